Background: an optimization exercise with open tools, aiming at small area and a short achievable clock period. Do not read the settings as production practice.
At most, simulation tests tie the RTL to the original design; equivalence was not proved.
Runs are listed by start time; runs that overlapped did not see each other's results, and the first one shown may already differ from the original design.
Some runs may be left out. An edit can pass the tests and still lose a function that they never use.
Only the layout flow was run in runs 2 to 7, 14, 15, 17 to 21, 33, 39, 40, 43, 44, 51 and 54 to 57; the RTL was not checked for function there.

### design.v
package key_expansion_pkg;
    localparam int NR_DEFAULT = 10;
    typedef enum logic {
        IDLE   = 1'b0,
        ACTIVE = 1'b1
    } state_t;
    function automatic logic [7:0] rcon(input logic [3:0] r);
        logic [7:0] val;
        case (r)
            4'd1:    val = 8'h01;
            4'd2:    val = 8'h02;
            4'd3:    val = 8'h04;
            4'd4:    val = 8'h08;
            4'd5:    val = 8'h10;
            4'd6:    val = 8'h20;
            4'd7:    val = 8'h40;
            4'd8:    val = 8'h80;
            4'd9:    val = 8'h1b;
            4'd10:   val = 8'h36;
            default: val = 8'h00;
        endcase
        rcon = val;
    endfunction
endpackage
module aes_sbox (
    input  logic [7:0] data,
    output logic [7:0] sub
);
    function automatic logic [7:0] gf_mul(input logic [7:0] x, input logic [7:0] y);
        logic [7:0] p;
        logic [7:0] a;
        p = 8'h00;
        a = x;
        for (int i = 0; i < 8; i++) begin
            if (y[i]) p = p ^ a;
            a = {a[6:0], 1'b0} ^ (a[7] ? 8'h1b : 8'h00);
        end
        gf_mul = p;
    endfunction
    function automatic logic [7:0] gf_inv(input logic [7:0] x);
        logic [7:0] r;
        logic [7:0] s;
        r = 8'h01;
        s = x;
        for (int k = 1; k < 8; k++) begin
            s = gf_mul(s, s);
            r = gf_mul(r, s);
        end
        gf_inv = r;
    endfunction
    logic [7:0] inv;
    always_comb begin
        inv = gf_inv(data);
        sub = inv ^ {inv[6:0], inv[7]} ^ {inv[5:0], inv[7:6]}
                  ^ {inv[4:0], inv[7:5]} ^ {inv[3:0], inv[7:4]} ^ 8'h63;
    end
endmodule
module key_expansion
#(
    parameter int NR = key_expansion_pkg::NR_DEFAULT
) (
    input  logic            clk,
    input  logic            rst_n,
    input  logic            start_in,
    input  logic [31:0]     K0_in,
    input  logic [31:0]     K1_in,
    input  logic [31:0]     K2_in,
    input  logic [31:0]     K3_in,
    input  logic            ready_in,
    output logic [31:0]     D0_out,
    output logic [31:0]     D1_out,
    output logic [31:0]     D2_out,
    output logic [31:0]     D3_out,
    output logic            valid_out,
    output logic [3:0]      round_out,
    output logic            busy_out,
    output logic            done_out
);
    key_expansion_pkg::state_t state_q, state_d;
    logic [31:0] w0_q, w1_q, w2_q, w3_q;
    logic [31:0] w0_d, w1_d, w2_d, w3_d;
    logic [3:0]  round_q, round_d;
    logic        done_q, done_d;
    logic [31:0] rot_word;
    logic [31:0] sub_word;
    logic [31:0] t_word;
    logic [31:0] n0, n1, n2, n3;
    assign rot_word = {w3_q[23:0], w3_q[31:24]};
    for (genvar i = 0; i < 4; i++) begin : g_sbox
        aes_sbox u_sbox (
            .data (rot_word[8*i +: 8]),
            .sub  (sub_word[8*i +: 8])
        );
    end
    assign t_word = sub_word ^ {key_expansion_pkg::rcon(round_q + 4'd1), 24'h000000};
    assign n0     = w0_q ^ t_word;
    assign n1     = w1_q ^ n0;
    assign n2     = w2_q ^ n1;
    assign n3     = w3_q ^ n2;
    always_comb begin
        state_d = state_q;
        w0_d    = w0_q;
        w1_d    = w1_q;
        w2_d    = w2_q;
        w3_d    = w3_q;
        round_d = round_q;
        done_d  = 1'b0;
        case (state_q)
            key_expansion_pkg::IDLE: begin
                if (start_in) begin
                    state_d = key_expansion_pkg::ACTIVE;
                    w0_d    = K0_in;
                    w1_d    = K1_in;
                    w2_d    = K2_in;
                    w3_d    = K3_in;
                    round_d = 4'd0;
                end
            end
            key_expansion_pkg::ACTIVE: begin
                if (ready_in) begin
                    if (round_q == 4'(NR)) begin
                        state_d = key_expansion_pkg::IDLE;
                        round_d = 4'd0;
                        done_d  = 1'b1;
                    end else begin
                        w0_d    = n0;
                        w1_d    = n1;
                        w2_d    = n2;
                        w3_d    = n3;
                        round_d = round_q + 4'd1;
                    end
                end
            end
            default: state_d = key_expansion_pkg::IDLE;
        endcase
    end
    always_ff @(posedge clk or negedge rst_n) begin
        if (!rst_n) begin
            state_q <= key_expansion_pkg::IDLE;
            w0_q    <= 32'h0;
            w1_q    <= 32'h0;
            w2_q    <= 32'h0;
            w3_q    <= 32'h0;
            round_q <= 4'd0;
            done_q  <= 1'b0;
        end else begin
            state_q <= state_d;
            w0_q    <= w0_d;
            w1_q    <= w1_d;
            w2_q    <= w2_d;
            w3_q    <= w3_d;
            round_q <= round_d;
            done_q  <= done_d;
        end
    end
    assign D0_out    = w0_q;
    assign D1_out    = w1_q;
    assign D2_out    = w2_q;
    assign D3_out    = w3_q;
    assign round_out = round_q;
    assign valid_out = (state_q == key_expansion_pkg::ACTIVE);
    assign busy_out  = (state_q == key_expansion_pkg::ACTIVE);
    assign done_out  = done_q;
endmodule
### run.sh
#!/bin/bash
# synth_recipe.tcl (not shown) runs the flow's synth.tcl, then flattens the netlist and writes it again
# the make line also repeats each setting of config.mk as NAME=value (left out here)
make -C /OpenROAD-flow-scripts/flow DESIGN_CONFIG=/design/flow/config.mk WORK_HOME=/design/flow/orfs CLKGATE_MAP_FILE= SYNTH_SCRIPT=/design/flow/synth_recipe.tcl finish
### config.mk
export PLATFORM = sky130hd
export DESIGN_NAME = key_expansion
export DESIGN_NICKNAME = key_expansion
export VERILOG_FILES = /design/flow/design.v
export SDC_FILE = /design/flow/constraint.sdc
export NUM_CORES = 4
export LEC_CHECK = 0
export CAP_MARGIN = 20
export CORE_MARGIN = 2
export CORE_UTILIZATION = 40
export SLEW_MARGIN = 20
### constraint.sdc
create_clock -name core_clock -period 17.0 [get_ports {clk}]
set_input_delay 3.4000 -clock core_clock [delete_from_list [all_inputs] [get_ports {clk}]]
set_output_delay 3.4000 -clock core_clock [all_outputs]
set_load 0.01 [all_outputs]
==> summary.md, run 1 <==
| Metric | Value |
|---|---|
| Initial antenna violation count | `27` |
| Reg2reg path depth | `54` |
| Post-synthesis xor/xnor area fraction | `0.471` |
| Most used DFF post-synth | `dfrtp_1` |
| Status | `complete, no violations` |
| Hold Crit Class | `reg -> reg` |
| Crit-path max cell delay | `approximately 660 ps` |
| CORE AREA | `159000 µm²` |
| Die ar. | `~160000 µm²` |
| Largest family of logic cells by synthesized area | `XOR/XNOR gates` |
| Die Y | `404 µm` |
| R2R Path End | `w3_q[6]` |
| Clock period minus worst slack | `approximately 16000 ps` |
| RSZ-0062 raised after global routing | `true` |
| Post-layout nets | `8723` |
| Synth Register Bits | `134` |
| Gr ovfl total | `0` |
| Routed Antenna Nets | `0` |
| Yosys warns | `2` |
| Hold path cells | `2` |
| Post-Layout Inst Area | `a little over 70000 µm²` |
| Placed Area | `a little over 70000 µm²` |
| Data required, critical path | `~17000 ps` |
| Kind of critical path | `reg -> reg` |
| Post-Place Cells | `10600` |
| DPL Wire Length | `176000 µm` |
| Worst skew pair latency | `500 ps` |
| Compound-Gate Fraction of Synth Area | `0.186` |
| Crit path max fanout | `11` |
| Gate Count Post-Synth | `between 8000 and 9000` |
| Drt total wl | `~230000 µm` |
| Largest net degree at the start of global routing | `78` |
| CTS tree | `done` |
| Endpoints failing setup | `0` |
| Setup slack, reg-to-reg | `520 ps` |
| Num rows | `~150` |
| Setup crit start | `w3_q[24]` |
| FMAX | `approximately 61 MHz` |
| Area Overhead vs Synth | `13.2%` |
| H-tree Lvls | `4` |
| CTS Buf Count | `17` |
| Hold path startpoint | `w0_q[8]` |
| PortBufs | `approximately 270` |
| Initial Util | `0.404` |
| Worst-Margin Slew | `around 1100 ps` |
| Slowest-stage cell, CP | `xnor3_1` |
| First-iteration detailed-routing DRC count | `5986` |
| Syn avg cell area | `7.66 µm²` |
| Final RePlAce weighted congestion | `0.961` |
| Fin. max-slew vios | `0` |
| Via count | `62100` |
| All-Layer GR Usage | `0.272` |
| Most Frequent Cell on Critical Path | `xnor2_1` |
| Unique masters post-synth | `~110` |
| Post-synthesis simple-gate area fraction | `0.193` |
| WL per Instance | `roughly 22 µm` |
| Vias/cell | `just under 6` |
| Max-Cap Viols | `0` |
| Drc violations | `0` |
| Sequential cell area fraction in the yosys report | `0.0523` |
| Sink of the worst hold path | `w0_q[8]` |
| Clock Path Buffers | `2` |
| Clock skew | `between 20 and 25 ps` |
| Root Driver | `clkbuf_16` |
| Vias in the first global route | `between 50000 and 60000` |
| Final Cycle Share | `0.969` |
| Sink Count | `about 130` |
| Mux share of post-synthesis cell area | `0.0456` |
| Non-Filler Instances | `~11000` |
| Initial DRT Pass Iterations | `9` |
| Die width | `about 400 µm` |
| CP Data Arrival Time | `~17000 ps` |
| Adder-cell area share of the yosys netlist | `0.00504` |
| CTS Hold Bufs | `0` |
| Share of layout cells above drive strength 1 | `0.113` |
| Post-Syn Area | `around 64000 µm²` |
| Boundary pin count | `~270` |
| EDFF count, synth | `0` |
| Clock slew at reported path FFs | `~80 ps` |
| First-pass GRT wire length | `around 350000 µm` |
| Critical path startpoint category | `register` |
| Worst r2r src | `w3_q[24]` |
| Slew headroom | `0.263` |
| Asr flop ratio synth | `1.00` |
| Final hold vios | `0` |
| Worst setup EP type | `register` |
## cell families (layout without fill, tap and decap cells)
family	after synthesis	in the layout
AO/OA/AOI/OAI	1846	1846
other	0	11
buffers and inverters	668	880
AND/OR/NAND/NOR	2822	2822
XOR/XNOR	2586	2586
adder cells (fa/ha/maj)	26	26
multiplexers	285	285
flip-flops	134	134
## layout make-up
class,instances,area [µm²]
antenna,11,27.5
clock buffer,17,425
clock inverter,15,179
fill,15600,86200
inverter,90,338
multi-input combinational,7565,59200
sequential,134,3360
tap,2072,2590
timing repair buffer,758,6420
## timing repair
item                       4_1_cts  5_1_grt
setup buffers                    0       22
resized for setup               11      137
setup endpoints to repair       16      106
pin swaps                        0       11
## metrics by stage
stage	worst slack (ps)	TNS, ps	hold slack, ps	util
2_1_floorplan	889	0	549	-
3_3_place_gp	-126	-328	515	0.446
3_5_place_dp	-198	-730	519	0.446
4_1_cts	2.75	0	541	0.450
5_1_grt	-63.9	-223	557	0.457
6_report	520	0	538	0.457
## critical path, delay by kind of cell, from the launching register on
| family | cells | cell delay, ps |
|---|---|---|
| muxes | 1 | 230 |
| buffers and inverters | 4 | 800 |
| AOI/OAI and AO/OA | 5 | 1000 |
| DFF | 1 | 450 |
| xor gates and xnor gates | 35 | 11750 |
| and+or+nand+nor | 7 | 1140 |
| adders and majority gates | 2 | 970 |
## sequential cells by signal, summed over array words and instances (netlist names)
signal   count
done_q       1
round_q      4
state_q      1
w0_q        32
w1_q        32
w2_q        32
w3_q        32
## cell usage in the layout, fill, tap and decap left out, types with 31 or more instances in the layout
master | netlist | final
xnor2_1 | 1549 | 1447
nor2_1 | 1151 | 1148
nand2_1 | 807 | 804
buf_4 | 36 | 487
a21oi_1 | 459 | 459
xor2_1 | 452 | 423
o21ai_0 | 415 | 414
xnor3_1 | 389 | 373
clkdlybuf4s50_1 | 0 | 265
mux2i_1 | 242 | 241
nand3_1 | 211 | 211
nor3_1 | 205 | 205
xnor2_2 | 69 | 157
o22ai_1 | 156 | 156
dfrtp_1 | 134 | 130
a211oi_1 | 93 | 89
nor2b_1 | 80 | 78
o211ai_1 | 78 | 78
inv_1 | 70 | 70
nand2b_1 | 64 | 64
a31oi_1 | 64 | 64
and2_1 | 63 | 62
xor2_2 | 36 | 57
xor3_1 | 57 | 51
a22oi_1 | 49 | 49
or3_1 | 47 | 47
o31ai_1 | 39 | 39
xnor3_2 | 23 | 38
and3_1 | 37 | 37
a221oi_1 | 39 | 37
mux2_2 | 36 | 36
o21ai_1 | 35 | 35
o32ai_1 | 32 | 31
## per-layer routing
metal / vias up / track usage / wire [µm]
met1: 29800 / 0.385 / 103000
met2: 2502 / 0.421 / 102000
met5: - / 0 / 167
met4: 24 / 0.0762 / 6350
met3: 317 / 0.0473 / 19400
li1: 29500 / - / -
## Yosys cell counts, types with 24 or more instances
cell      count  area (µm²)
o31ai_1      39         293
mux2_2       36         405
buf_2       123         616
or2_2        24         150
a21o_1       25         188
a221oi_1     39         342
mux2i_1     242        2420
a211o_1      25         219
nand2_1     807        3030
nand2b_1     64         400
a311oi_1     29         254
and2_1       63         394
o32ai_1      32         280
buf_1        39         146
xor2_2       36         586
nor3_1      205        1030
nor2b_1      80         500
xor2_1      452        3960
o211ai_1     78         586
nand3_1     211        1060
buf_4        36         270
dfrtp_1     134        3350
a21oi_1     459        2300
a31oi_1      64         400
o21ai_1      35         175
xnor2_2      69        1120
a22oi_1      49         368
inv_1        70         263
or3_1        47         294
a32oi_1      26         228
nor4_1       27         169
o22ai_1     156         976
xor3_1       57        1360
and3_1       37         231
o21a_1       27         203
ha_1         25         313
a211oi_1     93         698
nor2_1     1151        4320
xnor3_1     389        8760
xnor2_1    1549       13600
o21ai_0     415        2080
clkbuf_1    352        1320
## worst max path at each step
stage	depth (start not counted)	to	slack, ps
5_1_grt	53	w3_q[15]	-60
2_1_floorplan	64	w2_q[24]	890
4_1_cts	52	w3_q[15]	3
3_3_place_gp	51	w3_q[15]	-130
3_5_place_dp	51	w3_q[15]	-200
6_report	54	w3_q[6]	520
Power of run 1 is not shown: default switching activity piles up to over one toggle a cycle in this logic, so the estimate is an artifact.
==> run 2: changes to the inputs <==
==> design.v (replaced) <==
package key_expansion_pkg;
    localparam int NR_DEFAULT = 10;
    function automatic logic [7:0] rcon_next(input logic [3:0] r);
        logic [7:0] val;
        case (r)
            4'd0:    val = 8'h01;
            4'd1:    val = 8'h02;
            4'd2:    val = 8'h04;
            4'd3:    val = 8'h08;
            4'd4:    val = 8'h10;
            4'd5:    val = 8'h20;
            4'd6:    val = 8'h40;
            4'd7:    val = 8'h80;
            4'd8:    val = 8'h1b;
            4'd9:    val = 8'h36;
            default: val = 8'h00;
        endcase
        rcon_next = val;
    endfunction
endpackage
module aes_sbox (
    input  logic [7:0] data,
    output logic [7:0] sub
);
    logic U0, U1, U2, U3, U4, U5, U6, U7;
    logic T1, T2, T3, T4, T5, T6, T7, T8, T9, T10, T11, T12;
    logic T13, T14, T15, T16, T17, T18, T19, T20, T21, T22, T23, T24;
    logic T25, T26, T27, M1, M2, M3, M4, M5, M6, M7, M8, M9;
    logic M10, M11, M12, M13, M14, M15, M16, M17, M18, M19, M20, M21;
    logic M22, M23, M24, M25, M26, M27, M28, M29, M30, M31, M32, M33;
    logic M34, M35, M36, M37, M38, M39, M40, M41, M42, M43, M44, M45;
    logic M46, M47, M48, M49, M50, M51, M52, M53, M54, M55, M56, M57;
    logic M58, M59, M60, M61, M62, M63, L0, L1, L2, L3, L4, L5;
    logic L6, L7, L8, L9, L10, L11, L12, L13, L14, L15, L16, L17;
    logic L18, L19, L20, L21, L22, L23, L24, L25, L26, L27, L28, L29;
    assign {U0, U1, U2, U3, U4, U5, U6, U7} = data;
    assign T1 = U0 ^ U3;
    assign T2 = U0 ^ U5;
    assign T3 = U0 ^ U6;
    assign T4 = U3 ^ U5;
    assign T5 = U4 ^ U6;
    assign T6 = T1 ^ T5;
    assign T7 = U1 ^ U2;
    assign T8 = U7 ^ T6;
    assign T9 = U7 ^ T7;
    assign T10 = T6 ^ T7;
    assign T11 = U1 ^ U5;
    assign T12 = U2 ^ U5;
    assign T13 = T3 ^ T4;
    assign T14 = T6 ^ T11;
    assign T15 = T5 ^ T11;
    assign T16 = T5 ^ T12;
    assign T17 = T9 ^ T16;
    assign T18 = U3 ^ U7;
    assign T19 = T7 ^ T18;
    assign T20 = T1 ^ T19;
    assign T21 = U6 ^ U7;
    assign T22 = T7 ^ T21;
    assign T23 = T2 ^ T22;
    assign T24 = T2 ^ T10;
    assign T25 = T20 ^ T17;
    assign T26 = T3 ^ T16;
    assign T27 = T1 ^ T12;
    assign M1 = T13 & T6;
    assign M2 = T23 & T8;
    assign M3 = T14 ^ M1;
    assign M4 = T19 & U7;
    assign M5 = M4 ^ M1;
    assign M6 = T3 & T16;
    assign M7 = T22 & T9;
    assign M8 = T26 ^ M6;
    assign M9 = T20 & T17;
    assign M10 = M9 ^ M6;
    assign M11 = T1 & T15;
    assign M12 = T4 & T27;
    assign M13 = M12 ^ M11;
    assign M14 = T2 & T10;
    assign M15 = M14 ^ M11;
    assign M16 = M3 ^ M2;
    assign M17 = M5 ^ T24;
    assign M18 = M8 ^ M7;
    assign M19 = M10 ^ M15;
    assign M20 = M16 ^ M13;
    assign M21 = M17 ^ M15;
    assign M22 = M18 ^ M13;
    assign M23 = M19 ^ T25;
    assign M24 = M22 ^ M23;
    assign M25 = M22 & M20;
    assign M26 = M21 ^ M25;
    assign M27 = M20 ^ M21;
    assign M28 = M23 ^ M25;
    assign M29 = M28 & M27;
    assign M30 = M26 & M24;
    assign M31 = M20 & M23;
    assign M32 = M27 & M31;
    assign M33 = M27 ^ M25;
    assign M34 = M21 & M22;
    assign M35 = M24 & M34;
    assign M36 = M24 ^ M25;
    assign M37 = M21 ^ M29;
    assign M38 = M32 ^ M33;
    assign M39 = M23 ^ M30;
    assign M40 = M35 ^ M36;
    assign M41 = M38 ^ M40;
    assign M42 = M37 ^ M39;
    assign M43 = M37 ^ M38;
    assign M44 = M39 ^ M40;
    assign M45 = M42 ^ M41;
    assign M46 = M44 & T6;
    assign M47 = M40 & T8;
    assign M48 = M39 & U7;
    assign M49 = M43 & T16;
    assign M50 = M38 & T9;
    assign M51 = M37 & T17;
    assign M52 = M42 & T15;
    assign M53 = M45 & T27;
    assign M54 = M41 & T10;
    assign M55 = M44 & T13;
    assign M56 = M40 & T23;
    assign M57 = M39 & T19;
    assign M58 = M43 & T3;
    assign M59 = M38 & T22;
    assign M60 = M37 & T20;
    assign M61 = M42 & T1;
    assign M62 = M45 & T4;
    assign M63 = M41 & T2;
    assign L0 = M61 ^ M62;
    assign L1 = M50 ^ M56;
    assign L2 = M46 ^ M48;
    assign L3 = M47 ^ M55;
    assign L4 = M54 ^ M58;
    assign L5 = M49 ^ M61;
    assign L6 = M62 ^ L5;
    assign L7 = M46 ^ L3;
    assign L8 = M51 ^ M59;
    assign L9 = M52 ^ M53;
    assign L10 = M53 ^ L4;
    assign L11 = M60 ^ L2;
    assign L12 = M48 ^ M51;
    assign L13 = M50 ^ L0;
    assign L14 = M52 ^ M61;
    assign L15 = M55 ^ L1;
    assign L16 = M56 ^ L0;
    assign L17 = M57 ^ L1;
    assign L18 = M58 ^ L8;
    assign L19 = M63 ^ L4;
    assign L20 = L0 ^ L1;
    assign L21 = L1 ^ L7;
    assign L22 = L3 ^ L12;
    assign L23 = L18 ^ L2;
    assign L24 = L15 ^ L9;
    assign L25 = L6 ^ L10;
    assign L26 = L7 ^ L9;
    assign L27 = L8 ^ L10;
    assign L28 = L11 ^ L14;
    assign L29 = L11 ^ L17;
    assign sub[7] = L6 ^ L24;
    assign sub[6] = ~(L16 ^ L26);
    assign sub[5] = ~(L19 ^ L28);
    assign sub[4] = L6 ^ L21;
    assign sub[3] = L20 ^ L22;
    assign sub[2] = L25 ^ L29;
    assign sub[1] = ~(L13 ^ L27);
    assign sub[0] = ~(L6 ^ L23);
endmodule
module key_expansion
#(
    parameter int NR = key_expansion_pkg::NR_DEFAULT
) (
    input  logic            clk,
    input  logic            rst_n,
    input  logic            start_in,
    input  logic [31:0]     K0_in,
    input  logic [31:0]     K1_in,
    input  logic [31:0]     K2_in,
    input  logic [31:0]     K3_in,
    input  logic            ready_in,
    output logic [31:0]     D0_out,
    output logic [31:0]     D1_out,
    output logic [31:0]     D2_out,
    output logic [31:0]     D3_out,
    output logic            valid_out,
    output logic [3:0]      round_out,
    output logic            busy_out,
    output logic            done_out
);
    logic        valid_q, done_q;
    logic [31:0] w0_q, w1_q, w2_q, w3_q;
    logic [3:0]  round_q;
    logic [31:0] sub_word;
    logic [31:0] t_word;
    logic [31:0] n0, n1, n2, n3;
    logic        last;
    for (genvar i = 0; i < 4; i++) begin : g_sbox
        aes_sbox u_sbox (
            .data (w3_q[(8*i + 24) % 32 +: 8]),
            .sub  (sub_word[8*i +: 8])
        );
    end
    assign t_word = sub_word ^ {key_expansion_pkg::rcon_next(round_q), 24'h000000};
    assign n0     = w0_q ^ t_word;
    assign n1     = w1_q ^ n0;
    assign n2     = w2_q ^ n1;
    assign n3     = w3_q ^ n2;
    assign last   = (round_q == 4'(NR));
    always_ff @(posedge clk or negedge rst_n) begin
        if (!rst_n) begin
            valid_q <= 1'b0;
            done_q  <= 1'b0;
        end else begin
            valid_q <= valid_q ? !(ready_in && last) : start_in;
            done_q  <= valid_q && ready_in && last;
        end
    end
    always_ff @(posedge clk) begin
        if (!valid_q) begin
            w0_q    <= K0_in;
            w1_q    <= K1_in;
            w2_q    <= K2_in;
            w3_q    <= K3_in;
            round_q <= 4'd0;
        end else if (ready_in) begin
            w0_q    <= n0;
            w1_q    <= n1;
            w2_q    <= n2;
            w3_q    <= n3;
            round_q <= round_q + 4'd1;
        end
    end
    assign D0_out    = w0_q;
    assign D1_out    = w1_q;
    assign D2_out    = w2_q;
    assign D3_out    = w3_q;
    assign round_out = round_q;
    assign valid_out = valid_q;
    assign busy_out  = valid_q;
    assign done_out  = done_q;
endmodule
==> summary.md, run 2 <==
| Metric | Value |
|---|---|
| Status | `complete, no violations (unchanged)` |
| Endpoints failing setup | `0 (unchanged)` |
| Max-Cap Viols | `0 (unchanged)` |
| DPL Wire Length | `36300 µm (was 176000 µm)` |
| Synth Register Bits | `142 (was 134)` |
| Routed Antenna Nets | `0 (unchanged)` |
| CTS Hold Bufs | `0 (unchanged)` |
| Fin. max-slew vios | `0 (unchanged)` |
| Die ar. | `41500 µm² (was 163000 µm²)` |
| Drc violations | `0 (unchanged)` |
| Fillers | `3730 (was 15600)` |
| Final hold vios | `0 (unchanged)` |
| FMAX | `151 MHz (was 60.7 MHz)` |
| First-iteration detailed-routing DRC count | `1134 (was 5986)` |
| Worst skew pair latency | `450 ps (was 500 ps)` |
| Final Cycle Share | `0.389 (was 0.969)` |
| H-tree Lvls | `4 (unchanged)` |
| Multi-input gate area | `11200 µm² (was 59200 µm²)` |
| Crit-path max cell delay | `910 ps (was 660 ps)` |
| EDFF count, synth | `128 (was 0)` |
| Antenna fix cells | `0 (was 11)` |
| Most area-hungry cell type in the Yosys netlist | `edfxtp_1 (was xnor2_1)` |
| CTS Buf Count | `17 (unchanged)` |
| Gate Count Post-Synth | `1693 (was 8367)` |
| Pre-CTS WS | `10480 ps (was -198 ps)` |
| Gr ovfl total | `0 (unchanged)` |
| Vias/cell | `5.60 (was 5.83)` |
| Tightest hold margin | `528 ps (was 538 ps)` |
| Most Frequent Cell on Critical Path | `xnor2_1 (unchanged)` |
| Post-layout nets | `2032 (was 8723)` |
| CTS tree | `done (unchanged)` |
| Post-Place Cells | `2396 (was 10600)` |
| Commonest non-fill, non-tap cells in the layout | `xnor2_1 (267), clkdlybuf4s50_1 (266), nor2_1 (159), a21oi_1 (134), edfxtp_1 (128) (was xnor2_1 (1447), nor2_1 (1148), nand2_1 (804), buf_4 (487), a21oi_1 (459))` |
| Drt total wl | `48700 µm (was 230000 µm)` |
| Syn avg cell area | `9.42 µm² (was 7.66 µm²)` |
| Unique masters post-synth | `104 (was 112)` |
| Post-Syn Area | `15900 µm² (was 64100 µm²)` |
| Leading cell type in the layout, fill and taps excluded | `xnor2_1 (unchanged)` |
| Reg area | `4140 µm² (was 3360 µm²)` |
| Non-Filler Instances | `2428 (was 10700)` |
| Yosys warns | `1 (was 2)` |
| Kind of critical path | `reg -> reg (unchanged)` |
| Top cell type's share of synthesized area | `0.241 (was 0.212)` |
| Slew headroom | `0.257 (was 0.263)` |
| Initial antenna violation count | `1 (was 27)` |
| Post-synth top cells | `xnor2_1 (268), nor2_1 (159), a21oi_1 (134) (was xnor2_1 (1549), nor2_1 (1151), nand2_1 (807))` |
| Initial Util | `0.403 (was 0.404)` |
| Clock period minus worst slack | `6610 ps (was 16480 ps)` |
| Most used DFF post-synth | `edfxtp_1 (was dfrtp_1)` |
| Clock slew at reported path FFs | `60 ps (was 80 ps)` |
| Slack of the critical path | `10390 ps (was 520 ps)` |
| CP Data Arrival Time | `6810 ps (was 16860 ps)` |
| Die Y | `204 µm (was 404 µm)` |
| CP top delay family | `XOR/XNOR gates (unchanged)` |
| Sink Count | `142 (was 134)` |
| Count leader, synth | `xnor2_1 (unchanged)` |
| Synth area leaders | `edfxtp_1 (24%), xnor2_1 (15%), xor2_1 (5.2%) (was xnor2_1 (21%), xnor3_1 (14%), nor2_1 (6.7%))` |
| Setup slack, reg-to-reg | `10390 ps (was 520 ps)` |
| Clock skew | `9.32 ps (was 23.8 ps)` |
| Hold Crit Class | `reg -> reg (unchanged)` |
| Largest net degree at the start of global routing | `71 (was 78)` |
| Crit path max fanout | `15 (was 11)` |
| Buf+Inv Stages, Crit Path | `1 (was 4)` |
| Slowest-stage cell, CP | `xor2_1 (was xnor3_1)` |
| Asr flop ratio synth | `0.0141 (was 1.00)` |
| Sequential cell area fraction in the yosys report | `0.259 (was 0.0523)` |
| Clock Path Buffers | `2 (unchanged)` |
| Setup Buffers After CTS | `0 (unchanged)` |
| Initial DRT Pass Iterations | `7 (was 9)` |
| Num rows | `73 (was 146)` |
| Worst-Margin Slew | `1110 ps (was 1100 ps)` |
[run 2: cell types whose count changed in the layout (fill, tap and decap cells not counted), moves of 345 or more]
cell,previous run,this run
xnor2_1,1447,267
nand2_1,804,112
o21ai_0,414,62
buf_4,487,21
nor2_1,1148,159
xnor3_1,373,28
[run 2: final timing paths]
| kind | start | to | cells after the start |
|---|---|---|---|
| max in group asynchronous | rst_n | valid_q | 1 |
| worst min register to register | round_q[3] | done_q | 1 |
| min in group asynchronous | rst_n | valid_q | 1 |
| worst max-delay path | w3_q[9] | w3_q[23] | 18 |
| worst min-delay path | round_q[3] | done_q | 1 |
| worst max register to register | w3_q[9] | w3_q[23] | 18 |
[run 2: layout make-up]
type,count,share of cell area
Inverter,27,0.00519
Timing Repair Buffer,287,0.144
Clock buffer,21,0.0231
Sequential cell,142,0.212
Clock inverter,11,0.00973
Multi-Input combinational cell,1415,0.572
Tap cell,525,0.0336
[run 2: stage by stage]
stage                     utilization  cell area [µm²]
after floorplan                     -            15900
after global placement          0.478            18900
after detailed placement        0.478            18900
after CTS                       0.494            19500
after global routing            0.494            19500
final                           0.494            19500
[run 2: cell families (layout without fill, tap and decap cells)]
| kind of cell | after synthesis | in the layout | synth area share |
|---|---|---|---|
| AOI/OAI and AO/OA | 402 | 402 | 0.172 |
| muxes | 94 | 94 | 0.0648 |
| xor gates and xnor gates | 458 | 458 | 0.323 |
| adders and majority gates | 11 | 11 | 0.00848 |
| and+or+nand+nor | 450 | 450 | 0.132 |
| DFF | 142 | 142 | 0.259 |
| buffers and inverters | 136 | 346 | 0.0414 |
[run 2: metal layers]
metal / routed length [µm] / vias up / share of wire / global-route usage
li1: - / 6473 / - / -
met3: 2780 / 46 / 0.057 / 0.0439
met4: 804 / 2 / 0.017 / 0.0605
met5: 10 / - / 0.00021 / 0
met2: 22900 / 472 / 0.47 / 0.378
met1: 22200 / 6600 / 0.46 / 0.319
Power of run 2 is left out for the same reason.
==> run 3: changes to the inputs <==
--- a/config.mk
+++ b/config.mk
@@ -7,5 +7,7 @@
 export LEC_CHECK = 0
+export ABC_AREA = 1
 export CAP_MARGIN = 20
 export CORE_MARGIN = 2
-export CORE_UTILIZATION = 40
+export CORE_UTILIZATION = 60
+export SETUP_SLACK_MARGIN = 5
 export SLEW_MARGIN = 20
==> summary.md, run 3 <==
| Metric | Value |
|---|---|
| Count leader, synth | `nand2_1 (was xnor2_1)` |
| CP Data Arrival Time | `5700 ps (was 6810 ps)` |
| Fin. max-slew vios | `0 (unchanged)` |
| First-pass GRT wire length | `77800 µm (was 75800 µm)` |
| First-iteration detailed-routing DRC count | `2050 (was 1134)` |
| Slack of the critical path | `11370 ps (was 10390 ps)` |
| Gate Count Post-Synth | `2493 (was 1693)` |
| Critical path startpoint category | `input pin (was register)` |
| Area Overhead vs Synth | `22.8% (was 22.6%)` |
| Post-Syn Area | `15200 µm² (was 15900 µm²)` |
| DPL Wire Length | `39500 µm (was 36300 µm)` |
| Gr ovfl total | `0 (unchanged)` |
| Pre-CTS WS | `10980 ps (was 10480 ps)` |
| Hold Crit Class | `reg -> reg (unchanged)` |
| PortBufs | `266 (unchanged)` |
| Largest net degree at the start of global routing | `112 (was 71)` |
| CORE AREA | `25000 µm² (was 39500 µm²)` |
| Leading cell type in the layout, fill and taps excluded | `nand2_1 (was xnor2_1)` |
| Clock period minus worst slack | `5630 ps (was 6610 ps)` |
| FMAX | `178 MHz (was 151 MHz)` |
| Worst-Margin Slew | `1090 ps (was 1110 ps)` |
| Commonest non-fill, non-tap cells in the layout | `nand2_1 (1067), nand3_1 (388), clkdlybuf4s50_1 (266), inv_1 (228), nor2_1 (140) (was xnor2_1 (267), clkdlybuf4s50_1 (266), nor2_1 (159), a21oi_1 (134), edfxtp_1 (128))` |
| Max-Cap Viols | `0 (unchanged)` |
| Vias/cell | `5.71 (was 5.60)` |
| Initial Util | `0.608 (was 0.403)` |
| CTS Buf Count | `17 (unchanged)` |
| Boundary pin count | `267 (unchanged)` |
| Final hold vios | `0 (unchanged)` |
| Synth Register Bits | `142 (unchanged)` |
| H-tree Lvls | `4 (unchanged)` |
| Endpoints failing setup | `0 (unchanged)` |
| Die Y | `163 µm (was 204 µm)` |
| Clock slew at reported path FFs | `70 ps (was 60 ps)` |
| Share of layout cells above drive strength 1 | `0.0877 (was 0.115)` |
| EDFF count, synth | `128 (unchanged)` |
| Num rows | `58 (was 73)` |
| Post-synth top cells | `nand2_1 (1068), nand3_1 (388), inv_1 (228) (was xnor2_1 (268), nor2_1 (159), a21oi_1 (134))` |
| Synth area leaders | `nand2_1 (26%), edfxtp_1 (25%), nand3_1 (13%) (was edfxtp_1 (24%), xnor2_1 (15%), xor2_1 (5.2%))` |
| All-Layer GR Usage | `0.367 (was 0.233)` |
| Fillers | `2060 (was 3730)` |
| Die ar. | `26700 µm² (was 41500 µm²)` |
| Cts repair resizes | `0 (unchanged)` |
| RSZ-0062 raised after global routing | `false (unchanged)` |
| Setup TNS | `0 ps (unchanged)` |
| Final Cycle Share | `0.331 (was 0.389)` |
| Reg area | `4140 µm² (unchanged)` |
| Post-layout nets | `2878 (was 2032)` |
| Most used DFF post-synth | `edfxtp_1 (unchanged)` |
| Vias in the first global route | `15700 (was 13300)` |
| Sink Count | `142 (unchanged)` |
| Initial antenna violation count | `9 (was 1)` |
| Final RePlAce weighted congestion | `0.955 (was 0.926)` |
| Drc violations | `0 (unchanged)` |
| Setup Buffers After CTS | `0 (unchanged)` |
| Multi-input gate area | `9770 µm² (was 11200 µm²)` |
| Clock Path Buffers | `2 (unchanged)` |
| Die width | `163 µm (was 204 µm)` |
| Initial DRT Pass Iterations | `6 (was 7)` |
| Drt total wl | `50000 µm (was 48700 µm)` |
| Sequential cell area fraction in the yosys report | `0.272 (was 0.259)` |
| Crit path max fanout | `67 (was 15)` |
| Unique masters post-synth | `41 (was 104)` |
| WL per Instance | `16.2 µm (was 20.1 µm)` |
| CTS Hold Bufs | `0 (unchanged)` |
| Data required, critical path | `17070 ps (was 17200 ps)` |
| Slew headroom | `0.272 (was 0.257)` |
| Asr flop ratio synth | `0.0141 (unchanged)` |
| Syn avg cell area | `6.11 µm² (was 9.42 µm²)` |
| CTS tree | `done (unchanged)` |
| Routed Antenna Nets | `0 (unchanged)` |
| Tightest hold margin | `503 ps (was 528 ps)` |
| Kind of critical path | `in -> reg (was reg -> reg)` |
| Worst skew pair latency | `450 ps (about the same)` |
| Most area-hungry cell type in the Yosys netlist | `nand2_1 (was edfxtp_1)` |
| Via count | `17600 (was 13600)` |
| Top cell type's share of synthesized area | `0.263 (was 0.241)` |
| Worst setup EP type | `register (unchanged)` |
| Clock skew | `14.8 ps (was 9.32 ps)` |
| Yosys warns | `1 (unchanged)` |
| Root Driver | `clkbuf_16 (unchanged)` |
| Status | `complete, no violations (unchanged)` |
## run 3: final cells by class
| class | instances | area share |
|---|---|---|
| timing repair buffer | 270 | 0.144 |
| clock buffer | 17 | 0.0227 |
| sequential | 142 | 0.221 |
| inverter | 278 | 0.0563 |
| tap | 330 | 0.0221 |
| clock inverter | 15 | 0.00977 |
| antenna | 9 | 0.00120 |
| multi-input combinational | 2027 | 0.523 |
## run 3: stage by stage
stage | utilization | std cells | cell area, µm²
after CTS | 0.746 | 3079 | 18700
final | 0.747 | 3088 | 18700
after global routing | 0.747 | 3088 | 18700
after global placement | 0.722 | 3047 | 18100
after floorplan | - | 2493 | 15200
after detailed placement | 0.722 | 3047 | 18100
## run 3: cell families after synthesis
family                   count (synthesis)  share of synthesized area
AND/OR/NAND/NOR                       1789                      0.516
buffers and inverters                  324                     0.0870
flip-flops                             142                      0.272
AO/OA/AOI/OAI                          118                     0.0446
XOR/XNOR                               110                     0.0722
adder cells (fa/ha/maj)                 10                    0.00822
## run 3: per-layer routing
layer | up-vias | wire [µm] | track usage
met5 | - | 0 | 0
met4 | 0 | 1870 | 0.144
met3 | 141 | 5200 | 0.0645
met2 | 953 | 22300 | 0.578
met1 | 8015 | 20600 | 0.502
li1 | 8522 | - | -
## run 3: critical path: stages
cell             delay (ps)
clkdlybuf4s50_1         540
inv_1                   120
nand2_4                 680
buf_4                   810
## run 3: final timing paths
check / startpoint / to / slack [ps] / cells past startpoint
max in group asynchronous: rst_n / valid_q / 13750 / 1
min: round_q[3] / done_q / 500 / 2
min reg2reg: round_q[3] / done_q / 500 / 2
max: ready_in / w2_q[7] / 11370 / 4
min in group asynchronous: rst_n / done_q / 3110 / 1
max reg2reg: w3_q[6] / w3_q[9] / 12020 / 34
Power of run 3 is left out for the same reason.
==> run 4: changes to the inputs <==
--- a/config.mk
+++ b/config.mk
@@ -7,3 +7,3 @@
 export LEC_CHECK = 0
-export ABC_AREA = 1
+export ABC_CLOCK_PERIOD_IN_PS = 3000
 export CAP_MARGIN = 20
==> summary.md, run 4 <==
| Metric | Value |
|---|---|
| Initial antenna violation count | `5 (was 9)` |
| CP Data Arrival Time | `6810 ps (was 5700 ps)` |
| Sequential cell area fraction in the yosys report | `0.259 (was 0.272)` |
| Unique masters post-synth | `104 (was 41)` |
| Slew headroom | `0.293 (was 0.272)` |
| Synth area leaders | `edfxtp_1 (24%), xnor2_1 (15%), xor2_1 (5.2%) (was nand2_1 (26%), edfxtp_1 (25%), nand3_1 (13%))` |
| H-tree Lvls | `4 (unchanged)` |
| Vias in the first global route | `13500 (was 15700)` |
| Most used DFF post-synth | `edfxtp_1 (unchanged)` |
| Post-Syn Area | `15900 µm² (was 15200 µm²)` |
| Die Y | `167 µm (was 163 µm)` |
| Final hold vios | `0 (unchanged)` |
| Routed Antenna Nets | `0 (unchanged)` |
| First-pass GRT wire length | `75500 µm (was 77800 µm)` |
| Via count | `14000 (was 17600)` |
| Drc violations | `0 (unchanged)` |
| Vias/cell | `6.24 (was 5.71)` |
| Status | `complete, no violations (unchanged)` |
| Clock skew | `12.7 ps (was 14.8 ps)` |
| Largest net degree at the start of global routing | `84 (was 112)` |
| Synth Register Bits | `142 (unchanged)` |
| CTS tree | `done (unchanged)` |
| Top cell type's share of synthesized area | `0.241 (was 0.263)` |
| Sink Count | `142 (unchanged)` |
| Post-synth top cells | `xnor2_1 (268), nor2_1 (159), a21oi_1 (134) (was nand2_1 (1068), nand3_1 (388), inv_1 (228))` |
| Die width | `167 µm (was 163 µm)` |
| EDFF count, synth | `128 (unchanged)` |
| Asr flop ratio synth | `0.0141 (unchanged)` |
| WL per Instance | `21.5 µm (was 16.2 µm)` |
| Drt total wl | `48100 µm (was 50000 µm)` |
| Worst skew pair latency | `440 ps (was 450 ps)` |
| Gate Count Post-Synth | `1693 (was 2493)` |
| DPL Wire Length | `35800 µm (was 39500 µm)` |
| CORE AREA | `26100 µm² (was 25000 µm²)` |
| All-Layer GR Usage | `0.339 (was 0.367)` |
| FMAX | `151 MHz (was 178 MHz)` |
| Clock slew at reported path FFs | `80 ps (was 70 ps)` |
| Clock period minus worst slack | `6630 ps (was 5630 ps)` |
| Fin util | `0.737 (was 0.747)` |
| Area Overhead vs Synth | `20.4% (was 22.8%)` |
| Clock Path Buffers | `2 (unchanged)` |
| Boundary pin count | `267 (unchanged)` |
| Commonest non-fill, non-tap cells in the layout | `xnor2_1 (267), clkdlybuf4s50_1 (266), nor2_1 (159), a21oi_1 (134), edfxtp_1 (128) (was nand2_1 (1067), nand3_1 (388), clkdlybuf4s50_1 (266), inv_1 (228), nor2_1 (140))` |
| Cts repair resizes | `0 (unchanged)` |
| Initial Util | `0.612 (was 0.608)` |
| CTS Buf Count | `17 (unchanged)` |
| Initial DRT Pass Iterations | `6 (unchanged)` |
| Critical path startpoint category | `register (was input pin)` |
| Die ar. | `27900 µm² (was 26700 µm²)` |
| Leading cell type in the layout, fill and taps excluded | `xnor2_1 (was nand2_1)` |
| Max-Cap Viols | `0 (unchanged)` |
| Yosys warns | `1 (unchanged)` |
| Setup TNS | `0 ps (unchanged)` |
| CTS Hold Bufs | `0 (unchanged)` |
| Endpoints failing setup | `0 (unchanged)` |
| Root Driver | `clkbuf_16 (unchanged)` |
| Num rows | `59 (was 58)` |
| Gr ovfl total | `0 (unchanged)` |
| Most area-hungry cell type in the Yosys netlist | `edfxtp_1 (was nand2_1)` |
| Final RePlAce weighted congestion | `0.952 (was 0.955)` |
| Crit path max fanout | `22 (was 67)` |
| Kind of critical path | `reg -> reg (was in -> reg)` |
| RSZ-0062 raised after global routing | `false (unchanged)` |
| Data required, critical path | `17180 ps (was 17070 ps)` |
| Worst-Margin Slew | `1060 ps (was 1090 ps)` |
| Count leader, synth | `xnor2_1 (was nand2_1)` |
| Post-layout nets | `2029 (was 2878)` |
| Worst setup EP type | `register (unchanged)` |
| PortBufs | `266 (unchanged)` |
| Syn avg cell area | `9.42 µm² (was 6.11 µm²)` |
| Hold Crit Class | `reg -> reg (unchanged)` |
| Fin. max-slew vios | `0 (unchanged)` |
| Setup Buffers After CTS | `0 (unchanged)` |
| First-iteration detailed-routing DRC count | `1569 (was 2050)` |
| Final Cycle Share | `0.390 (was 0.331)` |
| Share of layout cells above drive strength 1 | `0.115 (was 0.0877)` |
[run 4: cell count changes after synthesis, sizes merged, moves of 44 or more]
cell	change
a21oi	+118
nand2	-1051
nand3	-375
xnor2	+271
buf	+44
mux2	+68
inv	-252
[run 4: final cells by class]
type	count	area, µm²
antenna	5	12.5
clock buffer	17	425
clock inverter	15	136
fill	1984	6860
inverter	27	101
multi-input combinational	1415	11200
sequential	142	4140
tap	335	419
timing repair buffer	284	2800
[run 4: routing by layer]
layer / global-route usage / wire length, µm / vias to the layer above
met5: 0 / 0 / -
li1: - / - / 6466
met2: 0.553 / 23100 / 665
met1: 0.475 / 20600 / 6759
met4: 0.0937 / 1070 / 0
met3: 0.0447 / 3250 / 86
[run 4: critical path, stage by stage (launching register included)]
cell and delay (ps):
edfxtp_1 730, xor3_1 770, xnor2_1 410, inv_1 140, ha_1 330, xnor2_1 170
xnor2_2 440, xnor3_1 820, nand2_1 320, o21ai_0 340, a211o_1 380, xnor2_4 190
xnor3_1 480, xnor2_1 260, xnor2_1 210, xnor2_1 100, mux2_2 280
[run 4: final timing paths]
kind / startpoint / to / slack [ps] / cells after the start
min: round_q[3] / done_q / 610 / 1
min in group asynchronous: rst_n / valid_q / 3120 / 1
max in group asynchronous: rst_n / valid_q / 13750 / 1
max: w3_q[5] / w3_q[8] / 10370 / 16
min reg2reg: round_q[3] / done_q / 610 / 1
max reg2reg: w3_q[5] / w3_q[8] / 10370 / 16
[run 4: kinds of logic after synthesis]
logic type / count (synthesis) / synth area share
simple gates: 450 / 0.132
compound gates: 402 / 0.172
mux: 94 / 0.0648
xor+xnor: 458 / 0.323
buf+inv: 136 / 0.0414
fa+ha+maj: 11 / 0.00848
flops: 142 / 0.259
[run 4: through the flow]
step | cells | setup slack [ps] | hold WS [ps] | cell area (µm²)
after global placement | 2203 | 10560 | 562 | 18600
after CTS | 2235 | 10490 | 597 | 19200
after floorplan | 1693 | 10000 | 535 | 15900
final | 2240 | 10370 | 611 | 19200
after global routing | 2240 | 10000 | 637 | 19200
after detailed placement | 2203 | 10540 | 585 | 18600
Power of run 4 is left out for the same reason.
==> run 5: changes to the inputs <==
--- a/design.v
+++ b/design.v
@@ -4,15 +4,10 @@
         logic [7:0] val;
-        case (r)
-            4'd0:    val = 8'h01;
-            4'd1:    val = 8'h02;
-            4'd2:    val = 8'h04;
-            4'd3:    val = 8'h08;
-            4'd4:    val = 8'h10;
-            4'd5:    val = 8'h20;
-            4'd6:    val = 8'h40;
-            4'd7:    val = 8'h80;
-            4'd8:    val = 8'h1b;
-            4'd9:    val = 8'h36;
-            default: val = 8'h00;
-        endcase
+        val[0] = ~r[2] & ~r[1] & ~r[0];                      
+        val[1] = r[3] | (~r[2] & ~r[1] & r[0]);              
+        val[2] = (~r[2] & r[1] & ~r[0]) | (r[3] & r[0]);     
+        val[3] = (~r[2] & r[1] & r[0]) | (r[3] & ~r[0]);     
+        val[4] = r[3] | (r[2] & ~r[1] & ~r[0]);              
+        val[5] = (r[2] & ~r[1] & r[0]) | (r[3] & r[0]);      
+        val[6] = r[2] & r[1] & ~r[0];                        
+        val[7] = r[2] & r[1] & r[0];                         
         rcon_next = val;
@@ -191,3 +186,5 @@
     logic [31:0] t_word;
-    logic [31:0] n0, n1, n2, n3;
+    logic [31:0] rc_word;
+    logic [31:0] p0, p1, p2, p3;
+    logic [31:0] q0, q1, q2, q3;
     logic        last;
@@ -199,8 +196,13 @@
     end
-    assign t_word = sub_word ^ {key_expansion_pkg::rcon_next(round_q), 24'h000000};
-    assign n0     = w0_q ^ t_word;
-    assign n1     = w1_q ^ n0;
-    assign n2     = w2_q ^ n1;
-    assign n3     = w3_q ^ n2;
-    assign last   = (round_q == 4'(NR));
+    assign rc_word = {key_expansion_pkg::rcon_next(round_q), 24'h000000};
+    assign p0      = w0_q ^ rc_word;
+    assign p1      = p0 ^ w1_q;
+    assign p2      = p1 ^ w2_q;
+    assign p3      = p2 ^ w3_q;
+    assign q0      = valid_q ? p0 : K0_in;
+    assign q1      = valid_q ? p1 : K1_in;
+    assign q2      = valid_q ? p2 : K2_in;
+    assign q3      = valid_q ? p3 : K3_in;
+    assign t_word  = valid_q ? sub_word : 32'h0;
+    assign last    = round_q[3] & round_q[1];    
     always_ff @(posedge clk or negedge rst_n) begin
@@ -215,14 +217,8 @@
     always_ff @(posedge clk) begin
-        if (!valid_q) begin
-            w0_q    <= K0_in;
-            w1_q    <= K1_in;
-            w2_q    <= K2_in;
-            w3_q    <= K3_in;
-            round_q <= 4'd0;
-        end else if (ready_in) begin
-            w0_q    <= n0;
-            w1_q    <= n1;
-            w2_q    <= n2;
-            w3_q    <= n3;
-            round_q <= round_q + 4'd1;
+        if (!valid_q || ready_in) begin
+            w0_q    <= q0 ^ t_word;
+            w1_q    <= q1 ^ t_word;
+            w2_q    <= q2 ^ t_word;
+            w3_q    <= q3 ^ t_word;
+            round_q <= valid_q ? round_q + 4'd1 : 4'd0;
         end
==> flow/run.sh (new file) <==
#!/bin/bash
# Layout flow: the standard ORFS flow (standard.sh), with extra make variables from
# flow/make_args.txt (one VAR=value per line) and, if flow/abc.script exists, that ABC
# script in place of ORFS's abc_speed.script (a copy of ORFS's scripts folder is used).
# Each ORFS step writes its own log under orfs/logs/; make's output goes to make.log.
set -euo pipefail
HERE=$(pwd)
ARGS=()
if [[ -f flow/abc.script ]]; then
  rm -rf "$HERE/scripts"
  cp -r "$FLOW_HOME/scripts" "$HERE/scripts"
  cp flow/abc.script "$HERE/scripts/abc_speed.script"
  ARGS+=("SCRIPTS_DIR=$HERE/scripts")
fi
if [[ -f flow/make_args.txt ]]; then
  while IFS= read -r line; do
    [[ -n "$line" && "$line" != \#* ]] && ARGS+=("$line")
  done < flow/make_args.txt
fi
echo "make args: ${ARGS[*]}" > make.log
bash standard.sh "${ARGS[@]}" finish >> make.log 2>&1
==> flow/make_args.txt (new file) <==
ABC_AREA=1
CORE_UTILIZATION=60
SETUP_SLACK_MARGIN=12.5
BUFFER_PORTS_ARGS=-buffer_cell sky130_fd_sc_hd__buf_2
==> standard.sh (new file) <==
#!/bin/bash
# synth_recipe.tcl (not shown) runs the flow's synth.tcl, then flattens the netlist and writes it again
# the make line also repeats each setting of config.mk as NAME=value (left out here)
make -C /OpenROAD-flow-scripts/flow DESIGN_CONFIG=/design/flow/config.mk WORK_HOME=/design/flow/orfs CLKGATE_MAP_FILE= SYNTH_SCRIPT=/design/flow/synth_recipe.tcl "${@:-finish}"
--- a/config.mk
+++ b/config.mk
@@ -7,7 +7,5 @@
 export LEC_CHECK = 0
-export ABC_CLOCK_PERIOD_IN_PS = 3000
 export CAP_MARGIN = 20
 export CORE_MARGIN = 2
-export CORE_UTILIZATION = 60
-export SETUP_SLACK_MARGIN = 5
+export CORE_UTILIZATION = 40
 export SLEW_MARGIN = 20
removed: run.sh
==> summary.md, run 5 <==
| Metric | Value |
|---|---|
| Asr flop ratio synth | `0.0149 (was 0.0141)` |
| Initial antenna violation count | `4 (was 5)` |
| Max-Cap Viols | `0 (unchanged)` |
| Setup slack, reg-to-reg | `12700 ps (was 10370 ps)` |
| Kind of critical path | `reg -> out (was reg -> reg)` |
| CP Data Arrival Time | `1220 ps (was 6810 ps)` |
| Die width | `169 µm (was 167 µm)` |
| Hold path cells | `2 (was 1)` |
| CTS Buf Count | `17 (unchanged)` |
| Drt total wl | `50500 µm (was 48100 µm)` |
| Multi-input gate area | `11300 µm² (was 11200 µm²)` |
| WL per Instance | `15.5 µm (was 21.5 µm)` |
| Slack of the critical path | `12380 ps (was 10370 ps)` |
| All-Layer GR Usage | `0.334 (was 0.339)` |
| Area Overhead vs Synth | `20.6% (was 20.4%)` |
| Pre-CTS WS | `12170 ps (was 10540 ps)` |
| Clock skew | `13.7 ps (was 12.7 ps)` |
| Synth area leaders | `nand2_1 (24%), edfxtp_1 (24%), nand3_1 (6.3%) (was edfxtp_1 (24%), xnor2_1 (15%), xor2_1 (5.2%))` |
| Fin. max-slew vios | `0 (unchanged)` |
| Initial DRT Pass Iterations | `6 (unchanged)` |
| Sink of the worst hold path | `round_q[0] (was done_q)` |
| FMAX | `217 MHz (was 151 MHz)` |
| Initial Util | `0.608 (was 0.612)` |
| Count leader, synth | `nand2_1 (was xnor2_1)` |
| Syn avg cell area | `6.32 µm² (was 9.42 µm²)` |
| Critical path startpoint category | `register (unchanged)` |
| First-iteration detailed-routing DRC count | `1460 (was 1569)` |
| EDFF count, synth | `132 (was 128)` |
| Final Cycle Share | `0.272 (was 0.390)` |
| Largest net degree at the start of global routing | `133 (was 84)` |
| Met2 wire length | `25000 µm (was 23100 µm)` |
| Gate Count Post-Synth | `2585 (was 1693)` |
| Clock slew at reported path FFs | `70 ps (was 80 ps)` |
| Commonest non-fill, non-tap cells in the layout | `nand2_1 (1013), inv_1 (261), buf_2 (260), nand3_1 (190), nand2_2 (143) (was xnor2_1 (267), clkdlybuf4s50_1 (266), nor2_1 (159), a21oi_1 (134), edfxtp_1 (128))` |
| Synth Register Bits | `134 (was 142)` |
| Gr ovfl total | `0 (unchanged)` |
| Leading cell type in the layout, fill and taps excluded | `nand2_1 (was xnor2_1)` |
| Drc violations | `0 (unchanged)` |
| H-tree Lvls | `4 (unchanged)` |
| Final hold vios | `0 (unchanged)` |
| Num rows | `60 (was 59)` |
| Reg2reg path depth | `31 (was 16)` |
| Boundary pin count | `267 (unchanged)` |
| Post-synth top cells | `nand2_1 (1057), inv_1 (267), nand3_1 (206) (was xnor2_1 (268), nor2_1 (159), a21oi_1 (134))` |
| Crit path max fanout | `3 (was 22)` |
| Most used DFF post-synth | `edfxtp_1 (unchanged)` |
| Setup TNS | `0 ps (unchanged)` |
| Clock period minus worst slack | `4620 ps (was 6630 ps)` |
| Met3 Wirelength | `3130 µm (was 3250 µm)` |
| Placed Area | `17800 µm² (was 18600 µm²)` |
| Reg area | `4020 µm² (was 4140 µm²)` |
| Fillers | `2238 (was 1984)` |
| PortBufs | `266 (unchanged)` |
| Slew headroom | `0.213 (was 0.293)` |
| Worst r2r src | `w3_q[5] (unchanged)` |
| Final RePlAce weighted congestion | `0.934 (was 0.952)` |
| Worst-Margin Slew | `1180 ps (was 1060 ps)` |
| Endpoints failing setup | `0 (unchanged)` |
| Vias/cell | `5.49 (was 6.24)` |
| Share of layout cells above drive strength 1 | `0.268 (was 0.115)` |
| Root Driver | `clkbuf_16 (unchanged)` |
| Status | `complete, no violations (unchanged)` |
| Unique masters post-synth | `51 (was 104)` |
| Sink Count | `134 (was 142)` |
| Die Y | `169 µm (was 167 µm)` |
| Clock Path Buffers | `2 (unchanged)` |
| Post-Layout Inst Area | `19700 µm² (was 19200 µm²)` |
| Yosys warns | `1 (unchanged)` |
| CTS tree | `done (unchanged)` |
| Most area-hungry cell type in the Yosys netlist | `nand2_1 (was edfxtp_1)` |
| Post-Syn Area | `16300 µm² (was 15900 µm²)` |
[run 5: layout make-up]
| class | count | area share |
|---|---|---|
| multi-input combinational | 2071 | 0.574 |
| sequential | 134 | 0.204 |
| timing repair buffer | 358 | 0.109 |
| inverter | 313 | 0.0610 |
| clock buffer | 18 | 0.0218 |
| tap | 341 | 0.0217 |
| clock inverter | 14 | 0.00883 |
| antenna | 3 | 0.000381 |
[run 5: kinds of logic (layout without fill, tap and decap cells)]
logic type                 count (synthesis)  after routing  share of synthesized area
buffers and inverters                    380            703                     0.0972
muxes                                      2              2                    0.00123
DFF                                      134            134                      0.246
other                                      0              3                          0
AOI/OAI and AO/OA                        142            142                     0.0497
xor gates and xnor gates                 172            172                      0.102
and+or+nand+nor                         1746           1746                      0.497
adders and majority gates                  9              9                    0.00689
[run 5: routing by layer]
metal	vias up	GRT usage
met4	2	0.111
li1	8911	-
met5	-	0
met1	8193	0.421
met2	636	0.596
met3	98	0.0367
[run 5: worst max-delay path by stage]
stage,end,start,cells past startpoint
after floorplan,round_q[0],ready_in,2
after global placement,w0_q[9],ready_in,3
after detailed placement,w0_q[7],ready_in,3
after CTS,busy_out,valid_q,2
after global routing,D3_out[5],w3_q[5],2
final,D3_out[5],w3_q[5],2
[run 5: worst max-delay path, stage by stage, from the launching register on]
cell      delay [ps]
edfxtp_1         490
buf_6            170
buf_6            110
[run 5: per-stage QoR]
stage                      util  hold WS, ps  std cells
final                     0.733          728       3252
after floorplan               -          691       2585
after CTS                 0.695          720       3202
after detailed placement  0.661          711       3130
after global routing      0.733          764       3252
after global placement    0.661          690       3130
[run 5: timing repair]
item,in CTS,in global routing
setup buffers,40,45
pin swaps,0,15
gates resized for setup,5,140
cloned,0,2
hold buffers,0,0
setup endpoints to repair,37,135
Power of run 5 is left out for the same reason.
==> run 6: changes to the inputs <==
--- a/flow/run.sh
+++ b/flow/run.sh
@@ -3,3 +3,3 @@
 # flow/make_args.txt (one VAR=value per line) and, if flow/abc.script exists, that ABC
-# script in place of ORFS's abc_speed.script (a copy of ORFS's scripts folder is used).
+# script in place of ORFS's abc_speed.script and abc_area.script (a copy of ORFS's scripts folder is used).
 # Each ORFS step writes its own log under orfs/logs/; make's output goes to make.log.
@@ -12,2 +12,3 @@
   cp flow/abc.script "$HERE/scripts/abc_speed.script"
+  cp flow/abc.script "$HERE/scripts/abc_area.script"
   ARGS+=("SCRIPTS_DIR=$HERE/scripts")
==> flow/abc.script (new file) <==
strash
dch
map -a
topo
stime -c
==> summary.md, run 6 <==
| Metric | Value |
|---|---|
| Synth area leaders | `edfxtp_1 (34%), xor2_1 (17%), xnor2_1 (17%) (was nand2_1 (24%), edfxtp_1 (24%), nand3_1 (6.3%))` |
| Boundary pin count | `267 (unchanged)` |
| Status | `aborted with a tool error (was complete, no violations)` |
| Most used DFF post-synth | `edfxtp_1 (unchanged)` |
| Asr flop ratio synth | `0.0149 (unchanged)` |
| Post-Syn Area | `11500 µm² (was 16300 µm²)` |
| Sink Count | `134 (unchanged)` |
| Num rows | `50 (was 60)` |
| CTS Buf Count | `17 (unchanged)` |
| Die width | `143 µm (was 169 µm)` |
| First Err | `[ERROR GRT-0232] Routing congestion too high. Check the congestion heatmap in the GUI.` |
| Post-synth top cells | `nand2_1 (342), xor2_1 (230), xnor2_1 (223) (was nand2_1 (1057), inv_1 (267), nand3_1 (206))` |
| H-tree Lvls | `4 (unchanged)` |
| Failed at | `5_1_grt` |
| Gr ovfl total | `between 1500 and 2000` |
| Syn avg cell area | `8.49 µm² (was 6.32 µm²)` |
| Initial Util | `0.614 (was 0.608)` |
| Root Driver | `clkbuf_16 (unchanged)` |
| Synth Register Bits | `134 (unchanged)` |
| Most area-hungry cell type in the Yosys netlist | `edfxtp_1 (was nand2_1)` |
| Gate Count Post-Synth | `1358 (was 2585)` |
| Yosys warns | `1 (unchanged)` |
| Die Y | `143 µm (was 169 µm)` |
| Post-GRT worst EP | `w0_q[25]$_DFFE_PP_/D` |
| Top cell type's share of synthesized area | `0.344 (was 0.243)` |
| Count leader, synth | `nand2_1 (unchanged)` |
| Largest net degree at the start of global routing | `81` |
| PortBufs | `266 (unchanged)` |
| Sequential cell area fraction in the yosys report | `0.348 (was 0.246)` |
| Worst-path end type | `register data pin` |
| Clock Path Buffers | `2 (unchanged)` |
| All-Layer GR Usage | `0.978` |
| DPL Wire Length | `21500 µm (was 37100 µm)` |
| Unique masters post-synth | `24 (was 51)` |
| EDFF count, synth | `132 (unchanged)` |
| Final RePlAce weighted congestion | `0.943 (was 0.934)` |
run 6: metal layers:
| metal | overflow | track usage |
|---|---|---|
| met2 | 1159 | 1.28 |
| met3 | 10 | 0.729 |
| met5 | 0 | 0.216 |
| met4 | 379 | 1.14 |
| met1 | 13 | 0.878 |
run 6: timing repair:
item | in CTS
pin swaps | 87
setup buffers | 118
hold endpoints to repair | 0
setup endpoints to repair | 232
gates resized for setup | 224
hold buffers | 0
gates cloned | 0
run 6: kinds of logic after synthesis:
kind of cell	synth area share
buf+inv	0.0391
mux	0.0313
fa+ha+maj	0.00977
simple gates	0.153
flops	0.348
compound gates	0.0740
xor+xnor	0.344
run 6: stage by stage:
stage / utilization / cells / hold slack (ps) / cell area, µm² / setup WS (ps)
after CTS: 0.865 / 2011 / 681 / 16200 / 12270
after detailed placement: 0.726 / 1861 / 663 / 13600 / 11470
after floorplan: - / 1358 / 667 / 12000 / 10300
after global placement: 0.726 / 1861 / 661 / 13600 / 11490
run 6: worst max-delay path by stage:
stage              from          to  slack, ps
3_3_place_gp   ready_in    w0_q[12]      11490
2_1_floorplan  ready_in  round_q[0]      10300
4_1_cts        ready_in    w0_q[30]      12270
3_5_place_dp   ready_in     w0_q[9]      11470
==> run 7: changes to the inputs <==
==> flow/abc.script (replaced) <==
strash
&get -n
&dch
&nf -a
&put
topo
stime -c
==> summary.md, run 7 <==
| Metric | Value |
|---|---|
| CTS Hold Bufs | `0 (unchanged)` |
| Endpoints failing setup | `0` |
| Leading cell type in the layout, fill and taps excluded | `buf_2` |
| Syn avg cell area | `10.5 µm² (was 8.49 µm²)` |
| Clock skew | `14.1 ps` |
| Met3 Wirelength | `4700 µm` |
| Synth Register Bits | `134 (unchanged)` |
| Slew headroom | `0.322` |
| Vias in the first global route | `slightly below 10000` |
| Setup slack, reg-to-reg | `11760 ps` |
| Post-layout nets | `1779` |
| Final hold vios | `0` |
| Asr flop ratio synth | `0.0149 (unchanged)` |
| Final Cycle Share | `0.308` |
| Post-synth top cells | `xnor2_1 (298), xor2_1 (179), edfxtp_1 (132) (was nand2_1 (342), xor2_1 (230), xnor2_1 (223))` |
| Die ar. | `between 20000 and 25000 µm²` |
| Clock period minus worst slack | `around 5200 ps` |
| FMAX | `191 MHz` |
| Clock Path Buffers | `2 (unchanged)` |
| Top Layer Used | `met4` |
| Drc violations | `0` |
| Gate Count Post-Synth | `1126 (was 1358)` |
| Initial Util | `0.608 (was 0.614)` |
| Num rows | `51 (was 50)` |
| Gr ovfl total | `0` |
| Met3 Usage GRT | `0.0689` |
| Fin. max-slew vios | `0` |
| Setup TNS | `0 ps` |
| Hold path cells | `2` |
| Die Y | `144 µm (was 143 µm)` |
| Fillers | `roughly 610` |
| Critical path startpoint category | `register` |
| Vias/cell | `roughly 6.2` |
| Status | `complete, no violations (was aborted with a tool error)` |
| Area Overhead vs Synth | `53.7%` |
| Root Driver | `clkbuf_16 (unchanged)` |
| Largest net degree at the start of global routing | `84` |
| Unique masters post-synth | `40 (was 24)` |
| PortBufs | `266 (unchanged)` |
| Top cell type's share of synthesized area | `0.336 (was 0.344)` |
| First-pass GRT wire length | `around 50000 µm` |
| Met1 WL | `about 16000 µm` |
| Most used DFF post-synth | `edfxtp_1 (unchanged)` |
| Sink of the worst hold path | `w0_q[8]` |
| Antenna fix cells | `0` |
| H-tree Lvls | `4 (unchanged)` |
| All-Layer GR Usage | `0.301` |
| M1 GR Usage | `0.373` |
| Sequential cell area fraction in the yosys report | `0.340 (was 0.348)` |
| Yosys warns | `1 (unchanged)` |
| Most area-hungry cell type in the Yosys netlist | `edfxtp_1 (unchanged)` |
| Routed Antenna Nets | `0` |
| Worst r2r src | `w3_q[2]` |
| Initial antenna violation count | `0` |
| First-iteration detailed-routing DRC count | `approximately 1200` |
| Share of layout cells above drive strength 1 | `0.466` |
| Crit path max fanout | `5` |
| CTS Buf Count | `17 (unchanged)` |
| Reg2reg path depth | `16` |
| Die width | `144 µm (was 143 µm)` |
| Post-Syn Area | `11800 µm² (was 11500 µm²)` |
| Initial DRT Pass Iterations | `9` |
| Met2 Track Usage GR | `0.522` |
| Worst skew pair latency | `roughly 450 ps` |
| Hold path startpoint | `w0_q[8]` |
| Met2 wire length | `between 20000 and 25000 µm` |
| RSZ-0062 raised after global routing | `true` |
| Drt total wl | `48000 µm` |
| R2R Path End | `w0_q[15]` |
| Setup crit start | `w3_q[2]` |
| Final RePlAce weighted congestion | `0.896 (was 0.943)` |
| Worst setup EP type | `register` |
| WL per Instance | `around 25 µm` |
| Synth area leaders | `edfxtp_1 (34%), xnor2_1 (22%), xor2_1 (13%) (was edfxtp_1 (34%), xor2_1 (17%), xnor2_1 (17%))` |
| CP Data Arrival Time | `approximately 5400 ps` |
| Sink Count | `134 (unchanged)` |
| Clock slew at reported path FFs | `approximately 70 ps` |
| Via count | `11900` |
| Data required, critical path | `17190 ps` |
| EDFF count, synth | `132 (unchanged)` |
| Max-Cap Viols | `0` |
| GRT busiest layer | `met2` |
| CTS tree | `done` |
| CORE AREA | `19400 µm²` |
| Boundary pin count | `267 (unchanged)` |
| Commonest non-fill, non-tap cells in the layout | `buf_2 (245), xnor2_1 (193), buf_4 (182), xor2_1 (142), edfxtp_1 (132)` |
| Kind of critical path | `reg -> reg` |
| Count leader, synth | `xnor2_1 (was nand2_1)` |
| DPL Wire Length | `20000 µm (was 21500 µm)` |
| Hold Crit Class | `reg -> reg` |
| Worst-Margin Slew | `approximately 1000 ps` |
[run 7: cell types whose count changed after synthesis, sizes merged, moves of 18 or more]
cell / change
xnor2: +75
o21ai: -63
mux2i: +18
xor2: -51
nand2: -261
xnor3: +42
clkinv: -107
a21oi: +44
nor2: +45
[run 7: kinds of logic after synthesis]
kind of cell / Yosys count / synth area share
simple gates: 250 / 0.0910
fa+ha+maj: 9 / 0.00954
mux: 57 / 0.0487
compound gates: 144 / 0.0705
buf+inv: 12 / 0.00413
xor+xnor: 520 / 0.436
flops: 134 / 0.340
[run 7: area by class of cell]
type | instances | area [µm²] | area share
clock buffers | 21 | 450 | 0.0248
clock inverters | 11 | 151 | 0.00835
inverters | 11 | 41.3 | 0.00228
multi-input cells | 981 | 9770 | 0.539
flip-flops and latches | 134 | 4020 | 0.222
well taps | 265 | 332 | 0.0183
repair buffers | 493 | 3370 | 0.186
[run 7: timing repair]
item,CTS,global route
gates cloned,1,0
pin swaps,76,88
setup endpoints to repair,228,206
resized for setup,140,230
setup buffers,140,83
[run 7: worst max-delay path by stage]
stage	slack [ps]	to
after floorplan	9900	round_q[0]
after global placement	11550	w3_q[14]
after detailed placement	11520	w0_q[13]
after CTS	12380	w0_q[22]
after global routing	11690	w0_q[20]
final	11760	w0_q[15]
[run 7: through the flow]
stage / cell area [µm²] / instances / util / setup slack [ps] / hold WS (ps)
after floorplan: 12000 / 1126 / - / 9900 / 731
after global placement: 13700 / 1660 / 0.708 / 11550 / 690
after detailed placement: 13700 / 1660 / 0.708 / 11520 / 707
after CTS: 16200 / 1833 / 0.833 / 12380 / 717
after global routing: 18100 / 1916 / 0.935 / 11690 / 754
final: 18100 / 1916 / 0.935 / 11760 / 736
[run 7: worst max-delay path, cell delays in order (launching register included)]
cell,delay (ps)
edfxtp_1,540
buf_4,210
xnor2_2,280
xnor2_2,150
nor2_2,260
xor2_1,440
xnor3_1,610
nor2_1,180
xnor2_1,100
buf_4,170
xor2_4,190
xnor2_2,170
nor2_2,260
xnor3_1,520
xnor2_1,370
nand2_1,250
xor2_1,270
Power of run 7 is left out for the same reason.
==> run 8: changes to the inputs <==
--- a/design.v
+++ b/design.v
@@ -185,6 +185,6 @@
     logic [31:0] sub_word;
-    logic [31:0] t_word;
     logic [31:0] rc_word;
     logic [31:0] p0, p1, p2, p3;
-    logic [31:0] q0, q1, q2, q3;
+    logic [31:0] sel_ld, sel_adv, sel_hold;
+    logic [3:0]  round_d;
     logic        last;
@@ -196,13 +196,13 @@
     end
-    assign rc_word = {key_expansion_pkg::rcon_next(round_q), 24'h000000};
-    assign p0      = w0_q ^ rc_word;
-    assign p1      = p0 ^ w1_q;
-    assign p2      = p1 ^ w2_q;
-    assign p3      = p2 ^ w3_q;
-    assign q0      = valid_q ? p0 : K0_in;
-    assign q1      = valid_q ? p1 : K1_in;
-    assign q2      = valid_q ? p2 : K2_in;
-    assign q3      = valid_q ? p3 : K3_in;
-    assign t_word  = valid_q ? sub_word : 32'h0;
-    assign last    = round_q[3] & round_q[1];    
+    assign rc_word  = {key_expansion_pkg::rcon_next(round_q), 24'h000000};
+    assign p0       = w0_q ^ rc_word;
+    assign p1       = p0 ^ w1_q;
+    assign p2       = p1 ^ w2_q;
+    assign p3       = p2 ^ w3_q;
+    assign sel_ld   = {32{~valid_q}};
+    assign sel_adv  = {32{valid_q & ready_in}};
+    assign sel_hold = {32{valid_q & ~ready_in}};
+    assign last     = round_q[3] & round_q[1];    
+    assign round_d  = ({4{valid_q & ready_in}} & (round_q + 4'd1))
+                    | ({4{valid_q & ~ready_in}} & round_q);
     always_ff @(posedge clk or negedge rst_n) begin
@@ -217,9 +217,7 @@
     always_ff @(posedge clk) begin
-        if (!valid_q || ready_in) begin
-            w0_q    <= q0 ^ t_word;
-            w1_q    <= q1 ^ t_word;
-            w2_q    <= q2 ^ t_word;
-            w3_q    <= q3 ^ t_word;
-            round_q <= valid_q ? round_q + 4'd1 : 4'd0;
-        end
+        w0_q    <= (sel_ld & K0_in) | (sel_adv & (p0 ^ sub_word)) | (sel_hold & w0_q);
+        w1_q    <= (sel_ld & K1_in) | (sel_adv & (p1 ^ sub_word)) | (sel_hold & w1_q);
+        w2_q    <= (sel_ld & K2_in) | (sel_adv & (p2 ^ sub_word)) | (sel_hold & w2_q);
+        w3_q    <= (sel_ld & K3_in) | (sel_adv & (p3 ^ sub_word)) | (sel_hold & w3_q);
+        round_q <= round_d;
     end
removed: flow/abc.script
==> summary.md, run 8 <==
| Metric | Value |
|---|---|
| Reg2reg path depth | `25 (was 16)` |
| Max-Cap Viols | `0 (unchanged)` |
| Die ar. | `28300 µm² (was 20800 µm²)` |
| Root Driver | `clkbuf_16 (unchanged)` |
| FMAX | `223 MHz (was 191 MHz)` |
| Routed Antenna Nets | `0 (unchanged)` |
| All-Layer GR Usage | `0.348 (was 0.301)` |
| Final Cycle Share | `0.264 (was 0.308)` |
| Most area-hungry cell type in the Yosys netlist | `nand2_1 (was edfxtp_1)` |
| Drc violations | `0 (unchanged)` |
| Share of layout cells above drive strength 1 | `0.207 (was 0.466)` |
| Critical path startpoint category | `register (unchanged)` |
| Die width | `168 µm (was 144 µm)` |
| Buf+Inv Stages, Crit Path | `1 (was 2)` |
| Initial DRT Pass Iterations | `6 (was 9)` |
| Syn avg cell area | `5.70 µm² (was 10.5 µm²)` |
| Unique masters post-synth | `44 (was 40)` |
| CP Data Arrival Time | `1080 ps (was 5430 ps)` |
| Asr flop ratio synth | `0.0149 (unchanged)` |
| Hold path cells | `2 (unchanged)` |
| Top cell type's share of synthesized area | `0.259 (was 0.336)` |
| Vias/cell | `5.44 (was 6.19)` |
| Slack of the critical path | `12520 ps (was 11760 ps)` |
| Yosys warns | `1 (unchanged)` |
| First-iteration detailed-routing DRC count | `1758 (was 1186)` |
| Most used DFF post-synth | `dfxtp_1 (was edfxtp_1)` |
| Commonest non-fill, non-tap cells in the layout | `nand2_1 (1113), nand3_1 (499), inv_1 (325), buf_2 (266), nand2_2 (129) (was buf_2 (245), xnor2_1 (193), buf_4 (182), xor2_1 (142), edfxtp_1 (132))` |
| Initial Util | `0.605 (was 0.608)` |
| Post-Syn Area | `16200 µm² (was 11800 µm²)` |
| CTS tree | `done (unchanged)` |
| Largest net degree at the start of global routing | `78 (was 84)` |
| Data required, critical path | `13600 ps (was 17190 ps)` |
| Kind of critical path | `reg -> out (was reg -> reg)` |
| Sequential cell area fraction in the yosys report | `0.167 (was 0.340)` |
| Endpoints failing setup | `0 (unchanged)` |
| Hold Crit Class | `reg -> reg (unchanged)` |
| WL per Instance | `14.8 µm (was 25.0 µm)` |
| Num rows | `60 (was 51)` |
| Slowest-stage cell, CP | `dfxtp_4 (was xnor3_1)` |
| First-pass GRT wire length | `80900 µm (was 48600 µm)` |
| Fin. max-slew vios | `0 (unchanged)` |
| Clock skew | `13.4 ps (was 14.1 ps)` |
| Tightest hold margin | `494 ps (was 736 ps)` |
| Count leader, synth | `nand2_1 (was xnor2_1)` |
| Synth area leaders | `nand2_1 (26%), dfxtp_1 (16%), nand3_1 (15%) (was edfxtp_1 (34%), xnor2_1 (22%), xor2_1 (13%))` |
| Boundary pin count | `267 (unchanged)` |
| Gr ovfl total | `0 (unchanged)` |
| DPL Wire Length | `39500 µm (was 20000 µm)` |
| Post-Layout Inst Area | `18500 µm² (was 18100 µm²)` |
| Final RePlAce weighted congestion | `0.948 (was 0.896)` |
| CP top delay family | `flip-flops (was XOR/XNOR gates)` |
| Crit path max fanout | `10 (was 5)` |
| Leading cell type in the layout, fill and taps excluded | `nand2_1 (was buf_2)` |
| Slew headroom | `0.511 (was 0.322)` |
| CORE AREA | `26700 µm² (was 19400 µm²)` |
| H-tree Lvls | `4 (unchanged)` |
| Drt total wl | `50600 µm (was 48000 µm)` |
| Status | `complete, no violations (unchanged)` |
| CTS Buf Count | `17 (unchanged)` |
| Crit-path max cell delay | `460 ps (was 610 ps)` |
| Clock period minus worst slack | `4480 ps (was 5240 ps)` |
| Gate Count Post-Synth | `2838 (was 1126)` |
| Area Overhead vs Synth | `14.6% (was 53.7%)` |
| Worst setup EP type | `output pin (was register)` |
| Setup TNS | `0 ps (unchanged)` |
| Placed Area | `17600 µm² (was 13700 µm²)` |
| Via count | `18700 (was 11900)` |
| Crit-path cells | `buf_2 (was buf_4 -> xnor2_2 -> xnor2_2 -> nor2_2 -> xor2_1 -> xnor3_1 -> nor2_1 -> xnor2_1 -> buf_4 -> xor2_4 -> xnor2_2 -> nor2_2 -> xnor3_1 -> xnor2_1 -> nand2_1 -> xor2_1)` |
| Post-synth top cells | `nand2_1 (1117), nand3_1 (500), inv_1 (328) (was xnor2_1 (298), xor2_1 (179), edfxtp_1 (132))` |
| Worst-Margin Slew | `734 ps (was 1020 ps)` |
| Initial antenna violation count | `4 (was 0)` |
==> run 8: cell types whose count changed after synthesis, moves of 53 or more <==
cell	before	now
a21oi_1	71	4
dfxtp_1	0	132
edfxtp_1	132	0
inv_1	0	328
mux2i_1	54	0
nand2_1	81	1117
nand2_2	0	126
nand3_1	2	500
nand3b_1	2	55
nor2_1	116	53
xnor2_1	298	46
xor2_1	179	117
==> run 8: final timing paths <==
| check | start | to |
|---|---|---|
| worst min-delay path | w2_q[0] | w2_q[0] |
| min in group asynchronous | rst_n | done_q |
| worst max register to register | w3_q[21] | w2_q[31] |
| worst min register to register | w2_q[0] | w2_q[0] |
| worst max-delay path | w3_q[25] | D3_out[25] |
| max in group asynchronous | rst_n | valid_q |
==> run 8: logic make-up (layout without fill, tap and decap cells) <==
group,after synthesis,count (layout),share of synthesized area
adder cells (fa/ha/maj),9,9,0.00696
AND/OR/NAND/NOR,1944,1944,0.553
AO/OA/AOI/OAI,124,124,0.0519
other,0,4,0
XOR/XNOR,180,180,0.110
buffers and inverters,447,692,0.112
flip-flops,134,134,0.167
==> run 8: area by class of cell <==
type	count	area, µm²
Tap cell	341	427
Inverter	385	1490
Multi-Input combinational cell	2257	11800
Timing Repair Buffer	277	1440
Antenna cell	4	10.0
Clock inverter	12	183
Clock buffer	18	429
Sequential cell	134	2780
Fill cell	2475	8200
==> run 8: timing repair <==
item | in CTS | in global routing
hold buffers | 0 | 0
gates cloned | 0 | 0
setup buffers | 1 | 6
resized for setup | 50 | 25
setup endpoints to repair | 103 | 95
==> run 8: metrics by stage <==
stage | utilization | cells
6_report | 0.693 | 3428
3_3_place_gp | 0.660 | 3387
3_5_place_dp | 0.660 | 3387
2_1_floorplan | - | 2838
4_1_cts | 0.687 | 3418
5_1_grt | 0.693 | 3428
==> run 8: per-layer routing <==
metal,up-vias,GRT usage,routed length (µm)
met5,-,0,0
met4,0,0.108,1110
met3,80,0.0428,2930
met2,641,0.598,24000
met1,8525,0.457,22500
li1,9412,-,-
Power of run 8 is left out for the same reason.
==> run 9: changes to the inputs <==
==> flow/make_args.txt (replaced) <==
ABC_AREA=1
CORE_UTILIZATION=60
SETUP_SLACK_MARGIN=13.0
BUFFER_PORTS_ARGS=-buffer_cell sky130_fd_sc_hd__buf_2
==> summary.md, run 9 <==
| Metric | Value |
|---|---|
| Status | `aborted with a tool error (was complete, no violations)` |
| Failed at | `5_1_grt` |
| First Err | `[ERROR DPL-0038] Utilization greater than 100%, impossible to legalize` |
| Post-Syn Area | `16200 µm² (unchanged)` |
| DPL Wire Length | `39600 µm (was 39500 µm)` |
| Gate Count Post-Synth | `2838 (unchanged)` |
| Initial Util | `0.605 (unchanged)` |
| Synth Register Bits | `134 (unchanged)` |
| Count leader, synth | `nand2_1 (unchanged)` |
| EDFF count, synth | `0 (unchanged)` |
| Sink Count | `134 (unchanged)` |
| Yosys warns | `1 (unchanged)` |
| Most area-hungry cell type in the Yosys netlist | `nand2_1 (unchanged)` |
| Unique masters post-synth | `44 (unchanged)` |
| Post-Place Cells | `3387 (unchanged)` |
| Boundary pin count | `267 (unchanged)` |
| Most used DFF post-synth | `dfxtp_1 (unchanged)` |
| Sequential cell area fraction in the yosys report | `0.167 (unchanged)` |
| Largest net degree at the start of global routing | `74` |
| H-tree Lvls | `4 (unchanged)` |
| Post-GRT worst EP | `valid_out` |
| Die Y | `168 µm (unchanged)` |
| Worst-path end type | `primary output` |
| Synth area leaders | `nand2_1 (26%), dfxtp_1 (16%), nand3_1 (15%) (unchanged)` |
| Pre-CTS WS | `11790 ps (was 11720 ps)` |
| Asr flop ratio synth | `0.0149 (unchanged)` |
| PortBufs | `266 (unchanged)` |
| Die width | `168 µm (unchanged)` |
| Num rows | `60 (unchanged)` |
| Root Driver | `clkbuf_16 (unchanged)` |
| Top cell type's share of synthesized area | `0.259 (unchanged)` |
| CTS Hold Bufs | `0 (unchanged)` |
| Clock Path Buffers | `2 (unchanged)` |
| Syn avg cell area | `5.70 µm² (unchanged)` |
| CTS Buf Count | `17 (unchanged)` |
| Post-synth top cells | `nand2_1 (1117), nand3_1 (500), inv_1 (328) (unchanged)` |
| Final RePlAce weighted congestion | `0.922 (was 0.948)` |
## run 9: cell counts after synthesis
No cell type changed its count.
## run 9: metrics by stage
stage,area [µm²],util
floorplan,16400,-
global placement,17700,0.661
detailed placement,17700,0.661
CTS,21200,0.792
## run 9: what timing repair did
action | CTS
setup endpoints to repair | 265
pin swaps | 22
setup buffers | 144
gates cloned | 9
gates resized for setup | 439
## run 9: logic make-up after synthesis
logic type               after synthesis  share of synthesized area
AO/OA/AOI/OAI                        124                     0.0519
XOR/XNOR                             180                      0.110
adder cells (fa/ha/maj)                9                    0.00696
buffers and inverters                447                      0.112
flip-flops                           134                      0.167
AND/OR/NAND/NOR                     1944                      0.553
## run 9: worst max-delay path by stage
stage	to	cells past startpoint
4_1_cts	busy_out	1
3_5_place_dp	w2_q[8]	6
3_3_place_gp	w1_q[8]	6
2_1_floorplan	w2_q[25]	6
==> run 10: changes to the inputs <==
==> flow/abc.script (new file) <==
strash
dch
map -a
topo
stime -c
buffer -c
upsize -c
dnsize -c
==> flow/make_args.txt (replaced) <==
ABC_CLOCK_PERIOD_IN_PS=2500
CORE_UTILIZATION=50
SETUP_SLACK_MARGIN=12.5
BUFFER_PORTS_ARGS=-buffer_cell sky130_fd_sc_hd__buf_2
==> summary.md, run 10 <==
| Metric | Value |
|---|---|
| Non-Filler Instances | `roughly 2100` |
| Critical path startpoint category | `register` |
| Clock period minus worst slack | `roughly 5000 ps` |
| Routed Antenna Nets | `0` |
| Adder-cell area share of the yosys netlist | `0.0104 (was 0.00696)` |
| Final RePlAce weighted congestion | `0.868 (was 0.922)` |
| Synth area leaders | `dfxtp_1 (25%), xor2_1 (19%), xnor2_1 (13%) (was nand2_1 (26%), dfxtp_1 (16%), nand3_1 (15%))` |
| Fin util | `0.819` |
| GRT busiest layer | `met2` |
| CTS tree | `done` |
| Worst skew pair latency | `~440 ps` |
| Clock slew at reported path FFs | `60 ps` |
| Met3 Usage GRT | `0.0440` |
| First-pass GRT wire length | `around 52000 µm` |
| Crit path max fanout | `3` |
| DPL Wire Length | `23100 µm (was 39600 µm)` |
| CTS Buf Count | `17 (unchanged)` |
| Initial DRT Pass Iterations | `5` |
| H-tree Lvls | `4 (unchanged)` |
| Most used DFF post-synth | `dfxtp_1 (unchanged)` |
| Die ar. | `22800 µm²` |
| Gr ovfl total | `0` |
| Max-Cap Viols | `0` |
| Status | `complete, no violations (was aborted with a tool error)` |
| Most Frequent Cell on Critical Path | `xor2_2` |
| Vias/cell | `roughly 5.5` |
| Met3 Wirelength | `roughly 2300 µm` |
| Slew headroom | `0.365` |
| Compound-Gate Fraction of Synth Area | `0.180 (was 0.0519)` |
| Fin. max-slew vios | `0` |
| Worst setup EP type | `register` |
| Unique masters post-synth | `42 (was 44)` |
| Count leader, synth | `nand2_1 (unchanged)` |
| Clock skew | `between 8 and 9 ps` |
| Post-Syn Area | `10800 µm² (was 16200 µm²)` |
| Initial Util | `0.511 (was 0.605)` |
| Post-synthesis simple-gate area fraction | `0.140 (was 0.553)` |
| Largest family of logic cells by synthesized area | `XOR/XNOR gates (was simple AND/OR/NAND/NOR gates)` |
| Area Overhead vs Synth | `60.1%` |
| Post-synthesis xor/xnor area fraction | `0.360 (was 0.110)` |
| Top cell type's share of synthesized area | `0.245 (was 0.259)` |
| CP Data Arrival Time | `5300 ps` |
| Gate Count Post-Synth | `1402 (was 2838)` |
| Post-layout nets | `1962` |
| Met2 Track Usage GR | `0.501` |
| Root Driver | `clkbuf_16 (unchanged)` |
| Leading cell type in the layout, fill and taps excluded | `buf_2` |
| Sink Count | `134 (unchanged)` |
| Kind of critical path | `reg -> reg` |
| All-Layer GR Usage | `0.287` |
| Largest net degree at the start of global routing | `85` |
| Drc violations | `0` |
| Initial antenna violation count | `0` |
| Num rows | `53 (was 60)` |
| Die Y | `151 µm (was 168 µm)` |
| Hold Crit Class | `reg -> reg` |
| Post-synth top cells | `nand2_1 (251), xor2_1 (231), xnor2_1 (164) (was nand2_1 (1117), nand3_1 (500), inv_1 (328))` |
| Met1 WL | `16400 µm` |
| FMAX | `201 MHz` |
| Drt total wl | `around 41000 µm` |
| Crit-path max cell delay | `390 ps` |
| Syn avg cell area | `7.69 µm² (was 5.70 µm²)` |
| Asr flop ratio synth | `0.0149 (unchanged)` |
| Post-Place Cells | `1892 (was 3387)` |
| Slowest-stage cell, CP | `nor2_1` |
| EDFF count, synth | `0 (unchanged)` |
| Met2 wire length | `approximately 21000 µm` |
| Synth Register Bits | `134 (unchanged)` |
| Die width | `151 µm (was 168 µm)` |
| Worst-Margin Slew | `around 950 ps` |
| M1 GR Usage | `0.363` |
| Setup TNS | `0 ps` |
| WL per Instance | `19.7 µm` |
| Final Cycle Share | `0.292` |
| Buf+Inv Stages, Crit Path | `4` |
| PortBufs | `266 (unchanged)` |
| Sequential cell area fraction in the yosys report | `0.250 (was 0.167)` |
| Top Layer Used | `met4` |
| Final hold vios | `0` |
| CP top delay family | `XOR/XNOR gates` |
| Via count | `roughly 12000` |
| CORE AREA | `around 21000 µm²` |
| RSZ-0062 raised after global routing | `true` |
| First-iteration detailed-routing DRC count | `770` |
| Data required, critical path | `approximately 17000 ps` |
| Share of layout cells above drive strength 1 | `0.491` |
| Endpoints failing setup | `0` |
| Mux share of post-synthesis cell area | `0 (unchanged)` |
| Most area-hungry cell type in the Yosys netlist | `dfxtp_1 (was nand2_1)` |
| Yosys warns | `1 (unchanged)` |
| Fillers | `around 1300` |
| Boundary pin count | `267 (unchanged)` |
| Commonest non-fill, non-tap cells in the layout | `buf_2 (266), nand2_1 (197), buf_4 (151), a22oi_1 (128), xor2_1 (125)` |
| Vias in the first global route | `a little over 10000` |
| Clock Path Buffers | `2 (unchanged)` |
-- run 10: cell count changes after synthesis, moves of 45 or more --
cell / before / now
nand2_2: 126 / 4
xor2_1: 117 / 231
nand3b_1: 55 / 0
xnor2_1: 46 / 164
nand3_1: 500 / 13
a22oi_1: 0 / 129
a21oi_1: 4 / 59
inv_1: 328 / 92
a22o_1: 53 / 0
nand2_1: 1117 / 251
o21ai_0: 59 / 104
-- run 10: path summary, 6_finish.rpt --
kind,to,slack (ps),start,cells after the start
setup reg to reg,w3_q[19],12030,w3_q[9],25
min in group asynchronous,done_q,2740,rst_n,1
max in group asynchronous,valid_q,14150,rst_n,1
hold reg to reg,w1_q[25],510,w1_q[25],2
setup / recovery,w3_q[19],12030,w3_q[9],25
hold / removal,w1_q[25],510,w1_q[25],2
-- run 10: stage by stage --
step	setup slack [ps]	hold WS, ps	instance area (µm²)
5_1_grt	11880	522	17300
3_3_place_gp	11640	494	12300
3_5_place_dp	11560	500	12300
4_1_cts	12480	516	14500
2_1_floorplan	12500	523	10800
6_report	12030	512	17300
-- run 10: logic make-up (layout without fill, tap and decap cells) --
| logic type | Yosys count | count (layout) |
|---|---|---|
| fa+ha+maj | 9 | 9 |
| compound gates | 314 | 314 |
| simple gates | 367 | 367 |
| other cells | 0 | 1 |
| flops | 134 | 134 |
| buf+inv | 159 | 591 |
| xor+xnor | 419 | 419 |
-- run 10: timing repair --
action / 4_1_cts / 5_1_grt
cloned: 0 / 1
gates resized for setup: 197 / 371
setup endpoints to repair: 150 / 134
setup buffers: 78 / 106
hold buffers: 0 / 0
pin swaps: 96 / 177
-- run 10: area by class of cell --
cell class                 count  area, µm²  share of cell area
timing repair buffer         456       2960               0.171
clock buffer                  20        447              0.0259
sequential                   134       2800               0.162
inverter                     103        403              0.0233
tap                          275        344              0.0199
multi-input combinational   1109      10200               0.590
antenna                        1       2.50            0.000145
clock inverter                12        120             0.00696
Power of run 10 is left out for the same reason.
==> run 11: changes to the inputs <==
==> flow/abc.script (replaced) <==
strash
dch
map -D 2600
topo
stime -c
buffer -c
upsize -c
dnsize -c
==> flow/make_args.txt (replaced) <==
ABC_CLOCK_PERIOD_IN_PS=3000
CORE_UTILIZATION=50
SETUP_SLACK_MARGIN=12.5
BUFFER_PORTS_ARGS=-buffer_cell sky130_fd_sc_hd__buf_2
==> summary.md, run 11 <==
| Metric | Value |
|---|---|
| Final RePlAce weighted congestion | `0.924 (was 0.868)` |
| Slew headroom | `0.416 (was 0.365)` |
| Top cell type's share of synthesized area | `0.190 (was 0.245)` |
| Largest net degree at the start of global routing | `70 (was 85)` |
| CTS Hold Bufs | `0 (unchanged)` |
| H-tree Lvls | `4 (unchanged)` |
| Drc violations | `0 (unchanged)` |
| First-iteration detailed-routing DRC count | `1064 (was 770)` |
| Commonest non-fill, non-tap cells in the layout | `nand2_1 (457), nand3_1 (290), buf_2 (266), a22oi_1 (126), xor2_1 (124) (was buf_2 (266), nand2_1 (197), buf_4 (151), a22oi_1 (128), xor2_1 (125))` |
| Post-layout nets | `2440 (was 1962)` |
| Reg2reg path depth | `22 (was 25)` |
| Boundary pin count | `267 (unchanged)` |
| Leading cell type in the layout, fill and taps excluded | `nand2_1 (was buf_2)` |
| Final Cycle Share | `0.264 (was 0.292)` |
| Clock slew at reported path FFs | `70 ps (was 60 ps)` |
| Sink of the worst hold path | `w1_q[25] (unchanged)` |
| Setup slack, reg-to-reg | `12670 ps (was 12030 ps)` |
| Crit path max fanout | `7 (was 3)` |
| Crit-path max cell delay | `470 ps (was 390 ps)` |
| Fin. max-slew vios | `0 (unchanged)` |
| Initial DRT Pass Iterations | `6 (was 5)` |
| CP Data Arrival Time | `1090 ps (was 5300 ps)` |
| CTS Buf Count | `17 (unchanged)` |
| Routed Antenna Nets | `0 (unchanged)` |
| Worst r2r src | `w3_q[7] (was w3_q[9])` |
| Status | `complete, no violations (unchanged)` |
| RSZ-0062 raised after global routing | `true (unchanged)` |
| Hold path cells | `2 (unchanged)` |
| Sink Count | `134 (unchanged)` |
| Worst skew pair latency | `450 ps (was 440 ps)` |
| Asr flop ratio synth | `0.0149 (unchanged)` |
| Unique masters post-synth | `63 (was 42)` |
| Setup TNS | `0 ps (unchanged)` |
| Die Y | `171 µm (was 151 µm)` |
| Vias in the first global route | `13800 (was 10400)` |
| Hold path startpoint | `w1_q[25] (unchanged)` |
| Via count | `15200 (was 11700)` |
| Post-synth top cells | `nand2_1 (478), nand3_1 (307), xor2_1 (145) (was nand2_1 (251), xor2_1 (231), xnor2_1 (164))` |
| Die width | `171 µm (was 151 µm)` |
| Most area-hungry cell type in the Yosys netlist | `dfxtp_1 (unchanged)` |
| Die ar. | `29200 µm² (was 22800 µm²)` |
| Clock period minus worst slack | `4490 ps (was 4970 ps)` |
| Root Driver | `clkbuf_16 (unchanged)` |
| All-Layer GR Usage | `0.301 (was 0.287)` |
| CORE AREA | `27600 µm² (was 21100 µm²)` |
| Most used DFF post-synth | `dfxtp_1 (unchanged)` |
| WL per Instance | `17.2 µm (was 19.7 µm)` |
| Drt total wl | `46200 µm (was 41500 µm)` |
| Synth Register Bits | `134 (unchanged)` |
| FMAX | `223 MHz (was 201 MHz)` |
| Final hold vios | `0 (unchanged)` |
| Endpoints failing setup | `0 (unchanged)` |
| Max-Cap Viols | `0 (unchanged)` |
| Data required, critical path | `13600 ps (was 17330 ps)` |
| Clock Path Buffers | `2 (unchanged)` |
| Area Overhead vs Synth | `23.0% (was 60.1%)` |
| Hold Crit Class | `reg -> reg (unchanged)` |
| Gate Count Post-Synth | `2043 (was 1402)` |
| PortBufs | `266 (unchanged)` |
| Critical path startpoint category | `register (unchanged)` |
| CTS tree | `done (unchanged)` |
| Sequential cell area fraction in the yosys report | `0.193 (was 0.250)` |
| Num rows | `61 (was 53)` |
| Vias/cell | `5.66 (was 5.53)` |
| Initial Util | `0.504 (was 0.511)` |
| Worst-Margin Slew | `875 ps (was 952 ps)` |
| Worst setup EP type | `output pin (was register)` |
| Syn avg cell area | `6.82 µm² (was 7.69 µm²)` |
| Kind of critical path | `reg -> out (was reg -> reg)` |
| EDFF count, synth | `0 (unchanged)` |
| Initial antenna violation count | `1 (was 0)` |
run 11: cell types whose count changed in the layout (fill, tap and decap cells not counted), sizes merged, moves of 13 or more:
cell and change:
a21boi +31, a21oi +22, and2 +14, buf -153
inv +14, nand2 +252, nand3 +306, nand3b +53
nand4 +56, o21ai -44, o31ai +30, or2 -13
xnor2 -57, xor2 -82
run 11: layout make-up:
type,count,area [µm²]
Clock buffer,21,480
Clock inverter,11,148
Antenna cell,1,2.50
Timing Repair Buffer,303,1670
Sequential cell,134,2800
Inverter,121,459
Multi-Input combinational cell,1722,11100
Fill cell,2670,10500
Tap cell,378,473
run 11: worst max-delay path by stage:
stage,startpoint,endpoint,slack (ps),cells past startpoint
after floorplan,ready_in,w3_q[10],12580,6
after global placement,ready_in,round_q[0],11700,6
after detailed placement,ready_in,w2_q[17],11660,6
after CTS,ready_in,valid_q,12500,8
after global routing,w3_q[6],w1_q[14],12380,24
final,w3_q[26],D3_out[26],12510,1
run 11: metrics by stage:
step           std cells  setup slack (ps)  hold slack (ps)  utilization  cell area, µm²
3_5_place_dp        2627             11660              491        0.560           15500
3_3_place_gp        2627             11700              487        0.560           15500
6_report            2691             12510              508        0.620           17100
5_1_grt             2691             12380              551        0.620           17100
2_1_floorplan       2043             12580              534            -           13900
4_1_cts             2663             12500              508        0.590           16300
run 11: layer usage:
metal,up-vias,wire length (µm),GRT usage
met3,43,2310,0.0386
met2,436,22200,0.515
met5,-,0,0
li1,7600,-,-
met1,7162,21000,0.403
met4,0,651,0.0671
run 11: cells by family after synthesis:
| group | after synthesis | share of synthesized area |
|---|---|---|
| AO/OA/AOI/OAI | 386 | 0.187 |
| XOR/XNOR | 280 | 0.199 |
| buffers and inverters | 187 | 0.0558 |
| flip-flops | 134 | 0.193 |
| AND/OR/NAND/NOR | 1047 | 0.358 |
| adder cells (fa/ha/maj) | 9 | 0.00808 |
run 11: what timing repair did:
item	CTS	global route
endpoints found under the setup margin	164	143
setup buffers	4	26
pin swaps	0	36
endpoints found under the hold margin	0	0
gates resized for setup	59	128
cloned	0	1
Power of run 11 is left out for the same reason.
==> run 12: changes to the inputs <==
==> flow/abc.script (replaced) <==
strash
dch
map -D 3500
topo
stime -c
buffer -c
upsize -c
dnsize -c
==> flow/make_args.txt (replaced) <==
ABC_CLOCK_PERIOD_IN_PS=3500
CORE_UTILIZATION=50
SETUP_SLACK_MARGIN=12.5
BUFFER_PORTS_ARGS=-buffer_cell sky130_fd_sc_hd__buf_2
==> summary.md, run 12 <==
| Metric | Value |
|---|---|
| All-Layer GR Usage | `0.307 (was 0.301)` |
| Placed Area | `12500 µm² (was 15500 µm²)` |
| Largest family of logic cells by synthesized area | `XOR/XNOR gates (was simple AND/OR/NAND/NOR gates)` |
| Yosys warns | `1 (unchanged)` |
| Routed Antenna Nets | `0 (unchanged)` |
| Post-layout nets | `1925 (was 2440)` |
| Final hold vios | `0 (unchanged)` |
| Boundary pin count | `267 (unchanged)` |
| Post-synthesis xor/xnor area fraction | `0.359 (was 0.199)` |
| Gr ovfl total | `0 (unchanged)` |
| Clock Path Buffers | `2 (unchanged)` |
| Critical path startpoint category | `register (unchanged)` |
| Most used DFF post-synth | `dfxtp_1 (unchanged)` |
| Die Y | `153 µm (was 171 µm)` |
| Vias/cell | `5.38 (was 5.66)` |
| Die ar. | `23300 µm² (was 29200 µm²)` |
| Slack of the critical path | `12190 ps (was 12510 ps)` |
| CORE AREA | `21800 µm² (was 27600 µm²)` |
| Fin. max-slew vios | `0 (unchanged)` |
| Area Overhead vs Synth | `49.1% (was 23.0%)` |
| Num rows | `54 (was 61)` |
| First-iteration detailed-routing DRC count | `743 (was 1064)` |
| Count leader, synth | `nand2_1 (unchanged)` |
| Final Cycle Share | `0.283 (was 0.264)` |
| Commonest non-fill, non-tap cells in the layout | `buf_2 (265), nand2_1 (232), xor2_1 (127), a22oi_1 (126), buf_4 (113) (was nand2_1 (457), nand3_1 (290), buf_2 (266), a22oi_1 (126), xor2_1 (124))` |
| Synth area leaders | `dfxtp_1 (24%), xor2_1 (18%), xnor2_1 (11%) (was dfxtp_1 (19%), nand2_1 (13%), nand3_1 (11%))` |
| Kind of critical path | `reg -> reg (was reg -> out)` |
| Non-Filler Instances | `2083 (was 2691)` |
| DPL Wire Length | `26500 µm (was 34600 µm)` |
| Adder-cell area share of the yosys netlist | `0.0102 (was 0.00808)` |
| Hold Crit Class | `reg -> reg (unchanged)` |
| Data required, critical path | `17270 ps (was 13600 ps)` |
| Endpoints failing setup | `0 (unchanged)` |
| Clock period minus worst slack | `4810 ps (was 4490 ps)` |
| CP Data Arrival Time | `5080 ps (was 1090 ps)` |
| Fin util | `0.758 (was 0.620)` |
| First-pass GRT wire length | `57000 µm (was 70700 µm)` |
| Sequential cell area fraction in the yosys report | `0.244 (was 0.193)` |
| Syn avg cell area | `7.77 µm² (was 6.82 µm²)` |
| Post-Layout Inst Area | `16500 µm² (was 17100 µm²)` |
| Largest net degree at the start of global routing | `79 (was 70)` |
| Mux share of post-synthesis cell area | `0 (unchanged)` |
| H-tree Lvls | `4 (unchanged)` |
| CTS tree | `done (unchanged)` |
| Drt total wl | `39800 µm (was 46200 µm)` |
| Status | `complete, no violations (unchanged)` |
| Share of layout cells above drive strength 1 | `0.450 (was 0.256)` |
| Synth Register Bits | `134 (unchanged)` |
| Worst setup EP type | `register (was output pin)` |
| Post-Place Cells | `1915 (was 2627)` |
| EDFF count, synth | `0 (unchanged)` |
| FMAX | `208 MHz (was 223 MHz)` |
| Clock slew at reported path FFs | `70 ps (about the same)` |
| Crit path max fanout | `5 (was 7)` |
| Most area-hungry cell type in the Yosys netlist | `dfxtp_1 (unchanged)` |
| Setup TNS | `0 ps (unchanged)` |
| Worst-Margin Slew | `779 ps (was 875 ps)` |
| Tightest hold margin | `503 ps (was 508 ps)` |
| Clock skew | `8.35 ps (was 11.1 ps)` |
| Root Driver | `clkbuf_16 (unchanged)` |
| Post-synthesis simple-gate area fraction | `0.149 (was 0.358)` |
| Die width | `153 µm (was 171 µm)` |
| WL per Instance | `19.1 µm (was 17.2 µm)` |
| Gate Count Post-Synth | `1422 (was 2043)` |
| Slew headroom | `0.481 (was 0.416)` |
| Leading cell type in the layout, fill and taps excluded | `buf_2 (was nand2_1)` |
| Post-Syn Area | `11100 µm² (was 13900 µm²)` |
| RSZ-0062 raised after global routing | `true (unchanged)` |
| Vias in the first global route | `10400 (was 13800)` |
| Drc violations | `0 (unchanged)` |
| Max-Cap Viols | `0 (unchanged)` |
## run 12: cell types whose count changed after synthesis, sizes merged, moves of 37 or more
cell / previous run / this run
xor2: 163 / 258
nand3b: 53 / 0
nand2: 509 / 297
o21ai: 68 / 115
nand4: 56 / 2
nand3: 320 / 11
xnor2: 117 / 154
## run 12: worst max-delay path, stage by stage (launching register included)
cell     delay, ps
dfxtp_1        420
inv_1          100
nand2_1         90
nand2_2        100
xnor2_2        250
xnor2_2        170
ha_1           270
xor2_1         180
xor2_1         280
xnor2_2        190
inv_2          100
buf_6          130
a21oi_4        160
xor2_4         220
nand2_2        150
xor2_4         270
xnor2_1        170
xor2_1         320
xnor2_2        170
xor2_1         280
xor2_1         180
buf_4          150
xor2_1         160
o21ai_0        130
## run 12: routing by layer
metal,GRT usage,up-vias,wire length [µm],part of all wire
met2,0.524,433,20000,0.50
met1,0.383,5378,15900,0.40
met5,0,-,27,0.00068
li1,-,5304,-,-
met4,0.130,4,1700,0.043
met3,0.0506,94,2080,0.052
## run 12: worst paths after layout
path | start | endpoint | slack, ps | depth (start not counted)
max in group asynchronous | rst_n | valid_q | 14170 | 1
hold reg to reg | w2_q[6] | w2_q[6] | 500 | 2
min in group asynchronous | rst_n | valid_q | 2730 | 1
setup / recovery | w3_q[19] | w3_q[26] | 12190 | 23
hold / removal | w2_q[6] | w2_q[6] | 500 | 2
setup reg to reg | w3_q[19] | w3_q[26] | 12190 | 23
## run 12: final cells by class
class / count / area, µm²
Multi-Input combinational cell: 1132 / 9910
Fill cell: 1583 / 5280
Sequential cell: 134 / 2780
Timing Repair Buffer: 401 / 2460
Clock buffer: 17 / 425
Inverter: 98 / 380
Tap cell: 280 / 350
Clock inverter: 15 / 160
Antenna cell: 6 / 15.0
## run 12: cells by family (layout without fill, tap and decap cells)
logic type	count (synthesis)	in the layout
other	0	6
AOI/OAI and AO/OA	322	322
buffers and inverters	156	531
and+or+nand+nor	389	389
xor gates and xnor gates	412	412
DFF	134	134
adders and majority gates	9	9
## run 12: timing repair
item	CTS	global route
gates resized for setup	180	258
setup endpoints to repair	150	138
pin swaps	81	130
setup buffers	63	67
Power of run 12 is left out for the same reason.
==> run 13: changes to the inputs <==
==> flow/abc.script (replaced) <==
strash
dch
map -D 4000
topo
stime -c
buffer -c
upsize -c
dnsize -c
==> flow/make_args.txt (replaced) <==
ABC_CLOCK_PERIOD_IN_PS=4000
CORE_UTILIZATION=50
SETUP_SLACK_MARGIN=12.5
BUFFER_PORTS_ARGS=-buffer_cell sky130_fd_sc_hd__buf_2
==> summary.md, run 13 <==
| Metric | Value |
|---|---|
| Synth area leaders | `dfxtp_1 (24%), xor2_1 (19%), xnor2_1 (13%) (was dfxtp_1 (24%), xor2_1 (18%), xnor2_1 (11%))` |
| Leading cell type in the layout, fill and taps excluded | `buf_2 (unchanged)` |
| Fin util | `0.809 (was 0.758)` |
| Max-Cap Viols | `0 (unchanged)` |
| CTS Buf Count | `17 (unchanged)` |
| Fillers | `1328 (was 1583)` |
| Initial antenna violation count | `4 (was 7)` |
| R2R Path End | `w1_q[8] (was w3_q[26])` |
| Worst skew pair latency | `440 ps (about the same)` |
| Critical path depth | `25 (was 23)` |
| Critical path startpoint category | `register (unchanged)` |
| Slew headroom | `0.247 (was 0.481)` |
| Gr ovfl total | `0 (unchanged)` |
| Buf+Inv Stages, Crit Path | `5 (was 4)` |
| PortBufs | `266 (unchanged)` |
| Via count | `11500 (was 11200)` |
| Slack of the critical path | `12140 ps (was 12190 ps)` |
| Final Cycle Share | `0.286 (was 0.283)` |
| Worst r2r src | `w3_q[5] (was w3_q[19])` |
| Sequential cell area fraction in the yosys report | `0.249 (was 0.244)` |
| Data required, critical path | `17320 ps (was 17270 ps)` |
| Die Y | `151 µm (was 153 µm)` |
| Largest net degree at the start of global routing | `86 (was 79)` |
| Tightest hold margin | `512 ps (was 503 ps)` |
| Worst setup EP type | `register (unchanged)` |
| Sink Count | `134 (unchanged)` |
| Met2 Track Usage GR | `0.515 (was 0.524)` |
| Crit path max fanout | `7 (was 5)` |
| Crit-path max cell delay | `360 ps (was 420 ps)` |
| Kind of critical path | `reg -> reg (unchanged)` |
| Vias in the first global route | `10600 (was 10400)` |
| Most Frequent Cell on Critical Path | `xor2_4 (was xor2_1)` |
| Hold Crit Class | `reg -> reg (unchanged)` |
| Vias/cell | `5.43 (was 5.38)` |
| Setup Buffers After CTS | `95 (was 63)` |
| Final hold vios | `0 (unchanged)` |
| Slowest-stage cell, CP | `dfxtp_4 (was dfxtp_1)` |
| Compound-Gate Fraction of Synth Area | `0.179 (was 0.180)` |
| Most area-hungry cell type in the Yosys netlist | `dfxtp_1 (unchanged)` |
| Cts repair resizes | `183 (was 180)` |
| Drc violations | `0 (unchanged)` |
| M1 GR Usage | `0.387 (was 0.383)` |
| Post-layout nets | `1975 (was 1925)` |
| H-tree Lvls | `4 (unchanged)` |
| WL per Instance | `19.3 µm (was 19.1 µm)` |
| Share of layout cells above drive strength 1 | `0.471 (was 0.450)` |
| CP Data Arrival Time | `5190 ps (was 5080 ps)` |
| Hold path startpoint | `w2_q[1] (was w2_q[6])` |
| EDFF count, synth | `0 (unchanged)` |
| CP top delay family | `XOR/XNOR gates (unchanged)` |
| Post-synth top cells | `nand2_1 (249), xor2_1 (233), xnor2_1 (162) (was nand2_1 (280), xor2_1 (231), xnor2_1 (140))` |
| Unique masters post-synth | `42 (was 47)` |
| Gate Count Post-Synth | `1402 (was 1422)` |
| Post-synthesis simple-gate area fraction | `0.140 (was 0.149)` |
| Clock period minus worst slack | `4860 ps (was 4810 ps)` |
| Clock Path Buffers | `2 (unchanged)` |
| Status | `complete, no violations (unchanged)` |
| Boundary pin count | `267 (unchanged)` |
| Commonest non-fill, non-tap cells in the layout | `buf_2 (266), nand2_1 (202), buf_4 (158), xor2_1 (142), a22oi_1 (128) (was buf_2 (265), nand2_1 (232), xor2_1 (127), a22oi_1 (126), buf_4 (113))` |
| Mux share of post-synthesis cell area | `0 (unchanged)` |
| Post-synthesis xor/xnor area fraction | `0.361 (was 0.359)` |
| Initial DRT Pass Iterations | `5 (unchanged)` |
| Met3 Usage GRT | `0.0602 (was 0.0506)` |
| RSZ-0062 raised after global routing | `true (unchanged)` |
| Die width | `151 µm (was 153 µm)` |
| Hold path cells | `2 (unchanged)` |
| Setup slack, reg-to-reg | `12140 ps (was 12190 ps)` |
| CORE AREA | `21100 µm² (was 21800 µm²)` |
| Worst-Margin Slew | `1130 ps (was 779 ps)` |
| Initial Util | `0.512 (was 0.508)` |
| Die ar. | `22800 µm² (was 23300 µm²)` |
run 13: cell count changes in the layout (fill, tap and decap cells not counted), sizes merged, moves of 7 or more:
cell / delta
and2: -7
buf: +65
nand2: -38
nor2: +22
o211ai: -8
xnor2: +19
xor2: -12
run 13: per-stage QoR:
| step | cell area (µm²) | cells |
|---|---|---|
| after global placement | 12300 | 1892 |
| after floorplan | 10900 | 1402 |
| after CTS | 14700 | 2017 |
| final | 17100 | 2120 |
| after detailed placement | 12300 | 1892 |
| after global routing | 17100 | 2119 |
run 13: logic make-up after synthesis:
| kind of cell | count (synthesis) |
|---|---|
| XOR/XNOR | 419 |
| AO/OA/AOI/OAI | 314 |
| buffers and inverters | 159 |
| adder cells (fa/ha/maj) | 9 |
| flip-flops | 134 |
| AND/OR/NAND/NOR | 367 |
run 13: worst max-delay path by stage:
stage	from	endpoint	slack (ps)
2_1_floorplan	w3_q[9]	w3_q[18]	12500
3_3_place_gp	ready_in	w0_q[19]	11300
3_5_place_dp	ready_in	w1_q[9]	11230
4_1_cts	w3_q[9]	w1_q[18]	12420
5_1_grt	w3_q[5]	w1_q[8]	12000
6_report	w3_q[5]	w1_q[8]	12140
run 13: area by class of cell:
| class | count | area, µm² | share of cell area |
|---|---|---|---|
| timing repair buffer | 466 | 3060 | 0.179 |
| clock buffer | 17 | 425 | 0.0249 |
| inverter | 104 | 417 | 0.0244 |
| antenna | 1 | 2.50 | 0.000147 |
| clock inverter | 12 | 228 | 0.0134 |
| sequential | 134 | 2800 | 0.164 |
| tap | 275 | 344 | 0.0202 |
| multi-input combinational | 1111 | 9770 | 0.573 |
run 13: metal layers:
| metal | up-vias | share of wire |
|---|---|---|
| met5 | - | 0.00064 |
| met4 | 4 | 0.033 |
| met3 | 96 | 0.067 |
| met2 | 478 | 0.51 |
| met1 | 5536 | 0.39 |
| li1 | 5387 | - |
run 13: tightest hold or removal path, stage by stage, from the launching register on:
cell and delay (ps):
dfxtp_1 310, inv_1 70, o21ai_0 80
Power of run 13 is left out for the same reason.
==> run 14: changes to the inputs <==
--- a/design.v
+++ b/design.v
@@ -185,2 +185,3 @@
     logic [31:0] sub_word;
+    logic [31:0] t_word;
     logic [31:0] rc_word;
@@ -204,2 +205,3 @@
     assign sel_hold = {32{valid_q & ~ready_in}};
+    assign t_word   = sel_adv & sub_word;       
     assign last     = round_q[3] & round_q[1];    
@@ -217,6 +219,6 @@
     always_ff @(posedge clk) begin
-        w0_q    <= (sel_ld & K0_in) | (sel_adv & (p0 ^ sub_word)) | (sel_hold & w0_q);
-        w1_q    <= (sel_ld & K1_in) | (sel_adv & (p1 ^ sub_word)) | (sel_hold & w1_q);
-        w2_q    <= (sel_ld & K2_in) | (sel_adv & (p2 ^ sub_word)) | (sel_hold & w2_q);
-        w3_q    <= (sel_ld & K3_in) | (sel_adv & (p3 ^ sub_word)) | (sel_hold & w3_q);
+        w0_q    <= ((sel_ld & K0_in) | (sel_adv & p0) | (sel_hold & w0_q)) ^ t_word;
+        w1_q    <= ((sel_ld & K1_in) | (sel_adv & p1) | (sel_hold & w1_q)) ^ t_word;
+        w2_q    <= ((sel_ld & K2_in) | (sel_adv & p2) | (sel_hold & w2_q)) ^ t_word;
+        w3_q    <= ((sel_ld & K3_in) | (sel_adv & p3) | (sel_hold & w3_q)) ^ t_word;
         round_q <= round_d;
==> flow/abc.script (replaced) <==
strash
dch
map -D 3000
topo
stime -c
buffer -c
upsize -c
dnsize -c
==> flow/make_args.txt (replaced) <==
ABC_CLOCK_PERIOD_IN_PS=3000
CORE_UTILIZATION=50
SETUP_SLACK_MARGIN=12.5
BUFFER_PORTS_ARGS=-buffer_cell sky130_fd_sc_hd__buf_2
==> summary.md, run 14 <==
| Metric | Value |
|---|---|
| Sequential cell area fraction in the yosys report | `0.235 (was 0.249)` |
| Sink Count | `134 (unchanged)` |
| Die width | `155 µm (was 151 µm)` |
| Commonest non-fill, non-tap cells in the layout | `nand2_1 (266), buf_2 (265), xnor2_1 (181), xor2_1 (154), dfxtp_1 (103) (was buf_2 (266), nand2_1 (202), buf_4 (158), xor2_1 (142), a22oi_1 (128))` |
| Boundary pin count | `267 (unchanged)` |
| Gate Count Post-Synth | `1474 (was 1402)` |
| CTS Hold Bufs | `0 (unchanged)` |
| PortBufs | `266 (unchanged)` |
| Initial Util | `0.508 (was 0.512)` |
| Initial antenna violation count | `3 (was 4)` |
| Endpoints failing setup | `0 (unchanged)` |
| Initial DRT Pass Iterations | `5 (unchanged)` |
| Synth Register Bits | `134 (unchanged)` |
| Compound-Gate Fraction of Synth Area | `0.159 (was 0.179)` |
| CTS Buf Count | `17 (unchanged)` |
| Via count | `10800 (was 11500)` |
| Routed Antenna Nets | `0 (unchanged)` |
| Clock period minus worst slack | `4480 ps (was 4860 ps)` |
| Worst setup EP type | `output pin (was register)` |
| Mux share of post-synthesis cell area | `0.0201 (was 0)` |
| Fin. max-slew vios | `0 (unchanged)` |
| Status | `complete, no violations (unchanged)` |
| Clock Path Buffers | `2 (unchanged)` |
| Kind of critical path | `reg -> out (was reg -> reg)` |
| Most used DFF post-synth | `dfxtp_1 (unchanged)` |
| Setup TNS | `0 ps (unchanged)` |
| Hold Crit Class | `reg -> reg (unchanged)` |
| Die Y | `155 µm (was 151 µm)` |
| Crit path max fanout | `6 (was 7)` |
| Yosys warns | `1 (unchanged)` |
| Post-synthesis xor/xnor area fraction | `0.353 (was 0.361)` |
| Most area-hungry cell type in the Yosys netlist | `dfxtp_1 (unchanged)` |
| Worst-Margin Slew | `804 ps (was 1130 ps)` |
| EDFF count, synth | `0 (unchanged)` |
| Syn avg cell area | `7.77 µm² (was 7.71 µm²)` |
| Slew headroom | `0.464 (was 0.247)` |
| First-pass GRT wire length | `54800 µm (was 54100 µm)` |
| Slowest-stage cell, CP | `dfxtp_2 (was dfxtp_4)` |
| Tightest hold margin | `606 ps (was 512 ps)` |
| Clock skew | `8.64 ps (was 12.1 ps)` |
| Drc violations | `0 (unchanged)` |
| Synth area leaders | `dfxtp_1 (23%), xnor2_1 (15%), xor2_1 (14%) (was dfxtp_1 (24%), xor2_1 (19%), xnor2_1 (13%))` |
| Critical path startpoint category | `register (unchanged)` |
| Leading cell type in the layout, fill and taps excluded | `nand2_1 (was buf_2)` |
| FMAX | `223 MHz (was 206 MHz)` |
| Largest net degree at the start of global routing | `76 (was 86)` |
| Area Overhead vs Synth | `30.8% (was 57.8%)` |
| Worst skew pair latency | `430 ps (was 440 ps)` |
| CORE AREA | `22600 µm² (was 21100 µm²)` |
| Die ar. | `24100 µm² (was 22800 µm²)` |
| Top cell type's share of synthesized area | `0.231 (was 0.245)` |
| RSZ-0062 raised after global routing | `true (unchanged)` |
| Post-synthesis simple-gate area fraction | `0.165 (was 0.140)` |
| Num rows | `55 (was 53)` |
| Post-Syn Area | `11500 µm² (was 10800 µm²)` |
| Vias in the first global route | `10300 (was 10600)` |
| Crit-path cells | `buf_2` |
| CP Data Arrival Time | `1080 ps (was 5190 ps)` |
| Post-synth top cells | `nand2_1 (281), xnor2_1 (192), xor2_1 (183) (was nand2_1 (249), xor2_1 (233), xnor2_1 (162))` |
| Final RePlAce weighted congestion | `0.887 (was 0.905)` |
| Gr ovfl total | `0 (unchanged)` |
| Data required, critical path | `13600 ps (was 17320 ps)` |
| H-tree Lvls | `4 (unchanged)` |
| Clock slew at reported path FFs | `60 ps (about the same)` |
| Asr flop ratio synth | `0.0149 (unchanged)` |
| Unique masters post-synth | `50 (was 42)` |
| Largest family of logic cells by synthesized area | `XOR/XNOR gates (unchanged)` |
| Post-layout nets | `1911 (was 1975)` |
| Vias/cell | `5.25 (was 5.43)` |
| All-Layer GR Usage | `0.290 (was 0.302)` |
| Non-Filler Instances | `2067 (was 2120)` |
run 14: repair_timing:
item / 4_1_cts / 5_1_grt
pin swaps: 6 / 48
endpoints found under the hold margin: 0 / 0
gates cloned: 3 / 2
gates resized for setup: 54 / 120
setup buffers: 11 / 34
setup endpoints to repair: 149 / 134
run 14: layout make-up:
class                           count  area [µm²]
Antenna cell                        1        2.50
Clock buffer                       18         439
Clock inverter                     12         204
Fill cell                        1929        7590
Inverter                          129         508
Multi-Input combinational cell   1167        8830
Sequential cell                   134        2750
Tap cell                          285         357
Timing Repair Buffer              321        1890
run 14: path summary, 6_finish.rpt:
check	from	end	slack (ps)	depth (start not counted)
hold / removal	w2_q[6]	w2_q[6]	610	3
setup / recovery	w3_q[0]	D3_out[0]	12520	1
hold reg to reg	w2_q[6]	w2_q[6]	610	3
min in group asynchronous	rst_n	valid_q	2740	1
setup reg to reg	w3_q[13]	w3_q[18]	12660	25
max in group asynchronous	rst_n	valid_q	14150	1
run 14: through the flow:
stage	util	area, µm²	setup slack [ps]
final	0.664	15000	12520
after global routing	0.664	15000	12390
after floorplan	-	11500	12470
after detailed placement	0.578	13000	11070
after CTS	0.625	14100	12500
after global placement	0.578	13000	11120
run 14: worst min-delay path: stages (launching register included):
cell and delay (ps):
dfxtp_1 340, a22oi_1 70, nand2_1 80, xnor2_1 60
run 14: logic make-up after synthesis:
kind of cell	count (synthesis)
AND/OR/NAND/NOR	437
XOR/XNOR	420
AO/OA/AOI/OAI	278
buffers and inverters	173
flip-flops	134
multiplexers	23
adder cells (fa/ha/maj)	9
run 14: routing by layer:
| layer | routed length, µm | GRT usage |
|---|---|---|
| met3 | 1780 | 0.0407 |
| met2 | 18500 | 0.504 |
| met4 | 936 | 0.0931 |
| met1 | 16100 | 0.372 |
| met5 | 25 | 0 |
Power of run 14 is left out for the same reason.
==> run 15: changes to the inputs <==
==> flow/abc.script (replaced) <==
strash
dch
map -D 2700
topo
stime -c
buffer -c
upsize -c
dnsize -c
==> flow/make_args.txt (replaced) <==
ABC_CLOCK_PERIOD_IN_PS=2700
CORE_UTILIZATION=50
SETUP_SLACK_MARGIN=12.5
BUFFER_PORTS_ARGS=-buffer_cell sky130_fd_sc_hd__buf_2
==> summary.md, run 15 <==
| Metric | Value |
|---|---|
| Status | `complete, no violations (unchanged)` |
| Clock Path Buffers | `2 (unchanged)` |
| Worst skew pair latency | `440 ps (was 430 ps)` |
| CP Data Arrival Time | `4820 ps (was 1080 ps)` |
| Fillers | `2430 (was 1929)` |
| Slowest-stage cell, CP | `nor3_1 (was dfxtp_2)` |
| Vias/cell | `5.35 (was 5.25)` |
| Gr ovfl total | `0 (unchanged)` |
| Leading cell type in the layout, fill and taps excluded | `nand2_1 (unchanged)` |
| Gate Count Post-Synth | `1940 (was 1474)` |
| Unique masters post-synth | `63 (was 50)` |
| Post-Place Cells | `2490 (was 1986)` |
| Hold Crit Class | `reg -> reg (unchanged)` |
| Initial Util | `0.505 (was 0.508)` |
| Routed Antenna Nets | `0 (unchanged)` |
| CORE AREA | `25800 µm² (was 22600 µm²)` |
| Most used DFF post-synth | `dfxtp_1 (unchanged)` |
| Kind of critical path | `in -> reg (was reg -> out)` |
| Clock skew | `17.3 ps (was 8.64 ps)` |
| Syn avg cell area | `6.72 µm² (was 7.77 µm²)` |
| Crit path max fanout | `24 (was 6)` |
| Synth area leaders | `dfxtp_1 (20%), nand2_1 (16%), xor2_1 (11%) (was dfxtp_1 (23%), xnor2_1 (15%), xor2_1 (14%))` |
| RSZ-0062 raised after global routing | `true (unchanged)` |
| Clock slew at reported path FFs | `70 ps (was 60 ps)` |
| Setup TNS | `0 ps (unchanged)` |
| Initial DRT Pass Iterations | `5 (unchanged)` |
| Placed Area | `14600 µm² (was 13000 µm²)` |
| Largest net degree at the start of global routing | `87 (was 76)` |
| Num rows | `59 (was 55)` |
| Crit-path cells | `buf_2 -> inv_2 -> nor2_4 -> buf_12 -> inv_2 -> bufbuf_16 -> nor3_1 -> nor2_1 (was buf_2)` |
| Die ar. | `27400 µm² (was 24100 µm²)` |
| DPL Wire Length | `31200 µm (was 26100 µm)` |
| CP top delay family | `buffers and inverters (was flip-flops)` |
| CTS tree | `done (unchanged)` |
| FMAX | `222 MHz (was 223 MHz)` |
| Clock period minus worst slack | `4510 ps (was 4480 ps)` |
| CTS Hold Bufs | `0 (unchanged)` |
| Asr flop ratio synth | `0.0149 (unchanged)` |
| Area Overhead vs Synth | `26.0% (was 30.8%)` |
| Sequential cell area fraction in the yosys report | `0.207 (was 0.235)` |
| Top cell type's share of synthesized area | `0.203 (was 0.231)` |
| Die Y | `165 µm (was 155 µm)` |
| Commonest non-fill, non-tap cells in the layout | `nand2_1 (525), buf_2 (266), inv_1 (189), xor2_1 (127), nor2_1 (125) (was nand2_1 (266), buf_2 (265), xnor2_1 (181), xor2_1 (154), dfxtp_1 (103))` |
| First-iteration detailed-routing DRC count | `994 (was 729)` |
| Endpoints failing setup | `0 (unchanged)` |
| Buf+Inv Stages, Crit Path | `5 (was 1)` |
| Cts repair resizes | `52 (was 54)` |
| Post-Syn Area | `13000 µm² (was 11500 µm²)` |
| Final RePlAce weighted congestion | `0.891 (was 0.887)` |
| All-Layer GR Usage | `0.306 (was 0.290)` |
| Post-synth top cells | `nand2_1 (542), inv_1 (196), xor2_1 (157) (was nand2_1 (281), xnor2_1 (192), xor2_1 (183))` |
| Boundary pin count | `267 (unchanged)` |
| Slack of the critical path | `12490 ps (was 12520 ps)` |
| PortBufs | `266 (unchanged)` |
| Max-Cap Viols | `0 (unchanged)` |
| Final Cycle Share | `0.265 (was 0.264)` |
| Share of layout cells above drive strength 1 | `0.286 (was 0.338)` |
| Setup Buffers After CTS | `7 (was 11)` |
| EDFF count, synth | `0 (unchanged)` |
| Sink Count | `134 (unchanged)` |
| Count leader, synth | `nand2_1 (unchanged)` |
| Synth Register Bits | `134 (unchanged)` |
| CTS Buf Count | `17 (unchanged)` |
| Root Driver | `clkbuf_16 (unchanged)` |
| Vias in the first global route | `12600 (was 10300)` |
| Yosys warns | `1 (unchanged)` |
| Final hold vios | `0 (unchanged)` |
| WL per Instance | `17.2 µm (was 18.1 µm)` |
| Slew headroom | `0.336 (was 0.464)` |
| Most area-hungry cell type in the Yosys netlist | `dfxtp_1 (unchanged)` |
| Via count | `13700 (was 10800)` |
[run 15: cell count changes after synthesis, moves of 32 or more]
cell	change
a22oi_1	-41
nor2_1	+67
nand4_1	+88
xnor2_1	-88
nand3_1	+36
inv_1	+87
nand2_1	+261
o21a_1	+32
[run 15: cells by family (layout without fill, tap and decap cells)]
kind of cell,count (synthesis),after routing,share of synthesized area
AOI/OAI and AO/OA,269,269,0.141
xor gates and xnor gates,293,293,0.221
adders and majority gates,9,9,0.00864
buffers and inverters,274,552,0.0807
DFF,134,134,0.207
muxes,9,9,0.00691
and+or+nand+nor,952,953,0.335
[run 15: path summary, 6_finish.rpt]
kind                       slack, ps  cells past startpoint      from       end
max                            12490                      8  ready_in   valid_q
min                              600                      4  w1_q[24]  w1_q[24]
max reg2reg                    12690                     27  w3_q[14]  w1_q[18]
min reg2reg                      600                      4  w1_q[24]  w1_q[24]
max in group asynchronous      14160                      1     rst_n   valid_q
min in group asynchronous       2730                      1     rst_n   valid_q
[run 15: cell type report]
| class | instances | area (µm²) | share of cell area |
|---|---|---|---|
| Sequential cell | 134 | 2760 | 0.168 |
| Clock inverter | 12 | 95.1 | 0.00579 |
| Timing Repair Buffer | 304 | 1780 | 0.108 |
| Inverter | 216 | 822 | 0.0500 |
| Multi-Input combinational cell | 1533 | 10100 | 0.616 |
| Clock buffer | 20 | 447 | 0.0272 |
| Tap cell | 335 | 419 | 0.0255 |
[run 15: per-layer routing]
layer	global-route usage	part of all wire	up-vias
li1	-	-	6818
met1	0.410	0.44	6345
met2	0.523	0.49	447
met3	0.0400	0.053	53
met4	0.0713	0.019	0
met5	0	0	-
[run 15: worst register-to-register path, cell delays in order (launching register included)]
cell and delay (ps):
dfxtp_2 360, inv_1 90, nand2_1 60, nand2_1 110, inv_2 140, nand2_1 70
and2_4 180, xor2_2 160, ha_1 310, xor2_1 160, xor2_1 180, xor2_1 290
buf_4 180, nor2_1 40, o21ai_0 150, nand2_1 120, inv_2 100, nand2_1 50
o21a_1 140, nand2_1 100, xor2_1 220, or2_1 200, and2_4 200, nand2_1 90
a21o_1 250, buf_4 160, nand4_1 60, nand2_1 60
Power of run 15 is left out for the same reason.
==> run 16: changes to the inputs <==
--- a/design.v
+++ b/design.v
@@ -185,3 +185,2 @@
     logic [31:0] sub_word;
-    logic [31:0] t_word;
     logic [31:0] rc_word;
@@ -205,3 +204,2 @@
     assign sel_hold = {32{valid_q & ~ready_in}};
-    assign t_word   = sel_adv & sub_word;       
     assign last     = round_q[3] & round_q[1];    
@@ -219,6 +217,6 @@
     always_ff @(posedge clk) begin
-        w0_q    <= ((sel_ld & K0_in) | (sel_adv & p0) | (sel_hold & w0_q)) ^ t_word;
-        w1_q    <= ((sel_ld & K1_in) | (sel_adv & p1) | (sel_hold & w1_q)) ^ t_word;
-        w2_q    <= ((sel_ld & K2_in) | (sel_adv & p2) | (sel_hold & w2_q)) ^ t_word;
-        w3_q    <= ((sel_ld & K3_in) | (sel_adv & p3) | (sel_hold & w3_q)) ^ t_word;
+        w0_q    <= (sel_ld & K0_in) | (sel_adv & (p0 ^ sub_word)) | (sel_hold & w0_q);
+        w1_q    <= (sel_ld & K1_in) | (sel_adv & (p1 ^ sub_word)) | (sel_hold & w1_q);
+        w2_q    <= (sel_ld & K2_in) | (sel_adv & (p2 ^ sub_word)) | (sel_hold & w2_q);
+        w3_q    <= (sel_ld & K3_in) | (sel_adv & (p3 ^ sub_word)) | (sel_hold & w3_q);
         round_q <= round_d;
==> flow/abc.script (replaced) <==
strash
dch
map -D 3000
topo
stime -c
buffer -c
upsize -c
dnsize -c
==> flow/make_args.txt (replaced) <==
ABC_CLOCK_PERIOD_IN_PS=3000
CORE_UTILIZATION=50
SETUP_SLACK_MARGIN=12.5
BUFFER_PORTS_ARGS=-buffer_cell sky130_fd_sc_hd__buf_2
==> summary.md, run 16 <==
| Metric | Value |
|---|---|
| Status | `complete, no violations (unchanged)` |
| Setup TNS | `0 ps (unchanged)` |
| Worst setup EP type | `output pin (was register)` |
| Drc violations | `0 (unchanged)` |
| Routed Antenna Nets | `0 (unchanged)` |
| Die ar. | `25700 µm² (was 27400 µm²)` |
| Asr flop ratio synth | `0.0149 (unchanged)` |
| Synth area leaders | `dfxtp_1 (22%), xor2_1 (15%), nand2_1 (10%) (was dfxtp_1 (20%), nand2_1 (16%), xor2_1 (11%))` |
| Met1 WL | `16500 µm (was 19400 µm)` |
| Setup slack, reg-to-reg | `12530 ps (was 12690 ps)` |
| Syn avg cell area | `7.52 µm² (was 6.72 µm²)` |
| Met2 wire length | `18200 µm (was 21400 µm)` |
| Most area-hungry cell type in the Yosys netlist | `dfxtp_1 (unchanged)` |
| Num rows | `57 (was 59)` |
| Setup Buffers After CTS | `9 (was 7)` |
| Final Cycle Share | `0.263 (was 0.265)` |
| Top cell type's share of synthesized area | `0.217 (was 0.203)` |
| Via count | `11800 (was 13700)` |
| Leading cell type in the layout, fill and taps excluded | `nand2_1 (unchanged)` |
| Initial Util | `0.506 (was 0.505)` |
| Clock period minus worst slack | `4480 ps (was 4510 ps)` |
| Crit-path max cell delay | `460 ps (was 430 ps)` |
| Commonest non-fill, non-tap cells in the layout | `nand2_1 (309), buf_2 (266), xor2_1 (161), a22oi_1 (128), inv_1 (114) (was nand2_1 (525), buf_2 (266), inv_1 (189), xor2_1 (127), nor2_1 (125))` |
| Hold path cells | `2 (was 4)` |
| H-tree Lvls | `4 (unchanged)` |
| CTS Hold Bufs | `0 (unchanged)` |
| Sequential cell area fraction in the yosys report | `0.221 (was 0.207)` |
| Kind of critical path | `reg -> out (was in -> reg)` |
| Crit-path cells | `buf_2 (was buf_2 -> inv_2 -> nor2_4 -> buf_12 -> inv_2 -> bufbuf_16 -> nor3_1 -> nor2_1)` |
| R2R Path End | `w3_q[24] (was w1_q[18])` |
| Largest net degree at the start of global routing | `71 (was 87)` |
| Final RePlAce weighted congestion | `0.911 (was 0.891)` |
| Synth Register Bits | `134 (unchanged)` |
| DPL Wire Length | `26700 µm (was 31200 µm)` |
| Drt total wl | `37100 µm (was 43900 µm)` |
| Final hold vios | `0 (unchanged)` |
| First-iteration detailed-routing DRC count | `857 (was 994)` |
| Clock Path Buffers | `2 (unchanged)` |
| Share of layout cells above drive strength 1 | `0.343 (was 0.286)` |
| Met3 Wirelength | `1670 µm (was 2330 µm)` |
| CTS Buf Count | `17 (unchanged)` |
| Gr ovfl total | `0 (unchanged)` |
| Unique masters post-synth | `53 (was 63)` |
| Die width | `160 µm (was 165 µm)` |
| CP top delay family | `flip-flops (was buffers and inverters)` |
| Post-synth top cells | `nand2_1 (341), xor2_1 (215), xnor2_1 (133) (was nand2_1 (542), inv_1 (196), xor2_1 (157))` |
| Hold path startpoint | `w1_q[14] (was w1_q[24])` |
| Vias/cell | `5.25 (was 5.35)` |
| Fillers | `2082 (was 2430)` |
| Sink of the worst hold path | `w1_q[14] (was w1_q[24])` |
| Worst skew pair latency | `430 ps (was 440 ps)` |
| First-pass GRT wire length | `56400 µm (was 65400 µm)` |
| All-Layer GR Usage | `0.270 (was 0.306)` |
| Area Overhead vs Synth | `33.0% (was 26.0%)` |
| Initial antenna violation count | `1 (was 0)` |
| M1 GR Usage | `0.363 (was 0.410)` |
| EDFF count, synth | `0 (unchanged)` |
| Worst r2r src | `w3_q[22] (was w3_q[14])` |
| Root Driver | `clkbuf_16 (unchanged)` |
| CORE AREA | `24100 µm² (was 25800 µm²)` |
| Post-layout nets | `2059 (was 2347)` |
| Critical path startpoint category | `register (was input pin)` |
| Hold Crit Class | `reg -> reg (unchanged)` |
| PortBufs | `266 (unchanged)` |
| Yosys warns | `1 (unchanged)` |
| WL per Instance | `16.4 µm (was 17.2 µm)` |
| Slew headroom | `0.432 (was 0.336)` |
| Post-Syn Area | `12200 µm² (was 13000 µm²)` |
| Initial DRT Pass Iterations | `8 (was 5)` |
| Clock skew | `13.6 ps (was 17.3 ps)` |
| Top Layer Used | `met4 (unchanged)` |
==> run 16: cell types whose count changed after synthesis, moves of 24 or more <==
cell,before,now
xnor2_1,104,133
o21a_1,36,3
nand2_1,542,341
nand4_1,92,4
or2_2,30,6
inv_1,196,117
a22oi_1,23,128
nor2_1,132,83
xor2_1,157,215
==> run 16: through the flow <==
| stage | utilization | area [µm²] | hold slack [ps] | setup slack (ps) | cells |
|---|---|---|---|---|---|
| floorplan | - | 12200 | 524 | 12480 | 1622 |
| global placement | 0.569 | 13700 | 506 | 11380 | 2154 |
| detailed placement | 0.569 | 13700 | 505 | 11330 | 2154 |
| CTS | 0.611 | 14700 | 521 | 12430 | 2195 |
| global route | 0.673 | 16200 | 549 | 12190 | 2256 |
| finish | 0.673 | 16200 | 522 | 12520 | 2256 |
==> run 16: worst max path at each step <==
stage | cells after the start | slack (ps) | startpoint | to
2_1_floorplan | 5 | 12480 | ready_in | w0_q[25]
3_3_place_gp | 9 | 11380 | ready_in | w1_q[25]
3_5_place_dp | 9 | 11330 | ready_in | w1_q[25]
4_1_cts | 9 | 12430 | ready_in | w1_q[25]
5_1_grt | 20 | 12190 | w3_q[22] | w3_q[24]
6_report | 1 | 12520 | w3_q[18] | D3_out[18]
==> run 16: cell families after synthesis <==
| logic type | Yosys count | share of synthesized area |
|---|---|---|
| compound gates | 341 | 0.180 |
| xor+xnor | 415 | 0.343 |
| fa+ha+maj | 9 | 0.00923 |
| buf+inv | 194 | 0.0635 |
| flops | 134 | 0.221 |
| simple gates | 529 | 0.183 |
==> run 16: cell type report <==
cell class                      instances  area [µm²]  area share
Multi-Input combinational cell       1294        9920       0.611
Sequential cell                       134        2800       0.172
Timing Repair Buffer                  340        1950       0.120
Inverter                              131         502      0.0309
Clock buffer                           18         439      0.0271
Tap cell                              324         405      0.0250
Clock inverter                         14         223      0.0137
Antenna cell                            1        2.50    0.000154
==> run 16: worst min-delay path, cell delays in order (launching register included) <==
cell and delay [ps]:
dfxtp_1 350, a22oi_1 80, nand2_1 60
Power of run 16 is left out for the same reason.
==> run 17: changes to the inputs <==
--- a/design.v
+++ b/design.v
@@ -185,2 +185,3 @@
     logic [31:0] sub_word;
+    logic [31:0] t_word;
     logic [31:0] rc_word;
@@ -204,2 +205,3 @@
     assign sel_hold = {32{valid_q & ~ready_in}};
+    assign t_word   = sel_adv & sub_word;       
     assign last     = round_q[3] & round_q[1];    
@@ -217,6 +219,6 @@
     always_ff @(posedge clk) begin
-        w0_q    <= (sel_ld & K0_in) | (sel_adv & (p0 ^ sub_word)) | (sel_hold & w0_q);
-        w1_q    <= (sel_ld & K1_in) | (sel_adv & (p1 ^ sub_word)) | (sel_hold & w1_q);
-        w2_q    <= (sel_ld & K2_in) | (sel_adv & (p2 ^ sub_word)) | (sel_hold & w2_q);
-        w3_q    <= (sel_ld & K3_in) | (sel_adv & (p3 ^ sub_word)) | (sel_hold & w3_q);
+        w0_q    <= ((sel_ld & K0_in) | (sel_adv & p0) | (sel_hold & w0_q)) ^ t_word;
+        w1_q    <= ((sel_ld & K1_in) | (sel_adv & p1) | (sel_hold & w1_q)) ^ t_word;
+        w2_q    <= ((sel_ld & K2_in) | (sel_adv & p2) | (sel_hold & w2_q)) ^ t_word;
+        w3_q    <= ((sel_ld & K3_in) | (sel_adv & p3) | (sel_hold & w3_q)) ^ t_word;
         round_q <= round_d;
==> flow/make_args.txt (replaced) <==
ABC_CLOCK_PERIOD_IN_PS=3000
CORE_UTILIZATION=50
SETUP_SLACK_MARGIN=12.2
BUFFER_PORTS_ARGS=-buffer_cell sky130_fd_sc_hd__buf_2
==> summary.md, run 17 <==
| Metric | Value |
|---|---|
| Asr flop ratio synth | `0.0149 (unchanged)` |
| Post-Syn Area | `11500 µm² (was 12200 µm²)` |
| CORE AREA | `22600 µm² (was 24100 µm²)` |
| Clock slew at reported path FFs | `60 ps (was 70 ps)` |
| CTS tree | `done (unchanged)` |
| Root Driver | `clkbuf_16 (unchanged)` |
| Critical path startpoint category | `register (unchanged)` |
| Hold path startpoint | `round_q[3] (was w1_q[14])` |
| Setup TNS | `0 ps (unchanged)` |
| Hold path cells | `2 (unchanged)` |
| Routed Antenna Nets | `0 (unchanged)` |
| First-iteration detailed-routing DRC count | `536 (was 857)` |
| Post-layout nets | `1869 (was 2059)` |
| Boundary pin count | `267 (unchanged)` |
| Drc violations | `0 (unchanged)` |
| Worst setup EP type | `output pin (unchanged)` |
| PortBufs | `266 (unchanged)` |
| CP Data Arrival Time | `1330 ps (was 1080 ps)` |
| Final Cycle Share | `0.278 (was 0.263)` |
| All-Layer GR Usage | `0.270 (about the same)` |
| EDFF count, synth | `0 (unchanged)` |
| Sequential cell area fraction in the yosys report | `0.235 (was 0.221)` |
| Setup slack, reg-to-reg | `12510 ps (was 12530 ps)` |
| Syn avg cell area | `7.77 µm² (was 7.52 µm²)` |
| CP top delay family | `buffers and inverters (was flip-flops)` |
| RSZ-0062 raised after global routing | `false (was true)` |
| Buf+Inv Stages, Crit Path | `2 (was 1)` |
| WL per Instance | `16.8 µm (was 16.4 µm)` |
| Synth area leaders | `dfxtp_1 (23%), xnor2_1 (15%), xor2_1 (14%) (was dfxtp_1 (22%), xor2_1 (15%), nand2_1 (10%))` |
| Unique masters post-synth | `50 (was 53)` |
| Die ar. | `24100 µm² (was 25700 µm²)` |
| Post-synth top cells | `nand2_1 (281), xnor2_1 (192), xor2_1 (183) (was nand2_1 (341), xor2_1 (215), xnor2_1 (133))` |
| H-tree Lvls | `4 (unchanged)` |
| Via count | `10400 (was 11800)` |
| Hold Crit Class | `reg -> reg (unchanged)` |
| Commonest non-fill, non-tap cells in the layout | `nand2_1 (275), buf_2 (266), xnor2_1 (189), xor2_1 (166), dfxtp_1 (121) (was nand2_1 (309), buf_2 (266), xor2_1 (161), a22oi_1 (128), inv_1 (114))` |
| Worst-Margin Slew | `1020 ps (was 852 ps)` |
| Vias in the first global route | `10000 (was 10900)` |
| Fillers | `2099 (was 2082)` |
| Sink Count | `134 (unchanged)` |
| Top cell type's share of synthesized area | `0.231 (was 0.217)` |
| Share of layout cells above drive strength 1 | `0.286 (was 0.343)` |
| Slowest-stage cell, CP | `dfrtp_2 (was dfxtp_4)` |
| Leading cell type in the layout, fill and taps excluded | `nand2_1 (unchanged)` |
| CTS Hold Bufs | `0 (unchanged)` |
| R2R Path End | `w0_q[25] (was w3_q[24])` |
| Final RePlAce weighted congestion | `0.891 (was 0.911)` |
| Slew headroom | `0.321 (was 0.432)` |
| Initial DRT Pass Iterations | `5 (was 8)` |
| Synth Register Bits | `134 (unchanged)` |
| Worst skew pair latency | `430 ps (about the same)` |
| Worst r2r src | `w3_q[21] (was w3_q[22])` |
| Initial Util | `0.508 (was 0.506)` |
| FMAX | `211 MHz (was 223 MHz)` |
| Max-Cap Viols | `0 (unchanged)` |
| Gr ovfl total | `0 (unchanged)` |
| Num rows | `55 (was 57)` |
| Clock period minus worst slack | `4730 ps (was 4480 ps)` |
| Drt total wl | `34000 µm (was 37100 µm)` |
| Fin. max-slew vios | `0 (unchanged)` |
| Crit path max fanout | `32 (was 9)` |
| Kind of critical path | `reg -> out (unchanged)` |
| Die Y | `155 µm (was 160 µm)` |
| Crit-path cells | `buf_8 -> buf_2 (was buf_2)` |
| Largest net degree at the start of global routing | `97 (was 71)` |
| Count leader, synth | `nand2_1 (unchanged)` |
| Reg area | `2710 µm² (was 2800 µm²)` |
| Most area-hungry cell type in the Yosys netlist | `dfxtp_1 (unchanged)` |
| Die width | `155 µm (was 160 µm)` |
| Status | `complete, no violations (unchanged)` |
| Final hold vios | `0 (unchanged)` |
run 17: what timing repair did:
item / CTS / global route
gates cloned: 0 / 1
pin swaps: 0 / 8
setup endpoints to repair: 111 / 118
gates resized for setup: 8 / 66
setup buffers: 2 / 5
run 17: logic make-up (layout without fill, tap and decap cells):
| group | after synthesis | after routing | synth area share |
|---|---|---|---|
| fa+ha+maj | 9 | 9 | 0.00983 |
| other cells | 0 | 1 | 0 |
| xor+xnor | 420 | 420 | 0.353 |
| buf+inv | 173 | 440 | 0.0579 |
| compound gates | 278 | 278 | 0.159 |
| flops | 134 | 134 | 0.235 |
| simple gates | 437 | 437 | 0.165 |
| mux | 23 | 23 | 0.0201 |
run 17: worst max-delay path by stage:
stage                     cells after the start  endpoint  slack [ps]  startpoint
final                                         2  busy_out       12270     valid_q
after global routing                         27  w0_q[18]       12200    w3_q[14]
after CTS                                    20  w0_q[25]       12210    w3_q[17]
after detailed placement                      7   w2_q[0]       11430    ready_in
after global placement                        7   w2_q[0]       11420    ready_in
after floorplan                               8  w0_q[21]       12230    ready_in
run 17: stage by stage:
stage	setup WS, ps	utilization	cells	cell area [µm²]	hold WS [ps]
6_report	12270	0.625	2027	14100	587
4_1_cts	12210	0.606	2020	13700	577
3_3_place_gp	11420	0.577	1986	13000	568
5_1_grt	12200	0.625	2027	14100	604
2_1_floorplan	12230	-	1474	11500	561
3_5_place_dp	11430	0.577	1986	13000	569
run 17: routing by layer:
layer | up-vias | GRT usage | routed length (µm)
met5 | - | 0 | 0
met4 | 0 | 0.0612 | 442
met3 | 22 | 0.0393 | 1290
met2 | 251 | 0.464 | 16300
met1 | 4909 | 0.359 | 15900
li1 | 5265 | - | -
run 17: cell type report:
| class | instances | area share |
|---|---|---|
| Antenna cell | 1 | 0.000177 |
| Clock buffer | 18 | 0.0311 |
| Clock inverter | 14 | 0.0117 |
| Inverter | 129 | 0.0348 |
| Multi-Input combinational cell | 1167 | 0.599 |
| Sequential cell | 134 | 0.192 |
| Tap cell | 285 | 0.0253 |
| Timing Repair Buffer | 279 | 0.106 |
Power of run 17 is left out for the same reason.
==> run 18: changes to the inputs <==
==> flow/make_args.txt (replaced) <==
ABC_CLOCK_PERIOD_IN_PS=3000
CORE_UTILIZATION=50
SETUP_SLACK_MARGIN=12.8
BUFFER_PORTS_ARGS=-buffer_cell sky130_fd_sc_hd__buf_2
==> summary.md, run 18 <==
| Metric | Value |
|---|---|
| Share of layout cells above drive strength 1 | `0.557 (was 0.286)` |
| Top Layer Used | `met5 (was met4)` |
| Initial Util | `0.508 (unchanged)` |
| Max-Cap Viols | `0 (unchanged)` |
| FMAX | `218 MHz (was 211 MHz)` |
| CORE AREA | `22600 µm² (unchanged)` |
| Vias in the first global route | `11800 (was 10000)` |
| Hold Crit Class | `reg -> reg (unchanged)` |
| Worst-Margin Slew | `868 ps (was 1020 ps)` |
| Endpoints failing setup | `0 (unchanged)` |
| Die width | `155 µm (unchanged)` |
| Tightest hold margin | `612 ps (was 587 ps)` |
| Top cell type's share of synthesized area | `0.231 (unchanged)` |
| First-iteration detailed-routing DRC count | `1025 (was 536)` |
| Sequential cell area fraction in the yosys report | `0.235 (unchanged)` |
| Vias/cell | `5.69 (was 5.15)` |
| Clock Path Buffers | `2 (unchanged)` |
| Count leader, synth | `nand2_1 (unchanged)` |
| Sink of the worst hold path | `w2_q[2] (was round_q[3])` |
| Hold path startpoint | `w2_q[2] (was round_q[3])` |
| Met1 WL | `18200 µm (was 15900 µm)` |
| Critical path depth | `2 (unchanged)` |
| Setup TNS | `0 ps (unchanged)` |
| Routed Antenna Nets | `0 (unchanged)` |
| CTS Buf Count | `17 (unchanged)` |
| Gate Count Post-Synth | `1474 (unchanged)` |
| Largest net degree at the start of global routing | `78 (was 97)` |
| Die Y | `155 µm (unchanged)` |
| Reg2reg path depth | `21 (was 19)` |
| Met2 wire length | `24700 µm (was 16300 µm)` |
| Final RePlAce weighted congestion | `0.886 (was 0.891)` |
| Final Cycle Share | `0.270 (was 0.278)` |
| Buf+Inv Stages, Crit Path | `2 (unchanged)` |
| Asr flop ratio synth | `0.0149 (unchanged)` |
| Syn avg cell area | `7.77 µm² (unchanged)` |
| Fin util | `0.871 (was 0.625)` |
| Unique masters post-synth | `50 (unchanged)` |
| RSZ-0062 raised after global routing | `true (was false)` |
| Gr ovfl total | `0 (unchanged)` |
| Sink Count | `134 (unchanged)` |
| Post-synth top cells | `nand2_1 (281), xnor2_1 (192), xor2_1 (183) (unchanged)` |
| EDFF count, synth | `0 (unchanged)` |
| All-Layer GR Usage | `0.332 (was 0.270)` |
| Die ar. | `24100 µm² (unchanged)` |
| Worst setup EP type | `output pin (unchanged)` |
| Synth Register Bits | `134 (unchanged)` |
| Crit path max fanout | `3 (was 32)` |
| Initial antenna violation count | `3 (was 1)` |
| First-pass GRT wire length | `62500 µm (was 52000 µm)` |
| Post-layout nets | `2132 (was 1869)` |
| DPL Wire Length | `25500 µm (about the same)` |
| WL per Instance | `21.7 µm (was 16.8 µm)` |
| Via count | `13000 (was 10400)` |
| Hold path cells | `3 (was 2)` |
| Met3 Wirelength | `3950 µm (was 1290 µm)` |
| Initial DRT Pass Iterations | `6 (was 5)` |
| Yosys warns | `1 (unchanged)` |
| Worst r2r src | `w3_q[8] (was w3_q[21])` |
| Critical path startpoint category | `register (unchanged)` |
| Crit-path max cell delay | `500 ps (was 360 ps)` |
| Clock skew | `16.5 ps (was 11.8 ps)` |
| Root Driver | `clkbuf_16 (unchanged)` |
| R2R Path End | `w0_q[22] (was w0_q[25])` |
| Status | `complete, no violations (unchanged)` |
| Data required, critical path | `13600 ps (about the same)` |
| CTS Hold Bufs | `0 (unchanged)` |
| Num rows | `55 (unchanged)` |
| Setup slack, reg-to-reg | `12490 ps (was 12510 ps)` |
| Post-Syn Area | `11500 µm² (unchanged)` |
| Most area-hungry cell type in the Yosys netlist | `dfxtp_1 (unchanged)` |
| Final hold vios | `0 (unchanged)` |
run 18: cell counts after synthesis:
No cell type changed its count.
run 18: metrics by stage:
step	cells	instance area, µm²	worst slack [ps]
global placement	1986	13200	11350
finish	2291	19700	12410
global route	2290	19700	12370
detailed placement	1986	13200	11330
CTS	2194	17000	12410
floorplan	1474	11700	12560
run 18: worst register-to-register path, cell delays in order, from the launching register on:
cell and delay, ps:
dfxtp_4 350, buf_4 140, inv_2 90, or2_1 250
and2_4 170, xor2_2 160, ha_1 290, xor2_1 200
xor2_1 290, xor2_2 180, buf_4 160, o211ai_1 190
nand2_2 160, buf_6 160, xnor2_4 230, nor2_4 100
xnor2_4 230, xor2_2 340, xnor2_2 170, a21oi_2 230
o21ai_4 140, xor2_1 160
run 18: worst max-delay path by stage:
stage,startpoint,to,slack [ps]
floorplan,ready_in,w0_q[8],12560
global placement,ready_in,w2_q[0],11350
detailed placement,ready_in,w2_q[0],11330
CTS,valid_q,valid_out,12410
global route,w3_q[13],w3_q[18],12370
finish,valid_q,valid_out,12410
run 18: per-layer routing:
layer / track usage / vias to the layer above
li1: - / 5774
met1: 0.409 / 6308
met2: 0.579 / 747
met3: 0.0596 / 216
met4: 0.122 / 2
met5: 0 / -
run 18: cells by family after synthesis:
group                      Yosys count  synth area share
AOI/OAI and AO/OA                  278             0.159
xor gates and xnor gates           420             0.353
adders and majority gates            9           0.00983
buffers and inverters              173            0.0579
DFF                                134             0.235
muxes                               23            0.0201
and+or+nand+nor                    437             0.165
run 18: cell type report:
type / count / area [µm²]
clock inverters: 12 / 165
multi-input cells: 1167 / 10500
clock buffers: 20 / 447
flip-flops and latches: 134 / 2960
diodes: 2 / 5.00
inverters: 129 / 529
fillers: 1139 / 2920
well taps: 285 / 357
repair buffers: 542 / 4720
run 18: repair_timing:
item                       CTS  global route
resized for setup          436           338
setup buffers              168            91
hold endpoints to repair     0             0
pin swaps                   40           168
setup endpoints to repair  267           263
cloned                       8             4
Power of run 18 is left out for the same reason.
==> run 19: changes to the inputs <==
==> flow/make_args.txt (replaced) <==
ABC_CLOCK_PERIOD_IN_PS=3000
CORE_UTILIZATION=65
SETUP_SLACK_MARGIN=12.5
BUFFER_PORTS_ARGS=-buffer_cell sky130_fd_sc_hd__buf_2
==> summary.md, run 19 <==
| Metric | Value |
|---|---|
| Status | `complete, no violations (unchanged)` |
| Placed Area | `13000 µm² (was 13200 µm²)` |
| Share of layout cells above drive strength 1 | `0.342 (was 0.557)` |
| Gate Count Post-Synth | `1474 (unchanged)` |
| Post-Syn Area | `11500 µm² (unchanged)` |
| Hold path startpoint | `w2_q[21] (was w2_q[2])` |
| Most area-hungry cell type in the Yosys netlist | `dfxtp_1 (unchanged)` |
| WL per Instance | `19.4 µm (was 21.7 µm)` |
| Largest net degree at the start of global routing | `69 (was 78)` |
| RSZ-0062 raised after global routing | `true (unchanged)` |
| Max-Cap Viols | `0 (unchanged)` |
| Post-layout nets | `1902 (was 2132)` |
| Antenna fix cells | `0 (was 2)` |
| Data required, critical path | `17360 ps (was 13600 ps)` |
| All-Layer GR Usage | `0.363 (was 0.332)` |
| Clock skew | `15.6 ps (was 16.5 ps)` |
| Initial antenna violation count | `0 (was 3)` |
| Final RePlAce weighted congestion | `0.908 (was 0.886)` |
| Fillers | `974 (was 1139)` |
| Slew headroom | `0.511 (was 0.421)` |
| Syn avg cell area | `7.77 µm² (unchanged)` |
| Area Overhead vs Synth | `30.5% (was 71.6%)` |
| Synth area leaders | `dfxtp_1 (23%), xnor2_1 (15%), xor2_1 (14%) (unchanged)` |
| Vias in the first global route | `10600 (was 11800)` |
| Worst r2r src | `w3_q[14] (was w3_q[8])` |
| Commonest non-fill, non-tap cells in the layout | `nand2_1 (267), buf_2 (265), xnor2_1 (179), xor2_1 (150), dfxtp_1 (104) (was buf_4 (228), nand2_1 (225), buf_6 (158), xnor2_1 (152), buf_2 (131))` |
| CTS Hold Bufs | `0 (unchanged)` |
| Clock slew at reported path FFs | `60 ps (was 70 ps)` |
| Fin. max-slew vios | `0 (unchanged)` |
| H-tree Lvls | `4 (unchanged)` |
| Kind of critical path | `reg -> reg (was reg -> out)` |
| Root Driver | `clkbuf_16 (unchanged)` |
| Hold Crit Class | `reg -> reg (unchanged)` |
| Reg area | `2740 µm² (was 2960 µm²)` |
| CTS Buf Count | `17 (unchanged)` |
| Num rows | `48 (was 55)` |
| Crit path max fanout | `5 (was 3)` |
| Worst-Margin Slew | `733 ps (was 868 ps)` |
| Worst setup EP type | `register (was output pin)` |
| Die ar. | `18700 µm² (was 24100 µm²)` |
| Initial DRT Pass Iterations | `6 (unchanged)` |
| Sink Count | `134 (unchanged)` |
| EDFF count, synth | `0 (unchanged)` |
| Worst skew pair latency | `450 ps (was 440 ps)` |
| Final Cycle Share | `0.271 (was 0.270)` |
| Drc violations | `0 (unchanged)` |
| Leading cell type in the layout, fill and taps excluded | `nand2_1 (was buf_4)` |
| Sequential cell area fraction in the yosys report | `0.235 (unchanged)` |
| Boundary pin count | `267 (unchanged)` |
| Clock Path Buffers | `2 (unchanged)` |
| Hold path cells | `3 (unchanged)` |
| Setup slack, reg-to-reg | `12380 ps (was 12490 ps)` |
| FMAX | `217 MHz (was 218 MHz)` |
| Most used DFF post-synth | `dfxtp_1 (unchanged)` |
| Reg2reg path depth | `24 (was 21)` |
| Drt total wl | `38800 µm (was 49800 µm)` |
| Via count | `11700 (was 13000)` |
| Setup TNS | `0 ps (unchanged)` |
| R2R Path End | `w3_q[22] (was w0_q[22])` |
| First-pass GRT wire length | `52800 µm (was 62500 µm)` |
| Final hold vios | `0 (unchanged)` |
| Post-Layout Inst Area | `14900 µm² (was 19700 µm²)` |
| Count leader, synth | `nand2_1 (unchanged)` |
| Sink of the worst hold path | `w2_q[21] (was w2_q[2])` |
| Die Y | `137 µm (was 155 µm)` |
| Post-synth top cells | `nand2_1 (281), xnor2_1 (192), xor2_1 (183) (unchanged)` |
| PortBufs | `266 (unchanged)` |
| Endpoints failing setup | `0 (unchanged)` |
| CORE AREA | `17200 µm² (was 22600 µm²)` |
| First-iteration detailed-routing DRC count | `942 (was 1025)` |
| CTS tree | `done (unchanged)` |
run 19: layer usage:
metal	vias up	wire length (µm)	global-route usage
met4	0	1950	0.147
met1	5575	14500	0.436
met2	644	18900	0.635
met5	-	0	0
met3	163	3450	0.0711
li1	5329	-	-
run 19: repair_timing:
action                     CTS  global route
resized for setup           40           141
gates cloned                 2             3
setup buffers                8            29
setup endpoints to repair  145           133
pin swaps                    8            52
run 19: worst max-delay path by stage:
stage          depth (start not counted)        to     start
2_1_floorplan                          8   w0_q[8]  ready_in
3_3_place_gp                          10  w3_q[28]  ready_in
3_5_place_dp                          10  w3_q[28]  ready_in
4_1_cts                               25   w0_q[6]  w3_q[29]
5_1_grt                               24  w3_q[22]  w3_q[14]
6_report                              24  w3_q[22]  w3_q[14]
run 19: layout make-up:
type / instances / area share
sequential: 134 / 0.184
multi-input combinational: 1167 / 0.599
clock buffer: 18 / 0.0294
clock inverter: 13 / 0.0115
inverter: 129 / 0.0343
tap: 225 / 0.0188
timing repair buffer: 311 / 0.122
timing repair inverter: 1 / 0.000753
run 19: kinds of logic after synthesis:
| logic type | share of synthesized area |
|---|---|
| AO/OA/AOI/OAI | 0.159 |
| XOR/XNOR | 0.353 |
| adder cells (fa/ha/maj) | 0.00983 |
| buffers and inverters | 0.0579 |
| flip-flops | 0.235 |
| multiplexers | 0.0201 |
| AND/OR/NAND/NOR | 0.165 |
run 19: stage by stage:
step            util  setup WS [ps]  cells  hold slack (ps)
2_1_floorplan      -          12470   1474              561
3_3_place_gp   0.752          11140   1925              583
3_5_place_dp   0.752          11110   1925              578
4_1_cts        0.806          12480   1966              589
5_1_grt        0.867          12250   1998              643
6_report       0.867          12380   1998              614
run 19: worst max-delay path, cell delays in order, from the launching register on:
cell,delay (ps)
dfxtp_2,340
inv_2,70
nand2_1,40
and2_2,220
or2_1,220
and2_4,180
xor2_2,160
ha_1,320
xor2_1,180
xor2_1,250
xor2_2,250
nand2_1,140
nand3_1,140
nand2_2,130
o21ai_1,200
nand2_2,190
buf_4,210
nor2_2,120
nand3_1,110
nand2_2,140
buf_4,180
xor2_2,300
a21oi_2,120
o21ai_4,130
xor2_1,190
Power of run 19 is left out for the same reason.
==> run 20: changes to the inputs <==
==> flow/make_args.txt (replaced) <==
ABC_CLOCK_PERIOD_IN_PS=3000
CORE_UTILIZATION=50
SETUP_SLACK_MARGIN=12.5
BUFFER_PORTS_ARGS=-buffer_cell sky130_fd_sc_hd__buf_1
CTS_BUF_LIST=sky130_fd_sc_hd__clkbuf_8
==> summary.md, run 20 <==
| Metric | Value |
|---|---|
| Status | `complete, no violations (unchanged)` |
| Die Y | `155 µm (was 137 µm)` |
| Slowest-stage cell, CP | `dfrtp_4 (was dfxtp_2)` |
| Syn avg cell area | `7.77 µm² (unchanged)` |
| Initial antenna violation count | `3 (was 0)` |
| Crit path max fanout | `3 (was 5)` |
| Die width | `155 µm (was 137 µm)` |
| Post-synth top cells | `nand2_1 (281), xnor2_1 (192), xor2_1 (183) (unchanged)` |
| Critical path depth | `1 (was 24)` |
| Initial Util | `0.508 (was 0.665)` |
| Initial DRT Pass Iterations | `5 (was 6)` |
| Routed Antenna Nets | `0 (unchanged)` |
| First-pass GRT wire length | `54400 µm (was 52800 µm)` |
| CTS Hold Bufs | `0 (unchanged)` |
| Die ar. | `24100 µm² (was 18700 µm²)` |
| Clock Path Buffers | `2 (unchanged)` |
| PortBufs | `266 (unchanged)` |
| Crit-path max cell delay | `490 ps (was 340 ps)` |
| DPL Wire Length | `25800 µm (was 24600 µm)` |
| Yosys warns | `1 (unchanged)` |
| Via count | `10900 (was 11700)` |
| CTS Buf Count | `17 (unchanged)` |
| Crit-path cells | `clkbuf_2 (was inv_2 -> nand2_1 -> and2_2 -> or2_1 -> and2_4 -> xor2_2 -> ha_1 -> xor2_1 -> xor2_1 -> xor2_2 -> nand2_1 -> nand3_1 -> nand2_2 -> o21ai_1 -> nand2_2 -> buf_4 -> nor2_2 -> nand3_1 -> nand2_2 -> buf_4 -> xor2_2 -> a21oi_2 -> o21ai_4 -> xor2_1)` |
| Most area-hungry cell type in the Yosys netlist | `dfxtp_1 (unchanged)` |
| Boundary pin count | `267 (unchanged)` |
| Share of layout cells above drive strength 1 | `0.217 (was 0.342)` |
| Asr flop ratio synth | `0.0149 (unchanged)` |
| Most used DFF post-synth | `dfxtp_1 (unchanged)` |
| Worst setup EP type | `output pin (was register)` |
| Data required, critical path | `13600 ps (was 17360 ps)` |
| Vias/cell | `5.26 (was 5.86)` |
| Sequential cell area fraction in the yosys report | `0.235 (unchanged)` |
| Drt total wl | `37700 µm (was 38800 µm)` |
| Clock period minus worst slack | `4490 ps (was 4620 ps)` |
| Root Driver | `clkbuf_8 (was clkbuf_16)` |
| Commonest non-fill, non-tap cells in the layout | `nand2_1 (261), buf_1 (244), xnor2_1 (179), xor2_1 (147), inv_1 (99) (was nand2_1 (267), buf_2 (265), xnor2_1 (179), xor2_1 (150), dfxtp_1 (104))` |
| H-tree Lvls | `4 (unchanged)` |
| RSZ-0062 raised after global routing | `true (unchanged)` |
| Fin. max-slew vios | `0 (unchanged)` |
| Buf+Inv Stages, Crit Path | `1 (was 3)` |
| Largest net degree at the start of global routing | `70 (was 69)` |
| Synth area leaders | `dfxtp_1 (23%), xnor2_1 (15%), xor2_1 (14%) (unchanged)` |
| Max-Cap Viols | `0 (unchanged)` |
| Leading cell type in the layout, fill and taps excluded | `nand2_1 (unchanged)` |
| Drc violations | `0 (unchanged)` |
| CP Data Arrival Time | `1090 ps (was 4970 ps)` |
| Area Overhead vs Synth | `28.5% (was 30.5%)` |
| Setup crit start | `valid_q (was w3_q[14])` |
| Count leader, synth | `nand2_1 (unchanged)` |
| EDFF count, synth | `0 (unchanged)` |
| R2R Path End | `w0_q[22] (was w3_q[22])` |
| Endpoints failing setup | `0 (unchanged)` |
| Kind of critical path | `reg -> out (was reg -> reg)` |
| Reg2reg path depth | `26 (was 24)` |
| Post-Syn Area | `11500 µm² (unchanged)` |
| CTS tree | `done (unchanged)` |
| Final hold vios | `0 (unchanged)` |
| Hold Crit Class | `reg -> reg (unchanged)` |
| Top cell type's share of synthesized area | `0.231 (unchanged)` |
| Vias in the first global route | `10200 (was 10600)` |
| FMAX | `223 MHz (was 217 MHz)` |
| Worst skew pair latency | `470 ps (was 450 ps)` |
| CORE AREA | `22600 µm² (was 17200 µm²)` |
| Hold path startpoint | `round_q[3] (was w2_q[21])` |
| Slew headroom | `0.497 (was 0.511)` |
| Synth Register Bits | `134 (unchanged)` |
| Final Cycle Share | `0.264 (was 0.271)` |
| Gate Count Post-Synth | `1474 (unchanged)` |
| Num rows | `55 (was 48)` |
| Worst r2r src | `w3_q[9] (was w3_q[14])` |
| WL per Instance | `18.1 µm (was 19.4 µm)` |
==> run 20: cell counts after synthesis <==
Identical to the previous run, type by type.
==> run 20: worst min-delay path, delay by kind of cell (launching register included) <==
| family | cells | cell delay (ps) |
|---|---|---|
| buffers and inverters | 1 | 120 |
| AOI/OAI and AO/OA | 1 | 80 |
| DFF | 1 | 360 |
==> run 20: routing by layer <==
metal,GRT usage,vias up,wire length (µm)
li1,-,5339,-
met1,0.375,5151,16300
met2,0.489,363,18300
met3,0.0518,56,2210
met4,0.0778,4,735
met5,0,-,25
==> run 20: worst min path at each step <==
| stage | to | slack [ps] | cells after the start |
|---|---|---|---|
| after floorplan | done_q | 560 | 2 |
| after global placement | w1_q[7] | 610 | 2 |
| after detailed placement | round_q[3] | 600 | 2 |
| after CTS | round_q[3] | 570 | 2 |
| after global routing | round_q[3] | 610 | 2 |
| final | round_q[3] | 600 | 2 |
==> run 20: final cells by class <==
class / count / area [µm²]
Clock buffer: 17 / 234
Fill cell: 2005 / 7850
Clock inverter: 13 / 183
Sequential cell: 134 / 2790
Inverter: 129 / 504
Antenna cell: 1 / 2.50
Tap cell: 285 / 357
Timing Repair Buffer: 330 / 1690
Multi-Input combinational cell: 1167 / 8970
==> run 20: kinds of logic after synthesis <==
family / Yosys count / synth area share
adders and majority gates: 9 / 0.00983
xor gates and xnor gates: 420 / 0.353
DFF: 134 / 0.235
and+or+nand+nor: 437 / 0.165
muxes: 23 / 0.0201
buffers and inverters: 173 / 0.0579
AOI/OAI and AO/OA: 278 / 0.159
==> run 20: per-stage QoR <==
step           instance area, µm²  cells  utilization  worst slack, ps  hold WS, ps
6_report                    14700   2076        0.652            12510          597
2_1_floorplan               11500   1474            -            12470          561
4_1_cts                     13600   2027        0.600            12500          571
3_3_place_gp                12700   1986        0.563            11170          605
5_1_grt                     14700   2075        0.652            12420          608
3_5_place_dp                12700   1986        0.563            11120          595
==> run 20: timing repair <==
action / 4_1_cts / 5_1_grt
pin swaps: 7 / 46
gates cloned: 3 / 3
setup endpoints to repair: 162 / 160
setup buffers: 8 / 45
gates resized for setup: 73 / 159
Power of run 20 is left out for the same reason.
==> run 21: changes to the inputs <==
--- a/flow/make_args.txt
+++ b/flow/make_args.txt
@@ -1,3 +1,3 @@
 ABC_CLOCK_PERIOD_IN_PS=3000
-CORE_UTILIZATION=50
+CORE_UTILIZATION=40
 SETUP_SLACK_MARGIN=12.5
==> summary.md, run 21 <==
| Metric | Value |
|---|---|
| DPL Wire Length | `25100 µm (was 25800 µm)` |
| Via count | `10700 (was 10900)` |
| Critical path startpoint category | `register (unchanged)` |
| Reg area | `2790 µm² (about the same)` |
| Clock period minus worst slack | `4490 ps (about the same)` |
| Post-synth top cells | `nand2_1 (281), xnor2_1 (192), xor2_1 (183) (unchanged)` |
| Largest net degree at the start of global routing | `84 (was 70)` |
| Gr ovfl total | `0 (unchanged)` |
| Syn avg cell area | `7.77 µm² (unchanged)` |
| Non-Filler Instances | `2154 (was 2076)` |
| Asr flop ratio synth | `0.0149 (unchanged)` |
| Count leader, synth | `nand2_1 (unchanged)` |
| Vias in the first global route | `10100 (was 10200)` |
| H-tree Lvls | `4 (unchanged)` |
| Crit-path cells | `clkbuf_2 (unchanged)` |
| Crit-path max cell delay | `500 ps (was 490 ps)` |
| Most used DFF post-synth | `dfxtp_1 (unchanged)` |
| Clock slew at reported path FFs | `80 ps (was 90 ps)` |
| Sequential cell area fraction in the yosys report | `0.235 (unchanged)` |
| Share of layout cells above drive strength 1 | `0.204 (was 0.217)` |
| Critical path depth | `1 (unchanged)` |
| Max-Cap Viols | `0 (unchanged)` |
| Drt total wl | `34700 µm (was 37700 µm)` |
| Area Overhead vs Synth | `26.4% (was 28.5%)` |
| Synth Register Bits | `134 (unchanged)` |
| Die width | `173 µm (was 155 µm)` |
| Final Cycle Share | `0.264 (about the same)` |
| Worst-Margin Slew | `925 ps (was 755 ps)` |
| Top cell type's share of synthesized area | `0.231 (unchanged)` |
| CTS Buf Count | `17 (unchanged)` |
| Clock Path Buffers | `2 (unchanged)` |
| WL per Instance | `16.1 µm (was 18.1 µm)` |
| PortBufs | `266 (unchanged)` |
| Commonest non-fill, non-tap cells in the layout | `nand2_1 (263), buf_1 (245), xnor2_1 (180), xor2_1 (155), inv_1 (99) (was nand2_1 (261), buf_1 (244), xnor2_1 (179), xor2_1 (147), inv_1 (99))` |
| Hold Crit Class | `reg -> reg (unchanged)` |
| CTS tree | `done (unchanged)` |
| Initial Util | `0.409 (was 0.508)` |
| Pre-CTS WS | `11570 ps (was 11120 ps)` |
| Status | `complete, no violations (unchanged)` |
| Sink Count | `134 (unchanged)` |
| Buf+Inv Stages, Crit Path | `1 (unchanged)` |
| Post-Place Cells | `2079 (was 1986)` |
| Initial antenna violation count | `1 (was 3)` |
| Crit path max fanout | `3 (unchanged)` |
| Initial DRT Pass Iterations | `5 (unchanged)` |
| Fillers | `2713 (was 2005)` |
| Slew headroom | `0.383 (was 0.497)` |
| Die Y | `173 µm (was 155 µm)` |
| Met2 Track Usage GR | `0.364 (was 0.489)` |
| CP top delay family | `flip-flops (unchanged)` |
| Endpoints failing setup | `0 (unchanged)` |
| Yosys warns | `1 (unchanged)` |
| GRT busiest layer | `met2 (unchanged)` |
| Unique masters post-synth | `50 (unchanged)` |
| First-iteration detailed-routing DRC count | `607 (was 686)` |
| CORE AREA | `28000 µm² (was 22600 µm²)` |
| Clock skew | `19.8 ps (was 17.1 ps)` |
| First-pass GRT wire length | `53000 µm (was 54400 µm)` |
| Tightest hold margin | `565 ps (was 597 ps)` |
| Final hold vios | `0 (unchanged)` |
| Reg2reg path depth | `23 (was 26)` |
| Slowest-stage cell, CP | `dfrtp_4 (unchanged)` |
| Fin. max-slew vios | `0 (unchanged)` |
| Data required, critical path | `13600 ps (about the same)` |
| FMAX | `223 MHz (about the same)` |
| Synth area leaders | `dfxtp_1 (23%), xnor2_1 (15%), xor2_1 (14%) (unchanged)` |
| CTS Hold Bufs | `0 (unchanged)` |
| Gate Count Post-Synth | `1474 (unchanged)` |
| CP Data Arrival Time | `1090 ps (about the same)` |
| Drc violations | `0 (unchanged)` |
| Hold path cells | `2 (unchanged)` |
[run 21: cell counts after synthesis]
No cell type changed its count.
[run 21: final cells by class]
class / instances / area share
timing repair buffer: 314 / 0.100
inverter: 129 / 0.0351
clock buffer: 19 / 0.0181
sequential: 134 / 0.193
multi-input combinational: 1167 / 0.611
tap: 378 / 0.0327
clock inverter: 13 / 0.00994
[run 21: worst paths after layout]
check | from | end | slack [ps]
min in group asynchronous | rst_n | valid_q | 2710
max in group asynchronous | rst_n | valid_q | 14150
worst max-delay path | valid_q | busy_out | 12510
worst min-delay path | round_q[3] | round_q[3] | 560
worst min register to register | round_q[3] | round_q[3] | 560
worst max register to register | w3_q[13] | w0_q[22] | 12620
[run 21: worst reg2reg max path: stages (launching register included)]
cell and delay [ps]:
dfxtp_4 380, inv_4 60, nand2_2 40, and2_4 160
or2_1 220, and2_4 180, xor2_2 180, ha_1 290
xor2_1 190, xor2_1 240, xor2_2 320, a21oi_2 140
xor2_2 310, nand2_1 150, nand2_2 130, xor2_2 190
nand2_1 70, o21ai_1 90, nand2_2 120, buf_6 170
xor2_4 160, a21oi_2 190, o21ai_4 120, xor2_1 170
[run 21: what timing repair did]
item,CTS,global route
cloned,1,0
resized for setup,62,147
setup buffers,6,36
pin swaps,9,42
setup endpoints to repair,152,155
[run 21: cell families after synthesis]
logic type / Yosys count / share of synthesized area
flops: 134 / 0.235
simple gates: 437 / 0.165
xor+xnor: 420 / 0.353
fa+ha+maj: 9 / 0.00983
compound gates: 278 / 0.159
buf+inv: 173 / 0.0579
mux: 23 / 0.0201
[run 21: layer usage]
| layer | wire (µm) | vias to the layer above |
|---|---|---|
| li1 | - | 5331 |
| met5 | 13 | - |
| met3 | 1630 | 41 |
| met4 | 621 | 2 |
| met1 | 15800 | 5000 |
| met2 | 16600 | 294 |
[run 21: metrics by stage]
stage	util	cell area, µm²
floorplan	-	11500
global placement	0.458	12800
detailed placement	0.458	12800
CTS	0.481	13500
global route	0.517	14500
finish	0.517	14500
Power of run 21 is left out for the same reason.
==> run 22: changes to the inputs <==
--- a/design.v
+++ b/design.v
@@ -219,6 +219,6 @@
     always_ff @(posedge clk) begin
-        w0_q    <= ((sel_ld & K0_in) | (sel_adv & p0) | (sel_hold & w0_q)) ^ t_word;
-        w1_q    <= ((sel_ld & K1_in) | (sel_adv & p1) | (sel_hold & w1_q)) ^ t_word;
-        w2_q    <= ((sel_ld & K2_in) | (sel_adv & p2) | (sel_hold & w2_q)) ^ t_word;
-        w3_q    <= ((sel_ld & K3_in) | (sel_adv & p3) | (sel_hold & w3_q)) ^ t_word;
+        w0_q    <= (valid_q ? (ready_in ? p0 : w0_q) : K0_in) ^ t_word;
+        w1_q    <= (valid_q ? (ready_in ? p1 : w1_q) : K1_in) ^ t_word;
+        w2_q    <= (valid_q ? (ready_in ? p2 : w2_q) : K2_in) ^ t_word;
+        w3_q    <= (valid_q ? (ready_in ? p3 : w3_q) : K3_in) ^ t_word;
         round_q <= round_d;
--- a/flow/make_args.txt
+++ b/flow/make_args.txt
@@ -1,3 +1,3 @@
 ABC_CLOCK_PERIOD_IN_PS=3000
-CORE_UTILIZATION=40
+CORE_UTILIZATION=30
 SETUP_SLACK_MARGIN=12.5
==> summary.md, run 22 <==
| Metric | Value |
|---|---|
| Status | `complete, no violations (unchanged)` |
| Post-Syn Area | `11300 µm² (was 11500 µm²)` |
| H-tree Lvls | `4 (unchanged)` |
| Initial DRT Pass Iterations | `5 (unchanged)` |
| First-pass GRT wire length | `55100 µm (was 53000 µm)` |
| Crit-path max cell delay | `520 ps (was 500 ps)` |
| Initial Util | `0.303 (was 0.409)` |
| Sink Count | `134 (unchanged)` |
| Yosys warns | `1 (unchanged)` |
| Most area-hungry cell type in the Yosys netlist | `dfxtp_1 (unchanged)` |
| Final RePlAce weighted congestion | `0.885 (was 0.873)` |
| CTS tree | `done (unchanged)` |
| CORE AREA | `37500 µm² (was 28000 µm²)` |
| Clock period minus worst slack | `4540 ps (was 4490 ps)` |
| FMAX | `220 MHz (was 223 MHz)` |
| Gate Count Post-Synth | `1480 (was 1474)` |
| Leading cell type in the layout, fill and taps excluded | `nand2_1 (unchanged)` |
| Final Cycle Share | `0.267 (was 0.264)` |
| WL per Instance | `15.9 µm (was 16.1 µm)` |
| Buf+Inv Stages, Crit Path | `1 (unchanged)` |
| Clock slew at reported path FFs | `90 ps (was 80 ps)` |
| Hold Crit Class | `reg -> reg (unchanged)` |
| Post-Layout Inst Area | `14600 µm² (was 14500 µm²)` |
| Top cell type's share of synthesized area | `0.233 (was 0.231)` |
| Die ar. | `39400 µm² (was 30000 µm²)` |
| Share of layout cells above drive strength 1 | `0.220 (was 0.204)` |
| All-Layer GR Usage | `0.179 (was 0.218)` |
| Non-Filler Instances | `2291 (was 2154)` |
| Crit path max fanout | `3 (unchanged)` |
| Setup TNS | `0 ps (unchanged)` |
| Vias in the first global route | `10200 (was 10100)` |
| Post-layout nets | `1909 (was 1904)` |
| Via count | `10600 (was 10700)` |
| Sequential cell area fraction in the yosys report | `0.237 (was 0.235)` |
| Endpoints failing setup | `0 (unchanged)` |
| Adder-cell area share of the yosys netlist | `0.00992 (was 0.00983)` |
| Largest family of logic cells by synthesized area | `XOR/XNOR gates (unchanged)` |
| Multi-input gate area | `8590 µm² (was 8850 µm²)` |
| Most used DFF post-synth | `dfxtp_1 (unchanged)` |
| Placed Area | `12800 µm² (about the same)` |
| RSZ-0062 raised after global routing | `true (unchanged)` |
| Die width | `198 µm (was 173 µm)` |
| Clock Path Buffers | `2 (unchanged)` |
| Die Y | `198 µm (was 173 µm)` |
| Fin. max-slew vios | `0 (unchanged)` |
| Fin util | `0.388 (was 0.517)` |
| Worst setup EP type | `output pin (unchanged)` |
| DPL Wire Length | `27100 µm (was 25100 µm)` |
| First-iteration detailed-routing DRC count | `516 (was 607)` |
| Largest net degree at the start of global routing | `63 (was 84)` |
| Commonest non-fill, non-tap cells in the layout | `nand2_1 (255), xor2_1 (215), buf_1 (200), xnor2_1 (141), a21oi_1 (106) (was nand2_1 (263), buf_1 (245), xnor2_1 (180), xor2_1 (155), inv_1 (99))` |
| CP top delay family | `flip-flops (unchanged)` |
| Slowest-stage cell, CP | `dfrtp_4 (unchanged)` |
| Mux share of post-synthesis cell area | `0.0282 (was 0.0201)` |
| Kind of critical path | `reg -> out (unchanged)` |
| Post-synth top cells | `nand2_1 (272), xor2_1 (241), xnor2_1 (154) (was nand2_1 (281), xnor2_1 (192), xor2_1 (183))` |
| Data required, critical path | `13600 ps (about the same)` |
| Drc violations | `0 (unchanged)` |
| Routed Antenna Nets | `0 (unchanged)` |
| Crit-path cells | `clkbuf_2 (unchanged)` |
| Count leader, synth | `nand2_1 (unchanged)` |
| Initial antenna violation count | `0 (was 1)` |
| Post-synthesis simple-gate area fraction | `0.149 (was 0.165)` |
| Synth Register Bits | `134 (unchanged)` |
| Num rows | `71 (was 61)` |
| CTS Buf Count | `17 (unchanged)` |
| Post-synthesis xor/xnor area fraction | `0.352 (was 0.353)` |
| Max-Cap Viols | `0 (unchanged)` |
| Worst-Margin Slew | `768 ps (was 925 ps)` |
| CP Data Arrival Time | `1140 ps (was 1090 ps)` |
| Drt total wl | `36300 µm (was 34700 µm)` |
[run 22: final cells by class]
cell class,count,area share
clock buffers,17,0.0161
multi-input cells,1172,0.590
flip-flops and latches,134,0.193
well taps,511,0.0439
inverters,126,0.0349
repair inverters,1,0.000516
repair buffers,316,0.106
clock inverters,14,0.0154
[run 22: worst reg2reg max path: cells and delay by family (launching register included)]
kind	cells	cell delay [ps]
compound gates	3	450
xor+xnor	10	2150
fa+ha+maj	1	260
buf+inv	4	460
flops	1	370
simple gates	5	500
[run 22: cells by family (layout without fill, tap and decap cells)]
kind of cell             Yosys count  count (layout)
adder cells (fa/ha/maj)            9               9
multiplexers                      32              32
XOR/XNOR                         425             425
AO/OA/AOI/OAI                    312             312
buffers and inverters            174             474
AND/OR/NAND/NOR                  394             394
flip-flops                       134             134
[run 22: worst paths after layout]
path	from	endpoint	slack, ps	cells after the start
worst max-delay path	valid_q	valid_out	12460	1
min in group asynchronous	rst_n	valid_q	2680	1
worst max register to register	w3_q[5]	w3_q[11]	12710	23
worst min register to register	w0_q[11]	w0_q[11]	610	2
worst min-delay path	w0_q[11]	w0_q[11]	610	2
max in group asynchronous	rst_n	valid_q	14170	1
[run 22: repair_timing]
| action | 4_1_cts | 5_1_grt |
|---|---|---|
| gates cloned | 2 | 1 |
| setup buffers | 19 | 24 |
| gates resized for setup | 113 | 139 |
| endpoints found under the setup margin | 192 | 170 |
| pin swaps | 2 | 28 |
[run 22: through the flow]
| stage | setup WS [ps] | hold WS, ps |
|---|---|---|
| after floorplan | 12530 | 570 |
| after global placement | 10890 | 601 |
| after detailed placement | 10850 | 618 |
| after CTS | 12400 | 619 |
| after global routing | 12400 | 639 |
| final | 12460 | 613 |
[run 22: layer usage]
metal | GRT usage | part of all wire
met5 | 0 | 0
met1 | 0.229 | 0.46
met4 | 0.0544 | 0.020
met2 | 0.306 | 0.48
met3 | 0.0329 | 0.044
Power of run 22 is left out for the same reason.
==> run 23: changes to the inputs <==
--- a/flow/make_args.txt
+++ b/flow/make_args.txt
@@ -1,3 +1,3 @@
 ABC_CLOCK_PERIOD_IN_PS=3000
-CORE_UTILIZATION=30
+CORE_UTILIZATION=40
 SETUP_SLACK_MARGIN=12.5
==> summary.md, run 23 <==
| Metric | Value |
|---|---|
| Status | `complete, no violations (unchanged)` |
| Initial antenna violation count | `0 (unchanged)` |
| Slack of the critical path | `12360 ps (was 12460 ps)` |
| CP top delay family | `flip-flops (unchanged)` |
| Worst-Margin Slew | `1060 ps (was 768 ps)` |
| Routed Antenna Nets | `0 (unchanged)` |
| Post-Syn Area | `11300 µm² (unchanged)` |
| Placed Area | `12700 µm² (was 12800 µm²)` |
| Post-Place Cells | `2080 (was 2214)` |
| Drc violations | `0 (unchanged)` |
| Crit path max fanout | `4 (was 3)` |
| Fillers | `2681 (was 3895)` |
| Synth Register Bits | `134 (unchanged)` |
| Die Y | `172 µm (was 198 µm)` |
| Initial DRT Pass Iterations | `5 (unchanged)` |
| Commonest non-fill, non-tap cells in the layout | `nand2_1 (258), buf_1 (236), xor2_1 (210), xnor2_1 (140), a21oi_1 (104) (was nand2_1 (255), xor2_1 (215), buf_1 (200), xnor2_1 (141), a21oi_1 (106))` |
| Root Driver | `clkbuf_8 (unchanged)` |
| EDFF count, synth | `0 (unchanged)` |
| WL per Instance | `17.6 µm (was 15.9 µm)` |
| Top cell type's share of synthesized area | `0.233 (unchanged)` |
| Critical path depth | `2 (was 1)` |
| Initial Util | `0.407 (was 0.303)` |
| First-pass GRT wire length | `55700 µm (was 55100 µm)` |
| DPL Wire Length | `25500 µm (was 27100 µm)` |
| Share of layout cells above drive strength 1 | `0.198 (was 0.220)` |
| Clock skew | `12.0 ps (was 24.2 ps)` |
| Setup TNS | `0 ps (unchanged)` |
| Post-layout nets | `1919 (was 1909)` |
| Num rows | `61 (was 71)` |
| Yosys warns | `1 (unchanged)` |
| Boundary pin count | `267 (unchanged)` |
| Slew headroom | `0.295 (was 0.488)` |
| Die ar. | `29700 µm² (was 39400 µm²)` |
| Gr ovfl total | `0 (unchanged)` |
| Post-Layout Inst Area | `14600 µm² (about the same)` |
| Most area-hungry cell type in the Yosys netlist | `dfxtp_1 (unchanged)` |
| Sequential cell area fraction in the yosys report | `0.237 (unchanged)` |
| Final Cycle Share | `0.273 (was 0.267)` |
| CTS Buf Count | `17 (unchanged)` |
| Post-synth top cells | `nand2_1 (272), xor2_1 (241), xnor2_1 (154) (unchanged)` |
| Hold Crit Class | `reg -> reg (unchanged)` |
| Unique masters post-synth | `54 (unchanged)` |
| Clock Path Buffers | `2 (unchanged)` |
| Via count | `11000 (was 10600)` |
| CP Data Arrival Time | `1240 ps (was 1140 ps)` |
| Hold path cells | `2 (unchanged)` |
| Crit-path cells | `buf_16 -> buf_6 (was clkbuf_2)` |
| Count leader, synth | `nand2_1 (unchanged)` |
| Buf+Inv Stages, Crit Path | `2 (was 1)` |
| Non-Filler Instances | `2169 (was 2291)` |
| CTS Hold Bufs | `0 (unchanged)` |
| Final hold vios | `0 (unchanged)` |
| Sink Count | `134 (unchanged)` |
| Final RePlAce weighted congestion | `0.891 (was 0.885)` |
| CORE AREA | `27900 µm² (was 37500 µm²)` |
| First-iteration detailed-routing DRC count | `536 (was 516)` |
| CTS tree | `done (unchanged)` |
| Worst setup EP type | `output pin (unchanged)` |
| Worst skew pair latency | `470 ps (was 490 ps)` |
| RSZ-0062 raised after global routing | `true (unchanged)` |
| Antenna fix cells | `0 (unchanged)` |
| Endpoints failing setup | `0 (unchanged)` |
| Pre-CTS WS | `10930 ps (was 10850 ps)` |
| Fin. max-slew vios | `0 (unchanged)` |
| Synth area leaders | `dfxtp_1 (23%), xor2_1 (19%), xnor2_1 (12%) (unchanged)` |
| Asr flop ratio synth | `0.0149 (unchanged)` |
| Clock period minus worst slack | `4640 ps (was 4540 ps)` |
| Critical path startpoint category | `register (unchanged)` |
| Crit-path max cell delay | `510 ps (was 520 ps)` |
| Largest net degree at the start of global routing | `90 (was 63)` |
| Max-Cap Viols | `0 (unchanged)` |
## run 23: path summary, 6_finish.rpt
kind,start,end,slack [ps]
max in group asynchronous,rst_n,valid_q,14150
worst min-delay path,round_q[3],round_q[3],600
worst max register to register,w3_q[9],w1_q[19],12630
worst min register to register,round_q[3],round_q[3],600
worst max-delay path,valid_q,valid_out,12360
min in group asynchronous,rst_n,valid_q,2700
## run 23: per-stage QoR
step	hold WS, ps	util
2_1_floorplan	570	-
3_3_place_gp	605	0.455
3_5_place_dp	615	0.455
4_1_cts	595	0.491
5_1_grt	623	0.525
6_report	597	0.525
## run 23: layout make-up
class / count / area, µm² / area share
repair inverters: 2 / 13.8 / 0.000941
inverters: 126 / 495 / 0.0339
flip-flops and latches: 134 / 2790 / 0.191
well taps: 378 / 473 / 0.0323
clock buffers: 22 / 303 / 0.0207
clock inverters: 10 / 168 / 0.0115
multi-input cells: 1172 / 8670 / 0.592
repair buffers: 325 / 1720 / 0.117
## run 23: cells by family (layout without fill, tap and decap cells)
group           after synthesis  after routing  synth area share
buf+inv                     174            485            0.0588
mux                          32             32            0.0282
compound gates              312            312             0.165
flops                       134            134             0.237
simple gates                394            394             0.149
xor+xnor                    425            425             0.352
fa+ha+maj                     9              9           0.00992
## run 23: timing repair
action | CTS | global route
setup buffers | 13 | 37
setup endpoints to repair | 165 | 158
gates resized for setup | 83 | 132
pin swaps | 4 | 42
cloned | 5 | 2
## run 23: tightest hold or removal path, delay by kind of cell, from the launching register on
family	cells	cell delay [ps]
buffers and inverters	1	130
AOI/OAI and AO/OA	1	80
DFF	1	350
## run 23: per-layer routing
layer,part of all wire,GRT usage,wire length [µm]
met3,0.060,0.0446,2300
met1,0.43,0.308,16600
met4,0.022,0.0683,855
met2,0.48,0.419,18500
met5,0,0,0
Power of run 23 is left out for the same reason.
==> run 24: changes to the inputs <==
--- a/flow/make_args.txt
+++ b/flow/make_args.txt
@@ -1,3 +1,3 @@
 ABC_CLOCK_PERIOD_IN_PS=3000
-CORE_UTILIZATION=40
+CORE_UTILIZATION=50
 SETUP_SLACK_MARGIN=12.5
==> summary.md, run 24 <==
| Metric | Value |
|---|---|
| Critical path startpoint category | `register (unchanged)` |
| Commonest non-fill, non-tap cells in the layout | `nand2_1 (261), buf_1 (245), xor2_1 (210), xnor2_1 (137), a21oi_1 (108) (was nand2_1 (258), buf_1 (236), xor2_1 (210), xnor2_1 (140), a21oi_1 (104))` |
| Status | `complete, no violations (unchanged)` |
| Worst skew pair latency | `460 ps (was 470 ps)` |
| Gate Count Post-Synth | `1480 (unchanged)` |
| CTS Buf Count | `17 (unchanged)` |
| Clock Path Buffers | `2 (unchanged)` |
| Drc violations | `0 (unchanged)` |
| All-Layer GR Usage | `0.284 (was 0.243)` |
| CTS tree | `done (unchanged)` |
| Largest net degree at the start of global routing | `89 (was 90)` |
| Worst r2r src | `w3_q[23] (was w3_q[9])` |
| Asr flop ratio synth | `0.0149 (unchanged)` |
| Post-Layout Inst Area | `14100 µm² (was 14600 µm²)` |
| Root Driver | `clkbuf_8 (unchanged)` |
| Crit-path max cell delay | `540 ps (was 510 ps)` |
| Gr ovfl total | `0 (unchanged)` |
| Worst setup EP type | `output pin (unchanged)` |
| CORE AREA | `22400 µm² (was 27900 µm²)` |
| First-pass GRT wire length | `53600 µm (was 55700 µm)` |
| Initial Util | `0.506 (was 0.407)` |
| Sink Count | `134 (unchanged)` |
| Most area-hungry cell type in the Yosys netlist | `dfxtp_1 (unchanged)` |
| Initial DRT Pass Iterations | `5 (unchanged)` |
| Buf+Inv Stages, Crit Path | `1 (was 2)` |
| Max-Cap Viols | `0 (unchanged)` |
| Unique masters post-synth | `54 (unchanged)` |
| Vias/cell | `5.19 (was 5.06)` |
| R2R Path End | `w1_q[28] (was w1_q[19])` |
| Boundary pin count | `267 (unchanged)` |
| Fin util | `0.628 (was 0.525)` |
| Kind of critical path | `reg -> out (unchanged)` |
| Endpoints failing setup | `0 (unchanged)` |
| CP Data Arrival Time | `1140 ps (was 1240 ps)` |
| Top cell type's share of synthesized area | `0.233 (unchanged)` |
| Hold path startpoint | `round_q[3] (unchanged)` |
| Setup slack, reg-to-reg | `12650 ps (was 12630 ps)` |
| Post-Syn Area | `11300 µm² (unchanged)` |
| Slowest-stage cell, CP | `dfrtp_4 (unchanged)` |
| Final Cycle Share | `0.267 (was 0.273)` |
| Leading cell type in the layout, fill and taps excluded | `nand2_1 (unchanged)` |
| Post-synth top cells | `nand2_1 (272), xor2_1 (241), xnor2_1 (154) (unchanged)` |
| Area Overhead vs Synth | `24.1% (was 28.9%)` |
| WL per Instance | `17.3 µm (was 17.6 µm)` |
| Drt total wl | `35600 µm (was 38300 µm)` |
| Initial antenna violation count | `1 (was 0)` |
| Die Y | `155 µm (was 172 µm)` |
| H-tree Lvls | `4 (unchanged)` |
| Worst-Margin Slew | `1010 ps (was 1060 ps)` |
| Setup TNS | `0 ps (unchanged)` |
| Most used DFF post-synth | `dfxtp_1 (unchanged)` |
| Clock period minus worst slack | `4540 ps (was 4640 ps)` |
| Routed Antenna Nets | `0 (unchanged)` |
| Vias in the first global route | `10100 (was 10500)` |
| Synth Register Bits | `134 (unchanged)` |
| Setup crit start | `valid_q (unchanged)` |
| FMAX | `220 MHz (was 215 MHz)` |
| First-iteration detailed-routing DRC count | `645 (was 536)` |
| Post-layout nets | `1900 (was 1919)` |
| Final RePlAce weighted congestion | `0.889 (was 0.891)` |
| Hold Crit Class | `reg -> reg (unchanged)` |
| PortBufs | `266 (unchanged)` |
| Count leader, synth | `nand2_1 (unchanged)` |
| Fin. max-slew vios | `0 (unchanged)` |
| Crit-path cells | `buf_6 (was buf_16 -> buf_6)` |
| Clock skew | `15.9 ps (was 12.0 ps)` |
| Die width | `155 µm (was 172 µm)` |
| Placed Area | `12600 µm² (was 12700 µm²)` |
| Final hold vios | `0 (unchanged)` |
| Slew headroom | `0.329 (was 0.295)` |
| Sink of the worst hold path | `round_q[3] (unchanged)` |
run 24: cell counts after synthesis:
Identical to the previous run, type by type.
run 24: how the worst max path moves through the flow:
stage,to,cells past startpoint
after floorplan,w3_q[29],7
after detailed placement,w0_q[24],7
final,valid_out,1
after CTS,busy_out,1
after global placement,w1_q[24],7
after global routing,valid_out,1
run 24: cell type report:
cell class | instances | area [µm²] | area share
multi-input cells | 1172 | 8590 | 0.610
flip-flops and latches | 134 | 2780 | 0.197
repair buffers | 307 | 1480 | 0.105
inverters | 126 | 485 | 0.0345
well taps | 285 | 357 | 0.0253
clock buffers | 17 | 234 | 0.0166
clock inverters | 15 | 155 | 0.0110
repair inverters | 1 | 7.51 | 0.000533
diodes | 1 | 2.50 | 0.000178
run 24: cell families after synthesis:
logic type               Yosys count  synth area share
AND/OR/NAND/NOR                  394             0.149
multiplexers                      32            0.0282
buffers and inverters            174            0.0588
adder cells (fa/ha/maj)            9           0.00992
flip-flops                       134             0.237
XOR/XNOR                         425             0.352
AO/OA/AOI/OAI                    312             0.165
run 24: metrics by stage:
step	hold WS, ps	std cells	setup slack (ps)
finish	580	2058	12460
global route	633	2057	12430
CTS	586	2039	12450
detailed placement	607	1987	10940
global placement	598	1987	11020
floorplan	570	1480	12530
run 24: repair_timing:
item,CTS,global route
gates cloned,3,1
pin swaps,3,35
setup buffers,17,17
resized for setup,67,110
endpoints found under the setup margin,160,160
run 24: per-layer routing:
| metal | up-vias | GRT usage | routed length, µm |
|---|---|---|---|
| met3 | 41 | 0.0502 | 2080 |
| met5 | - | 0 | 0 |
| met1 | 4965 | 0.371 | 15700 |
| li1 | 5329 | - | - |
| met4 | 0 | 0.0802 | 821 |
| met2 | 347 | 0.483 | 17000 |
Power of run 24 is left out for the same reason.
==> run 25: changes to the inputs <==
--- a/flow/make_args.txt
+++ b/flow/make_args.txt
@@ -5 +5,2 @@
 CTS_BUF_LIST=sky130_fd_sc_hd__clkbuf_8
+REMOVE_ABC_BUFFERS=1
==> summary.md, run 25 <==
| Metric | Value |
|---|---|
| Endpoints failing setup | `0 (unchanged)` |
| Boundary pin count | `267 (unchanged)` |
| Antenna fix cells | `0 (was 1)` |
| Drc violations | `0 (unchanged)` |
| Synth Register Bits | `134 (unchanged)` |
| Crit path max fanout | `4 (unchanged)` |
| Fillers | `2056 (was 2088)` |
| Clock slew at reported path FFs | `90 ps (about the same)` |
| Status | `complete, no violations (unchanged)` |
| Worst-Margin Slew | `1040 ps (was 1010 ps)` |
| Critical path startpoint category | `register (unchanged)` |
| Fin. max-slew vios | `0 (unchanged)` |
| Num rows | `55 (unchanged)` |
| Most area-hungry cell type in the Yosys netlist | `dfxtp_1 (unchanged)` |
| Vias in the first global route | `10200 (was 10100)` |
| Hold Crit Class | `reg -> reg (unchanged)` |
| Sequential cell area fraction in the yosys report | `0.237 (unchanged)` |
| EDFF count, synth | `0 (unchanged)` |
| Max-Cap Viols | `0 (unchanged)` |
| Final Cycle Share | `0.270 (was 0.267)` |
| Initial antenna violation count | `0 (was 1)` |
| Met3 Wirelength | `2430 µm (was 2080 µm)` |
| First-iteration detailed-routing DRC count | `672 (was 645)` |
| Clock skew | `19.7 ps (was 15.9 ps)` |
| Post-layout nets | `1907 (was 1900)` |
| Routed Antenna Nets | `0 (unchanged)` |
| Crit-path cells | `clkbuf_2 (was buf_6)` |
| Setup crit start | `valid_q (unchanged)` |
| CP top delay family | `flip-flops (unchanged)` |
| Largest net degree at the start of global routing | `90 (was 89)` |
| CTS Hold Bufs | `0 (unchanged)` |
| Cts repair resizes | `64 (was 67)` |
| Commonest non-fill, non-tap cells in the layout | `buf_1 (258), nand2_1 (257), xor2_1 (205), xnor2_1 (140), dfxtp_1 (105) (was nand2_1 (261), buf_1 (245), xor2_1 (210), xnor2_1 (137), a21oi_1 (108))` |
| Count leader, synth | `nand2_1 (unchanged)` |
| Clock Path Buffers | `2 (unchanged)` |
| Syn avg cell area | `7.67 µm² (unchanged)` |
| Die Y | `155 µm (unchanged)` |
| CTS tree | `done (unchanged)` |
| PortBufs | `266 (unchanged)` |
| Reg2reg path depth | `22 (was 23)` |
| FMAX | `218 MHz (was 220 MHz)` |
| Worst setup EP type | `output pin (unchanged)` |
| H-tree Lvls | `4 (unchanged)` |
| Synth area leaders | `dfxtp_1 (23%), xor2_1 (19%), xnor2_1 (12%) (unchanged)` |
| Final RePlAce weighted congestion | `0.899 (was 0.889)` |
| Clock period minus worst slack | `4590 ps (was 4540 ps)` |
| Top Layer Used | `met4 (unchanged)` |
| Die ar. | `23900 µm² (unchanged)` |
| Crit-path max cell delay | `560 ps (was 540 ps)` |
| Via count | `10700 (about the same)` |
| Gr ovfl total | `0 (unchanged)` |
| Worst skew pair latency | `460 ps (about the same)` |
| Gate Count Post-Synth | `1480 (unchanged)` |
| Initial DRT Pass Iterations | `5 (unchanged)` |
| Leading cell type in the layout, fill and taps excluded | `buf_1 (was nand2_1)` |
| Share of layout cells above drive strength 1 | `0.179 (was 0.178)` |
| Worst r2r src | `w3_q[18] (was w3_q[23])` |
| Unique masters post-synth | `54 (unchanged)` |
| DPL Wire Length | `24500 µm (was 25300 µm)` |
| CTS Buf Count | `17 (unchanged)` |
| Setup slack, reg-to-reg | `12730 ps (was 12650 ps)` |
| CORE AREA | `22400 µm² (unchanged)` |
| Data required, critical path | `13600 ps (about the same)` |
| Setup TNS | `0 ps (unchanged)` |
| Slowest-stage cell, CP | `dfrtp_4 (unchanged)` |
| Critical path depth | `1 (unchanged)` |
| Met1 WL | `15800 µm (was 15700 µm)` |
| Kind of critical path | `reg -> out (unchanged)` |
| R2R Path End | `w3_q[30] (was w1_q[28])` |
| All-Layer GR Usage | `0.276 (was 0.284)` |
| Post-synth top cells | `nand2_1 (272), xor2_1 (241), xnor2_1 (154) (unchanged)` |
-- run 25: kinds of logic (layout without fill, tap and decap cells) --
| family | count (synthesis) | count (layout) | synth area share |
|---|---|---|---|
| AO/OA/AOI/OAI | 312 | 312 | 0.165 |
| XOR/XNOR | 425 | 425 | 0.352 |
| adder cells (fa/ha/maj) | 9 | 9 | 0.00992 |
| buffers and inverters | 174 | 473 | 0.0588 |
| flip-flops | 134 | 134 | 0.237 |
| multiplexers | 32 | 32 | 0.0282 |
| AND/OR/NAND/NOR | 394 | 394 | 0.149 |
-- run 25: per-stage QoR --
| stage | util | cell area (µm²) | worst slack, ps | hold slack (ps) | instances |
|---|---|---|---|---|---|
| 2_1_floorplan | - | 11200 | 9920 | 570 | 1432 |
| 3_3_place_gp | 0.560 | 12600 | 10910 | 576 | 1988 |
| 3_5_place_dp | 0.560 | 12600 | 10860 | 580 | 1988 |
| 4_1_cts | 0.599 | 13400 | 12380 | 591 | 2033 |
| 5_1_grt | 0.637 | 14300 | 12380 | 637 | 2064 |
| 6_report | 0.637 | 14300 | 12410 | 593 | 2064 |
-- run 25: area by class of cell --
type                       instances  area, µm²  area share
timing repair inverter             1       7.51    0.000526
tap                              285        357      0.0250
clock buffer                      17        234      0.0164
sequential                       134       2770       0.194
multi-input combinational       1172       8700       0.609
inverter                         126        495      0.0347
timing repair buffer             314       1500       0.105
clock inverter                    15        224      0.0157
-- run 25: how the worst min path moves through the flow --
| stage | startpoint | end | slack [ps] | cells after the start |
|---|---|---|---|---|
| detailed placement | round_q[3] | round_q[3] | 580 | 2 |
| global placement | round_q[3] | round_q[3] | 580 | 2 |
| CTS | round_q[3] | round_q[3] | 590 | 2 |
| global route | w0_q[17] | w0_q[17] | 640 | 2 |
| floorplan | round_q[3] | done_q | 570 | 2 |
| finish | round_q[3] | done_q | 590 | 2 |
-- run 25: per-layer routing --
layer / track usage / vias to the layer above
met1: 0.380 / 4972
met5: 0 / -
met3: 0.0468 / 50
met4: 0.0842 / 0
li1: - / 5333
met2: 0.445 / 388
Power of run 25 is left out for the same reason.
==> run 26: changes to the inputs <==
==> flow/abc.script (replaced) <==
strash
dch
map -D 3000
topo
stime -c
--- a/flow/make_args.txt
+++ b/flow/make_args.txt
@@ -5,2 +5 @@
 CTS_BUF_LIST=sky130_fd_sc_hd__clkbuf_8
-REMOVE_ABC_BUFFERS=1
==> summary.md, run 26 <==
| Metric | Value |
|---|---|
| Status | `complete, no violations (unchanged)` |
| Final RePlAce weighted congestion | `0.900 (was 0.899)` |
| Met2 Track Usage GR | `0.494 (was 0.445)` |
| Boundary pin count | `267 (unchanged)` |
| Commonest non-fill, non-tap cells in the layout | `buf_1 (256), nand2_1 (246), xor2_1 (218), xnor2_1 (138), o21ai_0 (99) (was buf_1 (258), nand2_1 (257), xor2_1 (205), xnor2_1 (140), dfxtp_1 (105))` |
| Die width | `150 µm (was 155 µm)` |
| Post-synth top cells | `nand2_1 (285), xor2_1 (255), xnor2_1 (170) (was nand2_1 (272), xor2_1 (241), xnor2_1 (154))` |
| Area Overhead vs Synth | `33.9% (was 25.8%)` |
| Max-Cap Viols | `0 (unchanged)` |
| Syn avg cell area | `7.46 µm² (was 7.67 µm²)` |
| Placed Area | `12300 µm² (was 12600 µm²)` |
| Initial DRT Pass Iterations | `7 (was 5)` |
| Worst skew pair latency | `480 ps (was 460 ps)` |
| Clock slew at reported path FFs | `80 ps (was 90 ps)` |
| Synth Register Bits | `134 (unchanged)` |
| GRT busiest layer | `met2 (unchanged)` |
| Clock period minus worst slack | `4550 ps (was 4590 ps)` |
| Data required, critical path | `13600 ps (about the same)` |
| Synth area leaders | `dfxtp_1 (25%), xor2_1 (21%), xnor2_1 (14%) (was dfxtp_1 (23%), xor2_1 (19%), xnor2_1 (12%))` |
| Sequential cell area fraction in the yosys report | `0.252 (was 0.237)` |
| Die ar. | `22600 µm² (was 23900 µm²)` |
| Count leader, synth | `nand2_1 (unchanged)` |
| Met1 WL | `15300 µm (was 15800 µm)` |
| First-iteration detailed-routing DRC count | `574 (was 672)` |
| CORE AREA | `21000 µm² (was 22400 µm²)` |
| Most area-hungry cell type in the Yosys netlist | `dfxtp_1 (unchanged)` |
| Gate Count Post-Synth | `1433 (was 1480)` |
| Initial Util | `0.509 (was 0.506)` |
| Slowest-stage cell, CP | `dfrtp_4 (unchanged)` |
| Top cell type's share of synthesized area | `0.247 (was 0.233)` |
| Worst setup EP type | `output pin (unchanged)` |
| CTS Hold Bufs | `0 (unchanged)` |
| Initial antenna violation count | `0 (unchanged)` |
| Pre-CTS WS | `11410 ps (was 10860 ps)` |
| Leading cell type in the layout, fill and taps excluded | `buf_1 (unchanged)` |
| Via count | `10900 (was 10700)` |
| Fin util | `0.681 (was 0.637)` |
| Post-layout nets | `1926 (was 1907)` |
| Slack of the critical path | `12450 ps (was 12410 ps)` |
| Met3 Wirelength | `1970 µm (was 2430 µm)` |
| Endpoints failing setup | `0 (unchanged)` |
| H-tree Lvls | `4 (unchanged)` |
| Buf+Inv Stages, Crit Path | `1 (unchanged)` |
| Setup TNS | `0 ps (unchanged)` |
| Unique masters post-synth | `29 (was 54)` |
| All-Layer GR Usage | `0.290 (was 0.276)` |
| WL per Instance | `16.6 µm (was 16.7 µm)` |
| Top Layer Used | `met4 (unchanged)` |
| Drt total wl | `34300 µm (was 34500 µm)` |
| Yosys warns | `1 (unchanged)` |
| EDFF count, synth | `0 (unchanged)` |
| Cts repair resizes | `110 (was 64)` |
| Drc violations | `0 (unchanged)` |
| Slew headroom | `0.410 (was 0.306)` |
| Final hold vios | `0 (unchanged)` |
| Final Cycle Share | `0.268 (was 0.270)` |
| CTS Buf Count | `17 (unchanged)` |
| Clock Path Buffers | `2 (unchanged)` |
| Post-Place Cells | `1979 (was 1988)` |
| Post-Syn Area | `10700 µm² (was 11300 µm²)` |
| Routed Antenna Nets | `0 (unchanged)` |
| Sink Count | `134 (unchanged)` |
| Gr ovfl total | `0 (unchanged)` |
| Fin. max-slew vios | `0 (unchanged)` |
| CP Data Arrival Time | `1150 ps (was 1190 ps)` |
| CP top delay family | `flip-flops (unchanged)` |
| Critical path startpoint category | `register (unchanged)` |
| FMAX | `220 MHz (was 218 MHz)` |
| Crit-path cells | `buf_6 (was clkbuf_2)` |
| Vias/cell | `5.25 (was 5.20)` |
| Non-Filler Instances | `2071 (was 2064)` |
run 26: cell types whose count changed after synthesis, moves of 12 or more:
| cell | before | now |
|---|---|---|
| xor2_2 | 12 | 0 |
| clkinv_1 | 0 | 126 |
| xnor2_2 | 14 | 0 |
| nand2_1 | 272 | 285 |
| xnor2_1 | 154 | 170 |
| xor2_1 | 241 | 255 |
| inv_2 | 22 | 0 |
| clkbuf_1 | 39 | 0 |
| and2_2 | 1 | 13 |
| inv_1 | 104 | 0 |
| nand2_2 | 12 | 0 |
| o21ai_0 | 95 | 129 |
| o21ai_2 | 22 | 0 |
run 26: worst register-to-register path, cell delays in order (launching register included):
cell and delay (ps):
dfxtp_2 370, clkinv_1 130, nand2_1 100, and2_2 180, nand2_1 50, and2_4 170
xor2_2 180, ha_1 310, xor2_1 160, xor2_1 290, xnor2_2 190, inv_2 80
o211ai_1 190, nand2_2 130, clkinv_1 90, nand2_1 100, nand2_4 120, xor2_2 200
nand2_2 120, xnor2_2 240, xor2_1 250, a21oi_1 70, nand3b_1 310, xor2_1 230
run 26: layout make-up:
| type | count | area, µm² |
|---|---|---|
| inverters | 126 | 536 |
| repair buffers | 333 | 1650 |
| well taps | 275 | 344 |
| fillers | 1857 | 6700 |
| multi-input cells | 1172 | 8650 |
| clock buffers | 17 | 234 |
| repair inverters | 1 | 16.3 |
| flip-flops and latches | 134 | 2790 |
| clock inverters | 13 | 111 |
run 26: worst paths after layout:
path | endpoint | start | slack (ps) | cells past startpoint
max in group asynchronous | valid_q | rst_n | 14160 | 1
setup reg to reg | w0_q[18] | w3_q[13] | 12630 | 23
hold / removal | round_q[3] | round_q[3] | 560 | 2
min in group asynchronous | valid_q | rst_n | 2700 | 1
setup / recovery | busy_out | valid_q | 12450 | 1
hold reg to reg | round_q[3] | round_q[3] | 560 | 2
run 26: logic make-up after synthesis:
logic type	after synthesis	synth area share
mux	32	0.0300
fa+ha+maj	9	0.0105
compound gates	312	0.163
xor+xnor	425	0.348
flops	134	0.252
buf+inv	127	0.0449
simple gates	394	0.151
Power of run 26 is left out for the same reason.
==> run 27: changes to the inputs <==
==> flow/abc.script (replaced) <==
strash
dch
map -D 3000
topo
stime -c
buffer -c
upsize -c
dnsize -c
==> flow/make_args.txt (replaced) <==
ABC_CLOCK_PERIOD_IN_PS=3000
CORE_UTILIZATION=50
SETUP_SLACK_MARGIN=12.5
BUFFER_PORTS_ARGS=-buffer_cell sky130_fd_sc_hd__buf_1
CTS_BUF_LIST=sky130_fd_sc_hd__clkbuf_4 sky130_fd_sc_hd__clkbuf_8
==> summary.md, run 27 <==
| Metric | Value |
|---|---|
| Clock slew at reported path FFs | `90 ps (was 80 ps)` |
| Largest net degree at the start of global routing | `89 (was 62)` |
| Sequential cell area fraction in the yosys report | `0.237 (was 0.252)` |
| Setup TNS | `0 ps (unchanged)` |
| Endpoints failing setup | `0 (unchanged)` |
| Data required, critical path | `13600 ps (about the same)` |
| Initial Util | `0.506 (was 0.509)` |
| Syn avg cell area | `7.67 µm² (was 7.46 µm²)` |
| Clock skew | `15.9 ps (was 26.3 ps)` |
| CTS Hold Bufs | `0 (unchanged)` |
| Synth Register Bits | `134 (unchanged)` |
| Worst skew pair latency | `460 ps (was 480 ps)` |
| EDFF count, synth | `0 (unchanged)` |
| Initial antenna violation count | `1 (was 0)` |
| Drt total wl | `35600 µm (was 34300 µm)` |
| Sink of the worst hold path | `round_q[3] (unchanged)` |
| Most area-hungry cell type in the Yosys netlist | `dfxtp_1 (unchanged)` |
| Via count | `10700 (was 10900)` |
| Max-Cap Viols | `0 (unchanged)` |
| Hold path startpoint | `round_q[3] (unchanged)` |
| Status | `complete, no violations (unchanged)` |
| Setup slack, reg-to-reg | `12650 ps (was 12630 ps)` |
| Placed Area | `12600 µm² (was 12300 µm²)` |
| Vias in the first global route | `10100 (was 9983)` |
| Area Overhead vs Synth | `24.2% (was 33.9%)` |
| Critical path depth | `1 (unchanged)` |
| CP Data Arrival Time | `1140 ps (was 1150 ps)` |
| Count leader, synth | `nand2_1 (unchanged)` |
| Slew headroom | `0.329 (was 0.410)` |
| CTS tree | `done (unchanged)` |
| Crit-path max cell delay | `540 ps (about the same)` |
| Hold path cells | `2 (unchanged)` |
| H-tree Lvls | `4 (unchanged)` |
| Gr ovfl total | `0 (unchanged)` |
| CORE AREA | `22400 µm² (was 21000 µm²)` |
| Initial DRT Pass Iterations | `5 (was 7)` |
| Die width | `155 µm (was 150 µm)` |
| Leading cell type in the layout, fill and taps excluded | `nand2_1 (was buf_1)` |
| Asr flop ratio synth | `0.0149 (unchanged)` |
| First-iteration detailed-routing DRC count | `645 (was 574)` |
| Hold Crit Class | `reg -> reg (unchanged)` |
| CTS Buf Count | `17 (unchanged)` |
| RSZ-0062 raised after global routing | `true (unchanged)` |
| All-Layer GR Usage | `0.284 (was 0.290)` |
| Sink Count | `134 (unchanged)` |
| Worst-Margin Slew | `1010 ps (was 885 ps)` |
| Crit-path cells | `buf_6 (unchanged)` |
| Post-layout nets | `1900 (was 1926)` |
| Gate Count Post-Synth | `1480 (was 1433)` |
| PortBufs | `266 (unchanged)` |
| R2R Path End | `w1_q[28] (was w0_q[18])` |
| Final Cycle Share | `0.267 (was 0.268)` |
| First-pass GRT wire length | `53600 µm (was 51400 µm)` |
| Post-Syn Area | `11300 µm² (was 10700 µm²)` |
| Yosys warns | `1 (unchanged)` |
| Slowest-stage cell, CP | `dfrtp_4 (unchanged)` |
| Drc violations | `0 (unchanged)` |
| Critical path startpoint category | `register (unchanged)` |
| Num rows | `55 (was 53)` |
| Worst setup EP type | `output pin (unchanged)` |
| Reg2reg path depth | `23 (unchanged)` |
| Post-Layout Inst Area | `14100 µm² (was 14300 µm²)` |
| Share of layout cells above drive strength 1 | `0.179 (was 0.211)` |
| Die ar. | `23900 µm² (was 22600 µm²)` |
| Worst r2r src | `w3_q[23] (was w3_q[13])` |
| Final RePlAce weighted congestion | `0.889 (was 0.900)` |
| Crit path max fanout | `4 (was 3)` |
| Root Driver | `clkbuf_8 (unchanged)` |
| Synth area leaders | `dfxtp_1 (23%), xor2_1 (19%), xnor2_1 (12%) (was dfxtp_1 (25%), xor2_1 (21%), xnor2_1 (14%))` |
| Fillers | `2084 (was 1857)` |
| Most used DFF post-synth | `dfxtp_1 (unchanged)` |
run 27: area by class of cell:
| cell class | count | area [µm²] | share of cell area |
|---|---|---|---|
| Tap cell | 285 | 357 | 0.0253 |
| Antenna cell | 1 | 2.50 | 0.000178 |
| Timing Repair Buffer | 307 | 1480 | 0.105 |
| Multi-Input combinational cell | 1172 | 8590 | 0.610 |
| Inverter | 126 | 485 | 0.0344 |
| Timing Repair inverter | 1 | 7.51 | 0.000533 |
| Sequential cell | 134 | 2780 | 0.197 |
| Clock buffer | 19 | 249 | 0.0177 |
| Clock inverter | 13 | 148 | 0.0105 |
run 27: worst max-delay path by stage:
stage,start,endpoint,slack (ps)
floorplan,ready_in,w3_q[29],12530
global placement,ready_in,w1_q[24],11020
detailed placement,ready_in,w0_q[24],10940
CTS,valid_q,busy_out,12450
global route,valid_q,valid_out,12430
finish,valid_q,valid_out,12460
run 27: layer usage:
| metal | global-route usage | up-vias | share of wire |
|---|---|---|---|
| met4 | 0.0802 | 0 | 0.023 |
| met1 | 0.371 | 4975 | 0.44 |
| met3 | 0.0502 | 41 | 0.057 |
| met2 | 0.483 | 336 | 0.48 |
| li1 | - | 5329 | - |
| met5 | 0 | - | 0 |
run 27: what timing repair did:
item	4_1_cts	5_1_grt
resized for setup	67	110
setup buffers	17	17
endpoints found under the setup margin	160	160
pin swaps	3	35
gates cloned	3	1
endpoints found under the hold margin	0	0
run 27: metrics by stage:
step / utilization / hold WS, ps / cells / setup WS (ps)
global placement: 0.560 / 598 / 1987 / 11020
CTS: 0.599 / 586 / 2039 / 12450
detailed placement: 0.560 / 607 / 1987 / 10940
floorplan: - / 570 / 1480 / 12530
global route: 0.628 / 633 / 2057 / 12430
finish: 0.628 / 580 / 2058 / 12460
run 27: cell families after synthesis:
kind of cell	share of synthesized area
xor gates and xnor gates	0.352
and+or+nand+nor	0.149
AOI/OAI and AO/OA	0.165
buffers and inverters	0.0588
DFF	0.237
muxes	0.0282
adders and majority gates	0.00992
Power of run 27 is left out for the same reason.
==> run 28: changes to the inputs <==
==> flow/make_args.txt (replaced) <==
ABC_CLOCK_PERIOD_IN_PS=3000
CORE_UTILIZATION=50
SETUP_SLACK_MARGIN=12.5
BUFFER_PORTS_ARGS=-buffer_cell sky130_fd_sc_hd__buf_1
CTS_BUF_LIST=sky130_fd_sc_hd__clkbuf_8
PLACE_DENSITY=0.45
==> summary.md, run 28 <==
| Metric | Value |
|---|---|
| Largest family of logic cells by synthesized area | `XOR/XNOR gates (unchanged)` |
| Fin. max-slew vios | `0 (unchanged)` |
| Synth Register Bits | `134 (unchanged)` |
| Commonest non-fill, non-tap cells in the layout | `nand2_1 (257), buf_1 (244), xor2_1 (208), xnor2_1 (137), inv_1 (100) (was nand2_1 (261), buf_1 (245), xor2_1 (210), xnor2_1 (137), a21oi_1 (108))` |
| Leading cell type in the layout, fill and taps excluded | `nand2_1 (unchanged)` |
| Slowest-stage cell, CP | `dfrtp_4 (unchanged)` |
| Die ar. | `23900 µm² (unchanged)` |
| CORE AREA | `22400 µm² (unchanged)` |
| CTS Buf Count | `17 (unchanged)` |
| H-tree Lvls | `4 (unchanged)` |
| Gr ovfl total | `0 (unchanged)` |
| CP Data Arrival Time | `1150 ps (was 1140 ps)` |
| Status | `complete, no violations (unchanged)` |
| Share of layout cells above drive strength 1 | `0.197 (was 0.179)` |
| Clock Path Buffers | `2 (unchanged)` |
| Endpoints failing setup | `0 (unchanged)` |
| Post-synth top cells | `nand2_1 (272), xor2_1 (241), xnor2_1 (154) (unchanged)` |
| Fin util | `0.646 (was 0.628)` |
| First-pass GRT wire length | `55800 µm (was 53600 µm)` |
| Sequential cell area fraction in the yosys report | `0.237 (unchanged)` |
| Clock slew at reported path FFs | `90 ps (about the same)` |
| Adder-cell area share of the yosys netlist | `0.00992 (unchanged)` |
| Post-layout nets | `1914 (was 1900)` |
| Drt total wl | `36700 µm (was 35600 µm)` |
| First-iteration detailed-routing DRC count | `596 (was 645)` |
| Initial DRT Pass Iterations | `7 (was 5)` |
| Post-Syn Area | `11300 µm² (unchanged)` |
| Die Y | `155 µm (unchanged)` |
| Buf+Inv Stages, Crit Path | `1 (unchanged)` |
| FMAX | `220 MHz (about the same)` |
| Critical path startpoint category | `register (unchanged)` |
| Boundary pin count | `267 (unchanged)` |
| Kind of critical path | `reg -> out (unchanged)` |
| Area Overhead vs Synth | `27.6% (was 24.2%)` |
| Max-Cap Viols | `0 (unchanged)` |
| Worst setup EP type | `output pin (unchanged)` |
| Crit path max fanout | `3 (was 4)` |
| Post-Layout Inst Area | `14500 µm² (was 14100 µm²)` |
| Worst skew pair latency | `470 ps (was 460 ps)` |
| Worst-Margin Slew | `656 ps (was 1010 ps)` |
| Data required, critical path | `13600 ps (about the same)` |
| CTS Hold Bufs | `0 (unchanged)` |
| Pre-CTS WS | `11230 ps (was 10940 ps)` |
| Routed Antenna Nets | `0 (unchanged)` |
| Gate Count Post-Synth | `1480 (unchanged)` |
| DPL Wire Length | `26300 µm (was 25300 µm)` |
| Count leader, synth | `nand2_1 (unchanged)` |
| Yosys warns | `1 (unchanged)` |
| RSZ-0062 raised after global routing | `true (unchanged)` |
| Hold Crit Class | `reg -> reg (unchanged)` |
| Compound-Gate Fraction of Synth Area | `0.165 (unchanged)` |
| Slack of the critical path | `12450 ps (was 12460 ps)` |
| Clock period minus worst slack | `4550 ps (was 4540 ps)` |
| Root Driver | `clkbuf_8 (unchanged)` |
| Slew headroom | `0.563 (was 0.329)` |
| Num rows | `55 (unchanged)` |
| CTS tree | `done (unchanged)` |
| Die width | `155 µm (unchanged)` |
| Drc violations | `0 (unchanged)` |
| Most area-hungry cell type in the Yosys netlist | `dfxtp_1 (unchanged)` |
| Synth area leaders | `dfxtp_1 (23%), xor2_1 (19%), xnor2_1 (12%) (unchanged)` |
| All-Layer GR Usage | `0.300 (was 0.284)` |
| Clock skew | `14.0 ps (was 15.9 ps)` |
| Setup TNS | `0 ps (unchanged)` |
| Final Cycle Share | `0.267 (about the same)` |
| WL per Instance | `17.7 µm (was 17.3 µm)` |
| Largest net degree at the start of global routing | `51 (was 89)` |
| Most used DFF post-synth | `dfxtp_1 (unchanged)` |
| PortBufs | `266 (unchanged)` |
| Placed Area | `12600 µm² (about the same)` |
| Unique masters post-synth | `54 (unchanged)` |
## run 28: cell families (layout without fill, tap and decap cells)
group / after synthesis / count (layout)
other: 0 / 2
AOI/OAI and AO/OA: 312 / 312
buffers and inverters: 174 / 479
xor gates and xnor gates: 425 / 425
muxes: 32 / 32
DFF: 134 / 134
and+or+nand+nor: 394 / 394
adders and majority gates: 9 / 9
## run 28: final cells by class
class | count | area, µm² | share of cell area
Timing Repair Buffer | 321 | 1630 | 0.113
Clock inverter | 12 | 178 | 0.0123
Clock buffer | 19 | 262 | 0.0181
Antenna cell | 2 | 5.00 | 0.000346
Inverter | 126 | 487 | 0.0336
Sequential cell | 134 | 2780 | 0.192
Tap cell | 285 | 357 | 0.0246
Timing Repair inverter | 1 | 7.51 | 0.000518
Multi-Input combinational cell | 1172 | 8770 | 0.606
## run 28: worst paths after layout
check | startpoint | to | slack, ps | cells after the start
min in group asynchronous | rst_n | valid_q | 2700 | 1
worst max register to register | w3_q[22] | w0_q[28] | 12640 | 23
worst max-delay path | valid_q | busy_out | 12450 | 1
worst min-delay path | round_q[3] | round_q[3] | 590 | 2
max in group asynchronous | rst_n | valid_q | 14160 | 1
worst min register to register | round_q[3] | round_q[3] | 590 | 2
## run 28: per-stage QoR
step,hold slack (ps),std cells
6_report,587,2072
5_1_grt,648,2072
4_1_cts,609,2044
3_5_place_dp,595,1988
3_3_place_gp,585,1988
2_1_floorplan,570,1480
## run 28: routing by layer
metal  global-route usage  vias up  part of all wire
met2                0.515      307              0.49
met3               0.0462       48             0.045
met1                0.386     4995              0.44
met4               0.0996        0             0.026
met5                    0        -                 0
li1                     -     5363                 -
## run 28: what timing repair did
action | 4_1_cts | 5_1_grt
resized for setup | 70 | 147
setup buffers | 21 | 26
setup endpoints to repair | 158 | 168
gates cloned | 4 | 0
pin swaps | 8 | 33
Power of run 28 is left out for the same reason.
==> run 29: changes to the inputs <==
--- a/flow/make_args.txt
+++ b/flow/make_args.txt
@@ -5,2 +5,2 @@
 CTS_BUF_LIST=sky130_fd_sc_hd__clkbuf_8
-PLACE_DENSITY=0.45
+PLACE_DENSITY=0.75
==> summary.md, run 29 <==
| Metric | Value |
|---|---|
| Status | `complete, no violations (unchanged)` |
| CP top delay family | `flip-flops (unchanged)` |
| Worst setup EP type | `output pin (unchanged)` |
| Gate Count Post-Synth | `1480 (unchanged)` |
| Crit path max fanout | `3 (unchanged)` |
| Hold path startpoint | `round_q[2] (was round_q[3])` |
| Final Cycle Share | `0.266 (was 0.267)` |
| Leading cell type in the layout, fill and taps excluded | `nand2_1 (unchanged)` |
| Sequential cell area fraction in the yosys report | `0.237 (unchanged)` |
| PortBufs | `266 (unchanged)` |
| Die Y | `155 µm (unchanged)` |
| Crit-path cells | `buf_6 (was clkbuf_2)` |
| Synth area leaders | `dfxtp_1 (23%), xor2_1 (19%), xnor2_1 (12%) (unchanged)` |
| Most area-hungry cell type in the Yosys netlist | `dfxtp_1 (unchanged)` |
| Most used DFF post-synth | `dfxtp_1 (unchanged)` |
| WL per Instance | `17.2 µm (was 17.7 µm)` |
| Post-Syn Area | `11300 µm² (unchanged)` |
| Initial antenna violation count | `0 (was 2)` |
| FMAX | `221 MHz (was 220 MHz)` |
| Slew headroom | `0.354 (was 0.563)` |
| Root Driver | `clkbuf_8 (unchanged)` |
| Worst skew pair latency | `470 ps (about the same)` |
| Synth Register Bits | `134 (unchanged)` |
| Top cell type's share of synthesized area | `0.233 (unchanged)` |
| Critical path startpoint category | `register (unchanged)` |
| Post-Place Cells | `1988 (unchanged)` |
| Initial DRT Pass Iterations | `5 (was 7)` |
| Max-Cap Viols | `0 (unchanged)` |
| CTS tree | `done (unchanged)` |
| Num rows | `55 (unchanged)` |
| CTS Buf Count | `17 (unchanged)` |
| Worst-Margin Slew | `969 ps (was 656 ps)` |
| Final RePlAce weighted congestion | `0.929 (was 0.905)` |
| DPL Wire Length | `24600 µm (was 26300 µm)` |
| Fin util | `0.630 (was 0.646)` |
| Post-synth top cells | `nand2_1 (272), xor2_1 (241), xnor2_1 (154) (unchanged)` |
| All-Layer GR Usage | `0.275 (was 0.300)` |
| Final hold vios | `0 (unchanged)` |
| Clock period minus worst slack | `4520 ps (was 4550 ps)` |
| Clock slew at reported path FFs | `80 ps (was 90 ps)` |
| Tightest hold margin | `619 ps (was 587 ps)` |
| Clock skew | `17.9 ps (was 14.0 ps)` |
| Worst r2r src | `w3_q[10] (was w3_q[22])` |
| Data required, critical path | `13600 ps (about the same)` |
| CORE AREA | `22400 µm² (unchanged)` |
| Count leader, synth | `nand2_1 (unchanged)` |
| Slowest-stage cell, CP | `dfrtp_4 (unchanged)` |
| Buf+Inv Stages, Crit Path | `1 (unchanged)` |
| Clock Path Buffers | `2 (unchanged)` |
| Die width | `155 µm (unchanged)` |
| Yosys warns | `1 (unchanged)` |
| Post-layout nets | `1910 (was 1914)` |
| First-iteration detailed-routing DRC count | `1004 (was 596)` |
| Share of layout cells above drive strength 1 | `0.175 (was 0.197)` |
| Area Overhead vs Synth | `24.6% (was 27.6%)` |
| Asr flop ratio synth | `0.0149 (unchanged)` |
| Antenna fix cells | `0 (was 2)` |
| Vias/cell | `5.40 (was 5.17)` |
| Boundary pin count | `267 (unchanged)` |
| Drc violations | `0 (unchanged)` |
| Commonest non-fill, non-tap cells in the layout | `nand2_1 (262), buf_1 (255), xor2_1 (212), xnor2_1 (143), a21oi_1 (107) (was nand2_1 (257), buf_1 (244), xor2_1 (208), xnor2_1 (137), inv_1 (100))` |
| CP Data Arrival Time | `1120 ps (was 1150 ps)` |
| Vias in the first global route | `10400 (was 10200)` |
| H-tree Lvls | `4 (unchanged)` |
| Via count | `11200 (was 10700)` |
| First-pass GRT wire length | `52600 µm (was 55800 µm)` |
| Setup TNS | `0 ps (unchanged)` |
| RSZ-0062 raised after global routing | `true (unchanged)` |
| Non-Filler Instances | `2066 (was 2072)` |
| Sink Count | `134 (unchanged)` |
| Die ar. | `23900 µm² (unchanged)` |
| Initial Util | `0.506 (unchanged)` |
| EDFF count, synth | `0 (unchanged)` |
| Endpoints failing setup | `0 (unchanged)` |
| Drt total wl | `35500 µm (was 36700 µm)` |
| Crit-path max cell delay | `520 ps (was 530 ps)` |
| Setup crit start | `valid_q (unchanged)` |
| CTS Hold Bufs | `0 (unchanged)` |
| Kind of critical path | `reg -> out (unchanged)` |
| Hold Crit Class | `reg -> reg (unchanged)` |
| Routed Antenna Nets | `0 (unchanged)` |
| Syn avg cell area | `7.67 µm² (unchanged)` |
| Unique masters post-synth | `54 (unchanged)` |
| Gr ovfl total | `0 (unchanged)` |
| Fin. max-slew vios | `0 (unchanged)` |
| Largest net degree at the start of global routing | `75 (was 51)` |
## run 29: logic make-up after synthesis
group | Yosys count | share of synthesized area
xor gates and xnor gates | 425 | 0.352
adders and majority gates | 9 | 0.00992
buffers and inverters | 174 | 0.0588
and+or+nand+nor | 394 | 0.149
muxes | 32 | 0.0282
DFF | 134 | 0.237
AOI/OAI and AO/OA | 312 | 0.165
## run 29: through the flow
step | setup slack [ps] | cell area (µm²)
floorplan | 12530 | 11400
global placement | 10860 | 12600
detailed placement | 10830 | 12600
CTS | 12460 | 13400
global route | 12270 | 14100
finish | 12480 | 14100
## run 29: what timing repair did
| item | CTS | global route |
|---|---|---|
| setup buffers | 15 | 28 |
| resized for setup | 66 | 105 |
| endpoints found under the setup margin | 159 | 151 |
| cloned | 4 | 0 |
| pin swaps | 2 | 44 |
## run 29: metal layers
| metal | share of wire | vias up | track usage | routed length (µm) |
|---|---|---|---|---|
| met4 | 0.019 | 0 | 0.0838 | 668 |
| met2 | 0.51 | 442 | 0.491 | 18000 |
| met3 | 0.062 | 62 | 0.0485 | 2210 |
| met1 | 0.41 | 5312 | 0.337 | 14600 |
| met5 | 0 | - | 0 | 0 |
| li1 | - | 5348 | - | - |
## run 29: final timing paths
kind | depth (start not counted) | endpoint | slack [ps]
max reg2reg | 20 | w1_q[18] | 12580
max in group asynchronous | 1 | valid_q | 14140
max | 1 | busy_out | 12480
min | 2 | round_q[2] | 620
min reg2reg | 2 | round_q[2] | 620
min in group asynchronous | 1 | valid_q | 2710
## run 29: area by class of cell
class / instances / area, µm²
multi-input cells: 1172 / 8560
fillers: 1911 / 8290
flip-flops and latches: 134 / 2780
repair buffers: 317 / 1560
inverters: 126 / 484
well taps: 285 / 357
clock buffers: 19 / 262
clock inverters: 12 / 129
repair inverters: 1 / 7.51
Power of run 29 is left out for the same reason.
==> run 30: changes to the inputs <==
==> flow/make_args.txt (replaced) <==
ABC_CLOCK_PERIOD_IN_PS=3000
CORE_UTILIZATION=50
SETUP_SLACK_MARGIN=12.35
BUFFER_PORTS_ARGS=-buffer_cell sky130_fd_sc_hd__buf_1
CTS_BUF_LIST=sky130_fd_sc_hd__clkbuf_8
==> summary.md, run 30 <==
| Metric | Value |
|---|---|
| Final RePlAce weighted congestion | `0.891 (was 0.929)` |
| Final hold vios | `0 (unchanged)` |
| Clock slew at reported path FFs | `90 ps (was 80 ps)` |
| FMAX | `219 MHz (was 221 MHz)` |
| Die ar. | `23900 µm² (unchanged)` |
| CTS tree | `done (unchanged)` |
| Setup TNS | `0 ps (unchanged)` |
| H-tree Lvls | `4 (unchanged)` |
| Post-Layout Inst Area | `13600 µm² (was 14100 µm²)` |
| Sink Count | `134 (unchanged)` |
| All-Layer GR Usage | `0.280 (was 0.275)` |
| Clock skew | `17.0 ps (was 17.9 ps)` |
| Pre-CTS WS | `10990 ps (was 10830 ps)` |
| Hold path cells | `2 (unchanged)` |
| Area Overhead vs Synth | `20.1% (was 24.6%)` |
| Vias/cell | `5.16 (was 5.40)` |
| Initial DRT Pass Iterations | `5 (unchanged)` |
| CTS Hold Bufs | `0 (unchanged)` |
| Post-synth top cells | `nand2_1 (272), xor2_1 (241), xnor2_1 (154) (unchanged)` |
| Num rows | `55 (unchanged)` |
| Met3 Usage GRT | `0.0446 (was 0.0485)` |
| Initial Util | `0.506 (unchanged)` |
| Slew headroom | `0.447 (was 0.354)` |
| Drt total wl | `34000 µm (was 35500 µm)` |
| Critical path depth | `1 (unchanged)` |
| EDFF count, synth | `0 (unchanged)` |
| First-pass GRT wire length | `53200 µm (was 52600 µm)` |
| Yosys warns | `1 (unchanged)` |
| CP top delay family | `flip-flops (unchanged)` |
| Worst setup EP type | `output pin (unchanged)` |
| Boundary pin count | `267 (unchanged)` |
| Slack of the critical path | `12430 ps (was 12480 ps)` |
| Max-Cap Viols | `0 (unchanged)` |
| PortBufs | `266 (unchanged)` |
| Synth area leaders | `dfxtp_1 (23%), xor2_1 (19%), xnor2_1 (12%) (unchanged)` |
| Clock period minus worst slack | `4570 ps (was 4520 ps)` |
| Synth Register Bits | `134 (unchanged)` |
| Endpoints failing setup | `0 (unchanged)` |
| Met2 Track Usage GR | `0.476 (was 0.491)` |
| Leading cell type in the layout, fill and taps excluded | `buf_1 (was nand2_1)` |
| Status | `complete, no violations (unchanged)` |
| Post-Syn Area | `11300 µm² (unchanged)` |
| Drc violations | `0 (unchanged)` |
| DPL Wire Length | `25200 µm (was 24600 µm)` |
| Asr flop ratio synth | `0.0149 (unchanged)` |
| Initial antenna violation count | `1 (was 0)` |
| Kind of critical path | `reg -> out (unchanged)` |
| Largest net degree at the start of global routing | `70 (was 75)` |
| Hold Crit Class | `reg -> reg (unchanged)` |
| Syn avg cell area | `7.67 µm² (unchanged)` |
| Post-layout nets | `1886 (was 1910)` |
| Fin. max-slew vios | `0 (unchanged)` |
| CTS Buf Count | `17 (unchanged)` |
| Count leader, synth | `nand2_1 (unchanged)` |
| Top cell type's share of synthesized area | `0.233 (unchanged)` |
| Reg2reg path depth | `22 (was 20)` |
| WL per Instance | `16.6 µm (was 17.2 µm)` |
| Most area-hungry cell type in the Yosys netlist | `dfxtp_1 (unchanged)` |
| RSZ-0062 raised after global routing | `false (was true)` |
| Via count | `10500 (was 11200)` |
| Sequential cell area fraction in the yosys report | `0.237 (unchanged)` |
| Final Cycle Share | `0.269 (was 0.266)` |
| Commonest non-fill, non-tap cells in the layout | `buf_1 (265), nand2_1 (264), xor2_1 (218), xnor2_1 (144), a21oi_1 (109) (was nand2_1 (262), buf_1 (255), xor2_1 (212), xnor2_1 (143), a21oi_1 (107))` |
| Worst skew pair latency | `450 ps (was 470 ps)` |
| Crit path max fanout | `5 (was 3)` |
| Share of layout cells above drive strength 1 | `0.139 (was 0.175)` |
| Unique masters post-synth | `54 (unchanged)` |
| Buf+Inv Stages, Crit Path | `1 (unchanged)` |
| Gate Count Post-Synth | `1480 (unchanged)` |
| Data required, critical path | `13600 ps (about the same)` |
| Critical path startpoint category | `register (unchanged)` |
| Root Driver | `clkbuf_8 (unchanged)` |
| Crit-path max cell delay | `530 ps (was 520 ps)` |
| Tightest hold margin | `625 ps (was 619 ps)` |
| GRT busiest layer | `met2 (unchanged)` |
| Vias in the first global route | `10100 (was 10400)` |
| Crit-path cells | `buf_1 (was buf_6)` |
| Placed Area | `12600 µm² (about the same)` |
| M1 GR Usage | `0.368 (was 0.337)` |
| CORE AREA | `22400 µm² (unchanged)` |
| Gr ovfl total | `0 (unchanged)` |
| Clock Path Buffers | `2 (unchanged)` |
| Die Y | `155 µm (unchanged)` |
| Most used DFF post-synth | `dfxtp_1 (unchanged)` |
| Routed Antenna Nets | `0 (unchanged)` |
| Slowest-stage cell, CP | `dfxtp_2 (was dfrtp_4)` |
| Worst-Margin Slew | `830 ps (was 969 ps)` |
| CP Data Arrival Time | `1170 ps (was 1120 ps)` |
| First-iteration detailed-routing DRC count | `536 (was 1004)` |
| Die width | `155 µm (unchanged)` |
==> run 30: cell type report <==
cell class	count	area, µm²
Fill cell	2107	8800
Timing Repair Buffer	293	1290
Multi-Input combinational cell	1172	8410
Timing Repair inverter	1	7.51
Tap cell	285	357
Clock inverter	14	104
Antenna cell	2	5.00
Sequential cell	134	2730
Clock buffer	18	248
Inverter	126	484
==> run 30: path summary, 6_finish.rpt <==
| check | start | endpoint | slack, ps |
|---|---|---|---|
| max | w3_q[0] | D3_out[0] | 12430 |
| min | round_q[3] | round_q[3] | 620 |
| max reg2reg | w3_q[23] | w3_q[26] | 12640 |
| min reg2reg | round_q[3] | round_q[3] | 620 |
| max in group asynchronous | rst_n | valid_q | 14120 |
| min in group asynchronous | rst_n | done_q | 2730 |
==> run 30: timing repair <==
action,4_1_cts,5_1_grt
setup buffers,10,12
gates cloned,2,0
gates resized for setup,17,84
pin swaps,1,25
endpoints found under the setup margin,136,135
==> run 30: cells by family after synthesis <==
family          synth area share
compound gates             0.165
xor+xnor                   0.352
fa+ha+maj                0.00992
buf+inv                   0.0588
flops                      0.237
mux                       0.0282
simple gates               0.149
==> run 30: stage by stage <==
step                utilization  cells
detailed placement        0.560   1987
CTS                       0.585   2031
floorplan                     -   1480
finish                    0.608   2045
global route              0.607   2043
global placement          0.560   1987
==> run 30: routing by layer <==
metal	part of all wire	wire length, µm	up-vias
met5	0	0	-
met4	0.023	796	0
met3	0.042	1440	42
met2	0.48	16300	281
met1	0.46	15500	4924
li1	-	-	5298
Power of run 30 is left out for the same reason.
==> run 31: changes to the inputs <==
==> flow/make_args.txt (replaced) <==
ABC_CLOCK_PERIOD_IN_PS=3000
CORE_UTILIZATION=50
SETUP_SLACK_MARGIN=12.65
BUFFER_PORTS_ARGS=-buffer_cell sky130_fd_sc_hd__buf_1
CTS_BUF_LIST=sky130_fd_sc_hd__clkbuf_8
==> summary.md, run 31 <==
| Metric | Value |
|---|---|
| Status | `complete, no violations (unchanged)` |
| Largest net degree at the start of global routing | `88 (was 70)` |
| Buf+Inv Stages, Crit Path | `1 (unchanged)` |
| Fin. max-slew vios | `0 (unchanged)` |
| Boundary pin count | `267 (unchanged)` |
| Share of layout cells above drive strength 1 | `0.421 (was 0.139)` |
| Critical path startpoint category | `register (unchanged)` |
| DPL Wire Length | `26100 µm (was 25200 µm)` |
| CTS Hold Bufs | `0 (unchanged)` |
| H-tree Lvls | `4 (unchanged)` |
| Drc violations | `0 (unchanged)` |
| Initial DRT Pass Iterations | `7 (was 5)` |
| Kind of critical path | `reg -> out (unchanged)` |
| CP Data Arrival Time | `1140 ps (was 1170 ps)` |
| Synth area leaders | `dfxtp_1 (23%), xor2_1 (19%), xnor2_1 (12%) (unchanged)` |
| EDFF count, synth | `0 (unchanged)` |
| FMAX | `220 MHz (was 219 MHz)` |
| Slowest-stage cell, CP | `dfrtp_4 (was dfxtp_2)` |
| PortBufs | `266 (unchanged)` |
| Crit-path cells | `clkbuf_2 (was buf_1)` |
| Die Y | `155 µm (unchanged)` |
| Gate Count Post-Synth | `1480 (unchanged)` |
| Num rows | `55 (unchanged)` |
| Slew headroom | `0.317 (was 0.447)` |
| CTS tree | `done (unchanged)` |
| Sink of the worst hold path | `w1_q[7] (was round_q[3])` |
| Post-layout nets | `2067 (was 1886)` |
| CORE AREA | `22400 µm² (unchanged)` |
| Via count | `12000 (was 10500)` |
| R2R Path End | `w2_q[26] (was w3_q[26])` |
| Post-Syn Area | `11300 µm² (unchanged)` |
| Unique masters post-synth | `54 (unchanged)` |
| Critical path depth | `1 (unchanged)` |
| Final hold vios | `0 (unchanged)` |
| Synth Register Bits | `134 (unchanged)` |
| Worst r2r src | `w3_q[23] (unchanged)` |
| Setup TNS | `0 ps (unchanged)` |
| Die ar. | `23900 µm² (unchanged)` |
| Commonest non-fill, non-tap cells in the layout | `nand2_1 (224), xor2_1 (194), buf_4 (173), buf_1 (131), buf_6 (122) (was buf_1 (265), nand2_1 (264), xor2_1 (218), xnor2_1 (144), a21oi_1 (109))` |
| Leading cell type in the layout, fill and taps excluded | `nand2_1 (was buf_1)` |
| Clock skew | `20.4 ps (was 17.0 ps)` |
| Worst setup EP type | `output pin (unchanged)` |
| Area Overhead vs Synth | `54.9% (was 20.1%)` |
| First-iteration detailed-routing DRC count | `898 (was 536)` |
| Setup slack, reg-to-reg | `12590 ps (was 12640 ps)` |
| CP top delay family | `flip-flops (unchanged)` |
| Max-Cap Viols | `0 (unchanged)` |
| First-pass GRT wire length | `60200 µm (was 53200 µm)` |
| Endpoints failing setup | `0 (unchanged)` |
| Most used DFF post-synth | `dfxtp_1 (unchanged)` |
| Data required, critical path | `13600 ps (about the same)` |
| Final RePlAce weighted congestion | `0.916 (was 0.891)` |
| Syn avg cell area | `7.67 µm² (unchanged)` |
| CTS Buf Count | `17 (unchanged)` |
| Drt total wl | `43200 µm (was 34000 µm)` |
| WL per Instance | `19.4 µm (was 16.6 µm)` |
| Clock slew at reported path FFs | `90 ps (about the same)` |
| Sink Count | `134 (unchanged)` |
| Crit path max fanout | `3 (was 5)` |
| Final Cycle Share | `0.267 (was 0.269)` |
| Top cell type's share of synthesized area | `0.233 (unchanged)` |
| RSZ-0062 raised after global routing | `true (was false)` |
| Vias/cell | `5.41 (was 5.16)` |
| Root Driver | `clkbuf_8 (unchanged)` |
| Count leader, synth | `nand2_1 (unchanged)` |
| Initial Util | `0.506 (unchanged)` |
| All-Layer GR Usage | `0.322 (was 0.280)` |
| Post-synth top cells | `nand2_1 (272), xor2_1 (241), xnor2_1 (154) (unchanged)` |
| Clock period minus worst slack | `4540 ps (was 4570 ps)` |
| Die width | `155 µm (unchanged)` |
| Hold path cells | `2 (unchanged)` |
| Most area-hungry cell type in the Yosys netlist | `dfxtp_1 (unchanged)` |
| Crit-path max cell delay | `530 ps (about the same)` |
| Sequential cell area fraction in the yosys report | `0.237 (unchanged)` |
| Worst skew pair latency | `470 ps (was 450 ps)` |
| Vias in the first global route | `11300 (was 10100)` |
| Yosys warns | `1 (unchanged)` |
| Initial antenna violation count | `0 (was 1)` |
| Clock Path Buffers | `2 (unchanged)` |
| Hold Crit Class | `reg -> reg (unchanged)` |
| Asr flop ratio synth | `0.0149 (unchanged)` |
| Worst-Margin Slew | `1020 ps (was 830 ps)` |
| Reg2reg path depth | `21 (was 22)` |
| Hold path startpoint | `w1_q[7] (was round_q[3])` |
| Routed Antenna Nets | `0 (unchanged)` |
| Gr ovfl total | `0 (unchanged)` |
-- run 31: cell counts after synthesis --
Identical to the previous run, type by type.
-- run 31: how the worst max path moves through the flow --
stage / start / to
2_1_floorplan: ready_in / w0_q[4]
3_3_place_gp: ready_in / w1_q[20]
3_5_place_dp: ready_in / w2_q[20]
4_1_cts: valid_q / valid_out
5_1_grt: w3_q[18] / w2_q[26]
6_report: valid_q / valid_out
-- run 31: logic make-up after synthesis --
group	share of synthesized area
compound gates	0.165
xor+xnor	0.352
fa+ha+maj	0.00992
buf+inv	0.0588
flops	0.237
mux	0.0282
simple gates	0.149
-- run 31: stage by stage --
stage	utilization	std cells	setup WS [ps]	hold WS [ps]	cell area (µm²)
floorplan	-	1480	12640	568	11500
global placement	0.563	1988	10860	591	12600
detailed placement	0.563	1988	10820	609	12600
CTS	0.686	2145	12440	640	15400
global route	0.783	2223	12410	670	17600
finish	0.784	2224	12460	640	17600
-- run 31: final cells by class --
type | count | area, µm²
timing repair inverter | 2 | 31.3
inverter | 126 | 524
multi-input combinational | 1172 | 9550
clock inverter | 12 | 201
antenna | 1 | 2.50
timing repair buffer | 473 | 3710
sequential | 134 | 2940
tap | 285 | 357
fill | 1478 | 4860
clock buffer | 19 | 262
-- run 31: layer usage --
metal  GRT usage  share of wire
met1       0.420           0.41
met2       0.541           0.49
met3      0.0518          0.066
met4       0.109          0.035
met5           0              0
-- run 31: repair_timing --
item	in CTS	in global routing
setup buffers	123	76
endpoints found under the setup margin	267	228
cloned	3	2
pin swaps	13	119
resized for setup	433	309
Power of run 31 is left out for the same reason.
==> run 32: changes to the inputs <==
==> flow/make_args.txt (replaced) <==
ABC_CLOCK_PERIOD_IN_PS=3000
CORE_UTILIZATION=50
SETUP_SLACK_MARGIN=12.1
BUFFER_PORTS_ARGS=-buffer_cell sky130_fd_sc_hd__buf_1
CTS_BUF_LIST=sky130_fd_sc_hd__clkbuf_8
==> summary.md, run 32 <==
| Metric | Value |
|---|---|
| Largest net degree at the start of global routing | `59 (was 88)` |
| Top cell type's share of synthesized area | `0.233 (unchanged)` |
| Gr ovfl total | `0 (unchanged)` |
| Slew headroom | `0.443 (was 0.317)` |
| Buf+Inv Stages, Crit Path | `3 (was 1)` |
| Post-Layout Inst Area | `13300 µm² (was 17600 µm²)` |
| Worst skew pair latency | `470 ps (about the same)` |
| Endpoints failing setup | `0 (unchanged)` |
| Clock period minus worst slack | `4800 ps (was 4540 ps)` |
| Post-layout nets | `1872 (was 2067)` |
| First-pass GRT wire length | `52600 µm (was 60200 µm)` |
| All-Layer GR Usage | `0.278 (was 0.322)` |
| CTS tree | `done (unchanged)` |
| Most used DFF post-synth | `dfxtp_1 (unchanged)` |
| EDFF count, synth | `0 (unchanged)` |
| Data required, critical path | `17350 ps (was 13600 ps)` |
| Count leader, synth | `nand2_1 (unchanged)` |
| Routed Antenna Nets | `0 (unchanged)` |
| RSZ-0062 raised after global routing | `true (unchanged)` |
| Clock slew at reported path FFs | `80 ps (was 90 ps)` |
| Critical path startpoint category | `input pin (was register)` |
| Crit-path cells | `clkbuf_8 -> inv_1 -> nor2_4 -> buf_12 -> o21ai_0 -> a21o_1 -> xor2_1 (was clkbuf_2)` |
| Sequential cell area fraction in the yosys report | `0.237 (unchanged)` |
| Post-Place Cells | `1987 (was 1988)` |
| Leading cell type in the layout, fill and taps excluded | `nand2_1 (unchanged)` |
| CP Data Arrival Time | `5160 ps (was 1140 ps)` |
| Worst setup EP type | `register (was output pin)` |
| Most area-hungry cell type in the Yosys netlist | `dfxtp_1 (unchanged)` |
| Non-Filler Instances | `2032 (was 2224)` |
| DPL Wire Length | `25700 µm (was 26100 µm)` |
| Post-synth top cells | `nand2_1 (272), xor2_1 (241), xnor2_1 (154) (unchanged)` |
| Asr flop ratio synth | `0.0149 (unchanged)` |
| Worst-Margin Slew | `836 ps (was 1020 ps)` |
| Status | `complete, no violations (unchanged)` |
| Via count | `10500 (was 12000)` |
| Setup TNS | `0 ps (unchanged)` |
| Share of layout cells above drive strength 1 | `0.104 (was 0.421)` |
| Sink Count | `134 (unchanged)` |
| Yosys warns | `1 (unchanged)` |
| Final hold vios | `0 (unchanged)` |
| Die ar. | `23900 µm² (unchanged)` |
| Final Cycle Share | `0.283 (was 0.267)` |
| WL per Instance | `16.5 µm (was 19.4 µm)` |
| CORE AREA | `22400 µm² (unchanged)` |
| Max-Cap Viols | `0 (unchanged)` |
| Post-Syn Area | `11300 µm² (unchanged)` |
| Initial DRT Pass Iterations | `5 (was 7)` |
| Final RePlAce weighted congestion | `0.890 (was 0.916)` |
| Slowest-stage cell, CP | `buf_12 (was dfrtp_4)` |
| Commonest non-fill, non-tap cells in the layout | `nand2_1 (272), buf_1 (265), xor2_1 (234), xnor2_1 (146), dfxtp_1 (127) (was nand2_1 (224), xor2_1 (194), buf_4 (173), buf_1 (131), buf_6 (122))` |
| Synth area leaders | `dfxtp_1 (23%), xor2_1 (19%), xnor2_1 (12%) (unchanged)` |
| First-iteration detailed-routing DRC count | `668 (was 898)` |
| Crit-path max cell delay | `310 ps (was 530 ps)` |
| Gate Count Post-Synth | `1480 (unchanged)` |
| Boundary pin count | `267 (unchanged)` |
| CP top delay family | `buffers and inverters (was flip-flops)` |
| Placed Area | `12600 µm² (about the same)` |
| Crit path max fanout | `53 (was 3)` |
| Unique masters post-synth | `54 (unchanged)` |
| Synth Register Bits | `134 (unchanged)` |
| CTS Buf Count | `17 (unchanged)` |
| Clock Path Buffers | `2 (unchanged)` |
| Vias in the first global route | `10100 (was 11300)` |
| Clock skew | `18.2 ps (was 20.4 ps)` |
| Vias/cell | `5.16 (was 5.41)` |
| Drc violations | `0 (unchanged)` |
| Syn avg cell area | `7.67 µm² (unchanged)` |
| Initial antenna violation count | `2 (was 0)` |
| Fin. max-slew vios | `0 (unchanged)` |
| Drt total wl | `33600 µm (was 43200 µm)` |
| Initial Util | `0.506 (unchanged)` |
| Hold Crit Class | `reg -> reg (unchanged)` |
| Die Y | `155 µm (unchanged)` |
| Root Driver | `clkbuf_8 (unchanged)` |
| PortBufs | `266 (unchanged)` |
| Die width | `155 µm (unchanged)` |
| Fillers | `2185 (was 1478)` |
| Area Overhead vs Synth | `16.8% (was 54.9%)` |
| Fin util | `0.591 (was 0.784)` |
| H-tree Lvls | `4 (unchanged)` |
| FMAX | `208 MHz (was 220 MHz)` |
| Kind of critical path | `in -> reg (was reg -> out)` |
| Num rows | `55 (unchanged)` |
## run 32: cell counts after synthesis
Identical to the previous run, type by type.
## run 32: final cells by class
type,instances,area (µm²),share of cell area
clock inverters,14,151,0.0114
multi-input cells,1172,8140,0.614
clock buffers,18,248,0.0187
flip-flops and latches,134,2700,0.204
repair inverters,1,7.51,0.000566
well taps,285,357,0.0269
inverters,126,480,0.0363
diodes,3,7.51,0.000566
repair buffers,279,1160,0.0872
## run 32: repair_timing
item / in CTS / in global routing
gates cloned: 1 / 0
endpoints found under the hold margin: 0 / 0
setup buffers: 1 / 8
gates resized for setup: 6 / 26
hold buffers: 0 / 0
setup endpoints to repair: 134 / 104
pin swaps: 0 / 5
## run 32: final timing paths
| path | from | endpoint | slack (ps) | depth (start not counted) |
|---|---|---|---|---|
| setup / recovery | ready_in | w1_q[4] | 12200 | 7 |
| min in group asynchronous | rst_n | valid_q | 2710 | 1 |
| max in group asynchronous | rst_n | valid_q | 14120 | 1 |
| hold reg to reg | round_q[2] | round_q[2] | 600 | 2 |
| setup reg to reg | w3_q[31] | w1_q[6] | 12450 | 22 |
| hold / removal | round_q[2] | round_q[2] | 600 | 2 |
## run 32: cells by family after synthesis
group,synth area share
flops,0.237
simple gates,0.149
buf+inv,0.0588
compound gates,0.165
xor+xnor,0.352
mux,0.0282
fa+ha+maj,0.00992
## run 32: per-stage QoR
stage          worst slack, ps  hold WS (ps)
6_report                 12200           600
3_3_place_gp             11020           595
5_1_grt                  12080           634
2_1_floorplan            12300           570
4_1_cts                  12040           594
3_5_place_dp             10950           584
## run 32: metal layers
metal,global-route usage,share of wire,vias up,wire length (µm)
met5,0,0,-,0
met4,0.0816,0.022,0,752
met3,0.0485,0.046,49,1550
met2,0.486,0.49,281,16400
met1,0.352,0.44,4857,14900
li1,-,-,5295,-
Power of run 32 is left out for the same reason.
==> run 33: changes to the inputs <==
--- a/design.v
+++ b/design.v
@@ -21,11 +21,12 @@
     logic T1, T2, T3, T4, T5, T6, T7, T8, T9, T10, T11, T12;
-    logic T13, T14, T15, T16, T17, T18, T19, T20, T21, T22, T23, T24;
-    logic T25, T26, T27, M1, M2, M3, M4, M5, M6, M7, M8, M9;
-    logic M10, M11, M12, M13, M14, M15, M16, M17, M18, M19, M20, M21;
-    logic M22, M23, M24, M25, M26, M27, M28, M29, M30, M31, M32, M33;
-    logic M34, M35, M36, M37, M38, M39, M40, M41, M42, M43, M44, M45;
-    logic M46, M47, M48, M49, M50, M51, M52, M53, M54, M55, M56, M57;
-    logic M58, M59, M60, M61, M62, M63, L0, L1, L2, L3, L4, L5;
-    logic L6, L7, L8, L9, L10, L11, L12, L13, L14, L15, L16, L17;
-    logic L18, L19, L20, L21, L22, L23, L24, L25, L26, L27, L28, L29;
+    logic T13, T14, T15, T16, T17, T18, T19, T20, T21, T22, T23, X24;
+    logic T24, X25a, X25b, T25, T26, T27, M1, M2, M3, M4, M5, M6;
+    logic M7, M8, M9, M10, M11, M12, M13, M14, M15, M16, M17, M18;
+    logic M19, M20, M21, M22, M23, M24, M25, M26, M27, M28, M29, M30;
+    logic M31, M32, M33, M34, M35, M36, M37, M38, M39, M40, M41, M42;
+    logic M43, M44, M45, M46, M47, M48, M49, M50, M51, M52, M53, M54;
+    logic M55, M56, M57, M58, M59, M60, M61, M62, M63, L0, L1, L2;
+    logic L3, L4, L5, L6, L7, L8, L9, L10, L11, L12, L13, L14;
+    logic L15, L16, L17, L18, L19, L20, L21, L22, L23, L24, L25, L26;
+    logic L27, L28, L29;
     assign {U0, U1, U2, U3, U4, U5, U6, U7} = data;
@@ -54,4 +55,7 @@
     assign T23 = T2 ^ T22;
-    assign T24 = T2 ^ T10;
-    assign T25 = T20 ^ T17;
+    assign X24 = T2 ^ T7;
+    assign T24 = X24 ^ T6;
+    assign X25a = T1 ^ T9;
+    assign X25b = T19 ^ T16;
+    assign T25 = X25a ^ X25b;
     assign T26 = T3 ^ T16;
==> flow/make_args.txt (replaced) <==
ABC_CLOCK_PERIOD_IN_PS=3000
CORE_UTILIZATION=50
SETUP_SLACK_MARGIN=12.35
BUFFER_PORTS_ARGS=-buffer_cell sky130_fd_sc_hd__buf_1
CTS_BUF_LIST=sky130_fd_sc_hd__clkbuf_8
==> summary.md, run 33 <==
| Metric | Value |
|---|---|
| Initial antenna violation count | `2 (unchanged)` |
| Post-synth top cells | `nand2_1 (338), xor2_1 (238), xnor2_1 (145) (was nand2_1 (272), xor2_1 (241), xnor2_1 (154))` |
| Setup TNS | `0 ps (unchanged)` |
| Kind of critical path | `reg -> out (was in -> reg)` |
| Worst-Margin Slew | `784 ps (was 836 ps)` |
| Share of layout cells above drive strength 1 | `0.115 (was 0.104)` |
| Sequential cell area fraction in the yosys report | `0.228 (was 0.237)` |
| Boundary pin count | `267 (unchanged)` |
| Routed Antenna Nets | `0 (unchanged)` |
| Commonest non-fill, non-tap cells in the layout | `nand2_1 (338), buf_1 (265), xor2_1 (231), xnor2_1 (139), inv_1 (124) (was nand2_1 (272), buf_1 (265), xor2_1 (234), xnor2_1 (146), dfxtp_1 (127))` |
| Final hold vios | `0 (unchanged)` |
| Worst r2r src | `w3_q[14] (was w3_q[31])` |
| Clock skew | `17.3 ps (was 18.2 ps)` |
| Post-Layout Inst Area | `13900 µm² (was 13300 µm²)` |
| Status | `complete, no violations (unchanged)` |
| Count leader, synth | `nand2_1 (unchanged)` |
| H-tree Lvls | `4 (unchanged)` |
| Setup slack, reg-to-reg | `12690 ps (was 12450 ps)` |
| Hold path cells | `2 (unchanged)` |
| Crit-path cells | `buf_1 (was clkbuf_8 -> inv_1 -> nor2_4 -> buf_12 -> o21ai_0 -> a21o_1 -> xor2_1)` |
| Data required, critical path | `13600 ps (was 17350 ps)` |
| Slowest-stage cell, CP | `dfxtp_1 (was buf_12)` |
| Fillers | `2265 (was 2185)` |
| Gr ovfl total | `0 (unchanged)` |
| Met2 Track Usage GR | `0.511 (was 0.486)` |
| Initial DRT Pass Iterations | `5 (unchanged)` |
| CORE AREA | `23300 µm² (was 22400 µm²)` |
| FMAX | `216 MHz (was 208 MHz)` |
| Synth area leaders | `dfxtp_1 (22%), xor2_1 (18%), xnor2_1 (11%) (was dfxtp_1 (23%), xor2_1 (19%), xnor2_1 (12%))` |
| CTS tree | `done (unchanged)` |
| WL per Instance | `17.1 µm (was 16.5 µm)` |
| Die Y | `158 µm (was 155 µm)` |
| Clock Path Buffers | `2 (unchanged)` |
| Placed Area | `13100 µm² (was 12600 µm²)` |
| CP top delay family | `flip-flops (was buffers and inverters)` |
| Hold Crit Class | `reg -> reg (unchanged)` |
| Area Overhead vs Synth | `17.8% (was 16.8%)` |
| Endpoints failing setup | `0 (unchanged)` |
| Clock period minus worst slack | `4630 ps (was 4800 ps)` |
| Tightest hold margin | `631 ps (was 600 ps)` |
| First-iteration detailed-routing DRC count | `894 (was 668)` |
| Largest net degree at the start of global routing | `55 (was 59)` |
| Max-Cap Viols | `0 (unchanged)` |
| Yosys warns | `1 (unchanged)` |
| Top cell type's share of synthesized area | `0.224 (was 0.233)` |
| CP Data Arrival Time | `1230 ps (was 5160 ps)` |
| M1 GR Usage | `0.389 (was 0.352)` |
| Root Driver | `clkbuf_8 (unchanged)` |
| Clock slew at reported path FFs | `90 ps (was 80 ps)` |
| RSZ-0062 raised after global routing | `false (was true)` |
| Worst skew pair latency | `480 ps (was 470 ps)` |
| PortBufs | `266 (unchanged)` |
| Sink of the worst hold path | `w0_q[1] (was round_q[2])` |
| Most area-hungry cell type in the Yosys netlist | `dfxtp_1 (unchanged)` |
| Gate Count Post-Synth | `1605 (was 1480)` |
| Hold path startpoint | `w0_q[1] (was round_q[2])` |
| CTS Buf Count | `17 (unchanged)` |
| Sink Count | `134 (unchanged)` |
| Post-layout nets | `1993 (was 1872)` |
| Leading cell type in the layout, fill and taps excluded | `nand2_1 (unchanged)` |
| R2R Path End | `w3_q[17] (was w1_q[6])` |
| Drc violations | `0 (unchanged)` |
| Post-Syn Area | `11800 µm² (was 11300 µm²)` |
| All-Layer GR Usage | `0.299 (was 0.278)` |
| EDFF count, synth | `0 (unchanged)` |
| Crit-path max cell delay | `550 ps (was 310 ps)` |
| Non-Filler Instances | `2194 (was 2032)` |
| Critical path startpoint category | `register (was input pin)` |
| Synth Register Bits | `134 (unchanged)` |
| Critical path depth | `1 (was 7)` |
| Slew headroom | `0.477 (was 0.443)` |
run 33: cell types whose count changed in the layout (fill, tap and decap cells not counted), moves of 9 or more:
cell and delta:
dfxtp_1 -13, o21ai_0 -15, nand4_1 +13, nand3_2 +11, o211ai_1 +11, a21oi_1 -38, nand3_1 +9, nand2_1 +66
inv_2 -13, dfxtp_2 +13, nor2_1 +57, inv_1 +20
run 33: area by class of cell:
type	instances	area (µm²)	share of cell area
Inverter	134	538	0.0387
Clock inverter	15	156	0.0112
Tap cell	319	399	0.0287
Sequential cell	134	2720	0.195
Clock buffer	17	234	0.0168
Multi-Input combinational cell	1284	8570	0.615
Timing Repair inverter	1	7.51	0.000539
Timing Repair Buffer	288	1290	0.0929
Antenna cell	2	5.00	0.000360
run 33: metrics by stage:
stage          setup WS, ps  utilization
3_3_place_gp           9760        0.559
5_1_grt               12330        0.596
6_report              12370        0.596
3_5_place_dp           9720        0.559
4_1_cts               12350        0.590
2_1_floorplan         12320            -
run 33: repair_timing:
item                       4_1_cts  5_1_grt
hold buffers                     0        0
setup buffers                   15        0
gates resized for setup         24       30
pin swaps                        1        0
setup endpoints to repair      143       66
gates cloned                     4        0
hold endpoints to repair         0        0
run 33: worst max-delay path by stage:
| stage | end | slack, ps |
|---|---|---|
| after global routing | w2_q[17] | 12330 |
| after global placement | w1_q[15] | 9760 |
| final | D3_out[12] | 12370 |
| after detailed placement | w2_q[28] | 9720 |
| after floorplan | w0_q[24] | 12320 |
| after CTS | D3_out[17] | 12350 |
run 33: cells by family (layout without fill, tap and decap cells):
group / Yosys count / after routing / synth area share
xor gates and xnor gates: 415 / 415 / 0.333
muxes: 30 / 30 / 0.0254
AOI/OAI and AO/OA: 277 / 277 / 0.143
buffers and inverters: 187 / 455 / 0.0616
DFF: 134 / 134 / 0.228
and+or+nand+nor: 561 / 561 / 0.208
adders and majority gates: 1 / 1 / 0.00106
other: 0 / 2 / 0
run 33: layer usage:
layer | share of wire | wire, µm
met1 | 0.45 | 17000
met2 | 0.47 | 17800
met3 | 0.054 | 2040
met4 | 0.018 | 658
met5 | 0 | 0
Power of run 33 is left out for the same reason.
==> run 34: changes to the inputs <==
--- a/design.v
+++ b/design.v
@@ -21,12 +21,11 @@
     logic T1, T2, T3, T4, T5, T6, T7, T8, T9, T10, T11, T12;
-    logic T13, T14, T15, T16, T17, T18, T19, T20, T21, T22, T23, X24;
-    logic T24, X25a, X25b, T25, T26, T27, M1, M2, M3, M4, M5, M6;
-    logic M7, M8, M9, M10, M11, M12, M13, M14, M15, M16, M17, M18;
-    logic M19, M20, M21, M22, M23, M24, M25, M26, M27, M28, M29, M30;
-    logic M31, M32, M33, M34, M35, M36, M37, M38, M39, M40, M41, M42;
-    logic M43, M44, M45, M46, M47, M48, M49, M50, M51, M52, M53, M54;
-    logic M55, M56, M57, M58, M59, M60, M61, M62, M63, L0, L1, L2;
-    logic L3, L4, L5, L6, L7, L8, L9, L10, L11, L12, L13, L14;
-    logic L15, L16, L17, L18, L19, L20, L21, L22, L23, L24, L25, L26;
-    logic L27, L28, L29;
+    logic T13, T14, T15, T16, T17, T18, T19, T20, T21, T22, T23, T24;
+    logic T25, T26, T27, M1, M2, M3, M4, M5, M6, M7, M8, M9;
+    logic M10, M11, M12, M13, M14, M15, M16, M17, M18, M19, M20, M21;
+    logic M22, M23, M24, M25, M26, M27, M28, M29, M30, M31, M32, M33;
+    logic M34, M35, M36, M37, M38, M39, M40, M41, M42, M43, M44, M45;
+    logic M46, M47, M48, M49, M50, M51, M52, M53, M54, M55, M56, M57;
+    logic M58, M59, M60, M61, M62, M63, L0, L1, L2, L3, L4, L5;
+    logic L6, L7, L8, L9, L10, L11, L12, L13, L14, L15, L16, L17;
+    logic L18, L19, L20, L21, L22, L23, L24, L25, L26, L27, L28, L29;
     assign {U0, U1, U2, U3, U4, U5, U6, U7} = data;
@@ -55,7 +54,4 @@
     assign T23 = T2 ^ T22;
-    assign X24 = T2 ^ T7;
-    assign T24 = X24 ^ T6;
-    assign X25a = T1 ^ T9;
-    assign X25b = T19 ^ T16;
-    assign T25 = X25a ^ X25b;
+    assign T24 = T2 ^ T10;
+    assign T25 = T20 ^ T17;
     assign T26 = T3 ^ T16;
==> flow/make_args.txt (replaced) <==
ABC_CLOCK_PERIOD_IN_PS=3000
CORE_UTILIZATION=50
SETUP_SLACK_MARGIN=12.35
BUFFER_PORTS_ARGS=-buffer_cell sky130_fd_sc_hd__buf_1
CTS_ARGS=-sink_clustering_enable -repair_clock_nets -buf_list sky130_fd_sc_hd__clkbuf_8 -dont_use_dummy_load -sink_clustering_size 30 -sink_clustering_max_diameter 100
==> summary.md, run 34 <==
| Metric | Value |
|---|---|
| Initial DRT Pass Iterations | `5 (unchanged)` |
| Unique masters post-synth | `54 (unchanged)` |
| PortBufs | `266 (unchanged)` |
| Count leader, synth | `nand2_1 (unchanged)` |
| Setup slack, reg-to-reg | `12640 ps (was 12690 ps)` |
| Initial Util | `0.506 (about the same)` |
| All-Layer GR Usage | `0.278 (was 0.299)` |
| Final Cycle Share | `0.271 (was 0.272)` |
| Gr ovfl total | `0 (unchanged)` |
| Fin. max-slew vios | `0 (unchanged)` |
| Most used DFF post-synth | `dfxtp_1 (unchanged)` |
| Largest net degree at the start of global routing | `70 (was 55)` |
| Max-Cap Viols | `0 (unchanged)` |
| Reg2reg path depth | `22 (was 20)` |
| Worst r2r src | `w3_q[23] (was w3_q[14])` |
| Met2 Track Usage GR | `0.470 (was 0.511)` |
| Sink of the worst hold path | `w0_q[16] (was w0_q[1])` |
| Final RePlAce weighted congestion | `0.891 (was 0.870)` |
| Post-layout nets | `1888 (was 1993)` |
| Share of layout cells above drive strength 1 | `0.133 (was 0.115)` |
| Critical path startpoint category | `register (unchanged)` |
| Gate Count Post-Synth | `1480 (was 1605)` |
| Hold path cells | `2 (unchanged)` |
| H-tree Lvls | `4 (unchanged)` |
| FMAX | `217 MHz (was 216 MHz)` |
| Die ar. | `23900 µm² (was 24900 µm²)` |
| Slowest-stage cell, CP | `dfrtp_4 (was dfxtp_1)` |
| Worst-Margin Slew | `831 ps (was 784 ps)` |
| Via count | `10500 (was 11300)` |
| Clock skew | `33.0 ps (was 17.3 ps)` |
| First-pass GRT wire length | `52800 µm (was 57000 µm)` |
| Clock period minus worst slack | `4600 ps (was 4630 ps)` |
| Area Overhead vs Synth | `19.1% (was 17.8%)` |
| Num rows | `55 (was 56)` |
| Hold path startpoint | `w0_q[16] (was w0_q[1])` |
| Crit path max fanout | `12 (was 6)` |
| Vias in the first global route | `10100 (was 10700)` |
| GRT busiest layer | `met2 (unchanged)` |
| Boundary pin count | `267 (unchanged)` |
| Most area-hungry cell type in the Yosys netlist | `dfxtp_1 (unchanged)` |
| EDFF count, synth | `0 (unchanged)` |
| Vias/cell | `5.18 (was 5.16)` |
| Post-synth top cells | `nand2_1 (272), xor2_1 (241), xnor2_1 (154) (was nand2_1 (338), xor2_1 (238), xnor2_1 (145))` |
| Sink Count | `134 (unchanged)` |
| M1 GR Usage | `0.366 (was 0.389)` |
| CORE AREA | `22400 µm² (was 23300 µm²)` |
| Data required, critical path | `13600 ps (about the same)` |
| Crit-path max cell delay | `580 ps (was 550 ps)` |
| Post-Syn Area | `11300 µm² (was 11800 µm²)` |
| R2R Path End | `w3_q[26] (was w3_q[17])` |
| Yosys warns | `1 (unchanged)` |
| Slew headroom | `0.446 (was 0.477)` |
| Final hold vios | `0 (unchanged)` |
| Sequential cell area fraction in the yosys report | `0.237 (was 0.228)` |
| First-iteration detailed-routing DRC count | `611 (was 894)` |
| RSZ-0062 raised after global routing | `true (was false)` |
| Clock slew at reported path FFs | `60 ps (was 90 ps)` |
| Initial antenna violation count | `1 (was 2)` |
| Drc violations | `0 (unchanged)` |
| CP Data Arrival Time | `1200 ps (was 1230 ps)` |
| Synth Register Bits | `134 (unchanged)` |
| CP top delay family | `flip-flops (unchanged)` |
| Clock Path Buffers | `2 (unchanged)` |
| Buf+Inv Stages, Crit Path | `1 (unchanged)` |
| Drt total wl | `33900 µm (was 37500 µm)` |
| Die Y | `155 µm (was 158 µm)` |
| Worst skew pair latency | `460 ps (was 480 ps)` |
| Met3 Usage GRT | `0.0426 (was 0.0433)` |
| Status | `complete, no violations (unchanged)` |
| Syn avg cell area | `7.67 µm² (was 7.36 µm²)` |
| Root Driver | `clkbuf_8 (unchanged)` |
run 34: layout make-up:
cell class | instances | area (µm²) | area share
diodes | 2 | 5.00 | 0.000370
multi-input cells | 1172 | 8380 | 0.620
inverters | 126 | 484 | 0.0358
clock buffers | 17 | 234 | 0.0173
repair buffers | 295 | 1310 | 0.0972
flip-flops and latches | 134 | 2730 | 0.202
well taps | 285 | 357 | 0.0264
repair inverters | 1 | 7.51 | 0.000555
run 34: cells by family after synthesis:
family | Yosys count | share of synthesized area
AND/OR/NAND/NOR | 394 | 0.149
adder cells (fa/ha/maj) | 9 | 0.00992
flip-flops | 134 | 0.237
XOR/XNOR | 425 | 0.352
AO/OA/AOI/OAI | 312 | 0.165
multiplexers | 32 | 0.0282
buffers and inverters | 174 | 0.0588
run 34: worst min-delay path, cell delays in order (launching register included):
cell and delay [ps]:
dfxtp_1 330, mux2i_1 170, xor2_1 80
run 34: routing by layer:
layer	wire length [µm]	share of wire
met5	0	0
met4	862	0.025
met3	1430	0.042
met2	16200	0.48
met1	15400	0.46
run 34: stage by stage:
step           worst slack, ps  instances   util  hold slack (ps)  instance area [µm²]
6_report                 12400       2032  0.602              624                13500
5_1_grt                  12310       2030  0.602              654                13500
4_1_cts                  12350       2015  0.580              624                13000
3_5_place_dp             10990       1987  0.560              609                12600
3_3_place_gp             11000       1987  0.560              601                12600
2_1_floorplan            12370       1480      -              570                11300
run 34: how the worst max path moves through the flow:
stage	endpoint	cells past startpoint	slack, ps	from
final	valid_out	1	12400	valid_q
after global routing	w2_q[26]	22	12310	w3_q[23]
after CTS	w1_q[24]	7	12350	ready_in
after detailed placement	w1_q[24]	7	10990	ready_in
after floorplan	w0_q[0]	7	12370	ready_in
after global placement	w0_q[24]	7	11000	ready_in
run 34: what timing repair did:
action                     4_1_cts  5_1_grt
setup buffers                    9       15
hold buffers                     0        0
pin swaps                        1       25
cloned                           2        0
gates resized for setup         19       79
setup endpoints to repair      136      132
Power of run 34 is left out for the same reason.
==> run 35: changes to the inputs <==
==> flow/abc.script (replaced) <==
strash
dch
map -D 3300
topo
stime -c
buffer -c
upsize -c
dnsize -c
==> flow/make_args.txt (replaced) <==
ABC_CLOCK_PERIOD_IN_PS=3300
CORE_UTILIZATION=50
SETUP_SLACK_MARGIN=12.35
BUFFER_PORTS_ARGS=-buffer_cell sky130_fd_sc_hd__buf_1
CTS_ARGS=-sink_clustering_enable -repair_clock_nets -buf_list sky130_fd_sc_hd__clkbuf_8 -dont_use_dummy_load
==> summary.md, run 35 <==
| Metric | Value |
|---|---|
| Status | `complete, no violations (unchanged)` |
| Slew headroom | `0.337 (was 0.446)` |
| Hold path startpoint | `round_q[3] (was w0_q[16])` |
| CORE AREA | `21800 µm² (was 22400 µm²)` |
| Initial antenna violation count | `0 (was 1)` |
| Boundary pin count | `267 (unchanged)` |
| Setup TNS | `0 ps (unchanged)` |
| Vias/cell | `5.15 (was 5.18)` |
| Area Overhead vs Synth | `21.1% (was 19.1%)` |
| Synth area leaders | `dfxtp_1 (24%), xor2_1 (20%), xnor2_1 (13%) (was dfxtp_1 (23%), xor2_1 (19%), xnor2_1 (12%))` |
| Clock skew | `28.9 ps (was 33.0 ps)` |
| Worst setup EP type | `register (was output pin)` |
| Synth Register Bits | `134 (unchanged)` |
| RSZ-0062 raised after global routing | `true (unchanged)` |
| Placed Area | `12300 µm² (was 12600 µm²)` |
| Asr flop ratio synth | `0.0149 (unchanged)` |
| Worst-Margin Slew | `995 ps (was 831 ps)` |
| PortBufs | `266 (unchanged)` |
| Most area-hungry cell type in the Yosys netlist | `dfxtp_1 (unchanged)` |
| Initial Util | `0.509 (was 0.506)` |
| Via count | `10400 (was 10500)` |
| Non-Filler Instances | `2010 (was 2032)` |
| Drt total wl | `33700 µm (was 33900 µm)` |
| Clock Path Buffers | `2 (unchanged)` |
| Worst r2r src | `w3_q[22] (was w3_q[23])` |
| Hold Crit Class | `reg -> reg (unchanged)` |
| Tightest hold margin | `593 ps (was 624 ps)` |
| Die ar. | `23300 µm² (was 23900 µm²)` |
| Setup slack, reg-to-reg | `12590 ps (was 12640 ps)` |
| Top cell type's share of synthesized area | `0.239 (was 0.233)` |
| Max-Cap Viols | `0 (unchanged)` |
| R2R Path End | `w0_q[24] (was w3_q[26])` |
| Largest net degree at the start of global routing | `88 (was 70)` |
| Met3 Wirelength | `1630 µm (was 1430 µm)` |
| Post-Place Cells | `1954 (was 1987)` |
| FMAX | `217 MHz (about the same)` |
| Top Layer Used | `met4 (unchanged)` |
| Critical path startpoint category | `input pin (was register)` |
| Post-synth top cells | `nand2_1 (253), xor2_1 (247), xnor2_1 (165) (was nand2_1 (272), xor2_1 (241), xnor2_1 (154))` |
| Antenna fix cells | `0 (was 2)` |
| Sink Count | `134 (unchanged)` |
| Met1 WL | `15300 µm (was 15400 µm)` |
| Kind of critical path | `in -> reg (was reg -> out)` |
| Unique masters post-synth | `52 (was 54)` |
| Met2 wire length | `16400 µm (was 16200 µm)` |
| Sequential cell area fraction in the yosys report | `0.243 (was 0.237)` |
| Drc violations | `0 (unchanged)` |
| Share of layout cells above drive strength 1 | `0.138 (was 0.133)` |
| Post-Syn Area | `11100 µm² (was 11300 µm²)` |
| Leading cell type in the layout, fill and taps excluded | `buf_1 (unchanged)` |
| Gate Count Post-Synth | `1447 (was 1480)` |
| Count leader, synth | `nand2_1 (unchanged)` |
| H-tree Lvls | `4 (unchanged)` |
| Routed Antenna Nets | `0 (unchanged)` |
| CP Data Arrival Time | `4960 ps (was 1200 ps)` |
| CTS tree | `done (unchanged)` |
| Post-Layout Inst Area | `13400 µm² (was 13500 µm²)` |
| CTS Buf Count | `17 (unchanged)` |
| Root Driver | `clkbuf_8 (unchanged)` |
| First-iteration detailed-routing DRC count | `538 (was 611)` |
| Num rows | `54 (was 55)` |
| Clock period minus worst slack | `4600 ps (about the same)` |
| Die width | `153 µm (was 155 µm)` |
| Vias in the first global route | `9983 (was 10100)` |
| Die Y | `153 µm (was 155 µm)` |
| All-Layer GR Usage | `0.278 (about the same)` |
| Syn avg cell area | `7.65 µm² (was 7.67 µm²)` |
| EDFF count, synth | `0 (unchanged)` |
| Final RePlAce weighted congestion | `0.884 (was 0.891)` |
| Post-layout nets | `1873 (was 1888)` |
| CTS Hold Bufs | `0 (unchanged)` |
[run 35: cell type report]
| class | count | area (µm²) | share of cell area |
|---|---|---|---|
| multi-input combinational | 1144 | 8230 | 0.614 |
| sequential | 134 | 2740 | 0.204 |
| timing repair buffer | 310 | 1370 | 0.102 |
| inverter | 125 | 483 | 0.0360 |
| tap | 280 | 350 | 0.0261 |
| clock buffer | 17 | 234 | 0.0175 |
[run 35: per-stage QoR]
stage	util	setup WS [ps]
final	0.616	12400
after global routing	0.616	12290
after CTS	0.583	12290
after detailed placement	0.565	11010
after global placement	0.565	11060
after floorplan	-	12380
[run 35: cells by family after synthesis]
kind of cell / synth area share
xor+xnor: 0.362
fa+ha+maj: 0.0102
flops: 0.243
buf+inv: 0.0582
mux: 0.0289
simple gates: 0.136
compound gates: 0.161
[run 35: how the worst max path moves through the flow]
stage / start / end / slack (ps) / cells past startpoint
finish: ready_in / w0_q[24] / 12400 / 7
global route: w3_q[28] / w0_q[1] / 12290 / 22
CTS: w3_q[6] / w1_q[15] / 12290 / 22
detailed placement: ready_in / w0_q[24] / 11010 / 7
global placement: ready_in / w0_q[24] / 11060 / 7
floorplan: ready_in / w0_q[14] / 12380 / 7
[run 35: what timing repair did]
item / CTS / global route
setup buffers: 6 / 33
pin swaps: 3 / 28
endpoints found under the hold margin: 0 / 0
resized for setup: 23 / 99
endpoints found under the setup margin: 137 / 125
[run 35: metal layers]
metal  up-vias  global-route usage
met1      4824               0.370
met3        29              0.0447
met4         0              0.0595
met5         -                   0
met2       313               0.477
li1       5195                   -
[run 35: worst max-delay path, stage by stage]
cell and delay (ps):
buf_8 230, clkinvlp_4 180, nor2_4 160, buf_12 300, o21ai_0 190, a21oi_2 290, xor2_1 180
Power of run 35 is left out for the same reason.
==> run 36: changes to the inputs <==
==> flow/abc.script (replaced) <==
strash
dch
map -D 2800
topo
stime -c
buffer -c
upsize -c
dnsize -c
--- a/flow/make_args.txt
+++ b/flow/make_args.txt
@@ -1,2 +1,2 @@
-ABC_CLOCK_PERIOD_IN_PS=3300
+ABC_CLOCK_PERIOD_IN_PS=2800
 CORE_UTILIZATION=50
==> summary.md, run 36 <==
| Metric | Value |
|---|---|
| Status | `complete, no violations (unchanged)` |
| Kind of critical path | `reg -> out (was in -> reg)` |
| Reg2reg path depth | `20 (was 17)` |
| Top cell type's share of synthesized area | `0.222 (was 0.239)` |
| Most area-hungry cell type in the Yosys netlist | `dfxtp_1 (unchanged)` |
| Crit-path max cell delay | `530 ps (was 300 ps)` |
| Routed Antenna Nets | `0 (unchanged)` |
| Setup slack, reg-to-reg | `12620 ps (was 12590 ps)` |
| Worst r2r src | `w3_q[10] (was w3_q[22])` |
| Initial DRT Pass Iterations | `5 (unchanged)` |
| Syn avg cell area | `7.51 µm² (was 7.65 µm²)` |
| Yosys warns | `1 (unchanged)` |
| CTS Buf Count | `17 (unchanged)` |
| Final Cycle Share | `0.271 (about the same)` |
| Synth area leaders | `dfxtp_1 (22%), xor2_1 (16%), xnor2_1 (11%) (was dfxtp_1 (24%), xor2_1 (20%), xnor2_1 (13%))` |
| Leading cell type in the layout, fill and taps excluded | `nand2_1 (was buf_1)` |
| All-Layer GR Usage | `0.287 (was 0.278)` |
| Drc violations | `0 (unchanged)` |
| Placed Area | `13100 µm² (was 12300 µm²)` |
| Fillers | `2331 (was 2083)` |
| Largest net degree at the start of global routing | `89 (was 88)` |
| Commonest non-fill, non-tap cells in the layout | `nand2_1 (325), buf_1 (265), xor2_1 (207), xnor2_1 (138), inv_1 (121) (was buf_1 (265), nand2_1 (243), xor2_1 (225), xnor2_1 (149), dfxtp_1 (109))` |
| Clock skew | `32.4 ps (was 28.9 ps)` |
| Worst setup EP type | `output pin (was register)` |
| Share of layout cells above drive strength 1 | `0.132 (was 0.138)` |
| R2R Path End | `w1_q[21] (was w0_q[24])` |
| Via count | `11300 (was 10400)` |
| CTS tree | `done (unchanged)` |
| Most used DFF post-synth | `dfxtp_1 (unchanged)` |
| Vias in the first global route | `10500 (was 9983)` |
| Worst-Margin Slew | `994 ps (was 995 ps)` |
| Crit-path cells | `buf_1 (was buf_8 -> clkinvlp_4 -> nor2_4 -> buf_12 -> o21ai_0 -> a21oi_2 -> xor2_1)` |
| RSZ-0062 raised after global routing | `true (unchanged)` |
| Max-Cap Viols | `0 (unchanged)` |
| Post-synth top cells | `nand2_1 (328), xor2_1 (215), xnor2_1 (149) (was nand2_1 (253), xor2_1 (247), xnor2_1 (165))` |
| Drt total wl | `37400 µm (was 33700 µm)` |
| Boundary pin count | `267 (unchanged)` |
| Die Y | `158 µm (was 153 µm)` |
| Gate Count Post-Synth | `1588 (was 1447)` |
| Hold path cells | `2 (unchanged)` |
| Slowest-stage cell, CP | `dfxtp_1 (was buf_12)` |
| Endpoints failing setup | `0 (unchanged)` |
| CP top delay family | `flip-flops (was buffers and inverters)` |
| Post-Layout Inst Area | `14000 µm² (was 13400 µm²)` |
| Cts repair resizes | `21 (was 23)` |
| Clock slew at reported path FFs | `80 ps (was 90 ps)` |
| CP Data Arrival Time | `1200 ps (was 4960 ps)` |
| Final RePlAce weighted congestion | `0.895 (was 0.884)` |
| Sink Count | `134 (unchanged)` |
| Fin. max-slew vios | `0 (unchanged)` |
| PortBufs | `266 (unchanged)` |
| FMAX | `217 MHz (about the same)` |
| CTS Hold Bufs | `0 (unchanged)` |
| Worst skew pair latency | `460 ps (was 450 ps)` |
| Clock Path Buffers | `2 (unchanged)` |
| Asr flop ratio synth | `0.0149 (unchanged)` |
| Clock period minus worst slack | `4600 ps (about the same)` |
| Area Overhead vs Synth | `17.5% (was 21.1%)` |
| Synth Register Bits | `134 (unchanged)` |
| Post-layout nets | `1990 (was 1873)` |
| Hold Crit Class | `reg -> reg (unchanged)` |
| Data required, critical path | `13600 ps (was 17360 ps)` |
| H-tree Lvls | `4 (unchanged)` |
| Setup Buffers After CTS | `10 (was 6)` |
| Crit path max fanout | `6 (was 48)` |
| CORE AREA | `23500 µm² (was 21800 µm²)` |
| Sequential cell area fraction in the yosys report | `0.226 (was 0.243)` |
| Initial antenna violation count | `2 (was 0)` |
| First-pass GRT wire length | `55700 µm (was 52700 µm)` |
| Die ar. | `25100 µm² (was 23300 µm²)` |
| Buf+Inv Stages, Crit Path | `1 (was 3)` |
==> run 36: cell types whose count changed in the layout (fill, tap and decap cells not counted), sizes merged, moves of 10 or more <==
cell	change
nand2	+88
a21oi	-10
xor2	-20
buf	-18
nand3	+31
inv	+10
==> run 36: layer usage <==
layer	vias up	routed length, µm	GRT usage
li1	5634	-	-
met1	5337	17100	0.380
met2	308	17500	0.473
met3	40	2110	0.0642
met4	4	649	0.0725
met5	-	27	0
==> run 36: cells by family after synthesis <==
logic type / count (synthesis) / share of synthesized area
AOI/OAI and AO/OA: 312 / 0.159
xor gates and xnor gates: 406 / 0.329
adders and majority gates: 9 / 0.00944
buffers and inverters: 187 / 0.0630
DFF: 134 / 0.226
muxes: 29 / 0.0243
and+or+nand+nor: 511 / 0.189
==> run 36: metrics by stage <==
step / utilization / setup slack (ps) / cells / hold WS, ps
4_1_cts: 0.578 / 12350 / 2154 / 601
6_report: 0.597 / 12400 / 2169 / 607
5_1_grt: 0.597 / 12330 / 2166 / 645
3_5_place_dp: 0.559 / 11160 / 2125 / 595
2_1_floorplan: - / 12390 / 1588 / 570
3_3_place_gp: 0.559 / 11220 / 2125 / 599
==> run 36: worst max-delay path by stage <==
stage | slack, ps | endpoint | depth (start not counted) | start
after detailed placement | 11160 | w1_q[1] | 7 | ready_in
final | 12400 | D3_out[18] | 1 | w3_q[18]
after global placement | 11220 | w1_q[15] | 7 | ready_in
after CTS | 12350 | w3_q[26] | 24 | w3_q[22]
after floorplan | 12390 | w0_q[1] | 5 | ready_in
after global routing | 12330 | w0_q[22] | 9 | ready_in
==> run 36: cell type report <==
cell class | count | area, µm² | share of cell area
multi-input cells | 1267 | 8800 | 0.628
flip-flops and latches | 134 | 2720 | 0.194
repair buffers | 294 | 1330 | 0.0949
inverters | 134 | 514 | 0.0367
well taps | 319 | 399 | 0.0285
clock buffers | 17 | 234 | 0.0167
repair inverters | 1 | 7.51 | 0.000536
diodes | 3 | 7.51 | 0.000536
Power of run 36 is left out for the same reason.
==> run 37: changes to the inputs <==
==> flow/abc.script (replaced) <==
strash
dch
map -D 3000
topo
stime -c
buffer -c
upsize -c
dnsize -c
--- a/flow/make_args.txt
+++ b/flow/make_args.txt
@@ -1,2 +1,2 @@
-ABC_CLOCK_PERIOD_IN_PS=2800
+ABC_CLOCK_PERIOD_IN_PS=3000
 CORE_UTILIZATION=50
==> summary.md, run 37 <==
| Metric | Value |
|---|---|
| Status | `complete, no violations (unchanged)` |
| Drt total wl | `33900 µm (was 37400 µm)` |
| DPL Wire Length | `25200 µm (was 27200 µm)` |
| Boundary pin count | `267 (unchanged)` |
| Crit-path max cell delay | `580 ps (was 530 ps)` |
| Initial Util | `0.506 (was 0.508)` |
| Top cell type's share of synthesized area | `0.233 (was 0.222)` |
| H-tree Lvls | `4 (unchanged)` |
| Vias in the first global route | `10100 (was 10500)` |
| Hold Crit Class | `reg -> reg (unchanged)` |
| Slowest-stage cell, CP | `dfrtp_4 (was dfxtp_1)` |
| CTS Hold Bufs | `0 (unchanged)` |
| Area Overhead vs Synth | `19.1% (was 17.5%)` |
| Data required, critical path | `13600 ps (about the same)` |
| GRT busiest layer | `met2 (unchanged)` |
| Sequential cell area fraction in the yosys report | `0.237 (was 0.226)` |
| Worst setup EP type | `output pin (unchanged)` |
| Share of layout cells above drive strength 1 | `0.133 (was 0.132)` |
| Sink Count | `134 (unchanged)` |
| Clock period minus worst slack | `4600 ps (about the same)` |
| Vias/cell | `5.18 (was 5.22)` |
| Drc violations | `0 (unchanged)` |
| Synth Register Bits | `134 (unchanged)` |
| Worst r2r src | `w3_q[23] (was w3_q[10])` |
| Met3 Usage GRT | `0.0426 (was 0.0642)` |
| CP top delay family | `flip-flops (unchanged)` |
| Clock Path Buffers | `2 (unchanged)` |
| Die Y | `155 µm (was 158 µm)` |
| Hold path cells | `2 (unchanged)` |
| Reg2reg path depth | `22 (was 20)` |
| Clock slew at reported path FFs | `60 ps (was 80 ps)` |
| Hold path startpoint | `w0_q[16] (was round_q[3])` |
| Yosys warns | `1 (unchanged)` |
| Root Driver | `clkbuf_8 (unchanged)` |
| Met1 WL | `15400 µm (was 17100 µm)` |
| CTS Buf Count | `17 (unchanged)` |
| Final RePlAce weighted congestion | `0.891 (was 0.895)` |
| WL per Instance | `16.7 µm (was 17.2 µm)` |
| Synth area leaders | `dfxtp_1 (23%), xor2_1 (19%), xnor2_1 (12%) (was dfxtp_1 (22%), xor2_1 (16%), xnor2_1 (11%))` |
| Unique masters post-synth | `54 (was 59)` |
| Initial antenna violation count | `1 (was 2)` |
| Syn avg cell area | `7.67 µm² (was 7.51 µm²)` |
| First-iteration detailed-routing DRC count | `611 (was 621)` |
| Num rows | `55 (was 56)` |
| All-Layer GR Usage | `0.278 (was 0.287)` |
| EDFF count, synth | `0 (unchanged)` |
| Met3 Wirelength | `1430 µm (was 2110 µm)` |
| FMAX | `217 MHz (about the same)` |
| Final Cycle Share | `0.271 (about the same)` |
| Post-layout nets | `1888 (was 1990)` |
| Buf+Inv Stages, Crit Path | `1 (unchanged)` |
| CTS tree | `done (unchanged)` |
| Routed Antenna Nets | `0 (unchanged)` |
| Slack of the critical path | `12400 ps (about the same)` |
| Most used DFF post-synth | `dfxtp_1 (unchanged)` |
| Count leader, synth | `nand2_1 (unchanged)` |
| Top Layer Used | `met4 (was met5)` |
| Initial DRT Pass Iterations | `5 (unchanged)` |
| Worst skew pair latency | `460 ps (about the same)` |
| Endpoints failing setup | `0 (unchanged)` |
| Largest net degree at the start of global routing | `70 (was 89)` |
| Gate Count Post-Synth | `1480 (was 1588)` |
| Fin. max-slew vios | `0 (unchanged)` |
| Leading cell type in the layout, fill and taps excluded | `buf_1 (was nand2_1)` |
| Slew headroom | `0.446 (was 0.337)` |
| Critical path startpoint category | `register (unchanged)` |
| Final hold vios | `0 (unchanged)` |
| CP Data Arrival Time | `1200 ps (about the same)` |
| Met2 wire length | `16200 µm (was 17500 µm)` |
| Post-Syn Area | `11300 µm² (was 11900 µm²)` |
| Die width | `155 µm (was 158 µm)` |
==> run 37: worst max path at each step <==
| stage | start | end | slack [ps] | cells past startpoint |
|---|---|---|---|---|
| final | valid_q | valid_out | 12400 | 1 |
| after global routing | w3_q[23] | w2_q[26] | 12310 | 22 |
| after CTS | ready_in | w1_q[24] | 12350 | 7 |
| after detailed placement | ready_in | w1_q[24] | 10990 | 7 |
| after global placement | ready_in | w0_q[24] | 11000 | 7 |
| after floorplan | ready_in | w0_q[0] | 12370 | 7 |
==> run 37: area by class of cell <==
type	count	area [µm²]
Fill cell	2141	8920
Multi-Input combinational cell	1172	8380
Tap cell	285	357
Sequential cell	134	2730
Timing Repair Buffer	295	1310
Clock buffer	17	234
Antenna cell	2	5.00
Inverter	126	484
Timing Repair inverter	1	7.51
==> run 37: tightest hold or removal path, cell delays in order (launching register included) <==
cell and delay, ps:
dfxtp_1 330, mux2i_1 170, xor2_1 80
==> run 37: metrics by stage <==
| stage | hold slack (ps) | utilization | instance area [µm²] | cells |
|---|---|---|---|---|
| floorplan | 570 | - | 11300 | 1480 |
| global placement | 601 | 0.560 | 12600 | 1987 |
| detailed placement | 609 | 0.560 | 12600 | 1987 |
| CTS | 624 | 0.580 | 13000 | 2015 |
| global route | 654 | 0.602 | 13500 | 2030 |
| finish | 624 | 0.602 | 13500 | 2032 |
==> run 37: kinds of logic (layout without fill, tap and decap cells) <==
| kind of cell | Yosys count | in the layout | synth area share |
|---|---|---|---|
| compound gates | 312 | 312 | 0.165 |
| xor+xnor | 425 | 425 | 0.352 |
| fa+ha+maj | 9 | 9 | 0.00992 |
| buf+inv | 174 | 439 | 0.0588 |
| flops | 134 | 134 | 0.237 |
| mux | 32 | 32 | 0.0282 |
| other cells | 0 | 2 | 0 |
| simple gates | 394 | 394 | 0.149 |
==> run 37: what timing repair did <==
item                       4_1_cts  5_1_grt
setup endpoints to repair      136      132
gates resized for setup         19       79
setup buffers                    9       15
pin swaps                        1       25
cloned                           2        0
Power of run 37 is left out for the same reason.
==> run 38: changes to the inputs <==
==> flow/abc.script (replaced) <==
strash
dch
amap
topo
stime -c
buffer -c
upsize -c
dnsize -c
==> summary.md, run 38 <==
| Metric | Value |
|---|---|
| Status | `complete, no violations (unchanged)` |
| All-Layer GR Usage | `0.338 (was 0.278)` |
| Antenna fix cells | `0 (was 2)` |
| Worst setup EP type | `register (was output pin)` |
| Clock period minus worst slack | `5020 ps (was 4600 ps)` |
| Clock slew at reported path FFs | `100 ps (was 60 ps)` |
| Gr ovfl total | `0 (unchanged)` |
| Share of layout cells above drive strength 1 | `0.345 (was 0.133)` |
| Synth Register Bits | `134 (unchanged)` |
| Most used DFF post-synth | `dfxtp_1 (unchanged)` |
| Hold Crit Class | `reg -> reg (unchanged)` |
| Drt total wl | `46400 µm (was 33900 µm)` |
| Area Overhead vs Synth | `50.3% (was 19.1%)` |
| Routed Antenna Nets | `0 (unchanged)` |
| EDFF count, synth | `0 (unchanged)` |
| Most area-hungry cell type in the Yosys netlist | `dfxtp_1 (unchanged)` |
| Max-Cap Viols | `0 (unchanged)` |
| Sequential cell area fraction in the yosys report | `0.256 (was 0.237)` |
| First-iteration detailed-routing DRC count | `1264 (was 611)` |
| Final hold vios | `0 (unchanged)` |
| Clock skew | `37.2 ps (was 33.0 ps)` |
| Data required, critical path | `17370 ps (was 13600 ps)` |
| Leading cell type in the layout, fill and taps excluded | `nor2_1 (was buf_1)` |
| Die Y | `149 µm (was 155 µm)` |
| First-pass GRT wire length | `59600 µm (was 52800 µm)` |
| H-tree Lvls | `4 (unchanged)` |
| Vias/cell | `6.10 (was 5.18)` |
| Die width | `149 µm (was 155 µm)` |
| Worst skew pair latency | `490 ps (was 460 ps)` |
| Post-layout nets | `2251 (was 1888)` |
| Post-synth top cells | `nor2_1 (388), a21oi_1 (280), o22ai_1 (165) (was nand2_1 (272), xor2_1 (241), xnor2_1 (154))` |
| Count leader, synth | `nor2_1 (was nand2_1)` |
| Largest net degree at the start of global routing | `58 (was 70)` |
| Vias in the first global route | `11600 (was 10100)` |
| Syn avg cell area | `6.28 µm² (was 7.67 µm²)` |
| CTS Buf Count | `17 (unchanged)` |
| Slowest-stage cell, CP | `dfxtp_4 (was dfrtp_4)` |
| Boundary pin count | `267 (unchanged)` |
| Crit path max fanout | `8 (was 12)` |
| Crit-path max cell delay | `430 ps (was 580 ps)` |
| Worst-Margin Slew | `735 ps (was 831 ps)` |
| CTS tree | `done (unchanged)` |
| Yosys warns | `1 (unchanged)` |
| Kind of critical path | `reg -> reg (was reg -> out)` |
| Via count | `14500 (was 10500)` |
| Fin. max-slew vios | `0 (unchanged)` |
| FMAX | `199 MHz (was 217 MHz)` |
| Pre-CTS WS | `11420 ps (was 10990 ps)` |
| Root Driver | `clkbuf_8 (unchanged)` |
| RSZ-0062 raised after global routing | `true (unchanged)` |
| Initial DRT Pass Iterations | `8 (was 5)` |
| CORE AREA | `20800 µm² (was 22400 µm²)` |
| Sink Count | `134 (unchanged)` |
| Initial Util | `0.506 (about the same)` |
| Critical path startpoint category | `register (unchanged)` |
| Commonest non-fill, non-tap cells in the layout | `nor2_1 (330), buf_1 (264), a21oi_1 (209), buf_4 (172), nand2_1 (119) (was buf_1 (265), nand2_1 (264), xor2_1 (218), xnor2_1 (147))` |
| Num rows | `53 (was 55)` |
| Drc violations | `0 (unchanged)` |
| Clock Path Buffers | `2 (unchanged)` |
| CP Data Arrival Time | `5390 ps (was 1200 ps)` |
| Most Frequent Cell on Critical Path | `nor2_1` |
| Final RePlAce weighted congestion | `0.918 (was 0.891)` |
| WL per Instance | `19.5 µm (was 16.7 µm)` |
| Final Cycle Share | `0.295 (was 0.271)` |
| Synth area leaders | `dfxtp_1 (25%), nor2_1 (14%), a21oi_1 (13%) (was dfxtp_1 (23%), xor2_1 (19%), xnor2_1 (12%))` |
| Gate Count Post-Synth | `1678 (was 1480)` |
| Post-Syn Area | `10500 µm² (was 11300 µm²)` |
| Asr flop ratio synth | `0.0149 (unchanged)` |
| Slack of the critical path | `11980 ps (was 12400 ps)` |
| CTS Hold Bufs | `0 (unchanged)` |
| DPL Wire Length | `27400 µm (was 25200 µm)` |
[run 38: logic make-up after synthesis]
logic type | Yosys count | synth area share
flops | 134 | 0.256
xor+xnor | 8 | 0.00808
buf+inv | 205 | 0.0746
simple gates | 546 | 0.202
compound gates | 776 | 0.449
fa+ha+maj | 9 | 0.0107
[run 38: layer usage]
| metal | vias up | wire, µm | share of wire | track usage |
|---|---|---|---|---|
| met2 | 844 | 22400 | 0.48 | 0.584 |
| met4 | 0 | 2210 | 0.048 | 0.126 |
| met3 | 203 | 4140 | 0.089 | 0.0584 |
| met1 | 6572 | 17600 | 0.38 | 0.423 |
| li1 | 6911 | - | - | - |
| met5 | - | 0 | 0 | 0 |
[run 38: layout make-up]
| class | count | area (µm²) |
|---|---|---|
| multi-input combinational | 1339 | 9180 |
| fill | 1586 | 5000 |
| sequential | 134 | 2800 |
| timing repair buffer | 463 | 2640 |
| inverter | 155 | 631 |
| tap | 275 | 344 |
| clock buffer | 17 | 234 |
[run 38: worst paths after layout]
kind	startpoint	endpoint	slack (ps)	cells past startpoint
max in group asynchronous	rst_n	valid_q	14160	1
worst min-delay path	round_q[3]	done_q	610	2
worst max register to register	w3_q[7]	w2_q[10]	11980	30
worst max-delay path	w3_q[7]	w2_q[10]	11980	30
worst min register to register	round_q[3]	done_q	610	2
min in group asynchronous	rst_n	valid_q	2690	1
[run 38: worst max-delay path, delay by kind of cell (launching register included)]
| family | cells | cell delay, ps |
|---|---|---|
| AO/OA/AOI/OAI | 14 | 2250 |
| buffers and inverters | 6 | 790 |
| AND/OR/NAND/NOR | 10 | 1430 |
| flip-flops | 1 | 430 |
[run 38: repair_timing]
action	CTS	global route
pin swaps	25	120
hold endpoints to repair	0	0
setup buffers	49	141
gates resized for setup	181	378
setup endpoints to repair	140	131
[run 38: metrics by stage]
step / instances / instance area [µm²] / util
after floorplan: 1678 / 10700 / -
after global placement: 2176 / 11900 / 0.570
after detailed placement: 2176 / 11900 / 0.570
after CTS: 2242 / 13200 / 0.633
after global routing: 2383 / 15800 / 0.760
final: 2383 / 15800 / 0.760
Power of run 38 is left out for the same reason.
==> run 39: changes to the inputs <==
--- a/design.v
+++ b/design.v
@@ -21,11 +21,12 @@
     logic T1, T2, T3, T4, T5, T6, T7, T8, T9, T10, T11, T12;
-    logic T13, T14, T15, T16, T17, T18, T19, T20, T21, T22, T23, T24;
-    logic T25, T26, T27, M1, M2, M3, M4, M5, M6, M7, M8, M9;
-    logic M10, M11, M12, M13, M14, M15, M16, M17, M18, M19, M20, M21;
-    logic M22, M23, M24, M25, M26, M27, M28, M29, M30, M31, M32, M33;
-    logic M34, M35, M36, M37, M38, M39, M40, M41, M42, M43, M44, M45;
-    logic M46, M47, M48, M49, M50, M51, M52, M53, M54, M55, M56, M57;
-    logic M58, M59, M60, M61, M62, M63, L0, L1, L2, L3, L4, L5;
-    logic L6, L7, L8, L9, L10, L11, L12, L13, L14, L15, L16, L17;
-    logic L18, L19, L20, L21, L22, L23, L24, L25, L26, L27, L28, L29;
+    logic T13, T14, T15, T16, T17, T18, T19, T20, T21, T22, T23, X24;
+    logic T24, X25a, X25b, T25, T26, T27, M1, M2, M3, M4, M5, M6;
+    logic M7, M8, M9, M10, M11, M12, M13, M14, M15, M16, M17, M18;
+    logic M19, M20, M21, M22, M23, M24, M25, M26, M27, M28, M29, M30;
+    logic M31, M32, M33, M34, M35, M36, M37, M38, M39, M40, M41, M42;
+    logic M43, M44, M45, M46, M47, M48, M49, M50, M51, M52, M53, M54;
+    logic M55, M56, M57, M58, M59, M60, M61, M62, M63, L0, L1, L2;
+    logic L3, L4, L5, L6, L7, L8, L9, L10, L11, L12, L13, L14;
+    logic L15, L16, L17, L18, L19, L20, L21, L22, L23, L24, L25, L26;
+    logic L27, L28, L29;
     assign {U0, U1, U2, U3, U4, U5, U6, U7} = data;
@@ -54,4 +55,7 @@
     assign T23 = T2 ^ T22;
-    assign T24 = T2 ^ T10;
-    assign T25 = T20 ^ T17;
+    assign X24 = T2 ^ T7;
+    assign T24 = X24 ^ T6;
+    assign X25a = T1 ^ T9;
+    assign X25b = T19 ^ T16;
+    assign T25 = X25a ^ X25b;
     assign T26 = T3 ^ T16;
==> flow/abc.script (replaced) <==
strash
dch
map -D 3000
topo
stime -c
buffer -c
upsize -c
dnsize -c
==> summary.md, run 39 <==
| Metric | Value |
|---|---|
| Final hold vios | `0 (unchanged)` |
| Mux share of post-synthesis cell area | `0.0254 (was 0)` |
| Share of layout cells above drive strength 1 | `0.106 (was 0.345)` |
| CORE AREA | `23300 µm² (was 20800 µm²)` |
| PortBufs | `266 (unchanged)` |
| Most area-hungry cell type in the Yosys netlist | `dfxtp_1 (unchanged)` |
| Vias/cell | `5.17 (was 6.10)` |
| Worst-Margin Slew | `787 ps (was 735 ps)` |
| First-pass GRT wire length | `56700 µm (was 59600 µm)` |
| Post-synthesis simple-gate area fraction | `0.208 (was 0.202)` |
| Initial DRT Pass Iterations | `5 (was 8)` |
| Slowest-stage cell, CP | `dfxtp_1 (was dfxtp_4)` |
| Worst skew pair latency | `470 ps (was 490 ps)` |
| Worst setup EP type | `output pin (was register)` |
| Gr ovfl total | `0 (unchanged)` |
| Crit-path cells | `buf_1` |
| Yosys warns | `1 (unchanged)` |
| Via count | `11300 (was 14500)` |
| H-tree Lvls | `4 (unchanged)` |
| Clock Path Buffers | `2 (unchanged)` |
| R2R Path End | `w3_q[17] (was w2_q[10])` |
| Hold path cells | `2 (unchanged)` |
| First-iteration detailed-routing DRC count | `778 (was 1264)` |
| Initial antenna violation count | `3 (was 0)` |
| Root Driver | `clkbuf_8 (unchanged)` |
| Post-layout nets | `1996 (was 2251)` |
| CP top delay family | `flip-flops (was compound AO/OA/AOI/OAI gates)` |
| CTS Buf Count | `17 (unchanged)` |
| Most used DFF post-synth | `dfxtp_1 (unchanged)` |
| Worst r2r src | `w3_q[13] (was w3_q[7])` |
| Unique masters post-synth | `54 (was 42)` |
| Syn avg cell area | `7.36 µm² (was 6.28 µm²)` |
| Multi-input gate area | `8550 µm² (was 9180 µm²)` |
| Post-synthesis xor/xnor area fraction | `0.333 (was 0.00808)` |
| Largest net degree at the start of global routing | `55 (was 58)` |
| Sink Count | `134 (unchanged)` |
| Slew headroom | `0.475 (was 0.509)` |
| Largest family of logic cells by synthesized area | `XOR/XNOR gates (was compound AO/OA/AOI/OAI gates)` |
| Reg2reg path depth | `20 (was 30)` |
| Boundary pin count | `267 (unchanged)` |
| Buf+Inv Stages, Crit Path | `1 (was 6)` |
| Gate Count Post-Synth | `1605 (was 1678)` |
| Synth Register Bits | `134 (unchanged)` |
| Compound-Gate Fraction of Synth Area | `0.143 (was 0.449)` |
| Clock skew | `25.0 ps (was 37.2 ps)` |
| Hold path startpoint | `round_q[2] (was round_q[3])` |
| WL per Instance | `17.3 µm (was 19.5 µm)` |
| EDFF count, synth | `0 (unchanged)` |
| Setup slack, reg-to-reg | `12700 ps (was 11980 ps)` |
| Status | `complete, no violations (unchanged)` |
| Crit path max fanout | `8 (unchanged)` |
| Post-synth top cells | `nand2_1 (338), xor2_1 (238), xnor2_1 (145) (was nor2_1 (388), a21oi_1 (280), o22ai_1 (165))` |
| Critical path startpoint category | `register (unchanged)` |
| Die ar. | `24900 µm² (was 22200 µm²)` |
| Clock period minus worst slack | `4600 ps (was 5020 ps)` |
| Max-Cap Viols | `0 (unchanged)` |
| Clock slew at reported path FFs | `90 ps (was 100 ps)` |
| Leading cell type in the layout, fill and taps excluded | `nand2_1 (was nor2_1)` |
| FMAX | `217 MHz (was 199 MHz)` |
| Sequential cell area fraction in the yosys report | `0.228 (was 0.256)` |
| Count leader, synth | `nand2_1 (was nor2_1)` |
| Area Overhead vs Synth | `16.5% (was 50.3%)` |
| Commonest non-fill, non-tap cells in the layout | `nand2_1 (338), buf_1 (265), xor2_1 (231), xnor2_1 (141), inv_1 (123) (was nor2_1 (330), buf_1 (264), a21oi_1 (209), buf_4 (172), nand2_1 (119))` |
| Num rows | `56 (was 53)` |
| Vias in the first global route | `10700 (was 11600)` |
| All-Layer GR Usage | `0.297 (was 0.338)` |
| Drc violations | `0 (unchanged)` |
| Fin. max-slew vios | `0 (unchanged)` |
| Routed Antenna Nets | `0 (unchanged)` |
| Synth area leaders | `dfxtp_1 (22%), xor2_1 (18%), xnor2_1 (11%) (was dfxtp_1 (25%), nor2_1 (14%), a21oi_1 (13%))` |
| RSZ-0062 raised after global routing | `false (was true)` |
-- run 39: changes by cell type in the layout (fill, tap and decap cells not counted), sizes merged, moves of 23 or more --
cell	change
a211oi	-31
a21oi	-230
a222oi	-25
buf	-175
mux2i	+30
nand2	+223
nand3	+41
nor2	-291
o211ai	+23
o21ai	-88
o22ai	-167
xnor2	+156
xor2	+251
-- run 39: routing by layer --
metal	global-route usage	vias to the layer above	share of wire
met2	0.502	391	0.47
met3	0.0463	61	0.058
met5	0	-	0.00024
li1	-	5659	-
met1	0.384	5170	0.45
met4	0.107	2	0.025
-- run 39: timing repair --
item,CTS,global route
pin swaps,1,2
setup endpoints to repair,139,73
gates cloned,4,1
gates resized for setup,20,28
hold buffers,0,0
setup buffers,15,2
-- run 39: how the worst max path moves through the flow --
stage | startpoint | endpoint | slack (ps) | cells past startpoint
finish | w3_q[9] | D3_out[9] | 12400 | 1
global route | w3_q[6] | w0_q[12] | 12330 | 22
CTS | w3_q[23] | D3_out[23] | 12350 | 1
detailed placement | ready_in | w2_q[28] | 9720 | 9
global placement | ready_in | w1_q[15] | 9760 | 9
floorplan | ready_in | w0_q[24] | 12320 | 7
-- run 39: metrics by stage --
stage	instances	setup slack, ps	hold slack, ps	instance area (µm²)	util
finish	2182	12400	627	13800	0.590
global route	2180	12330	646	13800	0.590
CTS	2177	12350	611	13600	0.583
detailed placement	2141	9720	599	13100	0.559
global placement	2141	9760	596	13100	0.559
floorplan	1605	12320	580	11900	-
-- run 39: worst min-delay path: stages (launching register included) --
cell and delay, ps:
dfxtp_1 350, inv_1 150, a21oi_1 90
-- run 39: area by class of cell --
cell class,instances,area share
timing repair buffer,290,0.0950
multi-input combinational,1284,0.621
tap,319,0.0290
inverter,134,0.0391
sequential,134,0.197
antenna,2,0.000364
timing repair inverter,2,0.00136
clock buffer,17,0.0170
Power of run 39 is left out for the same reason.
==> run 40: changes to the inputs <==
--- a/design.v
+++ b/design.v
@@ -21,12 +21,11 @@
     logic T1, T2, T3, T4, T5, T6, T7, T8, T9, T10, T11, T12;
-    logic T13, T14, T15, T16, T17, T18, T19, T20, T21, T22, T23, X24;
-    logic T24, X25a, X25b, T25, T26, T27, M1, M2, M3, M4, M5, M6;
-    logic M7, M8, M9, M10, M11, M12, M13, M14, M15, M16, M17, M18;
-    logic M19, M20, M21, M22, M23, M24, M25, M26, M27, M28, M29, M30;
-    logic M31, M32, M33, M34, M35, M36, M37, M38, M39, M40, M41, M42;
-    logic M43, M44, M45, M46, M47, M48, M49, M50, M51, M52, M53, M54;
-    logic M55, M56, M57, M58, M59, M60, M61, M62, M63, L0, L1, L2;
-    logic L3, L4, L5, L6, L7, L8, L9, L10, L11, L12, L13, L14;
-    logic L15, L16, L17, L18, L19, L20, L21, L22, L23, L24, L25, L26;
-    logic L27, L28, L29;
+    logic T13, T14, T15, T16, T17, T18, T19, T20, T21, T22, T23, T24;
+    logic T25, T26, T27, M1, M2, M3, M4, M5, M6, M7, M8, M9;
+    logic M10, M11, M12, M13, M14, M15, M16, M17, M18, M19, M20, M21;
+    logic M22, M23, M24, M25, M26, M27, M28, M29, M30, M31, M32, M33;
+    logic M34, M35, M36, M37, M38, M39, M40, M41, M42, M43, M44, M45;
+    logic M46, M47, M48, M49, M50, M51, M52, M53, M54, M55, M56, M57;
+    logic M58, M59, M60, M61, M62, M63, L0, L1, L2, L3, L4, L5;
+    logic L6, L7, L8, L9, L10, L11, L12, L13, L14, L15, L16, L17;
+    logic L18, L19, L20, L21, L22, L23, L24, L25, L26, L27, L28, L29;
     assign {U0, U1, U2, U3, U4, U5, U6, U7} = data;
@@ -55,7 +54,4 @@
     assign T23 = T2 ^ T22;
-    assign X24 = T2 ^ T7;
-    assign T24 = X24 ^ T6;
-    assign X25a = T1 ^ T9;
-    assign X25b = T19 ^ T16;
-    assign T25 = X25a ^ X25b;
+    assign T24 = T2 ^ T10;
+    assign T25 = T20 ^ T17;
     assign T26 = T3 ^ T16;
@@ -223,6 +219,6 @@
     always_ff @(posedge clk) begin
-        w0_q    <= (valid_q ? (ready_in ? p0 : w0_q) : K0_in) ^ t_word;
-        w1_q    <= (valid_q ? (ready_in ? p1 : w1_q) : K1_in) ^ t_word;
-        w2_q    <= (valid_q ? (ready_in ? p2 : w2_q) : K2_in) ^ t_word;
-        w3_q    <= (valid_q ? (ready_in ? p3 : w3_q) : K3_in) ^ t_word;
+        w0_q    <= ((sel_ld & K0_in) | (sel_adv & p0) | (sel_hold & w0_q)) ^ t_word;
+        w1_q    <= ((sel_ld & K1_in) | (sel_adv & p1) | (sel_hold & w1_q)) ^ t_word;
+        w2_q    <= ((sel_ld & K2_in) | (sel_adv & p2) | (sel_hold & w2_q)) ^ t_word;
+        w3_q    <= ((sel_ld & K3_in) | (sel_adv & p3) | (sel_hold & w3_q)) ^ t_word;
         round_q <= round_d;
==> summary.md, run 40 <==
| Metric | Value |
|---|---|
| Routed Antenna Nets | `0 (unchanged)` |
| Final hold vios | `0 (unchanged)` |
| EDFF count, synth | `0 (unchanged)` |
| Clock Path Buffers | `2 (unchanged)` |
| Post-synthesis simple-gate area fraction | `0.165 (was 0.208)` |
| Setup TNS | `0 ps (unchanged)` |
| First-pass GRT wire length | `53200 µm (was 56700 µm)` |
| Crit-path cells | `buf_1 (unchanged)` |
| Buf+Inv Stages, Crit Path | `1 (unchanged)` |
| Die width | `155 µm (was 158 µm)` |
| Leading cell type in the layout, fill and taps excluded | `nand2_1 (unchanged)` |
| Synth area leaders | `dfxtp_1 (23%), xnor2_1 (15%), xor2_1 (14%) (was dfxtp_1 (22%), xor2_1 (18%), xnor2_1 (11%))` |
| Syn avg cell area | `7.77 µm² (was 7.36 µm²)` |
| Clock slew at reported path FFs | `80 ps (was 90 ps)` |
| Fillers | `2093 (was 2282)` |
| Final RePlAce weighted congestion | `0.879 (was 0.870)` |
| Initial Util | `0.508 (was 0.506)` |
| Sequential cell area fraction in the yosys report | `0.235 (was 0.228)` |
| Final Cycle Share | `0.270 (was 0.271)` |
| Kind of critical path | `reg -> out (unchanged)` |
| Max-Cap Viols | `0 (unchanged)` |
| Via count | `10600 (was 11300)` |
| WL per Instance | `17.1 µm (was 17.3 µm)` |
| DPL Wire Length | `25700 µm (was 26600 µm)` |
| Asr flop ratio synth | `0.0149 (unchanged)` |
| CTS Buf Count | `17 (unchanged)` |
| Sink Count | `134 (unchanged)` |
| Hold Crit Class | `reg -> reg (unchanged)` |
| Post-layout nets | `1887 (was 1996)` |
| Clock period minus worst slack | `4590 ps (was 4600 ps)` |
| Share of layout cells above drive strength 1 | `0.144 (was 0.106)` |
| Count leader, synth | `nand2_1 (unchanged)` |
| Worst skew pair latency | `460 ps (was 470 ps)` |
| Die Y | `155 µm (was 158 µm)` |
| Largest family of logic cells by synthesized area | `XOR/XNOR gates (unchanged)` |
| Adder-cell area share of the yosys netlist | `0.00983 (was 0.00106)` |
| Slew headroom | `0.349 (was 0.475)` |
| All-Layer GR Usage | `0.281 (was 0.297)` |
| Critical path startpoint category | `register (unchanged)` |
| Reg area | `2710 µm² (was 2720 µm²)` |
| Data required, critical path | `13600 ps (about the same)` |
| Crit-path max cell delay | `550 ps (was 540 ps)` |
| Endpoints failing setup | `0 (unchanged)` |
| Top cell type's share of synthesized area | `0.231 (was 0.224)` |
| Gate Count Post-Synth | `1474 (was 1605)` |
| Vias in the first global route | `10200 (was 10700)` |
| Vias/cell | `5.22 (was 5.17)` |
| Post-synth top cells | `nand2_1 (281), xnor2_1 (192), xor2_1 (183) (was nand2_1 (338), xor2_1 (238), xnor2_1 (145))` |
| First-iteration detailed-routing DRC count | `657 (was 778)` |
| Multi-input gate area | `8560 µm² (was 8550 µm²)` |
| FMAX | `218 MHz (was 217 MHz)` |
| Area Overhead vs Synth | `19.8% (was 16.5%)` |
| Boundary pin count | `267 (unchanged)` |
| Slowest-stage cell, CP | `dfxtp_1 (unchanged)` |
| Drt total wl | `34800 µm (was 37700 µm)` |
| Fin. max-slew vios | `0 (unchanged)` |
| Most used DFF post-synth | `dfxtp_1 (unchanged)` |
| Crit path max fanout | `6 (was 8)` |
| Most area-hungry cell type in the Yosys netlist | `dfxtp_1 (unchanged)` |
| CP Data Arrival Time | `1190 ps (was 1200 ps)` |
| Post-synthesis xor/xnor area fraction | `0.353 (was 0.333)` |
| Initial antenna violation count | `3 (unchanged)` |
| Num rows | `55 (was 56)` |
| Post-Syn Area | `11500 µm² (was 11800 µm²)` |
| Worst setup EP type | `output pin (unchanged)` |
| Non-Filler Instances | `2030 (was 2182)` |
| Status | `complete, no violations (unchanged)` |
| CORE AREA | `22600 µm² (was 23300 µm²)` |
| Compound-Gate Fraction of Synth Area | `0.159 (was 0.143)` |
| CP top delay family | `flip-flops (unchanged)` |
| Initial DRT Pass Iterations | `7 (was 5)` |
-- run 40: cell count changes in the layout (fill, tap and decap cells not counted), moves of 15 or more --
cell      change
nor2_1       -38
a21oi_1      -38
inv_1        -20
inv_2        +17
o22ai_1      -20
nand2_2      +18
a22oi_1      +55
o221ai_1     -20
xnor2_1      +46
xor2_2       +15
xor2_1       -69
nand2_1      -67
-- run 40: final timing paths --
check                                 from         end  slack [ps]  cells after the start
worst max-delay path              w3_q[25]  D3_out[25]       12410                      1
worst min-delay path            round_q[3]      done_q         590                      2
min in group asynchronous            rst_n      done_q        2720                      1
worst max register to register    w3_q[25]     w3_q[7]       12610                     21
max in group asynchronous            rst_n     valid_q       14150                      1
worst min register to register  round_q[3]      done_q         590                      2
-- run 40: repair_timing --
| item | CTS | global route |
|---|---|---|
| setup buffers | 4 | 19 |
| cloned | 2 | 1 |
| hold buffers | 0 | 0 |
| endpoints found under the setup margin | 132 | 133 |
| gates resized for setup | 14 | 83 |
| pin swaps | 1 | 22 |
-- run 40: layout make-up --
type,instances,area share
Inverter,129,0.0360
Timing Repair Buffer,297,0.0998
Sequential cell,134,0.198
Multi-Input combinational cell,1167,0.623
Antenna cell,1,0.000182
Tap cell,285,0.0260
Clock buffer,17,0.0170
-- run 40: stage by stage --
| stage | util | hold slack (ps) | setup WS (ps) | area, µm² |
|---|---|---|---|---|
| floorplan | - | 561 | 12360 | 11500 |
| global placement | 0.562 | 591 | 11090 | 12700 |
| detailed placement | 0.562 | 595 | 11000 | 12700 |
| CTS | 0.579 | 601 | 12330 | 13100 |
| global route | 0.608 | 644 | 12270 | 13700 |
| finish | 0.608 | 593 | 12410 | 13700 |
-- run 40: routing by layer --
layer | up-vias | global-route usage | share of wire
met5 | - | 0 | 0.00078
met4 | 4 | 0.0751 | 0.020
met3 | 39 | 0.0487 | 0.054
met2 | 300 | 0.462 | 0.46
met1 | 4969 | 0.383 | 0.46
li1 | 5281 | - | -
-- run 40: cells by family after synthesis --
family,after synthesis
flip-flops,134
AO/OA/AOI/OAI,278
buffers and inverters,173
XOR/XNOR,420
adder cells (fa/ha/maj),9
AND/OR/NAND/NOR,437
multiplexers,23
Power of run 40 is left out for the same reason.
==> run 41: changes to the inputs <==
--- a/design.v
+++ b/design.v
@@ -219,6 +219,6 @@
     always_ff @(posedge clk) begin
-        w0_q    <= ((sel_ld & K0_in) | (sel_adv & p0) | (sel_hold & w0_q)) ^ t_word;
-        w1_q    <= ((sel_ld & K1_in) | (sel_adv & p1) | (sel_hold & w1_q)) ^ t_word;
-        w2_q    <= ((sel_ld & K2_in) | (sel_adv & p2) | (sel_hold & w2_q)) ^ t_word;
-        w3_q    <= ((sel_ld & K3_in) | (sel_adv & p3) | (sel_hold & w3_q)) ^ t_word;
+        w0_q    <= (valid_q ? (ready_in ? p0 : w0_q) : K0_in) ^ t_word;
+        w1_q    <= (valid_q ? (ready_in ? p1 : w1_q) : K1_in) ^ t_word;
+        w2_q    <= (valid_q ? (ready_in ? p2 : w2_q) : K2_in) ^ t_word;
+        w3_q    <= (valid_q ? (ready_in ? p3 : w3_q) : K3_in) ^ t_word;
         round_q <= round_d;
==> flow/abc.script (replaced) <==
strash
dch
map -D 2600
topo
stime -c
buffer -c
upsize -c
dnsize -c
==> flow/make_args.txt (replaced) <==
ABC_CLOCK_PERIOD_IN_PS=2600
CORE_UTILIZATION=50
SETUP_SLACK_MARGIN=12.35
BUFFER_PORTS_ARGS=-buffer_cell sky130_fd_sc_hd__buf_1
CTS_ARGS=-sink_clustering_enable -repair_clock_nets -buf_list sky130_fd_sc_hd__clkbuf_8 -dont_use_dummy_load
SYNTH_HIERARCHICAL=1
==> summary.md, run 41 <==
| Metric | Value |
|---|---|
| CTS Hold Bufs | `0 (unchanged)` |
| Final hold vios | `0 (unchanged)` |
| Drc violations | `0 (unchanged)` |
| Crit path max fanout | `7 (was 6)` |
| Sequential cell area fraction in the yosys report | `0.224 (was 0.235)` |
| Vias in the first global route | `10200 (about the same)` |
| RSZ-0062 raised after global routing | `true (unchanged)` |
| Mux share of post-synthesis cell area | `0.00667 (was 0.0201)` |
| Area Overhead vs Synth | `14.9% (was 19.8%)` |
| First-iteration detailed-routing DRC count | `700 (was 657)` |
| Synth Register Bits | `134 (unchanged)` |
| CTS Buf Count | `17 (unchanged)` |
| Die Y | `159 µm (was 155 µm)` |
| Share of layout cells above drive strength 1 | `0.136 (was 0.144)` |
| Most used DFF post-synth | `dfxtp_1 (unchanged)` |
| Top cell type's share of synthesized area | `0.220 (was 0.231)` |
| Worst skew pair latency | `470 ps (was 460 ps)` |
| Buf+Inv Stages, Crit Path | `1 (unchanged)` |
| Slew headroom | `0.399 (was 0.349)` |
| Clock slew at reported path FFs | `70 ps (was 80 ps)` |
| Routed Antenna Nets | `0 (unchanged)` |
| Clock Path Buffers | `2 (unchanged)` |
| CORE AREA | `23500 µm² (was 22600 µm²)` |
| All-Layer GR Usage | `0.266 (was 0.281)` |
| Yosys warns | `7 (was 1)` |
| Worst-Margin Slew | `902 ps (was 977 ps)` |
| Gate Count Post-Synth | `1539 (was 1474)` |
| Initial DRT Pass Iterations | `5 (was 7)` |
| Via count | `10600 (about the same)` |
| Clock skew | `32.7 ps (was 41.2 ps)` |
| Commonest non-fill, non-tap cells in the layout | `nand2_1 (342), xor2_1 (265), buf_1 (265), xnor2_1 (132), dfxtp_1 (107) (was nand2_1 (271), buf_1 (265), xnor2_1 (187), xor2_1 (162), dfxtp_1 (118))` |
| Adder-cell area share of the yosys netlist | `0.00939 (was 0.00983)` |
| Most area-hungry cell type in the Yosys netlist | `dfxtp_1 (unchanged)` |
| H-tree Lvls | `4 (unchanged)` |
| Vias/cell | `5.03 (was 5.22)` |
| Worst r2r src | `w3_q[9] (was w3_q[25])` |
| Kind of critical path | `reg -> out (unchanged)` |
| EDFF count, synth | `0 (unchanged)` |
| Fillers | `2286 (was 2093)` |
| Critical path depth | `1 (unchanged)` |
| Final Cycle Share | `0.269 (was 0.270)` |
| Leading cell type in the layout, fill and taps excluded | `nand2_1 (unchanged)` |
| Die ar. | `25300 µm² (was 24100 µm²)` |
| Sink Count | `134 (unchanged)` |
| Post-synthesis simple-gate area fraction | `0.185 (was 0.165)` |
| Drt total wl | `34200 µm (was 34800 µm)` |
| Initial Util | `0.510 (was 0.508)` |
| Post-layout nets | `1924 (was 1887)` |
| Slowest-stage cell, CP | `dfxtp_1 (unchanged)` |
| Hold path startpoint | `w0_q[1] (was round_q[3])` |
| PortBufs | `266 (unchanged)` |
| CTS tree | `done (unchanged)` |
| Setup crit start | `w3_q[2] (was w3_q[25])` |
| Post-synth top cells | `nand2_1 (344), xor2_1 (276), dfxtp_1 (132), xnor2_1 (132), inv_1 (95) (was nand2_1 (281), xnor2_1 (192), xor2_1 (183))` |
| CP top delay family | `flip-flops (unchanged)` |
| First-pass GRT wire length | `54400 µm (was 53200 µm)` |
| Synth area leaders | `dfxtp_1 (22%), xor2_1 (20%), nand2_1 (11%) (was dfxtp_1 (23%), xnor2_1 (15%), xor2_1 (14%))` |
| Status | `complete, no violations (unchanged)` |
| Crit-path cells | `buf_1 (unchanged)` |
| Data required, critical path | `13600 ps (about the same)` |
| Hold path cells | `3 (was 2)` |
| Count leader, synth | `nand2_1 (unchanged)` |
| Worst setup EP type | `output pin (unchanged)` |
| Post-synthesis xor/xnor area fraction | `0.397 (was 0.353)` |
| Compound-Gate Fraction of Synth Area | `0.123 (was 0.159)` |
| Asr flop ratio synth | `0.0149 (unchanged)` |
| Fin. max-slew vios | `0 (unchanged)` |
| Unique masters post-synth | `43 (was 50)` |
| Syn avg cell area | `7.80 µm² (was 7.77 µm²)` |
| Largest family of logic cells by synthesized area | `XOR/XNOR gates (unchanged)` |
| Largest net degree at the start of global routing | `77 (was 92)` |
==> run 41: per-stage QoR <==
| stage | cell area [µm²] | hold WS (ps) | setup WS, ps | utilization | instances |
|---|---|---|---|---|---|
| 2_1_floorplan | 12000 | 585 | 12360 | - | 1539 |
| 3_3_place_gp | 13200 | 586 | 11470 | 0.561 | 2080 |
| 3_5_place_dp | 13200 | 587 | 11460 | 0.561 | 2080 |
| 4_1_cts | 13500 | 601 | 12350 | 0.573 | 2097 |
| 5_1_grt | 13800 | 629 | 12280 | 0.585 | 2101 |
| 6_report | 13800 | 600 | 12420 | 0.585 | 2101 |
==> run 41: per-layer routing <==
metal  wire length (µm)  up-vias  part of all wire  GRT usage
met2              16000      303              0.47      0.443
li1                   -     5320                 -          -
met1              15500     4897              0.45      0.353
met3               1730       58             0.051     0.0483
met5                  0        -                 0          0
met4                919        0             0.027     0.0810
==> run 41: layout make-up <==
type | instances | area (µm²) | area share
sequential | 134 | 2730 | 0.198
timing repair buffer | 275 | 1100 | 0.0802
antenna | 1 | 2.50 | 0.000182
inverter | 111 | 429 | 0.0311
tap | 319 | 399 | 0.0290
clock buffer | 17 | 234 | 0.0170
multi-input combinational | 1244 | 8890 | 0.645
==> run 41: worst paths after layout <==
kind                                   to  slack (ps)
worst max-delay path            D3_out[2]       12420
worst min-delay path              w0_q[1]         600
worst max register to register   w3_q[21]       12640
worst min register to register    w0_q[1]         600
max in group asynchronous         valid_q       14150
min in group asynchronous          done_q        2720
==> run 41: what timing repair did <==
| item | 4_1_cts | 5_1_grt |
|---|---|---|
| gates cloned | 0 | 1 |
| setup endpoints to repair | 137 | 136 |
| setup buffers | 0 | 2 |
| pin swaps | 0 | 10 |
| resized for setup | 14 | 60 |
==> run 41: logic make-up after synthesis <==
family,count (synthesis)
AO/OA/AOI/OAI,239
XOR/XNOR,477
adder cells (fa/ha/maj),9
buffers and inverters,161
flip-flops,134
multiplexers,8
AND/OR/NAND/NOR,511
==> run 41: per-module statistics from Yosys, one instance, submodules excluded <==
module         cell area [µm²]  cells inside  flip-flops and latches
key_expansion             7000           855                     134
aes_sbox                  1250           171                       0
Power of run 41 is left out for the same reason.
==> run 42: changes to the inputs <==
==> flow/abc.script (replaced) <==
strash
dch
map -D 3000
topo
stime -c
buffer -c
upsize -c
dnsize -c
--- a/flow/make_args.txt
+++ b/flow/make_args.txt
@@ -1,2 +1,2 @@
-ABC_CLOCK_PERIOD_IN_PS=2600
+ABC_CLOCK_PERIOD_IN_PS=3000
 CORE_UTILIZATION=50
==> summary.md, run 42 <==
| Metric | Value |
|---|---|
| PortBufs | `266 (unchanged)` |
| Hold Crit Class | `reg -> reg (unchanged)` |
| Status | `complete, no violations (unchanged)` |
| Drt total wl | `32700 µm (was 34200 µm)` |
| DPL Wire Length | `24700 µm (was 26000 µm)` |
| Fin. max-slew vios | `0 (unchanged)` |
| Via count | `10300 (was 10600)` |
| Crit-path max cell delay | `610 ps (was 530 ps)` |
| Post-synth top cells | `nand2_1 (312), xor2_1 (272), xnor2_1 (148) (was nand2_1 (344), xor2_1 (276), dfxtp_1 (132), xnor2_1 (132), inv_1 (95))` |
| Boundary pin count | `267 (unchanged)` |
| Gate Count Post-Synth | `1475 (was 1539)` |
| Worst-Margin Slew | `761 ps (was 902 ps)` |
| Commonest non-fill, non-tap cells in the layout | `nand2_1 (301), xor2_1 (265), buf_1 (265), xnor2_1 (142), dfxtp_1 (107) (was nand2_1 (342), xor2_1 (265), buf_1 (265), xnor2_1 (132), dfxtp_1 (107))` |
| Asr flop ratio synth | `0.0149 (unchanged)` |
| Most area-hungry cell type in the Yosys netlist | `dfxtp_1 (unchanged)` |
| Clock slew at reported path FFs | `70 ps (about the same)` |
| CP top delay family | `flip-flops (unchanged)` |
| Kind of critical path | `reg -> out (unchanged)` |
| Synth Register Bits | `134 (unchanged)` |
| Die ar. | `24200 µm² (was 25300 µm²)` |
| Pre-CTS WS | `11510 ps (was 11460 ps)` |
| Worst setup EP type | `output pin (unchanged)` |
| Post-Syn Area | `11500 µm² (was 12000 µm²)` |
| Sink Count | `134 (unchanged)` |
| First-pass GRT wire length | `50900 µm (was 54400 µm)` |
| H-tree Lvls | `4 (unchanged)` |
| Multi-input gate area | `8540 µm² (was 8890 µm²)` |
| RSZ-0062 raised after global routing | `true (unchanged)` |
| Largest net degree at the start of global routing | `74 (was 77)` |
| CORE AREA | `22600 µm² (was 23500 µm²)` |
| Die width | `156 µm (was 159 µm)` |
| Vias/cell | `5.04 (was 5.03)` |
| Die Y | `156 µm (was 159 µm)` |
| Share of layout cells above drive strength 1 | `0.150 (was 0.136)` |
| Initial antenna violation count | `0 (was 2)` |
| Setup TNS | `0 ps (unchanged)` |
| Reg area | `2740 µm² (was 2730 µm²)` |
| Worst skew pair latency | `460 ps (was 470 ps)` |
| CTS Hold Bufs | `0 (unchanged)` |
| Routed Antenna Nets | `0 (unchanged)` |
| Crit path max fanout | `7 (unchanged)` |
| Vias in the first global route | `9713 (was 10200)` |
| Clock Path Buffers | `2 (unchanged)` |
| First-iteration detailed-routing DRC count | `599 (was 700)` |
| Most used DFF post-synth | `dfxtp_1 (unchanged)` |
| CTS Buf Count | `17 (unchanged)` |
| Root Driver | `clkbuf_8 (unchanged)` |
| Syn avg cell area | `7.79 µm² (was 7.80 µm²)` |
| Sequential cell area fraction in the yosys report | `0.234 (was 0.224)` |
| Initial DRT Pass Iterations | `5 (unchanged)` |
| Final RePlAce weighted congestion | `0.860 (was 0.858)` |
| Count leader, synth | `nand2_1 (unchanged)` |
| Post-layout nets | `1895 (was 1924)` |
| Top cell type's share of synthesized area | `0.230 (was 0.220)` |
| All-Layer GR Usage | `0.264 (was 0.266)` |
| CTS tree | `done (unchanged)` |
| EDFF count, synth | `0 (unchanged)` |
| Synth area leaders | `dfxtp_1 (23%), xor2_1 (21%), xnor2_1 (11%) (was dfxtp_1 (22%), xor2_1 (20%), nand2_1 (11%))` |
| Max-Cap Viols | `0 (unchanged)` |
| Unique masters post-synth | `40 (was 43)` |
| Initial Util | `0.508 (was 0.510)` |
| Critical path startpoint category | `register (unchanged)` |
| Clock skew | `33.3 ps (was 32.7 ps)` |
| WL per Instance | `16.1 µm (was 16.3 µm)` |
| Buf+Inv Stages, Crit Path | `1 (unchanged)` |
| CP Data Arrival Time | `1250 ps (was 1180 ps)` |
| Yosys warns | `7 (unchanged)` |
| Placed Area | `12700 µm² (was 13200 µm²)` |
| Slowest-stage cell, CP | `dfxtp_1 (unchanged)` |
| Drc violations | `0 (unchanged)` |
| Slack of the critical path | `12350 ps (was 12420 ps)` |
==> run 42: cell types whose count changed after synthesis, moves of 12 or more <==
cell     before  now
xor2_2       46   30
nand2_1     344  312
xnor2_1     132  148
inv_1        95  111
nand2_2      28   16
==> run 42: repair_timing <==
item,4_1_cts,5_1_grt
resized for setup,36,78
setup endpoints to repair,143,130
setup buffers,8,30
pin swaps,5,39
==> run 42: logic make-up (layout without fill, tap and decap cells) <==
group | count (synthesis) | in the layout | synth area share
adders and majority gates | 9 | 9 | 0.00979
AOI/OAI and AO/OA | 239 | 239 | 0.130
buffers and inverters | 173 | 450 | 0.0585
DFF | 134 | 134 | 0.234
xor gates and xnor gates | 465 | 465 | 0.391
muxes | 8 | 8 | 0.00697
and+or+nand+nor | 447 | 447 | 0.169
==> run 42: final timing paths <==
kind / startpoint / to / slack (ps) / depth (start not counted)
setup reg to reg: w3_q[17] / w3_q[30] / 12600 / 19
hold reg to reg: w0_q[18] / w0_q[18] / 600 / 3
max in group asynchronous: rst_n / valid_q / 14120 / 1
min in group asynchronous: rst_n / valid_q / 2740 / 1
hold / removal: w0_q[18] / w0_q[18] / 600 / 3
setup / recovery: w3_q[24] / D3_out[24] / 12350 / 1
==> run 42: modules after synthesis (local to each module, per instance) <==
module	flip-flops and latches	cell area, µm²	cells inside
key_expansion	134	7000	855
aes_sbox	0	1120	155
==> run 42: layout make-up <==
class	count	area share
multi-input cells	1168	0.624
flip-flops and latches	134	0.200
repair buffers	310	0.0991
inverters	123	0.0343
well taps	285	0.0260
clock buffers	17	0.0171
==> run 42: routing by layer <==
| metal | track usage | vias up | wire (µm) |
|---|---|---|---|
| li1 | - | 5210 | - |
| met1 | 0.338 | 4759 | 14700 |
| met2 | 0.467 | 273 | 16200 |
| met3 | 0.0431 | 21 | 1520 |
| met4 | 0.0572 | 0 | 348 |
| met5 | 0 | - | 0 |
==> run 42: through the flow <==
stage                util  hold slack (ps)  std cells
floorplan               -              585       1475
global placement    0.561              585       1982
detailed placement  0.561              589       1982
CTS                 0.579              605       2007
global route        0.605              637       2037
finish              0.605              603       2037
Power of run 42 is left out for the same reason.
==> run 43: changes to the inputs <==
--- a/design.v
+++ b/design.v
@@ -181,3 +181,4 @@
 );
-    logic        valid_q, done_q;
+    logic        valid_q, idle_q, done_q;
+    logic        valid_d;
     logic [31:0] w0_q, w1_q, w2_q, w3_q;
@@ -202,9 +203,10 @@
     assign p3       = p2 ^ w3_q;
-    assign sel_ld   = {32{~valid_q}};
-    assign sel_adv  = {32{valid_q & ready_in}};
-    assign sel_hold = {32{valid_q & ~ready_in}};
+    assign sel_ld   = {32{idle_q}};
+    assign sel_adv  = {32{~idle_q & ready_in}};
+    assign sel_hold = {32{~idle_q & ~ready_in}};
     assign t_word   = sel_adv & sub_word;       
     assign last     = round_q[3] & round_q[1];    
-    assign round_d  = ({4{valid_q & ready_in}} & (round_q + 4'd1))
-                    | ({4{valid_q & ~ready_in}} & round_q);
+    assign round_d  = ({4{~idle_q & ready_in}} & (round_q + 4'd1))
+                    | ({4{~idle_q & ~ready_in}} & round_q);
+    assign valid_d = idle_q ? start_in : !(ready_in && last);
     always_ff @(posedge clk or negedge rst_n) begin
@@ -212,6 +214,8 @@
             valid_q <= 1'b0;
+            idle_q  <= 1'b1;
             done_q  <= 1'b0;
         end else begin
-            valid_q <= valid_q ? !(ready_in && last) : start_in;
-            done_q  <= valid_q && ready_in && last;
+            valid_q <= valid_d;
+            idle_q  <= !valid_d;
+            done_q  <= !idle_q && ready_in && last;
         end
@@ -219,6 +223,6 @@
     always_ff @(posedge clk) begin
-        w0_q    <= (valid_q ? (ready_in ? p0 : w0_q) : K0_in) ^ t_word;
-        w1_q    <= (valid_q ? (ready_in ? p1 : w1_q) : K1_in) ^ t_word;
-        w2_q    <= (valid_q ? (ready_in ? p2 : w2_q) : K2_in) ^ t_word;
-        w3_q    <= (valid_q ? (ready_in ? p3 : w3_q) : K3_in) ^ t_word;
+        w0_q    <= (idle_q ? K0_in : (ready_in ? p0 : w0_q)) ^ t_word;
+        w1_q    <= (idle_q ? K1_in : (ready_in ? p1 : w1_q)) ^ t_word;
+        w2_q    <= (idle_q ? K2_in : (ready_in ? p2 : w2_q)) ^ t_word;
+        w3_q    <= (idle_q ? K3_in : (ready_in ? p3 : w3_q)) ^ t_word;
         round_q <= round_d;
--- a/flow/make_args.txt
+++ b/flow/make_args.txt
@@ -5,2 +5 @@
 CTS_ARGS=-sink_clustering_enable -repair_clock_nets -buf_list sky130_fd_sc_hd__clkbuf_8 -dont_use_dummy_load
-SYNTH_HIERARCHICAL=1
==> summary.md, run 43 <==
| Metric | Value |
|---|---|
| Status | `complete, no violations (unchanged)` |
| Asr flop ratio synth | `0.0222 (was 0.0149)` |
| Largest net degree at the start of global routing | `67 (was 74)` |
| Fin util | `0.610 (was 0.605)` |
| Post-Syn Area | `11700 µm² (was 11500 µm²)` |
| CP top delay family | `flip-flops (unchanged)` |
| Drc violations | `0 (unchanged)` |
| Boundary pin count | `267 (unchanged)` |
| CTS Hold Bufs | `0 (unchanged)` |
| Kind of critical path | `reg -> out (unchanged)` |
| CTS tree | `done (unchanged)` |
| Placed Area | `12900 µm² (was 12700 µm²)` |
| FMAX | `219 MHz (was 215 MHz)` |
| Post-layout nets | `1958 (was 1895)` |
| Synth area leaders | `dfxtp_1 (23%), xor2_1 (15%), xnor2_1 (11%) (was dfxtp_1 (23%), xor2_1 (21%), xnor2_1 (11%))` |
| Most area-hungry cell type in the Yosys netlist | `dfxtp_1 (unchanged)` |
| Most used DFF post-synth | `dfxtp_1 (unchanged)` |
| First-iteration detailed-routing DRC count | `779 (was 599)` |
| Count leader, synth | `nand2_1 (unchanged)` |
| Post-Layout Inst Area | `13900 µm² (was 13700 µm²)` |
| Critical path depth | `1 (unchanged)` |
| PortBufs | `266 (unchanged)` |
| Num rows | `55 (unchanged)` |
| Crit-path max cell delay | `500 ps (was 610 ps)` |
| Leading cell type in the layout, fill and taps excluded | `buf_1 (was nand2_1)` |
| Max-Cap Viols | `0 (unchanged)` |
| Endpoints failing setup | `0 (unchanged)` |
| CTS Buf Count | `17 (unchanged)` |
| Die width | `157 µm (was 156 µm)` |
| Gate Count Post-Synth | `1543 (was 1475)` |
| CP Data Arrival Time | `1170 ps (was 1250 ps)` |
| Sink Count | `135 (was 134)` |
| H-tree Lvls | `4 (unchanged)` |
| Critical path startpoint category | `register (unchanged)` |
| Worst-Margin Slew | `810 ps (was 761 ps)` |
| Drt total wl | `35600 µm (was 32700 µm)` |
| Data required, critical path | `13600 ps (about the same)` |
| Die Y | `157 µm (was 156 µm)` |
| Clock period minus worst slack | `4570 ps (was 4650 ps)` |
| Initial antenna violation count | `1 (was 0)` |
| DPL Wire Length | `26000 µm (was 24700 µm)` |
| EDFF count, synth | `0 (unchanged)` |
| Vias/cell | `5.14 (was 5.04)` |
| Pre-CTS WS | `11140 ps (was 11510 ps)` |
| First-pass GRT wire length | `53100 µm (was 50900 µm)` |
| Share of layout cells above drive strength 1 | `0.145 (was 0.150)` |
| All-Layer GR Usage | `0.277 (was 0.264)` |
| Initial Util | `0.512 (was 0.508)` |
| Worst skew pair latency | `460 ps (about the same)` |
| Clock Path Buffers | `2 (unchanged)` |
| Worst setup EP type | `output pin (unchanged)` |
| Via count | `10900 (was 10300)` |
| Final hold vios | `0 (unchanged)` |
| Top cell type's share of synthesized area | `0.226 (was 0.230)` |
| Antenna fix cells | `0 (unchanged)` |
| Slowest-stage cell, CP | `dfxtp_2 (was dfxtp_1)` |
| Fin. max-slew vios | `0 (unchanged)` |
| Sequential cell area fraction in the yosys report | `0.233 (was 0.234)` |
| WL per Instance | `16.7 µm (was 16.1 µm)` |
| CORE AREA | `22800 µm² (was 22600 µm²)` |
| Slack of the critical path | `12430 ps (was 12350 ps)` |
| Crit path max fanout | `7 (unchanged)` |
| Vias in the first global route | `10100 (was 9713)` |
| Post-synth top cells | `nand2_1 (253), xor2_1 (204), xnor2_1 (150) (was nand2_1 (312), xor2_1 (272), xnor2_1 (148))` |
| Routed Antenna Nets | `0 (unchanged)` |
| Syn avg cell area | `7.56 µm² (was 7.79 µm²)` |
| Buf+Inv Stages, Crit Path | `1 (unchanged)` |
| Hold Crit Class | `reg -> reg (unchanged)` |
| Reg2reg path depth | `19 (unchanged)` |
| Unique masters post-synth | `54 (was 40)` |
| Clock slew at reported path FFs | `90 ps (was 70 ps)` |
## run 43: cell count changes after synthesis, moves of 18 or more
cell / previous run / this run
a21oi_1: 59 / 128
xor2_1: 272 / 204
nor2_1: 53 / 120
o22ai_1: 16 / 43
o221ai_1: 29 / 0
nand2_1: 312 / 253
o21ai_2: 1 / 19
## run 43: logic make-up after synthesis
family	count (synthesis)	share of synthesized area
xor gates and xnor gates	403	0.340
muxes	24	0.0206
DFF	135	0.233
AOI/OAI and AO/OA	325	0.165
and+or+nand+nor	462	0.169
buffers and inverters	185	0.0619
adders and majority gates	9	0.00965
## run 43: cell type report
| cell class | count | area [µm²] |
|---|---|---|
| Tap cell | 313 | 392 |
| Clock buffer | 17 | 234 |
| Fill cell | 2145 | 8890 |
| Inverter | 131 | 503 |
| Timing Repair Buffer | 308 | 1450 |
| Sequential cell | 135 | 2770 |
| Multi-Input combinational cell | 1223 | 8520 |
| Timing Repair inverter | 1 | 7.51 |
## run 43: timing repair
item / in CTS / in global routing
gates resized for setup: 23 / 71
gates cloned: 2 / 2
pin swaps: 1 / 26
setup endpoints to repair: 137 / 132
setup buffers: 5 / 29
## run 43: through the flow
stage / cells / hold slack, ps
after floorplan: 1543 / 531
final: 2128 / 567
after global placement: 2073 / 542
after global routing: 2128 / 628
after CTS: 2097 / 571
after detailed placement: 2073 / 562
## run 43: worst paths after layout
kind	start	to	slack (ps)
max in group asynchronous	rst_n	idle_q	14040
min in group asynchronous	rst_n	valid_q	2730
worst min register to register	round_q[3]	done_q	570
worst max register to register	w3_q[22]	w2_q[30]	12580
worst min-delay path	round_q[3]	done_q	570
worst max-delay path	w3_q[16]	D3_out[16]	12430
## run 43: per-layer routing
layer | track usage | vias to the layer above | share of wire
li1 | - | 5499 | -
met1 | 0.379 | 5024 | 0.46
met2 | 0.458 | 368 | 0.47
met3 | 0.0429 | 37 | 0.058
met4 | 0.0638 | 0 | 0.013
met5 | 0 | - | 0
Power of run 43 is left out for the same reason.
==> run 44: changes to the inputs <==
--- a/flow/make_args.txt
+++ b/flow/make_args.txt
@@ -2,3 +2,3 @@
 CORE_UTILIZATION=50
-SETUP_SLACK_MARGIN=12.35
+SETUP_SLACK_MARGIN=12.5
 BUFFER_PORTS_ARGS=-buffer_cell sky130_fd_sc_hd__buf_1
==> summary.md, run 44 <==
| Metric | Value |
|---|---|
| Clock skew | `34.8 ps (was 30.8 ps)` |
| CP top delay family | `flip-flops (unchanged)` |
| Post-synthesis xor/xnor area fraction | `0.340 (unchanged)` |
| Crit-path cells | `buf_1 (unchanged)` |
| First-pass GRT wire length | `55000 µm (was 53100 µm)` |
| Slew headroom | `0.480 (was 0.460)` |
| Crit-path max cell delay | `430 ps (was 500 ps)` |
| Via count | `11100 (was 10900)` |
| Syn avg cell area | `7.56 µm² (unchanged)` |
| Vias in the first global route | `10300 (was 10100)` |
| Share of layout cells above drive strength 1 | `0.180 (was 0.145)` |
| Tightest hold margin | `527 ps (was 567 ps)` |
| Clock period minus worst slack | `4470 ps (was 4570 ps)` |
| Worst skew pair latency | `470 ps (was 460 ps)` |
| Fin. max-slew vios | `0 (unchanged)` |
| Gr ovfl total | `0 (unchanged)` |
| Post-Syn Area | `11700 µm² (unchanged)` |
| RSZ-0062 raised after global routing | `true (unchanged)` |
| WL per Instance | `17.0 µm (was 16.7 µm)` |
| CORE AREA | `22800 µm² (unchanged)` |
| Critical path startpoint category | `register (unchanged)` |
| All-Layer GR Usage | `0.290 (was 0.277)` |
| Largest net degree at the start of global routing | `63 (was 67)` |
| Leading cell type in the layout, fill and taps excluded | `buf_1 (unchanged)` |
| Sequential cell area fraction in the yosys report | `0.233 (unchanged)` |
| Vias/cell | `5.14 (about the same)` |
| CTS Buf Count | `17 (unchanged)` |
| Die Y | `157 µm (unchanged)` |
| First-iteration detailed-routing DRC count | `774 (was 779)` |
| Worst-Margin Slew | `780 ps (was 810 ps)` |
| Setup crit start | `w3_q[25] (was w3_q[16])` |
| Synth area leaders | `dfxtp_1 (23%), xor2_1 (15%), xnor2_1 (11%) (unchanged)` |
| Initial Util | `0.512 (unchanged)` |
| DPL Wire Length | `26200 µm (was 26000 µm)` |
| Most area-hungry cell type in the Yosys netlist | `dfxtp_1 (unchanged)` |
| EDFF count, synth | `0 (unchanged)` |
| Crit path max fanout | `6 (was 7)` |
| Top cell type's share of synthesized area | `0.226 (unchanged)` |
| Final RePlAce weighted congestion | `0.886 (was 0.907)` |
| Clock Path Buffers | `2 (unchanged)` |
| Worst setup EP type | `output pin (unchanged)` |
| Routed Antenna Nets | `0 (unchanged)` |
| Unique masters post-synth | `54 (unchanged)` |
| Mux share of post-synthesis cell area | `0.0206 (unchanged)` |
| Hold path startpoint | `round_q[3] (unchanged)` |
| Largest family of logic cells by synthesized area | `XOR/XNOR gates (unchanged)` |
| Initial antenna violation count | `2 (was 1)` |
| Post-layout nets | `1977 (was 1958)` |
| Area Overhead vs Synth | `22.7% (was 19.0%)` |
| Setup slack, reg-to-reg | `12710 ps (was 12580 ps)` |
| Root Driver | `clkbuf_8 (unchanged)` |
| CTS tree | `done (unchanged)` |
| Boundary pin count | `267 (unchanged)` |
| Die width | `157 µm (unchanged)` |
| Final Cycle Share | `0.263 (was 0.269)` |
| Setup TNS | `0 ps (unchanged)` |
| H-tree Lvls | `4 (unchanged)` |
| Gate Count Post-Synth | `1543 (unchanged)` |
| Post-synth top cells | `nand2_1 (253), xor2_1 (204), xnor2_1 (150) (unchanged)` |
| Drt total wl | `36500 µm (was 35600 µm)` |
| Yosys warns | `1 (unchanged)` |
| Slowest-stage cell, CP | `dfxtp_2 (unchanged)` |
| Commonest non-fill, non-tap cells in the layout | `buf_1 (257), nand2_1 (240), xor2_1 (183), xnor2_1 (137), nor2_1 (118) (was buf_1 (265), nand2_1 (245), xor2_1 (191), xnor2_1 (142), a21oi_1 (126))` |
| Status | `complete, no violations (unchanged)` |
| Buf+Inv Stages, Crit Path | `1 (unchanged)` |
| Hold Crit Class | `reg -> reg (unchanged)` |
| Initial DRT Pass Iterations | `5 (unchanged)` |
| Clock slew at reported path FFs | `90 ps (about the same)` |
| Final hold vios | `0 (unchanged)` |
| Max-Cap Viols | `0 (unchanged)` |
| Post-synthesis simple-gate area fraction | `0.169 (unchanged)` |
| FMAX | `223 MHz (was 219 MHz)` |
| PortBufs | `266 (unchanged)` |
| Num rows | `55 (unchanged)` |
| Worst r2r src | `w3_q[17] (was w3_q[22])` |
| Drc violations | `0 (unchanged)` |
| Sink Count | `135 (unchanged)` |
| Asr flop ratio synth | `0.0222 (unchanged)` |
| CP Data Arrival Time | `1070 ps (was 1170 ps)` |
| Compound-Gate Fraction of Synth Area | `0.165 (unchanged)` |
| Kind of critical path | `reg -> out (unchanged)` |
| Endpoints failing setup | `0 (unchanged)` |
| Adder-cell area share of the yosys netlist | `0.00965 (unchanged)` |
| Data required, critical path | `13600 ps (about the same)` |
| Most used DFF post-synth | `dfxtp_1 (unchanged)` |
| Count leader, synth | `nand2_1 (unchanged)` |
| Synth Register Bits | `135 (unchanged)` |
| Die ar. | `24600 µm² (unchanged)` |
run 44: cell counts after synthesis:
No cell type changed its count.
run 44: final cells by class:
cell class                 count  area [µm²]
antenna                        2        5.00
clock buffer                  17         234
fill                        2138        8460
inverter                     131         510
multi-input combinational   1223        8740
sequential                   135        2820
tap                          313         392
timing repair buffer         327        1610
timing repair inverter         1        7.51
run 44: worst paths after layout:
kind	end	depth (start not counted)
min in group asynchronous	valid_q	1
max in group asynchronous	idle_q	1
max	D3_out[25]	1
min reg2reg	done_q	2
max reg2reg	w3_q[25]	20
min	done_q	2
run 44: timing repair:
item                       in CTS  in global routing
pin swaps                       3                 42
gates resized for setup        60                104
hold endpoints to repair        0                  0
hold buffers                    0                  0
setup endpoints to repair     160                150
cloned                          4                  0
setup buffers                  16                 37
run 44: logic make-up (layout without fill, tap and decap cells):
family          after synthesis  in the layout
simple gates                462            462
xor+xnor                    403            403
compound gates              325            325
buf+inv                     185            476
flops                       135            135
mux                          24             24
fa+ha+maj                     9              9
other cells                   0              2
run 44: layer usage:
metal	vias to the layer above	routed length, µm	global-route usage
met1	5160	15900	0.372
met3	51	1990	0.0482
li1	5525	-	-
met2	316	17700	0.499
met4	0	843	0.0843
met5	-	0	0
run 44: through the flow:
stage	instance area (µm²)	util	worst slack [ps]	std cells
2_1_floorplan	11700	-	12480	1543
3_3_place_gp	12900	0.566	11290	2073
3_5_place_dp	12900	0.566	11250	2073
4_1_cts	13600	0.595	12500	2110
5_1_grt	14300	0.628	12430	2148
6_report	14300	0.629	12530	2149
Power of run 44 is left out for the same reason.
==> run 45: changes to the inputs <==
--- a/design.v
+++ b/design.v
@@ -181,4 +181,3 @@
 );
-    logic        valid_q, idle_q, done_q;
-    logic        valid_d;
+    logic        valid_q, done_q;
     logic [31:0] w0_q, w1_q, w2_q, w3_q;
@@ -203,10 +202,9 @@
     assign p3       = p2 ^ w3_q;
-    assign sel_ld   = {32{idle_q}};
-    assign sel_adv  = {32{~idle_q & ready_in}};
-    assign sel_hold = {32{~idle_q & ~ready_in}};
+    assign sel_ld   = {32{~valid_q}};
+    assign sel_adv  = {32{valid_q & ready_in}};
+    assign sel_hold = {32{valid_q & ~ready_in}};
     assign t_word   = sel_adv & sub_word;       
     assign last     = round_q[3] & round_q[1];    
-    assign round_d  = ({4{~idle_q & ready_in}} & (round_q + 4'd1))
-                    | ({4{~idle_q & ~ready_in}} & round_q);
-    assign valid_d = idle_q ? start_in : !(ready_in && last);
+    assign round_d  = ({4{valid_q & ready_in}} & (round_q + 4'd1))
+                    | ({4{valid_q & ~ready_in}} & round_q);
     always_ff @(posedge clk or negedge rst_n) begin
@@ -214,8 +212,6 @@
             valid_q <= 1'b0;
-            idle_q  <= 1'b1;
             done_q  <= 1'b0;
         end else begin
-            valid_q <= valid_d;
-            idle_q  <= !valid_d;
-            done_q  <= !idle_q && ready_in && last;
+            valid_q <= valid_q ? !(ready_in && last) : start_in;
+            done_q  <= valid_q && ready_in && last;
         end
@@ -223,6 +219,6 @@
     always_ff @(posedge clk) begin
-        w0_q    <= (idle_q ? K0_in : (ready_in ? p0 : w0_q)) ^ t_word;
-        w1_q    <= (idle_q ? K1_in : (ready_in ? p1 : w1_q)) ^ t_word;
-        w2_q    <= (idle_q ? K2_in : (ready_in ? p2 : w2_q)) ^ t_word;
-        w3_q    <= (idle_q ? K3_in : (ready_in ? p3 : w3_q)) ^ t_word;
+        w0_q    <= (valid_q ? (ready_in ? p0 : w0_q) : K0_in) ^ t_word;
+        w1_q    <= (valid_q ? (ready_in ? p1 : w1_q) : K1_in) ^ t_word;
+        w2_q    <= (valid_q ? (ready_in ? p2 : w2_q) : K2_in) ^ t_word;
+        w3_q    <= (valid_q ? (ready_in ? p3 : w3_q) : K3_in) ^ t_word;
         round_q <= round_d;
==> flow/make_args.txt (replaced) <==
ABC_CLOCK_PERIOD_IN_PS=3000
CORE_UTILIZATION=50
SETUP_SLACK_MARGIN=12.35
BUFFER_PORTS_ARGS=-buffer_cell sky130_fd_sc_hd__buf_1
CTS_ARGS=-sink_clustering_enable -repair_clock_nets -buf_list {sky130_fd_sc_hd__clkbuf_4 sky130_fd_sc_hd__clkbuf_8} -root_buf sky130_fd_sc_hd__clkbuf_8 -sink_clustering_buffer sky130_fd_sc_hd__clkbuf_4 -dont_use_dummy_load
==> summary.md, run 45 <==
| Metric | Value |
|---|---|
| Worst skew pair latency | `460 ps (was 470 ps)` |
| Gate Count Post-Synth | `1480 (was 1543)` |
| Post-Syn Area | `11300 µm² (was 11700 µm²)` |
| Status | `complete, no violations (unchanged)` |
| Vias/cell | `5.18 (was 5.14)` |
| Hold path cells | `2 (unchanged)` |
| Sequential cell area fraction in the yosys report | `0.237 (was 0.233)` |
| Num rows | `55 (unchanged)` |
| Boundary pin count | `267 (unchanged)` |
| Worst-Margin Slew | `831 ps (was 780 ps)` |
| Data required, critical path | `13600 ps (about the same)` |
| Initial DRT Pass Iterations | `5 (unchanged)` |
| Hold Crit Class | `reg -> reg (unchanged)` |
| Setup slack, reg-to-reg | `12640 ps (was 12710 ps)` |
| CP top delay family | `flip-flops (unchanged)` |
| Initial Util | `0.506 (was 0.512)` |
| CORE AREA | `22400 µm² (was 22800 µm²)` |
| Slew headroom | `0.446 (was 0.480)` |
| RSZ-0062 raised after global routing | `true (unchanged)` |
| Fillers | `2141 (was 2138)` |
| Die Y | `155 µm (was 157 µm)` |
| Post-layout nets | `1888 (was 1977)` |
| CTS tree | `done (unchanged)` |
| Critical path startpoint category | `register (unchanged)` |
| Initial antenna violation count | `1 (was 2)` |
| Sink Count | `134 (was 135)` |
| Worst setup EP type | `output pin (unchanged)` |
| Die ar. | `23900 µm² (was 24600 µm²)` |
| Most used DFF post-synth | `dfxtp_1 (unchanged)` |
| Fin. max-slew vios | `0 (unchanged)` |
| Reg2reg path depth | `22 (was 20)` |
| Via count | `10500 (was 11100)` |
| EDFF count, synth | `0 (unchanged)` |
| Die width | `155 µm (was 157 µm)` |
| H-tree Lvls | `4 (unchanged)` |
| Crit-path cells | `buf_1 (unchanged)` |
| Largest net degree at the start of global routing | `70 (was 63)` |
| First-pass GRT wire length | `52800 µm (was 55000 µm)` |
| Area Overhead vs Synth | `19.1% (was 22.7%)` |
| Syn avg cell area | `7.67 µm² (was 7.56 µm²)` |
| Count leader, synth | `nand2_1 (unchanged)` |
| Vias in the first global route | `10100 (was 10300)` |
| Drt total wl | `33900 µm (was 36500 µm)` |
| Asr flop ratio synth | `0.0149 (was 0.0222)` |
| Setup TNS | `0 ps (unchanged)` |
| Endpoints failing setup | `0 (unchanged)` |
| Clock slew at reported path FFs | `60 ps (was 90 ps)` |
| Post-synth top cells | `nand2_1 (272), xor2_1 (241), xnor2_1 (154) (was nand2_1 (253), xor2_1 (204), xnor2_1 (150))` |
| Final Cycle Share | `0.271 (was 0.263)` |
| Crit path max fanout | `12 (was 6)` |
| Unique masters post-synth | `54 (unchanged)` |
| Crit-path max cell delay | `580 ps (was 430 ps)` |
| Final hold vios | `0 (unchanged)` |
| Slowest-stage cell, CP | `dfrtp_4 (was dfxtp_2)` |
| Most area-hungry cell type in the Yosys netlist | `dfxtp_1 (unchanged)` |
| All-Layer GR Usage | `0.278 (was 0.290)` |
| CP Data Arrival Time | `1200 ps (was 1070 ps)` |
| Commonest non-fill, non-tap cells in the layout | `buf_1 (265), nand2_1 (264), xor2_1 (218), xnor2_1 (147) (was buf_1 (257), nand2_1 (240), xor2_1 (183), xnor2_1 (137), nor2_1 (118))` |
| Gr ovfl total | `0 (unchanged)` |
| Buf+Inv Stages, Crit Path | `1 (unchanged)` |
| Root Driver | `clkbuf_8 (unchanged)` |
| CTS Buf Count | `17 (unchanged)` |
| Leading cell type in the layout, fill and taps excluded | `buf_1 (unchanged)` |
| Clock skew | `33.0 ps (was 34.8 ps)` |
| Max-Cap Viols | `0 (unchanged)` |
| Routed Antenna Nets | `0 (unchanged)` |
| PortBufs | `266 (unchanged)` |
| Synth area leaders | `dfxtp_1 (23%), xor2_1 (19%), xnor2_1 (12%) (was dfxtp_1 (23%), xor2_1 (15%), xnor2_1 (11%))` |
| Critical path depth | `1 (unchanged)` |
| DPL Wire Length | `25200 µm (was 26200 µm)` |
| Final RePlAce weighted congestion | `0.891 (was 0.886)` |
-- run 45: cell count changes after synthesis, sizes merged, moves of 11 or more --
cell,delta
a22oi,-22
buf,-11
xor2,+19
a21oi,-20
nor2,-70
o22ai,-26
o221ai,+25
o21ai,+29
-- run 45: per-layer routing --
metal | wire [µm] | GRT usage
met1 | 15400 | 0.366
met2 | 16200 | 0.470
met3 | 1430 | 0.0426
met4 | 862 | 0.0851
met5 | 0 | 0
-- run 45: through the flow --
stage | hold WS, ps | instance area [µm²] | util | std cells | setup slack, ps
3_5_place_dp | 609 | 12600 | 0.560 | 1987 | 10990
2_1_floorplan | 570 | 11300 | - | 1480 | 12370
3_3_place_gp | 601 | 12600 | 0.560 | 1987 | 11000
6_report | 624 | 13500 | 0.602 | 2032 | 12400
4_1_cts | 624 | 13000 | 0.580 | 2015 | 12350
5_1_grt | 654 | 13500 | 0.602 | 2030 | 12310
-- run 45: worst paths after layout --
path	from	to
min in group asynchronous	rst_n	done_q
max in group asynchronous	rst_n	valid_q
min	w0_q[16]	w0_q[16]
max	valid_q	valid_out
max reg2reg	w3_q[23]	w3_q[26]
min reg2reg	w0_q[16]	w0_q[16]
-- run 45: timing repair --
action	in CTS	in global routing
cloned	2	0
pin swaps	1	25
endpoints found under the setup margin	136	132
hold buffers	0	0
setup buffers	9	15
resized for setup	19	79
-- run 45: kinds of logic (layout without fill, tap and decap cells) --
kind of cell             Yosys count  in the layout  synth area share
AO/OA/AOI/OAI                    312            312             0.165
XOR/XNOR                         425            425             0.352
adder cells (fa/ha/maj)            9              9           0.00992
buffers and inverters            174            439            0.0588
flip-flops                       134            134             0.237
multiplexers                      32             32            0.0282
other                              0              2                 0
AND/OR/NAND/NOR                  394            394             0.149
-- run 45: final cells by class --
class	instances	area [µm²]	area share
antenna	2	5.00	0.000370
clock buffer	17	234	0.0173
inverter	126	484	0.0358
multi-input combinational	1172	8380	0.620
sequential	134	2730	0.202
tap	285	357	0.0264
timing repair buffer	295	1310	0.0972
timing repair inverter	1	7.51	0.000555
Power of run 45 is left out for the same reason.
==> run 46: changes to the inputs <==
--- a/design.v
+++ b/design.v
@@ -21,11 +21,12 @@
     logic T1, T2, T3, T4, T5, T6, T7, T8, T9, T10, T11, T12;
-    logic T13, T14, T15, T16, T17, T18, T19, T20, T21, T22, T23, T24;
-    logic T25, T26, T27, M1, M2, M3, M4, M5, M6, M7, M8, M9;
-    logic M10, M11, M12, M13, M14, M15, M16, M17, M18, M19, M20, M21;
-    logic M22, M23, M24, M25, M26, M27, M28, M29, M30, M31, M32, M33;
-    logic M34, M35, M36, M37, M38, M39, M40, M41, M42, M43, M44, M45;
-    logic M46, M47, M48, M49, M50, M51, M52, M53, M54, M55, M56, M57;
-    logic M58, M59, M60, M61, M62, M63, L0, L1, L2, L3, L4, L5;
-    logic L6, L7, L8, L9, L10, L11, L12, L13, L14, L15, L16, L17;
-    logic L18, L19, L20, L21, L22, L23, L24, L25, L26, L27, L28, L29;
+    logic T13, T14, T15, T16, T17, T18, T19, T20, T21, T22, T23, Y24;
+    logic T24, Y25, Z25, T25, T26, T27, M1, M2, A20, M4, M5, M6;
+    logic M7, A22, M9, M11, M12, M13, M14, M15, B20, M17, B22, B23;
+    logic C23, M20, M21, M22, M25, M26, M27, M33, M34, A23, M23, M24;
+    logic M28, M29, M30, M31, M32, M35, M36, M37, M38, M39, M40, M41;
+    logic M42, M43, M44, M45, M46, M47, M48, M49, M50, M51, M52, M53;
+    logic M54, M55, M56, M57, M58, M59, M60, M61, M62, M63, L0, L1;
+    logic L2, L3, L4, L5, L6, L7, L8, L9, L10, L11, L12, L13;
+    logic L14, L15, L16, L17, L18, L19, L20, L21, L22, L23, L24, L25;
+    logic L26, L27, L28, L29;
     assign {U0, U1, U2, U3, U4, U5, U6, U7} = data;
@@ -54,4 +55,7 @@
     assign T23 = T2 ^ T22;
-    assign T24 = T2 ^ T10;
-    assign T25 = T20 ^ T17;
+    assign Y24 = T7 ^ T4;
+    assign T24 = Y24 ^ T5;
+    assign Y25 = U0 ^ U2;
+    assign Z25 = U5 ^ T5;
+    assign T25 = Y25 ^ Z25;
     assign T26 = T3 ^ T16;
@@ -60,3 +64,3 @@
     assign M2 = T23 & T8;
-    assign M3 = T14 ^ M1;
+    assign A20 = T14 ^ M1;
     assign M4 = T19 & U7;
@@ -65,5 +69,4 @@
     assign M7 = T22 & T9;
-    assign M8 = T26 ^ M6;
+    assign A22 = T26 ^ M7;
     assign M9 = T20 & T17;
-    assign M10 = M9 ^ M6;
     assign M11 = T1 & T15;
@@ -73,11 +76,10 @@
     assign M15 = M14 ^ M11;
-    assign M16 = M3 ^ M2;
+    assign B20 = M2 ^ M13;
     assign M17 = M5 ^ T24;
-    assign M18 = M8 ^ M7;
-    assign M19 = M10 ^ M15;
-    assign M20 = M16 ^ M13;
+    assign B22 = M6 ^ M13;
+    assign B23 = M6 ^ M11;
+    assign C23 = B23 ^ T25;
+    assign M20 = A20 ^ B20;
     assign M21 = M17 ^ M15;
-    assign M22 = M18 ^ M13;
-    assign M23 = M19 ^ T25;
-    assign M24 = M22 ^ M23;
+    assign M22 = A22 ^ B22;
     assign M25 = M22 & M20;
@@ -85,2 +87,7 @@
     assign M27 = M20 ^ M21;
+    assign M33 = M27 ^ M25;
+    assign M34 = M21 & M22;
+    assign A23 = M9 ^ M14;
+    assign M23 = A23 ^ C23;
+    assign M24 = M22 ^ M23;
     assign M28 = M23 ^ M25;
@@ -90,4 +97,2 @@
     assign M32 = M27 & M31;
-    assign M33 = M27 ^ M25;
-    assign M34 = M21 & M22;
     assign M35 = M24 & M34;
==> flow/make_args.txt (replaced) <==
ABC_CLOCK_PERIOD_IN_PS=3000
CORE_UTILIZATION=50
SETUP_SLACK_MARGIN=12.35
BUFFER_PORTS_ARGS=-buffer_cell sky130_fd_sc_hd__buf_1
CTS_ARGS=-sink_clustering_enable -repair_clock_nets -buf_list sky130_fd_sc_hd__clkbuf_8 -dont_use_dummy_load
==> summary.md, run 46 <==
| Metric | Value |
|---|---|
| Status | `complete, no violations (unchanged)` |
| Sequential cell area fraction in the yosys report | `0.230 (was 0.237)` |
| RSZ-0062 raised after global routing | `false (was true)` |
| Slew headroom | `0.422 (was 0.446)` |
| Slowest-stage cell, CP | `dfxtp_1 (was dfrtp_4)` |
| Hold Crit Class | `reg -> reg (unchanged)` |
| Via count | `10500 (about the same)` |
| Buf+Inv Stages, Crit Path | `1 (unchanged)` |
| Final Cycle Share | `0.271 (about the same)` |
| Worst-Margin Slew | `867 ps (was 831 ps)` |
| Clock skew | `31.1 ps (was 33.0 ps)` |
| Commonest non-fill, non-tap cells in the layout | `nand2_1 (284), buf_1 (265), xor2_1 (250), xnor2_1 (164), dfxtp_1 (122) (was buf_1 (265), nand2_1 (264), xor2_1 (218), xnor2_1 (147))` |
| DPL Wire Length | `27500 µm (was 25200 µm)` |
| Pre-CTS WS | `11080 ps (was 10990 ps)` |
| Crit path max fanout | `4 (was 12)` |
| Asr flop ratio synth | `0.0149 (unchanged)` |
| Most area-hungry cell type in the Yosys netlist | `dfxtp_1 (unchanged)` |
| Num rows | `55 (unchanged)` |
| Max-Cap Viols | `0 (unchanged)` |
| Gate Count Post-Synth | `1503 (was 1480)` |
| Critical path startpoint category | `register (unchanged)` |
| Initial DRT Pass Iterations | `5 (unchanged)` |
| Drt total wl | `35700 µm (was 33900 µm)` |
| Critical path depth | `1 (unchanged)` |
| Area Overhead vs Synth | `14.8% (was 19.1%)` |
| Leading cell type in the layout, fill and taps excluded | `nand2_1 (was buf_1)` |
| Boundary pin count | `267 (unchanged)` |
| Post-synth top cells | `nand2_1 (284), xor2_1 (256), xnor2_1 (166) (was nand2_1 (272), xor2_1 (241), xnor2_1 (154))` |
| Worst r2r src | `w3_q[19] (was w3_q[23])` |
| All-Layer GR Usage | `0.287 (was 0.278)` |
| Die ar. | `24600 µm² (was 23900 µm²)` |
| Largest net degree at the start of global routing | `66 (was 70)` |
| Final RePlAce weighted congestion | `0.904 (was 0.891)` |
| Vias in the first global route | `10300 (was 10100)` |
| Routed Antenna Nets | `0 (unchanged)` |
| Crit-path cells | `buf_1 (unchanged)` |
| Syn avg cell area | `7.77 µm² (was 7.67 µm²)` |
| H-tree Lvls | `4 (unchanged)` |
| Synth area leaders | `dfxtp_1 (23%), xor2_1 (19%), xnor2_1 (12%) (unchanged)` |
| CORE AREA | `22800 µm² (was 22400 µm²)` |
| Share of layout cells above drive strength 1 | `0.101 (was 0.133)` |
| PortBufs | `266 (unchanged)` |
| Synth Register Bits | `134 (unchanged)` |
| Die Y | `157 µm (was 155 µm)` |
| Gr ovfl total | `0 (unchanged)` |
| Top cell type's share of synthesized area | `0.226 (was 0.233)` |
| Kind of critical path | `reg -> out (unchanged)` |
| Post-Syn Area | `11700 µm² (was 11300 µm²)` |
| Endpoints failing setup | `0 (unchanged)` |
| Sink Count | `134 (unchanged)` |
| Clock slew at reported path FFs | `80 ps (was 60 ps)` |
| Vias/cell | `5.06 (was 5.18)` |
| Post-layout nets | `1893 (was 1888)` |
| Count leader, synth | `nand2_1 (unchanged)` |
| Initial antenna violation count | `3 (was 1)` |
| Unique masters post-synth | `49 (was 54)` |
| Die width | `157 µm (was 155 µm)` |
| Root Driver | `clkbuf_8 (unchanged)` |
| Setup crit start | `w3_q[11] (was valid_q)` |
| Yosys warns | `1 (unchanged)` |
| Initial Util | `0.513 (was 0.506)` |
| CTS Hold Bufs | `0 (unchanged)` |
| Slack of the critical path | `12390 ps (was 12400 ps)` |
| Drc violations | `0 (unchanged)` |
| Clock period minus worst slack | `4610 ps (was 4600 ps)` |
| Setup TNS | `0 ps (unchanged)` |
| CTS tree | `done (unchanged)` |
| CP top delay family | `flip-flops (unchanged)` |
| Data required, critical path | `13600 ps (about the same)` |
| Final hold vios | `0 (unchanged)` |
| Hold path startpoint | `w0_q[22] (was w0_q[16])` |
==> run 46: routing by layer <==
metal  GRT usage  wire length (µm)
met3      0.0529              1940
met5           0                13
met1       0.346             15200
met2       0.500             17100
met4       0.118              1410
==> run 46: layout make-up <==
cell class              count  area (µm²)
fillers                  2192        9360
multi-input cells        1211        8470
flip-flops and latches    134        2710
repair buffers            282        1190
inverters                 110         423
well taps                 313         392
clock buffers              17         234
diodes                      2        5.00
==> run 46: timing repair <==
| action | CTS | global route |
|---|---|---|
| gates resized for setup | 14 | 25 |
| setup buffers | 4 | 6 |
| pin swaps | 1 | 3 |
| setup endpoints to repair | 138 | 73 |
| endpoints found under the hold margin | 0 | 0 |
| gates cloned | 1 | 1 |
==> run 46: metrics by stage <==
stage                     hold slack (ps)  std cells   util  instance area (µm²)
after floorplan                       581       1503      -                11700
after global placement                592       2038  0.567                12900
after detailed placement              604       2038  0.567                12900
after CTS                             615       2060  0.581                13200
after global routing                  650       2068  0.589                13400
final                                 624       2069  0.589                13400
==> run 46: final timing paths <==
kind                         endpoint  slack [ps]
min reg2reg                  w0_q[22]         620
min in group asynchronous     valid_q        2760
max reg2reg                  w3_q[25]       12730
max                        D3_out[11]       12390
min                          w0_q[22]         620
max in group asynchronous     valid_q       14050
==> run 46: worst register-to-register path: cells and delay by family, from the launching register on <==
family                   cells  cell delay (ps)
adder cells (fa/ha/maj)      1              260
AND/OR/NAND/NOR              9             1290
AO/OA/AOI/OAI                3              380
flip-flops                   1              410
XOR/XNOR                     7             1530
buffers and inverters        3              320
==> run 46: cell families (layout without fill, tap and decap cells) <==
group,Yosys count,in the layout,share of synthesized area
compound gates,305,305,0.154
xor+xnor,463,463,0.381
fa+ha+maj,5,5,0.00536
buf+inv,159,409,0.0529
flops,134,134,0.230
mux,32,32,0.0274
other cells,0,2,0
simple gates,405,406,0.149
Power of run 46 is left out for the same reason.
==> run 47: changes to the inputs <==
--- a/flow/make_args.txt
+++ b/flow/make_args.txt
@@ -2,3 +2,3 @@
 CORE_UTILIZATION=50
-SETUP_SLACK_MARGIN=12.35
+SETUP_SLACK_MARGIN=12.5
 BUFFER_PORTS_ARGS=-buffer_cell sky130_fd_sc_hd__buf_1
==> summary.md, run 47 <==
| Metric | Value |
|---|---|
| Status | `complete, no violations (unchanged)` |
| Boundary pin count | `267 (unchanged)` |
| CP top delay family | `flip-flops (unchanged)` |
| Area Overhead vs Synth | `17.3% (was 14.8%)` |
| Fin. max-slew vios | `0 (unchanged)` |
| Root Driver | `clkbuf_8 (unchanged)` |
| Pre-CTS WS | `11520 ps (was 11080 ps)` |
| Crit path max fanout | `4 (unchanged)` |
| H-tree Lvls | `4 (unchanged)` |
| Synth area leaders | `dfxtp_1 (23%), xor2_1 (19%), xnor2_1 (12%) (unchanged)` |
| Post-Place Cells | `2038 (unchanged)` |
| CTS Buf Count | `17 (unchanged)` |
| Reg2reg path depth | `23 (unchanged)` |
| Clock period minus worst slack | `4550 ps (was 4610 ps)` |
| Setup crit start | `valid_q (was w3_q[11])` |
| Setup slack, reg-to-reg | `12850 ps (was 12730 ps)` |
| Non-Filler Instances | `2069 (unchanged)` |
| Gate Count Post-Synth | `1503 (unchanged)` |
| Hold path cells | `2 (unchanged)` |
| Initial Util | `0.513 (unchanged)` |
| Critical path startpoint category | `register (unchanged)` |
| Via count | `10700 (was 10500)` |
| Asr flop ratio synth | `0.0149 (unchanged)` |
| Drc violations | `0 (unchanged)` |
| Clock skew | `28.6 ps (was 31.1 ps)` |
| Share of layout cells above drive strength 1 | `0.136 (was 0.101)` |
| Sequential cell area fraction in the yosys report | `0.230 (unchanged)` |
| Vias/cell | `5.17 (was 5.06)` |
| Slack of the critical path | `12450 ps (was 12390 ps)` |
| Largest net degree at the start of global routing | `58 (was 66)` |
| R2R Path End | `w3_q[30] (was w3_q[25])` |
| Sink Count | `134 (unchanged)` |
| Crit-path max cell delay | `550 ps (was 540 ps)` |
| Worst setup EP type | `output pin (unchanged)` |
| Die Y | `157 µm (unchanged)` |
| Worst r2r src | `w3_q[19] (unchanged)` |
| Buf+Inv Stages, Crit Path | `1 (unchanged)` |
| Num rows | `55 (unchanged)` |
| WL per Instance | `17.2 µm (about the same)` |
| Leading cell type in the layout, fill and taps excluded | `nand2_1 (unchanged)` |
| Initial antenna violation count | `2 (was 3)` |
| DPL Wire Length | `26700 µm (was 27500 µm)` |
| Worst-Margin Slew | `784 ps (was 867 ps)` |
| Hold Crit Class | `reg -> reg (unchanged)` |
| Final hold vios | `0 (unchanged)` |
| Hold path startpoint | `w0_q[14] (was w0_q[22])` |
| Most area-hungry cell type in the Yosys netlist | `dfxtp_1 (unchanged)` |
| Die ar. | `24600 µm² (unchanged)` |
| Gr ovfl total | `0 (unchanged)` |
| Commonest non-fill, non-tap cells in the layout | `nand2_1 (282), xor2_1 (250), buf_1 (244), xnor2_1 (164), dfxtp_1 (103) (was nand2_1 (284), buf_1 (265), xor2_1 (250), xnor2_1 (164), dfxtp_1 (122))` |
| Unique masters post-synth | `49 (unchanged)` |
| CTS tree | `done (unchanged)` |
| Synth Register Bits | `134 (unchanged)` |
| Post-Syn Area | `11700 µm² (unchanged)` |
| Vias in the first global route | `10400 (was 10300)` |
| FMAX | `220 MHz (was 217 MHz)` |
| First-pass GRT wire length | `54400 µm (was 54500 µm)` |
| Worst skew pair latency | `470 ps (was 460 ps)` |
| Endpoints failing setup | `0 (unchanged)` |
| Slowest-stage cell, CP | `dfrtp_4 (was dfxtp_1)` |
| Die width | `157 µm (unchanged)` |
| Final Cycle Share | `0.268 (was 0.271)` |
| Yosys warns | `1 (unchanged)` |
| Clock slew at reported path FFs | `70 ps (was 80 ps)` |
| Sink of the worst hold path | `w0_q[14] (was w0_q[22])` |
| EDFF count, synth | `0 (unchanged)` |
| Slew headroom | `0.477 (was 0.422)` |
| CORE AREA | `22800 µm² (unchanged)` |
| First-iteration detailed-routing DRC count | `621 (was 613)` |
| Post-synth top cells | `nand2_1 (284), xor2_1 (256), xnor2_1 (166) (unchanged)` |
| Final RePlAce weighted congestion | `0.892 (was 0.904)` |
-- run 47: cell counts after synthesis --
Identical to the previous run, type by type.
-- run 47: worst max-delay path by stage --
stage	endpoint	cells past startpoint	slack (ps)
2_1_floorplan	w0_q[12]	8	12480
4_1_cts	valid_out	1	12430
5_1_grt	valid_out	1	12420
3_5_place_dp	w1_q[15]	8	11520
6_report	valid_out	1	12450
3_3_place_gp	w2_q[15]	8	11550
-- run 47: what timing repair did --
action,in CTS,in global routing
hold buffers,0,0
endpoints found under the setup margin,162,134
gates resized for setup,52,47
setup buffers,4,7
cloned,1,2
pin swaps,0,2
-- run 47: cells by family after synthesis --
kind of cell / after synthesis / synth area share
adder cells (fa/ha/maj): 5 / 0.00536
AND/OR/NAND/NOR: 405 / 0.149
XOR/XNOR: 463 / 0.381
multiplexers: 32 / 0.0274
flip-flops: 134 / 0.230
buffers and inverters: 159 / 0.0529
AO/OA/AOI/OAI: 305 / 0.154
-- run 47: worst min-delay path: cells and delay by family, from the launching register on --
family,cells,cell delay [ps]
xor+xnor,1,80
flops,1,330
mux,1,160
-- run 47: layout make-up --
type / instances / area [µm²]
clock buffers: 17 / 234
fillers: 2245 / 9070
repair buffers: 285 / 1340
well taps: 313 / 392
flip-flops and latches: 134 / 2770
inverters: 110 / 427
multi-input cells: 1210 / 8550
-- run 47: per-layer routing --
| metal | GRT usage | up-vias | wire, µm |
|---|---|---|---|
| met5 | 0 | - | 13 |
| met4 | 0.106 | 2 | 1080 |
| met3 | 0.0562 | 68 | 2020 |
| met2 | 0.475 | 328 | 16700 |
| met1 | 0.361 | 4979 | 15700 |
| li1 | - | 5330 | - |
-- run 47: through the flow --
stage	util	instance area (µm²)	hold WS [ps]
3_5_place_dp	0.570	13000	612
3_3_place_gp	0.570	13000	604
5_1_grt	0.602	13700	659
2_1_floorplan	-	11800	579
4_1_cts	0.589	13400	623
6_report	0.602	13700	624
Power of run 47 is left out for the same reason.
==> run 48: changes to the inputs <==
==> flow/abc.script (replaced) <==
strash
dch
map -D 3300
topo
stime -c
buffer -c
upsize -c
dnsize -c
==> flow/make_args.txt (replaced) <==
ABC_CLOCK_PERIOD_IN_PS=3300
CORE_UTILIZATION=50
SETUP_SLACK_MARGIN=12.45
BUFFER_PORTS_ARGS=-buffer_cell sky130_fd_sc_hd__buf_1
CTS_ARGS=-sink_clustering_enable -repair_clock_nets -buf_list sky130_fd_sc_hd__clkbuf_8 -dont_use_dummy_load
==> summary.md, run 48 <==
| Metric | Value |
|---|---|
| Status | `complete, no violations (unchanged)` |
| Crit path max fanout | `3 (was 4)` |
| Yosys warns | `1 (unchanged)` |
| Sequential cell area fraction in the yosys report | `0.236 (was 0.230)` |
| Worst-Margin Slew | `812 ps (was 784 ps)` |
| CTS Buf Count | `17 (unchanged)` |
| Top cell type's share of synthesized area | `0.232 (was 0.226)` |
| Setup TNS | `0 ps (unchanged)` |
| Gate Count Post-Synth | `1523 (was 1503)` |
| Post-synth top cells | `nand2_1 (301), xor2_1 (267), xnor2_1 (159) (was nand2_1 (284), xor2_1 (256), xnor2_1 (166))` |
| CTS Hold Bufs | `0 (unchanged)` |
| Worst skew pair latency | `460 ps (was 470 ps)` |
| Synth Register Bits | `134 (unchanged)` |
| Die Y | `155 µm (was 157 µm)` |
| Clock skew | `29.8 ps (was 28.6 ps)` |
| Drc violations | `0 (unchanged)` |
| Data required, critical path | `13600 ps (about the same)` |
| Routed Antenna Nets | `0 (unchanged)` |
| Initial antenna violation count | `1 (was 2)` |
| CP top delay family | `flip-flops (unchanged)` |
| PortBufs | `266 (unchanged)` |
| Post-Syn Area | `11400 µm² (was 11700 µm²)` |
| Num rows | `55 (unchanged)` |
| Final hold vios | `0 (unchanged)` |
| Largest net degree at the start of global routing | `67 (was 58)` |
| Sink Count | `134 (unchanged)` |
| Hold Crit Class | `reg -> reg (unchanged)` |
| Clock period minus worst slack | `4570 ps (was 4550 ps)` |
| Synth area leaders | `dfxtp_1 (23%), xor2_1 (20%), xnor2_1 (12%) (was dfxtp_1 (23%), xor2_1 (19%), xnor2_1 (12%))` |
| Most area-hungry cell type in the Yosys netlist | `dfxtp_1 (unchanged)` |
| Fillers | `2189 (was 2245)` |
| Asr flop ratio synth | `0.0149 (unchanged)` |
| WL per Instance | `17.3 µm (was 17.2 µm)` |
| Fin util | `0.598 (was 0.602)` |
| Final Cycle Share | `0.269 (was 0.268)` |
| Multi-input gate area | `8270 µm² (was 8550 µm²)` |
| Met2 wire length | `17400 µm (was 16700 µm)` |
| Share of layout cells above drive strength 1 | `0.114 (was 0.136)` |
| Vias/cell | `5.16 (was 5.17)` |
| Die width | `155 µm (was 157 µm)` |
| Buf+Inv Stages, Crit Path | `1 (unchanged)` |
| Initial Util | `0.507 (was 0.513)` |
| Top Layer Used | `met4 (was met5)` |
| Non-Filler Instances | `2069 (unchanged)` |
| First-pass GRT wire length | `54400 µm (about the same)` |
| Met3 Wirelength | `1650 µm (was 2020 µm)` |
| Vias in the first global route | `10300 (was 10400)` |
| Clock slew at reported path FFs | `90 ps (was 70 ps)` |
| Crit-path max cell delay | `560 ps (was 550 ps)` |
| Worst setup EP type | `output pin (unchanged)` |
| Die ar. | `24000 µm² (was 24600 µm²)` |
| Leading cell type in the layout, fill and taps excluded | `nand2_1 (unchanged)` |
| CTS tree | `done (unchanged)` |
| EDFF count, synth | `0 (unchanged)` |
| Root Driver | `clkbuf_8 (unchanged)` |
| Unique masters post-synth | `46 (was 49)` |
| First-iteration detailed-routing DRC count | `755 (was 621)` |
| Slew headroom | `0.459 (was 0.477)` |
| Reg area | `2730 µm² (was 2770 µm²)` |
| Post-Place Cells | `2031 (was 2038)` |
| All-Layer GR Usage | `0.289 (was 0.284)` |
| Endpoints failing setup | `0 (unchanged)` |
| Max-Cap Viols | `0 (unchanged)` |
| RSZ-0062 raised after global routing | `true (unchanged)` |
| Via count | `10700 (about the same)` |
| Post-layout nets | `1922 (was 1895)` |
| Slowest-stage cell, CP | `dfrtp_4 (unchanged)` |
| CORE AREA | `22500 µm² (was 22800 µm²)` |
| Final RePlAce weighted congestion | `0.904 (was 0.892)` |
| Critical path startpoint category | `register (unchanged)` |
| Met1 WL | `16200 µm (was 15700 µm)` |
-- run 48: layout make-up --
| cell class | count | area share |
|---|---|---|
| Multi-Input combinational cell | 1199 | 0.614 |
| Sequential cell | 134 | 0.203 |
| Timing Repair Buffer | 290 | 0.0980 |
| Inverter | 143 | 0.0412 |
| Tap cell | 285 | 0.0265 |
| Clock buffer | 17 | 0.0174 |
| Antenna cell | 1 | 0.000186 |
-- run 48: metal layers --
metal  track usage  vias up
li1              -     5353
met1         0.378     4967
met2         0.500      315
met3        0.0415       31
met4        0.0745        0
met5             0        -
-- run 48: cells by family (layout without fill, tap and decap cells) --
kind of cell             count (synthesis)  in the layout  share of synthesized area
other                                    0              1                          0
XOR/XNOR                               452            452                      0.366
flip-flops                             134            134                      0.236
AO/OA/AOI/OAI                          290            290                      0.145
AND/OR/NAND/NOR                        419            420                      0.154
multiplexers                            32             32                     0.0281
adder cells (fa/ha/maj)                  5              5                    0.00548
buffers and inverters                  191            450                     0.0656
-- run 48: path summary, 6_finish.rpt --
kind	endpoint	slack [ps]	start	depth (start not counted)
setup / recovery	busy_out	12430	valid_q	1
hold / removal	w0_q[4]	630	w0_q[4]	2
setup reg to reg	w2_q[14]	12810	w3_q[3]	22
hold reg to reg	w0_q[4]	630	w0_q[4]	2
max in group asynchronous	valid_q	14150	rst_n	1
min in group asynchronous	valid_q	2710	rst_n	1
-- run 48: stage by stage --
step           hold slack, ps  worst slack, ps  area [µm²]
2_1_floorplan             579            12460       11500
3_3_place_gp              605            11230       12600
3_5_place_dp              617            11150       12600
4_1_cts                   627            12430       13100
5_1_grt                   654            12410       13500
6_report                  626            12430       13500
-- run 48: repair_timing --
action / 4_1_cts / 5_1_grt
gates resized for setup: 30 / 56
cloned: 2 / 2
pin swaps: 1 / 3
setup buffers: 12 / 4
setup endpoints to repair: 145 / 116
Power of run 48 is left out for the same reason.
==> run 49: changes to the inputs <==
==> flow/abc.script (replaced) <==
strash
dch
map -D 3700
topo
stime -c
buffer -c
upsize -c
dnsize -c
==> flow/make_args.txt (replaced) <==
ABC_CLOCK_PERIOD_IN_PS=3700
CORE_UTILIZATION=50
SETUP_SLACK_MARGIN=12.35
BUFFER_PORTS_ARGS=-buffer_cell sky130_fd_sc_hd__buf_1
CTS_ARGS=-sink_clustering_enable -repair_clock_nets -buf_list sky130_fd_sc_hd__clkbuf_8 -dont_use_dummy_load
==> summary.md, run 49 <==
| Metric | Value |
|---|---|
| Status | `complete, no violations (unchanged)` |
| CTS Hold Bufs | `0 (unchanged)` |
| Area Overhead vs Synth | `17.1% (was 18.0%)` |
| Count leader, synth | `nand2_1 (unchanged)` |
| Antenna fix cells | `0 (was 1)` |
| Synth Register Bits | `134 (unchanged)` |
| Vias/cell | `5.12 (was 5.16)` |
| CP top delay family | `flip-flops (unchanged)` |
| Commonest non-fill, non-tap cells in the layout | `nand2_1 (274), buf_1 (265), xor2_1 (256), xnor2_1 (167), inv_1 (118) (was nand2_1 (296), buf_1 (263), xor2_1 (252), xnor2_1 (155), dfxtp_1 (114))` |
| Unique masters post-synth | `43 (was 46)` |
| Initial Util | `0.505 (was 0.507)` |
| Endpoints failing setup | `0 (unchanged)` |
| Worst-Margin Slew | `1010 ps (was 812 ps)` |
| DPL Wire Length | `25700 µm (was 26500 µm)` |
| Sink Count | `134 (unchanged)` |
| PortBufs | `266 (unchanged)` |
| Hold path startpoint | `round_q[3] (was w0_q[4])` |
| WL per Instance | `17.2 µm (was 17.3 µm)` |
| Final RePlAce weighted congestion | `0.911 (was 0.904)` |
| Fillers | `2174 (was 2189)` |
| CORE AREA | `22500 µm² (unchanged)` |
| Die width | `155 µm (about the same)` |
| Worst r2r src | `w3_q[31] (was w3_q[3])` |
| RSZ-0062 raised after global routing | `true (unchanged)` |
| Post-layout nets | `1906 (was 1922)` |
| First-pass GRT wire length | `53200 µm (was 54400 µm)` |
| Crit-path cells | `buf_1 (was buf_6)` |
| Post-Syn Area | `11400 µm² (about the same)` |
| Sequential cell area fraction in the yosys report | `0.237 (was 0.236)` |
| Hold Crit Class | `reg -> reg (unchanged)` |
| Num rows | `55 (unchanged)` |
| Clock period minus worst slack | `4600 ps (was 4570 ps)` |
| Hold path cells | `2 (unchanged)` |
| Crit path max fanout | `6 (was 3)` |
| Gate Count Post-Synth | `1505 (was 1523)` |
| Final hold vios | `0 (unchanged)` |
| Top cell type's share of synthesized area | `0.233 (was 0.232)` |
| Slew headroom | `0.327 (was 0.459)` |
| R2R Path End | `w2_q[7] (was w2_q[14])` |
| Crit-path max cell delay | `550 ps (was 560 ps)` |
| Initial DRT Pass Iterations | `5 (was 7)` |
| Critical path startpoint category | `register (unchanged)` |
| CP Data Arrival Time | `1200 ps (was 1170 ps)` |
| Data required, critical path | `13600 ps (about the same)` |
| Multi-input gate area | `8130 µm² (was 8270 µm²)` |
| Drt total wl | `35300 µm (was 35800 µm)` |
| Setup slack, reg-to-reg | `12610 ps (was 12810 ps)` |
| Worst skew pair latency | `470 ps (was 460 ps)` |
| All-Layer GR Usage | `0.281 (was 0.289)` |
| Setup TNS | `0 ps (unchanged)` |
| Share of layout cells above drive strength 1 | `0.0996 (was 0.114)` |
| Slowest-stage cell, CP | `dfxtp_1 (was dfrtp_4)` |
| Yosys warns | `1 (unchanged)` |
| Critical path depth | `1 (unchanged)` |
| H-tree Lvls | `4 (unchanged)` |
| CTS tree | `done (unchanged)` |
| Max-Cap Viols | `0 (unchanged)` |
| Die ar. | `23900 µm² (was 24000 µm²)` |
| Via count | `10500 (was 10700)` |
| Final Cycle Share | `0.271 (was 0.269)` |
| Clock slew at reported path FFs | `80 ps (was 90 ps)` |
| Routed Antenna Nets | `0 (unchanged)` |
| Clock Path Buffers | `2 (unchanged)` |
| Buf+Inv Stages, Crit Path | `1 (unchanged)` |
| Fin. max-slew vios | `0 (unchanged)` |
| Drc violations | `0 (unchanged)` |
| Reg area | `2720 µm² (was 2730 µm²)` |
| Most area-hungry cell type in the Yosys netlist | `dfxtp_1 (unchanged)` |
| First-iteration detailed-routing DRC count | `695 (was 755)` |
| Initial antenna violation count | `0 (was 1)` |
| Clock skew | `27.5 ps (was 29.8 ps)` |
## run 49: cell count changes after synthesis, sizes merged, moves of 5 or more
cell | previous run | this run
o21ai | 128 | 119
xor2 | 279 | 273
xnor2 | 173 | 189
nor2 | 52 | 68
and2 | 5 | 0
nand2 | 321 | 299
## run 49: metal layers
layer / part of all wire / wire, µm / up-vias / GRT usage
met2: 0.48 / 16800 / 302 / 0.481
met3: 0.051 / 1800 / 51 / 0.0541
li1: - / - / 5297 / -
met5: 0 / 0 / - / 0
met4: 0.024 / 847 / 0 / 0.0917
met1: 0.45 / 15900 / 4864 / 0.357
## run 49: worst max-delay path by stage
| stage | start | end | slack [ps] |
|---|---|---|---|
| after detailed placement | ready_in | w0_q[15] | 11230 |
| final | w3_q[0] | D3_out[0] | 12400 |
| after CTS | ready_in | w3_q[15] | 12330 |
| after global placement | ready_in | w0_q[15] | 11280 |
| after global routing | w3_q[29] | w2_q[7] | 12320 |
| after floorplan | ready_in | w0_q[29] | 12330 |
## run 49: per-stage QoR
stage	cell area (µm²)	util	hold WS, ps	instances
floorplan	11400	-	581	1505
global placement	12600	0.560	580	2016
detailed placement	12600	0.560	597	2016
CTS	13000	0.577	610	2041
global route	13300	0.591	664	2052
finish	13300	0.591	614	2052
## run 49: what timing repair did
item	4_1_cts	5_1_grt
pin swaps	0	2
setup endpoints to repair	138	130
gates cloned	0	3
resized for setup	14	39
setup buffers	8	8
## run 49: final cells by class
class / instances / area share
Clock buffer: 17 / 0.0176
Tap cell: 285 / 0.0268
Timing Repair Buffer: 290 / 0.0994
Inverter: 141 / 0.0406
Sequential cell: 134 / 0.204
Multi-Input combinational cell: 1185 / 0.611
## run 49: kinds of logic (layout without fill, tap and decap cells)
logic type	Yosys count	in the layout	share of synthesized area
fa+ha+maj	5	5	0.00551
xor+xnor	462	462	0.376
buf+inv	186	448	0.0625
compound gates	280	280	0.141
mux	32	32	0.0282
flops	134	134	0.237
simple gates	406	406	0.150
Power of run 49 is left out for the same reason.
==> run 50: changes to the inputs <==
==> flow/abc.script (replaced) <==
strash
dch
map -D 3300
topo
stime -c
buffer -c
upsize -c
dnsize -c
--- a/flow/make_args.txt
+++ b/flow/make_args.txt
@@ -1,2 +1,2 @@
-ABC_CLOCK_PERIOD_IN_PS=3700
+ABC_CLOCK_PERIOD_IN_PS=3300
 CORE_UTILIZATION=50
==> summary.md, run 50 <==
| Metric | Value |
|---|---|
| Clock Path Buffers | `2 (unchanged)` |
| Hold Crit Class | `reg -> reg (unchanged)` |
| Sink of the worst hold path | `w0_q[20] (was round_q[3])` |
| Hold path startpoint | `w0_q[20] (was round_q[3])` |
| Unique masters post-synth | `46 (was 43)` |
| Crit path max fanout | `29 (was 6)` |
| Drc violations | `0 (unchanged)` |
| Boundary pin count | `267 (unchanged)` |
| Area Overhead vs Synth | `15.6% (was 17.1%)` |
| Post-synthesis xor/xnor area fraction | `0.366 (was 0.376)` |
| Hold path cells | `2 (unchanged)` |
| Final hold vios | `0 (unchanged)` |
| Crit-path max cell delay | `210 ps (was 550 ps)` |
| CP top delay family | `buffers and inverters (was flip-flops)` |
| R2R Path End | `w1_q[9] (was w2_q[7])` |
| H-tree Lvls | `4 (unchanged)` |
| Via count | `10600 (was 10500)` |
| Final Cycle Share | `0.270 (was 0.271)` |
| Post-synthesis simple-gate area fraction | `0.154 (was 0.150)` |
| Compound-Gate Fraction of Synth Area | `0.145 (was 0.141)` |
| Share of layout cells above drive strength 1 | `0.0962 (was 0.0996)` |
| Routed Antenna Nets | `0 (unchanged)` |
| Slowest-stage cell, CP | `buf_12 (was dfxtp_1)` |
| Sink Count | `134 (unchanged)` |
| Synth area leaders | `dfxtp_1 (23%), xor2_1 (20%), xnor2_1 (12%) (was dfxtp_1 (23%), xor2_1 (20%), xnor2_1 (14%))` |
| Clock period minus worst slack | `4600 ps (about the same)` |
| CORE AREA | `22500 µm² (unchanged)` |
| Leading cell type in the layout, fill and taps excluded | `nand2_1 (unchanged)` |
| CTS Hold Bufs | `0 (unchanged)` |
| Buf+Inv Stages, Crit Path | `6 (was 1)` |
| RSZ-0062 raised after global routing | `false (was true)` |
| Slew headroom | `0.433 (was 0.327)` |
| Critical path startpoint category | `input pin (was register)` |
| EDFF count, synth | `0 (unchanged)` |
| Root Driver | `clkbuf_8 (unchanged)` |
| Vias in the first global route | `10300 (was 10100)` |
| Setup Buffers After CTS | `8 (unchanged)` |
| Setup slack, reg-to-reg | `12680 ps (was 12610 ps)` |
| Worst setup EP type | `register (was output pin)` |
| PortBufs | `266 (unchanged)` |
| Sequential cell area fraction in the yosys report | `0.236 (was 0.237)` |
| First-pass GRT wire length | `54900 µm (was 53200 µm)` |
| Worst r2r src | `w3_q[1] (was w3_q[31])` |
| Status | `complete, no violations (unchanged)` |
| Antenna fix cells | `0 (unchanged)` |
| Die Y | `155 µm (about the same)` |
| CP Data Arrival Time | `4920 ps (was 1200 ps)` |
| All-Layer GR Usage | `0.291 (was 0.281)` |
| Max-Cap Viols | `0 (unchanged)` |
| WL per Instance | `17.0 µm (was 17.2 µm)` |
| DPL Wire Length | `26500 µm (was 25700 µm)` |
| Initial antenna violation count | `0 (unchanged)` |
| Syn avg cell area | `7.49 µm² (was 7.55 µm²)` |
| Largest net degree at the start of global routing | `65 (was 90)` |
| Post-layout nets | `1916 (was 1906)` |
| FMAX | `218 MHz (was 217 MHz)` |
| Gate Count Post-Synth | `1523 (was 1505)` |
| Count leader, synth | `nand2_1 (unchanged)` |
| First-iteration detailed-routing DRC count | `628 (was 695)` |
| Final RePlAce weighted congestion | `0.888 (was 0.911)` |
| Post-Syn Area | `11400 µm² (about the same)` |
| Endpoints failing setup | `0 (unchanged)` |
| Die ar. | `24000 µm² (was 23900 µm²)` |
| Num rows | `55 (unchanged)` |
| Gr ovfl total | `0 (unchanged)` |
| Data required, critical path | `17330 ps (was 13600 ps)` |
| Top cell type's share of synthesized area | `0.232 (was 0.233)` |
| Worst-Margin Slew | `850 ps (was 1010 ps)` |
| Mux share of post-synthesis cell area | `0.0281 (was 0.0282)` |
| Crit-path cells | `buf_1 -> buf_12 -> clkinvlp_4 -> nor2_4 -> buf_12 -> clkinvlp_4 -> buf_4 -> a21oi_1 -> o21ai_1 -> xor2_1 (was buf_1)` |
| CTS Buf Count | `17 (unchanged)` |
==> run 50: changes by cell type after synthesis, moves of 4 or more <==
cell / delta
a21oi_1: +6
inv_1: -4
xor2_1: +6
nand2_1: +25
xnor2_1: -17
inv_2: +7
and2_1: +5
nand2_2: -6
o21ai_1: +8
or2_1: -4
nor2_1: -14
==> run 50: area by class of cell <==
class                   instances  area [µm²]  area share
clock buffers                  17         234      0.0177
well taps                     285         357      0.0270
repair buffers                284        1200      0.0913
repair inverters                1        7.51    0.000569
flip-flops and latches        134        2710       0.205
inverters                     143         547      0.0415
multi-input cells            1198        8130       0.617
==> run 50: worst min-delay path, stage by stage, from the launching register on <==
cell and delay [ps]:
dfxtp_1 340, mux2i_1 160, xor2_1 80
==> run 50: worst max path at each step <==
stage	cells after the start	slack [ps]	to	start
6_report	10	12400	w3_q[27]	ready_in
5_1_grt	19	12300	w2_q[12]	w3_q[1]
4_1_cts	1	12360	busy_out	valid_q
2_1_floorplan	8	12370	w0_q[23]	ready_in
3_3_place_gp	8	11290	w1_q[8]	ready_in
3_5_place_dp	8	11250	w1_q[8]	ready_in
==> run 50: per-stage QoR <==
| step | instance area [µm²] | hold slack (ps) | std cells | worst slack, ps | utilization |
|---|---|---|---|---|---|
| finish | 13200 | 620 | 2062 | 12400 | 0.586 |
| global route | 13200 | 654 | 2062 | 12300 | 0.586 |
| floorplan | 11500 | 581 | 1523 | 12370 | - |
| global placement | 12600 | 603 | 2032 | 11290 | 0.562 |
| detailed placement | 12600 | 612 | 2032 | 11250 | 0.562 |
| CTS | 13000 | 623 | 2059 | 12360 | 0.579 |
==> run 50: cells by family (layout without fill, tap and decap cells) <==
family / after synthesis / after routing
simple gates: 419 / 419
flops: 134 / 134
compound gates: 290 / 290
fa+ha+maj: 5 / 5
buf+inv: 191 / 445
xor+xnor: 452 / 452
mux: 32 / 32
==> run 50: per-layer routing <==
layer,vias to the layer above,GRT usage,wire [µm]
met3,42,0.0591,1890
met4,0,0.0710,715
met5,-,0,0
met1,4919,0.390,16200
met2,309,0.482,16300
li1,5344,-,-
Power of run 50 is left out for the same reason.
==> run 51: changes to the inputs <==
--- a/design.v
+++ b/design.v
@@ -186,3 +186,4 @@
 );
-    logic        valid_q, done_q;
+    logic        valid_q, idle_q, done_q;
+    logic        valid_d;
     logic [31:0] w0_q, w1_q, w2_q, w3_q;
@@ -207,9 +208,10 @@
     assign p3       = p2 ^ w3_q;
-    assign sel_ld   = {32{~valid_q}};
-    assign sel_adv  = {32{valid_q & ready_in}};
-    assign sel_hold = {32{valid_q & ~ready_in}};
+    assign sel_ld   = {32{idle_q}};
+    assign sel_adv  = {32{~idle_q & ready_in}};
+    assign sel_hold = {32{~idle_q & ~ready_in}};
     assign t_word   = sel_adv & sub_word;       
     assign last     = round_q[3] & round_q[1];    
-    assign round_d  = ({4{valid_q & ready_in}} & (round_q + 4'd1))
-                    | ({4{valid_q & ~ready_in}} & round_q);
+    assign round_d  = ({4{~idle_q & ready_in}} & (round_q + 4'd1))
+                    | ({4{~idle_q & ~ready_in}} & round_q);
+    assign valid_d = idle_q ? start_in : !(ready_in && last);
     always_ff @(posedge clk or negedge rst_n) begin
@@ -217,6 +219,8 @@
             valid_q <= 1'b0;
+            idle_q  <= 1'b1;
             done_q  <= 1'b0;
         end else begin
-            valid_q <= valid_q ? !(ready_in && last) : start_in;
-            done_q  <= valid_q && ready_in && last;
+            valid_q <= valid_d;
+            idle_q  <= !valid_d;
+            done_q  <= !idle_q && ready_in && last;
         end
@@ -224,6 +228,6 @@
     always_ff @(posedge clk) begin
-        w0_q    <= (valid_q ? (ready_in ? p0 : w0_q) : K0_in) ^ t_word;
-        w1_q    <= (valid_q ? (ready_in ? p1 : w1_q) : K1_in) ^ t_word;
-        w2_q    <= (valid_q ? (ready_in ? p2 : w2_q) : K2_in) ^ t_word;
-        w3_q    <= (valid_q ? (ready_in ? p3 : w3_q) : K3_in) ^ t_word;
+        w0_q    <= (idle_q ? K0_in : (ready_in ? p0 : w0_q)) ^ t_word;
+        w1_q    <= (idle_q ? K1_in : (ready_in ? p1 : w1_q)) ^ t_word;
+        w2_q    <= (idle_q ? K2_in : (ready_in ? p2 : w2_q)) ^ t_word;
+        w3_q    <= (idle_q ? K3_in : (ready_in ? p3 : w3_q)) ^ t_word;
         round_q <= round_d;
==> summary.md, run 51 <==
| Metric | Value |
|---|---|
| Buf+Inv Stages, Crit Path | `5 (was 6)` |
| Kind of critical path | `in -> reg (unchanged)` |
| Sink of the worst hold path | `round_q[3] (was w0_q[20])` |
| R2R Path End | `w1_q[7] (was w1_q[9])` |
| Synth area leaders | `dfxtp_1 (23%), xor2_1 (18%), xnor2_1 (11%) (was dfxtp_1 (23%), xor2_1 (20%), xnor2_1 (12%))` |
| Setup slack, reg-to-reg | `12610 ps (was 12680 ps)` |
| Tightest hold margin | `594 ps (was 620 ps)` |
| Worst skew pair latency | `450 ps (was 480 ps)` |
| Clock slew at reported path FFs | `90 ps (was 80 ps)` |
| Worst-Margin Slew | `901 ps (was 850 ps)` |
| Most Frequent Cell on Critical Path | `buf_12` |
| Syn avg cell area | `7.30 µm² (was 7.49 µm²)` |
| Most used DFF post-synth | `dfxtp_1 (unchanged)` |
| Sequential cell area fraction in the yosys report | `0.236 (about the same)` |
| First-pass GRT wire length | `53800 µm (was 54900 µm)` |
| Clock period minus worst slack | `4600 ps (about the same)` |
| Vias/cell | `5.22 (was 5.15)` |
| Critical path startpoint category | `input pin (unchanged)` |
| Non-Filler Instances | `2105 (was 2062)` |
| Final Cycle Share | `0.270 (about the same)` |
| Die Y | `156 µm (was 155 µm)` |
| Initial antenna violation count | `1 (was 0)` |
| Root Driver | `clkbuf_8 (unchanged)` |
| Gate Count Post-Synth | `1581 (was 1523)` |
| Most area-hungry cell type in the Yosys netlist | `dfxtp_1 (unchanged)` |
| Count leader, synth | `nand2_1 (unchanged)` |
| Data required, critical path | `17290 ps (was 17330 ps)` |
| FMAX | `218 MHz (about the same)` |
| Max-Cap Viols | `0 (unchanged)` |
| Hold path cells | `2 (unchanged)` |
| Slowest-stage cell, CP | `buf_12 (unchanged)` |
| Slew headroom | `0.399 (was 0.433)` |
| Die ar. | `24300 µm² (was 24000 µm²)` |
| Final hold vios | `0 (unchanged)` |
| Fin. max-slew vios | `0 (unchanged)` |
| Cts repair resizes | `13 (was 12)` |
| Drt total wl | `36000 µm (was 35100 µm)` |
| RSZ-0062 raised after global routing | `true (was false)` |
| CTS Buf Count | `17 (unchanged)` |
| Final RePlAce weighted congestion | `0.920 (was 0.888)` |
| Sink Count | `135 (was 134)` |
| CTS Hold Bufs | `0 (unchanged)` |
| CTS tree | `done (unchanged)` |
| CORE AREA | `22600 µm² (was 22500 µm²)` |
| Endpoints failing setup | `0 (unchanged)` |
| Initial Util | `0.510 (was 0.507)` |
| Setup TNS | `0 ps (unchanged)` |
| WL per Instance | `17.1 µm (was 17.0 µm)` |
| CP Data Arrival Time | `4890 ps (was 4920 ps)` |
| First-iteration detailed-routing DRC count | `892 (was 628)` |
| Routed Antenna Nets | `0 (unchanged)` |
| Share of layout cells above drive strength 1 | `0.107 (was 0.0962)` |
| Via count | `11000 (was 10600)` |
| Commonest non-fill, non-tap cells in the layout | `nand2_1 (284), buf_1 (265), xor2_1 (221), xnor2_1 (148), a21oi_1 (132) (was nand2_1 (299), buf_1 (266), xor2_1 (257), xnor2_1 (157), dfxtp_1 (122))` |
| Clock skew | `41.5 ps (was 36.1 ps)` |
| Post-Place Cells | `2081 (was 2032)` |
| Status | `complete, no violations (unchanged)` |
| Crit-path cells | `clkbuf_2 -> buf_12 -> clkinv_4 -> nor2_4 -> buf_12 -> inv_6 -> a21oi_1 -> o21ai_2 -> xor2_1 (was buf_1 -> buf_12 -> clkinvlp_4 -> nor2_4 -> buf_12 -> clkinvlp_4 -> buf_4 -> a21oi_1 -> o21ai_1 -> xor2_1)` |
| Area Overhead vs Synth | `15.3% (was 15.6%)` |
| Setup Buffers After CTS | `0 (was 8)` |
| Post-layout nets | `1958 (was 1916)` |
| Gr ovfl total | `0 (unchanged)` |
| All-Layer GR Usage | `0.283 (was 0.291)` |
| Synth Register Bits | `135 (was 134)` |
| Largest net degree at the start of global routing | `70 (was 65)` |
| Crit path max fanout | `25 (was 29)` |
| Yosys warns | `1 (unchanged)` |
| Vias in the first global route | `10200 (was 10300)` |
| Setup crit start | `ready_in (unchanged)` |
| Boundary pin count | `267 (unchanged)` |
| Worst setup EP type | `register (unchanged)` |
-- run 51: worst reg2reg max path, delay by kind of cell (launching register included) --
| kind | cells | cell delay [ps] |
|---|---|---|
| adder cells (fa/ha/maj) | 1 | 300 |
| buffers and inverters | 4 | 320 |
| flip-flops | 1 | 430 |
| AO/OA/AOI/OAI | 3 | 450 |
| AND/OR/NAND/NOR | 12 | 1460 |
| XOR/XNOR | 6 | 1340 |
-- run 51: cell type report --
cell class / count / area, µm²
tap: 285 / 357
timing repair buffer: 276 / 1170
inverter: 137 / 538
fill: 2246 / 9330
clock buffer: 17 / 234
timing repair inverter: 1 / 5.00
sequential: 135 / 2740
multi-input combinational: 1253 / 8260
antenna: 1 / 2.50
-- run 51: worst max path at each step --
stage / to / slack (ps) / cells past startpoint
after floorplan: w2_q[30] / 12340 / 8
after global placement: w3_q[26] / 10910 / 9
after detailed placement: w3_q[26] / 10880 / 9
after CTS: D3_out[0] / 12350 / 1
after global routing: w1_q[7] / 12270 / 26
final: w3_q[26] / 12400 / 9
-- run 51: cells by family after synthesis --
family,count (synthesis),synth area share
flip-flops,135,0.236
XOR/XNOR,414,0.335
multiplexers,24,0.0208
AO/OA/AOI/OAI,317,0.157
AND/OR/NAND/NOR,493,0.180
adder cells (fa/ha/maj),5,0.00542
buffers and inverters,193,0.0658
-- run 51: stage by stage --
| stage | utilization | worst slack, ps | cell area (µm²) |
|---|---|---|---|
| 2_1_floorplan | - | 12340 | 11600 |
| 3_3_place_gp | 0.562 | 10910 | 12700 |
| 3_5_place_dp | 0.562 | 10880 | 12700 |
| 4_1_cts | 0.577 | 12350 | 13100 |
| 5_1_grt | 0.588 | 12270 | 13300 |
| 6_report | 0.588 | 12400 | 13300 |
-- run 51: metal layers --
layer / vias up / part of all wire / routed length, µm / GRT usage
li1: 5510 / - / - / -
met1: 5062 / 0.47 / 16800 / 0.392
met2: 380 / 0.46 / 16500 / 0.463
met3: 27 / 0.063 / 2260 / 0.0436
met4: 0 / 0.013 / 482 / 0.0682
met5: - / 0 / 0 / 0
Power of run 51 is left out for the same reason.
==> run 52: changes to the inputs <==
--- a/design.v
+++ b/design.v
@@ -186,4 +186,3 @@
 );
-    logic        valid_q, idle_q, done_q;
-    logic        valid_d;
+    logic        valid_q, done_q;
     logic [31:0] w0_q, w1_q, w2_q, w3_q;
@@ -208,10 +207,9 @@
     assign p3       = p2 ^ w3_q;
-    assign sel_ld   = {32{idle_q}};
-    assign sel_adv  = {32{~idle_q & ready_in}};
-    assign sel_hold = {32{~idle_q & ~ready_in}};
+    assign sel_ld   = {32{~valid_q}};
+    assign sel_adv  = {32{valid_q & ready_in}};
+    assign sel_hold = {32{valid_q & ~ready_in}};
     assign t_word   = sel_adv & sub_word;       
     assign last     = round_q[3] & round_q[1];    
-    assign round_d  = ({4{~idle_q & ready_in}} & (round_q + 4'd1))
-                    | ({4{~idle_q & ~ready_in}} & round_q);
-    assign valid_d = idle_q ? start_in : !(ready_in && last);
+    assign round_d  = ({4{valid_q & ready_in}} & (round_q + 4'd1))
+                    | ({4{valid_q & ~ready_in}} & round_q);
     always_ff @(posedge clk or negedge rst_n) begin
@@ -219,8 +217,6 @@
             valid_q <= 1'b0;
-            idle_q  <= 1'b1;
             done_q  <= 1'b0;
         end else begin
-            valid_q <= valid_d;
-            idle_q  <= !valid_d;
-            done_q  <= !idle_q && ready_in && last;
+            valid_q <= valid_q ? !(ready_in && last) : start_in;
+            done_q  <= valid_q && ready_in && last;
         end
@@ -228,6 +224,6 @@
     always_ff @(posedge clk) begin
-        w0_q    <= (idle_q ? K0_in : (ready_in ? p0 : w0_q)) ^ t_word;
-        w1_q    <= (idle_q ? K1_in : (ready_in ? p1 : w1_q)) ^ t_word;
-        w2_q    <= (idle_q ? K2_in : (ready_in ? p2 : w2_q)) ^ t_word;
-        w3_q    <= (idle_q ? K3_in : (ready_in ? p3 : w3_q)) ^ t_word;
+        w0_q    <= (valid_q ? (ready_in ? p0 : w0_q) : K0_in) ^ t_word;
+        w1_q    <= (valid_q ? (ready_in ? p1 : w1_q) : K1_in) ^ t_word;
+        w2_q    <= (valid_q ? (ready_in ? p2 : w2_q) : K2_in) ^ t_word;
+        w3_q    <= (valid_q ? (ready_in ? p3 : w3_q) : K3_in) ^ t_word;
         round_q <= round_d;
--- a/flow/make_args.txt
+++ b/flow/make_args.txt
@@ -2,3 +2,3 @@
 CORE_UTILIZATION=50
-SETUP_SLACK_MARGIN=12.35
+SETUP_SLACK_MARGIN=12.6
 BUFFER_PORTS_ARGS=-buffer_cell sky130_fd_sc_hd__buf_1
==> summary.md, run 52 <==
| Metric | Value |
|---|---|
| Status | `complete, no violations (unchanged)` |
| Worst setup EP type | `output pin (was register)` |
| Most used DFF post-synth | `dfxtp_1 (unchanged)` |
| Antenna fix cells | `0 (was 1)` |
| Die Y | `155 µm (was 156 µm)` |
| Clock skew | `32.1 ps (was 41.5 ps)` |
| Area Overhead vs Synth | `28.5% (was 15.3%)` |
| Post-layout nets | `1965 (was 1958)` |
| Reg2reg path depth | `25 (was 26)` |
| Synth Register Bits | `134 (was 135)` |
| Die width | `155 µm (was 156 µm)` |
| Initial DRT Pass Iterations | `5 (unchanged)` |
| Post-Syn Area | `11400 µm² (was 11500 µm²)` |
| Worst-Margin Slew | `803 ps (was 901 ps)` |
| Setup slack, reg-to-reg | `12770 ps (was 12610 ps)` |
| RSZ-0062 raised after global routing | `true (unchanged)` |
| Endpoints failing setup | `0 (unchanged)` |
| FMAX | `221 MHz (was 218 MHz)` |
| Crit path max fanout | `3 (was 25)` |
| Clock period minus worst slack | `4530 ps (was 4600 ps)` |
| Buf+Inv Stages, Crit Path | `1 (was 5)` |
| Slew headroom | `0.465 (was 0.399)` |
| EDFF count, synth | `0 (unchanged)` |
| Initial Util | `0.507 (was 0.510)` |
| Max-Cap Viols | `0 (unchanged)` |
| Synth area leaders | `dfxtp_1 (23%), xor2_1 (20%), xnor2_1 (12%) (was dfxtp_1 (23%), xor2_1 (18%), xnor2_1 (11%))` |
| Routed Antenna Nets | `0 (unchanged)` |
| Critical path depth | `1 (was 9)` |
| CTS Buf Count | `17 (unchanged)` |
| CTS tree | `done (unchanged)` |
| Asr flop ratio synth | `0.0149 (was 0.0222)` |
| DPL Wire Length | `25900 µm (was 27300 µm)` |
| All-Layer GR Usage | `0.287 (was 0.283)` |
| Slowest-stage cell, CP | `dfrtp_4 (was buf_12)` |
| Commonest non-fill, non-tap cells in the layout | `nand2_1 (283), xor2_1 (236), buf_1 (142), xnor2_1 (141), inv_1 (113) (was nand2_1 (284), buf_1 (265), xor2_1 (221), xnor2_1 (148), a21oi_1 (132))` |
| Gate Count Post-Synth | `1523 (was 1581)` |
| CORE AREA | `22500 µm² (was 22600 µm²)` |
| Gr ovfl total | `0 (unchanged)` |
| Num rows | `55 (unchanged)` |
| Setup crit start | `valid_q (was ready_in)` |
| Kind of critical path | `reg -> out (was in -> reg)` |
| Final RePlAce weighted congestion | `0.901 (was 0.920)` |
| Crit-path cells | `clkbuf_2 (was clkbuf_2 -> buf_12 -> clkinv_4 -> nor2_4 -> buf_12 -> inv_6 -> a21oi_1 -> o21ai_2 -> xor2_1)` |
| PortBufs | `266 (unchanged)` |
| Post-synth top cells | `nand2_1 (301), xor2_1 (267), xnor2_1 (159) (was nand2_1 (287), xor2_1 (237), xnor2_1 (149))` |
| Clock Path Buffers | `2 (unchanged)` |
| Final Cycle Share | `0.267 (was 0.270)` |
| Sink Count | `134 (was 135)` |
| GRT busiest layer | `met2 (unchanged)` |
| Most area-hungry cell type in the Yosys netlist | `dfxtp_1 (unchanged)` |
| CP top delay family | `flip-flops (was buffers and inverters)` |
| First-iteration detailed-routing DRC count | `566 (was 892)` |
| Met2 Track Usage GR | `0.479 (was 0.463)` |
| R2R Path End | `w0_q[14] (was w1_q[7])` |
| M1 GR Usage | `0.396 (was 0.392)` |
| Share of layout cells above drive strength 1 | `0.286 (was 0.107)` |
| Final hold vios | `0 (unchanged)` |
| Sequential cell area fraction in the yosys report | `0.236 (about the same)` |
| Hold Crit Class | `reg -> reg (unchanged)` |
| Worst skew pair latency | `460 ps (was 450 ps)` |
| WL per Instance | `17.0 µm (was 17.1 µm)` |
| Leading cell type in the layout, fill and taps excluded | `nand2_1 (unchanged)` |
| Drc violations | `0 (unchanged)` |
| Yosys warns | `1 (unchanged)` |
| Hold path cells | `2 (unchanged)` |
| Unique masters post-synth | `46 (was 44)` |
| Crit-path max cell delay | `530 ps (was 210 ps)` |
| Via count | `11000 (about the same)` |
| Vias/cell | `5.19 (was 5.22)` |
| Fin. max-slew vios | `0 (unchanged)` |
| Die ar. | `24000 µm² (was 24300 µm²)` |
-- run 52: cell types whose count changed in the layout (fill, tap and decap cells not counted), sizes merged, moves of 7 or more --
cell / previous run / this run
mux2i: 24 / 32
xnor2: 162 / 173
o21ai: 106 / 128
clkbuf: 19 / 31
or2: 20 / 13
o221ai: 0 / 25
buf: 272 / 319
nor3: 11 / 4
nand2: 306 / 321
a21oi: 135 / 109
o22ai: 41 / 17
nor2: 124 / 52
a22oi: 27 / 4
xor2: 252 / 279
-- run 52: repair_timing --
action | in CTS | in global routing
gates resized for setup | 236 | 160
hold buffers | 0 | 0
pin swaps | 0 | 41
endpoints found under the setup margin | 248 | 176
setup buffers | 29 | 34
cloned | 1 | 0
-- run 52: cell families after synthesis --
logic type / synth area share
XOR/XNOR: 0.366
AND/OR/NAND/NOR: 0.154
AO/OA/AOI/OAI: 0.145
buffers and inverters: 0.0656
flip-flops: 0.236
multiplexers: 0.0281
adder cells (fa/ha/maj): 0.00548
-- run 52: area by class of cell --
type,count,area [µm²]
inverter,143,576
timing repair buffer,334,1850
sequential,134,2900
tap,285,357
clock buffer,17,234
fill,2050,7840
multi-input combinational,1198,8760
-- run 52: worst min path at each step --
stage                       to  startpoint  slack [ps]
finish                w0_q[19]    w0_q[19]         600
global route           w0_q[0]     w0_q[0]         630
CTS                   w0_q[13]    w0_q[13]         610
detailed placement  round_q[3]  round_q[3]         610
global placement      w0_q[17]    w0_q[17]         600
floorplan               done_q  round_q[3]         580
-- run 52: metal layers --
layer | share of wire | wire [µm]
met3 | 0.054 | 1940
met2 | 0.47 | 16900
met1 | 0.46 | 16600
met4 | 0.011 | 399
met5 | 0 | 0
-- run 52: stage by stage --
step / hold WS, ps / std cells / area (µm²) / worst slack [ps] / utilization
finish: 598 / 2111 / 14700 / 12470 / 0.652
global route: 630 / 2111 / 14700 / 12430 / 0.652
detailed placement: 609 / 2030 / 12700 / 11230 / 0.565
global placement: 601 / 2030 / 12700 / 11290 / 0.565
floorplan: 579 / 1523 / 11600 / 12550 / -
CTS: 607 / 2077 / 13600 / 12440 / 0.606
Power of run 52 is left out for the same reason.
==> run 53: changes to the inputs <==
--- a/flow/make_args.txt
+++ b/flow/make_args.txt
@@ -2,3 +2,3 @@
 CORE_UTILIZATION=50
-SETUP_SLACK_MARGIN=12.6
+SETUP_SLACK_MARGIN=12.5
 BUFFER_PORTS_ARGS=-buffer_cell sky130_fd_sc_hd__buf_1
==> summary.md, run 53 <==
| Metric | Value |
|---|---|
| Status | `complete, no violations (unchanged)` |
| Placed Area | `12700 µm² (about the same)` |
| CTS tree | `done (unchanged)` |
| Top cell type's share of synthesized area | `0.232 (unchanged)` |
| GRT busiest layer | `met2 (unchanged)` |
| Drc violations | `0 (unchanged)` |
| Critical path startpoint category | `register (unchanged)` |
| Post-synthesis simple-gate area fraction | `0.154 (unchanged)` |
| Routed Antenna Nets | `0 (unchanged)` |
| Fillers | `2169 (was 2050)` |
| Setup TNS | `0 ps (unchanged)` |
| Syn avg cell area | `7.49 µm² (unchanged)` |
| Post-Layout Inst Area | `13500 µm² (was 14700 µm²)` |
| WL per Instance | `17.5 µm (was 17.0 µm)` |
| Compound-Gate Fraction of Synth Area | `0.145 (unchanged)` |
| Vias in the first global route | `10400 (was 10200)` |
| All-Layer GR Usage | `0.297 (was 0.287)` |
| CP Data Arrival Time | `1110 ps (was 1130 ps)` |
| Synth area leaders | `dfxtp_1 (23%), xor2_1 (20%), xnor2_1 (12%) (unchanged)` |
| Worst skew pair latency | `460 ps (about the same)` |
| Initial antenna violation count | `0 (unchanged)` |
| Data required, critical path | `13600 ps (about the same)` |
| Worst setup EP type | `output pin (unchanged)` |
| Met2 Track Usage GR | `0.516 (was 0.479)` |
| Multi-input gate area | `8320 µm² (was 8760 µm²)` |
| Post-Syn Area | `11400 µm² (unchanged)` |
| Unique masters post-synth | `46 (unchanged)` |
| M1 GR Usage | `0.380 (was 0.396)` |
| Sequential cell area fraction in the yosys report | `0.236 (unchanged)` |
| Commonest non-fill, non-tap cells in the layout | `nand2_1 (300), buf_1 (259), xor2_1 (252), xnor2_1 (151), inv_1 (114) (was nand2_1 (283), xor2_1 (236), buf_1 (142), xnor2_1 (141), inv_1 (113))` |
| CTS Hold Bufs | `0 (unchanged)` |
| Crit-path max cell delay | `520 ps (was 530 ps)` |
| Final hold vios | `0 (unchanged)` |
| Post-synth top cells | `nand2_1 (301), xor2_1 (267), xnor2_1 (159) (unchanged)` |
| EDFF count, synth | `0 (unchanged)` |
| Asr flop ratio synth | `0.0149 (unchanged)` |
| Largest net degree at the start of global routing | `50 (was 66)` |
| Area Overhead vs Synth | `18.6% (was 28.5%)` |
| Pre-CTS WS | `10840 ps (was 11230 ps)` |
| Die Y | `155 µm (unchanged)` |
| Clock skew | `33.4 ps (was 32.1 ps)` |
| Fin. max-slew vios | `0 (unchanged)` |
| Met3 Usage GRT | `0.0479 (was 0.0398)` |
| Hold path cells | `2 (unchanged)` |
| Reg area | `2750 µm² (was 2900 µm²)` |
| Synth Register Bits | `134 (unchanged)` |
| CORE AREA | `22500 µm² (unchanged)` |
| FMAX | `222 MHz (was 221 MHz)` |
| Count leader, synth | `nand2_1 (unchanged)` |
| CP top delay family | `flip-flops (unchanged)` |
| Vias/cell | `5.21 (was 5.19)` |
| Drt total wl | `36100 µm (was 35900 µm)` |
| Final Cycle Share | `0.265 (was 0.267)` |
| Via count | `10700 (was 11000)` |
| Crit path max fanout | `3 (unchanged)` |
| Largest family of logic cells by synthesized area | `XOR/XNOR gates (unchanged)` |
| Adder-cell area share of the yosys netlist | `0.00548 (unchanged)` |
| Num rows | `55 (unchanged)` |
| Most area-hungry cell type in the Yosys netlist | `dfxtp_1 (unchanged)` |
| Slew headroom | `0.490 (was 0.465)` |
| Mux share of post-synthesis cell area | `0.0281 (unchanged)` |
| Clock Path Buffers | `2 (unchanged)` |
| PortBufs | `266 (unchanged)` |
| Sink Count | `134 (unchanged)` |
| Die ar. | `24000 µm² (unchanged)` |
| Post-synthesis xor/xnor area fraction | `0.366 (unchanged)` |
| Clock period minus worst slack | `4510 ps (was 4530 ps)` |
| Leading cell type in the layout, fill and taps excluded | `nand2_1 (unchanged)` |
| Max-Cap Viols | `0 (unchanged)` |
| Root Driver | `clkbuf_8 (unchanged)` |
| Buf+Inv Stages, Crit Path | `1 (unchanged)` |
run 53: cell counts after synthesis:
No cell type changed its count.
run 53: metrics by stage:
| step | std cells | util |
|---|---|---|
| floorplan | 1523 | - |
| global placement | 2031 | 0.564 |
| detailed placement | 2031 | 0.564 |
| CTS | 2057 | 0.587 |
| global route | 2064 | 0.601 |
| finish | 2064 | 0.601 |
run 53: final timing paths:
path / from / endpoint / slack [ps]
max: valid_q / valid_out / 12490
min: round_q[2] / round_q[2] / 620
max reg2reg: w3_q[9] / w2_q[20] / 12750
min reg2reg: round_q[2] / round_q[2] / 620
max in group asynchronous: rst_n / valid_q / 13980
min in group asynchronous: rst_n / valid_q / 2790
run 53: final cells by class:
type,instances,area share
clock buffer,17,0.0173
inverter,143,0.0415
timing repair buffer,287,0.0965
sequential,134,0.203
multi-input combinational,1198,0.615
tap,285,0.0264
run 53: routing by layer:
metal	up-vias	routed length, µm
li1	5359	-
met1	4968	15600
met2	360	17700
met3	57	2040
met4	0	740
met5	-	0
run 53: kinds of logic after synthesis:
| group | count (synthesis) |
|---|---|
| AOI/OAI and AO/OA | 290 |
| buffers and inverters | 191 |
| xor gates and xnor gates | 452 |
| muxes | 32 |
| and+or+nand+nor | 419 |
| adders and majority gates | 5 |
| DFF | 134 |
run 53: what timing repair did:
item | in CTS | in global routing
setup buffers | 6 | 7
gates resized for setup | 54 | 50
gates cloned | 3 | 0
pin swaps | 1 | 5
endpoints found under the setup margin | 157 | 96
Power of run 53 is left out for the same reason.
==> run 54: changes to the inputs <==
--- a/design.v
+++ b/design.v
@@ -186,3 +186,4 @@
 );
-    logic        valid_q, done_q;
+    logic        valid_q, idle_q, done_q;
+    logic        valid_d;
     logic [31:0] w0_q, w1_q, w2_q, w3_q;
@@ -207,9 +208,10 @@
     assign p3       = p2 ^ w3_q;
-    assign sel_ld   = {32{~valid_q}};
-    assign sel_adv  = {32{valid_q & ready_in}};
-    assign sel_hold = {32{valid_q & ~ready_in}};
+    assign sel_ld   = {32{idle_q}};
+    assign sel_adv  = {32{~idle_q & ready_in}};
+    assign sel_hold = {32{~idle_q & ~ready_in}};
     assign t_word   = sel_adv & sub_word;       
     assign last     = round_q[3] & round_q[1];    
-    assign round_d  = ({4{valid_q & ready_in}} & (round_q + 4'd1))
-                    | ({4{valid_q & ~ready_in}} & round_q);
+    assign round_d  = ({4{~idle_q & ready_in}} & (round_q + 4'd1))
+                    | ({4{~idle_q & ~ready_in}} & round_q);
+    assign valid_d = idle_q ? start_in : !(ready_in && last);
     always_ff @(posedge clk or negedge rst_n) begin
@@ -217,6 +219,8 @@
             valid_q <= 1'b0;
+            idle_q  <= 1'b1;
             done_q  <= 1'b0;
         end else begin
-            valid_q <= valid_q ? !(ready_in && last) : start_in;
-            done_q  <= valid_q && ready_in && last;
+            valid_q <= valid_d;
+            idle_q  <= !valid_d;
+            done_q  <= !idle_q && ready_in && last;
         end
@@ -224,6 +228,6 @@
     always_ff @(posedge clk) begin
-        w0_q    <= (valid_q ? (ready_in ? p0 : w0_q) : K0_in) ^ t_word;
-        w1_q    <= (valid_q ? (ready_in ? p1 : w1_q) : K1_in) ^ t_word;
-        w2_q    <= (valid_q ? (ready_in ? p2 : w2_q) : K2_in) ^ t_word;
-        w3_q    <= (valid_q ? (ready_in ? p3 : w3_q) : K3_in) ^ t_word;
+        w0_q    <= (idle_q ? K0_in : (ready_in ? p0 : w0_q)) ^ t_word;
+        w1_q    <= (idle_q ? K1_in : (ready_in ? p1 : w1_q)) ^ t_word;
+        w2_q    <= (idle_q ? K2_in : (ready_in ? p2 : w2_q)) ^ t_word;
+        w3_q    <= (idle_q ? K3_in : (ready_in ? p3 : w3_q)) ^ t_word;
         round_q <= round_d;
==> summary.md, run 54 <==
| Metric | Value |
|---|---|
| CP top delay family | `flip-flops (unchanged)` |
| All-Layer GR Usage | `0.281 (was 0.297)` |
| Gr ovfl total | `0 (unchanged)` |
| Largest net degree at the start of global routing | `63 (was 50)` |
| Post-Syn Area | `11500 µm² (was 11400 µm²)` |
| CP Data Arrival Time | `1070 ps (was 1110 ps)` |
| Crit path max fanout | `8 (was 3)` |
| Final Cycle Share | `0.263 (was 0.265)` |
| Initial antenna violation count | `1 (was 0)` |
| DPL Wire Length | `26500 µm (was 27400 µm)` |
| Drt total wl | `35100 µm (was 36100 µm)` |
| CORE AREA | `22600 µm² (was 22500 µm²)` |
| Die width | `156 µm (was 155 µm)` |
| Setup TNS | `0 ps (unchanged)` |
| Largest family of logic cells by synthesized area | `XOR/XNOR gates (unchanged)` |
| Post-synthesis simple-gate area fraction | `0.180 (was 0.154)` |
| Most used DFF post-synth | `dfxtp_1 (unchanged)` |
| Syn avg cell area | `7.30 µm² (was 7.49 µm²)` |
| CTS tree | `done (unchanged)` |
| Synth Register Bits | `135 (was 134)` |
| Mux share of post-synthesis cell area | `0.0208 (was 0.0281)` |
| CTS Buf Count | `17 (unchanged)` |
| Routed Antenna Nets | `0 (unchanged)` |
| Final RePlAce weighted congestion | `0.869 (was 0.955)` |
| EDFF count, synth | `0 (unchanged)` |
| Count leader, synth | `nand2_1 (unchanged)` |
| Area Overhead vs Synth | `18.6% (about the same)` |
| Status | `complete, no violations (unchanged)` |
| Clock period minus worst slack | `4470 ps (was 4510 ps)` |
| Worst setup EP type | `output pin (unchanged)` |
| Post-synthesis xor/xnor area fraction | `0.335 (was 0.366)` |
| CTS Hold Bufs | `0 (unchanged)` |
| First-iteration detailed-routing DRC count | `752 (was 734)` |
| Boundary pin count | `267 (unchanged)` |
| Vias in the first global route | `10400 (about the same)` |
| Asr flop ratio synth | `0.0222 (was 0.0149)` |
| Data required, critical path | `13600 ps (about the same)` |
| First-pass GRT wire length | `54100 µm (was 55800 µm)` |
| Yosys warns | `1 (unchanged)` |
| Critical path startpoint category | `register (unchanged)` |
| Max-Cap Viols | `0 (unchanged)` |
| Sink Count | `135 (was 134)` |
| Clock slew at reported path FFs | `90 ps (about the same)` |
| Adder-cell area share of the yosys netlist | `0.00542 (was 0.00548)` |
| Die ar. | `24300 µm² (was 24000 µm²)` |
| Fin. max-slew vios | `0 (unchanged)` |
| Non-Filler Instances | `2110 (was 2064)` |
| Initial DRT Pass Iterations | `5 (was 6)` |
| Via count | `11100 (was 10700)` |
| Commonest non-fill, non-tap cells in the layout | `nand2_1 (280), buf_1 (259), xor2_1 (217), xnor2_1 (138), a21oi_1 (115) (was nand2_1 (300), buf_1 (259), xor2_1 (252), xnor2_1 (151), inv_1 (114))` |
| Post-Layout Inst Area | `13700 µm² (was 13500 µm²)` |
| Setup slack, reg-to-reg | `12800 ps (was 12750 ps)` |
| RSZ-0062 raised after global routing | `true (unchanged)` |
| Unique masters post-synth | `44 (was 46)` |
| Top cell type's share of synthesized area | `0.229 (was 0.232)` |
| Pre-CTS WS | `11160 ps (was 10840 ps)` |
| Crit-path max cell delay | `450 ps (was 520 ps)` |
| Buf+Inv Stages, Crit Path | `1 (unchanged)` |
| Kind of critical path | `reg -> out (unchanged)` |
| Num rows | `55 (unchanged)` |
| Drc violations | `0 (unchanged)` |
| Sequential cell area fraction in the yosys report | `0.236 (about the same)` |
| Endpoints failing setup | `0 (unchanged)` |
| Clock skew | `44.2 ps (was 33.4 ps)` |
| Final hold vios | `0 (unchanged)` |
| WL per Instance | `16.7 µm (was 17.5 µm)` |
| Vias/cell | `5.24 (was 5.21)` |
| Most area-hungry cell type in the Yosys netlist | `dfxtp_1 (unchanged)` |
| Post-layout nets | `1963 (was 1918)` |
| Leading cell type in the layout, fill and taps excluded | `nand2_1 (unchanged)` |
| Hold Crit Class | `reg -> reg (unchanged)` |
run 54: changes by cell type in the layout (fill, tap and decap cells not counted), sizes merged, moves of 22 or more:
| cell | change |
|---|---|
| xor2 | -27 |
| o21ai | -22 |
| a22oi | +23 |
| o221ai | -25 |
| nor2 | +72 |
| a21oi | +26 |
| o22ai | +24 |
run 54: timing repair:
item / CTS / global route
setup endpoints to repair: 159 / 141
pin swaps: 0 / 9
resized for setup: 42 / 85
cloned: 1 / 1
setup buffers: 0 / 10
run 54: layout make-up:
cell class | instances | area [µm²]
timing repair buffer | 281 | 1200
tap | 285 | 357
multi-input combinational | 1253 | 8550
inverter | 137 | 543
clock buffer | 17 | 234
fill | 2151 | 8950
antenna | 1 | 2.50
timing repair inverter | 1 | 5.00
sequential | 135 | 2800
run 54: cell families after synthesis:
kind of cell,after synthesis
and+or+nand+nor,493
muxes,24
buffers and inverters,193
DFF,135
xor gates and xnor gates,414
AOI/OAI and AO/OA,317
adders and majority gates,5
run 54: final timing paths:
kind	start	endpoint	cells after the start
worst max-delay path	w3_q[10]	D3_out[10]	1
worst min-delay path	round_q[3]	done_q	2
worst max register to register	w3_q[1]	w0_q[14]	22
worst min register to register	round_q[3]	done_q	2
max in group asynchronous	rst_n	idle_q	1
min in group asynchronous	rst_n	done_q	1
run 54: metal layers:
metal	part of all wire	global-route usage
met3	0.057	0.0469
met2	0.47	0.471
met4	0.022	0.0856
met1	0.45	0.372
met5	0	0
run 54: metrics by stage:
step | hold slack (ps) | utilization
floorplan | 510 | -
global placement | 515 | 0.565
detailed placement | 520 | 0.565
CTS | 534 | 0.581
global route | 576 | 0.605
finish | 534 | 0.605
Power of run 54 is left out for the same reason.
==> run 55: changes to the inputs <==
--- a/flow/make_args.txt
+++ b/flow/make_args.txt
@@ -2,3 +2,3 @@
 CORE_UTILIZATION=50
-SETUP_SLACK_MARGIN=12.5
+SETUP_SLACK_MARGIN=12.6
 BUFFER_PORTS_ARGS=-buffer_cell sky130_fd_sc_hd__buf_1
==> summary.md, run 55 <==
| Metric | Value |
|---|---|
| Status | `complete, no violations (unchanged)` |
| Max-Cap Viols | `0 (unchanged)` |
| Crit-path max cell delay | `230 ps (was 450 ps)` |
| Clock slew at reported path FFs | `90 ps (about the same)` |
| Unique masters post-synth | `44 (unchanged)` |
| Crit path max fanout | `13 (was 8)` |
| Slew headroom | `0.441 (was 0.517)` |
| Drt total wl | `38400 µm (was 35100 µm)` |
| Gr ovfl total | `0 (unchanged)` |
| Leading cell type in the layout, fill and taps excluded | `nand2_1 (unchanged)` |
| Initial Util | `0.510 (unchanged)` |
| Clock skew | `44.0 ps (was 44.2 ps)` |
| Setup TNS | `0 ps (unchanged)` |
| Data required, critical path | `17320 ps (was 13600 ps)` |
| Routed Antenna Nets | `0 (unchanged)` |
| Boundary pin count | `267 (unchanged)` |
| Worst-Margin Slew | `839 ps (was 725 ps)` |
| Kind of critical path | `in -> reg (was reg -> out)` |
| PortBufs | `266 (unchanged)` |
| Sequential cell area fraction in the yosys report | `0.236 (unchanged)` |
| Vias/cell | `5.25 (was 5.24)` |
| Final Cycle Share | `0.259 (was 0.263)` |
| Slack of the critical path | `12600 ps (was 12530 ps)` |
| H-tree Lvls | `4 (unchanged)` |
| Clock period minus worst slack | `4400 ps (was 4470 ps)` |
| Worst skew pair latency | `470 ps (was 460 ps)` |
| DPL Wire Length | `27700 µm (was 26500 µm)` |
| Worst setup EP type | `register (was output pin)` |
| Area Overhead vs Synth | `30.8% (was 18.6%)` |
| Most used DFF post-synth | `dfxtp_1 (unchanged)` |
| First-iteration detailed-routing DRC count | `849 (was 752)` |
| Post-layout nets | `2022 (was 1963)` |
| Final hold vios | `0 (unchanged)` |
| All-Layer GR Usage | `0.303 (was 0.281)` |
| Asr flop ratio synth | `0.0222 (unchanged)` |
| Largest net degree at the start of global routing | `67 (was 63)` |
| Num rows | `55 (unchanged)` |
| Drc violations | `0 (unchanged)` |
| M1 GR Usage | `0.401 (was 0.372)` |
| Commonest non-fill, non-tap cells in the layout | `nand2_1 (268), xor2_1 (191), buf_1 (137), xnor2_1 (130), nor2_1 (111) (was nand2_1 (280), buf_1 (259), xor2_1 (217), xnor2_1 (138), a21oi_1 (115))` |
| CP Data Arrival Time | `4720 ps (was 1070 ps)` |
| Fin. max-slew vios | `0 (unchanged)` |
| Synth area leaders | `dfxtp_1 (23%), xor2_1 (18%), xnor2_1 (11%) (unchanged)` |
| Critical path startpoint category | `input pin (was register)` |
| Gate Count Post-Synth | `1581 (unchanged)` |
| Final RePlAce weighted congestion | `0.884 (was 0.869)` |
| Endpoints failing setup | `0 (unchanged)` |
| Met3 Usage GRT | `0.0622 (was 0.0469)` |
| Met3 Wirelength | `2260 µm (was 2000 µm)` |
| Met2 Track Usage GR | `0.495 (was 0.471)` |
| Vias in the first global route | `10600 (was 10400)` |
| Sink Count | `135 (unchanged)` |
| Top cell type's share of synthesized area | `0.229 (unchanged)` |
| Via count | `11400 (was 11100)` |
| Clock Path Buffers | `2 (unchanged)` |
| CORE AREA | `22600 µm² (unchanged)` |
| Post-synth top cells | `nand2_1 (287), xor2_1 (237), xnor2_1 (149) (unchanged)` |
| RSZ-0062 raised after global routing | `true (unchanged)` |
| Syn avg cell area | `7.30 µm² (unchanged)` |
| FMAX | `227 MHz (was 224 MHz)` |
| Post-Syn Area | `11500 µm² (unchanged)` |
| Buf+Inv Stages, Crit Path | `5 (was 1)` |
| Initial DRT Pass Iterations | `5 (unchanged)` |
| Root Driver | `clkbuf_8 (unchanged)` |
| GRT busiest layer | `met2 (unchanged)` |
| Pre-CTS WS | `10920 ps (was 11160 ps)` |
| Share of layout cells above drive strength 1 | `0.311 (was 0.143)` |
| CTS Hold Bufs | `0 (unchanged)` |
| Die width | `156 µm (unchanged)` |
| Most area-hungry cell type in the Yosys netlist | `dfxtp_1 (unchanged)` |
| Crit-path cells | `buf_2 -> buf_12 -> clkinv_8 -> nor2_4 -> buf_6 -> inv_8 -> a21oi_1 -> o21ai_2 -> xor2_1 (was buf_1)` |
[run 55: cell counts after synthesis]
Identical to the previous run, type by type.
[run 55: worst register-to-register path, stage by stage, from the launching register on]
cell	delay (ps)
dfxtp_4	360
buf_4	160
or2_1	260
nand2_2	120
xor2_1	270
xor2_1	220
nand2_1	90
xor2_1	190
xnor2_2	320
buf_4	180
o21ai_1	60
nand2_1	70
nand2_1	110
inv_2	100
nand2_1	100
nand2_2	130
nor2_4	70
xnor2_1	380
xnor2_4	190
xor2_2	250
a21oi_2	220
o21ai_4	110
xor2_1	150
[run 55: through the flow]
step           cells   util  hold WS [ps]  instance area (µm²)
5_1_grt         2168  0.667           535                15100
2_1_floorplan   1581      -           510                11700
6_report        2169  0.667           519                15100
3_3_place_gp    2081  0.565           520                12800
4_1_cts         2142  0.610           518                13800
3_5_place_dp    2081  0.565           516                12800
[run 55: layout make-up]
type | instances | area, µm² | area share
antenna | 1 | 2.50 | 0.000166
clock buffer | 17 | 234 | 0.0155
inverter | 137 | 542 | 0.0359
multi-input combinational | 1254 | 9080 | 0.602
sequential | 135 | 2950 | 0.196
tap | 285 | 357 | 0.0236
timing repair buffer | 338 | 1910 | 0.126
timing repair inverter | 2 | 15.0 | 0.000995
[run 55: path summary, 6_finish.rpt]
path / start / end / slack, ps / cells past startpoint
hold / removal: round_q[3] / done_q / 520 / 2
setup / recovery: ready_in / w3_q[31] / 12600 / 9
hold reg to reg: round_q[3] / done_q / 520 / 2
max in group asynchronous: rst_n / idle_q / 13990 / 1
min in group asynchronous: rst_n / done_q / 2740 / 1
setup reg to reg: w3_q[5] / w2_q[10] / 12780 / 22
[run 55: repair_timing]
action / CTS / global route
pin swaps: 3 / 33
endpoints found under the setup margin: 255 / 203
setup buffers: 40 / 26
cloned: 4 / 0
gates resized for setup: 246 / 225
[run 55: cell families after synthesis]
group / after synthesis / synth area share
multiplexers: 24 / 0.0208
XOR/XNOR: 414 / 0.335
adder cells (fa/ha/maj): 5 / 0.00542
flip-flops: 135 / 0.236
buffers and inverters: 193 / 0.0658
AO/OA/AOI/OAI: 317 / 0.157
AND/OR/NAND/NOR: 493 / 0.180
Power of run 55 is left out for the same reason.
==> run 56: changes to the inputs <==
--- a/design.v
+++ b/design.v
@@ -191,3 +191,2 @@
     logic [31:0] sub_word;
-    logic [31:0] t_word;
     logic [31:0] rc_word;
@@ -211,3 +210,2 @@
     assign sel_hold = {32{~idle_q & ~ready_in}};
-    assign t_word   = sel_adv & sub_word;       
     assign last     = round_q[3] & round_q[1];    
@@ -228,6 +226,6 @@
     always_ff @(posedge clk) begin
-        w0_q    <= (idle_q ? K0_in : (ready_in ? p0 : w0_q)) ^ t_word;
-        w1_q    <= (idle_q ? K1_in : (ready_in ? p1 : w1_q)) ^ t_word;
-        w2_q    <= (idle_q ? K2_in : (ready_in ? p2 : w2_q)) ^ t_word;
-        w3_q    <= (idle_q ? K3_in : (ready_in ? p3 : w3_q)) ^ t_word;
+        w0_q    <= (sel_ld & K0_in) | (sel_adv & (p0 ^ sub_word)) | (sel_hold & w0_q);
+        w1_q    <= (sel_ld & K1_in) | (sel_adv & (p1 ^ sub_word)) | (sel_hold & w1_q);
+        w2_q    <= (sel_ld & K2_in) | (sel_adv & (p2 ^ sub_word)) | (sel_hold & w2_q);
+        w3_q    <= (sel_ld & K3_in) | (sel_adv & (p3 ^ sub_word)) | (sel_hold & w3_q);
         round_q <= round_d;
--- a/flow/make_args.txt
+++ b/flow/make_args.txt
@@ -2,3 +2,3 @@
 CORE_UTILIZATION=50
-SETUP_SLACK_MARGIN=12.6
+SETUP_SLACK_MARGIN=12.35
 BUFFER_PORTS_ARGS=-buffer_cell sky130_fd_sc_hd__buf_1
==> summary.md, run 56 <==
| Metric | Value |
|---|---|
| CTS tree | `done (unchanged)` |
| Post-synth top cells | `nand2_1 (319), xor2_1 (260), dfxtp_1 (132) (was nand2_1 (287), xor2_1 (237), xnor2_1 (149))` |
| Commonest non-fill, non-tap cells in the layout | `nand2_1 (306), buf_1 (266), xor2_1 (193), a22oi_1 (128), dfxtp_1 (103) (was nand2_1 (268), xor2_1 (191), buf_1 (137), xnor2_1 (130), nor2_1 (111))` |
| Vias/cell | `5.24 (was 5.25)` |
| Crit-path max cell delay | `510 ps (was 230 ps)` |
| Initial antenna violation count | `1 (unchanged)` |
| CP endpoint | `D3_out[8] (was w3_q[31])` |
| CTS Buf Count | `17 (unchanged)` |
| Most area-hungry cell type in the Yosys netlist | `dfxtp_1 (unchanged)` |
| Hold Crit Class | `reg -> reg (unchanged)` |
| Asr flop ratio synth | `0.0222 (unchanged)` |
| Hold path cells | `2 (unchanged)` |
| RSZ-0062 raised after global routing | `true (unchanged)` |
| Synth area leaders | `dfxtp_1 (23%), xor2_1 (20%), nand2_1 (10%) (was dfxtp_1 (23%), xor2_1 (18%), xnor2_1 (11%))` |
| Vias in the first global route | `10000 (was 10600)` |
| Final Cycle Share | `0.269 (was 0.259)` |
| Final RePlAce weighted congestion | `0.946 (was 0.884)` |
| Die width | `155 µm (was 156 µm)` |
| Clock period minus worst slack | `4570 ps (was 4400 ps)` |
| Routed Antenna Nets | `0 (unchanged)` |
| Fillers | `2098 (was 2052)` |
| CTS Hold Bufs | `0 (unchanged)` |
| CP Data Arrival Time | `1170 ps (was 4720 ps)` |
| Synth Register Bits | `135 (unchanged)` |
| Buf+Inv Stages, Crit Path | `1 (was 5)` |
| Top cell type's share of synthesized area | `0.232 (was 0.229)` |
| WL per Instance | `17.0 µm (was 17.7 µm)` |
| FMAX | `219 MHz (was 227 MHz)` |
| Root Driver | `clkbuf_8 (unchanged)` |
| Endpoints failing setup | `0 (unchanged)` |
| Setup slack, reg-to-reg | `12480 ps (was 12780 ps)` |
| All-Layer GR Usage | `0.279 (was 0.303)` |
| Drt total wl | `34700 µm (was 38400 µm)` |
| Status | `complete, no violations (unchanged)` |
| Reg2reg path depth | `24 (was 22)` |
| Initial DRT Pass Iterations | `6 (was 5)` |
| CP top delay family | `flip-flops (was buffers and inverters)` |
| H-tree Lvls | `4 (unchanged)` |
| Setup TNS | `0 ps (unchanged)` |
| Yosys warns | `1 (unchanged)` |
| EDFF count, synth | `0 (unchanged)` |
| Slew headroom | `0.461 (was 0.441)` |
| Worst r2r src | `w3_q[19] (was w3_q[5])` |
| Sequential cell area fraction in the yosys report | `0.238 (was 0.236)` |
| Crit-path cells | `buf_1 (was buf_2 -> buf_12 -> clkinv_8 -> nor2_4 -> buf_6 -> inv_8 -> a21oi_1 -> o21ai_2 -> xor2_1)` |
| Share of layout cells above drive strength 1 | `0.177 (was 0.311)` |
| Sink of the worst hold path | `w0_q[29] (was done_q)` |
| PortBufs | `266 (unchanged)` |
| DPL Wire Length | `26100 µm (was 27700 µm)` |
| Hold path startpoint | `w0_q[29] (was round_q[3])` |
| Worst-Margin Slew | `808 ps (was 839 ps)` |
| Gr ovfl total | `0 (unchanged)` |
| Data required, critical path | `13600 ps (was 17320 ps)` |
| Final hold vios | `0 (unchanged)` |
| Initial Util | `0.507 (was 0.510)` |
| Die Y | `155 µm (was 156 µm)` |
| First-pass GRT wire length | `52700 µm (was 57300 µm)` |
| Largest net degree at the start of global routing | `73 (was 67)` |
| Syn avg cell area | `7.69 µm² (was 7.30 µm²)` |
| Setup crit start | `w3_q[8] (was ready_in)` |
| Crit path max fanout | `9 (was 13)` |
| CORE AREA | `22500 µm² (was 22600 µm²)` |
| Max-Cap Viols | `0 (unchanged)` |
| Worst setup EP type | `output pin (was register)` |
| Drc violations | `0 (unchanged)` |
| Critical path startpoint category | `register (was input pin)` |
| R2R Path End | `w3_q[28] (was w2_q[10])` |
| Gate Count Post-Synth | `1483 (was 1581)` |
| Post-layout nets | `1897 (was 2022)` |
| Antenna fix cells | `0 (was 1)` |
| Clock slew at reported path FFs | `60 ps (was 90 ps)` |
-- run 56: worst reg2reg max path, cell delays in order, from the launching register on --
cell and delay [ps]:
dfxtp_1 400, inv_1 110, nand2_1 120, nand2_4 120, or2_1 280, nand2_2 130, xor2_1 300, xnor2_2 210
xor2_2 310, nand2_1 150, o211ai_1 120, nand2_1 130, inv_2 90, nand2_1 40, and2_2 220, xor2_4 220
nand2_1 70, nand2_1 100, nand2_4 100, xor2_4 170, buf_4 150, xor2_1 260, xnor2_1 230, xor2_1 250
o21ai_1 90
-- run 56: kinds of logic after synthesis --
family | Yosys count | share of synthesized area
fa+ha+maj | 5 | 0.00548
simple gates | 441 | 0.164
flops | 135 | 0.238
xor+xnor | 424 | 0.362
compound gates | 326 | 0.177
buf+inv | 152 | 0.0541
-- run 56: what timing repair did --
item,CTS,global route
endpoints found under the hold margin,0,0
setup buffers,8,36
endpoints found under the setup margin,90,107
resized for setup,44,138
pin swaps,8,29
-- run 56: cell type report --
class	count	area, µm²	share of cell area
clock buffers	17	234	0.0165
repair buffers	315	1370	0.0969
flip-flops and latches	135	2780	0.196
well taps	285	357	0.0252
inverters	95	364	0.0257
multi-input cells	1196	9060	0.639
-- run 56: through the flow --
| stage | instance area (µm²) | setup slack, ps | utilization | instances |
|---|---|---|---|---|
| 4_1_cts | 13100 | 12340 | 0.581 | 2007 |
| 2_1_floorplan | 11400 | 12450 | - | 1483 |
| 6_report | 14200 | 12430 | 0.630 | 2043 |
| 3_5_place_dp | 12600 | 11720 | 0.558 | 1982 |
| 3_3_place_gp | 12600 | 11800 | 0.558 | 1982 |
| 5_1_grt | 14200 | 12270 | 0.630 | 2043 |
-- run 56: per-layer routing --
layer / track usage / vias up / wire (µm)
met3: 0.0529 / 47 / 2090
met1: 0.351 / 5018 / 14800
li1: - / 5304 / -
met2: 0.477 / 338 / 17000
met4: 0.0992 / 2 / 784
met5: 0 / - / 13
Power of run 56 is left out for the same reason.
==> run 57: changes to the inputs <==
--- a/flow/make_args.txt
+++ b/flow/make_args.txt
@@ -2,3 +2,3 @@
 CORE_UTILIZATION=50
-SETUP_SLACK_MARGIN=12.35
+SETUP_SLACK_MARGIN=12.5
 BUFFER_PORTS_ARGS=-buffer_cell sky130_fd_sc_hd__buf_1
==> summary.md, run 57 <==
| Metric | Value |
|---|---|
| Status | `complete, no violations (unchanged)` |
| EDFF count, synth | `0 (unchanged)` |
| Routed Antenna Nets | `0 (unchanged)` |
| Pre-CTS WS | `11660 ps (was 11720 ps)` |
| Post-synth top cells | `nand2_1 (319), xor2_1 (260), dfxtp_1 (132) (unchanged)` |
| Clock period minus worst slack | `4490 ps (was 4570 ps)` |
| Hold Crit Class | `reg -> reg (unchanged)` |
| Drc violations | `0 (unchanged)` |
| CP Data Arrival Time | `4820 ps (was 1170 ps)` |
| Num rows | `55 (unchanged)` |
| Setup TNS | `0 ps (unchanged)` |
| Gr ovfl total | `0 (unchanged)` |
| Unique masters post-synth | `55 (unchanged)` |
| Root Driver | `clkbuf_8 (unchanged)` |
| Clock slew at reported path FFs | `100 ps (was 60 ps)` |
| Gate Count Post-Synth | `1483 (unchanged)` |
| Leading cell type in the layout, fill and taps excluded | `nand2_1 (unchanged)` |
| DPL Wire Length | `25600 µm (was 26100 µm)` |
| Initial antenna violation count | `1 (unchanged)` |
| Sequential cell area fraction in the yosys report | `0.238 (unchanged)` |
| Placed Area | `12600 µm² (about the same)` |
| Critical path startpoint category | `register (unchanged)` |
| Yosys warns | `1 (unchanged)` |
| Share of layout cells above drive strength 1 | `0.242 (was 0.177)` |
| Max-Cap Viols | `0 (unchanged)` |
| Die width | `155 µm (unchanged)` |
| Worst skew pair latency | `470 ps (was 480 ps)` |
| Initial DRT Pass Iterations | `5 (was 6)` |
| Asr flop ratio synth | `0.0222 (unchanged)` |
| Clock skew | `46.9 ps (was 32.1 ps)` |
| Vias/cell | `5.26 (was 5.24)` |
| WL per Instance | `17.2 µm (was 17.0 µm)` |
| Most area-hungry cell type in the Yosys netlist | `dfxtp_1 (unchanged)` |
| Worst setup EP type | `register (was output pin)` |
| First-pass GRT wire length | `52100 µm (was 52700 µm)` |
| Synth Register Bits | `135 (unchanged)` |
| Commonest non-fill, non-tap cells in the layout | `nand2_1 (281), buf_1 (258), xor2_1 (180), a22oi_1 (128), o21ai_0 (90) (was nand2_1 (306), buf_1 (266), xor2_1 (193), a22oi_1 (128), dfxtp_1 (103))` |
| Top Layer Used | `met4 (was met5)` |
| Syn avg cell area | `7.69 µm² (unchanged)` |
| Die Y | `155 µm (unchanged)` |
| Count leader, synth | `nand2_1 (unchanged)` |
| Vias in the first global route | `9938 (was 10000)` |
| Clock Path Buffers | `2 (unchanged)` |
| Met3 Wirelength | `2080 µm (was 2090 µm)` |
| CTS Buf Count | `17 (unchanged)` |
| Fin. max-slew vios | `0 (unchanged)` |
| Kind of critical path | `reg -> reg (was reg -> out)` |
| Final RePlAce weighted congestion | `0.908 (was 0.946)` |
| Slew headroom | `0.484 (was 0.461)` |
| All-Layer GR Usage | `0.273 (was 0.279)` |
| Post-Layout Inst Area | `15100 µm² (was 14200 µm²)` |
| Initial Util | `0.507 (unchanged)` |
| Area Overhead vs Synth | `32.6% (was 24.3%)` |
| Data required, critical path | `17330 ps (was 13600 ps)` |
| Hold path cells | `2 (unchanged)` |
| Slack of the critical path | `12510 ps (was 12430 ps)` |
| PortBufs | `266 (unchanged)` |
| Crit path max fanout | `8 (was 9)` |
| H-tree Lvls | `4 (unchanged)` |
| Largest net degree at the start of global routing | `99 (was 73)` |
| Fin util | `0.672 (was 0.630)` |
| Met1 WL | `14700 µm (was 14800 µm)` |
| Post-Syn Area | `11400 µm² (unchanged)` |
| Drt total wl | `35700 µm (was 34700 µm)` |
| CORE AREA | `22500 µm² (unchanged)` |
| Synth area leaders | `dfxtp_1 (23%), xor2_1 (20%), nand2_1 (10%) (unchanged)` |
| Boundary pin count | `267 (unchanged)` |
| Final hold vios | `0 (unchanged)` |
| Die ar. | `24000 µm² (unchanged)` |
| Top cell type's share of synthesized area | `0.232 (unchanged)` |
| CTS tree | `done (unchanged)` |
-- run 57: changes by cell type in the layout (fill, tap and decap cells not counted), sizes merged --
cell and change:
clkinvlp -1, inv +1, diode +2, buf +28
nor2 +1, clkbuf +3
-- run 57: through the flow --
step | cells | hold slack [ps]
floorplan | 1483 | 515
global route | 2075 | 547
detailed placement | 1981 | 494
global placement | 1981 | 496
finish | 2077 | 502
CTS | 2013 | 510
-- run 57: final cells by class --
type,count,area (µm²)
fill,1987,7380
clock buffer,17,234
sequential,135,2840
timing repair buffer,346,1660
multi-input combinational,1197,9670
inverter,95,363
tap,285,357
antenna,2,5.00
-- run 57: repair_timing --
item | in CTS | in global routing
gates resized for setup | 89 | 247
setup buffers | 15 | 61
gates cloned | 0 | 1
setup endpoints to repair | 158 | 148
pin swaps | 7 | 87
hold buffers | 0 | 0
-- run 57: cell families (layout without fill, tap and decap cells) --
group                    after synthesis  count (layout)  share of synthesized area
AO/OA/AOI/OAI                        326             326                      0.177
XOR/XNOR                             424             424                      0.362
adder cells (fa/ha/maj)                5               5                    0.00548
buffers and inverters                152             458                     0.0541
flip-flops                           135             135                      0.238
other                                  0               2                          0
AND/OR/NAND/NOR                      441             442                      0.164
-- run 57: final timing paths --
kind,slack (ps),startpoint,end
min in group asynchronous,2740,rst_n,done_q
max in group asynchronous,14040,rst_n,idle_q
worst min-delay path,500,w2_q[26],w2_q[26]
worst min register to register,500,w2_q[26],w2_q[26]
worst max-delay path,12510,w3_q[18],w3_q[24]
worst max register to register,12510,w3_q[18],w3_q[24]
-- run 57: critical path: stages, from the launching register on --
cell and delay, ps:
dfxtp_4 430, xor2_2 350, xor2_1 300, nand2_1 180, xnor2_1 260, xor2_1 320, xnor2_2 230, nand2_2 140
nand2_2 110, o21ai_4 70, nand2_4 110, xor2_4 280, xor2_4 220, o211ai_2 150, nand2_4 150, xor2_4 170
buf_4 190, xor2_4 230, xor2_4 220, xor2_1 180, o21ai_1 70
-- run 57: per-layer routing --
metal,vias to the layer above,GRT usage
met5,-,0
met1,5173,0.341
met4,0,0.0657
li1,5379,-
met3,42,0.0526
met2,337,0.487
Power of run 57 is left out for the same reason.
==> run 58: changes to the inputs <==
--- a/design.v
+++ b/design.v
@@ -186,4 +186,3 @@
 );
-    logic        valid_q, idle_q, done_q;
-    logic        valid_d;
+    logic        valid_q, done_q;
     logic [31:0] w0_q, w1_q, w2_q, w3_q;
@@ -191,2 +190,3 @@
     logic [31:0] sub_word;
+    logic [31:0] t_word;
     logic [31:0] rc_word;
@@ -207,9 +207,9 @@
     assign p3       = p2 ^ w3_q;
-    assign sel_ld   = {32{idle_q}};
-    assign sel_adv  = {32{~idle_q & ready_in}};
-    assign sel_hold = {32{~idle_q & ~ready_in}};
+    assign sel_ld   = {32{~valid_q}};
+    assign sel_adv  = {32{valid_q & ready_in}};
+    assign sel_hold = {32{valid_q & ~ready_in}};
+    assign t_word   = sel_adv & sub_word;       
     assign last     = round_q[3] & round_q[1];    
-    assign round_d  = ({4{~idle_q & ready_in}} & (round_q + 4'd1))
-                    | ({4{~idle_q & ~ready_in}} & round_q);
-    assign valid_d = idle_q ? start_in : !(ready_in && last);
+    assign round_d  = ({4{valid_q & ready_in}} & (round_q + 4'd1))
+                    | ({4{valid_q & ~ready_in}} & round_q);
     always_ff @(posedge clk or negedge rst_n) begin
@@ -217,8 +217,6 @@
             valid_q <= 1'b0;
-            idle_q  <= 1'b1;
             done_q  <= 1'b0;
         end else begin
-            valid_q <= valid_d;
-            idle_q  <= !valid_d;
-            done_q  <= !idle_q && ready_in && last;
+            valid_q <= valid_q ? !(ready_in && last) : start_in;
+            done_q  <= valid_q && ready_in && last;
         end
@@ -226,6 +224,6 @@
     always_ff @(posedge clk) begin
-        w0_q    <= (sel_ld & K0_in) | (sel_adv & (p0 ^ sub_word)) | (sel_hold & w0_q);
-        w1_q    <= (sel_ld & K1_in) | (sel_adv & (p1 ^ sub_word)) | (sel_hold & w1_q);
-        w2_q    <= (sel_ld & K2_in) | (sel_adv & (p2 ^ sub_word)) | (sel_hold & w2_q);
-        w3_q    <= (sel_ld & K3_in) | (sel_adv & (p3 ^ sub_word)) | (sel_hold & w3_q);
+        w0_q    <= (valid_q ? (ready_in ? p0 : w0_q) : K0_in) ^ t_word;
+        w1_q    <= (valid_q ? (ready_in ? p1 : w1_q) : K1_in) ^ t_word;
+        w2_q    <= (valid_q ? (ready_in ? p2 : w2_q) : K2_in) ^ t_word;
+        w3_q    <= (valid_q ? (ready_in ? p3 : w3_q) : K3_in) ^ t_word;
         round_q <= round_d;
--- a/flow/run.sh
+++ b/flow/run.sh
@@ -4,2 +4,4 @@
 # script in place of ORFS's abc_speed.script and abc_area.script (a copy of ORFS's scripts folder is used).
+# The floorplan step runs with SETUP_SLACK_MARGIN from flow/floorplan_margin.txt, the
+# later steps with the one in flow/make_args.txt.
 # Each ORFS step writes its own log under orfs/logs/; make's output goes to make.log.
@@ -21,2 +23,4 @@
 echo "make args: ${ARGS[*]}" > make.log
+FP_MARGIN=$(cat flow/floorplan_margin.txt)
+bash standard.sh "${ARGS[@]}" "SETUP_SLACK_MARGIN=$FP_MARGIN" floorplan >> make.log 2>&1
 bash standard.sh "${ARGS[@]}" finish >> make.log 2>&1
==> flow/floorplan_margin.txt (new file) <==
12.0
--- a/flow/make_args.txt
+++ b/flow/make_args.txt
@@ -2,3 +2,3 @@
 CORE_UTILIZATION=50
-SETUP_SLACK_MARGIN=12.5
+SETUP_SLACK_MARGIN=12.4
 BUFFER_PORTS_ARGS=-buffer_cell sky130_fd_sc_hd__buf_1
==> summary.md, run 58 <==
| Metric | Value |
|---|---|
| Sequential cell area fraction in the yosys report | `0.236 (was 0.238)` |
| Area Overhead vs Synth | `17.6% (was 32.6%)` |
| Clock slew at reported path FFs | `80 ps (was 100 ps)` |
| Largest net degree at the start of global routing | `65 (was 99)` |
| Most used DFF post-synth | `dfxtp_1 (unchanged)` |
| Setup TNS | `0 ps (unchanged)` |
| Fin. max-slew vios | `0 (unchanged)` |
| Die ar. | `24000 µm² (about the same)` |
| FMAX | `215 MHz (was 223 MHz)` |
| Die width | `155 µm (about the same)` |
| Via count | `10700 (was 10900)` |
| Clock period minus worst slack | `4650 ps (was 4490 ps)` |
| Multi-input gate area | `8200 µm² (was 9670 µm²)` |
| Commonest non-fill, non-tap cells in the layout | `nand2_1 (300), buf_1 (263), xor2_1 (256), xnor2_1 (154), dfxtp_1 (117) (was nand2_1 (281), buf_1 (258), xor2_1 (180), a22oi_1 (128), o21ai_0 (90))` |
| CTS Buf Count | `17 (unchanged)` |
| Post-synth top cells | `nand2_1 (301), xor2_1 (267), xnor2_1 (159) (was nand2_1 (319), xor2_1 (260), dfxtp_1 (132))` |
| Post-Syn Area | `11400 µm² (about the same)` |
| Fillers | `2210 (was 1987)` |
| Reg area | `2720 µm² (was 2840 µm²)` |
| Worst setup EP type | `output pin (was register)` |
| Synth Register Bits | `134 (was 135)` |
| Gr ovfl total | `0 (unchanged)` |
| Syn avg cell area | `7.49 µm² (was 7.69 µm²)` |
| Max-Cap Viols | `0 (unchanged)` |
| First-iteration detailed-routing DRC count | `686 (was 705)` |
| RSZ-0062 raised after global routing | `true (unchanged)` |
| Initial Util | `0.507 (about the same)` |
| Mux share of post-synthesis cell area | `0.0281 (was 0)` |
| Post-Place Cells | `2032 (was 1981)` |
| Clock skew | `33.5 ps (was 46.9 ps)` |
| First-pass GRT wire length | `54300 µm (was 52100 µm)` |
| Vias in the first global route | `10300 (was 9938)` |
| Slew headroom | `0.494 (was 0.484)` |
| H-tree Lvls | `4 (unchanged)` |
| Status | `complete, no violations (unchanged)` |
| Slack of the critical path | `12350 ps (was 12510 ps)` |
| Data required, critical path | `13600 ps (was 17330 ps)` |
| Post-synthesis xor/xnor area fraction | `0.366 (was 0.362)` |
| Post-synthesis simple-gate area fraction | `0.154 (was 0.164)` |
| Die Y | `155 µm (about the same)` |
| EDFF count, synth | `0 (unchanged)` |
| Num rows | `55 (unchanged)` |
| PortBufs | `266 (unchanged)` |
| Leading cell type in the layout, fill and taps excluded | `nand2_1 (unchanged)` |
| WL per Instance | `16.8 µm (was 17.2 µm)` |
| CP Data Arrival Time | `1250 ps (was 4820 ps)` |
| Reg2reg path depth | `23 (was 20)` |
| Hold Crit Class | `reg -> reg (unchanged)` |
| Endpoints failing setup | `0 (unchanged)` |
| CORE AREA | `22500 µm² (unchanged)` |
| Antenna fix cells | `0 (was 2)` |
| Worst-Margin Slew | `759 ps (was 774 ps)` |
| Largest family of logic cells by synthesized area | `XOR/XNOR gates (unchanged)` |
| Worst skew pair latency | `460 ps (was 470 ps)` |
| Unique masters post-synth | `46 (was 55)` |
| Boundary pin count | `267 (unchanged)` |
| Asr flop ratio synth | `0.0149 (was 0.0222)` |
| Pre-CTS WS | `11250 ps (was 11660 ps)` |
| Count leader, synth | `nand2_1 (unchanged)` |
| DPL Wire Length | `25800 µm (was 25600 µm)` |
| Crit path max fanout | `4 (was 8)` |
| Routed Antenna Nets | `0 (unchanged)` |
| Final RePlAce weighted congestion | `0.910 (was 0.908)` |
| Synth area leaders | `dfxtp_1 (23%), xor2_1 (20%), xnor2_1 (12%) (was dfxtp_1 (23%), xor2_1 (20%), nand2_1 (10%))` |
| Share of layout cells above drive strength 1 | `0.111 (was 0.242)` |
| Initial antenna violation count | `1 (unchanged)` |
| All-Layer GR Usage | `0.286 (was 0.273)` |
| Kind of critical path | `reg -> out (was reg -> reg)` |
| Adder-cell area share of the yosys netlist | `0.00548 (about the same)` |
| CTS tree | `done (unchanged)` |
| Critical path startpoint category | `register (unchanged)` |
==> run 58: final timing paths <==
check	from	endpoint	slack (ps)
max	valid_q	busy_out	12350
min	w0_q[17]	w0_q[17]	630
max reg2reg	w3_q[1]	w3_q[14]	12720
min reg2reg	w0_q[17]	w0_q[17]	630
max in group asynchronous	rst_n	valid_q	14160
min in group asynchronous	rst_n	valid_q	2700
==> run 58: logic make-up after synthesis <==
family | count (synthesis)
muxes | 32
adders and majority gates | 5
xor gates and xnor gates | 452
AOI/OAI and AO/OA | 290
buffers and inverters | 191
and+or+nand+nor | 419
DFF | 134
==> run 58: stage by stage <==
stage | util | instance area (µm²) | hold slack (ps)
floorplan | - | 11400 | 581
global placement | 0.561 | 12600 | 600
detailed placement | 0.561 | 12600 | 611
CTS | 0.584 | 13100 | 633
global route | 0.596 | 13400 | 668
finish | 0.596 | 13400 | 626
==> run 58: per-layer routing <==
metal | routed length, µm | vias up | GRT usage
met4 | 542 | 0 | 0.0688
met5 | 0 | - | 0
li1 | - | 5359 | -
met2 | 16400 | 291 | 0.481
met1 | 16200 | 4976 | 0.388
met3 | 1750 | 35 | 0.0426
==> run 58: what timing repair did <==
action | 4_1_cts | 5_1_grt
pin swaps | 1 | 3
gates resized for setup | 27 | 49
setup buffers | 11 | 5
gates cloned | 4 | 0
endpoints found under the setup margin | 140 | 120
==> run 58: worst max-delay path, stage by stage, from the launching register on <==
cell and delay (ps):
dfrtp_4 520, buf_12 150, buf_6 110
==> run 58: layout make-up <==
cell class                 count  share of cell area
sequential                   134               0.202
multi-input combinational   1198               0.612
inverter                     143              0.0408
timing repair buffer         291               0.101
clock buffer                  17              0.0174
timing repair inverter         1            0.000560
tap                          285              0.0266
Power of run 58 is left out for the same reason.
==> run 59: changes to the inputs <==
==> flow/floorplan_margin.txt (replaced) <==
11.5
==> summary.md, run 59 <==
| Metric | Value |
|---|---|
| Status | `complete, no violations (unchanged)` |
| Worst-Margin Slew | `759 ps (unchanged)` |
| Met3 Wirelength | `1750 µm (unchanged)` |
| CTS Buf Count | `17 (unchanged)` |
| Die width | `155 µm (unchanged)` |
| Final Cycle Share | `0.274 (unchanged)` |
| WL per Instance | `16.8 µm (unchanged)` |
| Kind of critical path | `reg -> out (unchanged)` |
| Leading cell type in the layout, fill and taps excluded | `nand2_1 (unchanged)` |
| Hold path cells | `2 (unchanged)` |
| Syn avg cell area | `7.49 µm² (unchanged)` |
| CTS Hold Bufs | `0 (unchanged)` |
| Max-Cap Viols | `0 (unchanged)` |
| Largest net degree at the start of global routing | `65 (unchanged)` |
| Share of layout cells above drive strength 1 | `0.111 (unchanged)` |
| Synth Register Bits | `134 (unchanged)` |
| RSZ-0062 raised after global routing | `true (unchanged)` |
| Final hold vios | `0 (unchanged)` |
| Fin. max-slew vios | `0 (unchanged)` |
| Fin util | `0.596 (unchanged)` |
| Vias in the first global route | `10300 (unchanged)` |
| Critical path startpoint category | `register (unchanged)` |
| Post-layout nets | `1923 (unchanged)` |
| Hold Crit Class | `reg -> reg (unchanged)` |
| H-tree Lvls | `4 (unchanged)` |
| Clock Path Buffers | `2 (unchanged)` |
| Initial Util | `0.507 (unchanged)` |
| EDFF count, synth | `0 (unchanged)` |
| CORE AREA | `22500 µm² (unchanged)` |
| Setup crit start | `valid_q (unchanged)` |
| PortBufs | `266 (unchanged)` |
| FMAX | `215 MHz (unchanged)` |
| Setup TNS | `0 ps (unchanged)` |
| Crit path max fanout | `4 (unchanged)` |
| DPL Wire Length | `25800 µm (unchanged)` |
| Hold path startpoint | `w0_q[17] (unchanged)` |
| Met2 wire length | `16400 µm (unchanged)` |
| Boundary pin count | `267 (unchanged)` |
| Clock slew at reported path FFs | `80 ps (about the same)` |
| Reg area | `2720 µm² (unchanged)` |
| Sink Count | `134 (unchanged)` |
| Data required, critical path | `13600 ps (about the same)` |
| First-iteration detailed-routing DRC count | `686 (unchanged)` |
| Post-Place Cells | `2032 (unchanged)` |
| Synth area leaders | `dfxtp_1 (23%), xor2_1 (20%), xnor2_1 (12%) (unchanged)` |
| Most area-hungry cell type in the Yosys netlist | `dfxtp_1 (unchanged)` |
| Yosys warns | `1 (unchanged)` |
| Gate Count Post-Synth | `1523 (unchanged)` |
| Clock period minus worst slack | `4650 ps (unchanged)` |
| Initial antenna violation count | `1 (unchanged)` |
| Met1 WL | `16200 µm (unchanged)` |
| Unique masters post-synth | `46 (unchanged)` |
| Clock skew | `33.5 ps (unchanged)` |
| Routed Antenna Nets | `0 (unchanged)` |
| First-pass GRT wire length | `54300 µm (unchanged)` |
| Final RePlAce weighted congestion | `0.910 (unchanged)` |
| Worst setup EP type | `output pin (unchanged)` |
| Fillers | `2210 (unchanged)` |
| Drc violations | `0 (unchanged)` |
| Post-synth top cells | `nand2_1 (301), xor2_1 (267), xnor2_1 (159) (unchanged)` |
| Post-Syn Area | `11400 µm² (unchanged)` |
| Antenna fix cells | `0 (unchanged)` |
| Area Overhead vs Synth | `17.6% (unchanged)` |
| Via count | `10700 (unchanged)` |
| Slew headroom | `0.494 (unchanged)` |
| Worst skew pair latency | `460 ps (about the same)` |
| Tightest hold margin | `626 ps (unchanged)` |
| Most used DFF post-synth | `dfxtp_1 (unchanged)` |
| Drt total wl | `34800 µm (unchanged)` |
| Die ar. | `24000 µm² (unchanged)` |
| All-Layer GR Usage | `0.286 (unchanged)` |
| Asr flop ratio synth | `0.0149 (unchanged)` |
| Sequential cell area fraction in the yosys report | `0.236 (unchanged)` |
| Non-Filler Instances | `2069 (unchanged)` |
| Reg2reg path depth | `23 (unchanged)` |
| Die Y | `155 µm (unchanged)` |
| Top cell type's share of synthesized area | `0.232 (unchanged)` |
| CTS tree | `done (unchanged)` |
| Count leader, synth | `nand2_1 (unchanged)` |
| Endpoints failing setup | `0 (unchanged)` |
| Commonest non-fill, non-tap cells in the layout | `nand2_1 (300), buf_1 (263), xor2_1 (256), xnor2_1 (154), dfxtp_1 (117) (unchanged)` |
| CP Data Arrival Time | `1250 ps (about the same)` |
| Num rows | `55 (unchanged)` |
| Vias/cell | `5.15 (unchanged)` |
| Top Layer Used | `met4 (unchanged)` |
| Gr ovfl total | `0 (unchanged)` |
| Multi-input gate area | `8200 µm² (unchanged)` |
| Root Driver | `clkbuf_8 (unchanged)` |
| Worst r2r src | `w3_q[1] (unchanged)` |
| Initial DRT Pass Iterations | `5 (unchanged)` |
==> run 59: cell counts in the layout (fill, tap and decap cells not counted) <==
Identical to the previous run, type by type.
==> run 59: worst max-delay path: stages, from the launching register on <==
cell and delay [ps]:
dfrtp_4 520, buf_12 150, buf_6 110
==> run 59: what timing repair did <==
action                                  CTS  global route
gates resized for setup                  27            49
setup buffers                            11             5
cloned                                    4             0
endpoints found under the setup margin  140           120
pin swaps                                 1             3
==> run 59: final timing paths <==
| kind | end | slack (ps) |
|---|---|---|
| max in group asynchronous | valid_q | 14160 |
| min in group asynchronous | valid_q | 2700 |
| worst max register to register | w3_q[14] | 12720 |
| worst min-delay path | w0_q[17] | 630 |
| worst min register to register | w0_q[17] | 630 |
| worst max-delay path | busy_out | 12350 |
==> run 59: stage by stage <==
step | setup WS, ps | cell area, µm²
finish | 12350 | 13400
global route | 12310 | 13400
CTS | 12330 | 13100
detailed placement | 11250 | 12600
global placement | 11340 | 12600
floorplan | 12060 | 11400
==> run 59: cell families (layout without fill, tap and decap cells) <==
family / after synthesis / count (layout) / synth area share
xor+xnor: 452 / 452 / 0.366
compound gates: 290 / 290 / 0.145
simple gates: 419 / 419 / 0.154
mux: 32 / 32 / 0.0281
fa+ha+maj: 5 / 5 / 0.00548
buf+inv: 191 / 452 / 0.0656
flops: 134 / 134 / 0.236
==> run 59: layout make-up <==
cell class              count  share of cell area
multi-input cells        1198               0.612
flip-flops and latches    134               0.202
repair buffers            291               0.101
inverters                 143              0.0408
well taps                 285              0.0266
clock buffers              17              0.0174
repair inverters            1            0.000560
==> run 59: metal layers <==
layer / up-vias / GRT usage
li1: 5359 / -
met1: 4976 / 0.388
met2: 291 / 0.481
met3: 35 / 0.0426
met4: 0 / 0.0688
met5: - / 0
Power of run 59 is left out for the same reason.

[what the ideal ports hide]
No port has a modelled driver above. Below, the same layouts with a new extraction and two added sets of constraints. Step 1, drivers: a clkbuf_16 drives clk and a buf_2 each remaining input, both assumed. Step 2 times the ports against the registers' clock, not the clock port: input delays grow and output delays shrink by t, the midpoint of the rising clock arrivals with the driver on. Slacks: ideal / step 1 / step 2; pairs: ideal / step 1.
run | shift t [ns] | setup WS [ns] | hold WS [ns]
run 1 | 0.557 | 0.520 / 0.520 / 0.520 | 0.538 / 0.538 / 0.538
run 2 | 0.495 | 10.390 / 10.390 / 10.390 | 0.528 / 0.528 / 0.528
run 3 | 0.492 | 11.373 / 11.402 / 10.910 | 0.503 / 0.503 / 0.503
run 4 | 0.487 | 10.373 / 10.373 / 10.373 | 0.611 / 0.611 / 0.611
run 5 | 0.485 | 12.383 / 12.331 / 12.033 | 0.728 / 0.728 / 0.728
run 7 | 0.494 | 11.758 / 11.758 / 11.758 | 0.736 / 0.736 / 0.736
run 8 | 0.495 | 12.518 / 12.465 / 12.138 | 0.494 / 0.494 / 0.494
run 10 | 0.483 | 12.029 / 12.029 / 12.029 | 0.512 / 0.512 / 0.512
run 11 | 0.500 | 12.514 / 12.458 / 12.119 | 0.508 / 0.508 / 0.508
run 12 | 0.489 | 12.189 / 12.189 / 11.944 | 0.503 / 0.503 / 0.503
run 13 | 0.481 | 12.135 / 12.135 / 12.077 | 0.512 / 0.512 / 0.512
run 14 | 0.475 | 12.518 / 12.468 / 12.099 | 0.606 / 0.606 / 0.606
run 15 | 0.480 | 12.487 / 12.465 / 12.038 | 0.602 / 0.602 / 0.602
run 16 | 0.477 | 12.523 / 12.474 / 12.162 | 0.522 / 0.522 / 0.522
run 17 | 0.477 | 12.266 / 12.217 / 11.850 | 0.587 / 0.587 / 0.587
run 18 | 0.485 | 12.409 / 12.359 / 12.165 | 0.612 / 0.612 / 0.612
run 19 | 0.486 | 12.385 / 12.385 / 11.996 | 0.614 / 0.614 / 0.614
run 20 | 0.510 | 12.513 / 12.468 / 12.102 | 0.597 / 0.597 / 0.597
run 21 | 0.503 | 12.510 / 12.467 / 12.092 | 0.565 / 0.565 / 0.565
run 22 | 0.518 | 12.457 / 12.414 / 12.052 | 0.613 / 0.613 / 0.613
run 23 | 0.509 | 12.360 / 12.318 / 11.946 | 0.597 / 0.597 / 0.597
run 24 | 0.499 | 12.459 / 12.415 / 11.960 | 0.580 / 0.580 / 0.580
run 25 | 0.494 | 12.410 / 12.367 / 11.896 | 0.593 / 0.593 / 0.593
run 26 | 0.512 | 12.450 / 12.403 / 12.042 | 0.562 / 0.562 / 0.562
run 27 | 0.499 | 12.459 / 12.415 / 11.962 | 0.580 / 0.580 / 0.580
run 28 | 0.505 | 12.453 / 12.408 / 12.070 | 0.587 / 0.587 / 0.587
run 29 | 0.508 | 12.482 / 12.428 / 11.920 | 0.619 / 0.619 / 0.619
run 30 | 0.488 | 12.433 / 12.391 / 11.973 | 0.625 / 0.625 / 0.625
run 31 | 0.506 | 12.456 / 12.409 / 12.081 | 0.640 / 0.640 / 0.640
run 32 | 0.508 | 12.196 / 12.199 / 11.691 | 0.600 / 0.600 / 0.600
run 33 | 0.514 | 12.373 / 12.328 / 11.916 | 0.631 / 0.631 / 0.631
run 34 | 0.490 | 12.396 / 12.354 / 11.977 | 0.624 / 0.624 / 0.624
run 35 | 0.481 | 12.401 / 12.386 / 11.905 | 0.593 / 0.593 / 0.593
run 36 | 0.495 | 12.397 / 12.349 / 11.930 | 0.607 / 0.607 / 0.607
run 37 | 0.490 | 12.396 / 12.354 / 11.977 | 0.624 / 0.624 / 0.624
run 38 | 0.513 | 11.985 / 11.985 / 11.886 | 0.609 / 0.609 / 0.609
run 39 | 0.500 | 12.396 / 12.349 / 11.938 | 0.627 / 0.627 / 0.627
run 40 | 0.488 | 12.413 / 12.368 / 11.994 | 0.593 / 0.593 / 0.593
run 41 | 0.499 | 12.422 / 12.375 / 11.927 | 0.600 / 0.600 / 0.600
run 42 | 0.484 | 12.352 / 12.310 / 11.979 | 0.603 / 0.603 / 0.603
run 43 | 0.492 | 12.431 / 12.387 / 11.983 | 0.567 / 0.567 / 0.567
run 44 | 0.497 | 12.526 / 12.481 / 12.073 | 0.527 / 0.527 / 0.527
run 45 | 0.490 | 12.396 / 12.354 / 11.977 | 0.624 / 0.624 / 0.624
run 46 | 0.487 | 12.391 / 12.344 / 11.942 | 0.624 / 0.624 / 0.624
run 47 | 0.497 | 12.452 / 12.407 / 12.046 | 0.624 / 0.624 / 0.624
run 48 | 0.484 | 12.433 / 12.390 / 12.032 | 0.626 / 0.626 / 0.626
run 49 | 0.506 | 12.396 / 12.351 / 11.955 | 0.614 / 0.614 / 0.614
run 50 | 0.502 | 12.404 / 12.386 / 11.923 | 0.620 / 0.620 / 0.620
run 51 | 0.473 | 12.403 / 12.392 / 11.951 | 0.594 / 0.594 / 0.594
run 52 | 0.491 | 12.468 / 12.423 / 12.153 | 0.598 / 0.598 / 0.598
run 53 | 0.488 | 12.492 / 12.448 / 12.038 | 0.619 / 0.619 / 0.619
run 54 | 0.479 | 12.529 / 12.486 / 12.075 | 0.534 / 0.534 / 0.534
run 55 | 0.494 | 12.598 / 12.557 / 12.126 | 0.519 / 0.519 / 0.519
run 56 | 0.506 | 12.425 / 12.377 / 12.076 | 0.516 / 0.516 / 0.516
run 57 | 0.490 | 12.508 / 12.466 / 12.177 | 0.502 / 0.502 / 0.502
run 58 | 0.491 | 12.349 / 12.305 / 11.960 | 0.626 / 0.626 / 0.626
run 59 | 0.491 | 12.349 / 12.305 / 11.960 | 0.626 / 0.626 / 0.626
After both steps every run listed still meets setup and hold. For run 29, which loses most, drivers alone change the setup slack by -0.054 ns; drivers and shift together by -0.562 ns.
